This design comes from an exercise in tuning for small area, a short achievable clock period and few clock cycles per item on the open sky130 flow, not from production work. At most, simulation tests tie the RTL to the original design; equivalence was not proved. Runs are listed by start time; runs that overlapped did not see each other's results, and the first one shown may already differ from the original design. The series may have gaps, and a smaller design here may also do less where the tests do not look. For runs 5 to 17, 20 to 25 and 30, only the layout was checked, not whether the RTL still works.

<file path="config.mk">
export PLATFORM = sky130hd
export DESIGN_NAME = proc_core_param
export DESIGN_NICKNAME = proc_core_param
export VERILOG_FILES = /design/flow/design.v
export SDC_FILE = /design/flow/constraint.sdc
export NUM_CORES = 4
export LEC_CHECK = 0
export CAP_MARGIN = 20
export CORE_MARGIN = 2
export CORE_UTILIZATION = 40
export SLEW_MARGIN = 20
</file>
<file path="constraint.sdc">
create_clock -name core_clock -period 6.0 [get_ports {clk}]
set_input_delay 1.2000 -clock core_clock [delete_from_list [all_inputs] [get_ports {clk}]]
set_output_delay 1.2000 -clock core_clock [all_outputs]
set_load 0.01 [all_outputs]
</file>
<file path="design.v">
module proc_core_param #(
    parameter int DATA_W = 16,
    parameter int NREG   = 16,
    parameter int PC_W   = 8
) (
    input  logic                    clk,
    input  logic                    rst,
    input  logic                    run,
    output logic [PC_W-1:0]         imem_addr,
    input  logic [DATA_W-1:0]       imem_data,
    input  logic [$clog2(NREG)-1:0] dbg_sel,
    output logic [DATA_W-1:0]       dbg_data,
    output logic                    done,
    output logic                    halted,
    output logic                    zero_flag,
    output logic                    carry_flag,
    output logic                    illegal
);
    localparam int RA_W = $clog2(NREG);
    localparam int IR_W = 4 + 2 * RA_W;
    localparam logic [3:0] OP_NOP  = 4'd0;
    localparam logic [3:0] OP_LDI  = 4'd1;
    localparam logic [3:0] OP_MOV  = 4'd2;
    localparam logic [3:0] OP_ADD  = 4'd3;
    localparam logic [3:0] OP_SUB  = 4'd4;
    localparam logic [3:0] OP_JZ   = 4'd5;
    localparam logic [3:0] OP_HALT = 4'd6;
    generate
        if (NREG < 2 || (1 << RA_W) != NREG) begin : g_bad_nreg
            $error("proc_core_param: NREG must be a power of two >= 2");
        end
        if (DATA_W < IR_W) begin : g_bad_width
            $error("proc_core_param: DATA_W must be >= 4 + 2*log2(NREG)");
        end
        if (PC_W > DATA_W) begin : g_bad_pc
            $error("proc_core_param: PC_W must not exceed DATA_W");
        end
    endgenerate
    typedef enum logic [2:0] {
        S_FETCH, S_WAIT, S_DECODE, S_FETCH2, S_WAIT2, S_EXEC, S_HALT
    } state_t;
    state_t                       state, state_nx;
    logic [PC_W-1:0]              pc, pc_nx;
    logic [IR_W-1:0]              ir;
    logic [DATA_W-1:0]            opnd;
    logic [NREG-1:0][DATA_W-1:0]  regs;
    logic                         stall_q;
    logic [3:0]                   op, dec_op;
    logic [RA_W-1:0]              rx, ry;
    logic [DATA_W-1:0]            a, b;
    logic [DATA_W:0]              sum, diff;
    assign op     = ir[IR_W-1 -: 4];
    assign rx     = ir[IR_W-5 -: RA_W];
    assign ry     = ir[IR_W-5-RA_W -: RA_W];
    assign dec_op = imem_data[DATA_W-1 -: 4];
    assign a    = regs[rx];
    assign b    = regs[ry];
    assign sum  = {1'b0, a} + {1'b0, b};
    assign diff = {1'b0, a} - {1'b0, b};
    assign dbg_data = regs[dbg_sel];
    always_comb begin
        state_nx = state;
        pc_nx    = pc;
        case (state)
            S_FETCH:  state_nx = S_WAIT;
            S_WAIT:   state_nx = stall_q ? S_FETCH : S_DECODE;
            S_DECODE: begin
                pc_nx    = pc + 1'b1;
                state_nx = (dec_op == OP_LDI || dec_op == OP_JZ) ? S_FETCH2 : S_EXEC;
            end
            S_FETCH2: state_nx = S_WAIT2;
            S_WAIT2: begin
                if (stall_q) begin
                    state_nx = S_FETCH2;
                end else begin
                    pc_nx    = pc + 1'b1;
                    state_nx = S_EXEC;
                end
            end
            S_EXEC: begin
                if (op == OP_JZ && a == '0)
                    pc_nx = opnd[PC_W-1:0];
                state_nx = (op == OP_HALT) ? S_HALT : S_FETCH;
            end
            S_HALT:   state_nx = S_HALT;
            default:  state_nx = S_FETCH;
        endcase
        if (!run) begin
            state_nx = state;
            pc_nx    = pc;
        end
    end
    always_ff @(posedge clk or posedge rst) begin
        if (rst) begin
            state      <= S_FETCH;
            pc         <= '0;
            imem_addr  <= '0;
            ir         <= '0;
            opnd       <= '0;
            regs       <= '0;
            stall_q    <= 1'b0;
            done       <= 1'b0;
            halted     <= 1'b0;
            zero_flag  <= 1'b0;
            carry_flag <= 1'b0;
            illegal    <= 1'b0;
        end else begin
            done    <= 1'b0;
            stall_q <= ~run;
            if (run) begin
                state <= state_nx;
                pc    <= pc_nx;
                if (state_nx == S_FETCH || state_nx == S_FETCH2)
                    imem_addr <= pc_nx;
                case (state)
                    S_DECODE: ir <= imem_data[DATA_W-1 -: IR_W];
                    S_WAIT2:  if (!stall_q) opnd <= imem_data;
                    S_EXEC: begin
                        done <= (op != OP_HALT);
                        case (op)
                            OP_NOP, OP_JZ: ;
                            OP_LDI: regs[rx] <= opnd;
                            OP_MOV: regs[rx] <= b;
                            OP_ADD: begin
                                regs[rx]   <= sum[DATA_W-1:0];
                                zero_flag  <= (sum[DATA_W-1:0] == '0);
                                carry_flag <= sum[DATA_W];
                            end
                            OP_SUB: begin
                                regs[rx]   <= diff[DATA_W-1:0];
                                zero_flag  <= (diff[DATA_W-1:0] == '0);
                                carry_flag <= diff[DATA_W];
                            end
                            OP_HALT: halted <= 1'b1;
                            default: illegal <= 1'b1;
                        endcase
                    end
                    default: ;
                endcase
            end
        end
    end
endmodule
</file>
<file path="run.sh">
#!/bin/bash
# synth_recipe.tcl (not shown) runs the flow's synth.tcl, then flattens the netlist and writes it again
# the make line also repeats each setting of config.mk as NAME=value (left out here)
make -C /OpenROAD-flow-scripts/flow DESIGN_CONFIG=/design/flow/config.mk WORK_HOME=/design/flow/orfs CLKGATE_MAP_FILE= SYNTH_SCRIPT=/design/flow/synth_recipe.tcl finish
</file>
==> qor.yml, run 1 <==
outcome:
  status: "finished clean"
synthesis:
  syn_nets: 1781
  synth_top_area_cell: "dfrtp_1"
  synth_fa_ha_area_share_pct: 2.651
  syn_inst: 1717
  synthTopCellsByArea: "dfrtp_1, mux4_2, o21ai_0"
  synth_comb_area_leader: "multiplexers"
  yosysUniqueCellTypes: 72
  ys_async_sr_fraction_pct: 100.0
  syn_area_per_cell_um2: 11.60
  yosysSeqAreaShare_pct: 38.82
  synth_top_area_share_pct: 38.82
  synth_compound_area_share_pct: 13.44
  synth_ff_type: "dfrtp_1"
  synthSimpleGateAreaFrac_pct: 9.662
  synth_edf_count: 0
  muxShareOfSynthArea_pct: 30.48
  ys_ff_latch: 309
  synth-xor-area-share_pct: 1.011
  syn_area_um2: 19920
  yosysWarnings: 1
placement:
  pre_cts_ws_ns: 0.6557
  hpwlAfterDp_mm: 48.34
  place.gp.congestion: 0.9576
  numPortBuffers: 51
clocking:
  cts_tree: "built"
  cts_buffers: 38
  cts_setup_buffers: 0
  clk_transition_reported_paths_ns: 0.06
  h-tree-depth: 2
  clock-root-buffer: "clkbuf_16"
  clk_latency_ns: 0.57
  hold_buffers: 0
  cts_max_path_buffers: 3
  cts_sinks: 309
  cts_resized: 0
setup_path:
  ff2ff_path_depth: 14
  cp_top_family: "compound AO/OA/AOI/OAI gates"
  worstPathRequired_ns: 6.45
  crit_type: "reg -> reg"
  cp_num_buf_inv: 2
  cp-start-kind: "register"
  crit_cells: 14
  cp.arrival_ns: 5.82
  crit_chain: "buf_12 > mux4_2 > mux2_2 > nor2_1 > a21oi_1 > ha_1 > nor2_1 > or4b_1 > o311ai_0 > mux2_2 > a2111oi_0 > a211oi_1 > buf_4 > o21ai_0"
  crit_path_top_delay_cell: "dfrtp_4"
  crit_fanout: 40
  crit_path_end_kind: "register"
  cp_slowest_stage_delay_ns: 0.93
global_route:
  grt_overflow_total: 0
  grt_pass1_wl_mm: 103.7
  antenna_found_initial: 0
  grt_max_degree: 126
  grt_pass1_vias: 15850
  track_usage_pct: 27.43
floorplan:
  chipWidth_um: 227.1
  io_pins: 52
  initial_utilization_pct: 40.60
  die-area_um2: 51590
  coreArea_um2: 49050
  rows: 81
  die_h_um: 227.1
final_layout:
  final_common_cell: "dfrtp_1"
  syn_to_final_growth_pct: 13.92
  antenna_cells: 0
  fill_cells: 4553
  nets: 1824
  drive_above_1_share_pct: 25.43
  final_cell_mix: "dfrtp_1, nand2_1, mux4_2, o21ai_0, buf_4"
sta:
  finalHoldViolations: 0
  fin_crit_sh_pct: 89.53
  fin_worst_skew_ns: 0.02531
  setup_slack_ns: 0.6283
  slew_headroom_pct: 35.55
  final-setup-viol-count: 0
  slew_viol_final: 0
  fin_crit_ns: 5.372
  fmax_mhz: 186.2
  tightest_slew_ns: 0.9668
  rsz0062_at_grt: "false"
  setup-tns-final_ns: 0
drt:
  vias_per_cell: 6.514
  dr.pass1.iters: 5
  drt_wl_total_mm: 69.30
  vias: 15950
  drc: 0
  ant_nets: 0
  drt_iter0_drc: 2109
  wl_per_cell_um: 28.30
hold_path:
  hold_depth: 1
  min_path_type: "reg -> reg"
flow_run:
  maxCapViolCount: 0
[path summary, 6_finish.rpt]
check | slack (ns) | start | endpoint
worst max-delay path | 0.63 | ir[4] | regs[91]
worst min register to register | 0.48 | halted | halted
worst min-delay path | 0.48 | halted | halted
max in group asynchronous | 3.99 | rst | regs[132]
worst max register to register | 0.63 | ir[4] | regs[91]
min in group asynchronous | 1.01 | rst | regs[155]
[synthesized netlist by cell type (17+ instances only)]
cell and instances:
a21oi_1 43, a22o_1 66, buf_1 19, buf_2 23, clkbuf_1 84, dfrtp_1 309, ha_1 39, inv_1 35
mux2_2 64, mux2i_1 41, mux4_2 217, nand2_1 244, nor2_1 63, nor2b_1 17, nor3_1 18, o21ai_0 210
xnor2_1 17
[metrics by stage]
step	std cells	util, %	instance area, um^2	hold slack, ns
after floorplan	1717	-	19920	0.4740
after global placement	2383	43.61	21390	0.4569
after detailed placement	2383	43.61	21390	0.4694
after CTS	2448	46.21	22670	0.4886
after global routing	2449	46.26	22690	0.4985
final	2449	46.26	22690	0.4837
[logic make-up after synthesis]
group	count (synthesis)
AOI/OAI and AO/OA	421
DFF	309
adders and majority gates	41
xor gates and xnor gates	23
buffers and inverters	175
muxes	324
and+or+nand+nor	424
[flip-flops by register name, indices dropped and copies added (netlist names)]
register / count
state: 3
zero_flag: 1
halted: 1
pc: 8
stall_q: 1
ir: 12
done: 1
illegal: 1
imem_addr: 8
regs: 256
opnd: 16
carry_flag: 1
[layer usage]
layer	GRT usage (%)	share of wire, %	up-vias
met5	0	0	-
met4	10.08	4.1	0
met3	6.324	10	183
met2	41.30	45	924
met1	38.86	41	8202
li1	-	-	6645
[cell type report]
| cell class | instances | area, um^2 | share of cell area (%) |
|---|---|---|---|
| multi-input combinational | 1233 | 11420 | 50.33 |
| sequential | 309 | 7744 | 34.13 |
| timing repair buffer | 141 | 1274 | 5.614 |
| clock buffer | 50 | 1067 | 4.704 |
| tap | 664 | 830.8 | 3.662 |
| clock inverter | 15 | 211.5 | 0.9320 |
| inverter | 37 | 142.6 | 0.6287 |
Testbench counts, summed over its fixed seeds: cycles 73,792, instrs 15,299.
Power of run 1 is not shown: the default activity estimate is doubtful for this run.
==> run 2: changes to the inputs <==
==> design.v (replaced) <==
module proc_core_param #(
    parameter int DATA_W = 16,
    parameter int NREG   = 16,
    parameter int PC_W   = 8
) (
    input  logic                    clk,
    input  logic                    rst,
    input  logic                    run,
    output logic [PC_W-1:0]         imem_addr,
    input  logic [DATA_W-1:0]       imem_data,
    input  logic [$clog2(NREG)-1:0] dbg_sel,
    output logic [DATA_W-1:0]       dbg_data,
    output logic                    done,
    output logic                    halted,
    output logic                    zero_flag,
    output logic                    carry_flag,
    output logic                    illegal
);
    localparam int RA_W = $clog2(NREG);
    localparam logic [3:0] OP_NOP  = 4'd0;
    localparam logic [3:0] OP_LDI  = 4'd1;
    localparam logic [3:0] OP_MOV  = 4'd2;
    localparam logic [3:0] OP_ADD  = 4'd3;
    localparam logic [3:0] OP_SUB  = 4'd4;
    localparam logic [3:0] OP_JZ   = 4'd5;
    localparam logic [3:0] OP_HALT = 4'd6;
    logic [PC_W-1:0]              fa;
    logic                         dv;
    logic                         ir_v;
    logic [3:0]                   ir_op;
    logic [RA_W-1:0]              ir_rx, ir_ry;
    logic [NREG-1:0][DATA_W-1:0]  regs;
    logic [3:0]                   d_op;
    logic                         two_word, ex, first, d_halt, taken, go;
    logic [DATA_W-1:0]            a, b, wdata;
    logic [DATA_W:0]              s;
    logic                         sub;
    assign d_op     = imem_data[DATA_W-1 -: 4];
    assign two_word = (ir_op == OP_LDI) || (ir_op == OP_JZ);
    assign ex       = ir_v && (!two_word || dv);
    assign first    = dv && !(ir_v && two_word);
    assign d_halt   = first && (d_op == OP_HALT);
    assign go       = run && !halted;
    assign a = regs[ir_rx];
    assign b = regs[ir_ry];
    assign taken     = ir_v && dv && (ir_op == OP_JZ) && (a == '0);
    assign imem_addr = taken ? imem_data[PC_W-1:0] : fa;
    assign sub   = (ir_op == OP_SUB);
    assign s     = {1'b0, a} + {1'b0, b ^ {DATA_W{sub}}} + {{DATA_W{1'b0}}, sub};
    assign wdata = (ir_op == OP_LDI) ? imem_data : (ir_op == OP_MOV) ? b : s[DATA_W-1:0];
    assign dbg_data = regs[dbg_sel];
    always_ff @(posedge clk or posedge rst) begin
        if (rst) begin
            fa    <= '0;
            dv    <= 1'b0;
            ir_v  <= 1'b0;
            ir_op <= '0;
            ir_rx <= '0;
            ir_ry <= '0;
        end else if (go) begin
            dv <= 1'b1;
            fa <= imem_addr + 1'b1;
            if (first) begin
                ir_v  <= !d_halt;
                ir_op <= d_op;
                ir_rx <= imem_data[DATA_W-5 -: RA_W];
                ir_ry <= imem_data[DATA_W-5-RA_W -: RA_W];
            end else if (ex) begin
                ir_v <= 1'b0;
            end
        end else begin
            dv <= 1'b0;
            fa <= fa - {{(PC_W-1){1'b0}}, dv};
        end
    end
    always_ff @(posedge clk or posedge rst) begin
        if (rst) begin
            regs       <= '0;
            done       <= 1'b0;
            halted     <= 1'b0;
            zero_flag  <= 1'b0;
            carry_flag <= 1'b0;
            illegal    <= 1'b0;
        end else begin
            done <= go && ex;
            if (go) begin
                if (d_halt) halted <= 1'b1;
                if (ex) begin
                    case (ir_op)
                        OP_NOP, OP_JZ: ;
                        OP_LDI, OP_MOV: regs[ir_rx] <= wdata;
                        OP_ADD, OP_SUB: begin
                            regs[ir_rx] <= wdata;
                            zero_flag   <= (s[DATA_W-1:0] == '0);
                            carry_flag  <= s[DATA_W] ^ sub;
                        end
                        default: illegal <= 1'b1;
                    endcase
                end
            end
        end
    end
endmodule
==> qor.yml, run 2 <==
clocking:
  cts_tree: "built"
  cts_buffers: 35
  clk_latency_ns: 0.57
  h-tree-depth: 2
  hold_buffers: 0
  clk_transition_reported_paths_ns: 0.06
  cts_resized: 0
  cts_sinks: 283
  cts_setup_buffers: 1
  clock-root-buffer: "clkbuf_16"
  cts_max_path_buffers: 3
final_layout:
  multi_input_area_um2: 10620
  drive_above_1_share_pct: 25.22
  syn_to_final_growth_pct: 13.14
  fill_cells: 4166
  final_cell_mix: "dfrtp_1, nand2_1, mux4_2, o21ai_0, mux2i_1"
  top_register: "regs"
  top_regs: "regs (256), fa (8)"
  largest_reg_flops: 256
  seq_area_um2: 7093
  nets: 1632
  instances_no_fill: 2211
  final_common_cell: "dfrtp_1"
drt:
  ant_nets: 0
  drc: 0
  vias_per_cell: 6.655
  drt_wl_total_mm: 66.54
  wl_per_cell_um: 30.09
  vias: 14720
  drt_iter0_drc: 1849
  dr.pass1.iters: 6
floorplan:
  coreArea_um2: 45380
  io_pins: 52
  chipWidth_um: 218.2
  die_h_um: 218.2
  die-area_um2: 47620
  initial_utilization_pct: 40.45
  rows: 78
global_route:
  grt_pass1_vias: 14530
  grt_max_degree: 167
  track_usage_pct: 28.39
  grt_pass1_wl_mm: 98.26
  grt_overflow_total: 0
  antenna_found_initial: 3
setup_path:
  crit_chain: "nor2b_1 > buf_4 > a221oi_1 > a22oi_1 > o21ai_0 > nor4_1 > nand4_1 > buf_4 > mux2i_1 > inv_1 > clkdlybuf4s50_1"
  crit_type: "reg -> out"
  critPathLaunch: "ir_rx[1]"
  worstPathRequired_ns: 4.80
  crit_fanout: 13
  cp-endpoint: "imem_addr[6]"
  crit_cells: 11
  cp_num_buf_inv: 4
  rr_endpoint: "regs[138]"
  cp.arrival_ns: 4.68
  ff2ff_path_depth: 15
  crit_path_top_delay_cell: "nor2b_1"
  cp_slowest_stage_delay_ns: 0.70
  cp-start-kind: "register"
  crit_path_end_kind: "primary output"
  reg2reg_from: "ir_rx[0]"
  crit_top_cell: "buf_4"
  cp_top_family: "simple AND/OR/NAND/NOR gates"
  r2r_slack_ns: 0.59
synthesis:
  syn_area_per_cell_um2: 11.74
  yosysWarnings: 1
  synth_top_cells_by_count: "dfrtp_1, nand2_1, mux4_2, o21ai_0"
  synth_edf_count: 0
  synth_top_area_share_pct: 38.58
  synth.most_common_cell: "dfrtp_1"
  yosysUniqueCellTypes: 78
  ys_async_sr_fraction_pct: 100.0
  synthTopCellsByArea: "dfrtp_1, mux4_2, nand2_1"
  yosysSeqAreaShare_pct: 38.58
  synth_ff_type: "dfrtp_1"
  syn_inst: 1563
  syn_nets: 1609
  synth_top_area_cell: "dfrtp_1"
  syn_area_um2: 18360
  ys_ff_latch: 283
sta:
  setup-tns-final_ns: 0
  fin_crit_sh_pct: 97.97
  fin_worst_skew_ns: 0.03115
  fin_hold_ws_ns: 0.4860
  slew_headroom_pct: 22.11
  final-setup-viol-count: 0
  finalHoldViolations: 0
  slew_viol_final: 0
  tightest_slew_ns: 1.159
  rsz0062_at_grt: "false"
  fin_crit_ns: 5.878
  fmax_mhz: 170.1
  setup_slack_ns: 0.1215
placement:
  pre_cts_ws_ns: 0.5645
  place.gp.congestion: 0.9866
  numPortBuffers: 51
  dp_cells: 2147
  hpwlAfterDp_mm: 43.11
outcome:
  status: "finished clean"
hold_path:
  min_path_type: "reg -> reg"
flow_run:
  maxCapViolCount: 0
[run 2: worst min-delay path by stage]
| stage | from | to | slack [ns] | depth (start not counted) |
|---|---|---|---|---|
| 3_5_place_dp | halted | halted | 0.48 | 1 |
| 4_1_cts | halted | halted | 0.49 | 1 |
| 6_report | halted | halted | 0.49 | 1 |
| 5_1_grt | halted | halted | 0.50 | 1 |
| 3_3_place_gp | illegal | illegal | 0.46 | 1 |
| 2_1_floorplan | ir_v | ir_v | 0.47 | 2 |
[run 2: per-layer routing]
metal / GRT usage [%] / share of wire, % / up-vias
li1: - / - / 6046
met1: 38.22 / 39 / 7560
met2: 42.68 / 45 / 867
met3: 7.502 / 10 / 236
met4: 13.83 / 5.4 / 6
met5: 0 / 0.056 / -
[run 2: metrics by stage]
| stage | area, um^2 | utilization, % |
|---|---|---|
| after floorplan | 18360 | - |
| after global placement | 19560 | 43.10 |
| after detailed placement | 19560 | 43.11 |
| after CTS | 20750 | 45.73 |
| after global routing | 20760 | 45.75 |
| final | 20770 | 45.76 |
[run 2: area by class of cell]
cell class | instances | area share (%)
diodes | 1 | 0.01205
inverters | 23 | 0.4338
clock buffers | 50 | 5.025
multi-input cells | 1132 | 51.14
repair buffers | 111 | 5.013
clock inverters | 11 | 0.6085
well taps | 600 | 3.615
flip-flops and latches | 283 | 34.16
[run 2: logic make-up (layout without fill, tap and decap cells)]
| kind of cell | count (synthesis) | in the layout | synth area share (%) |
|---|---|---|---|
| compound gates | 370 | 370 | 13.61 |
| xor+xnor | 42 | 42 | 2.120 |
| fa+ha+maj | 23 | 23 | 1.609 |
| buf+inv | 148 | 195 | 3.654 |
| flops | 283 | 283 | 38.58 |
| mux | 316 | 316 | 31.48 |
| other cells | 0 | 1 | 0 |
| simple gates | 381 | 381 | 8.950 |
Testbench counts for the RTL of run 2, summed over its fixed seeds: cycles 21,661, instrs 15,299.
Power of run 2 is not shown: the default activity estimate is doubtful for this run.
==> run 3: changes to the inputs <==
--- a/config.mk
+++ b/config.mk
@@ -7,5 +7,6 @@
 export LEC_CHECK = 0
 export CAP_MARGIN = 20
 export CORE_MARGIN = 2
-export CORE_UTILIZATION = 40
+export CORE_UTILIZATION = 50
+export SETUP_SLACK_MARGIN = 2.5
 export SLEW_MARGIN = 20
==> qor.yml, run 3 <==
outcome:
  status: "finished clean"
synthesis:
  synth_top_area_cell: "dfrtp_1"
  synth.most_common_cell: "dfrtp_1"
  yosysUniqueCellTypes: 78
  synth_ff_type: "dfrtp_1"
  synthTopCellsByArea: "dfrtp_1, mux4_2, nand2_1"
  ys_ff_latch: 283
  syn_nets: 1609
  ys_async_sr_fraction_pct: 100.0
  yosysSeqAreaShare_pct: 38.58
  yosysWarnings: 1
  syn_inst: 1563
  syn_area_per_cell_um2: 11.74
  synth_top_area_share_pct: 38.58
  synth_edf_count: 0
  synth_top_cells_by_count: "dfrtp_1, nand2_1, mux4_2, o21ai_0"
  syn_area_um2: 18360
clocking:
  cts_tree: "built"
  clock-root-buffer: "clkbuf_16"
  clk_latency_ns: 0.57
  clk_transition_reported_paths_ns: 0.07
  cts_sinks: 283
  h-tree-depth: 2
  cts_buffers: 36
  hold_buffers: 0
  cts_max_path_buffers: 3
sta:
  final-setup-viol-count: 0
  finalHoldViolations: 0
  slew_viol_final: 0
  fin_crit_sh_pct: 82.04
  setup-tns-final_ns: 0
  rsz0062_at_grt: "true"
  setup_slack_ns: 1.077
  fin_crit_ns: 4.923
  fin_worst_skew_ns: 0.02628
  tightest_slew_ns: 1.032
  slew_headroom_pct: 31.08
  fmax_mhz: 203.1
final_layout:
  final_common_cell: "dfrtp_1"
  seq_area_um2: 7104
  final_core_util_pct: 64.62
  syn_to_final_growth_pct: 27.96
  multi_input_area_um2: 11840
  top_regs: "regs (256), fa (8)"
  drive_above_1_share_pct: 41.15
  fill_cells: 2734
  antenna_cells: 0
  final_cell_mix: "dfrtp_1, nand2_1, mux4_2, o21ai_1, buf_4"
  nets: 1742
  largest_reg_flops: 256
  top_register: "regs"
setup_path:
  cp_num_buf_inv: 5
  worstPathRequired_ns: 4.80
  cp.arrival_ns: 3.72
  crit_type: "reg -> out"
  crit_fanout: 10
  ff2ff_path_depth: 17
  cp_top_family: "compound AO/OA/AOI/OAI gates"
  crit_path_end_kind: "primary output"
  cp-start-kind: "register"
  crit_chain: "buf_12 > bufbuf_16 > mux2i_1 > a221oi_1 > nor2_1 > o211ai_1 > nor4_4 > nand4_1 > buf_6 > buf_12 > mux2_2 > buf_6"
  cp_slowest_stage_delay_ns: 0.51
  crit_path_top_delay_cell: "a221oi_1"
  crit_cells: 12
drt:
  drt_wl_total_mm: 72.60
  vias_per_cell: 7.211
  vias: 15800
  drc: 0
  drt_iter0_drc: 2027
  ant_nets: 0
  wl_per_cell_um: 33.14
  dr.pass1.iters: 6
placement:
  hpwlAfterDp_mm: 42.43
  numPortBuffers: 51
  place.gp.congestion: 0.9333
  pre_cts_ws_ns: 0.6683
global_route:
  antenna_found_initial: 1
  grt_overflow_total: 0
  grt_max_degree: 151
  track_usage_pct: 37.37
  grt_pass1_vias: 15040
  grt_pass1_wl_mm: 102.7
floorplan:
  die-area_um2: 38260
  chipWidth_um: 195.6
  io_pins: 52
  rows: 70
  die_h_um: 195.6
  coreArea_um2: 36350
  initial_utilization_pct: 50.50
flow_run:
  maxCapViolCount: 0
hold_path:
  min_path_type: "reg -> reg"
  hold_depth: 1
-- run 3: cell counts after synthesis --
Identical to the previous run, type by type.
-- run 3: path summary, 6_finish.rpt --
check | slack [ns] | endpoint | startpoint
setup / recovery | 1.08 | imem_addr[4] | ir_rx[0]
hold / removal | 0.48 | illegal | illegal
setup reg to reg | 1.11 | regs[92] | ir_ry[0]
hold reg to reg | 0.48 | illegal | illegal
max in group asynchronous | 3.60 | regs[124] | rst
min in group asynchronous | 0.93 | regs[246] | rst
-- run 3: layout make-up --
class | instances | share of cell area (%)
Clock buffer | 51 | 4.507
Inverter | 23 | 0.3836
Multi-Input combinational cell | 1139 | 50.40
Timing Repair Buffer | 213 | 11.51
Clock inverter | 14 | 0.4635
Sequential cell | 283 | 30.25
Tap cell | 468 | 2.493
-- run 3: kinds of logic (layout without fill, tap and decap cells) --
family,Yosys count,count (layout),synth area share [%]
buffers and inverters,148,301,3.654
adders and majority gates,23,23,1.609
xor gates and xnor gates,42,42,2.120
AOI/OAI and AO/OA,370,377,13.61
DFF,283,283,38.58
and+or+nand+nor,381,381,8.950
muxes,316,316,31.48
-- run 3: per-stage QoR --
step           cell area (um^2)  hold slack (ns)  instances
6_report                  23490           0.4810       2191
5_1_grt                   23490           0.5059       2191
4_1_cts                   22400           0.4862       2152
3_5_place_dp              19590           0.4682       2017
3_3_place_gp              19590           0.4635       2017
2_1_floorplan             18940           0.4712       1563
-- run 3: worst register-to-register path, stage by stage, from the launching register on --
cell	delay, ns
dfrtp_4	0.48
buf_12	0.16
mux4_2	0.51
mux4_2	0.61
xnor2_2	0.21
inv_1	0.10
fa_2	0.37
nand2b_4	0.15
a211o_1	0.22
and3_4	0.18
o311a_4	0.31
o31a_1	0.37
o21ai_4	0.26
xor2_2	0.23
a21oi_4	0.09
buf_12	0.16
clkbuf_16	0.18
o31ai_2	0.18
-- run 3: routing by layer --
layer	track usage, %	up-vias	share of wire [%]
met1	51.88	8066	37
met4	16.82	2	5.2
met3	9.326	253	13
met2	55.87	1166	44
li1	-	6313	-
met5	1.405	-	0.10
-- run 3: what timing repair did --
action,CTS,global route
pin swaps,18,48
setup buffers,54,32
endpoints found under the setup margin,290,283
hold endpoints to repair,0,0
cloned,16,7
resized for setup,283,146
Power of run 3 is not shown: the default activity estimate is doubtful for this run.
==> run 4: changes to the inputs <==
--- a/config.mk
+++ b/config.mk
@@ -5,6 +5,7 @@
 export SDC_FILE = /design/flow/constraint.sdc
 export NUM_CORES = 4
 export LEC_CHECK = 0
+export ABC_CLOCK_PERIOD_IN_PS = 3000
 export CAP_MARGIN = 20
 export CORE_MARGIN = 2
 export CORE_UTILIZATION = 50
==> qor.yml, run 4 <==
final_layout:
  largest_reg_flops: 256
  instances_no_fill: 2191
  nets: 1742
  antenna_cells: 0
  syn_to_final_growth_pct: 27.96
  top_register: "regs"
  fill_cells: 2734
  drive_above_1_share_pct: 41.15
  final_cell_mix: "dfrtp_1, nand2_1, mux4_2, o21ai_1, buf_4"
  final_core_util_pct: 64.62
  seq_area_um2: 7104
  top_regs: "regs (256), fa (8)"
  final_common_cell: "dfrtp_1"
  multi_input_area_um2: 11840
  final_cell_area_um2: 23490
drt:
  ant_nets: 0
  vias: 15800
  drc: 0
  wl_per_cell_um: 33.14
  vias_per_cell: 7.211
  drt_iter0_drc: 2027
  dr.pass1.iters: 6
  drt_wl_total_mm: 72.60
synthesis:
  syn_area_per_cell_um2: 11.74
  synth_top_cells_by_count: "dfrtp_1, nand2_1, mux4_2, o21ai_0"
  synthTopCellsByArea: "dfrtp_1, mux4_2, nand2_1"
  synth_top_area_share_pct: 38.58
  syn_nets: 1609
  yosysSeqAreaShare_pct: 38.58
  syn_area_um2: 18360
  ys_ff_latch: 283
  yosysUniqueCellTypes: 78
  synth_edf_count: 0
  ys_async_sr_fraction_pct: 100.0
  synth_top_area_cell: "dfrtp_1"
  synth.most_common_cell: "dfrtp_1"
  yosysWarnings: 1
  syn_inst: 1563
  synth_ff_type: "dfrtp_1"
global_route:
  grt_pass1_wl_mm: 102.7
  grt_max_degree: 151
  antenna_found_initial: 1
  grt_overflow_total: 0
  track_usage_pct: 37.37
  grt_pass1_vias: 15040
sta:
  slew_headroom_pct: 31.08
  fin_worst_skew_ns: 0.02628
  slew_viol_final: 0
  fin_crit_ns: 4.923
  final-setup-viol-count: 0
  finalHoldViolations: 0
  tightest_slew_ns: 1.032
  fin_crit_sh_pct: 82.04
  fmax_mhz: 203.1
  setup-tns-final_ns: 0
  rsz0062_at_grt: "true"
setup_path:
  crit_type: "reg -> out"
  worstPathRequired_ns: 4.80
  cp-start-kind: "register"
  crit_fanout: 10
  cp.arrival_ns: 3.72
  crit_path_end_kind: "primary output"
floorplan:
  chipWidth_um: 195.6
  die-area_um2: 38260
  io_pins: 52
  die_h_um: 195.6
  rows: 70
  initial_utilization_pct: 50.50
  coreArea_um2: 36350
flow_run:
  maxCapViolCount: 0
clocking:
  cts_tree: "built"
  cts_sinks: 283
  hold_buffers: 0
  h-tree-depth: 2
  clock-root-buffer: "clkbuf_16"
  clk_transition_reported_paths_ns: 0.07
  cts_max_path_buffers: 3
  clk_latency_ns: 0.57
  cts_buffers: 36
placement:
  dp_cells: 2017
  numPortBuffers: 51
  dpl-instance-area_um2: 19590
  place.gp.congestion: 0.9333
  hpwlAfterDp_mm: 42.43
hold_path:
  min_path_type: "reg -> reg"
outcome:
  status: "finished clean"
## run 4: timing repair
action	in CTS	in global routing
gates cloned	16	7
pin swaps	18	48
setup buffers	54	32
setup endpoints to repair	290	283
resized for setup	283	146
## run 4: area by class of cell
class	count	share of cell area, %
Multi-Input combinational cell	1139	50.40
Sequential cell	283	30.25
Timing Repair Buffer	213	11.51
Clock buffer	51	4.507
Tap cell	468	2.493
Clock inverter	14	0.4635
Inverter	23	0.3836
## run 4: final timing paths
kind / from / endpoint / slack, ns / depth (start not counted)
hold reg to reg: illegal / illegal / 0.48 / 1
setup / recovery: ir_rx[0] / imem_addr[4] / 1.08 / 12
hold / removal: illegal / illegal / 0.48 / 1
setup reg to reg: ir_ry[0] / regs[92] / 1.11 / 17
min in group asynchronous: rst / regs[246] / 0.93 / 2
max in group asynchronous: rst / regs[124] / 3.60 / 4
## run 4: logic make-up (layout without fill, tap and decap cells)
kind of cell	after synthesis	after routing	synth area share, %
and+or+nand+nor	381	381	8.950
AOI/OAI and AO/OA	370	377	13.61
muxes	316	316	31.48
DFF	283	283	38.58
buffers and inverters	148	301	3.654
xor gates and xnor gates	42	42	2.120
adders and majority gates	23	23	1.609
## run 4: worst max-delay path, stage by stage (launching register included)
cell and delay, ns:
dfrtp_4 0.50, buf_12 0.16, bufbuf_16 0.29, mux2i_1 0.14, a221oi_1 0.51, nor2_1 0.20, o211ai_1 0.41, nor4_4 0.05
nand4_1 0.12, buf_6 0.14, buf_12 0.14, mux2_2 0.36, buf_6 0.13
## run 4: metrics by stage
step,setup WS (ns),hold WS [ns]
after global routing,1.028,0.5059
after global placement,0.7133,0.4635
final,1.077,0.4810
after detailed placement,0.6683,0.4682
after floorplan,1.051,0.4712
after CTS,1.126,0.4862
## run 4: metal layers
layer  vias up  wire length (um)  track usage [%]
met5         -                76            1.405
met2      1166             32280            55.87
met1      8066             27100            51.88
li1       6313                 -                -
met4         2              3753            16.82
met3       253              9394            9.326
Power of run 4 is not shown: the default activity estimate is doubtful for this run.
==> run 5: changes to the inputs <==
--- a/design.v
+++ b/design.v
@@ -30,6 +30,9 @@
     logic [3:0]                   ir_op;
     logic [RA_W-1:0]              ir_rx, ir_ry;
     logic [NREG-1:0][DATA_W-1:0]  regs;
+    logic                         ir_tk;
+    logic [NREG-1:0]              rzero;
+    logic                         we, wzero, d_zero;
     logic [3:0]                   d_op;
     logic                         two_word, ex, first, d_halt, taken, go;
     logic [DATA_W-1:0]            a, b, wdata;
@@ -43,12 +46,18 @@
     assign go       = run && !halted;
     assign a = regs[ir_rx];
     assign b = regs[ir_ry];
-    assign taken     = ir_v && dv && (ir_op == OP_JZ) && (a == '0);
+    assign taken     = ir_v && dv && ir_tk;
     assign imem_addr = taken ? imem_data[PC_W-1:0] : fa;
     assign sub   = (ir_op == OP_SUB);
     assign s     = {1'b0, a} + {1'b0, b ^ {DATA_W{sub}}} + {{DATA_W{1'b0}}, sub};
     assign wdata = (ir_op == OP_LDI) ? imem_data : (ir_op == OP_MOV) ? b : s[DATA_W-1:0];
     assign dbg_data = regs[dbg_sel];
+    always_comb
+        for (int i = 0; i < NREG; i++) rzero[i] = (regs[i] == '0);
+    assign we     = ex && (ir_op == OP_LDI || ir_op == OP_MOV || ir_op == OP_ADD || ir_op == OP_SUB);
+    assign wzero  = (wdata == '0);
+    assign d_zero = (we && ir_rx == imem_data[DATA_W-5 -: RA_W]) ? wzero
+                                                                 : rzero[imem_data[DATA_W-5 -: RA_W]];
     always_ff @(posedge clk or posedge rst) begin
         if (rst) begin
             fa    <= '0;
@@ -57,6 +66,7 @@
             ir_op <= '0;
             ir_rx <= '0;
             ir_ry <= '0;
+            ir_tk <= 1'b0;
         end else if (go) begin
             dv <= 1'b1;
             fa <= imem_addr + 1'b1;
@@ -65,6 +75,7 @@
                 ir_op <= d_op;
                 ir_rx <= imem_data[DATA_W-5 -: RA_W];
                 ir_ry <= imem_data[DATA_W-5-RA_W -: RA_W];
+                ir_tk <= (d_op == OP_JZ) && d_zero;
             end else if (ex) begin
                 ir_v <= 1'b0;
             end
--- a/config.mk
+++ b/config.mk
@@ -5,7 +5,6 @@
 export SDC_FILE = /design/flow/constraint.sdc
 export NUM_CORES = 4
 export LEC_CHECK = 0
-export ABC_CLOCK_PERIOD_IN_PS = 3000
 export CAP_MARGIN = 20
 export CORE_MARGIN = 2
 export CORE_UTILIZATION = 50
==> qor.yml, run 5 <==
sta:
  slew_viol_final: 0
  fin_hold_ws_ns: 0.4746
  finalHoldViolations: 0
  tightest_slew_ns: 1.014
  setup-tns-final_ns: 0
  fin_crit_ns: 4.461
  final-setup-viol-count: 0
  fin_worst_skew_ns: 0.02582
  fin_crit_sh_pct: 74.35
  rsz0062_at_grt: "true"
  fmax_mhz: 224.2
  slew_headroom_pct: 31.78
synthesis:
  synth_top_area_cell: "dfrtp_1"
  synth_top_area_share_pct: 37.87
  syn_area_per_cell_um2: 11.86
  synthSimpleGateAreaFrac_pct: 11.35
  syn_inst: 1583
  synth_compound_area_share_pct: 12.14
  syn_nets: 1630
  yosysWarnings: 1
  synth_top_cells_by_count: "dfrtp_1, mux4_2, nand2_1, o21ai_0, a22o_1"
  synth-xor-area-share_pct: 2.007
  muxShareOfSynthArea_pct: 31.97
  yosysSeqAreaShare_pct: 37.87
  synth_fa_ha_area_share_pct: 1.640
  synthTopCellsByArea: "dfrtp_1, mux4_2, nand2_1"
  ys_ff_latch: 284
  ys_async_sr_fraction_pct: 100.0
  synth_comb_area_leader: "multiplexers"
  synth_edf_count: 0
  synth.most_common_cell: "dfrtp_1"
  syn_area_um2: 18770
  yosysUniqueCellTypes: 70
  synth_ff_type: "dfrtp_1"
final_layout:
  syn_to_final_growth_pct: 26.56
  top_regs: "regs (256), fa (8)"
  fill_cells: 2786
  top_register: "regs"
  final_common_cell: "dfrtp_1"
  drive_above_1_share_pct: 40.23
  nets: 1790
  largest_reg_flops: 256
  final_cell_mix: "dfrtp_1, mux4_2, nand2_1, buf_4, o21ai_1"
setup_path:
  r2r_slack_ns: 1.54
  ff2ff_path_depth: 16
  crit_type: "reg -> reg"
  cp-start-kind: "register"
  crit_fanout: 6
  rr_endpoint: "regs[172]"
  crit_path_end_kind: "register"
  cp.arrival_ns: 4.88
  worstPathRequired_ns: 6.42
  reg2reg_from: "ir_ry[0]"
floorplan:
  initial_utilization_pct: 51.02
  rows: 70
  die_h_um: 197.7
  io_pins: 52
  die-area_um2: 39100
  coreArea_um2: 36790
  chipWidth_um: 197.7
flow_run:
  maxCapViolCount: 0
drt:
  drt_wl_total_mm: 80.81
  vias_per_cell: 7.636
  drc: 0
  drt_iter0_drc: 2405
  dr.pass1.iters: 6
  wl_per_cell_um: 36.16
  vias: 17070
  ant_nets: 0
global_route:
  gr-usage-met1_pct: 55.48
  met3_usage_pct: 14.61
  busiest_layer: "met2"
  grt_pass1_wl_mm: 116.3
  grt_max_degree: 165
  grt_pass1_vias: 16490
  antenna_found_initial: 3
  track_usage_pct: 41.82
  met2_usage_pct: 58.49
  grt_overflow_total: 0
hold_path:
  worstHoldEndpoint: "illegal"
  min_path_type: "reg -> reg"
  min-delay-start: "illegal"
  hold_depth: 1
clocking:
  clk_transition_reported_paths_ns: 0.06
  clock-root-buffer: "clkbuf_16"
  cts_max_path_buffers: 3
  cts_sinks: 284
  cts_tree: "built"
  clk_latency_ns: 0.57
  h-tree-depth: 2
  cts_buffers: 35
outcome:
  status: "finished clean"
placement:
  hpwlAfterDp_mm: 52.96
  place.gp.congestion: 1.035
  numPortBuffers: 51
[run 5: area by class of cell]
| cell class | instances | area (um^2) | area share, % |
|---|---|---|---|
| repair buffers | 241 | 2892 | 12.17 |
| flip-flops and latches | 284 | 7129 | 30.01 |
| diodes | 2 | 5.005 | 0.02107 |
| clock buffers | 47 | 1013 | 4.267 |
| clock inverters | 12 | 75.07 | 0.3161 |
| multi-input cells | 1160 | 11970 | 50.39 |
| inverters | 21 | 82.58 | 0.3477 |
| well taps | 468 | 585.6 | 2.465 |
[run 5: how the worst max path moves through the flow]
stage | slack (ns) | to | startpoint
2_1_floorplan | 1.04 | carry_flag | rst
3_3_place_gp | 1.15 | ir_tk | ir_rx[0]
3_5_place_dp | 1.02 | ir_tk | ir_rx[0]
4_1_cts | 1.75 | ir_tk | ir_ry[0]
5_1_grt | 1.48 | zero_flag | ir_ry[0]
6_report | 1.54 | regs[172] | ir_ry[0]
[run 5: critical path, cell delays in order, from the launching register on]
cell and delay (ns):
dfrtp_4 0.51, buf_12 0.16, buf_8 0.13, buf_8 0.13
buf_12 0.12, mux4_2 0.30, mux4_2 0.55, xnor2_1 0.22
ha_2 0.33, a21oi_1 0.54, a21oi_2 0.15, a211oi_2 0.27
xor2_1 0.27, o211a_1 0.28, buf_12 0.15, clkbuf_16 0.16
o21ai_2 0.05
[run 5: cells by family after synthesis]
family	count (synthesis)
XOR/XNOR	43
AO/OA/AOI/OAI	352
AND/OR/NAND/NOR	440
flip-flops	284
multiplexers	300
adder cells (fa/ha/maj)	24
buffers and inverters	140
[run 5: metal layers]
metal  wire length (um)  share of wire (%)
met3              12000                 15
met5                 13              0.016
met4               6840                8.5
met1              28220                 35
met2              33750                 42
[run 5: stage by stage]
stage                     instance area (um^2)  util [%]  cells  setup WS [ns]
after detailed placement                 20060     54.53   2032          1.023
final                                    23750     64.57   2235          1.539
after global placement                   20050     54.52   2032          1.148
after CTS                                22870     62.18   2188          1.745
after global routing                     23750     64.56   2233          1.476
after floorplan                          19480         -   1583          1.037
[run 5: timing repair]
| item | in CTS | in global routing |
|---|---|---|
| setup buffers | 88 | 41 |
| gates resized for setup | 255 | 103 |
| pin swaps | 24 | 22 |
| gates cloned | 9 | 4 |
| hold buffers | 0 | 0 |
| endpoints found under the hold margin | 0 | 0 |
| setup endpoints to repair | 283 | 264 |
Power of run 5 is not shown: the default activity estimate is doubtful for this run.
==> run 6: changes to the inputs <==
--- a/design.v
+++ b/design.v
@@ -49,7 +49,21 @@
     assign taken     = ir_v && dv && ir_tk;
     assign imem_addr = taken ? imem_data[PC_W-1:0] : fa;
     assign sub   = (ir_op == OP_SUB);
-    assign s     = {1'b0, a} + {1'b0, b ^ {DATA_W{sub}}} + {{DATA_W{1'b0}}, sub};
+    logic [DATA_W-1:0] bx, ag, ap, cg, cp;
+    always_comb begin
+        bx = b ^ {DATA_W{sub}};
+        ag = a & bx;
+        ap = a ^ bx;
+        cg = ag;
+        cp = ap;
+        cg[0] = ag[0] | (ap[0] & sub);
+        for (int d = 1; d < DATA_W; d = d * 2)
+            for (int i = DATA_W - 1; i >= d; i--) begin
+                cg[i] = cg[i] | (cp[i] & cg[i-d]);
+                cp[i] = cp[i] & cp[i-d];
+            end
+    end
+    assign s = {cg[DATA_W-1], ap ^ {cg[DATA_W-2:0], sub}};
     assign wdata = (ir_op == OP_LDI) ? imem_data : (ir_op == OP_MOV) ? b : s[DATA_W-1:0];
     assign dbg_data = regs[dbg_sel];
     always_comb
==> qor.yml, run 6 <==
global_route:
  met2_usage_pct: 61.51
  grt_overflow_total: 0
  grt_pass1_wl_mm: 118.8
  track_usage_pct: 42.85
  gr-usage-met1_pct: 55.84
  grt_pass1_vias: 16700
  antenna_found_initial: 1
  busiest_layer: "met2"
  met3_usage_pct: 17.06
  grt_max_degree: 106
clocking:
  cts_sinks: 284
  cts_tree: "built"
  h-tree-depth: 2
  cts_max_path_buffers: 3
  hold_buffers: 0
  clk_transition_reported_paths_ns: 0.07
  clock-root-buffer: "clkbuf_16"
  cts_buffers: 35
  clk_latency_ns: 0.57
placement:
  hpwlAfterDp_mm: 54.59
  numPortBuffers: 51
  place.gp.congestion: 1.030
  dp_cells: 2066
drt:
  dr.pass1.iters: 6
  vias_per_cell: 7.669
  wl_per_cell_um: 36.69
  ant_nets: 0
  vias: 17450
  drt_wl_total_mm: 83.47
  drt_iter0_drc: 2609
  drc: 0
hold_path:
  min_path_type: "reg -> reg"
sta:
  slew_headroom_pct: 15.63
  tightest_slew_ns: 1.254
  finalHoldViolations: 0
  slew_viol_final: 0
  fin_hold_ws_ns: 0.4876
  fin_worst_skew_ns: 0.02105
  setup-tns-final_ns: 0
  fin_crit_sh_pct: 81.01
  final-setup-viol-count: 0
  rsz0062_at_grt: "true"
  fin_crit_ns: 4.861
  fmax_mhz: 205.7
synthesis:
  syn_area_um2: 18940
  synth_top_area_cell: "dfrtp_1"
  synth_ff_type: "dfrtp_1"
  syn_nets: 1620
  yosysSeqAreaShare_pct: 37.52
  synth_top_area_share_pct: 37.52
  synth_edf_count: 0
  synthTopCellsByArea: "dfrtp_1, mux4_2, mux2_2"
  syn_inst: 1573
  synth.most_common_cell: "dfrtp_1"
  ys_ff_latch: 284
  yosysWarnings: 1
  yosysUniqueCellTypes: 70
  synth_top_cells_by_count: "dfrtp_1, mux4_2, nand2_1, o21ai_0, clkbuf_1"
  syn_area_per_cell_um2: 12.04
  ys_async_sr_fraction_pct: 100.0
setup_path:
  cp.arrival_ns: 5.33
  worstPathRequired_ns: 6.47
  cp-start-kind: "register"
  r2r_slack_ns: 1.14
  crit_path_end_kind: "register"
  crit_type: "reg -> reg"
  crit_fanout: 5
floorplan:
  initial_utilization_pct: 50.53
  io_pins: 52
  die-area_um2: 39460
  rows: 71
  die_h_um: 198.6
  chipWidth_um: 198.6
  coreArea_um2: 37490
final_layout:
  final_common_cell: "dfrtp_1"
  nets: 1786
  largest_reg_flops: 256
  fill_cells: 2862
  final_core_util_pct: 65.06
  top_regs: "regs (256), fa (8)"
  final_cell_mix: "dfrtp_1, mux4_2, nand2_1, buf_4, a22o_1"
  syn_to_final_growth_pct: 28.76
  drive_above_1_share_pct: 44.19
  top_register: "regs"
  instances_no_fill: 2275
flow_run:
  maxCapViolCount: 0
outcome:
  status: "finished clean"
[run 6: cell count changes after synthesis, sizes merged, moves of 8 or more]
cell	before	now
a21o	3	13
a22o	84	66
a22oi	3	11
a32o	0	24
inv	20	28
mux2	45	77
nand2	211	176
o21ai	170	128
or3	3	13
xor2	18	5
[run 6: through the flow]
stage          cell area [um^2]  worst slack (ns)
2_1_floorplan             19620             1.037
3_3_place_gp              20380            0.7693
3_5_place_dp              20380            0.6463
4_1_cts                   23310             1.141
5_1_grt                   24390             1.051
6_report                  24390             1.139
[run 6: worst paths after layout]
check | startpoint | end | cells after the start
setup / recovery | ir_ry[0] | ir_tk | 14
hold / removal | halted | halted | 1
setup reg to reg | ir_ry[0] | ir_tk | 14
hold reg to reg | halted | halted | 1
max in group asynchronous | rst | regs[34] | 4
min in group asynchronous | rst | regs[122] | 2
[run 6: final cells by class]
class	count	area (um^2)	area share, %
Inverter	28	108.9	0.4463
Clock buffer	47	1003	4.114
Clock inverter	14	226.5	0.9285
Sequential cell	284	7127	29.22
Antenna cell	1	2.502	0.01026
Multi-Input combinational cell	1139	12350	50.65
Tap cell	511	639.4	2.621
Timing Repair Buffer	251	2928	12.00
[run 6: routing by layer]
metal | routed length (um) | up-vias | share of wire, %
met5 | 78 | - | 0.093
met4 | 6156 | 4 | 7.4
met3 | 12470 | 412 | 15
met2 | 35520 | 1595 | 43
met1 | 29250 | 8814 | 35
li1 | - | 6621 | -
[run 6: worst max-delay path, cell delays in order (launching register included)]
cell and delay [ns]:
dfrtp_4 0.51, buf_12 0.15, buf_16 0.13, mux4_2 0.42
mux4_2 0.60, xnor2_2 0.20, ha_4 0.29, o21a_1 0.15
o21a_1 0.16, nor3_2 0.06, or4b_4 0.53, or4_4 0.53
or4_1 0.41, or4_4 0.43, o31ai_2 0.17
[run 6: logic make-up after synthesis]
group | count (synthesis) | share of synthesized area (%)
buffers and inverters | 150 | 3.237
adder cells (fa/ha/maj) | 24 | 1.625
AO/OA/AOI/OAI | 340 | 12.29
AND/OR/NAND/NOR | 420 | 11.06
multiplexers | 320 | 32.65
XOR/XNOR | 35 | 1.618
flip-flops | 284 | 37.52
[run 6: repair_timing]
action | CTS | global route
setup endpoints to repair | 283 | 255
setup buffers | 82 | 54
gates resized for setup | 256 | 133
gates cloned | 8 | 2
pin swaps | 27 | 31
Power of run 6 is not shown: the default activity estimate is doubtful for this run.
==> run 7: changes to the inputs <==
==> design.v (replaced) <==
module proc_core_param #(
    parameter int DATA_W = 16,
    parameter int NREG   = 16,
    parameter int PC_W   = 8
) (
    input  logic                    clk,
    input  logic                    rst,
    input  logic                    run,
    output logic [PC_W-1:0]         imem_addr,
    input  logic [DATA_W-1:0]       imem_data,
    input  logic [$clog2(NREG)-1:0] dbg_sel,
    output logic [DATA_W-1:0]       dbg_data,
    output logic                    done,
    output logic                    halted,
    output logic                    zero_flag,
    output logic                    carry_flag,
    output logic                    illegal
);
    localparam int RA_W = $clog2(NREG);
    localparam logic [3:0] OP_NOP  = 4'd0;
    localparam logic [3:0] OP_LDI  = 4'd1;
    localparam logic [3:0] OP_MOV  = 4'd2;
    localparam logic [3:0] OP_ADD  = 4'd3;
    localparam logic [3:0] OP_SUB  = 4'd4;
    localparam logic [3:0] OP_JZ   = 4'd5;
    localparam logic [3:0] OP_HALT = 4'd6;
    logic [PC_W-1:0]              fa;
    logic                         dv;
    logic                         ir_v;
    logic [3:0]                   ir_op;
    logic [RA_W-1:0]              ir_rx;
    logic [DATA_W-1:0]            opa, opb;
    logic [NREG-1:0][DATA_W-1:0]  regs;
    logic [3:0]                   d_op;
    logic [RA_W-1:0]              d_rx, d_ry;
    logic                         two_word, ex, first, d_halt, taken, go, we;
    logic [DATA_W-1:0]            wdata;
    logic [DATA_W:0]              s;
    logic                         sub;
    assign d_op     = imem_data[DATA_W-1 -: 4];
    assign d_rx     = imem_data[DATA_W-5 -: RA_W];
    assign d_ry     = imem_data[DATA_W-5-RA_W -: RA_W];
    assign two_word = (ir_op == OP_LDI) || (ir_op == OP_JZ);
    assign ex       = ir_v && (!two_word || dv);
    assign first    = dv && !(ir_v && two_word);
    assign d_halt   = first && (d_op == OP_HALT);
    assign go       = run && !halted;
    assign we       = ex && (ir_op == OP_LDI || ir_op == OP_MOV || ir_op == OP_ADD || ir_op == OP_SUB);
    assign taken     = ir_v && dv && (ir_op == OP_JZ) && (opa == '0);
    assign imem_addr = taken ? imem_data[PC_W-1:0] : fa;
    logic [DATA_W-1:0] bx, ag, ap, cg, cp;
    assign sub = (ir_op == OP_SUB);
    always_comb begin
        bx = opb ^ {DATA_W{sub}};
        ag = opa & bx;
        ap = opa ^ bx;
        cg = ag;
        cp = ap;
        cg[0] = ag[0] | (ap[0] & sub);
        for (int d = 1; d < DATA_W; d = d * 2)
            for (int i = DATA_W - 1; i >= d; i--) begin
                cg[i] = cg[i] | (cp[i] & cg[i-d]);
                cp[i] = cp[i] & cp[i-d];
            end
    end
    assign s     = {cg[DATA_W-1], ap ^ {cg[DATA_W-2:0], sub}};
    assign wdata = (ir_op == OP_LDI) ? imem_data : (ir_op == OP_MOV) ? opb : s[DATA_W-1:0];
    assign dbg_data = regs[dbg_sel];
    always_ff @(posedge clk or posedge rst) begin
        if (rst) begin
            fa    <= '0;
            dv    <= 1'b0;
            ir_v  <= 1'b0;
            ir_op <= '0;
            ir_rx <= '0;
        end else if (go) begin
            dv <= 1'b1;
            fa <= imem_addr + 1'b1;
            if (first) begin
                ir_v  <= !d_halt;
                ir_op <= d_op;
                ir_rx <= d_rx;
            end else if (ex) begin
                ir_v <= 1'b0;
            end
        end else begin
            dv <= 1'b0;
            fa <= fa - {{(PC_W-1){1'b0}}, dv};
        end
    end
    always_ff @(posedge clk) begin
        if (go && first) begin
            opa <= (we && ir_rx == d_rx) ? wdata : regs[d_rx];
            opb <= (we && ir_rx == d_ry) ? wdata : regs[d_ry];
        end
    end
    always_ff @(posedge clk or posedge rst) begin
        if (rst) begin
            regs       <= '0;
            done       <= 1'b0;
            halted     <= 1'b0;
            zero_flag  <= 1'b0;
            carry_flag <= 1'b0;
            illegal    <= 1'b0;
        end else begin
            done <= go && ex;
            if (go) begin
                if (d_halt) halted <= 1'b1;
                if (we) regs[ir_rx] <= wdata;
                if (ex) begin
                    case (ir_op)
                        OP_NOP, OP_LDI, OP_MOV, OP_JZ: ;
                        OP_ADD, OP_SUB: begin
                            zero_flag  <= (s[DATA_W-1:0] == '0);
                            carry_flag <= s[DATA_W] ^ sub;
                        end
                        default: illegal <= 1'b1;
                    endcase
                end
            end
        end
    end
endmodule
--- a/config.mk
+++ b/config.mk
@@ -8,5 +8,5 @@
 export CAP_MARGIN = 20
 export CORE_MARGIN = 2
 export CORE_UTILIZATION = 50
-export SETUP_SLACK_MARGIN = 2.5
+export SETUP_SLACK_MARGIN = 3.3
 export SLEW_MARGIN = 20
==> qor.yml, run 7 <==
outcome:
  status: "finished clean"
placement:
  place.gp.congestion: 0.8536
  numPortBuffers: 51
  hpwlAfterDp_mm: 34.00
setup_path:
  crit_fanout: 8
  crit_chain: "buf_16 > buf_16 > buf_12 > mux4_2 > mux4_2 > buf_6"
  crit_path_top_delay_cell: "mux4_2"
  ff2ff_path_depth: 16
  cp-start-kind: "primary input"
  crit_path_end_kind: "primary output"
  r2r_slack_ns: 2.10
  cp-endpoint: "dbg_data[13]"
  reg2reg_from: "ir_op[1]"
  critPathLaunch: "dbg_sel[0]"
  cp.arrival_ns: 2.81
  worstPathRequired_ns: 4.80
  cp_slowest_stage_delay_ns: 0.54
  rr_endpoint: "regs[139]"
  crit_type: "in -> out"
drt:
  wl_per_cell_um: 29.30
  drc: 0
  ant_nets: 0
  dr.pass1.iters: 8
  drt_wl_total_mm: 68.95
  vias_per_cell: 6.655
  vias: 15660
  drt_iter0_drc: 1731
hold_path:
  min_path_type: "reg -> reg"
global_route:
  grt_max_degree: 140
  grt_pass1_vias: 15230
  antenna_found_initial: 1
  gr-usage-met1_pct: 45.41
  met3_usage_pct: 9.941
  grt_pass1_wl_mm: 96.92
  grt_overflow_total: 0
  busiest_layer: "met2"
  met2_usage_pct: 51.68
  track_usage_pct: 33.83
synthesis:
  synth_ff_type: "dfrtp_1"
  yosysSeqAreaShare_pct: 41.72
  yosysUniqueCellTypes: 63
  syn_area_um2: 19040
  synth_top_area_cell: "dfrtp_1"
  ys_ff_latch: 311
  synth_top_cells_by_count: "nand2_1, dfrtp_1, mux4_2, o21ai_0, clkbuf_1"
  syn_area_per_cell_um2: 12.13
  synthTopCellsByArea: "dfrtp_1, mux4_2, nand2_1"
  synth.most_common_cell: "nand2_1"
  synth_edf_count: 32
  syn_inst: 1570
  yosysWarnings: 1
  ys_async_sr_fraction_pct: 89.71
  syn_nets: 1616
  synth_top_area_share_pct: 36.67
clocking:
  h-tree-depth: 2
  clk_latency_ns: 0.56
  cts_sinks: 311
  cts_tree: "built"
  cts_max_path_buffers: 3
  cts_buffers: 37
  clk_transition_reported_paths_ns: 0.06
  clock-root-buffer: "clkbuf_16"
sta:
  setup-tns-final_ns: 0
  slew_viol_final: 0
  rsz0062_at_grt: "true"
  fin_worst_skew_ns: 0.02655
  finalHoldViolations: 0
  slew_headroom_pct: 36.23
  final-setup-viol-count: 0
  tightest_slew_ns: 0.9565
  fin_crit_sh_pct: 66.78
  fin_crit_ns: 4.007
  fmax_mhz: 249.6
floorplan:
  io_pins: 52
  initial_utilization_pct: 50.67
  die-area_um2: 39660
  die_h_um: 199.1
  rows: 71
  chipWidth_um: 199.1
  coreArea_um2: 37580
final_layout:
  multi_input_area_um2: 12320
  drive_above_1_share_pct: 52.20
  top_regs: "regs (256), opa (16), opb (16)"
  final_cell_mix: "dfrtp_1, nand2_1, mux4_2, buf_4, o21ai_2"
  top_register: "regs"
  final_common_cell: "dfrtp_1"
  nets: 1859
  fill_cells: 2429
  syn_to_final_growth_pct: 38.62
  seq_area_um2: 7949
  largest_reg_flops: 256
flow_run:
  maxCapViolCount: 0
run 7: timing repair:
| action | in CTS | in global routing |
|---|---|---|
| hold endpoints to repair | 0 | 0 |
| resized for setup | 377 | 253 |
| hold buffers | 0 | 0 |
| pin swaps | 44 | 92 |
| setup endpoints to repair | 358 | 319 |
| gates cloned | 20 | 15 |
| setup buffers | 160 | 62 |
run 7: cells by family (layout without fill, tap and decap cells):
family                   count (synthesis)  count (layout)  share of synthesized area (%)
AND/OR/NAND/NOR                        386             397                          8.859
AO/OA/AOI/OAI                          337             337                          10.26
flip-flops                             311             311                          41.72
multiplexers                           297             297                          31.68
buffers and inverters                  164             424                          3.542
XOR/XNOR                                52              52                          2.392
adder cells (fa/ha/maj)                 23              23                          1.551
other                                    0               1                              0
run 7: worst max-delay path: cells and delay by family:
kind / cells / cell delay (ns)
mux: 2 / 1.03
buf+inv: 4 / 0.55
run 7: worst min-delay path by stage:
stage | from | depth (start not counted) | endpoint | slack (ns)
after global routing | illegal | 1 | illegal | 0.53
final | illegal | 1 | illegal | 0.48
after floorplan | regs[173] | 2 | regs[173] | 0.47
after global placement | halted | 1 | halted | 0.46
after CTS | illegal | 1 | illegal | 0.49
after detailed placement | halted | 1 | halted | 0.47
run 7: routing by layer:
metal / part of all wire, % / vias up
met5: 0 / -
met4: 5.1 / 0
met3: 10 / 224
met2: 47 / 924
met1: 38 / 8044
li1: - / 6468
run 7: area by class of cell:
type | instances | share of cell area (%)
Antenna cell | 1 | 0.009481
Inverter | 18 | 0.2702
Tap cell | 511 | 2.422
Clock buffer | 50 | 3.925
Sequential cell | 311 | 30.12
Timing Repair Buffer | 339 | 15.63
Clock inverter | 17 | 0.9481
Multi-Input combinational cell | 1106 | 46.68
run 7: through the flow:
step	std cells	setup slack [ns]	utilization [%]	area (um^2)	hold WS (ns)
global route	2352	1.970	70.23	26390	0.5289
CTS	2275	2.017	65.23	24510	0.4912
floorplan	1570	1.107	-	19840	0.4732
finish	2353	1.993	70.24	26390	0.4831
global placement	2028	1.192	53.51	20110	0.4596
detailed placement	2028	1.123	53.51	20110	0.4693
Power of run 7 is not shown: the default activity estimate is doubtful for this run.
==> run 8: changes to the inputs <==
--- a/config.mk
+++ b/config.mk
@@ -8,5 +8,5 @@
 export CAP_MARGIN = 20
 export CORE_MARGIN = 2
 export CORE_UTILIZATION = 50
-export SETUP_SLACK_MARGIN = 3.3
+export SETUP_SLACK_MARGIN = 2.5
 export SLEW_MARGIN = 20
==> qor.yml, run 8 <==
synthesis:
  synth.most_common_cell: "nand2_1"
  yosysUniqueCellTypes: 63
  yosysWarnings: 1
  synth_top_area_cell: "dfrtp_1"
  ys_async_sr_fraction_pct: 89.71
  syn_area_um2: 19040
  yosysSeqAreaShare_pct: 41.72
  synth_top_area_share_pct: 36.67
  synth_top_cells_by_count: "nand2_1, dfrtp_1, mux4_2, o21ai_0, clkbuf_1"
  syn_nets: 1616
  synthTopCellsByArea: "dfrtp_1, mux4_2, nand2_1"
  syn_inst: 1570
  synth_ff_type: "dfrtp_1"
  syn_area_per_cell_um2: 12.13
  synth_edf_count: 32
  ys_ff_latch: 311
sta:
  final-setup-viol-count: 0
  fin_worst_skew_ns: 0.01974
  tightest_slew_ns: 1.175
  finalHoldViolations: 0
  setup-tns-final_ns: 0
  fin_crit_sh_pct: 66.04
  fmax_mhz: 252.4
  slew_headroom_pct: 21.06
  slew_viol_final: 0
  rsz0062_at_grt: "true"
  fin_crit_ns: 3.963
setup_path:
  crit_type: "in -> out"
  crit_path_top_delay_cell: "mux4_2"
  crit_fanout: 7
  cp-start-kind: "primary input"
  r2r_slack_ns: 2.45
  cp_slowest_stage_delay_ns: 0.51
  cp-endpoint: "dbg_data[10]"
  crit_chain: "buf_16 > buf_16 > buf_6 > mux4_2 > mux4_2 > buf_6"
  worstPathRequired_ns: 4.80
  cp_num_buf_inv: 4
  rr_endpoint: "regs[171]"
  crit_cells: 6
  cp.arrival_ns: 2.76
  critPathLaunch: "dbg_sel[0]"
  crit_path_end_kind: "primary output"
  reg2reg_from: "ir_op[1]"
  cp_top_family: "multiplexers"
  ff2ff_path_depth: 14
clocking:
  cts_buffers: 38
  cts_max_path_buffers: 3
  cts_sinks: 311
  hold_buffers: 0
  clk_transition_reported_paths_ns: 0.06
  cts_tree: "built"
  clock-root-buffer: "clkbuf_16"
  clk_latency_ns: 0.56
  h-tree-depth: 2
floorplan:
  io_pins: 52
  rows: 71
  die_h_um: 199.1
  initial_utilization_pct: 50.67
  die-area_um2: 39660
  chipWidth_um: 199.1
  coreArea_um2: 37580
drt:
  wl_per_cell_um: 27.19
  ant_nets: 0
  vias: 14500
  drc: 0
  dr.pass1.iters: 5
  drt_wl_total_mm: 60.36
  drt_iter0_drc: 1418
  vias_per_cell: 6.533
outcome:
  status: "finished clean"
final_layout:
  top_register: "regs"
  antenna_cells: 0
  final_common_cell: "nand2_1"
  nets: 1730
  syn_to_final_growth_pct: 23.90
  final_cell_mix: "nand2_1, dfrtp_1, mux4_2, o21ai_0, buf_4"
  seq_area_um2: 7946
  largest_reg_flops: 256
  fill_cells: 2903
  top_regs: "regs (256), opa (16), opb (16)"
  multi_input_area_um2: 11270
  drive_above_1_share_pct: 40.61
global_route:
  track_usage_pct: 30.79
  grt_max_degree: 177
  grt_pass1_vias: 13920
  grt_pass1_wl_mm: 89.15
  antenna_found_initial: 0
  grt_overflow_total: 0
hold_path:
  min_path_type: "reg -> reg"
placement:
  numPortBuffers: 51
  hpwlAfterDp_mm: 34.38
  place.gp.congestion: 0.8837
flow_run:
  maxCapViolCount: 0
run 8: stage by stage:
stage / utilization (%) / hold slack, ns / worst slack [ns] / instance area [um^2] / instances
2_1_floorplan: - / 0.4766 / 1.107 / 19270 / 1570
3_3_place_gp: 53.28 / 0.4599 / 1.198 / 20020 / 2036
3_5_place_dp: 53.30 / 0.4664 / 1.172 / 20030 / 2037
4_1_cts: 59.67 / 0.4800 / 2.033 / 22420 / 2170
5_1_grt: 62.78 / 0.4915 / 2.007 / 23590 / 2220
6_report: 62.78 / 0.4778 / 2.037 / 23590 / 2220
run 8: area by class of cell:
class	count	area share (%)
Multi-Input combinational cell	1097	47.76
Sequential cell	311	33.69
Timing Repair Buffer	218	10.61
Clock buffer	51	4.408
Tap cell	511	2.710
Clock inverter	14	0.5251
Inverter	18	0.3023
run 8: logic make-up after synthesis:
family | synth area share (%)
XOR/XNOR | 2.392
multiplexers | 31.68
AND/OR/NAND/NOR | 8.859
flip-flops | 41.72
buffers and inverters | 3.542
adder cells (fa/ha/maj) | 1.551
AO/OA/AOI/OAI | 10.26
run 8: what timing repair did:
| action | CTS | global route |
|---|---|---|
| pin swaps | 10 | 72 |
| setup endpoints to repair | 284 | 226 |
| gates cloned | 8 | 5 |
| resized for setup | 214 | 171 |
| setup buffers | 60 | 45 |
run 8: metal layers:
| metal | share of wire, % | global-route usage (%) | wire (um) |
|---|---|---|---|
| met4 | 4.3 | 13.21 | 2573 |
| met1 | 40 | 42.89 | 24190 |
| met2 | 47 | 47.43 | 28540 |
| met3 | 8.4 | 6.228 | 5054 |
| met5 | 0 | 0 | 0 |
run 8: how the worst min path moves through the flow:
stage,endpoint,cells past startpoint,start,slack (ns)
6_report,halted,1,halted,0.48
2_1_floorplan,regs[109],2,regs[109],0.48
5_1_grt,halted,1,halted,0.49
3_3_place_gp,carry_flag,2,carry_flag,0.46
3_5_place_dp,halted,1,halted,0.47
4_1_cts,halted,1,halted,0.48
run 8: worst register-to-register path, stage by stage (launching register included):
cell,delay [ns]
dfrtp_2,0.43
nor4b_4,0.28
buf_6,0.17
xor2_1,0.16
ha_1,0.29
a21o_1,0.25
a31o_2,0.24
a21o_1,0.21
a211o_1,0.29
a221oi_2,0.28
xor2_1,0.25
o21ai_2,0.11
o21ai_4,0.15
clkbuf_16,0.24
o21ai_2,0.05
Power of run 8 is not shown: the default activity estimate is doubtful for this run.
==> run 9: changes to the inputs <==
--- a/config.mk
+++ b/config.mk
@@ -8,5 +8,6 @@
 export CAP_MARGIN = 20
 export CORE_MARGIN = 2
 export CORE_UTILIZATION = 50
-export SETUP_SLACK_MARGIN = 2.5
+export CTS_BUF_LIST = sky130_fd_sc_hd__clkbuf_4 sky130_fd_sc_hd__clkbuf_8
+export SETUP_SLACK_MARGIN = 2.0
 export SLEW_MARGIN = 20
==> qor.yml, run 9 <==
synthesis:
  synthTopCellsByArea: "dfrtp_1, mux4_2, nand2_1"
  ys_ff_latch: 311
  synth_edf_count: 32
  yosysSeqAreaShare_pct: 41.72
  synth_top_cells_by_count: "nand2_1, dfrtp_1, mux4_2, o21ai_0, clkbuf_1"
  synth_top_area_share_pct: 36.67
  yosysWarnings: 1
  yosysUniqueCellTypes: 63
  syn_area_per_cell_um2: 12.13
  syn_area_um2: 19040
  synth_ff_type: "dfrtp_1"
  syn_nets: 1616
  synth_top_area_cell: "dfrtp_1"
  synth.most_common_cell: "nand2_1"
  syn_inst: 1570
  ys_async_sr_fraction_pct: 89.71
final_layout:
  top_regs: "regs (256), opa (16), opb (16)"
  nets: 1690
  fill_cells: 3018
  final_cell_area_um2: 22230
  final_cell_mix: "nand2_1, dfrtp_1, mux4_2, o21ai_0, buf_4"
  drive_above_1_share_pct: 33.77
  final_common_cell: "nand2_1"
  syn_to_final_growth_pct: 16.76
  largest_reg_flops: 256
  top_register: "regs"
drt:
  vias: 14060
  ant_nets: 0
  vias_per_cell: 6.392
  drt_wl_total_mm: 56.64
  wl_per_cell_um: 25.75
  dr.pass1.iters: 5
  drt_iter0_drc: 1256
  drc: 0
global_route:
  grt_pass1_wl_mm: 86.68
  grt_overflow_total: 0
  grt_pass1_vias: 14010
  antenna_found_initial: 1
  met2_usage_pct: 46.87
  track_usage_pct: 29.75
  grt_max_degree: 124
  gr-usage-met1_pct: 41.11
  met3_usage_pct: 5.198
  busiest_layer: "met2"
sta:
  slew_viol_final: 0
  fin_crit_ns: 3.988
  setup-tns-final_ns: 0
  fin_hold_ws_ns: 0.4761
  setup_slack_ns: 2.012
  fin_crit_sh_pct: 66.46
  rsz0062_at_grt: "true"
  fmax_mhz: 250.8
  final-setup-viol-count: 0
  tightest_slew_ns: 1.065
  finalHoldViolations: 0
  fin_worst_skew_ns: 0.03172
  slew_headroom_pct: 29.03
setup_path:
  cp-start-kind: "register"
  worstPathRequired_ns: 4.80
  crit_path_top_delay_cell: "clkdlybuf4s50_1"
  cp_num_buf_inv: 3
  crit_fanout: 8
  cp_top_family: "buffers and inverters"
  cp_slowest_stage_delay_ns: 0.49
  crit_chain: "nor4_4 > nand3_2 > nor3_4 > buf_12 > mux2i_2 > inv_1 > clkdlybuf4s50_1"
  crit_type: "reg -> out"
  crit_path_end_kind: "primary output"
  cp.arrival_ns: 2.79
clocking:
  clk_latency_ns: 0.65
  cts_tree: "built"
  hold_buffers: 0
  cts_buffers: 56
  clock-root-buffer: "clkbuf_8"
  clk_transition_reported_paths_ns: 0.06
  h-tree-depth: 2
  cts_sinks: 311
  cts_max_path_buffers: 3
floorplan:
  rows: 71
  die-area_um2: 39660
  die_h_um: 199.1
  coreArea_um2: 37580
  chipWidth_um: 199.1
  initial_utilization_pct: 50.67
  io_pins: 52
placement:
  dpl-instance-area_um2: 19990
  numPortBuffers: 51
  place.gp.congestion: 0.8919
  hpwlAfterDp_mm: 33.09
  pre_cts_ws_ns: 1.148
flow_run:
  maxCapViolCount: 0
outcome:
  status: "finished clean"
hold_path:
  min_path_type: "reg -> reg"
==> run 9: cell count changes in the layout (fill, tap and decap cells not counted), moves of 17 or more <==
cell,delta
clkbuf_8,+72
buf_6,-45
o21ai_2,-41
clkbuf_16,-38
o21ai_0,+35
clkbuf_4,+19
buf_4,-17
==> run 9: cell families (layout without fill, tap and decap cells) <==
logic type               Yosys count  after routing  synth area share [%]
XOR/XNOR                          52             52                 2.392
flip-flops                       311            311                 41.72
adder cells (fa/ha/maj)           23             23                 1.551
AND/OR/NAND/NOR                  386            386                 8.859
AO/OA/AOI/OAI                    337            337                 10.26
multiplexers                     297            297                 31.68
other                              0              1                     0
buffers and inverters            164            282                 3.542
==> run 9: timing repair <==
action | 4_1_cts | 5_1_grt
gates cloned | 6 | 2
setup buffers | 34 | 22
pin swaps | 5 | 2
resized for setup | 94 | 19
setup endpoints to repair | 129 | 87
==> run 9: cell type report <==
type / count / area (um^2) / area share (%)
Sequential cell: 311 / 7948 / 35.75
Timing Repair Buffer: 162 / 1748 / 7.862
Antenna cell: 1 / 2.502 / 0.01126
Multi-Input combinational cell: 1095 / 10550 / 47.43
Clock buffer: 95 / 1189 / 5.347
Clock inverter: 7 / 88.84 / 0.3996
Inverter: 18 / 71.32 / 0.3208
Tap cell: 511 / 639.4 / 2.876
==> run 9: per-stage QoR <==
| step | cells | util, % |
|---|---|---|
| finish | 2200 | 59.16 |
| global route | 2199 | 59.15 |
| CTS | 2175 | 58.43 |
| detailed placement | 2033 | 53.21 |
| global placement | 2033 | 53.21 |
| floorplan | 1570 | - |
==> run 9: worst paths after layout <==
| check | endpoint | depth (start not counted) | slack (ns) | startpoint |
|---|---|---|---|---|
| max reg2reg | opb[11] | 13 | 2.24 | ir_op[0] |
| min | illegal | 1 | 0.48 | illegal |
| max | imem_addr[6] | 7 | 2.01 | opa[8] |
| min in group asynchronous | regs[196] | 2 | 1.11 | rst |
| min reg2reg | illegal | 1 | 0.48 | illegal |
| max in group asynchronous | regs[47] | 3 | 3.74 | rst |
==> run 9: layer usage <==
layer | routed length [um] | vias to the layer above
li1 | - | 6099
met1 | 22890 | 7178
met2 | 26950 | 644
met3 | 4581 | 140
met4 | 2204 | 2
met5 | 18 | -
Power of run 9 is not shown: the default activity estimate is doubtful for this run.
==> run 10: changes to the inputs <==
--- a/config.mk
+++ b/config.mk
@@ -8,6 +8,5 @@
 export CAP_MARGIN = 20
 export CORE_MARGIN = 2
 export CORE_UTILIZATION = 50
-export CTS_BUF_LIST = sky130_fd_sc_hd__clkbuf_4 sky130_fd_sc_hd__clkbuf_8
 export SETUP_SLACK_MARGIN = 2.0
 export SLEW_MARGIN = 20
==> qor.yml, run 10 <==
outcome:
  status: "finished clean"
clocking:
  clk_transition_reported_paths_ns: 0.06
  cts_buffers: 36
  cts_max_path_buffers: 3
  h-tree-depth: 2
  hold_buffers: 0
  clock-root-buffer: "clkbuf_16"
  cts_sinks: 311
  clk_latency_ns: 0.54
  cts_tree: "built"
floorplan:
  rows: 71
  initial_utilization_pct: 50.67
  die-area_um2: 39660
  die_h_um: 199.1
  io_pins: 52
  chipWidth_um: 199.1
  coreArea_um2: 37580
setup_path:
  crit_fanout: 5
  crit_type: "in -> out"
  worstPathRequired_ns: 4.80
  crit_path_end_kind: "primary output"
  cp-start-kind: "primary input"
  cp.arrival_ns: 2.78
global_route:
  grt_pass1_vias: 13880
  track_usage_pct: 29.78
  antenna_found_initial: 0
  grt_max_degree: 124
  grt_overflow_total: 0
  grt_pass1_wl_mm: 86.86
sta:
  fin_worst_skew_ns: 0.02346
  fin_hold_ws_ns: 0.4777
  final-setup-viol-count: 0
  fin_crit_sh_pct: 66.28
  tightest_slew_ns: 1.055
  rsz0062_at_grt: "false"
  finalHoldViolations: 0
  fin_crit_ns: 3.977
  fmax_mhz: 251.5
  slew_viol_final: 0
  setup-tns-final_ns: 0
  slew_headroom_pct: 29.65
synthesis:
  synth_top_cells_by_count: "nand2_1, dfrtp_1, mux4_2, o21ai_0, clkbuf_1"
  syn_area_per_cell_um2: 12.13
  yosysWarnings: 1
  yosysSeqAreaShare_pct: 41.72
  synth.most_common_cell: "nand2_1"
  ys_async_sr_fraction_pct: 89.71
  synth_fa_ha_area_share_pct: 1.551
  synth_edf_count: 32
  synthTopCellsByArea: "dfrtp_1, mux4_2, nand2_1"
  synth_top_area_share_pct: 36.67
  syn_area_um2: 19040
  synth-xor-area-share_pct: 2.392
  syn_inst: 1570
  synth_compound_area_share_pct: 10.26
  synthSimpleGateAreaFrac_pct: 8.859
  synth_comb_area_leader: "multiplexers"
  muxShareOfSynthArea_pct: 31.68
  synth_ff_type: "dfrtp_1"
  synth_top_area_cell: "dfrtp_1"
  syn_nets: 1616
  yosysUniqueCellTypes: 63
  ys_ff_latch: 311
final_layout:
  nets: 1662
  syn_to_final_growth_pct: 16.31
  top_register: "regs"
  top_regs: "regs (256), opa (16), opb (16)"
  instances_no_fill: 2153
  antenna_cells: 0
  final_cell_mix: "nand2_1, dfrtp_1, mux4_2, o21ai_0, buf_4"
  final_common_cell: "nand2_1"
  largest_reg_flops: 256
  drive_above_1_share_pct: 31.67
  final_core_util_pct: 58.93
drt:
  dr.pass1.iters: 6
  vias: 13910
  ant_nets: 0
  drt_iter0_drc: 1170
  drt_wl_total_mm: 56.78
  vias_per_cell: 6.461
  drc: 0
  wl_per_cell_um: 26.37
hold_path:
  min_path_type: "reg -> reg"
placement:
  dp_cells: 2033
  numPortBuffers: 51
  hpwlAfterDp_mm: 33.09
  place.gp.congestion: 0.8919
flow_run:
  maxCapViolCount: 0
==> run 10: changes by cell type in the layout (fill, tap and decap cells not counted), moves of 4 or more <==
cell / change
buf_4: -7
clkbuf_16: +37
clkbuf_4: -19
clkbuf_8: -72
clkdlybuf4s50_1: +4
dlygate4sd2_1: -4
==> run 10: cell type report <==
cell class                      instances  area (um^2)
Fill cell                            2993        15430
Multi-Input combinational cell       1095        10570
Clock buffer                           44        992.2
Sequential cell                       311         7946
Inverter                               18        71.32
Clock inverter                         20        241.5
Tap cell                              511        639.4
Timing Repair Buffer                  154         1688
==> run 10: metrics by stage <==
step                      instance area (um^2)  worst slack (ns)
after global routing                     22150             1.982
final                                    22150             2.023
after CTS                                21820             1.890
after global placement                   19990             1.180
after floorplan                          19060             1.107
after detailed placement                 19990             1.148
==> run 10: worst paths after layout <==
| path | startpoint | slack [ns] | depth (start not counted) | endpoint |
|---|---|---|---|---|
| setup / recovery | dbg_sel[0] | 2.02 | 5 | dbg_data[12] |
| hold / removal | illegal | 0.48 | 1 | illegal |
| setup reg to reg | ir_op[0] | 2.09 | 13 | opb[11] |
| hold reg to reg | illegal | 0.48 | 1 | illegal |
| max in group asynchronous | rst | 3.61 | 3 | regs[42] |
| min in group asynchronous | rst | 1.22 | 2 | regs[196] |
==> run 10: worst max-delay path: stages <==
cell and delay, ns:
buf_16 0.11, buf_4 0.13, mux4_2 0.49, mux4_2 0.52, dlygate4sd2_1 0.31
==> run 10: cells by family (layout without fill, tap and decap cells) <==
| family | Yosys count | after routing |
|---|---|---|
| AOI/OAI and AO/OA | 337 | 337 |
| and+or+nand+nor | 386 | 386 |
| adders and majority gates | 23 | 23 |
| buffers and inverters | 164 | 236 |
| muxes | 297 | 297 |
| DFF | 311 | 311 |
| xor gates and xnor gates | 52 | 52 |
==> run 10: timing repair <==
| action | in CTS | in global routing |
|---|---|---|
| pin swaps | 1 | 6 |
| endpoints found under the hold margin | 0 | 0 |
| cloned | 6 | 2 |
| setup endpoints to repair | 131 | 86 |
| resized for setup | 86 | 26 |
| setup buffers | 27 | 21 |
==> run 10: metal layers <==
layer	track usage (%)	vias up	wire length [um]
met5	0	-	0
li1	-	6013	-
met2	46.64	631	26800
met3	5.553	139	4781
met4	12.00	0	2232
met1	41.46	7128	22960
Power of run 10 is not shown: the default activity estimate is doubtful for this run.
==> run 11: changes to the inputs <==
--- a/config.mk
+++ b/config.mk
@@ -8,5 +8,4 @@
 export CAP_MARGIN = 20
 export CORE_MARGIN = 2
 export CORE_UTILIZATION = 50
-export SETUP_SLACK_MARGIN = 2.0
 export SLEW_MARGIN = 20
==> qor.yml, run 11 <==
final_layout:
  instances_no_fill: 2104
  syn_to_final_growth_pct: 11.70
  fill_cells: 3090
  antenna_cells: 0
  multi_input_area_um2: 10450
  final_core_util_pct: 56.60
  seq_area_um2: 7943
  largest_reg_flops: 256
  top_regs: "regs (256), opa (16), opb (16)"
  drive_above_1_share_pct: 27.18
  final_cell_mix: "nand2_1, dfrtp_1, mux4_2, o21ai_0, buf_4"
  final_common_cell: "nand2_1"
  nets: 1611
  top_register: "regs"
setup_path:
  rr_endpoint: "opa[13]"
  cp-start-kind: "primary input"
  reg2reg_from: "ir_op[2]"
  r2r_slack_ns: 1.73
  crit_path_end_kind: "primary output"
  cp.arrival_ns: 3.55
  crit_fanout: 21
  crit_type: "in -> out"
  worstPathRequired_ns: 4.80
  ff2ff_path_depth: 13
global_route:
  grt_pass1_wl_mm: 85.03
  grt_max_degree: 162
  grt_overflow_total: 0
  grt_pass1_vias: 13710
  track_usage_pct: 29.08
  antenna_found_initial: 1
synthesis:
  synth_ff_type: "dfrtp_1"
  syn_area_per_cell_um2: 12.13
  ys_async_sr_fraction_pct: 89.71
  synth_edf_count: 32
  synth_top_area_cell: "dfrtp_1"
  synthTopCellsByArea: "dfrtp_1, mux4_2, nand2_1"
  syn_nets: 1616
  synth.most_common_cell: "nand2_1"
  syn_inst: 1570
  yosysUniqueCellTypes: 63
  synth_top_cells_by_count: "nand2_1, dfrtp_1, mux4_2, o21ai_0, clkbuf_1"
  synth_top_area_share_pct: 36.67
  yosysSeqAreaShare_pct: 41.72
  yosysWarnings: 1
  syn_area_um2: 19040
  ys_ff_latch: 311
clocking:
  clock-root-buffer: "clkbuf_16"
  h-tree-depth: 2
  clk_transition_reported_paths_ns: 0.06
  cts_setup_buffers: 0
  cts_max_path_buffers: 3
  cts_resized: 0
  cts_tree: "built"
  cts_buffers: 37
  clk_latency_ns: 0.55
  hold_buffers: 0
  cts_sinks: 311
floorplan:
  die_h_um: 199.1
  io_pins: 52
  rows: 71
  die-area_um2: 39660
  coreArea_um2: 37580
  chipWidth_um: 199.1
  initial_utilization_pct: 50.67
sta:
  fin_worst_skew_ns: 0.01924
  fin_crit_sh_pct: 79.12
  final-setup-viol-count: 0
  finalHoldViolations: 0
  fin_crit_ns: 4.747
  rsz0062_at_grt: "false"
  slew_viol_final: 0
  fin_hold_ws_ns: 0.4736
  setup-tns-final_ns: 0
  tightest_slew_ns: 1.028
  slew_headroom_pct: 31.18
  fmax_mhz: 210.6
hold_path:
  min_path_type: "reg -> reg"
  hold_depth: 1
  worstHoldEndpoint: "illegal"
  min-delay-start: "illegal"
drt:
  ant_nets: 0
  vias: 13520
  drc: 0
  vias_per_cell: 6.425
  drt_wl_total_mm: 54.33
  drt_iter0_drc: 1257
  dr.pass1.iters: 5
  wl_per_cell_um: 25.82
flow_run:
  maxCapViolCount: 0
placement:
  place.gp.congestion: 0.9016
  numPortBuffers: 51
  hpwlAfterDp_mm: 34.43
  dp_cells: 2036
outcome:
  status: "finished clean"
run 11: cell counts after synthesis:
No cell type changed its count.
run 11: how the worst max path moves through the flow:
| stage | startpoint | endpoint | slack [ns] | cells past startpoint |
|---|---|---|---|---|
| finish | dbg_sel[0] | dbg_data[11] | 1.25 | 5 |
| global route | dbg_sel[0] | dbg_data[11] | 1.15 | 5 |
| CTS | dbg_sel[0] | dbg_data[11] | 1.24 | 5 |
| detailed placement | dbg_sel[0] | dbg_data[11] | 1.24 | 5 |
| global placement | dbg_sel[1] | dbg_data[7] | 1.28 | 5 |
| floorplan | rst | carry_flag | 1.11 | 1 |
run 11: area by class of cell:
cell class | instances | area share (%)
multi-input combinational | 1095 | 49.12
sequential | 311 | 37.35
clock inverter | 14 | 0.7177
clock buffer | 53 | 5.077
inverter | 18 | 0.3353
tap | 511 | 3.006
timing repair buffer | 102 | 4.401
run 11: through the flow:
stage | cell area (um^2) | worst slack (ns)
6_report | 21270 | 1.253
5_1_grt | 21270 | 1.153
4_1_cts | 21240 | 1.236
3_5_place_dp | 20010 | 1.240
3_3_place_gp | 20000 | 1.279
2_1_floorplan | 19040 | 1.107
run 11: critical path: stages:
cell and delay, ns:
buf_4 0.37, buf_4 0.39, mux4_2 0.55, mux4_2 0.51, clkdlybuf4s50_1 0.50
run 11: kinds of logic after synthesis:
group	count (synthesis)	synth area share, %
simple gates	386	8.859
compound gates	337	10.26
mux	297	31.68
xor+xnor	52	2.392
fa+ha+maj	23	1.551
flops	311	41.72
buf+inv	164	3.542
run 11: metal layers:
layer / global-route usage [%] / vias up / part of all wire, %
li1: - / 5906 / -
met1: 41.26 / 6980 / 42
met2: 46.23 / 529 / 48
met3: 4.473 / 104 / 6.8
met4: 9.978 / 0 / 3.2
met5: 0 / - / 0
Power of run 11 is not shown: the default activity estimate is doubtful for this run.
==> run 12: changes to the inputs <==
--- a/config.mk
+++ b/config.mk
@@ -8,4 +8,5 @@
 export CAP_MARGIN = 20
 export CORE_MARGIN = 2
 export CORE_UTILIZATION = 50
+export SETUP_SLACK_MARGIN = 1.5
 export SLEW_MARGIN = 20
==> qor.yml, run 12 <==
outcome:
  status: "finished clean"
drt:
  drt_wl_total_mm: 54.47
  drt_iter0_drc: 1324
  highest_layer: "met4"
  vias: 13570
  routed-wl-met3_mm: 3.743
  met1_length_mm: 22.82
  met2_length_mm: 26.08
  drc: 0
  ant_nets: 0
  dr.pass1.iters: 7
  wl_per_cell_um: 25.88
  vias_per_cell: 6.445
clocking:
  clk_latency_ns: 0.55
  clock-root-buffer: "clkbuf_16"
  cts_buffers: 37
  cts_max_path_buffers: 3
  cts_sinks: 311
  hold_buffers: 0
  cts_setup_buffers: 0
  cts_tree: "built"
  h-tree-depth: 2
  clk_transition_reported_paths_ns: 0.06
synthesis:
  synthTopCellsByArea: "dfrtp_1, mux4_2, nand2_1"
  synth_top_area_cell: "dfrtp_1"
  syn_nets: 1616
  syn_area_um2: 19040
  synth_edf_count: 32
  synth_top_area_share_pct: 36.67
  synth_ff_type: "dfrtp_1"
  synth.most_common_cell: "nand2_1"
  synth_top_cells_by_count: "nand2_1, dfrtp_1, mux4_2, o21ai_0, clkbuf_1"
  ys_async_sr_fraction_pct: 89.71
  yosysSeqAreaShare_pct: 41.72
  yosysUniqueCellTypes: 63
  yosysWarnings: 1
  syn_area_per_cell_um2: 12.13
  ys_ff_latch: 311
  syn_inst: 1570
final_layout:
  largest_reg_flops: 256
  multi_input_area_um2: 10450
  nets: 1612
  fill_cells: 3082
  top_regs: "regs (256), opa (16), opb (16)"
  final_common_cell: "nand2_1"
  drive_above_1_share_pct: 27.29
  antenna_cells: 0
  final_cell_mix: "nand2_1, dfrtp_1, mux4_2, o21ai_0, buf_4"
  syn_to_final_growth_pct: 12.09
  seq_area_um2: 7943
  top_register: "regs"
floorplan:
  die_h_um: 199.1
  initial_utilization_pct: 50.67
  chipWidth_um: 199.1
  coreArea_um2: 37580
  die-area_um2: 39660
  io_pins: 52
  rows: 71
global_route:
  grt_pass1_vias: 13720
  antenna_found_initial: 1
  track_usage_pct: 29.08
  grt_overflow_total: 0
  grt_max_degree: 162
  grt_pass1_wl_mm: 85.04
sta:
  slew_headroom_pct: 31.47
  slew_viol_final: 0
  fin_crit_ns: 4.420
  fin_worst_skew_ns: 0.02089
  tightest_slew_ns: 1.024
  final-setup-viol-count: 0
  setup-tns-final_ns: 0
  fin_crit_sh_pct: 73.66
  finalHoldViolations: 0
  rsz0062_at_grt: "false"
  fmax_mhz: 226.3
setup_path:
  ff2ff_path_depth: 13
  crit_type: "in -> out"
  crit_path_end_kind: "primary output"
  worstPathRequired_ns: 4.80
  cp.arrival_ns: 3.22
  crit_chain: "buf_12 > buf_16 > mux4_2 > mux4_2 > clkdlybuf4s50_1"
  crit_path_top_delay_cell: "mux4_2"
  crit_top_cell: "mux4_2"
  crit_fanout: 22
  cp-start-kind: "primary input"
  cp_slowest_stage_delay_ns: 0.52
hold_path:
  hold_depth: 1
  min_path_type: "reg -> reg"
placement:
  hpwlAfterDp_mm: 34.43
  place.gp.congestion: 0.9016
  numPortBuffers: 51
flow_run:
  maxCapViolCount: 0
==> run 12: cell counts after synthesis <==
No cell type changed its count.
==> run 12: stage by stage <==
step	std cells	cell area [um^2]	setup WS, ns	utilization [%]	hold slack, ns
floorplan	1570	19040	1.107	-	0.4766
global placement	2036	20000	1.279	53.23	0.4659
detailed placement	2036	20010	1.240	53.25	0.4617
CTS	2103	21280	1.451	56.62	0.4779
global route	2105	21340	1.518	56.79	0.4808
finish	2105	21340	1.580	56.79	0.4736
==> run 12: metal layers <==
metal	global-route usage, %	vias up
met5	0	-
met4	9.978	0
met1	41.26	6998
met3	4.473	113
li1	-	5919
met2	46.24	536
==> run 12: layout make-up <==
cell class,count,area share [%]
clock buffer,53,5.060
clock inverter,14,0.7152
inverter,18,0.3342
multi-input combinational,1095,48.95
sequential,311,37.22
tap,511,2.996
timing repair buffer,103,4.725
==> run 12: critical path: cells and delay by family <==
kind,cells,cell delay (ns)
buf+inv,3,0.93
mux,2,1.04
==> run 12: timing repair <==
action / CTS / global route
gates cloned: 0 / 1
endpoints found under the setup margin: 14 / 20
gates resized for setup: 8 / 4
pin swaps: 0 / 1
==> run 12: cell families (layout without fill, tap and decap cells) <==
group                    after synthesis  in the layout  share of synthesized area [%]
AO/OA/AOI/OAI                        337            337                          10.26
buffers and inverters                164            188                          3.542
adder cells (fa/ha/maj)               23             23                          1.551
flip-flops                           311            311                          41.72
AND/OR/NAND/NOR                      386            386                          8.859
multiplexers                         297            297                          31.68
XOR/XNOR                              52             52                          2.392
==> run 12: path summary, 6_finish.rpt <==
| path | startpoint | end | slack [ns] |
|---|---|---|---|
| max | dbg_sel[0] | dbg_data[12] | 1.58 |
| min | illegal | illegal | 0.47 |
| max reg2reg | ir_op[2] | opa[7] | 1.75 |
| min reg2reg | illegal | illegal | 0.47 |
| max in group asynchronous | rst | regs[166] | 3.98 |
| min in group asynchronous | rst | regs[209] | 0.90 |
Power of run 12 is not shown: the default activity estimate is doubtful for this run.
==> run 13: changes to the inputs <==
--- a/design.v
+++ b/design.v
@@ -65,7 +65,14 @@
     end
     assign s     = {cg[DATA_W-1], ap ^ {cg[DATA_W-2:0], sub}};
     assign wdata = (ir_op == OP_LDI) ? imem_data : (ir_op == OP_MOV) ? opb : s[DATA_W-1:0];
-    assign dbg_data = regs[dbg_sel];
+    logic [NREG-1:0]  dbg_oh, a_oh, b_oh;
+    logic [DATA_W-1:0] rd_a, rd_b;
+    assign dbg_oh = {{(NREG-1){1'b0}}, 1'b1} << dbg_sel;
+    assign a_oh   = {{(NREG-1){1'b0}}, 1'b1} << d_rx;
+    assign b_oh   = {{(NREG-1){1'b0}}, 1'b1} << d_ry;
+    proc_core_param_rdmux #(.N(NREG), .W(DATA_W)) u_rd_dbg (.oh(dbg_oh), .r(regs), .q(dbg_data));
+    proc_core_param_rdmux #(.N(NREG), .W(DATA_W)) u_rd_a   (.oh(a_oh),   .r(regs), .q(rd_a));
+    proc_core_param_rdmux #(.N(NREG), .W(DATA_W)) u_rd_b   (.oh(b_oh),   .r(regs), .q(rd_b));
     always_ff @(posedge clk or posedge rst) begin
         if (rst) begin
             fa    <= '0;
@@ -90,8 +97,8 @@
     end
     always_ff @(posedge clk) begin
         if (go && first) begin
-            opa <= (we && ir_rx == d_rx) ? wdata : regs[d_rx];
-            opb <= (we && ir_rx == d_ry) ? wdata : regs[d_ry];
+            opa <= (we && ir_rx == d_rx) ? wdata : rd_a;
+            opb <= (we && ir_rx == d_ry) ? wdata : rd_b;
         end
     end
     always_ff @(posedge clk or posedge rst) begin
@@ -121,3 +128,16 @@
         end
     end
 endmodule
+module proc_core_param_rdmux #(
+    parameter int N = 16,
+    parameter int W = 16
+) (
+    input  logic [N-1:0]   oh,
+    input  logic [N*W-1:0] r,
+    output logic [W-1:0]   q
+);
+    always_comb begin
+        q = '0;
+        for (int i = 0; i < N; i++) q = q | (r[i*W +: W] & {W{oh[i]}});
+    end
+endmodule
--- a/config.mk
+++ b/config.mk
@@ -8,5 +8,7 @@
 export CAP_MARGIN = 20
 export CORE_MARGIN = 2
 export CORE_UTILIZATION = 50
-export SETUP_SLACK_MARGIN = 1.5
+export SETUP_SLACK_MARGIN = 2.0
 export SLEW_MARGIN = 20
+export SYNTH_HIERARCHICAL = 1
+export SYNTH_MINIMUM_KEEP_SIZE = 0
==> qor.yml, run 13 <==
synthesis:
  syn_area_per_cell_um2: 11.26
  syn_area_um2: 18920
  ys_ff_latch: 311
  synth_edf_count: 32
  yosysUniqueCellTypes: 74
  yosysWarnings: 8
  yosysSeqAreaShare_pct: 41.98
  syn_inst: 1680
  synth_top_area_share_pct: 36.90
  syn_nets: 1726
  ys_async_sr_fraction_pct: 89.71
  synthTopCellsByArea: "dfrtp_1, mux2_2, a22o_1"
  synth_ff_type: "dfrtp_1"
  synth_top_area_cell: "dfrtp_1"
  synth_top_cells_by_count: "dfrtp_1, mux2_2, a22o_1, a221oi_1, nor2_1"
  synth.most_common_cell: "dfrtp_1"
drt:
  highest_layer: "met5"
  routed-wl-met3_mm: 8.136
  wl_per_cell_um: 31.12
  ant_nets: 0
  drc: 0
  met2_length_mm: 30.19
  vias: 16000
  met1_length_mm: 27.59
  drt_wl_total_mm: 68.96
  drt_iter0_drc: 1944
  vias_per_cell: 7.220
  dr.pass1.iters: 8
sta:
  finalHoldViolations: 0
  setup-tns-final_ns: 0
  fin_crit_ns: 4.086
  fin_crit_sh_pct: 68.10
  final-setup-viol-count: 0
  fmax_mhz: 244.7
  fin_worst_skew_ns: 0.03305
  slew_headroom_pct: 14.92
  slew_viol_final: 0
  tightest_slew_ns: 1.275
  rsz0062_at_grt: "true"
clocking:
  clock-root-buffer: "clkbuf_16"
  hold_buffers: 0
  cts_max_path_buffers: 3
  cts_tree: "built"
  cts_sinks: 311
  clk_latency_ns: 0.57
  clk_transition_reported_paths_ns: 0.06
  cts_buffers: 38
  h-tree-depth: 2
outcome:
  status: "finished clean"
floorplan:
  io_pins: 52
  coreArea_um2: 37490
  die-area_um2: 39410
  initial_utilization_pct: 50.46
  chipWidth_um: 198.5
  die_h_um: 198.5
  rows: 71
final_layout:
  final_common_cell: "dfrtp_1"
  top_register: "regs"
  final_cell_mix: "dfrtp_1, mux2_2, a22o_1, a221oi_1, nand2_1"
  multi_input_area_um2: 10620
  seq_area_um2: 7946
  drive_above_1_share_pct: 31.79
  antenna_cells: 0
  top_regs: "regs (256), opa (16), opb (16)"
  final_core_util_pct: 57.81
  largest_reg_flops: 256
  fill_cells: 3205
  nets: 1724
  syn_to_final_growth_pct: 14.56
global_route:
  track_usage_pct: 35.05
  grt_max_degree: 135
  grt_pass1_wl_mm: 101.3
  grt_overflow_total: 0
  grt_pass1_vias: 15150
  antenna_found_initial: 6
setup_path:
  crit_path_end_kind: "register"
  ff2ff_path_depth: 12
  cp.arrival_ns: 4.38
  cp-start-kind: "primary input"
  reg2reg_from: "ir_op[2]"
  crit_fanout: 16
  worstPathRequired_ns: 6.29
  crit_type: "in -> reg"
  rr_endpoint: "opa[14]"
  r2r_slack_ns: 2.17
flow_run:
  maxCapViolCount: 0
hold_path:
  min_path_type: "reg -> reg"
  min-delay-start: "illegal"
  worstHoldEndpoint: "illegal"
  hold_depth: 1
placement:
  hpwlAfterDp_mm: 44.04
  place.gp.congestion: 0.9478
  numPortBuffers: 51
-- run 13: worst max-delay path, stage by stage --
cell	delay, ns
clkdlybuf4s50_1	0.83
nand2_1	0.48
nor2_1	0.08
buf_4	0.22
a22o_1	0.22
a221oi_1	0.49
nand4_1	0.42
mux2_2	0.42
-- run 13: cell families after synthesis --
family / count (synthesis) / synth area share [%]
simple gates: 328 / 9.054
flops: 311 / 41.98
buf+inv: 183 / 5.965
compound gates: 520 / 23.27
mux: 271 / 16.13
xor+xnor: 44 / 2.037
fa+ha+maj: 23 / 1.561
-- run 13: repair_timing --
action	4_1_cts	5_1_grt
setup buffers	7	17
resized for setup	104	46
pin swaps	11	14
setup endpoints to repair	149	174
-- run 13: cell type report --
cell class	instances	share of cell area [%]
Clock buffer	53	4.930
Clock inverter	14	0.5889
Inverter	15	0.2771
Multi-Input combinational cell	1186	49.02
Sequential cell	311	36.67
Tap cell	511	2.950
Timing Repair Buffer	126	5.571
-- run 13: metrics by stage --
stage,instance area [um^2],instances,setup slack (ns),hold slack (ns)
after floorplan,18920,1680,1.107,0.4960
after global placement,19670,2124,0.9021,0.4585
after detailed placement,19720,2125,0.9091,0.4609
after CTS,21260,2199,1.857,0.4774
after global routing,21670,2216,1.833,0.4871
final,21670,2216,1.914,0.4739
-- run 13: worst max-delay path by stage --
stage,depth (start not counted),to,slack [ns],start
2_1_floorplan,1,carry_flag,1.11,rst
4_1_cts,8,dbg_data[12],1.86,dbg_sel[0]
3_5_place_dp,7,dbg_data[12],0.91,dbg_sel[3]
3_3_place_gp,7,dbg_data[12],0.90,dbg_sel[3]
6_report,8,opa[4],1.91,imem_data[11]
5_1_grt,9,dbg_data[12],1.83,dbg_sel[3]
-- run 13: routing by layer --
metal,track usage [%],vias to the layer above
met5,0,-
met4,15.04,6
met3,11.60,229
met2,52.28,1043
met1,46.63,8037
li1,-,6685
Power of run 13 is not shown: the default activity estimate is doubtful for this run.
==> run 14: changes to the inputs <==
--- a/design.v
+++ b/design.v
@@ -101,9 +101,20 @@
             opb <= (we && ir_rx == d_ry) ? wdata : rd_b;
         end
     end
+    logic [NREG-1:0]              nwrow;
+    logic [NREG-1:0][DATA_W-1:0]  regs_d;
+    logic [DATA_W-1:0]            wdata_n;
+    assign nwrow   = ~((go && we) ? ({{(NREG-1){1'b0}}, 1'b1} << ir_rx) : '0);
+    assign wdata_n = ~wdata;
+    always_comb
+        for (int i = 0; i < NREG; i++)
+            regs_d[i] = ~((wdata_n | {DATA_W{nwrow[i]}}) & ~(regs[i] & {DATA_W{nwrow[i]}}));
+    always_ff @(posedge clk or posedge rst) begin
+        if (rst) regs <= '0;
+        else     regs <= regs_d;
+    end
     always_ff @(posedge clk or posedge rst) begin
         if (rst) begin
-            regs       <= '0;
             done       <= 1'b0;
             halted     <= 1'b0;
             zero_flag  <= 1'b0;
@@ -113,7 +124,6 @@
             done <= go && ex;
             if (go) begin
                 if (d_halt) halted <= 1'b1;
-                if (we) regs[ir_rx] <= wdata;
                 if (ex) begin
                     case (ir_op)
                         OP_NOP, OP_LDI, OP_MOV, OP_JZ: ;
==> qor.yml, run 14 <==
placement:
  pre_cts_ws_ns: 0.8362
  hpwlAfterDp_mm: 45.20
  numPortBuffers: 51
  dp_cells: 2180
  place.gp.congestion: 0.9311
floorplan:
  rows: 70
  coreArea_um2: 36700
  chipWidth_um: 197.3
  die-area_um2: 38930
  io_pins: 52
  initial_utilization_pct: 50.92
  die_h_um: 197.3
synthesis:
  synth_ff_type: "dfrtp_1"
  ys_async_sr_fraction_pct: 89.71
  syn_nets: 1829
  synth_top_cells_by_count: "dfrtp_1, a22o_1, a221oi_1, mux2_2, nand2_1"
  yosysSeqAreaShare_pct: 42.51
  syn_inst: 1786
  yosysWarnings: 8
  syn_area_um2: 18690
  synth_top_area_cell: "dfrtp_1"
  synthTopCellsByArea: "dfrtp_1, mux2_2, a22o_1"
  synth_top_area_share_pct: 37.36
  syn_area_per_cell_um2: 10.46
  yosysUniqueCellTypes: 78
  ys_ff_latch: 311
  synth_edf_count: 32
  synth.most_common_cell: "dfrtp_1"
global_route:
  grt_max_degree: 168
  grt_overflow_total: 0
  track_usage_pct: 37.26
  grt_pass1_wl_mm: 105.5
  grt_pass1_vias: 15690
  antenna_found_initial: 2
setup_path:
  cp.arrival_ns: 2.82
  crit_type: "reg -> out"
  worstPathRequired_ns: 4.80
  crit_fanout: 6
  crit_path_end_kind: "primary output"
  cp-start-kind: "register"
final_layout:
  drive_above_1_share_pct: 25.11
  final_cell_mix: "dfrtp_1, a22o_1, mux2_2, nand2_1, a221oi_1"
  instances_no_fill: 2268
  antenna_cells: 0
  final_common_cell: "dfrtp_1"
  nets: 1815
  syn_to_final_growth_pct: 13.24
drt:
  drc: 0
  drt_wl_total_mm: 72.86
  dr.pass1.iters: 6
  ant_nets: 0
  vias: 16550
  wl_per_cell_um: 32.13
  drt_iter0_drc: 2200
  vias_per_cell: 7.298
clocking:
  clk_latency_ns: 0.57
  cts_tree: "built"
  h-tree-depth: 2
  clock-root-buffer: "clkbuf_16"
  cts_sinks: 311
  cts_buffers: 37
  cts_max_path_buffers: 3
  clk_transition_reported_paths_ns: 0.06
  hold_buffers: 0
sta:
  finalHoldViolations: 0
  slew_headroom_pct: 18.26
  setup_slack_ns: 1.981
  slew_viol_final: 0
  rsz0062_at_grt: "true"
  fin_worst_skew_ns: 0.03080
  final-setup-viol-count: 0
  fmax_mhz: 248.8
  setup-tns-final_ns: 0
  tightest_slew_ns: 1.222
  fin_crit_ns: 4.019
  fin_crit_sh_pct: 66.99
flow_run:
  maxCapViolCount: 0
hold_path:
  min_path_type: "reg -> reg"
outcome:
  status: "finished clean"
[run 14: cells by family after synthesis]
logic type	count (synthesis)	synth area share, %
buffers and inverters	207	6.509
xor gates and xnor gates	48	2.250
AOI/OAI and AO/OA	603	25.67
DFF	311	42.51
adders and majority gates	20	1.379
muxes	185	11.13
and+or+nand+nor	412	10.56
[run 14: critical path, stage by stage, from the launching register on]
cell and delay [ns]:
edfxtp_1 0.43, or4_4 0.59, or3_4 0.41, nor2_4 0.16
mux2_2 0.38, dlygate4sd2_1 0.30
[run 14: per-layer routing]
layer  wire [um]  up-vias  track usage [%]
li1            -     6956                -
met1       29240     8178            50.73
met2       30490     1171            53.95
met3        9363      246            11.81
met4        3772        0            17.52
met5           0        -                0
[run 14: final cells by class]
type                    count  area, um^2
well taps                 468       585.6
fillers                  3199       15540
inverters                  23       90.09
flip-flops and latches    311        7948
clock buffers              49        1054
multi-input cells        1270       10150
clock inverters            18       163.9
repair buffers            129        1166
[run 14: final timing paths]
kind,from,endpoint,slack [ns],cells after the start
min,illegal,illegal,0.48,1
max reg2reg,ir_op[1],opa[8],2.08,10
max,opa[15],imem_addr[6],1.98,5
max in group asynchronous,rst,ir_op[1],3.89,3
min in group asynchronous,rst,asynchronous set/reset pin,1.15,3
min reg2reg,illegal,illegal,0.48,1
[run 14: stage by stage]
step | area (um^2) | hold WS [ns] | utilization [%]
after floorplan | 18690 | 0.4894 | -
after global placement | 19380 | 0.4565 | 52.80
after detailed placement | 19390 | 0.4636 | 52.84
after CTS | 20960 | 0.4789 | 57.12
after global routing | 21160 | 0.4853 | 57.66
final | 21160 | 0.4760 | 57.66
[run 14: timing repair]
action,in CTS,in global routing
endpoints found under the setup margin,105,70
setup buffers,7,11
cloned,2,0
pin swaps,9,13
resized for setup,111,43
Power of run 14 is not shown: the default activity estimate is doubtful for this run.
==> run 15: changes to the inputs <==
--- a/design.v
+++ b/design.v
@@ -29,7 +29,8 @@
     logic                         ir_v;
     logic [3:0]                   ir_op;
     logic [RA_W-1:0]              ir_rx;
-    logic [DATA_W-1:0]            opa, opb;
+    logic [DATA_W-1:0]            opa, opb, opa_d, opb_d;
+    logic                         ir_tk;
     logic [NREG-1:0][DATA_W-1:0]  regs;
     logic [3:0]                   d_op;
     logic [RA_W-1:0]              d_rx, d_ry;
@@ -46,7 +47,7 @@
     assign d_halt   = first && (d_op == OP_HALT);
     assign go       = run && !halted;
     assign we       = ex && (ir_op == OP_LDI || ir_op == OP_MOV || ir_op == OP_ADD || ir_op == OP_SUB);
-    assign taken     = ir_v && dv && (ir_op == OP_JZ) && (opa == '0);
+    assign taken     = ir_v && dv && ir_tk;
     assign imem_addr = taken ? imem_data[PC_W-1:0] : fa;
     logic [DATA_W-1:0] bx, ag, ap, cg, cp;
     assign sub = (ir_op == OP_SUB);
@@ -80,6 +81,7 @@
             ir_v  <= 1'b0;
             ir_op <= '0;
             ir_rx <= '0;
+            ir_tk <= 1'b0;
         end else if (go) begin
             dv <= 1'b1;
             fa <= imem_addr + 1'b1;
@@ -87,6 +89,7 @@
                 ir_v  <= !d_halt;
                 ir_op <= d_op;
                 ir_rx <= d_rx;
+                ir_tk <= (d_op == OP_JZ) && (opa_d == '0);
             end else if (ex) begin
                 ir_v <= 1'b0;
             end
@@ -95,10 +98,12 @@
             fa <= fa - {{(PC_W-1){1'b0}}, dv};
         end
     end
+    assign opa_d = (we && ir_rx == d_rx) ? wdata : rd_a;
+    assign opb_d = (we && ir_rx == d_ry) ? wdata : rd_b;
     always_ff @(posedge clk) begin
         if (go && first) begin
-            opa <= (we && ir_rx == d_rx) ? wdata : rd_a;
-            opb <= (we && ir_rx == d_ry) ? wdata : rd_b;
+            opa <= opa_d;
+            opb <= opb_d;
         end
     end
     logic [NREG-1:0]              nwrow;
--- a/config.mk
+++ b/config.mk
@@ -8,7 +8,7 @@
 export CAP_MARGIN = 20
 export CORE_MARGIN = 2
 export CORE_UTILIZATION = 50
-export SETUP_SLACK_MARGIN = 2.0
+export SETUP_SLACK_MARGIN = 2.6
 export SLEW_MARGIN = 20
 export SYNTH_HIERARCHICAL = 1
 export SYNTH_MINIMUM_KEEP_SIZE = 0
==> qor.yml, run 15 <==
floorplan:
  coreArea_um2: 36260
  initial_utilization_pct: 50.39
  die-area_um2: 38090
  io_pins: 52
  chipWidth_um: 195.2
  rows: 70
  die_h_um: 195.2
setup_path:
  crit_path_end_kind: "primary output"
  crit_fanout: 8
  crit_chain: "buf_12 > nand2b_4 > nor2_2 > buf_6 > a22o_1 > a221oi_2 > nand4_1 > buf_2"
  cp.arrival_ns: 2.61
  crit_path_top_delay_cell: "nand4_1"
  crit_type: "in -> out"
  worstPathRequired_ns: 4.80
  cp-start-kind: "primary input"
  cp_slowest_stage_delay_ns: 0.25
global_route:
  track_usage_pct: 36.27
  grt_pass1_wl_mm: 104.4
  grt_max_degree: 137
  antenna_found_initial: 1
  grt_overflow_total: 0
  grt_pass1_vias: 15880
hold_path:
  min_path_type: "reg -> reg"
drt:
  drt_wl_total_mm: 71.08
  vias_per_cell: 6.970
  drt_iter0_drc: 2285
  drc: 0
  wl_per_cell_um: 28.73
  vias: 17250
  ant_nets: 0
  dr.pass1.iters: 6
synthesis:
  synth_edf_count: 32
  synth_top_area_cell: "dfrtp_1"
  syn_area_per_cell_um2: 9.540
  syn_nets: 1957
  yosysUniqueCellTypes: 78
  synth_top_cells_by_count: "nand2_1, dfrtp_1, o21ai_0, a22o_1, a221oi_1"
  synthTopCellsByArea: "dfrtp_1, a22o_1, a221oi_1"
  syn_inst: 1915
  ys_async_sr_fraction_pct: 89.74
  yosysSeqAreaShare_pct: 43.61
  syn_area_um2: 18270
  synth_ff_type: "dfrtp_1"
  yosysWarnings: 8
  synth.most_common_cell: "nand2_1"
  synth_top_area_share_pct: 38.35
  ys_ff_latch: 312
sta:
  rsz0062_at_grt: "true"
  slew_headroom_pct: 33.83
  tightest_slew_ns: 0.9915
  final-setup-viol-count: 0
  setup-tns-final_ns: 0
  slew_viol_final: 0
  fin_worst_skew_ns: 0.02573
  finalHoldViolations: 0
  fin_crit_ns: 3.814
  fmax_mhz: 262.2
  fin_crit_sh_pct: 63.56
final_layout:
  final_core_util_pct: 62.61
  drive_above_1_share_pct: 27.47
  final_common_cell: "nand2_1"
  syn_to_final_growth_pct: 24.25
  instances_no_fill: 2474
  multi_input_area_um2: 10660
  nets: 2023
  seq_area_um2: 7975
  antenna_cells: 0
  final_cell_mix: "nand2_1, dfrtp_1, o21ai_0, a22o_1"
  fill_cells: 3047
placement:
  place.gp.congestion: 1.006
  dp_cells: 2311
  hpwlAfterDp_mm: 47.87
  numPortBuffers: 51
clocking:
  cts_sinks: 312
  cts_max_path_buffers: 3
  clock-root-buffer: "clkbuf_16"
  h-tree-depth: 2
  clk_latency_ns: 0.56
  cts_tree: "built"
  cts_buffers: 37
  clk_transition_reported_paths_ns: 0.06
flow_run:
  maxCapViolCount: 0
outcome:
  status: "finished clean"
==> run 15: cell type report <==
cell class,instances,area share [%]
Tap cell,468,2.580
Multi-Input combinational cell,1390,46.97
Sequential cell,312,35.13
Clock inverter,13,0.5512
Inverter,14,0.2480
Clock buffer,51,4.668
Timing Repair Buffer,226,9.850
==> run 15: critical path, delay by kind of cell <==
family / cells / cell delay (ns)
compound gates: 2 / 0.45
simple gates: 3 / 0.48
buf+inv: 3 / 0.48
==> run 15: worst paths after layout <==
| kind | startpoint | to | slack (ns) | cells past startpoint |
|---|---|---|---|---|
| worst max-delay path | dbg_sel[1] | dbg_data[15] | 2.19 | 8 |
| worst min-delay path | illegal | illegal | 0.48 | 1 |
| worst max register to register | ir_op[0] | ir_tk | 2.45 | 13 |
| worst min register to register | illegal | illegal | 0.48 | 1 |
| max in group asynchronous | rst | ir_op[0] | 3.54 | 3 |
| min in group asynchronous | rst | asynchronous set/reset pin | 1.16 | 2 |
==> run 15: timing repair <==
action | CTS | global route
cloned | 1 | 7
setup buffers | 62 | 28
endpoints found under the hold margin | 0 | 0
hold buffers | 0 | 0
pin swaps | 49 | 74
gates resized for setup | 320 | 221
endpoints found under the setup margin | 276 | 264
==> run 15: per-layer routing <==
layer	track usage, %	wire length, um	vias up
met2	55.73	31280	1037
met5	0	0	-
met3	8.618	7561	168
met4	11.08	2444	0
met1	51.00	29800	8540
li1	-	-	7500
==> run 15: logic make-up (layout without fill, tap and decap cells) <==
family / Yosys count / after routing / synth area share, %
AO/OA/AOI/OAI: 764 / 764 / 30.56
AND/OR/NAND/NOR: 521 / 521 / 13.15
flip-flops: 312 / 312 / 43.61
buffers and inverters: 213 / 304 / 6.725
XOR/XNOR: 50 / 50 / 2.397
multiplexers: 36 / 36 / 2.212
adder cells (fa/ha/maj): 19 / 19 / 1.342
==> run 15: through the flow <==
step	hold WS, ns	instance area [um^2]	worst slack (ns)
final	0.4838	22700	2.186
after global routing	0.5114	22700	2.213
after detailed placement	0.4699	19100	0.7343
after global placement	0.4667	19050	0.7095
after CTS	0.4844	21600	2.254
after floorplan	0.4853	18500	1.093
Power of run 15 is not shown: the default activity estimate is doubtful for this run.
==> run 16: changes to the inputs <==
--- a/config.mk
+++ b/config.mk
@@ -8,7 +8,7 @@
 export CAP_MARGIN = 20
 export CORE_MARGIN = 2
 export CORE_UTILIZATION = 50
-export SETUP_SLACK_MARGIN = 2.6
+export SETUP_SLACK_MARGIN = 2.0
 export SLEW_MARGIN = 20
 export SYNTH_HIERARCHICAL = 1
 export SYNTH_MINIMUM_KEEP_SIZE = 0
==> qor.yml, run 16 <==
outcome:
  status: "finished clean"
setup_path:
  crit_path_end_kind: "register"
  cp_slowest_stage_delay_ns: 0.59
  crit_fanout: 16
  worstPathRequired_ns: 6.46
  cp-start-kind: "primary input"
  crit_type: "in -> reg"
  crit_path_top_delay_cell: "or4_1"
  cp_top_family: "simple AND/OR/NAND/NOR gates"
  crit_chain: "clkdlybuf4s15_2 > nand2b_1 > nor3_2 > buf_4 > a22o_1 > a221oi_1 > nand4_1 > or4_1 > nor2_1 > and4_1 > a41oi_1 > a2111oi_2 > o2111ai_1 > o32ai_1"
  cp.arrival_ns: 4.59
  cp_num_buf_inv: 2
global_route:
  grt_max_degree: 136
  grt_pass1_vias: 15560
  antenna_found_initial: 2
  track_usage_pct: 37.21
  grt_pass1_wl_mm: 106.0
  grt_overflow_total: 0
final_layout:
  final_cell_area_um2: 20710
  final_core_util_pct: 57.12
  fill_cells: 3235
  multi_input_area_um2: 9756
  nets: 1924
  seq_area_um2: 7973
  syn_to_final_growth_pct: 13.36
  drive_above_1_share_pct: 15.96
  final_common_cell: "nand2_1"
  final_cell_mix: "nand2_1, dfrtp_1, o21ai_0, a22o_1, a221oi_1"
  antenna_cells: 0
sta:
  slew_headroom_pct: 30.53
  fin_worst_skew_ns: 0.02156
  fin_crit_sh_pct: 68.73
  fin_hold_ws_ns: 0.4904
  setup-tns-final_ns: 0
  final-setup-viol-count: 0
  finalHoldViolations: 0
  tightest_slew_ns: 1.038
  fin_crit_ns: 4.124
  slew_viol_final: 0
  rsz0062_at_grt: "true"
  fmax_mhz: 242.5
synthesis:
  synth_top_area_share_pct: 38.35
  syn_area_um2: 18270
  synth.most_common_cell: "nand2_1"
  syn_inst: 1915
  syn_nets: 1957
  ys_ff_latch: 312
  synth_ff_type: "dfrtp_1"
  yosysWarnings: 8
  yosysUniqueCellTypes: 78
  syn_area_per_cell_um2: 9.540
  ys_async_sr_fraction_pct: 89.74
  synth_edf_count: 32
  synthTopCellsByArea: "dfrtp_1, a22o_1, a221oi_1"
  synth_top_cells_by_count: "nand2_1, dfrtp_1, o21ai_0, a22o_1, a221oi_1"
  synth_top_area_cell: "dfrtp_1"
  yosysSeqAreaShare_pct: 43.61
clocking:
  cts_buffers: 37
  cts_tree: "built"
  clock-root-buffer: "clkbuf_16"
  clk_transition_reported_paths_ns: 0.06
  cts_max_path_buffers: 3
  clk_latency_ns: 0.57
  hold_buffers: 0
  cts_sinks: 312
  h-tree-depth: 2
drt:
  vias: 16630
  routed-wl-met3_mm: 7.977
  met1_length_mm: 29.80
  ant_nets: 0
  drt_iter0_drc: 2666
  wl_per_cell_um: 29.61
  dr.pass1.iters: 6
  met2_length_mm: 30.86
  drc: 0
  vias_per_cell: 6.989
  highest_layer: "met5"
  drt_wl_total_mm: 70.43
placement:
  dpl-instance-area_um2: 18940
  place.gp.congestion: 1.025
  numPortBuffers: 51
  hpwlAfterDp_mm: 49.12
floorplan:
  coreArea_um2: 36260
  io_pins: 52
  die-area_um2: 38090
  rows: 70
  initial_utilization_pct: 50.39
  chipWidth_um: 195.2
  die_h_um: 195.2
hold_path:
  min_path_type: "reg -> reg"
flow_run:
  maxCapViolCount: 0
## run 16: cell counts after synthesis
Identical to the previous run, type by type.
## run 16: worst register-to-register path, delay by kind of cell, from the launching register on
kind	cells	cell delay, ns
multiplexers	1	0.37
buffers and inverters	3	0.57
adder cells (fa/ha/maj)	1	0.43
XOR/XNOR	1	0.11
AO/OA/AOI/OAI	4	1.22
flip-flops	1	0.49
AND/OR/NAND/NOR	3	0.64
## run 16: routing by layer
metal | vias up | track usage (%)
li1 | 7292 | -
met1 | 8153 | 54.36
met2 | 1015 | 55.85
met3 | 163 | 8.826
met4 | 4 | 9.104
met5 | - | 0
## run 16: metrics by stage
step	setup WS [ns]	instances
final	1.876	2379
after global routing	1.780	2379
after CTS	1.955	2379
after detailed placement	0.8544	2306
after global placement	0.8129	2304
after floorplan	1.093	1915
## run 16: path summary, 6_finish.rpt
kind / startpoint / to / slack (ns) / cells after the start
worst min register to register: carry_flag / carry_flag / 0.49 / 2
worst max register to register: ir_op[0] / ir_tk / 2.04 / 13
min in group asynchronous: rst / asynchronous set/reset pin / 1.20 / 2
max in group asynchronous: rst / asynchronous set/reset pin / 3.52 / 3
worst max-delay path: imem_data[11] / ir_tk / 1.88 / 14
worst min-delay path: carry_flag / carry_flag / 0.49 / 2
## run 16: timing repair
| action | in CTS | in global routing |
|---|---|---|
| setup buffers | 5 | 0 |
| pin swaps | 7 | 8 |
| resized for setup | 135 | 40 |
| endpoints found under the setup margin | 176 | 123 |
## run 16: cell type report
type,instances,area share [%]
Sequential cell,312,38.49
Clock buffer,50,5.153
Tap cell,468,2.827
Clock inverter,18,0.7249
Timing Repair Buffer,127,5.425
Multi-Input combinational cell,1390,47.10
Inverter,14,0.2719
## run 16: kinds of logic (layout without fill, tap and decap cells)
kind of cell               after synthesis  in the layout  share of synthesized area (%)
buffers and inverters                  213            209                          6.725
and+or+nand+nor                        521            521                          13.15
muxes                                   36             36                          2.212
DFF                                    312            312                          43.61
xor gates and xnor gates                50             50                          2.397
AOI/OAI and AO/OA                      764            764                          30.56
adders and majority gates               19             19                          1.342
Power of run 16 is not shown: the default activity estimate is doubtful for this run.
==> run 17: changes to the inputs <==
--- a/config.mk
+++ b/config.mk
@@ -7,7 +7,7 @@
 export LEC_CHECK = 0
 export CAP_MARGIN = 20
 export CORE_MARGIN = 2
-export CORE_UTILIZATION = 50
+export CORE_UTILIZATION = 65
 export SETUP_SLACK_MARGIN = 2.0
 export SLEW_MARGIN = 20
 export SYNTH_HIERARCHICAL = 1
==> qor.yml, run 17 <==
sta:
  slew_viol_final: 0
  tightest_slew_ns: 1.177
  slew_headroom_pct: 21.46
  fin_crit_sh_pct: 66.32
  final-setup-viol-count: 0
  fin_hold_ws_ns: 0.4839
  fin_crit_ns: 3.979
  rsz0062_at_grt: "true"
  setup_slack_ns: 2.021
  fmax_mhz: 251.3
  setup-tns-final_ns: 0
  fin_worst_skew_ns: 0.02634
  finalHoldViolations: 0
setup_path:
  crit_path_end_kind: "primary output"
  reg2reg_from: "ir_op[0]"
  cp_slowest_stage_delay_ns: 0.28
  worstPathRequired_ns: 4.80
  rr_endpoint: "ir_tk"
  cp-start-kind: "primary input"
  cp.arrival_ns: 2.78
  crit_path_top_delay_cell: "a221oi_2"
  crit_fanout: 16
  ff2ff_path_depth: 13
  crit_type: "in -> out"
  crit_chain: "buf_4 > nand2b_4 > nor2_1 > buf_6 > a22o_1 > a221oi_2 > nand4_1 > clkbuf_2"
  r2r_slack_ns: 2.08
global_route:
  antenna_found_initial: 1
  grt_overflow_total: 0
  grt_max_degree: 180
  track_usage_pct: 46.41
  grt_pass1_vias: 16620
  grt_pass1_wl_mm: 102.1
clocking:
  h-tree-depth: 2
  cts_tree: "built"
  cts_max_path_buffers: 3
  clk_latency_ns: 0.54
  clock-root-buffer: "clkbuf_16"
  cts_buffers: 35
  cts_sinks: 312
  clk_transition_reported_paths_ns: 0.06
floorplan:
  die_h_um: 171.7
  initial_utilization_pct: 65.94
  die-area_um2: 29470
  coreArea_um2: 27710
  io_pins: 52
  chipWidth_um: 171.7
  rows: 61
drt:
  wl_per_cell_um: 29.84
  drt_wl_total_mm: 68.23
  ant_nets: 0
  drt_iter0_drc: 3022
  vias: 17600
  drc: 0
  vias_per_cell: 7.698
  dr.pass1.iters: 10
hold_path:
  hold_depth: 2
  worstHoldEndpoint: "zero_flag"
  min-delay-start: "zero_flag"
  min_path_type: "reg -> reg"
synthesis:
  synth_top_cells_by_count: "nand2_1, dfrtp_1, o21ai_0, a22o_1, a221oi_1"
  synth_top_area_cell: "dfrtp_1"
  synth_edf_count: 32
  ys_async_sr_fraction_pct: 89.74
  ys_ff_latch: 312
  syn_inst: 1915
  synth.most_common_cell: "nand2_1"
  synthTopCellsByArea: "dfrtp_1, a22o_1, a221oi_1"
  synth_ff_type: "dfrtp_1"
  syn_area_um2: 18270
  yosysWarnings: 8
  synth_top_area_share_pct: 38.35
  syn_nets: 1957
  yosysUniqueCellTypes: 78
  syn_area_per_cell_um2: 9.540
  yosysSeqAreaShare_pct: 43.61
placement:
  place.gp.congestion: 1.050
  hpwlAfterDp_mm: 46.02
  numPortBuffers: 51
  pre_cts_ws_ns: 0.7956
  dpl-instance-area_um2: 18790
outcome:
  status: "finished clean"
final_layout:
  final_cell_area_um2: 20630
  drive_above_1_share_pct: 16.41
  fill_cells: 1965
  syn_to_final_growth_pct: 12.90
  final_cell_mix: "nand2_1, dfrtp_1, o21ai_0, a22o_1, a221oi_1"
  final_common_cell: "nand2_1"
  nets: 1924
flow_run:
  maxCapViolCount: 0
run 17: cell count changes in the layout (fill, tap and decap cells not counted), moves of 4 or more:
cell | previous run | this run
buf_2 | 4 | 0
a221oi_1 | 143 | 137
clkbuf_4 | 0 | 4
clkdlybuf4s15_2 | 4 | 0
clkbuf_2 | 2 | 7
nand2b_1 | 9 | 5
clkbuf_16 | 39 | 35
dlygate4sd2_1 | 5 | 1
buf_4 | 70 | 76
run 17: kinds of logic after synthesis:
logic type	Yosys count	synth area share (%)
AO/OA/AOI/OAI	764	30.56
XOR/XNOR	50	2.397
flip-flops	312	43.61
AND/OR/NAND/NOR	521	13.15
adder cells (fa/ha/maj)	19	1.342
buffers and inverters	213	6.725
multiplexers	36	2.212
run 17: critical path: cells and delay by family:
family | cells | cell delay [ns]
buf+inv | 3 | 0.55
compound gates | 2 | 0.51
simple gates | 3 | 0.51
run 17: area by class of cell:
cell class | instances | area, um^2 | area share [%]
Antenna cell | 1 | 2.502 | 0.01213
Tap cell | 378 | 473.0 | 2.293
Multi-Input combinational cell | 1390 | 9866 | 47.83
Clock buffer | 47 | 991.0 | 4.804
Timing Repair Buffer | 129 | 1089 | 5.277
Inverter | 14 | 56.30 | 0.2730
Sequential cell | 312 | 7973 | 38.65
Clock inverter | 15 | 177.7 | 0.8613
run 17: worst max-delay path by stage:
| stage | from | slack [ns] | depth (start not counted) | to |
|---|---|---|---|---|
| 2_1_floorplan | rst | 1.09 | 1 | asynchronous set/reset pin |
| 3_3_place_gp | imem_data[10] | 0.76 | 14 | ir_tk |
| 3_5_place_dp | imem_data[10] | 0.80 | 14 | ir_tk |
| 4_1_cts | dbg_sel[1] | 1.96 | 8 | dbg_data[13] |
| 5_1_grt | run | 1.93 | 10 | register |
| 6_report | dbg_sel[1] | 2.02 | 8 | dbg_data[14] |
run 17: per-stage QoR:
step	util [%]	std cells
finish	74.45	2286
global route	74.44	2285
CTS	73.26	2282
detailed placement	67.82	2215
global placement	67.79	2214
floorplan	-	1915
run 17: what timing repair did:
action                                  in CTS  in global routing
resized for setup                          122                 77
setup buffers                                5                  2
hold endpoints to repair                     0                  0
pin swaps                                    8                  9
endpoints found under the setup margin      93                105
hold buffers                                 0                  0
run 17: per-layer routing:
metal	share of wire [%]	GRT usage (%)
met2	42	68.33
met1	37	63.43
met3	15	15.58
met4	5.2	17.94
met5	0.081	1.391
Power of run 17 is not shown: the default activity estimate is doubtful for this run.
==> run 18: changes to the inputs <==
--- a/design.v
+++ b/design.v
@@ -32,6 +32,7 @@
     logic [DATA_W-1:0]            opa, opb, opa_d, opb_d;
     logic                         ir_tk;
     logic [NREG-1:0][DATA_W-1:0]  regs;
+    logic [NREG-1:0]              valid, wrow;
     logic [3:0]                   d_op;
     logic [RA_W-1:0]              d_rx, d_ry;
     logic                         two_word, ex, first, d_halt, taken, go, we;
@@ -68,9 +69,9 @@
     assign wdata = (ir_op == OP_LDI) ? imem_data : (ir_op == OP_MOV) ? opb : s[DATA_W-1:0];
     logic [NREG-1:0]  dbg_oh, a_oh, b_oh;
     logic [DATA_W-1:0] rd_a, rd_b;
-    assign dbg_oh = {{(NREG-1){1'b0}}, 1'b1} << dbg_sel;
-    assign a_oh   = {{(NREG-1){1'b0}}, 1'b1} << d_rx;
-    assign b_oh   = {{(NREG-1){1'b0}}, 1'b1} << d_ry;
+    assign dbg_oh = ({{(NREG-1){1'b0}}, 1'b1} << dbg_sel) & valid;
+    assign a_oh   = ({{(NREG-1){1'b0}}, 1'b1} << d_rx) & valid;
+    assign b_oh   = ({{(NREG-1){1'b0}}, 1'b1} << d_ry) & valid;
     proc_core_param_rdmux #(.N(NREG), .W(DATA_W)) u_rd_dbg (.oh(dbg_oh), .r(regs), .q(dbg_data));
     proc_core_param_rdmux #(.N(NREG), .W(DATA_W)) u_rd_a   (.oh(a_oh),   .r(regs), .q(rd_a));
     proc_core_param_rdmux #(.N(NREG), .W(DATA_W)) u_rd_b   (.oh(b_oh),   .r(regs), .q(rd_b));
@@ -106,17 +107,13 @@
             opb <= opb_d;
         end
     end
-    logic [NREG-1:0]              nwrow;
-    logic [NREG-1:0][DATA_W-1:0]  regs_d;
-    logic [DATA_W-1:0]            wdata_n;
-    assign nwrow   = ~((go && we) ? ({{(NREG-1){1'b0}}, 1'b1} << ir_rx) : '0);
-    assign wdata_n = ~wdata;
-    always_comb
+    assign wrow = (go && we) ? ({{(NREG-1){1'b0}}, 1'b1} << ir_rx) : '0;
+    always_ff @(posedge clk)
         for (int i = 0; i < NREG; i++)
-            regs_d[i] = ~((wdata_n | {DATA_W{nwrow[i]}}) & ~(regs[i] & {DATA_W{nwrow[i]}}));
+            if (wrow[i]) regs[i] <= wdata;
     always_ff @(posedge clk or posedge rst) begin
-        if (rst) regs <= '0;
-        else     regs <= regs_d;
+        if (rst) valid <= '0;
+        else     valid <= valid | wrow;
     end
     always_ff @(posedge clk or posedge rst) begin
         if (rst) begin
--- a/config.mk
+++ b/config.mk
@@ -7,7 +7,9 @@
 export LEC_CHECK = 0
 export CAP_MARGIN = 20
 export CORE_MARGIN = 2
-export CORE_UTILIZATION = 65
+export CORE_UTILIZATION = 50
+export CTS_CLUSTER_DIAMETER = 100
+export CTS_CLUSTER_SIZE = 20
 export SETUP_SLACK_MARGIN = 2.0
 export SLEW_MARGIN = 20
 export SYNTH_HIERARCHICAL = 1
==> qor.yml, run 18 <==
sta:
  fin_crit_sh_pct: 66.44
  setup_slack_ns: 2.014
  tightest_slew_ns: 1.160
  fin_crit_ns: 3.986
  slew_headroom_pct: 22.65
  final-setup-viol-count: 0
  fmax_mhz: 250.9
  setup-tns-final_ns: 0
  slew_viol_final: 0
  fin_worst_skew_ns: 0.01798
  finalHoldViolations: 0
  rsz0062_at_grt: "true"
setup_path:
  rr_endpoint: "ir_tk"
  cp-start-kind: "primary input"
  reg2reg_from: "ir_op[3]"
  r2r_slack_ns: 2.11
  ff2ff_path_depth: 13
  crit_fanout: 16
  crit_path_end_kind: "primary output"
  worstPathRequired_ns: 4.80
  cp.arrival_ns: 2.79
  crit_type: "in -> out"
floorplan:
  die-area_um2: 36640
  chipWidth_um: 191.4
  io_pins: 52
  rows: 68
  initial_utilization_pct: 50.84
  die_h_um: 191.4
  coreArea_um2: 34540
clocking:
  cts_sinks: 328
  cts_max_path_buffers: 3
  hold_buffers: 0
  clk_latency_ns: 0.53
  clk_transition_reported_paths_ns: 0.09
  cts_buffers: 20
  h-tree-depth: 1
  cts_tree: "built"
  clock-root-buffer: "clkbuf_16"
drt:
  dr.pass1.iters: 5
  vias_per_cell: 7.464
  drt_wl_total_mm: 63.29
  drt_iter0_drc: 1977
  ant_nets: 0
  wl_per_cell_um: 33.61
  drc: 0
  vias: 14060
final_layout:
  largest_reg_flops: 256
  syn_to_final_growth_pct: 11.90
  final_cell_mix: "edfxtp_1, a22o_1, a221oi_1, buf_4, nand2_1"
  drive_above_1_share_pct: 20.39
  final_common_cell: "edfxtp_1"
  top_register: "regs"
  nets: 1463
  fill_cells: 2883
  instances_no_fill: 1883
synthesis:
  yosysSeqAreaShare_pct: 54.95
  yosysWarnings: 8
  syn_inst: 1394
  syn_nets: 1437
  synthTopCellsByArea: "edfxtp_1, a22o_1, a221oi_1"
  synth_ff_type: "edfxtp_1"
  synth_top_area_cell: "edfxtp_1"
  ys_async_sr_fraction_pct: 12.20
  syn_area_per_cell_um2: 12.60
  yosysUniqueCellTypes: 68
  synth_edf_count: 288
  syn_area_um2: 17560
  synth_top_area_share_pct: 49.25
  ys_ff_latch: 328
  synth.most_common_cell: "edfxtp_1"
  synth_top_cells_by_count: "edfxtp_1, a22o_1, a221oi_1, nand2_1, nand4_1"
hold_path:
  min_path_type: "reg -> reg"
  hold_depth: 1
  worstHoldEndpoint: "halted"
  min-delay-start: "halted"
global_route:
  grt_pass1_wl_mm: 91.05
  grt_pass1_vias: 13350
  grt_overflow_total: 0
  track_usage_pct: 34.35
  grt_max_degree: 44
  antenna_found_initial: 3
placement:
  pre_cts_ws_ns: 0.9097
  numPortBuffers: 51
  dp_cells: 1827
  hpwlAfterDp_mm: 41.56
  place.gp.congestion: 1.007
flow_run:
  maxCapViolCount: 0
outcome:
  status: "finished clean"
==> run 18: cell types whose count changed in the layout (fill, tap and decap cells not counted), sizes merged, moves of 30 or more <==
cell / change
and3: +40
clkbuf: -30
o21ai: -255
edfxtp: +256
dfrtp: -240
nand2: -243
==> run 18: worst max path at each step <==
| stage | start | end | slack [ns] | cells after the start |
|---|---|---|---|---|
| after CTS | dbg_sel[1] | dbg_data[8] | 1.97 | 8 |
| final | dbg_sel[3] | dbg_data[10] | 2.01 | 8 |
| after global routing | ir_op[0] | ir_tk | 1.94 | 13 |
| after global placement | dbg_sel[1] | dbg_data[10] | 0.92 | 7 |
| after detailed placement | dbg_sel[3] | dbg_data[10] | 0.91 | 7 |
| after floorplan | ir_op[0] | ir_tk | 2.03 | 16 |
==> run 18: cell type report <==
type                            instances  area [um^2]  share of cell area (%)
Antenna cell                            1        2.502                 0.01273
Inverter                               21        85.08                  0.4330
Tap cell                              455        569.3                   2.897
Multi-Input combinational cell        918         7626                   38.81
Timing Repair Buffer                  131         1126                   5.731
Clock inverter                          2        38.79                  0.1974
Sequential cell                       328         9654                   49.13
Clock buffer                           27        548.0                   2.789
==> run 18: routing by layer <==
metal / GRT usage [%] / share of wire, % / vias to the layer above
li1: - / - / 5850
met2: 54.89 / 45 / 1008
met1: 46.63 / 39 / 7023
met4: 11.45 / 4.1 / 0
met3: 7.325 / 12 / 174
met5: 0 / 0 / -
==> run 18: worst max-delay path, cell delays in order <==
cell and delay [ns]:
buf_2 0.15, nor2_1 0.11, and3_1 0.20, buf_6 0.17, a22o_1 0.23, a221oi_1 0.24
nand4_1 0.25, buf_2 0.21
==> run 18: cell families after synthesis <==
group | share of synthesized area [%]
AND/OR/NAND/NOR | 10.02
XOR/XNOR | 2.444
multiplexers | 2.130
buffers and inverters | 5.550
adder cells (fa/ha/maj) | 1.468
flip-flops | 54.95
AO/OA/AOI/OAI | 23.44
==> run 18: stage by stage <==
step,utilization (%),area [um^2],hold slack (ns)
2_1_floorplan,-,17570,0.4601
3_3_place_gp,52.75,18220,0.4632
3_5_place_dp,52.75,18220,0.4706
4_1_cts,56.53,19530,0.4903
5_1_grt,56.88,19650,0.5007
6_report,56.89,19650,0.4840
==> run 18: what timing repair did <==
item	4_1_cts	5_1_grt
gates cloned	3	0
setup buffers	18	5
gates resized for setup	205	29
endpoints found under the setup margin	59	29
hold endpoints to repair	0	0
pin swaps	28	8
Testbench counts for the RTL of run 18, summed over its fixed seeds: cycles 21,661, instrs 15,299.
Power of run 18 is not shown: the default activity estimate is doubtful for this run.
==> run 19: changes to the inputs <==
--- a/config.mk
+++ b/config.mk
@@ -10,7 +10,7 @@
 export CORE_UTILIZATION = 50
 export CTS_CLUSTER_DIAMETER = 100
 export CTS_CLUSTER_SIZE = 20
-export SETUP_SLACK_MARGIN = 2.0
+export SETUP_SLACK_MARGIN = 2.3
 export SLEW_MARGIN = 20
 export SYNTH_HIERARCHICAL = 1
 export SYNTH_MINIMUM_KEEP_SIZE = 0
==> qor.yml, run 19 <==
placement:
  hpwlAfterDp_mm: 41.18
  place.gp.congestion: 0.9412
  pre_cts_ws_ns: 0.8775
  dp_cells: 1831
  dpl-instance-area_um2: 18250
  numPortBuffers: 51
floorplan:
  die_h_um: 191.4
  chipWidth_um: 191.4
  rows: 68
  io_pins: 52
  coreArea_um2: 34540
  die-area_um2: 36640
  initial_utilization_pct: 50.84
clocking:
  cts_sinks: 328
  cts_tree: "built"
  cts_buffers: 21
  cts_max_path_buffers: 3
  h-tree-depth: 1
  clk_transition_reported_paths_ns: 0.08
  clock-root-buffer: "clkbuf_16"
  clk_latency_ns: 0.56
synthesis:
  yosysUniqueCellTypes: 68
  synth_top_cells_by_count: "edfxtp_1, a22o_1, a221oi_1, nand2_1, nand4_1"
  synthTopCellsByArea: "edfxtp_1, a22o_1, a221oi_1"
  synth_ff_type: "edfxtp_1"
  syn_area_per_cell_um2: 12.60
  ys_async_sr_fraction_pct: 12.20
  ys_ff_latch: 328
  synth_top_area_cell: "edfxtp_1"
  syn_area_um2: 17560
  syn_nets: 1437
  yosysWarnings: 8
  yosysSeqAreaShare_pct: 54.95
  synth_top_area_share_pct: 49.25
  synth_edf_count: 288
  synth.most_common_cell: "edfxtp_1"
  syn_inst: 1394
sta:
  finalHoldViolations: 0
  final-setup-viol-count: 0
  tightest_slew_ns: 1.210
  setup_slack_ns: 1.997
  fin_crit_sh_pct: 66.72
  slew_viol_final: 0
  rsz0062_at_grt: "true"
  slew_headroom_pct: 19.31
  fmax_mhz: 249.8
  fin_crit_ns: 4.003
  setup-tns-final_ns: 0
  fin_worst_skew_ns: 0.03893
setup_path:
  crit_path_end_kind: "primary output"
  worstPathRequired_ns: 4.80
  crit_type: "in -> out"
  cp.arrival_ns: 2.80
  crit_fanout: 8
  cp-start-kind: "primary input"
final_layout:
  final_common_cell: "edfxtp_1"
  syn_to_final_growth_pct: 16.25
  fill_cells: 2821
  nets: 1491
  top_register: "regs"
  instances_no_fill: 1918
  drive_above_1_share_pct: 25.36
  final_cell_mix: "edfxtp_1, a22o_1, a221oi_1, buf_4, nand2_1"
  antenna_cells: 0
  final_cell_area_um2: 20410
  largest_reg_flops: 256
drt:
  drc: 0
  wl_per_cell_um: 34.34
  vias_per_cell: 7.539
  drt_iter0_drc: 1872
  ant_nets: 0
  dr.pass1.iters: 6
  vias: 14460
  drt_wl_total_mm: 65.86
global_route:
  antenna_found_initial: 2
  track_usage_pct: 35.16
  grt_pass1_vias: 13410
  grt_pass1_wl_mm: 92.08
  grt_max_degree: 44
  grt_overflow_total: 0
hold_path:
  min_path_type: "reg -> reg"
flow_run:
  maxCapViolCount: 0
outcome:
  status: "finished clean"
## run 19: path summary, 6_finish.rpt
check	start	end	slack (ns)	cells past startpoint
max reg2reg	ir_op[3]	ir_tk	2.23	16
min reg2reg	illegal	illegal	0.47	2
min	illegal	illegal	0.47	2
min in group asynchronous	rst	valid[10]	1.11	3
max	dbg_sel[2]	dbg_data[14]	2.00	8
max in group asynchronous	rst	ir_op[2]	4.46	3
## run 19: logic make-up after synthesis
kind of cell,synth area share (%)
adders and majority gates,1.468
muxes,2.130
xor gates and xnor gates,2.444
AOI/OAI and AO/OA,23.44
DFF,54.95
buffers and inverters,5.550
and+or+nand+nor,10.02
## run 19: cell type report
| class | instances | area [um^2] | share of cell area [%] |
|---|---|---|---|
| Sequential cell | 328 | 9654 | 47.29 |
| Timing Repair Buffer | 157 | 1469 | 7.195 |
| Tap cell | 455 | 569.3 | 2.789 |
| Clock inverter | 5 | 50.05 | 0.2452 |
| Clock buffer | 33 | 580.6 | 2.844 |
| Multi-Input combinational cell | 919 | 8003 | 39.20 |
| Inverter | 21 | 88.84 | 0.4352 |
## run 19: worst max-delay path: stages
cell and delay (ns):
buf_8 0.11, and2_4 0.16, buf_4 0.13, buf_6 0.12
and3_4 0.26, a221oi_2 0.30, nand4_1 0.27, buf_2 0.23
## run 19: what timing repair did
item	CTS	global route
gates resized for setup	260	70
gates cloned	6	1
setup buffers	24	18
endpoints found under the setup margin	208	95
pin swaps	44	60
hold buffers	0	0
## run 19: per-layer routing
| layer | track usage (%) | wire (um) |
|---|---|---|
| met5 | 0 | 0 |
| met4 | 17.28 | 4051 |
| met3 | 9.014 | 8153 |
| met2 | 53.93 | 28960 |
| met1 | 46.45 | 24700 |
## run 19: through the flow
step	hold WS (ns)	util (%)
2_1_floorplan	0.4601	-
3_3_place_gp	0.4508	52.82
3_5_place_dp	0.4566	52.83
4_1_cts	0.4761	57.69
5_1_grt	0.5100	59.10
6_report	0.4665	59.10
Power of run 19 is not shown: the default activity estimate is doubtful for this run.
==> run 20: changes to the inputs <==
--- a/design.v
+++ b/design.v
@@ -28,11 +28,13 @@
     logic                         dv;
     logic                         ir_v;
     logic [3:0]                   ir_op;
-    logic [RA_W-1:0]              ir_rx;
-    logic [DATA_W-1:0]            opa, opb, opa_d, opb_d;
+    logic [RA_W-1:0]              ir_rx, ir_ry;
+    logic [DATA_W-1:0]            opa, opb;
     logic                         ir_tk;
     logic [NREG-1:0][DATA_W-1:0]  regs;
     logic [NREG-1:0]              valid, wrow;
+    logic [NREG-1:0]              zf, rzero;
+    logic                         wzero, d_zero;
     logic [3:0]                   d_op;
     logic [RA_W-1:0]              d_rx, d_ry;
     logic                         two_word, ex, first, d_halt, taken, go, we;
@@ -68,13 +70,12 @@
     assign s     = {cg[DATA_W-1], ap ^ {cg[DATA_W-2:0], sub}};
     assign wdata = (ir_op == OP_LDI) ? imem_data : (ir_op == OP_MOV) ? opb : s[DATA_W-1:0];
     logic [NREG-1:0]  dbg_oh, a_oh, b_oh;
-    logic [DATA_W-1:0] rd_a, rd_b;
     assign dbg_oh = ({{(NREG-1){1'b0}}, 1'b1} << dbg_sel) & valid;
-    assign a_oh   = ({{(NREG-1){1'b0}}, 1'b1} << d_rx) & valid;
-    assign b_oh   = ({{(NREG-1){1'b0}}, 1'b1} << d_ry) & valid;
+    assign a_oh   = ({{(NREG-1){1'b0}}, 1'b1} << ir_rx) & valid;
+    assign b_oh   = ({{(NREG-1){1'b0}}, 1'b1} << ir_ry) & valid;
     proc_core_param_rdmux #(.N(NREG), .W(DATA_W)) u_rd_dbg (.oh(dbg_oh), .r(regs), .q(dbg_data));
-    proc_core_param_rdmux #(.N(NREG), .W(DATA_W)) u_rd_a   (.oh(a_oh),   .r(regs), .q(rd_a));
-    proc_core_param_rdmux #(.N(NREG), .W(DATA_W)) u_rd_b   (.oh(b_oh),   .r(regs), .q(rd_b));
+    proc_core_param_rdmux #(.N(NREG), .W(DATA_W)) u_rd_a   (.oh(a_oh),   .r(regs), .q(opa));
+    proc_core_param_rdmux #(.N(NREG), .W(DATA_W)) u_rd_b   (.oh(b_oh),   .r(regs), .q(opb));
     always_ff @(posedge clk or posedge rst) begin
         if (rst) begin
             fa    <= '0;
@@ -82,6 +83,7 @@
             ir_v  <= 1'b0;
             ir_op <= '0;
             ir_rx <= '0;
+            ir_ry <= '0;
             ir_tk <= 1'b0;
         end else if (go) begin
             dv <= 1'b1;
@@ -90,7 +92,8 @@
                 ir_v  <= !d_halt;
                 ir_op <= d_op;
                 ir_rx <= d_rx;
-                ir_tk <= (d_op == OP_JZ) && (opa_d == '0);
+                ir_ry <= d_ry;
+                ir_tk <= (d_op == OP_JZ) && d_zero;
             end else if (ex) begin
                 ir_v <= 1'b0;
             end
@@ -99,18 +102,16 @@
             fa <= fa - {{(PC_W-1){1'b0}}, dv};
         end
     end
-    assign opa_d = (we && ir_rx == d_rx) ? wdata : rd_a;
-    assign opb_d = (we && ir_rx == d_ry) ? wdata : rd_b;
-    always_ff @(posedge clk) begin
-        if (go && first) begin
-            opa <= opa_d;
-            opb <= opb_d;
-        end
-    end
+    assign wzero  = (wdata == '0);
+    assign rzero  = ~valid | zf;
+    assign d_zero = (we && ir_rx == d_rx) ? wzero : rzero[d_rx];
     assign wrow = (go && we) ? ({{(NREG-1){1'b0}}, 1'b1} << ir_rx) : '0;
     always_ff @(posedge clk)
         for (int i = 0; i < NREG; i++)
-            if (wrow[i]) regs[i] <= wdata;
+            if (wrow[i]) begin
+                regs[i] <= wdata;
+                zf[i]   <= wzero;
+            end
     always_ff @(posedge clk or posedge rst) begin
         if (rst) valid <= '0;
         else     valid <= valid | wrow;
--- a/config.mk
+++ b/config.mk
@@ -10,7 +10,7 @@
 export CORE_UTILIZATION = 50
 export CTS_CLUSTER_DIAMETER = 100
 export CTS_CLUSTER_SIZE = 20
-export SETUP_SLACK_MARGIN = 2.3
+export SETUP_SLACK_MARGIN = 2.0
 export SLEW_MARGIN = 20
 export SYNTH_HIERARCHICAL = 1
 export SYNTH_MINIMUM_KEEP_SIZE = 0
==> qor.yml, run 20 <==
synthesis:
  synth_top_area_cell: "edfxtp_1"
  synth.most_common_cell: "edfxtp_1"
  ys_async_sr_fraction_pct: 13.92
  yosysSeqAreaShare_pct: 54.50
  synth_ff_type: "edfxtp_1"
  synth_top_cells_by_count: "edfxtp_1, a22o_1, a221oi_1, nor2_1, nand4_1"
  yosysUniqueCellTypes: 77
  syn_inst: 1355
  syn_area_per_cell_um2: 12.55
  ys_ff_latch: 316
  syn_area_um2: 17010
  yosysWarnings: 8
  syn_nets: 1399
  synthTopCellsByArea: "edfxtp_1, a22o_1, a221oi_1"
  synth_top_area_share_pct: 48.02
  synth_edf_count: 272
floorplan:
  io_pins: 52
  chipWidth_um: 188.4
  initial_utilization_pct: 50.72
  die-area_um2: 35510
  coreArea_um2: 33530
  die_h_um: 188.4
  rows: 67
setup_path:
  cp_top_family: "simple AND/OR/NAND/NOR gates"
  cp_num_buf_inv: 4
  worstPathRequired_ns: 6.49
  reg2reg_from: "ir_ry[2]"
  crit_path_end_kind: "register"
  rr_endpoint: "ir_tk"
  ff2ff_path_depth: 20
  crit_top_cell: "buf_6"
  crit_type: "reg -> reg"
  crit_path_top_delay_cell: "or4_4"
  crit_fanout: 6
  cp.arrival_ns: 5.38
  r2r_slack_ns: 1.12
  cp_slowest_stage_delay_ns: 0.51
  crit_chain: "nor2b_4 > and3_4 > buf_6 > a22o_1 > a221oi_4 > nand4_1 > buf_6 > xor2_4 > fa_2 > a21oi_4 > o211ai_4 > a211oi_2 > xor2_1 > nor2_1 > or3_4 > or4_4 > nor4_4 > buf_6 > buf_12 > a21o_1"
  cp-start-kind: "register"
global_route:
  track_usage_pct: 37.79
  grt_pass1_wl_mm: 96.48
  grt_pass1_vias: 13540
  grt_max_degree: 45
  grt_overflow_total: 0
  antenna_found_initial: 7
sta:
  fin_crit_ns: 4.882
  final-setup-viol-count: 0
  setup-tns-final_ns: 0
  fin_crit_sh_pct: 81.37
  slew_viol_final: 0
  tightest_slew_ns: 1.024
  slew_headroom_pct: 31.55
  fin_worst_skew_ns: 0.04626
  finalHoldViolations: 0
  fmax_mhz: 204.8
  rsz0062_at_grt: "true"
clocking:
  clk_transition_reported_paths_ns: 0.10
  cts_tree: "built"
  cts_max_path_buffers: 3
  h-tree-depth: 1
  cts_buffers: 20
  clock-root-buffer: "clkbuf_16"
  cts_sinks: 316
  hold_buffers: 0
  clk_latency_ns: 0.56
drt:
  wl_per_cell_um: 35.72
  drt_iter0_drc: 2253
  drt_wl_total_mm: 69.08
  drc: 0
  ant_nets: 0
  vias_per_cell: 7.515
  vias: 14530
  dr.pass1.iters: 7
placement:
  hpwlAfterDp_mm: 43.81
  dp_cells: 1787
  numPortBuffers: 51
  place.gp.congestion: 0.9744
hold_path:
  min_path_type: "reg -> reg"
  hold_depth: 1
  worstHoldEndpoint: "halted"
  min-delay-start: "halted"
final_layout:
  final_cell_mix: "edfxtp_1, a22o_1, buf_4, a221oi_1, a221oi_2"
  fill_cells: 2580
  final_core_util_pct: 62.94
  largest_reg_flops: 256
  final_common_cell: "edfxtp_1"
  top_register: "regs"
  top_regs: "regs (256), valid (16), zf (16)"
  nets: 1520
  syn_to_final_growth_pct: 24.10
  drive_above_1_share_pct: 32.21
  instances_no_fill: 1934
outcome:
  status: "finished clean"
flow_run:
  maxCapViolCount: 0
## run 20: changes by cell type after synthesis, sizes merged, moves of 10 or more
cell / before / now
and3: 43 / 53
nand2: 66 / 53
edfxtp: 288 / 272
nor3: 16 / 6
mux2: 27 / 16
## run 20: worst max-delay path by stage
stage	cells past startpoint	to	start	slack [ns]
4_1_cts	20	ir_tk	ir_ry[2]	1.25
2_1_floorplan	18	zf[0]	ir_rx[3]	1.47
3_5_place_dp	17	ir_tk	ir_ry[3]	0.24
3_3_place_gp	17	ir_tk	ir_ry[3]	0.27
5_1_grt	20	ir_tk	ir_ry[0]	1.01
6_report	20	ir_tk	ir_ry[2]	1.12
## run 20: per-stage QoR
| step | worst slack (ns) | hold slack [ns] | area (um^2) |
|---|---|---|---|
| floorplan | 1.472 | 0.4727 | 17110 |
| global placement | 0.2746 | 0.4589 | 17800 |
| detailed placement | 0.2385 | 0.4611 | 17800 |
| CTS | 1.247 | 0.4814 | 20300 |
| global route | 1.012 | 0.5010 | 21100 |
| finish | 1.118 | 0.4779 | 21110 |
## run 20: logic make-up (layout without fill, tap and decap cells)
group                    after synthesis  after routing  synth area share, %
buffers and inverters                150            275                5.665
AO/OA/AOI/OAI                        506            506                24.82
flip-flops                           316            316                54.50
AND/OR/NAND/NOR                      293            297                9.475
XOR/XNOR                              44             44                2.266
multiplexers                          25             25                1.685
adder cells (fa/ha/maj)               21             21                1.589
other                                  0              2                    0
## run 20: area by class of cell
| class | count | area, um^2 | share of cell area [%] |
|---|---|---|---|
| Tap cell | 448 | 560.5 | 2.656 |
| Clock buffer | 28 | 551.8 | 2.614 |
| Antenna cell | 2 | 5.005 | 0.02371 |
| Clock inverter | 2 | 28.78 | 0.1363 |
| Timing Repair Buffer | 219 | 2056 | 9.740 |
| Sequential cell | 316 | 9274 | 43.94 |
| Inverter | 26 | 105.1 | 0.4980 |
| Multi-Input combinational cell | 893 | 8526 | 40.39 |
## run 20: per-layer routing
metal	wire length, um	share of wire [%]	GRT usage, %	vias to the layer above
li1	-	-	-	5918
met1	25620	37	50.31	7247
met2	30400	44	57.41	1113
met3	9341	14	12.26	250
met4	3679	5.3	15.17	6
met5	35	0.051	0	-
## run 20: repair_timing
item                       4_1_cts  5_1_grt
setup buffers                   68       40
cloned                           5        2
pin swaps                       43       51
setup endpoints to repair      268      248
gates resized for setup        337       79
Power of run 20 is not shown: the default activity estimate is doubtful for this run.
==> run 21: changes to the inputs <==
--- a/design.v
+++ b/design.v
@@ -28,13 +28,11 @@
     logic                         dv;
     logic                         ir_v;
     logic [3:0]                   ir_op;
-    logic [RA_W-1:0]              ir_rx, ir_ry;
-    logic [DATA_W-1:0]            opa, opb;
+    logic [RA_W-1:0]              ir_rx;
+    logic [DATA_W-1:0]            opa, opb, opa_d, opb_d;
     logic                         ir_tk;
     logic [NREG-1:0][DATA_W-1:0]  regs;
     logic [NREG-1:0]              valid, wrow;
-    logic [NREG-1:0]              zf, rzero;
-    logic                         wzero, d_zero;
     logic [3:0]                   d_op;
     logic [RA_W-1:0]              d_rx, d_ry;
     logic                         two_word, ex, first, d_halt, taken, go, we;
@@ -70,12 +68,13 @@
     assign s     = {cg[DATA_W-1], ap ^ {cg[DATA_W-2:0], sub}};
     assign wdata = (ir_op == OP_LDI) ? imem_data : (ir_op == OP_MOV) ? opb : s[DATA_W-1:0];
     logic [NREG-1:0]  dbg_oh, a_oh, b_oh;
+    logic [DATA_W-1:0] rd_a, rd_b;
     assign dbg_oh = ({{(NREG-1){1'b0}}, 1'b1} << dbg_sel) & valid;
-    assign a_oh   = ({{(NREG-1){1'b0}}, 1'b1} << ir_rx) & valid;
-    assign b_oh   = ({{(NREG-1){1'b0}}, 1'b1} << ir_ry) & valid;
+    assign a_oh   = ({{(NREG-1){1'b0}}, 1'b1} << d_rx) & valid;
+    assign b_oh   = ({{(NREG-1){1'b0}}, 1'b1} << d_ry) & valid;
     proc_core_param_rdmux #(.N(NREG), .W(DATA_W)) u_rd_dbg (.oh(dbg_oh), .r(regs), .q(dbg_data));
-    proc_core_param_rdmux #(.N(NREG), .W(DATA_W)) u_rd_a   (.oh(a_oh),   .r(regs), .q(opa));
-    proc_core_param_rdmux #(.N(NREG), .W(DATA_W)) u_rd_b   (.oh(b_oh),   .r(regs), .q(opb));
+    proc_core_param_rdmux #(.N(NREG), .W(DATA_W)) u_rd_a   (.oh(a_oh),   .r(regs), .q(rd_a));
+    proc_core_param_rdmux #(.N(NREG), .W(DATA_W)) u_rd_b   (.oh(b_oh),   .r(regs), .q(rd_b));
     always_ff @(posedge clk or posedge rst) begin
         if (rst) begin
             fa    <= '0;
@@ -83,7 +82,6 @@
             ir_v  <= 1'b0;
             ir_op <= '0;
             ir_rx <= '0;
-            ir_ry <= '0;
             ir_tk <= 1'b0;
         end else if (go) begin
             dv <= 1'b1;
@@ -92,8 +90,7 @@
                 ir_v  <= !d_halt;
                 ir_op <= d_op;
                 ir_rx <= d_rx;
-                ir_ry <= d_ry;
-                ir_tk <= (d_op == OP_JZ) && d_zero;
+                ir_tk <= (d_op == OP_JZ) && (opa_d == '0);
             end else if (ex) begin
                 ir_v <= 1'b0;
             end
@@ -102,16 +99,18 @@
             fa <= fa - {{(PC_W-1){1'b0}}, dv};
         end
     end
-    assign wzero  = (wdata == '0);
-    assign rzero  = ~valid | zf;
-    assign d_zero = (we && ir_rx == d_rx) ? wzero : rzero[d_rx];
+    assign opa_d = (we && ir_rx == d_rx) ? wdata : rd_a;
+    assign opb_d = (we && ir_rx == d_ry) ? wdata : rd_b;
+    always_ff @(posedge clk) begin
+        if (go && first) begin
+            opa <= opa_d;
+            opb <= opb_d;
+        end
+    end
     assign wrow = (go && we) ? ({{(NREG-1){1'b0}}, 1'b1} << ir_rx) : '0;
     always_ff @(posedge clk)
         for (int i = 0; i < NREG; i++)
-            if (wrow[i]) begin
-                regs[i] <= wdata;
-                zf[i]   <= wzero;
-            end
+            if (wrow[i]) regs[i] <= wdata;
     always_ff @(posedge clk or posedge rst) begin
         if (rst) valid <= '0;
         else     valid <= valid | wrow;
@@ -149,8 +148,22 @@
     input  logic [N*W-1:0] r,
     output logic [W-1:0]   q
 );
-    always_comb begin
-        q = '0;
-        for (int i = 0; i < N; i++) q = q | (r[i*W +: W] & {W{oh[i]}});
+    for (genvar j = 0; j < W; j++) begin : g_bit
+        logic [7:0] rlo, rhi;
+        logic       ulo, uhi;
+        for (genvar m = 0; m < 8; m++) begin : g_col
+            assign rlo[m] = r[m*W + j];
+            assign rhi[m] = r[(m+8)*W + j];
+        end
+        proc_core_param_ao8 u_lo (.s(oh[7:0]),  .d(rlo), .y(ulo));
+        proc_core_param_ao8 u_hi (.s(oh[15:8]), .d(rhi), .y(uhi));
+        assign q[j] = ulo | uhi;
     end
 endmodule
+module proc_core_param_ao8 (
+    input  logic [7:0] s,
+    input  logic [7:0] d,
+    output logic       y
+);
+    assign y = |(s & d);
+endmodule
==> qor.yml, run 21 <==
floorplan:
  rows: 67
  io_pins: 52
  chipWidth_um: 187.4
  die_h_um: 187.4
  initial_utilization_pct: 50.40
  coreArea_um2: 33360
  die-area_um2: 35110
setup_path:
  crit_top_cell: "buf_2"
  cp-endpoint: "dbg_data[9]"
  cp_num_buf_inv: 3
  cp.arrival_ns: 2.85
  crit_chain: "buf_2 > nor2b_4 > and3_4 > buf_12 > a22oi_2 > nand4_1 > or2_1 > buf_2"
  critPathLaunch: "dbg_sel[1]"
  cp-start-kind: "primary input"
  crit_cells: 8
  worstPathRequired_ns: 4.80
  crit_fanout: 8
  crit_type: "in -> out"
  ff2ff_path_depth: 14
  r2r_slack_ns: 2.01
  crit_path_end_kind: "primary output"
  cp_slowest_stage_delay_ns: 0.32
  cp_top_family: "simple AND/OR/NAND/NOR gates"
  crit_path_top_delay_cell: "or2_1"
  reg2reg_from: "ir_op[3]"
  rr_endpoint: "ir_tk"
sta:
  setup_slack_ns: 1.947
  finalHoldViolations: 0
  setup-tns-final_ns: 0
  slew_headroom_pct: 21.44
  fmax_mhz: 246.7
  final-setup-viol-count: 0
  fin_hold_ws_ns: 0.4917
  tightest_slew_ns: 1.178
  rsz0062_at_grt: "true"
  fin_crit_ns: 4.053
  fin_worst_skew_ns: 0.03130
  fin_crit_sh_pct: 67.55
  slew_viol_final: 0
drt:
  drt_iter0_drc: 2256
  drt_wl_total_mm: 64.57
  drc: 0
  routed-wl-met3_mm: 8.222
  wl_per_cell_um: 32.81
  ant_nets: 0
  dr.pass1.iters: 8
  met2_length_mm: 28.11
  met1_length_mm: 24.14
  highest_layer: "met4"
  vias: 14420
  vias_per_cell: 7.329
synthesis:
  syn_inst: 1366
  ys_async_sr_fraction_pct: 12.20
  syn_nets: 1409
  yosysSeqAreaShare_pct: 57.39
  synth_edf_count: 288
  synth.most_common_cell: "a22oi_1"
  synthTopCellsByArea: "edfxtp_1, a22oi_1, dfrtp_1"
  yosysUniqueCellTypes: 68
  synth_top_area_cell: "edfxtp_1"
  synth_top_area_share_pct: 51.43
  synth_top_cells_by_count: "a22oi_1, edfxtp_1, nand4_1, or2_1, nand2_1"
  ys_ff_latch: 328
  synth_ff_type: "edfxtp_1"
  yosysWarnings: 7
  syn_area_per_cell_um2: 12.31
  syn_area_um2: 16810
final_layout:
  top_register: "regs"
  largest_reg_flops: 256
  final_cell_area_um2: 19600
  final_common_cell: "a22oi_1"
  syn_to_final_growth_pct: 16.55
  nets: 1547
  final_cell_mix: "a22oi_1, edfxtp_1, nand4_1, buf_4, or2_1"
  drive_above_1_share_pct: 17.79
clocking:
  cts_max_path_buffers: 3
  h-tree-depth: 1
  clk_latency_ns: 0.55
  cts_buffers: 20
  cts_sinks: 328
  clock-root-buffer: "clkbuf_16"
  clk_transition_reported_paths_ns: 0.09
  hold_buffers: 0
  cts_tree: "built"
placement:
  pre_cts_ws_ns: 0.9154
  hpwlAfterDp_mm: 41.52
  dpl-instance-area_um2: 18370
  place.gp.congestion: 0.9579
  numPortBuffers: 51
hold_path:
  hold_depth: 2
  min_path_type: "reg -> reg"
global_route:
  grt_pass1_vias: 13300
  grt_pass1_wl_mm: 91.10
  track_usage_pct: 35.65
  antenna_found_initial: 1
  grt_max_degree: 43
  grt_overflow_total: 0
outcome:
  status: "finished clean"
flow_run:
  maxCapViolCount: 0
## run 21: cell types whose count changed after synthesis, sizes merged, moves of 7 or more
cell    previous run  this run
nand2             53        60
a221oi           193         0
or2               13        66
clkbuf            37        19
mux2              16        34
nand4             54       101
a22oi              1       387
inv               26        14
edfxtp           272       288
a21oi             32        24
buf               87        10
o21ai             28        19
a22o             193         0
## run 21: routing by layer
metal	up-vias	GRT usage, %
met2	1178	53.29
li1	5962	-
met5	-	0
met1	7062	48.37
met3	222	8.687
met4	0	18.84
## run 21: stage by stage
| stage | util [%] | cells |
|---|---|---|
| floorplan | - | 1366 |
| global placement | 55.06 | 1903 |
| detailed placement | 55.06 | 1903 |
| CTS | 58.22 | 1960 |
| global route | 58.72 | 1966 |
| finish | 58.74 | 1968 |
## run 21: worst min-delay path by stage
| stage | start | end |
|---|---|---|
| after floorplan | valid[0] | valid[0] |
| after global placement | illegal | illegal |
| after detailed placement | illegal | illegal |
| after CTS | illegal | illegal |
| after global routing | halted | halted |
| final | zero_flag | zero_flag |
## run 21: final cells by class
| type | count | area [um^2] |
|---|---|---|
| Sequential cell | 328 | 9654 |
| Timing Repair Buffer | 145 | 1300 |
| Inverter | 14 | 52.55 |
| Multi-Input combinational cell | 995 | 7431 |
| Antenna cell | 2 | 5.005 |
| Fill cell | 2775 | 13770 |
| Clock buffer | 35 | 578.1 |
| Clock inverter | 1 | 16.27 |
| Tap cell | 448 | 560.5 |
## run 21: worst reg2reg max path: stages, from the launching register on
cell	delay (ns)
dfrtp_2	0.43
nor4b_4	0.33
buf_12	0.18
buf_4	0.14
xor2_1	0.16
ha_1	0.33
nor2_2	0.24
o31ai_4	0.11
a32o_2	0.32
a221o_1	0.37
xnor2_2	0.26
a21oi_4	0.10
mux2_2	0.30
or4_1	0.54
o21ai_1	0.13
## run 21: kinds of logic after synthesis
logic type      synth area share, %
compound gates                21.13
xor+xnor                      2.545
fa+ha+maj                     1.533
buf+inv                       1.072
flops                         57.39
mux                           2.634
simple gates                  13.70
## run 21: per-module statistics from Yosys, one instance, submodules excluded, excerpt
module               times used  cells inside
proc_core_param               1           838
proc_core_param_ao8          96             5
## run 21: repair_timing
action / in CTS / in global routing
gates resized for setup: 169 / 31
endpoints found under the setup margin: 95 / 66
cloned: 2 / 1
setup buffers: 19 / 5
pin swaps: 38 / 28
Power of run 21 is not shown: the default activity estimate is doubtful for this run.
==> run 22: changes to the inputs <==
--- a/config.mk
+++ b/config.mk
@@ -10,7 +10,7 @@
 export CORE_UTILIZATION = 50
 export CTS_CLUSTER_DIAMETER = 100
 export CTS_CLUSTER_SIZE = 20
-export SETUP_SLACK_MARGIN = 2.0
+export SETUP_SLACK_MARGIN = 2.4
 export SLEW_MARGIN = 20
 export SYNTH_HIERARCHICAL = 1
 export SYNTH_MINIMUM_KEEP_SIZE = 0
==> qor.yml, run 22 <==
setup_path:
  crit_type: "in -> out"
  cp_slowest_stage_delay_ns: 0.35
  crit_fanout: 7
  cp-start-kind: "primary input"
  reg2reg_from: "ir_op[0]"
  worstPathRequired_ns: 4.80
  crit_path_top_delay_cell: "or2_1"
  crit_path_end_kind: "primary output"
  rr_endpoint: "ir_tk"
  r2r_slack_ns: 2.05
  crit_chain: "buf_8 > nor2b_4 > and3_4 > buf_12 > buf_6 > a22oi_2 > nand4_1 > or2_1 > buf_2"
  ff2ff_path_depth: 13
  cp.arrival_ns: 2.82
final_layout:
  final_common_cell: "a22oi_1"
  seq_area_um2: 9654
  final_cell_area_um2: 20620
  top_register: "regs"
  syn_to_final_growth_pct: 22.63
  final_cell_mix: "a22oi_1, edfxtp_1, nand4_1, buf_4, or2_1"
  drive_above_1_share_pct: 24.87
  multi_input_area_um2: 7797
  final_core_util_pct: 61.80
  fill_cells: 2675
  nets: 1593
  largest_reg_flops: 256
  antenna_cells: 0
synthesis:
  yosysWarnings: 7
  synthTopCellsByArea: "edfxtp_1, a22oi_1, dfrtp_1"
  yosysSeqAreaShare_pct: 57.39
  syn_nets: 1409
  ys_ff_latch: 328
  syn_area_per_cell_um2: 12.31
  syn_inst: 1366
  ys_async_sr_fraction_pct: 12.20
  syn_area_um2: 16810
  synth_edf_count: 288
  synth_top_area_cell: "edfxtp_1"
  synth.most_common_cell: "a22oi_1"
  yosysUniqueCellTypes: 68
  synth_top_cells_by_count: "a22oi_1, edfxtp_1, nand4_1, or2_1, nand2_1"
  synth_top_area_share_pct: 51.43
  synth_ff_type: "edfxtp_1"
placement:
  place.gp.congestion: 0.9929
  hpwlAfterDp_mm: 40.02
  dpl-instance-area_um2: 18370
  numPortBuffers: 51
  pre_cts_ws_ns: 0.9290
clocking:
  clock-root-buffer: "clkbuf_16"
  clk_latency_ns: 0.55
  h-tree-depth: 1
  clk_transition_reported_paths_ns: 0.09
  cts_sinks: 328
  cts_buffers: 20
  cts_max_path_buffers: 3
  cts_tree: "built"
sta:
  tightest_slew_ns: 1.101
  fin_crit_ns: 4.019
  fmax_mhz: 248.8
  slew_headroom_pct: 26.63
  finalHoldViolations: 0
  final-setup-viol-count: 0
  slew_viol_final: 0
  fin_worst_skew_ns: 0.02758
  setup_slack_ns: 1.981
  setup-tns-final_ns: 0
  fin_crit_sh_pct: 66.99
  rsz0062_at_grt: "true"
drt:
  ant_nets: 0
  drc: 0
  vias: 14620
  drt_wl_total_mm: 65.21
  wl_per_cell_um: 32.41
  vias_per_cell: 7.268
  drt_iter0_drc: 2318
  dr.pass1.iters: 7
floorplan:
  die-area_um2: 35110
  initial_utilization_pct: 50.40
  io_pins: 52
  die_h_um: 187.4
  coreArea_um2: 33360
  rows: 67
  chipWidth_um: 187.4
global_route:
  met2_usage_pct: 55.20
  antenna_found_initial: 3
  gr-usage-met1_pct: 48.29
  grt_overflow_total: 0
  grt_pass1_vias: 13740
  met3_usage_pct: 7.974
  grt_max_degree: 43
  track_usage_pct: 35.99
  grt_pass1_wl_mm: 92.43
  busiest_layer: "met2"
hold_path:
  min-delay-start: "illegal"
  min_path_type: "reg -> reg"
  worstHoldEndpoint: "illegal"
  hold_depth: 1
outcome:
  status: "finished clean"
flow_run:
  maxCapViolCount: 0
-- run 22: cell counts after synthesis --
Identical to the previous run, type by type.
-- run 22: logic make-up after synthesis --
group	after synthesis	synth area share (%)
AO/OA/AOI/OAI	483	21.13
AND/OR/NAND/NOR	404	13.70
buffers and inverters	43	1.072
flip-flops	328	57.39
XOR/XNOR	48	2.545
adder cells (fa/ha/maj)	20	1.533
multiplexers	40	2.634
-- run 22: timing repair --
item / in CTS / in global routing
pin swaps: 60 / 73
resized for setup: 246 / 92
hold buffers: 0 / 0
setup buffers: 51 / 21
gates cloned: 6 / 2
endpoints found under the setup margin: 251 / 78
-- run 22: Yosys stat by module, one instance, submodules excluded, excerpt --
module               cells  flops+latches
proc_core_param        838            328
proc_core_param_ao8      5              0
-- run 22: critical path, delay by kind of cell --
family          cells  cell delay [ns]
compound gates      1             0.15
buf+inv             4             0.52
simple gates        4             0.95
-- run 22: per-stage QoR --
step	std cells	hold slack, ns
after global routing	2012	0.5102
after floorplan	1366	0.4535
after CTS	1989	0.4921
after global placement	1896	0.4609
after detailed placement	1896	0.4692
final	2012	0.4839
-- run 22: metal layers --
metal / up-vias / share of wire [%]
met5: - / 0
met4: 0 / 6.4
met3: 239 / 12
met2: 1167 / 44
met1: 7165 / 38
li1: 6053 / -
-- run 22: cell type report --
class	instances	area share [%]
tap	448	2.718
inverter	14	0.2731
multi-input combinational	997	37.82
clock inverter	2	0.06068
sequential	328	46.82
timing repair buffer	189	9.478
clock buffer	34	2.834
-- run 22: worst max path at each step --
stage,startpoint,to,slack [ns],depth (start not counted)
2_1_floorplan,ir_op[3],ir_tk,2.27,14
3_3_place_gp,dbg_sel[3],dbg_data[12],0.91,7
3_5_place_dp,dbg_sel[2],dbg_data[1],0.93,7
4_1_cts,dbg_sel[2],dbg_data[8],2.04,8
5_1_grt,ir_op[0],ir_tk,1.91,14
6_report,dbg_sel[1],dbg_data[1],1.98,9
Power of run 22 is not shown: the default activity estimate is doubtful for this run.
==> run 23: changes to the inputs <==
==> flow/run.sh (new file) <==
#!/bin/bash
# Standard layout, with gate sizing not restricted to same-footprint cells.
bash standard.sh MATCH_CELL_FOOTPRINT=0 finish > standard.log 2>&1
==> standard.sh (new file) <==
#!/bin/bash
# synth_recipe.tcl (not shown) runs the flow's synth.tcl, then flattens the netlist and writes it again
# the make line also repeats each setting of config.mk as NAME=value (left out here)
make -C /OpenROAD-flow-scripts/flow DESIGN_CONFIG=/design/flow/config.mk WORK_HOME=/design/flow/orfs CLKGATE_MAP_FILE= SYNTH_SCRIPT=/design/flow/synth_recipe.tcl "${@:-finish}"
removed: run.sh
==> qor.yml, run 23 <==
sta:
  slew_viol_final: 0
  tightest_slew_ns: 1.083
  final-setup-viol-count: 0
  fin_worst_skew_ns: 0.02983
  fmax_mhz: 247.5
  fin_crit_ns: 4.040
  slew_headroom_pct: 27.77
  finalHoldViolations: 0
  rsz0062_at_grt: "true"
  setup-tns-final_ns: 0
  fin_crit_sh_pct: 67.33
floorplan:
  die_h_um: 187.4
  rows: 67
  die-area_um2: 35110
  chipWidth_um: 187.4
  io_pins: 52
  coreArea_um2: 33360
  initial_utilization_pct: 50.40
setup_path:
  cp.arrival_ns: 2.84
  crit_fanout: 6
  cp-start-kind: "primary input"
  r2r_slack_ns: 2.11
  ff2ff_path_depth: 16
  crit_path_end_kind: "primary output"
  worstPathRequired_ns: 4.80
  crit_type: "in -> out"
  rr_endpoint: "ir_tk"
  reg2reg_from: "ir_op[2]"
clocking:
  hold_buffers: 0
  cts_sinks: 328
  cts_max_path_buffers: 3
  clk_transition_reported_paths_ns: 0.08
  clock-root-buffer: "clkbuf_16"
  h-tree-depth: 1
  cts_buffers: 20
  cts_tree: "built"
  clk_latency_ns: 0.55
synthesis:
  synthTopCellsByArea: "edfxtp_1, a22oi_1, dfrtp_1"
  synth_top_area_cell: "edfxtp_1"
  synth_top_area_share_pct: 51.43
  syn_area_per_cell_um2: 12.31
  syn_area_um2: 16810
  ys_async_sr_fraction_pct: 12.20
  ys_ff_latch: 328
  yosysSeqAreaShare_pct: 57.39
  syn_inst: 1366
  yosysUniqueCellTypes: 68
  synth_top_cells_by_count: "a22oi_1, edfxtp_1, nand4_1, or2_1, nand2_1"
  synth.most_common_cell: "a22oi_1"
  syn_nets: 1409
  yosysWarnings: 7
  synth_ff_type: "edfxtp_1"
  synth_edf_count: 288
drt:
  dr.pass1.iters: 6
  vias_per_cell: 7.247
  wl_per_cell_um: 32.19
  ant_nets: 0
  drt_wl_total_mm: 64.74
  vias: 14570
  drc: 0
  drt_iter0_drc: 2233
final_layout:
  syn_to_final_growth_pct: 22.48
  nets: 1590
  drive_above_1_share_pct: 24.60
  largest_reg_flops: 256
  top_register: "regs"
  final_cell_mix: "a22oi_1, edfxtp_1, nand4_1, buf_4, or2_1"
  final_common_cell: "a22oi_1"
global_route:
  track_usage_pct: 35.89
  grt_pass1_vias: 13650
  grt_pass1_wl_mm: 92.20
  grt_overflow_total: 0
  grt_max_degree: 43
  antenna_found_initial: 2
hold_path:
  worstHoldEndpoint: "zero_flag"
  min_path_type: "reg -> reg"
  min-delay-start: "zero_flag"
  hold_depth: 2
placement:
  hpwlAfterDp_mm: 40.02
  place.gp.congestion: 0.9929
  numPortBuffers: 51
outcome:
  status: "finished clean"
flow_run:
  maxCapViolCount: 0
## run 23: cell counts after synthesis
Identical to the previous run, type by type.
## run 23: worst max-delay path by stage
stage | startpoint | endpoint | cells after the start
2_1_floorplan | ir_op[3] | ir_tk | 14
3_5_place_dp | dbg_sel[2] | dbg_data[1] | 7
3_3_place_gp | dbg_sel[3] | dbg_data[12] | 7
5_1_grt | ir_op[2] | ir_tk | 16
6_report | dbg_sel[3] | dbg_data[13] | 9
4_1_cts | dbg_sel[3] | dbg_data[10] | 9
## run 23: per-stage QoR
stage / setup slack, ns / instance area [um^2] / util, % / cells / hold slack (ns)
4_1_cts: 2.089 / 20030 / 60.03 / 1983 / 0.4921
3_5_place_dp: 0.9290 / 18370 / 55.05 / 1896 / 0.4692
2_1_floorplan: 2.274 / 16910 / - / 1366 / 0.4535
5_1_grt: 1.979 / 20590 / 61.71 / 2009 / 0.5103
3_3_place_gp: 0.9077 / 18370 / 55.05 / 1896 / 0.4609
6_report: 1.960 / 20590 / 61.73 / 2011 / 0.4899
## run 23: cells by family after synthesis
family,Yosys count,synth area share (%)
adder cells (fa/ha/maj),20,1.533
AND/OR/NAND/NOR,404,13.70
multiplexers,40,2.634
flip-flops,328,57.39
AO/OA/AOI/OAI,483,21.13
buffers and inverters,43,1.072
XOR/XNOR,48,2.545
## run 23: final cells by class
cell class	count	area (um^2)
fillers	2688	12770
flip-flops and latches	328	9654
multi-input cells	996	7787
repair buffers	187	1934
clock buffers	34	584.3
well taps	448	560.5
inverters	14	56.30
clock inverters	2	12.51
diodes	2	5.005
## run 23: layer usage
layer | global-route usage, % | vias up | wire [um] | share of wire, %
met3 | 8.424 | 232 | 7827 | 12
li1 | - | 6043 | - | -
met2 | 54.42 | 1144 | 28400 | 44
met4 | 19.08 | 2 | 3979 | 6.1
met1 | 48.19 | 7152 | 24520 | 38
met5 | 0 | - | 16 | 0.025
## run 23: modules after synthesis, one instance, submodules excluded, a selection
module	flops+latches	cell area (um^2)	copies in the design	cells
proc_core_param	328	13030	1	838
proc_core_param_ao8	0	36.28	96	5
## run 23: worst max-delay path, cell delays in order
cell and delay [ns]:
buf_8 0.11, nor2b_4 0.14, and3_4 0.21, buf_12 0.13
clkbuf_16 0.17, a22oi_2 0.15, nand4_1 0.25, or2_1 0.33
buf_2 0.15
## run 23: what timing repair did
item | CTS | global route
cloned | 6 | 1
endpoints found under the setup margin | 251 | 61
resized for setup | 225 | 71
setup buffers | 45 | 25
pin swaps | 87 | 71
Power of run 23 is not shown: the default activity estimate is doubtful for this run.
==> run 24: changes to the inputs <==
--- a/design.v
+++ b/design.v
@@ -30,6 +30,7 @@
     logic [3:0]                   ir_op;
     logic [RA_W-1:0]              ir_rx;
     logic [DATA_W-1:0]            opa, opb, opa_d, opb_d;
+    logic                         fwd_a, rd_a_zero, wzero;
     logic                         ir_tk;
     logic [NREG-1:0][DATA_W-1:0]  regs;
     logic [NREG-1:0]              valid, wrow;
@@ -72,7 +73,7 @@
     assign dbg_oh = ({{(NREG-1){1'b0}}, 1'b1} << dbg_sel) & valid;
     assign a_oh   = ({{(NREG-1){1'b0}}, 1'b1} << d_rx) & valid;
     assign b_oh   = ({{(NREG-1){1'b0}}, 1'b1} << d_ry) & valid;
-    proc_core_param_rdmux #(.N(NREG), .W(DATA_W)) u_rd_dbg (.oh(dbg_oh), .r(regs), .q(dbg_data));
+    proc_core_param_rdmux_fast #(.N(NREG), .W(DATA_W)) u_rd_dbg (.oh(dbg_oh), .r(regs), .q(dbg_data));
     proc_core_param_rdmux #(.N(NREG), .W(DATA_W)) u_rd_a   (.oh(a_oh),   .r(regs), .q(rd_a));
     proc_core_param_rdmux #(.N(NREG), .W(DATA_W)) u_rd_b   (.oh(b_oh),   .r(regs), .q(rd_b));
     always_ff @(posedge clk or posedge rst) begin
@@ -90,7 +91,7 @@
                 ir_v  <= !d_halt;
                 ir_op <= d_op;
                 ir_rx <= d_rx;
-                ir_tk <= (d_op == OP_JZ) && (opa_d == '0);
+                ir_tk <= (d_op == OP_JZ) && (fwd_a ? wzero : rd_a_zero);
             end else if (ex) begin
                 ir_v <= 1'b0;
             end
@@ -99,7 +100,10 @@
             fa <= fa - {{(PC_W-1){1'b0}}, dv};
         end
     end
-    assign opa_d = (we && ir_rx == d_rx) ? wdata : rd_a;
+    assign fwd_a = we && ir_rx == d_rx;
+    assign opa_d = fwd_a ? wdata : rd_a;
+    proc_core_param_zero16 u_z_rd (.x(rd_a),  .y(rd_a_zero));
+    proc_core_param_zero16 u_z_wd (.x(wdata), .y(wzero));
     assign opb_d = (we && ir_rx == d_ry) ? wdata : rd_b;
     always_ff @(posedge clk) begin
         if (go && first) begin
@@ -167,3 +171,51 @@
 );
     assign y = |(s & d);
 endmodule
+module proc_core_param_rdmux_fast #(
+    parameter int N = 16,
+    parameter int W = 16
+) (
+    input  logic [N-1:0]   oh,
+    input  logic [N*W-1:0] r,
+    output logic [W-1:0]   q
+);
+    for (genvar j = 0; j < W; j++) begin : g_bit
+        logic [3:0] t;
+        logic [1:0] n;
+        for (genvar m = 0; m < 4; m++) begin : g_q
+            logic [3:0] col;
+            for (genvar k = 0; k < 4; k++) begin : g_col
+                assign col[k] = r[(4*m+k)*W + j];
+            end
+            proc_core_param_ao4 u_ao (.s(oh[4*m +: 4]), .d(col), .y(t[m]));
+        end
+        proc_core_param_nor2  u_n0 (.a(t[0]), .b(t[1]), .y(n[0]));
+        proc_core_param_nor2  u_n1 (.a(t[2]), .b(t[3]), .y(n[1]));
+        proc_core_param_nand2 u_q  (.a(n[0]), .b(n[1]), .y(q[j]));
+    end
+endmodule
+module proc_core_param_ao4 (
+    input  logic [3:0] s,
+    input  logic [3:0] d,
+    output logic       y
+);
+    assign y = |(s & d);
+endmodule
+module proc_core_param_nor2 (
+    input  logic a, b,
+    output logic y
+);
+    assign y = ~(a | b);
+endmodule
+module proc_core_param_nand2 (
+    input  logic a, b,
+    output logic y
+);
+    assign y = ~(a & b);
+endmodule
+module proc_core_param_zero16 (
+    input  logic [15:0] x,
+    output logic        y
+);
+    assign y = ~|x;
+endmodule
==> run.sh (new file) <==
#!/bin/bash
# synth_recipe.tcl (not shown) runs the flow's synth.tcl, then flattens the netlist and writes it again
# the make line also repeats each setting of config.mk as NAME=value (left out here)
make -C /OpenROAD-flow-scripts/flow DESIGN_CONFIG=/design/flow/config.mk WORK_HOME=/design/flow/orfs CLKGATE_MAP_FILE= SYNTH_SCRIPT=/design/flow/synth_recipe.tcl finish
removed: flow/run.sh
removed: standard.sh
==> qor.yml, run 24 <==
clocking:
  clk_latency_ns: 0.54
  cts_buffers: 20
  clk_transition_reported_paths_ns: 0.09
  cts_max_path_buffers: 3
  cts_tree: "built"
  h-tree-depth: 1
  clock-root-buffer: "clkbuf_16"
  cts_sinks: 328
sta:
  finalHoldViolations: 0
  rsz0062_at_grt: "true"
  final-setup-viol-count: 0
  fin_worst_skew_ns: 0.01681
  tightest_slew_ns: 1.077
  fin_hold_ws_ns: 0.4916
  fmax_mhz: 246.0
  setup-tns-final_ns: 0
  fin_crit_ns: 4.066
  slew_viol_final: 0
  fin_crit_sh_pct: 67.76
  slew_headroom_pct: 28.19
floorplan:
  rows: 67
  initial_utilization_pct: 50.53
  chipWidth_um: 187.9
  coreArea_um2: 33450
  die_h_um: 187.9
  io_pins: 52
  die-area_um2: 35290
global_route:
  grt_pass1_wl_mm: 96.01
  antenna_found_initial: 0
  grt_max_degree: 41
  grt_overflow_total: 0
  track_usage_pct: 37.45
  grt_pass1_vias: 14420
synthesis:
  synth_top_cells_by_count: "a22oi_1, edfxtp_1, nand2_1, nor2_1, nand4_1"
  synth_edf_count: 288
  syn_nets: 1462
  synth_top_area_cell: "edfxtp_1"
  synthTopCellsByArea: "edfxtp_1, a22oi_1, dfrtp_1"
  yosysSeqAreaShare_pct: 57.09
  ys_ff_latch: 328
  syn_area_per_cell_um2: 11.91
  syn_inst: 1419
  yosysWarnings: 7
  synth_ff_type: "edfxtp_1"
  synth_top_area_share_pct: 51.17
  ys_async_sr_fraction_pct: 12.20
  yosysUniqueCellTypes: 67
  synth.most_common_cell: "a22oi_1"
  syn_area_um2: 16900
final_layout:
  seq_area_um2: 9654
  fill_cells: 2541
  largest_reg_flops: 256
  final_cell_area_um2: 21380
  multi_input_area_um2: 8199
  final_common_cell: "a22oi_1"
  syn_to_final_growth_pct: 26.52
  final_cell_mix: "a22oi_1, edfxtp_1, nand2_1, a22oi_2, buf_4"
  final_core_util_pct: 63.93
  top_register: "regs"
  drive_above_1_share_pct: 28.50
  nets: 1657
flow_run:
  maxCapViolCount: 0
placement:
  dpl-instance-area_um2: 18400
  place.gp.congestion: 0.9678
  hpwlAfterDp_mm: 39.46
  numPortBuffers: 51
setup_path:
  crit_type: "in -> reg"
  crit_path_top_delay_cell: "clkdlybuf4s50_1"
  crit_path_end_kind: "register"
  cp.arrival_ns: 4.53
  worstPathRequired_ns: 6.46
  crit_chain: "clkdlybuf4s50_1 > and2_1 > and3_2 > a22oi_1 > nand4_1 > or2_1 > nor4_1 > and4_1 > mux2i_2 > o22ai_1"
  crit_fanout: 16
  cp_slowest_stage_delay_ns: 0.61
  ff2ff_path_depth: 16
  cp-start-kind: "primary input"
drt:
  ant_nets: 0
  drt_iter0_drc: 2329
  vias_per_cell: 7.201
  vias: 14990
  dr.pass1.iters: 6
  wl_per_cell_um: 32.52
  drc: 0
  drt_wl_total_mm: 67.70
outcome:
  status: "finished clean"
hold_path:
  min_path_type: "reg -> reg"
  hold_depth: 1
## run 24: what timing repair did
item,4_1_cts,5_1_grt
endpoints found under the setup margin,228,149
setup buffers,55,25
pin swaps,121,96
endpoints found under the hold margin,0,0
resized for setup,374,91
hold buffers,0,0
cloned,12,1
## run 24: final cells by class
class / instances / share of cell area (%)
clock inverter: 2 / 0.07607
inverter: 19 / 0.3335
antenna: 6 / 0.07022
clock buffer: 34 / 2.686
tap: 448 / 2.621
multi-input combinational: 1049 / 38.34
sequential: 328 / 45.15
timing repair buffer: 196 / 10.72
## run 24: cells by family (layout without fill, tap and decap cells)
| kind of cell | after synthesis | in the layout | synth area share, % |
|---|---|---|---|
| AND/OR/NAND/NOR | 454 | 454 | 13.88 |
| flip-flops | 328 | 328 | 57.09 |
| buffers and inverters | 42 | 251 | 1.036 |
| XOR/XNOR | 47 | 47 | 2.436 |
| other | 0 | 6 | 0 |
| AO/OA/AOI/OAI | 481 | 481 | 20.96 |
| adder cells (fa/ha/maj) | 20 | 20 | 1.525 |
| multiplexers | 47 | 47 | 3.072 |
## run 24: critical path: cells and delay by family
| family | cells | cell delay, ns |
|---|---|---|
| buf+inv | 1 | 0.61 |
| compound gates | 2 | 0.47 |
| simple gates | 6 | 2.12 |
| mux | 1 | 0.11 |
## run 24: path summary, 6_finish.rpt
| kind | from | to | slack (ns) |
|---|---|---|---|
| hold / removal | carry_flag | carry_flag | 0.49 |
| hold reg to reg | carry_flag | carry_flag | 0.49 |
| max in group asynchronous | rst | ir_op[0] | 4.47 |
| min in group asynchronous | rst | fa[7] | 1.10 |
| setup reg to reg | ir_op[1] | ir_tk | 2.13 |
| setup / recovery | imem_data[8] | ir_tk | 1.93 |
## run 24: per-module statistics from Yosys, one instance, submodules excluded, excerpt
module                  times used  cells  flip-flops and latches
proc_core_param_nand2           16      1                       0
proc_core_param_ao4             64      3                       0
proc_core_param_zero16           2      5                       0
proc_core_param                  1    817                     328
proc_core_param_ao8             64      5                       0
proc_core_param_nor2            32      1                       0
## run 24: metal layers
layer | part of all wire [%] | track usage (%) | up-vias
met3 | 13 | 9.002 | 296
met4 | 7.3 | 23.11 | 0
met5 | 0 | 0 | -
met2 | 44 | 56.70 | 1187
li1 | - | - | 6182
met1 | 36 | 48.86 | 7328
## run 24: stage by stage
stage / std cells / setup slack, ns
2_1_floorplan: 1419 / 1.992
3_3_place_gp: 1945 / 1.025
3_5_place_dp: 1946 / 1.011
4_1_cts: 2049 / 2.155
5_1_grt: 2076 / 1.960
6_report: 2082 / 1.934
Power of run 24 is not shown: the default activity estimate is doubtful for this run.
==> run 25: changes to the inputs <==
==> flow/run.sh (new file) <==
#!/bin/bash
# Standard layout; the port buffers are buf_4 cells instead of the default choice.
bash standard.sh "BUFFER_PORTS_ARGS=-buffer_cell sky130_fd_sc_hd__buf_4" finish > standard.log 2>&1
==> standard.sh (new file) <==
#!/bin/bash
# synth_recipe.tcl (not shown) runs the flow's synth.tcl, then flattens the netlist and writes it again
# the make line also repeats each setting of config.mk as NAME=value (left out here)
make -C /OpenROAD-flow-scripts/flow DESIGN_CONFIG=/design/flow/config.mk WORK_HOME=/design/flow/orfs CLKGATE_MAP_FILE= SYNTH_SCRIPT=/design/flow/synth_recipe.tcl "${@:-finish}"
removed: run.sh
==> qor.yml, run 25 <==
global_route:
  grt_pass1_wl_mm: 96.26
  track_usage_pct: 37.64
  grt_max_degree: 41
  grt_pass1_vias: 14340
  antenna_found_initial: 4
  grt_overflow_total: 0
synthesis:
  synth.most_common_cell: "a22oi_1"
  yosysWarnings: 7
  synth_top_cells_by_count: "a22oi_1, edfxtp_1, nand2_1, nor2_1, nand4_1"
  synthTopCellsByArea: "edfxtp_1, a22oi_1, dfrtp_1"
  ys_async_sr_fraction_pct: 12.20
  synth_edf_count: 288
  ys_ff_latch: 328
  synth_top_area_cell: "edfxtp_1"
  syn_nets: 1462
  syn_area_um2: 16900
  synth_ff_type: "edfxtp_1"
  syn_area_per_cell_um2: 11.91
  yosysSeqAreaShare_pct: 57.09
  synth_top_area_share_pct: 51.17
  syn_inst: 1419
  yosysUniqueCellTypes: 67
final_layout:
  multi_input_area_um2: 8036
  drive_above_1_share_pct: 26.85
  fill_cells: 2536
  largest_reg_flops: 256
  top_register: "regs"
  final_common_cell: "a22oi_1"
  final_cell_mix: "a22oi_1, edfxtp_1, nand2_1, buf_4, a22oi_2"
  syn_to_final_growth_pct: 22.93
  antenna_cells: 0
  seq_area_um2: 9654
  nets: 1634
clocking:
  clk_latency_ns: 0.54
  cts_sinks: 328
  clock-root-buffer: "clkbuf_16"
  cts_buffers: 20
  cts_max_path_buffers: 3
  h-tree-depth: 1
  clk_transition_reported_paths_ns: 0.09
  hold_buffers: 0
  cts_tree: "built"
floorplan:
  die-area_um2: 35290
  rows: 67
  io_pins: 52
  die_h_um: 187.9
  initial_utilization_pct: 50.53
  coreArea_um2: 33450
  chipWidth_um: 187.9
drt:
  drt_wl_total_mm: 67.78
  vias: 14970
  drc: 0
  vias_per_cell: 7.291
  drt_iter0_drc: 2399
  dr.pass1.iters: 8
  wl_per_cell_um: 33.01
  ant_nets: 0
sta:
  fin_worst_skew_ns: 0.01830
  slew_headroom_pct: 20.71
  rsz0062_at_grt: "true"
  fmax_mhz: 261.5
  setup-tns-final_ns: 0
  slew_viol_final: 0
  fin_crit_ns: 3.824
  fin_crit_sh_pct: 63.73
  tightest_slew_ns: 1.189
  finalHoldViolations: 0
  final-setup-viol-count: 0
setup_path:
  cp-start-kind: "register"
  crit_type: "reg -> reg"
  cp.arrival_ns: 4.28
  worstPathRequired_ns: 6.46
  crit_path_end_kind: "register"
  crit_fanout: 10
placement:
  numPortBuffers: 51
  place.gp.congestion: 0.9482
  hpwlAfterDp_mm: 39.98
hold_path:
  min_path_type: "reg -> reg"
outcome:
  status: "finished clean"
flow_run:
  maxCapViolCount: 0
run 25: final timing paths:
| path | cells after the start | start | slack, ns | to |
|---|---|---|---|---|
| worst min register to register | 1 | illegal | 0.48 | illegal |
| min in group asynchronous | 3 | rst | 0.79 | fa[7] |
| worst max register to register | 17 | ir_op[1] | 2.18 | ir_tk |
| max in group asynchronous | 3 | rst | 4.78 | ir_op[3] |
| worst min-delay path | 1 | illegal | 0.48 | illegal |
| worst max-delay path | 17 | ir_op[1] | 2.18 | ir_tk |
run 25: cells by family after synthesis:
logic type	count (synthesis)	synth area share [%]
buffers and inverters	42	1.036
AND/OR/NAND/NOR	454	13.88
AO/OA/AOI/OAI	481	20.96
adder cells (fa/ha/maj)	20	1.525
XOR/XNOR	47	2.436
flip-flops	328	57.09
multiplexers	47	3.072
run 25: final cells by class:
class	count	share of cell area, %
Inverter	19	0.3432
Clock buffer	34	2.764
Sequential cell	328	46.47
Tap cell	448	2.698
Multi-Input combinational cell	1052	38.68
Clock inverter	2	0.07226
Timing Repair Buffer	170	8.979
run 25: what timing repair did:
| action | CTS | global route |
|---|---|---|
| endpoints found under the setup margin | 186 | 134 |
| endpoints found under the hold margin | 0 | 0 |
| setup buffers | 74 | 5 |
| gates cloned | 4 | 0 |
| gates resized for setup | 194 | 61 |
| pin swaps | 123 | 47 |
run 25: modules after synthesis (local to each module, per instance), a selection:
module / copies in the design / cells / flops+latches
proc_core_param: 1 / 817 / 328
proc_core_param_ao4: 64 / 3 / 0
proc_core_param_ao8: 64 / 5 / 0
proc_core_param_nand2: 16 / 1 / 0
proc_core_param_zero16: 2 / 5 / 0
proc_core_param_nor2: 32 / 1 / 0
run 25: stage by stage:
| step | worst slack, ns | cells | hold slack (ns) | util [%] | area (um^2) |
|---|---|---|---|---|---|
| floorplan | 1.992 | 1419 | 0.4535 | - | 17010 |
| global placement | 1.313 | 1932 | 0.4663 | 54.30 | 18160 |
| detailed placement | 1.265 | 1934 | 0.4674 | 54.41 | 18200 |
| CTS | 2.242 | 2048 | 0.4917 | 61.28 | 20500 |
| global route | 2.114 | 2053 | 0.5155 | 62.12 | 20780 |
| finish | 2.176 | 2053 | 0.4833 | 62.12 | 20780 |
run 25: per-layer routing:
| metal | wire [um] | global-route usage (%) | vias to the layer above |
|---|---|---|---|
| met5 | 72 | 1.374 | - |
| met1 | 24690 | 49.93 | 7281 |
| met2 | 28310 | 54.39 | 1277 |
| met3 | 9031 | 10.33 | 282 |
| li1 | - | - | 6125 |
| met4 | 5672 | 24.32 | 4 |
run 25: critical path: stages (launching register included):
cell and delay, ns:
dfrtp_2 0.45, nor4b_4 0.27, buf_6 0.17, buf_12 0.15
buf_4 0.15, xor2_1 0.07, ha_1 0.24, or2_2 0.34
o221ai_1 0.18, a21oi_1 0.13, nor4bb_4 0.45, nand4_1 0.17
o21ai_2 0.18, nor2_4 0.05, nor4_1 0.29, and4_1 0.24
mux2i_1 0.07, o22ai_1 0.14
Power of run 25 is not shown: the default activity estimate is doubtful for this run.
==> run 26: changes to the inputs <==
--- a/design.v
+++ b/design.v
@@ -26,50 +26,33 @@
     localparam logic [3:0] OP_HALT = 4'd6;
     logic [PC_W-1:0]              fa;
     logic                         dv;
-    logic                         ir_v;
-    logic [3:0]                   ir_op;
+    logic                         ir_v, ir_ldi, ir_mov, ir_add, ir_sub, ir_jz, ir_ill;
     logic [RA_W-1:0]              ir_rx;
     logic [DATA_W-1:0]            opa, opb, opa_d, opb_d;
-    logic                         fwd_a, rd_a_zero, wzero;
-    logic                         ir_tk;
     logic [NREG-1:0][DATA_W-1:0]  regs;
     logic [NREG-1:0]              valid, wrow;
     logic [3:0]                   d_op;
     logic [RA_W-1:0]              d_rx, d_ry;
-    logic                         two_word, ex, first, d_halt, taken, go, we;
-    logic [DATA_W-1:0]            wdata;
+    logic                         two_word, ex, first, d_halt, opa_zero, taken, go, we;
+    logic [DATA_W-1:0]            wdata, rd_a, rd_b;
     logic [DATA_W:0]              s;
-    logic                         sub;
     assign d_op     = imem_data[DATA_W-1 -: 4];
     assign d_rx     = imem_data[DATA_W-5 -: RA_W];
     assign d_ry     = imem_data[DATA_W-5-RA_W -: RA_W];
-    assign two_word = (ir_op == OP_LDI) || (ir_op == OP_JZ);
+    assign two_word = ir_ldi || ir_jz;
     assign ex       = ir_v && (!two_word || dv);
     assign first    = dv && !(ir_v && two_word);
     assign d_halt   = first && (d_op == OP_HALT);
     assign go       = run && !halted;
-    assign we       = ex && (ir_op == OP_LDI || ir_op == OP_MOV || ir_op == OP_ADD || ir_op == OP_SUB);
-    assign taken     = ir_v && dv && ir_tk;
+    assign we       = ex && (ir_ldi || ir_mov || ir_add || ir_sub);
+    proc_core_param_zero16 u_z_opa (.x(opa), .y(opa_zero));
+    assign taken     = ir_v && dv && ir_jz && opa_zero;
     assign imem_addr = taken ? imem_data[PC_W-1:0] : fa;
-    logic [DATA_W-1:0] bx, ag, ap, cg, cp;
-    assign sub = (ir_op == OP_SUB);
-    always_comb begin
-        bx = opb ^ {DATA_W{sub}};
-        ag = opa & bx;
-        ap = opa ^ bx;
-        cg = ag;
-        cp = ap;
-        cg[0] = ag[0] | (ap[0] & sub);
-        for (int d = 1; d < DATA_W; d = d * 2)
-            for (int i = DATA_W - 1; i >= d; i--) begin
-                cg[i] = cg[i] | (cp[i] & cg[i-d]);
-                cp[i] = cp[i] & cp[i-d];
-            end
-    end
-    assign s     = {cg[DATA_W-1], ap ^ {cg[DATA_W-2:0], sub}};
-    assign wdata = (ir_op == OP_LDI) ? imem_data : (ir_op == OP_MOV) ? opb : s[DATA_W-1:0];
+    logic [DATA_W-1:0] bx;
+    assign bx    = opb ^ {DATA_W{ir_sub}};
+    assign s     = {1'b0, opa} + {1'b0, bx} + {{DATA_W{1'b0}}, ir_sub};
+    assign wdata = ir_ldi ? imem_data : ir_mov ? opb : s[DATA_W-1:0];
     logic [NREG-1:0]  dbg_oh, a_oh, b_oh;
-    logic [DATA_W-1:0] rd_a, rd_b;
     assign dbg_oh = ({{(NREG-1){1'b0}}, 1'b1} << dbg_sel) & valid;
     assign a_oh   = ({{(NREG-1){1'b0}}, 1'b1} << d_rx) & valid;
     assign b_oh   = ({{(NREG-1){1'b0}}, 1'b1} << d_ry) & valid;
@@ -78,20 +61,28 @@
     proc_core_param_rdmux #(.N(NREG), .W(DATA_W)) u_rd_b   (.oh(b_oh),   .r(regs), .q(rd_b));
     always_ff @(posedge clk or posedge rst) begin
         if (rst) begin
-            fa    <= '0;
-            dv    <= 1'b0;
-            ir_v  <= 1'b0;
-            ir_op <= '0;
-            ir_rx <= '0;
-            ir_tk <= 1'b0;
+            fa     <= '0;
+            dv     <= 1'b0;
+            ir_v   <= 1'b0;
+            ir_ldi <= 1'b0;
+            ir_mov <= 1'b0;
+            ir_add <= 1'b0;
+            ir_sub <= 1'b0;
+            ir_jz  <= 1'b0;
+            ir_ill <= 1'b0;
+            ir_rx  <= '0;
         end else if (go) begin
             dv <= 1'b1;
             fa <= imem_addr + 1'b1;
             if (first) begin
-                ir_v  <= !d_halt;
-                ir_op <= d_op;
-                ir_rx <= d_rx;
-                ir_tk <= (d_op == OP_JZ) && (fwd_a ? wzero : rd_a_zero);
+                ir_v   <= !d_halt;
+                ir_ldi <= (d_op == OP_LDI);
+                ir_mov <= (d_op == OP_MOV);
+                ir_add <= (d_op == OP_ADD);
+                ir_sub <= (d_op == OP_SUB);
+                ir_jz  <= (d_op == OP_JZ);
+                ir_ill <= (d_op > OP_HALT);
+                ir_rx  <= d_rx;
             end else if (ex) begin
                 ir_v <= 1'b0;
             end
@@ -100,10 +91,7 @@
             fa <= fa - {{(PC_W-1){1'b0}}, dv};
         end
     end
-    assign fwd_a = we && ir_rx == d_rx;
-    assign opa_d = fwd_a ? wdata : rd_a;
-    proc_core_param_zero16 u_z_rd (.x(rd_a),  .y(rd_a_zero));
-    proc_core_param_zero16 u_z_wd (.x(wdata), .y(wzero));
+    assign opa_d = (we && ir_rx == d_rx) ? wdata : rd_a;
     assign opb_d = (we && ir_rx == d_ry) ? wdata : rd_b;
     always_ff @(posedge clk) begin
         if (go && first) begin
@@ -130,16 +118,11 @@
             done <= go && ex;
             if (go) begin
                 if (d_halt) halted <= 1'b1;
-                if (ex) begin
-                    case (ir_op)
-                        OP_NOP, OP_LDI, OP_MOV, OP_JZ: ;
-                        OP_ADD, OP_SUB: begin
-                            zero_flag  <= (s[DATA_W-1:0] == '0);
-                            carry_flag <= s[DATA_W] ^ sub;
-                        end
-                        default: illegal <= 1'b1;
-                    endcase
+                if (ex && (ir_add || ir_sub)) begin
+                    zero_flag  <= (s[DATA_W-1:0] == '0);
+                    carry_flag <= s[DATA_W] ^ ir_sub;
                 end
+                if (ex && ir_ill) illegal <= 1'b1;
             end
         end
     end
--- a/config.mk
+++ b/config.mk
@@ -10,7 +10,7 @@
 export CORE_UTILIZATION = 50
 export CTS_CLUSTER_DIAMETER = 100
 export CTS_CLUSTER_SIZE = 20
-export SETUP_SLACK_MARGIN = 2.4
+export SETUP_SLACK_MARGIN = 2.6
 export SLEW_MARGIN = 20
 export SYNTH_HIERARCHICAL = 1
 export SYNTH_MINIMUM_KEEP_SIZE = 0
==> qor.yml, run 26 <==
outcome:
  status: "finished clean"
floorplan:
  initial_utilization_pct: 50.72
  chipWidth_um: 188.4
  rows: 67
  io_pins: 52
  coreArea_um2: 33530
  die_h_um: 188.4
  die-area_um2: 35500
synthesis:
  synth_compound_area_share_pct: 21.10
  yosysUniqueCellTypes: 69
  synth_top_area_share_pct: 50.85
  synthTopCellsByArea: "edfxtp_1, a22oi_1, dfrtp_1"
  yosysSeqAreaShare_pct: 56.89
  syn_area_per_cell_um2: 11.96
  synth_fa_ha_area_share_pct: 1.516
  synth_top_cells_by_count: "a22oi_1, edfxtp_1, nand2_1, nand4_1, nor2_1"
  syn_area_um2: 17010
  yosysWarnings: 7
  muxShareOfSynthArea_pct: 3.097
  synth_top_area_cell: "edfxtp_1"
  synth-xor-area-share_pct: 2.163
  ys_ff_latch: 329
  syn_inst: 1422
  synth_edf_count: 288
  ys_async_sr_fraction_pct: 12.46
  synth_comb_area_leader: "compound AO/OA/AOI/OAI gates"
  synth_ff_type: "edfxtp_1"
  syn_nets: 1465
  synthSimpleGateAreaFrac_pct: 14.23
  synth.most_common_cell: "a22oi_1"
final_layout:
  final_cell_mix: "a22oi_1, edfxtp_1, nand2_1, buf_4, nand4_1"
  largest_reg_flops: 256
  top_register: "regs"
  syn_to_final_growth_pct: 23.72
  fill_cells: 2559
  drive_above_1_share_pct: 28.83
  final_common_cell: "a22oi_1"
  final_core_util_pct: 62.75
  nets: 1642
  final_cell_area_um2: 21040
sta:
  tightest_slew_ns: 1.198
  setup-tns-final_ns: 0
  fmax_mhz: 264.2
  setup_slack_ns: 2.215
  fin_crit_ns: 3.785
  finalHoldViolations: 0
  final-setup-viol-count: 0
  slew_viol_final: 0
  rsz0062_at_grt: "true"
  slew_headroom_pct: 20.14
  fin_crit_sh_pct: 63.09
  fin_worst_skew_ns: 0.01853
drt:
  vias_per_cell: 7.435
  wl_per_cell_um: 33.89
  ant_nets: 0
  dr.pass1.iters: 7
  vias: 15340
  drt_iter0_drc: 2426
  drt_wl_total_mm: 69.92
  drc: 0
setup_path:
  worstPathRequired_ns: 4.80
  crit_path_end_kind: "primary output"
  ff2ff_path_depth: 21
  cp.arrival_ns: 2.59
  crit_type: "in -> out"
  crit_fanout: 8
  crit_path_top_delay_cell: "and3_4"
  crit_chain: "buf_12 > and2_4 > buf_4 > and3_4 > a22oi_2 > nand2_1 > nor2_4 > nand2_2 > buf_6"
  cp_slowest_stage_delay_ns: 0.24
  cp-start-kind: "primary input"
global_route:
  grt_max_degree: 42
  antenna_found_initial: 1
  grt_pass1_vias: 14440
  grt_pass1_wl_mm: 97.64
  track_usage_pct: 37.97
  grt_overflow_total: 0
hold_path:
  min_path_type: "reg -> reg"
  hold_depth: 2
placement:
  place.gp.congestion: 0.9529
  dpl-instance-area_um2: 18140
  hpwlAfterDp_mm: 39.65
  numPortBuffers: 51
  pre_cts_ws_ns: 1.701
clocking:
  h-tree-depth: 1
  clock-root-buffer: "clkbuf_16"
  clk_latency_ns: 0.54
  cts_tree: "built"
  clk_transition_reported_paths_ns: 0.09
  hold_buffers: 0
  cts_buffers: 20
  cts_max_path_buffers: 3
  cts_sinks: 329
flow_run:
  maxCapViolCount: 0
[run 26: cell types whose count changed after synthesis, moves of 5 or more]
cell     previous run  this run
and3_1             50        55
xnor2_1            14        20
nor3b_1             0         9
nor2b_1            14        20
or2_1              44        32
o21ai_0            19        24
a21oi_1            30        19
xor2_1             33        22
or2_2               6        21
mux2i_1             8        13
nor2_1             80        69
[run 26: critical path, delay by kind of cell]
family | cells | cell delay, ns
AND/OR/NAND/NOR | 5 | 0.82
buffers and inverters | 3 | 0.38
AO/OA/AOI/OAI | 1 | 0.18
[run 26: area by class of cell]
class / count / area, um^2 / area share (%)
Timing Repair Buffer: 163 / 1705 / 8.105
Inverter: 24 / 91.34 / 0.4341
Antenna cell: 2 / 5.005 / 0.02379
Tap cell: 448 / 560.5 / 2.664
Clock buffer: 35 / 599.3 / 2.848
Clock inverter: 1 / 8.758 / 0.04163
Sequential cell: 329 / 9678 / 46.00
Multi-Input combinational cell: 1061 / 8392 / 39.88
[run 26: worst paths after layout]
kind                                 start           end  slack (ns)
worst max-delay path            dbg_sel[1]  dbg_data[14]        2.21
worst min-delay path             zero_flag     zero_flag        0.48
worst max register to register      opa[0]         fa[4]        2.51
worst min register to register   zero_flag     zero_flag        0.48
max in group asynchronous              rst        ir_sub        4.43
min in group asynchronous              rst         fa[4]        0.88
[run 26: cell families after synthesis]
group / Yosys count
and+or+nand+nor: 459
buffers and inverters: 44
DFF: 329
muxes: 48
adders and majority gates: 20
xor gates and xnor gates: 42
AOI/OAI and AO/OA: 480
[run 26: metal layers]
metal,routed length [um],share of wire [%],vias to the layer above,GRT usage (%)
li1,-,-,6200,-
met1,24730,35,7423,48.38
met2,30460,44,1419,56.53
met3,9829,14,296,12.89
met4,4902,7.0,0,22.30
met5,0,0,-,0
[run 26: through the flow]
step,hold slack [ns],std cells
after floorplan,0.4350,1422
after global placement,0.4464,1923
after detailed placement,0.4460,1923
after CTS,0.4655,2033
after global routing,0.5110,2061
final,0.4765,2063
[run 26: Yosys stat by module, one instance, submodules excluded, excerpt]
module,copies in the design,cells
proc_core_param,1,825
proc_core_param_zero16,1,5
proc_core_param_ao8,64,5
proc_core_param_ao4,64,3
proc_core_param_nand2,16,1
proc_core_param_nor2,32,1
[run 26: what timing repair did]
action / CTS / global route
resized for setup: 180 / 154
setup buffers: 61 / 28
gates cloned: 13 / 0
endpoints found under the setup margin: 270 / 118
pin swaps: 51 / 86
Testbench counts for the RTL of run 26, summed over its fixed seeds: cycles 21,661, instrs 15,299.
Power of run 26 is not shown: the default activity estimate is doubtful for this run.
==> run 27: changes to the inputs <==
--- a/config.mk
+++ b/config.mk
@@ -10,7 +10,7 @@
 export CORE_UTILIZATION = 50
 export CTS_CLUSTER_DIAMETER = 100
 export CTS_CLUSTER_SIZE = 20
-export SETUP_SLACK_MARGIN = 2.6
+export SETUP_SLACK_MARGIN = 2.2
 export SLEW_MARGIN = 20
 export SYNTH_HIERARCHICAL = 1
 export SYNTH_MINIMUM_KEEP_SIZE = 0
==> qor.yml, run 27 <==
final_layout:
  drive_above_1_share_pct: 18.06
  syn_to_final_growth_pct: 14.35
  top_register: "regs"
  seq_area_um2: 9678
  multi_input_area_um2: 7620
  final_cell_mix: "a22oi_1, edfxtp_1, nand2_1, buf_4, nand4_1"
  nets: 1576
  largest_reg_flops: 256
  final_core_util_pct: 58.00
  fill_cells: 2769
  final_common_cell: "a22oi_1"
synthesis:
  yosysWarnings: 7
  ys_ff_latch: 329
  synth_top_cells_by_count: "a22oi_1, edfxtp_1, nand2_1, nand4_1, nor2_1"
  yosysSeqAreaShare_pct: 56.89
  synth_top_area_share_pct: 50.85
  synth_ff_type: "edfxtp_1"
  syn_area_um2: 17010
  syn_inst: 1422
  synth_top_area_cell: "edfxtp_1"
  synthTopCellsByArea: "edfxtp_1, a22oi_1, dfrtp_1"
  yosysUniqueCellTypes: 69
  synth.most_common_cell: "a22oi_1"
  synth_edf_count: 288
  ys_async_sr_fraction_pct: 12.46
  syn_nets: 1465
  syn_area_per_cell_um2: 11.96
drt:
  highest_layer: "met4"
  dr.pass1.iters: 7
  ant_nets: 0
  drc: 0
  vias_per_cell: 7.379
  vias: 14690
  routed-wl-met3_mm: 8.678
  met2_length_mm: 28.82
  drt_wl_total_mm: 66.31
  wl_per_cell_um: 33.30
  drt_iter0_drc: 2682
  met1_length_mm: 23.73
placement:
  place.gp.congestion: 0.9330
  pre_cts_ws_ns: 1.726
  hpwlAfterDp_mm: 39.69
  numPortBuffers: 51
global_route:
  grt_pass1_vias: 13460
  grt_max_degree: 42
  grt_pass1_wl_mm: 91.31
  track_usage_pct: 35.27
  grt_overflow_total: 0
  antenna_found_initial: 4
sta:
  setup-tns-final_ns: 0
  fin_crit_ns: 3.859
  setup_slack_ns: 2.141
  finalHoldViolations: 0
  fin_worst_skew_ns: 0.02582
  tightest_slew_ns: 1.204
  rsz0062_at_grt: "true"
  slew_headroom_pct: 19.74
  final-setup-viol-count: 0
  slew_viol_final: 0
  fmax_mhz: 259.1
  fin_crit_sh_pct: 64.32
setup_path:
  crit_chain: "buf_4 > and2_4 > and3_4 > buf_4 > a22oi_1 > nand2_1 > nor2_4 > nand2_1 > buf_4"
  crit_path_end_kind: "primary output"
  crit_type: "in -> out"
  reg2reg_from: "ir_sub"
  crit_path_top_delay_cell: "nor2_4"
  crit_top_cell: "buf_4"
  critPathLaunch: "dbg_sel[1]"
  cp_slowest_stage_delay_ns: 0.22
  cp-endpoint: "dbg_data[13]"
  cp.arrival_ns: 2.66
  crit_fanout: 8
  worstPathRequired_ns: 4.80
  rr_endpoint: "opb[12]"
  r2r_slack_ns: 2.37
  cp-start-kind: "primary input"
  ff2ff_path_depth: 10
flow_run:
  maxCapViolCount: 0
clocking:
  cts_sinks: 329
  cts_buffers: 20
  cts_tree: "built"
  h-tree-depth: 1
  cts_max_path_buffers: 3
  clk_transition_reported_paths_ns: 0.09
  clk_latency_ns: 0.55
  clock-root-buffer: "clkbuf_16"
floorplan:
  die-area_um2: 35500
  initial_utilization_pct: 50.72
  io_pins: 52
  coreArea_um2: 33530
  chipWidth_um: 188.4
  die_h_um: 188.4
  rows: 67
outcome:
  status: "finished clean"
hold_path:
  min_path_type: "reg -> reg"
==> run 27: cell counts after synthesis <==
Identical to the previous run, type by type.
==> run 27: worst max-delay path: cells and delay by family <==
family                 cells  cell delay (ns)
buffers and inverters      3             0.47
and+or+nand+nor            5             0.81
AOI/OAI and AO/OA          1             0.17
==> run 27: layout make-up <==
class	instances	share of cell area, %
diodes	4	0.05147
clock buffers	26	2.689
clock inverters	2	0.1673
inverters	24	0.4697
multi-input cells	1056	39.18
flip-flops and latches	329	49.77
well taps	448	2.882
repair buffers	102	4.793
==> run 27: worst min-delay path by stage <==
| stage | slack [ns] | endpoint | cells past startpoint | from |
|---|---|---|---|---|
| global route | 0.49 | illegal | 1 | illegal |
| detailed placement | 0.45 | illegal | 1 | illegal |
| finish | 0.47 | illegal | 1 | illegal |
| CTS | 0.47 | illegal | 1 | illegal |
| floorplan | 0.43 | ir_add | 2 | ir_add |
| global placement | 0.44 | illegal | 1 | illegal |
==> run 27: kinds of logic (layout without fill, tap and decap cells) <==
kind of cell | count (synthesis) | in the layout | share of synthesized area (%)
buffers and inverters | 44 | 154 | 1.008
XOR/XNOR | 42 | 42 | 2.163
AO/OA/AOI/OAI | 480 | 480 | 21.10
flip-flops | 329 | 329 | 56.89
other | 0 | 4 | 0
AND/OR/NAND/NOR | 459 | 466 | 14.23
multiplexers | 48 | 48 | 3.097
adder cells (fa/ha/maj) | 20 | 20 | 1.516
==> run 27: modules after synthesis, one instance, submodules excluded, excerpt <==
| module | area, um^2 | cells | flip-flops and latches | times used |
|---|---|---|---|---|
| proc_core_param_ao8 | 36.28 | 5 | 0 | 64 |
| proc_core_param_zero16 | 33.78 | 5 | 0 | 1 |
| proc_core_param_nor2 | 3.754 | 1 | 0 | 32 |
| proc_core_param_ao4 | 18.77 | 3 | 0 | 64 |
| proc_core_param | 13070 | 825 | 329 | 1 |
| proc_core_param_nand2 | 3.754 | 1 | 0 | 16 |
==> run 27: timing repair <==
action,in CTS,in global routing
gates cloned,0,7
endpoints found under the setup margin,166,55
setup buffers,1,23
hold buffers,0,0
pin swaps,1,31
gates resized for setup,54,47
==> run 27: layer usage <==
metal / up-vias / global-route usage, %
met5: - / 0
met4: 0 / 20.91
met3: 294 / 9.033
met2: 1284 / 53.70
met1: 7072 / 45.76
li1: 6042 / -
==> run 27: metrics by stage <==
stage          instances  instance area, um^2  hold WS (ns)
2_1_floorplan       1422                17010        0.4350
3_3_place_gp        1928                18140        0.4435
3_5_place_dp        1928                18160        0.4546
5_1_grt             1987                19440        0.4918
6_report            1991                19450        0.4669
4_1_cts             1957                18870        0.4726
Power of run 27 is not shown: the default activity estimate is doubtful for this run.
==> run 28: changes to the inputs <==
--- a/design.v
+++ b/design.v
@@ -100,9 +100,19 @@
         end
     end
     assign wrow = (go && we) ? ({{(NREG-1){1'b0}}, 1'b1} << ir_rx) : '0;
-    always_ff @(posedge clk)
-        for (int i = 0; i < NREG; i++)
-            if (wrow[i]) regs[i] <= wdata;
+    logic [NREG-1:0][DATA_W-1:0]  regs_d;
+    logic [NREG-1:0]              nwrow;
+    logic [DATA_W-1:0]            wdata_n;
+    assign nwrow   = ~wrow;
+    assign wdata_n = ~wdata;
+    for (genvar i = 0; i < NREG; i++) begin : g_wrow
+        for (genvar j = 0; j < DATA_W; j++) begin : g_wbit
+            logic h;
+            proc_core_param_nand2 u_h (.a(regs[i][j]), .b(nwrow[i]), .y(h));
+            proc_core_param_o21ai u_d (.a1(wdata_n[j]), .a2(nwrow[i]), .b1(h), .y(regs_d[i][j]));
+        end
+    end
+    always_ff @(posedge clk) regs <= regs_d;
     always_ff @(posedge clk or posedge rst) begin
         if (rst) valid <= '0;
         else     valid <= valid | wrow;
@@ -202,3 +212,9 @@
 );
     assign y = ~|x;
 endmodule
+module proc_core_param_o21ai (
+    input  logic a1, a2, b1,
+    output logic y
+);
+    assign y = ~((a1 | a2) & b1);
+endmodule
==> qor.yml, run 28 <==
synthesis:
  yosysSeqAreaShare_pct: 42.70
  synth_top_cells_by_count: "a22oi_1, nand2_1, o21ai_1, dfxtp_1, nand4_1"
  synthSimpleGateAreaFrac_pct: 19.97
  synth.most_common_cell: "a22oi_1"
  syn_area_um2: 16660
  ys_ff_latch: 329
  synth-xor-area-share_pct: 2.156
  syn_nets: 1984
  synth_fa_ha_area_share_pct: 1.547
  synth_ff_type: "dfxtp_1"
  synth_top_area_cell: "dfxtp_1"
  muxShareOfSynthArea_pct: 2.674
  yosysWarnings: 7
  synth_edf_count: 32
  yosysUniqueCellTypes: 74
  syn_area_per_cell_um2: 8.582
  syn_inst: 1941
  synthTopCellsByArea: "dfxtp_1, a22oi_1, nand2_1"
  synth_compound_area_share_pct: 29.63
  ys_async_sr_fraction_pct: 12.46
  synth_comb_area_leader: "compound AO/OA/AOI/OAI gates"
  synth_top_area_share_pct: 30.77
drt:
  dr.pass1.iters: 7
  vias: 17010
  drt_iter0_drc: 2487
  vias_per_cell: 6.821
  drc: 0
  wl_per_cell_um: 26.94
  drt_wl_total_mm: 67.15
  ant_nets: 0
sta:
  fin_crit_ns: 3.899
  slew_headroom_pct: 21.02
  setup-tns-final_ns: 0
  fin_worst_skew_ns: 0.01833
  rsz0062_at_grt: "true"
  fin_crit_sh_pct: 64.98
  fmax_mhz: 256.5
  slew_viol_final: 0
  finalHoldViolations: 0
  tightest_slew_ns: 1.185
  final-setup-viol-count: 0
global_route:
  antenna_found_initial: 4
  grt_overflow_total: 0
  grt_max_degree: 42
  grt_pass1_wl_mm: 96.03
  grt_pass1_vias: 15480
  track_usage_pct: 35.72
final_layout:
  seq_area_um2: 7116
  final_common_cell: "a22oi_1"
  nets: 2081
  final_core_util_pct: 57.37
  syn_to_final_growth_pct: 12.63
  largest_reg_flops: 256
  fill_cells: 3106
  multi_input_area_um2: 9613
  final_cell_mix: "a22oi_1, nand2_1, o21ai_1, dfxtp_1, buf_4"
  drive_above_1_share_pct: 10.21
  top_register: "regs"
setup_path:
  r2r_slack_ns: 2.49
  crit_path_top_delay_cell: "and3_4"
  crit_type: "in -> out"
  cp.arrival_ns: 2.70
  critPathLaunch: "dbg_sel[1]"
  crit_fanout: 16
  cp-endpoint: "dbg_data[2]"
  crit_path_end_kind: "primary output"
  crit_cells: 8
  cp_top_family: "simple AND/OR/NAND/NOR gates"
  cp_num_buf_inv: 2
  cp-start-kind: "primary input"
  ff2ff_path_depth: 12
  cp_slowest_stage_delay_ns: 0.44
  crit_chain: "buf_4 > nor2b_4 > and3_4 > a22oi_1 > nand2_1 > nor2_2 > nand2_1 > buf_4"
  rr_endpoint: "regs[60]"
  worstPathRequired_ns: 4.80
  reg2reg_from: "ir_sub"
floorplan:
  initial_utilization_pct: 50.94
  die_h_um: 186.5
  coreArea_um2: 32700
  rows: 66
  chipWidth_um: 186.5
  die-area_um2: 34790
  io_pins: 52
hold_path:
  min_path_type: "reg -> reg"
  min-delay-start: "illegal"
placement:
  hpwlAfterDp_mm: 41.83
  place.gp.congestion: 0.9565
  numPortBuffers: 51
clocking:
  cts_max_path_buffers: 3
  clock-root-buffer: "clkbuf_16"
  cts_sinks: 329
  cts_buffers: 20
  cts_tree: "built"
  clk_transition_reported_paths_ns: 0.08
  h-tree-depth: 1
  hold_buffers: 0
  clk_latency_ns: 0.54
outcome:
  status: "finished clean"
flow_run:
  maxCapViolCount: 0
[run 28: changes by cell type after synthesis, moves of 7 or more]
cell      previous run  this run
o21ai_1              1       257
dfxtp_1              0       256
or2_2               21         4
nor2_1              69        62
inv_1               23        34
nand2b_1             4        24
edfxtp_1           288        32
nand2_1            123       385
[run 28: how the worst min path moves through the flow]
stage | endpoint | slack, ns | depth (start not counted)
after global placement | illegal | 0.44 | 1
after global routing | illegal | 0.50 | 1
after CTS | illegal | 0.47 | 1
after detailed placement | illegal | 0.45 | 1
after floorplan | ir_add | 0.43 | 2
final | illegal | 0.47 | 1
[run 28: modules after synthesis, one instance, submodules excluded, excerpt]
| module | area, um^2 | times used |
|---|---|---|
| proc_core_param_zero16 | 33.78 | 1 |
| proc_core_param_nor2 | 3.754 | 32 |
| proc_core_param_ao4 | 18.77 | 64 |
| proc_core_param_o21ai | 5.005 | 256 |
| proc_core_param_ao8 | 36.28 | 64 |
| proc_core_param | 10480 | 1 |
[run 28: per-layer routing]
| layer | up-vias | wire, um | global-route usage, % |
|---|---|---|---|
| met3 | 308 | 7432 | 6.865 |
| met2 | 1167 | 29740 | 56.95 |
| met5 | - | 9 | 0 |
| met4 | 2 | 3839 | 16.51 |
| met1 | 7926 | 26130 | 47.01 |
| li1 | 7602 | - | - |
[run 28: metrics by stage]
stage / hold WS (ns) / cell area (um^2) / std cells / setup WS [ns]
after floorplan: 0.4350 / 16660 / 1941 / 2.315
after global placement: 0.4394 / 17660 / 2438 / 1.807
after detailed placement: 0.4468 / 17660 / 2438 / 1.781
after CTS: 0.4734 / 18360 / 2470 / 2.186
after global routing: 0.4990 / 18750 / 2490 / 2.107
final: 0.4709 / 18760 / 2493 / 2.101
[run 28: repair_timing]
item / CTS / global route
setup buffers: 0 / 12
gates resized for setup: 37 / 43
endpoints found under the setup margin: 56 / 81
pin swaps: 0 / 9
gates cloned: 0 / 8
[run 28: kinds of logic (layout without fill, tap and decap cells)]
family	count (synthesis)	in the layout
buffers and inverters	53	152
DFF	329	329
xor gates and xnor gates	41	41
and+or+nand+nor	707	715
muxes	40	40
other	0	3
adders and majority gates	20	20
AOI/OAI and AO/OA	751	751
[run 28: layout make-up]
type	count	share of cell area, %
repair buffers	83	3.922
clock inverters	1	0.04669
inverters	37	0.7603
flip-flops and latches	329	37.93
well taps	442	2.948
multi-input cells	1567	51.24
diodes	3	0.04002
clock buffers	31	3.115
[run 28: worst reg2reg max path, delay by kind of cell (launching register included)]
| family | cells | cell delay [ns] |
|---|---|---|
| and+or+nand+nor | 1 | 0.17 |
| AOI/OAI and AO/OA | 6 | 1.50 |
| DFF | 1 | 0.63 |
| muxes | 1 | 0.28 |
| adders and majority gates | 1 | 0.43 |
| buffers and inverters | 3 | 0.44 |
Testbench counts for the RTL of run 28, summed over its fixed seeds: cycles 21,661, instrs 15,299.
Power of run 28 is not shown: the default activity estimate is doubtful for this run.
==> run 29: changes to the inputs <==
--- a/config.mk
+++ b/config.mk
@@ -8,9 +8,9 @@
 export CAP_MARGIN = 20
 export CORE_MARGIN = 2
 export CORE_UTILIZATION = 50
-export CTS_CLUSTER_DIAMETER = 100
-export CTS_CLUSTER_SIZE = 20
-export SETUP_SLACK_MARGIN = 2.2
+export CTS_CLUSTER_DIAMETER = 110
+export CTS_CLUSTER_SIZE = 24
+export SETUP_SLACK_MARGIN = 2.0
 export SLEW_MARGIN = 20
 export SYNTH_HIERARCHICAL = 1
 export SYNTH_MINIMUM_KEEP_SIZE = 0
==> qor.yml, run 29 <==
outcome:
  status: "finished clean"
setup_path:
  reg2reg_from: "ir_sub"
  crit_path_end_kind: "primary output"
  crit_path_top_delay_cell: "and3_2"
  cp.arrival_ns: 2.86
  cp_slowest_stage_delay_ns: 0.39
  crit_chain: "buf_4 > and2_1 > and3_2 > a22oi_1 > nand2_1 > nor2_1 > nand2_1 > buf_4"
  r2r_slack_ns: 2.32
  crit_fanout: 16
  cp-start-kind: "primary input"
  cp_num_buf_inv: 2
  cp_top_family: "simple AND/OR/NAND/NOR gates"
  worstPathRequired_ns: 4.80
  rr_endpoint: "regs[60]"
  crit_type: "in -> out"
  ff2ff_path_depth: 12
synthesis:
  syn_area_per_cell_um2: 8.582
  ys_async_sr_fraction_pct: 12.46
  yosysWarnings: 7
  synth_top_area_cell: "dfxtp_1"
  syn_area_um2: 16660
  muxShareOfSynthArea_pct: 2.674
  synth_comb_area_leader: "compound AO/OA/AOI/OAI gates"
  syn_inst: 1941
  syn_nets: 1984
  synthSimpleGateAreaFrac_pct: 19.97
  synth_top_cells_by_count: "a22oi_1, nand2_1, o21ai_1, dfxtp_1, nand4_1"
  yosysSeqAreaShare_pct: 42.70
  yosysUniqueCellTypes: 74
  synth-xor-area-share_pct: 2.156
  synth_edf_count: 32
  ys_ff_latch: 329
  synth_compound_area_share_pct: 29.63
  synth_fa_ha_area_share_pct: 1.547
  synth.most_common_cell: "a22oi_1"
  synth_top_area_share_pct: 30.77
  synthTopCellsByArea: "dfxtp_1, a22oi_1, nand2_1"
  synth_ff_type: "dfxtp_1"
sta:
  fmax_mhz: 246.0
  rsz0062_at_grt: "true"
  fin_hold_ws_ns: 0.4657
  fin_crit_sh_pct: 67.74
  fin_worst_skew_ns: 0.01759
  tightest_slew_ns: 1.188
  fin_crit_ns: 4.065
  setup-tns-final_ns: 0
  final-setup-viol-count: 0
  slew_viol_final: 0
  finalHoldViolations: 0
  slew_headroom_pct: 20.05
global_route:
  grt_max_degree: 42
  grt_pass1_vias: 15410
  grt_pass1_wl_mm: 95.50
  grt_overflow_total: 0
  track_usage_pct: 35.52
  antenna_found_initial: 5
floorplan:
  initial_utilization_pct: 50.94
  chipWidth_um: 186.5
  die_h_um: 186.5
  rows: 66
  coreArea_um2: 32700
  die-area_um2: 34790
  io_pins: 52
hold_path:
  min-delay-start: "illegal"
  worstHoldEndpoint: "illegal"
  min_path_type: "reg -> reg"
  hold_depth: 1
placement:
  numPortBuffers: 51
  hpwlAfterDp_mm: 41.83
  place.gp.congestion: 0.9565
drt:
  vias: 16590
  met2_length_mm: 28.73
  vias_per_cell: 6.722
  drt_iter0_drc: 2433
  drt_wl_total_mm: 64.29
  ant_nets: 0
  routed-wl-met3_mm: 6.607
  dr.pass1.iters: 6
  met1_length_mm: 26.00
  drc: 0
  highest_layer: "met5"
  wl_per_cell_um: 26.05
final_layout:
  top_register: "regs"
  drive_above_1_share_pct: 8.008
  final_cell_mix: "a22oi_1, nand2_1, o21ai_1, dfxtp_1, buf_4"
  syn_to_final_growth_pct: 9.419
  largest_reg_flops: 256
  final_common_cell: "a22oi_1"
  nets: 2059
clocking:
  hold_buffers: 0
  cts_tree: "built"
  cts_buffers: 17
  cts_max_path_buffers: 3
  clk_transition_reported_paths_ns: 0.10
  cts_sinks: 329
  clk_latency_ns: 0.53
  h-tree-depth: 1
  clock-root-buffer: "clkbuf_16"
flow_run:
  maxCapViolCount: 0
[run 29: cell count changes in the layout (fill, tap and decap cells not counted), moves of 5 or more]
cell	before	now
and3_2	3	12
nor2_1	46	61
clkbuf_16	22	17
buf_12	9	1
nor2_2	15	3
and3_4	22	5
[run 29: timing repair]
item                                    CTS  global route
setup buffers                             0             1
pin swaps                                 0             0
endpoints found under the setup margin   21            88
gates resized for setup                  17            10
[run 29: Yosys stat by module (local to each module, per instance), a selection]
module                  flops+latches  area, um^2  cells inside
proc_core_param_ao8                 0       36.28             5
proc_core_param_zero16              0       33.78             5
proc_core_param_ao4                 0       18.77             3
proc_core_param_o21ai               0       5.005             1
proc_core_param_nand2               0       3.754             1
proc_core_param_nor2                0       3.754             1
[run 29: worst max path at each step]
stage | slack, ns | endpoint | startpoint | cells after the start
global route | 1.92 | dbg_data[2] | dbg_sel[1] | 8
floorplan | 2.32 | opa[8] | ir_sub | 10
detailed placement | 1.78 | dbg_data[7] | dbg_sel[0] | 8
CTS | 2.03 | regs[236] | ir_sub | 11
finish | 1.94 | dbg_data[2] | dbg_sel[1] | 8
global placement | 1.81 | dbg_data[2] | dbg_sel[0] | 8
[run 29: layout make-up]
| class | instances | area, um^2 |
|---|---|---|
| Antenna cell | 3 | 7.507 |
| Clock buffer | 25 | 475.5 |
| Clock inverter | 1 | 5.005 |
| Fill cell | 3141 | 14480 |
| Inverter | 37 | 142.6 |
| Multi-Input combinational cell | 1559 | 9376 |
| Sequential cell | 329 | 7113 |
| Tap cell | 442 | 553.0 |
| Timing Repair Buffer | 72 | 553.0 |
[run 29: cell families after synthesis]
group                    count (synthesis)
AO/OA/AOI/OAI                          751
AND/OR/NAND/NOR                        707
flip-flops                             329
buffers and inverters                   53
XOR/XNOR                                41
multiplexers                            40
adder cells (fa/ha/maj)                 20
[run 29: stage by stage]
step                      setup slack [ns]  area [um^2]  utilization (%)  instances
after floorplan                      2.315        16660                -       1941
after global placement               1.807        17660            54.01       2438
after detailed placement             1.781        17660            54.01       2438
after CTS                            2.033        18170            55.56       2464
after global routing                 1.919        18220            55.71       2465
final                                1.936        18230            55.74       2468
[run 29: per-layer routing]
metal / vias to the layer above / GRT usage [%]
li1: 7527 / -
met1: 7797 / 46.70
met2: 1038 / 56.31
met3: 227 / 7.316
met4: 2 / 16.39
met5: - / 0
Power of run 29 is not shown: the default activity estimate is doubtful for this run.
==> run 30: changes to the inputs <==
--- a/design.v
+++ b/design.v
@@ -57,8 +57,8 @@
     assign a_oh   = ({{(NREG-1){1'b0}}, 1'b1} << d_rx) & valid;
     assign b_oh   = ({{(NREG-1){1'b0}}, 1'b1} << d_ry) & valid;
     proc_core_param_rdmux_fast #(.N(NREG), .W(DATA_W)) u_rd_dbg (.oh(dbg_oh), .r(regs), .q(dbg_data));
-    proc_core_param_rdmux #(.N(NREG), .W(DATA_W)) u_rd_a   (.oh(a_oh),   .r(regs), .q(rd_a));
-    proc_core_param_rdmux #(.N(NREG), .W(DATA_W)) u_rd_b   (.oh(b_oh),   .r(regs), .q(rd_b));
+    proc_core_param_rdmux_small #(.W(DATA_W)) u_rd_a   (.oh(a_oh),   .r(regs), .q(rd_a));
+    proc_core_param_rdmux_small #(.W(DATA_W)) u_rd_b   (.oh(b_oh),   .r(regs), .q(rd_b));
     always_ff @(posedge clk or posedge rst) begin
         if (rst) begin
             fa     <= '0;
@@ -137,33 +137,6 @@
         end
     end
 endmodule
-module proc_core_param_rdmux #(
-    parameter int N = 16,
-    parameter int W = 16
-) (
-    input  logic [N-1:0]   oh,
-    input  logic [N*W-1:0] r,
-    output logic [W-1:0]   q
-);
-    for (genvar j = 0; j < W; j++) begin : g_bit
-        logic [7:0] rlo, rhi;
-        logic       ulo, uhi;
-        for (genvar m = 0; m < 8; m++) begin : g_col
-            assign rlo[m] = r[m*W + j];
-            assign rhi[m] = r[(m+8)*W + j];
-        end
-        proc_core_param_ao8 u_lo (.s(oh[7:0]),  .d(rlo), .y(ulo));
-        proc_core_param_ao8 u_hi (.s(oh[15:8]), .d(rhi), .y(uhi));
-        assign q[j] = ulo | uhi;
-    end
-endmodule
-module proc_core_param_ao8 (
-    input  logic [7:0] s,
-    input  logic [7:0] d,
-    output logic       y
-);
-    assign y = |(s & d);
-endmodule
 module proc_core_param_rdmux_fast #(
     parameter int N = 16,
     parameter int W = 16
@@ -218,3 +191,34 @@
 );
     assign y = ~((a1 | a2) & b1);
 endmodule
+module proc_core_param_rdmux_small #(
+    parameter int W = 16
+) (
+    input  logic [15:0]     oh,
+    input  logic [16*W-1:0] r,
+    output logic [W-1:0]    q
+);
+    for (genvar j = 0; j < W; j++) begin : g_bit
+        logic [5:0] t;
+        for (genvar m = 0; m < 5; m++) begin : g_aoi
+            proc_core_param_aoi222 u_aoi (
+                .a1(oh[3*m]),   .a2(r[(3*m)*W + j]),
+                .b1(oh[3*m+1]), .b2(r[(3*m+1)*W + j]),
+                .c1(oh[3*m+2]), .c2(r[(3*m+2)*W + j]), .y(t[m]));
+        end
+        proc_core_param_nand2 u_last (.a(oh[15]), .b(r[15*W + j]), .y(t[5]));
+        proc_core_param_nand6 u_or (.a(t), .y(q[j]));
+    end
+endmodule
+module proc_core_param_aoi222 (
+    input  logic a1, a2, b1, b2, c1, c2,
+    output logic y
+);
+    assign y = ~((a1 & a2) | (b1 & b2) | (c1 & c2));
+endmodule
+module proc_core_param_nand6 (
+    input  logic [5:0] a,
+    output logic       y
+);
+    assign y = ~&a;
+endmodule
--- a/config.mk
+++ b/config.mk
@@ -8,9 +8,9 @@
 export CAP_MARGIN = 20
 export CORE_MARGIN = 2
 export CORE_UTILIZATION = 50
-export CTS_CLUSTER_DIAMETER = 110
-export CTS_CLUSTER_SIZE = 24
-export SETUP_SLACK_MARGIN = 2.0
+export CTS_CLUSTER_DIAMETER = 100
+export CTS_CLUSTER_SIZE = 20
+export SETUP_SLACK_MARGIN = 2.2
 export SLEW_MARGIN = 20
 export SYNTH_HIERARCHICAL = 1
 export SYNTH_MINIMUM_KEEP_SIZE = 0
==> qor.yml, run 30 <==
global_route:
  grt_pass1_vias: 14720
  grt_max_degree: 42
  grt_pass1_wl_mm: 92.52
  track_usage_pct: 36.16
  antenna_found_initial: 0
  grt_overflow_total: 0
synthesis:
  syn_area_per_cell_um2: 8.833
  synth_top_area_share_pct: 31.45
  synth_comb_area_leader: "compound AO/OA/AOI/OAI gates"
  synth-xor-area-share_pct: 2.203
  muxShareOfSynthArea_pct: 2.733
  synth_edf_count: 32
  synthSimpleGateAreaFrac_pct: 20.17
  synthTopCellsByArea: "dfxtp_1, a222oi_1, nand2_1"
  syn_nets: 1888
  syn_inst: 1845
  synth_ff_type: "dfxtp_1"
  yosysWarnings: 7
  yosysSeqAreaShare_pct: 43.64
  yosysUniqueCellTypes: 74
  ys_async_sr_fraction_pct: 12.46
  synth_top_cells_by_count: "nand2_1, o21ai_1, dfxtp_1, a222oi_1, a22oi_1"
  synth_fa_ha_area_share_pct: 1.582
  synth_top_area_cell: "dfxtp_1"
  ys_ff_latch: 329
  synth_compound_area_share_pct: 28.32
  syn_area_um2: 16300
  synth.most_common_cell: "nand2_1"
drt:
  dr.pass1.iters: 11
  ant_nets: 0
  vias: 16460
  vias_per_cell: 6.877
  wl_per_cell_um: 27.07
  drt_wl_total_mm: 64.81
  drc: 0
  drt_iter0_drc: 2986
clocking:
  clk_transition_reported_paths_ns: 0.09
  clk_latency_ns: 0.56
  cts_tree: "built"
  hold_buffers: 0
  cts_max_path_buffers: 3
  clock-root-buffer: "clkbuf_16"
  cts_sinks: 329
  h-tree-depth: 1
  cts_buffers: 20
setup_path:
  cp-endpoint: "dbg_data[2]"
  crit_path_end_kind: "primary output"
  ff2ff_path_depth: 12
  critPathLaunch: "dbg_sel[3]"
  crit_type: "in -> out"
  crit_fanout: 16
  cp.arrival_ns: 2.64
  r2r_slack_ns: 2.45
  cp-start-kind: "primary input"
  rr_endpoint: "regs[220]"
  reg2reg_from: "ir_sub"
  worstPathRequired_ns: 4.80
final_layout:
  instances_no_fill: 2394
  top_register: "regs"
  final_common_cell: "nand2_1"
  syn_to_final_growth_pct: 13.00
  fill_cells: 2967
  antenna_cells: 0
  largest_reg_flops: 256
  drive_above_1_share_pct: 11.32
  final_cell_mix: "nand2_1, o21ai_1, dfxtp_1, a222oi_1, a22oi_1"
  nets: 1987
  seq_area_um2: 7116
  multi_input_area_um2: 9326
placement:
  numPortBuffers: 51
  place.gp.congestion: 0.9713
  hpwlAfterDp_mm: 40.45
  dp_cells: 2343
hold_path:
  hold_depth: 1
  min_path_type: "reg -> reg"
sta:
  fin_worst_skew_ns: 0.03068
  rsz0062_at_grt: "true"
  finalHoldViolations: 0
  slew_viol_final: 0
  slew_headroom_pct: 25.66
  tightest_slew_ns: 1.115
  final-setup-viol-count: 0
  setup-tns-final_ns: 0
  fin_crit_sh_pct: 64.04
  fin_crit_ns: 3.842
  fmax_mhz: 260.3
floorplan:
  rows: 66
  initial_utilization_pct: 50.47
  die-area_um2: 34050
  coreArea_um2: 32290
  io_pins: 52
  die_h_um: 184.5
  chipWidth_um: 184.5
outcome:
  status: "finished clean"
flow_run:
  maxCapViolCount: 0
==> run 30: cell types whose count changed after synthesis, sizes merged <==
cell,delta
a22oi,-256
a222oi,+160
nand4,-64
and4,+32
nand2,+32
nand3,+32
or2,-32
==> run 30: critical path, cell delays in order <==
cell	delay, ns
buf_4	0.12
nor2b_2	0.33
and3_4	0.46
a22oi_1	0.13
nand2_1	0.08
nor2_1	0.05
nand2_1	0.11
buf_4	0.14
==> run 30: logic make-up (layout without fill, tap and decap cells) <==
family                     count (synthesis)  in the layout
xor gates and xnor gates                  41             41
buffers and inverters                     53            150
adders and majority gates                 20             20
AOI/OAI and AO/OA                        655            655
and+or+nand+nor                          707            717
DFF                                      329            329
muxes                                     40             40
==> run 30: stage by stage <==
step	setup slack, ns	cell area [um^2]	hold WS (ns)	util (%)
floorplan	2.315	16300	0.4350	-
global placement	1.717	17310	0.4423	53.61
detailed placement	1.718	17310	0.4513	53.62
CTS	2.097	18060	0.4701	55.93
global route	2.168	18420	0.5023	57.03
finish	2.158	18420	0.4682	57.03
==> run 30: modules after synthesis (local to each module, per instance), excerpt <==
| module | cells | cell area [um^2] |
|---|---|---|
| proc_core_param_nand2 | 1 | 3.754 |
| proc_core_param_aoi222 | 1 | 10.01 |
| proc_core_param | 832 | 10480 |
| proc_core_param_ao4 | 3 | 18.77 |
| proc_core_param_o21ai | 1 | 5.005 |
| proc_core_param_zero16 | 5 | 33.78 |
| proc_core_param_nand6 | 2 | 13.76 |
==> run 30: cell type report <==
type / count / share of cell area, %
clock buffer: 27 / 2.860
clock inverter: 3 / 0.1767
inverter: 37 / 0.7746
multi-input combinational: 1473 / 50.65
sequential: 329 / 38.64
tap: 442 / 3.003
timing repair buffer: 83 / 3.900
==> run 30: layer usage <==
metal  GRT usage (%)  routed length [um]  vias up
li1                -                   -     7408
met1           45.50               24980     7666
met2           57.47               28930     1119
met3           8.674                6783      271
met4           19.17                4125        0
met5               0                   0        -
==> run 30: worst min-delay path by stage <==
stage,end,startpoint
detailed placement,illegal,illegal
global placement,illegal,illegal
global route,illegal,illegal
finish,illegal,illegal
CTS,illegal,illegal
floorplan,ir_add,ir_add
==> run 30: repair_timing <==
action / in CTS / in global routing
gates cloned: 3 / 7
endpoints found under the setup margin: 56 / 64
gates resized for setup: 53 / 42
setup buffers: 0 / 11
pin swaps: 2 / 20
Power of run 30 is not shown: the default activity estimate is doubtful for this run.
==> run 31: changes to the inputs <==
--- a/design.v
+++ b/design.v
@@ -53,10 +53,12 @@
     assign s     = {1'b0, opa} + {1'b0, bx} + {{DATA_W{1'b0}}, ir_sub};
     assign wdata = ir_ldi ? imem_data : ir_mov ? opb : s[DATA_W-1:0];
     logic [NREG-1:0]  dbg_oh, a_oh, b_oh;
-    assign dbg_oh = ({{(NREG-1){1'b0}}, 1'b1} << dbg_sel) & valid;
+    logic [NREG-1:0]  dbg_oh_hi;
+    proc_core_param_dec16 u_dec_dbg_lo (.sel(dbg_sel), .en(valid), .oh(dbg_oh));
+    proc_core_param_dec16 u_dec_dbg_hi (.sel(dbg_sel), .en(valid), .oh(dbg_oh_hi));
     assign a_oh   = ({{(NREG-1){1'b0}}, 1'b1} << d_rx) & valid;
     assign b_oh   = ({{(NREG-1){1'b0}}, 1'b1} << d_ry) & valid;
-    proc_core_param_rdmux_fast #(.N(NREG), .W(DATA_W)) u_rd_dbg (.oh(dbg_oh), .r(regs), .q(dbg_data));
+    proc_core_param_rdmux_fast #(.N(NREG), .W(DATA_W)) u_rd_dbg (.oh_lo(dbg_oh), .oh_hi(dbg_oh_hi), .r(regs), .q(dbg_data));
     proc_core_param_rdmux_small #(.W(DATA_W)) u_rd_a   (.oh(a_oh),   .r(regs), .q(rd_a));
     proc_core_param_rdmux_small #(.W(DATA_W)) u_rd_b   (.oh(b_oh),   .r(regs), .q(rd_b));
     always_ff @(posedge clk or posedge rst) begin
@@ -141,12 +143,15 @@
     parameter int N = 16,
     parameter int W = 16
 ) (
-    input  logic [N-1:0]   oh,
+    input  logic [N-1:0]   oh_lo,
+    input  logic [N-1:0]   oh_hi,
     input  logic [N*W-1:0] r,
     output logic [W-1:0]   q
 );
     for (genvar j = 0; j < W; j++) begin : g_bit
+        logic [N-1:0] oh;
         logic [3:0] t;
+        assign oh = (j < W / 2) ? oh_lo : oh_hi;
         logic [1:0] n;
         for (genvar m = 0; m < 4; m++) begin : g_q
             logic [3:0] col;
@@ -183,7 +188,21 @@
     input  logic [15:0] x,
     output logic        y
 );
-    assign y = ~|x;
+    logic [7:0] n1;
+    logic [3:0] n2;
+    logic [1:0] n3;
+    logic       nz;
+    for (genvar i = 0; i < 8; i++) begin : g_l1
+        proc_core_param_nor2 u (.a(x[2*i]), .b(x[2*i+1]), .y(n1[i]));
+    end
+    for (genvar i = 0; i < 4; i++) begin : g_l2
+        proc_core_param_nand2 u (.a(n1[2*i]), .b(n1[2*i+1]), .y(n2[i]));
+    end
+    for (genvar i = 0; i < 2; i++) begin : g_l3
+        proc_core_param_nor2 u (.a(n2[2*i]), .b(n2[2*i+1]), .y(n3[i]));
+    end
+    proc_core_param_nand2 u_l4 (.a(n3[0]), .b(n3[1]), .y(nz));
+    assign y = ~nz;
 endmodule
 module proc_core_param_o21ai (
     input  logic a1, a2, b1,
@@ -222,3 +241,10 @@
 );
     assign y = ~&a;
 endmodule
+module proc_core_param_dec16 (
+    input  logic [3:0]  sel,
+    input  logic [15:0] en,
+    output logic [15:0] oh
+);
+    assign oh = (16'd1 << sel) & en;
+endmodule
--- a/config.mk
+++ b/config.mk
@@ -7,7 +7,7 @@
 export LEC_CHECK = 0
 export CAP_MARGIN = 20
 export CORE_MARGIN = 2
-export CORE_UTILIZATION = 50
+export CORE_UTILIZATION = 65
 export CTS_CLUSTER_DIAMETER = 100
 export CTS_CLUSTER_SIZE = 20
 export SETUP_SLACK_MARGIN = 2.2
==> qor.yml, run 31 <==
final_layout:
  nets: 1998
  top_register: "regs"
  drive_above_1_share_pct: 10.23
  largest_reg_flops: 256
  antenna_cells: 0
  syn_to_final_growth_pct: 10.46
  final_cell_mix: "nand2_1, o21ai_1, dfxtp_1, a222oi_1, a22oi_1"
  final_common_cell: "nand2_1"
global_route:
  grt_max_degree: 42
  grt_overflow_total: 0
  grt_pass1_vias: 15450
  grt_pass1_wl_mm: 88.47
  track_usage_pct: 42.67
  antenna_found_initial: 2
drt:
  vias_per_cell: 7.456
  met1_length_mm: 22.29
  dr.pass1.iters: 13
  vias: 17110
  drt_wl_total_mm: 58.75
  met2_length_mm: 24.81
  drt_iter0_drc: 3939
  ant_nets: 0
  drc: 0
  wl_per_cell_um: 25.60
  routed-wl-met3_mm: 8.669
  highest_layer: "met5"
floorplan:
  io_pins: 52
  chipWidth_um: 163.2
  die_h_um: 163.2
  die-area_um2: 26640
  initial_utilization_pct: 65.82
  coreArea_um2: 25040
  rows: 58
sta:
  finalHoldViolations: 0
  fin_worst_skew_ns: 0.02151
  final-setup-viol-count: 0
  slew_headroom_pct: 23.50
  fin_crit_ns: 3.855
  slew_viol_final: 0
  rsz0062_at_grt: "true"
  fin_crit_sh_pct: 64.24
  tightest_slew_ns: 1.147
  fmax_mhz: 259.4
  setup-tns-final_ns: 0
clocking:
  cts_max_path_buffers: 3
  cts_buffers: 20
  cts_sinks: 329
  clk_latency_ns: 0.54
  h-tree-depth: 1
  clk_transition_reported_paths_ns: 0.09
  cts_tree: "built"
  clock-root-buffer: "clkbuf_16"
synthesis:
  ys_ff_latch: 329
  yosysUniqueCellTypes: 69
  yosysSeqAreaShare_pct: 43.16
  yosysWarnings: 7
  synthTopCellsByArea: "dfxtp_1, a222oi_1, nand2_1"
  syn_inst: 1886
  synth.most_common_cell: "nand2_1"
  syn_area_per_cell_um2: 8.738
  synth_top_cells_by_count: "nand2_1, o21ai_1, dfxtp_1, a222oi_1, a22oi_1"
  syn_nets: 1929
  ys_async_sr_fraction_pct: 12.46
  synth_top_area_cell: "dfxtp_1"
  synth_edf_count: 32
  syn_area_um2: 16480
  synth_top_area_share_pct: 31.10
  synth_ff_type: "dfxtp_1"
setup_path:
  cp.arrival_ns: 2.65
  crit_type: "in -> out"
  worstPathRequired_ns: 4.80
  cp-start-kind: "primary input"
  crit_fanout: 8
  crit_path_end_kind: "primary output"
hold_path:
  min_path_type: "reg -> reg"
outcome:
  status: "finished clean"
placement:
  numPortBuffers: 51
  hpwlAfterDp_mm: 38.84
  place.gp.congestion: 0.9570
flow_run:
  maxCapViolCount: 0
run 31: changes by cell type in the layout (fill, tap and decap cells not counted), moves of 5 or more:
cell,delta
nor2_1,+15
buf_4,-14
and3_2,+9
buf_12,-7
nor2b_1,+5
run 31: worst max-delay path, stage by stage:
cell and delay, ns:
buf_4 0.16, and2b_2 0.26, and3_4 0.24, a22oi_1 0.23, nand2_1 0.11, nor2_2 0.19, nand2_1 0.10, buf_4 0.15
run 31: per-module statistics from Yosys, one instance, submodules excluded, a selection:
module,times used,cells,cell area [um^2],flops+latches
proc_core_param,1,814,10340,329
proc_core_param_ao4,64,3,18.77,0
proc_core_param_aoi222,160,1,10.01,0
proc_core_param_o21ai,256,1,5.005,0
proc_core_param_zero16,1,1,3.754,0
proc_core_param_nor2,42,1,3.754,0
proc_core_param_nand2,309,1,3.754,0
run 31: cell families after synthesis:
logic type | synth area share (%)
buffers and inverters | 1.207
and+or+nand+nor | 21.27
xor gates and xnor gates | 2.126
DFF | 43.16
adders and majority gates | 1.564
muxes | 2.764
AOI/OAI and AO/OA | 27.92
run 31: per-layer routing:
metal	track usage (%)	up-vias
li1	-	7472
met1	58.31	7871
met2	63.54	1498
met3	11.22	269
met4	19.15	2
met5	0	-
run 31: final cells by class:
class                      count  area (um^2)
clock buffer                  31        563.0
clock inverter                 1        16.27
fill                        1966         6834
inverter                      36        135.1
multi-input combinational   1505         9439
sequential                   329         7116
tap                          330        412.9
timing repair buffer          63        520.5
run 31: per-stage QoR:
step	util (%)	std cells	setup slack (ns)	hold slack (ns)	instance area, um^2
2_1_floorplan	-	1886	2.272	0.4494	16480
3_3_place_gp	69.03	2259	1.889	0.4694	17280
3_5_place_dp	69.31	2262	1.693	0.4766	17350
4_1_cts	71.87	2294	2.201	0.4931	17990
5_1_grt	72.70	2295	2.133	0.5023	18200
6_report	72.70	2295	2.145	0.4866	18200
run 31: repair_timing:
item | in CTS | in global routing
gates resized for setup | 35 | 55
hold buffers | 0 | 0
setup endpoints to repair | 63 | 119
pin swaps | 0 | 9
setup buffers | 0 | 1
run 31: path summary, 6_finish.rpt:
path	slack (ns)	startpoint	cells past startpoint	end
max	2.15	dbg_sel[0]	8	dbg_data[11]
min	0.49	illegal	1	illegal
max reg2reg	2.36	ir_sub	11	regs[220]
min reg2reg	0.49	illegal	1	illegal
max in group asynchronous	4.74	rst	3	ir_sub
min in group asynchronous	0.80	rst	3	fa[4]
Testbench counts for the RTL of run 31, summed over its fixed seeds: cycles 21,661, instrs 15,299.
Power of run 31 is not shown: the default activity estimate is doubtful for this run.
==> run 32: changes to the inputs <==
==> flow/run.sh (replaced) <==
#!/bin/bash
# Standard layout; the port buffers are buf_4 cells instead of the default
# choice, and after global routing extra gate sizing runs on the worst paths
# (flow/post_grt.tcl).
bash standard.sh "BUFFER_PORTS_ARGS=-buffer_cell sky130_fd_sc_hd__buf_4" "POST_GLOBAL_ROUTE_TCL=$PWD/flow/post_grt.tcl" finish > standard.log 2>&1
==> flow/post_grt.tcl (new file) <==
# Greedy gate sizing on the worst setup path, after global routing (with global-
# route parasitics): for each cell on the worst path, try the other drive
# strengths of the same cell and keep the change that most improves the worst
# slack. Then legalize, reroute the changed nets and rewrite the route guides.
proc my_sizes {cell} {
  set name [get_name $cell]
  if {![regexp {^(.*_)[0-9]+$} $name -> base]} { return {} }
  set out {}
  foreach c [get_lib_cells */${base}*] {
    set n [get_name $c]
    if {[regexp "^${base}\[0-9\]+\$" $n]} { lappend out $n }
  }
  return $out
}

proc my_worst {} { return [expr {[sta::worst_slack_cmd max] * 1e9}] }

proc my_ep_slack {ep} {
  return [get_property [lindex [find_timing_paths -to $ep -path_delay max] 0] slack]
}

# Upsize or downsize one cell at a time on the worst path: a change is kept when
# it improves that path's endpoint without lowering the worst slack.
proc my_size_pass {max_iter target} {
  set changed 0
  for {set it 0} {$it < $max_iter} {incr it} {
    set ws [my_worst]
    if {$ws >= $target} { break }
    set pe [lindex [find_timing_paths -path_delay max -sort_by_slack -group_path_count 1] 0]
    set ep [get_property $pe endpoint]
    set insts {}
    foreach pt [get_property $pe points] {
      set pin [get_property $pt pin]
      if {[$pin instance] eq "NULL"} { continue }
      if {[get_property $pin direction] ne "output"} { continue }
      set inst [get_cells -of_objects $pin]
      if {[regexp {__(e?df|dl|sdf)} [get_property $inst ref_name]]} { continue }
      lappend insts $inst
    }
    set best_es $ws
    set best {}
    foreach inst $insts {
      set iname [get_full_name $inst]
      set cur [get_property $inst ref_name]
      foreach cand [my_sizes [get_lib_cells */$cur]] {
        if {$cand eq $cur} { continue }
        replace_cell $iname [lindex [get_lib_cells */$cand] 0]
        set es [my_ep_slack $ep]
        if {$es > $best_es + 0.001 && [my_worst] >= $ws - 0.0001} {
          set best_es $es
          set best [list $iname $cand]
        }
        replace_cell $iname [lindex [get_lib_cells */$cur] 0]
      }
    }
    if {$best eq {}} { break }
    replace_cell [lindex $best 0] [lindex [get_lib_cells */[lindex $best 1]] 0]
    incr changed
    puts "my_size: [lindex $best 0] -> [lindex $best 1], [get_full_name $ep] $ws -> $best_es, worst [my_worst]"
  }
  return $changed
}

puts "my_size: start, worst slack [my_worst]"
global_route -start_incremental
set n [my_size_pass 400 2.8]
detailed_placement
global_route -end_incremental
estimate_parasitics -global_routing
puts "my_size: resized $n cells, worst slack [my_worst]"
write_guides $::env(RESULTS_DIR)/route.guide
--- a/config.mk
+++ b/config.mk
@@ -7,7 +7,7 @@
 export LEC_CHECK = 0
 export CAP_MARGIN = 20
 export CORE_MARGIN = 2
-export CORE_UTILIZATION = 65
+export CORE_UTILIZATION = 50
 export CTS_CLUSTER_DIAMETER = 100
 export CTS_CLUSTER_SIZE = 20
 export SETUP_SLACK_MARGIN = 2.2
==> qor.yml, run 32 <==
clocking:
  h-tree-depth: 1
  cts_max_path_buffers: 3
  cts_buffers: 20
  clock-root-buffer: "clkbuf_16"
  cts_setup_buffers: 0
  cts_resized: 40
  cts_sinks: 329
  cts_tree: "built"
  clk_latency_ns: 0.55
  clk_transition_reported_paths_ns: 0.08
  hold_buffers: 0
floorplan:
  chipWidth_um: 185.5
  coreArea_um2: 32540
  initial_utilization_pct: 50.65
  die-area_um2: 34430
  rows: 66
  io_pins: 52
  die_h_um: 185.5
synthesis:
  syn_nets: 1929
  syn_area_um2: 16480
  syn_area_per_cell_um2: 8.738
  syn_inst: 1886
  synth_top_area_cell: "dfxtp_1"
  yosysSeqAreaShare_pct: 43.16
  synth_edf_count: 32
  synth_top_cells_by_count: "nand2_1, o21ai_1, dfxtp_1, a222oi_1, a22oi_1"
  synth_ff_type: "dfxtp_1"
  synth_top_area_share_pct: 31.10
  synth.most_common_cell: "nand2_1"
  synthTopCellsByArea: "dfxtp_1, a222oi_1, nand2_1"
  ys_ff_latch: 329
  yosysUniqueCellTypes: 69
  ys_async_sr_fraction_pct: 12.46
  yosysWarnings: 7
setup_path:
  crit_path_end_kind: "primary output"
  crit_fanout: 8
  cp-start-kind: "primary input"
  worstPathRequired_ns: 4.80
  crit_type: "in -> out"
  cp.arrival_ns: 2.73
global_route:
  antenna_found_initial: 0
  track_usage_pct: 35.06
  grt_overflow_total: 0
  grt_pass1_wl_mm: 91.63
  grt_pass1_vias: 15210
  grt_max_degree: 42
final_layout:
  top_register: "regs"
  syn_to_final_growth_pct: 10.92
  antenna_cells: 0
  drive_above_1_share_pct: 9.949
  largest_reg_flops: 256
  final_cell_area_um2: 18280
  instances_no_fill: 2412
  final_cell_mix: "nand2_1, o21ai_1, dfxtp_1, a222oi_1, a22oi_1"
  nets: 2004
  final_common_cell: "nand2_1"
  fill_cells: 3061
placement:
  hpwlAfterDp_mm: 41.47
  dpl-instance-area_um2: 17490
  pre_cts_ws_ns: 1.879
  dp_cells: 2380
  place.gp.congestion: 0.9323
  numPortBuffers: 51
hold_path:
  min_path_type: "reg -> reg"
sta:
  slew_viol_final: 0
  slew_headroom_pct: 27.75
  fmax_mhz: 254.4
  fin_worst_skew_ns: 0.02157
  tightest_slew_ns: 1.084
  setup_slack_ns: 2.070
  setup-tns-final_ns: 0
  final-setup-viol-count: 0
  fin_crit_sh_pct: 65.51
  finalHoldViolations: 0
  fin_crit_ns: 3.930
drt:
  vias_per_cell: 6.831
  drt_wl_total_mm: 61.51
  vias: 16480
  dr.pass1.iters: 10
  wl_per_cell_um: 25.50
  drc: 0
  ant_nets: 0
  drt_iter0_drc: 2792
outcome:
  status: "finished clean"
flow_run:
  maxCapViolCount: 0
-- run 32: cell counts after synthesis --
Identical to the previous run, type by type.
-- run 32: layout make-up --
type                            instances  area, um^2  share of cell area (%)
Multi-Input combinational cell       1505        9435                   51.62
Clock buffer                           30       559.3                   3.060
Timing Repair Buffer                   69       467.9                   2.560
Sequential cell                       329        7113                   38.91
Clock inverter                          1       11.26                 0.06161
Tap cell                              442       553.0                   3.026
Inverter                               36       138.9                  0.7598
-- run 32: critical path, stage by stage --
cell and delay [ns]:
buf_4 0.15, and2_1 0.19, and3_2 0.30, a22oi_1 0.21
nand2_1 0.09, nor2_1 0.23, nand2_1 0.18, buf_1 0.17
-- run 32: stage by stage --
stage                     hold slack [ns]  util (%)
after CTS                          0.4651     55.75
after floorplan                    0.4494         -
after detailed placement           0.4457     53.75
final                              0.4591     56.18
after global placement             0.4420     53.75
-- run 32: kinds of logic (layout without fill, tap and decap cells) --
kind of cell,after synthesis,in the layout,synth area share [%]
muxes,41,41,2.764
xor gates and xnor gates,40,40,2.126
DFF,329,329,43.16
buffers and inverters,52,136,1.207
and+or+nand+nor,749,749,21.27
AOI/OAI and AO/OA,655,655,27.92
adders and majority gates,20,20,1.564
-- run 32: layer usage --
layer  global-route usage (%)  wire, um  up-vias
met3                    8.276      7100      157
li1                         -         -     7469
met5                        0         0        -
met2                    53.10     26370     1017
met4                    14.87      2543        0
met1                    47.90     25490     7833
-- run 32: path summary, 6_finish.rpt --
path / from / end / slack, ns / depth (start not counted)
worst max register to register: ir_sub / zero_flag / 2.34 / 10
worst min-delay path: illegal / illegal / 0.46 / 1
max in group asynchronous: rst / ir_sub / 4.73 / 3
worst min register to register: illegal / illegal / 0.46 / 1
worst max-delay path: dbg_sel[0] / dbg_data[9] / 2.07 / 8
min in group asynchronous: rst / fa[3] / 0.79 / 3
-- run 32: modules after synthesis, one instance, submodules excluded, excerpt --
| module | copies in the design | cells inside | flip-flops and latches | area, um^2 |
|---|---|---|---|---|
| proc_core_param_nand6 | 32 | 2 | 0 | 13.76 |
| proc_core_param_nand2 | 309 | 1 | 0 | 3.754 |
| proc_core_param_zero16 | 1 | 1 | 0 | 3.754 |
| proc_core_param_ao4 | 64 | 3 | 0 | 18.77 |
| proc_core_param_dec16 | 2 | 24 | 0 | 146.4 |
| proc_core_param_aoi222 | 160 | 1 | 0 | 10.01 |
| proc_core_param_nor2 | 42 | 1 | 0 | 3.754 |
Power of run 32 is not shown: the default activity estimate is doubtful for this run.
==> run 33: changes to the inputs <==
==> flow/run.sh (replaced) <==
#!/bin/bash
# Standard layout; the port buffers are buf_4 cells instead of the default
# choice, and before global routing extra gate sizing runs on the worst paths
# (flow/pre_grt.tcl).
bash standard.sh "BUFFER_PORTS_ARGS=-buffer_cell sky130_fd_sc_hd__buf_4" "PRE_GLOBAL_ROUTE_TCL=$PWD/flow/pre_grt.tcl" finish > standard.log 2>&1
==> flow/pre_grt.tcl (new file) <==
# Greedy gate sizing on the worst setup paths before global routing (with
# placement parasitics): for each cell on the worst path, try the other drive
# strengths of the same cell and keep the change that most improves that path
# without lowering the worst slack. Then legalize the placement.
proc my_sizes {cell} {
  set name [get_name $cell]
  if {![regexp {^(.*_)[0-9]+$} $name -> base]} { return {} }
  set out {}
  foreach c [get_lib_cells */${base}*] {
    set n [get_name $c]
    if {[regexp "^${base}\[0-9\]+\$" $n]} { lappend out $n }
  }
  return $out
}

proc my_worst {} { return [expr {[sta::worst_slack_cmd max] * 1e9}] }

proc my_ep_slack {ep} {
  return [get_property [lindex [find_timing_paths -to $ep -path_delay max] 0] slack]
}

# Upsize or downsize one cell at a time on the worst path: a change is kept when
# it improves that path's endpoint without lowering the worst slack.
proc my_size_pass {max_iter target} {
  set changed 0
  for {set it 0} {$it < $max_iter} {incr it} {
    set ws [my_worst]
    if {$ws >= $target} { break }
    set pe [lindex [find_timing_paths -path_delay max -sort_by_slack -group_path_count 1] 0]
    set ep [get_property $pe endpoint]
    set insts {}
    foreach pt [get_property $pe points] {
      set pin [get_property $pt pin]
      if {[$pin instance] eq "NULL"} { continue }
      if {[get_property $pin direction] ne "output"} { continue }
      set inst [get_cells -of_objects $pin]
      if {[regexp {__(e?df|dl|sdf)} [get_property $inst ref_name]]} { continue }
      lappend insts $inst
    }
    set best_es $ws
    set best {}
    foreach inst $insts {
      set iname [get_full_name $inst]
      set cur [get_property $inst ref_name]
      foreach cand [my_sizes [get_lib_cells */$cur]] {
        if {$cand eq $cur} { continue }
        replace_cell $iname [lindex [get_lib_cells */$cand] 0]
        set es [my_ep_slack $ep]
        if {$es > $best_es + 0.001 && [my_worst] >= $ws - 0.0001} {
          set best_es $es
          set best [list $iname $cand]
        }
        replace_cell $iname [lindex [get_lib_cells */$cur] 0]
      }
    }
    if {$best eq {}} { break }
    replace_cell [lindex $best 0] [lindex [get_lib_cells */[lindex $best 1]] 0]
    incr changed
    puts "my_size: [lindex $best 0] -> [lindex $best 1], [get_full_name $ep] $ws -> $best_es, worst [my_worst]"
  }
  return $changed
}

set_propagated_clock [all_clocks]
estimate_parasitics -placement
puts "my_size: start, worst slack [my_worst]"
set n [my_size_pass 400 2.7]
detailed_placement
estimate_parasitics -placement
puts "my_size: resized $n cells, worst slack [my_worst]"
removed: flow/post_grt.tcl
==> qor.yml, run 33 <==
outcome:
  status: "finished clean"
floorplan:
  die_h_um: 185.5
  io_pins: 52
  chipWidth_um: 185.5
  die-area_um2: 34430
  coreArea_um2: 32540
  initial_utilization_pct: 50.65
  rows: 66
synthesis:
  synthTopCellsByArea: "dfxtp_1, a222oi_1, nand2_1"
  syn_inst: 1886
  ys_ff_latch: 329
  synth_top_cells_by_count: "nand2_1, o21ai_1, dfxtp_1, a222oi_1, a22oi_1"
  syn_area_um2: 16480
  syn_nets: 1929
  synth_edf_count: 32
  synth_ff_type: "dfxtp_1"
  yosysUniqueCellTypes: 69
  synth_top_area_cell: "dfxtp_1"
  yosysSeqAreaShare_pct: 43.16
  synth.most_common_cell: "nand2_1"
  ys_async_sr_fraction_pct: 12.46
  syn_area_per_cell_um2: 8.738
  synth_top_area_share_pct: 31.10
  yosysWarnings: 7
drt:
  ant_nets: 0
  vias_per_cell: 6.848
  drt_iter0_drc: 2823
  dr.pass1.iters: 12
  wl_per_cell_um: 25.54
  drc: 0
  drt_wl_total_mm: 61.60
  vias: 16520
clocking:
  clock-root-buffer: "clkbuf_16"
  clk_transition_reported_paths_ns: 0.08
  cts_tree: "built"
  hold_buffers: 0
  cts_max_path_buffers: 3
  cts_sinks: 329
  cts_buffers: 20
  h-tree-depth: 1
  clk_latency_ns: 0.55
global_route:
  antenna_found_initial: 0
  grt_max_degree: 42
  grt_pass1_vias: 15230
  grt_overflow_total: 0
  grt_pass1_wl_mm: 91.78
  track_usage_pct: 35.11
setup_path:
  crit_top_cell: "nand2_1"
  crit_path_end_kind: "primary output"
  cp-start-kind: "primary input"
  crit_fanout: 8
  cp.arrival_ns: 2.62
  critPathLaunch: "dbg_sel[1]"
  reg2reg_from: "ir_sub"
  crit_type: "in -> out"
  worstPathRequired_ns: 4.80
  cp_slowest_stage_delay_ns: 0.42
  cp_num_buf_inv: 2
  crit_path_top_delay_cell: "and3_2"
  cp_top_family: "simple AND/OR/NAND/NOR gates"
  crit_chain: "buf_12 > nor2b_1 > and3_2 > a22oi_1 > nand2_1 > nor2_2 > nand2_1 > buf_1"
sta:
  fmax_mhz: 261.5
  rsz0062_at_grt: "true"
  fin_crit_sh_pct: 63.74
  slew_headroom_pct: 25.03
  final-setup-viol-count: 0
  finalHoldViolations: 0
  fin_crit_ns: 3.824
  slew_viol_final: 0
  setup-tns-final_ns: 0
  fin_worst_skew_ns: 0.02219
  tightest_slew_ns: 1.125
final_layout:
  final_core_util_pct: 56.06
  drive_above_1_share_pct: 9.086
  nets: 2004
  final_cell_area_um2: 18240
  instances_no_fill: 2412
  antenna_cells: 0
  syn_to_final_growth_pct: 10.68
  final_cell_mix: "nand2_1, o21ai_1, dfxtp_1, a222oi_1, a22oi_1"
  final_common_cell: "nand2_1"
  top_register: "regs"
  largest_reg_flops: 256
flow_run:
  maxCapViolCount: 0
hold_path:
  min-delay-start: "illegal"
  min_path_type: "reg -> reg"
placement:
  hpwlAfterDp_mm: 41.47
  dpl-instance-area_um2: 17490
  numPortBuffers: 51
  dp_cells: 2380
  place.gp.congestion: 0.9323
-- run 33: cell counts after synthesis --
Identical to the previous run, type by type.
-- run 33: final cells by class --
cell class	count	area [um^2]
Inverter	36	138.9
Multi-Input combinational cell	1505	9360
Tap cell	442	553.0
Clock inverter	1	11.26
Fill cell	3072	14300
Clock buffer	30	559.3
Sequential cell	329	7113
Timing Repair Buffer	69	504.2
-- run 33: repair_timing --
item                                    in CTS  in global routing
pin swaps                                    0                  1
endpoints found under the setup margin      46                 86
resized for setup                           40                 28
setup buffers                                0                  1
-- run 33: cells by family (layout without fill, tap and decap cells) --
kind of cell    Yosys count  count (layout)  share of synthesized area, %
simple gates            749             749                         21.27
compound gates          655             655                         27.92
flops                   329             329                         43.16
buf+inv                  52             136                         1.207
mux                      41              41                         2.764
xor+xnor                 40              40                         2.126
fa+ha+maj                20              20                         1.564
-- run 33: metrics by stage --
step	worst slack [ns]	hold WS, ns
6_report	2.176	0.4592
5_1_grt	2.107	0.4809
4_1_cts	2.205	0.4651
3_5_place_dp	1.879	0.4457
3_3_place_gp	1.972	0.4420
2_1_floorplan	2.272	0.4494
-- run 33: modules after synthesis, one instance, submodules excluded, a selection --
module | cells | copies in the design
proc_core_param_ao4 | 3 | 64
proc_core_param_nand6 | 2 | 32
proc_core_param_aoi222 | 1 | 160
proc_core_param_nor2 | 1 | 42
proc_core_param_zero16 | 1 | 1
proc_core_param_nand2 | 1 | 309
-- run 33: per-layer routing --
layer	GRT usage, %	up-vias	share of wire (%)
met5	0	-	0
met4	14.80	0	4.2
met3	8.374	163	12
met2	53.36	1052	43
met1	47.79	7820	41
li1	-	7482	-
-- run 33: path summary, 6_finish.rpt --
kind | slack (ns) | depth (start not counted) | end
worst max-delay path | 2.18 | 8 | dbg_data[9]
worst min-delay path | 0.46 | 1 | illegal
worst min register to register | 0.46 | 1 | illegal
min in group asynchronous | 0.79 | 3 | fa[3]
max in group asynchronous | 4.74 | 3 | ir_sub
worst max register to register | 2.36 | 10 | zero_flag
Power of run 33 is not shown: the default activity estimate is doubtful for this run.
==> run 34: changes to the inputs <==
==> flow/run.sh (replaced) <==
#!/bin/bash
# Standard layout; the port buffers are buf_4 cells instead of the default choice.
bash standard.sh "BUFFER_PORTS_ARGS=-buffer_cell sky130_fd_sc_hd__buf_4" finish > standard.log 2>&1
removed: flow/pre_grt.tcl
==> qor.yml, run 34 <==
final_layout:
  nets: 2004
  drive_above_1_share_pct: 10.51
  syn_to_final_growth_pct: 11.14
  antenna_cells: 0
  final_cell_mix: "nand2_1, o21ai_1, dfxtp_1, a222oi_1, a22oi_1"
  final_common_cell: "nand2_1"
  fill_cells: 3044
  largest_reg_flops: 256
  top_register: "regs"
outcome:
  status: "finished clean"
hold_path:
  worstHoldEndpoint: "illegal"
  min_path_type: "reg -> reg"
  min-delay-start: "illegal"
  hold_depth: 1
clocking:
  cts_tree: "built"
  cts_buffers: 20
  clk_transition_reported_paths_ns: 0.08
  cts_max_path_buffers: 3
  clk_latency_ns: 0.55
  clock-root-buffer: "clkbuf_16"
  h-tree-depth: 1
  cts_sinks: 329
synthesis:
  ys_ff_latch: 329
  synth_edf_count: 32
  yosysWarnings: 7
  syn_nets: 1929
  yosysUniqueCellTypes: 69
  synth-xor-area-share_pct: 2.126
  syn_inst: 1886
  synth_top_cells_by_count: "nand2_1, o21ai_1, dfxtp_1, a222oi_1, a22oi_1"
  synth_comb_area_leader: "compound AO/OA/AOI/OAI gates"
  synth_ff_type: "dfxtp_1"
  yosysSeqAreaShare_pct: 43.16
  syn_area_per_cell_um2: 8.738
  synthSimpleGateAreaFrac_pct: 21.27
  synth_fa_ha_area_share_pct: 1.564
  synthTopCellsByArea: "dfxtp_1, a222oi_1, nand2_1"
  muxShareOfSynthArea_pct: 2.764
  synth.most_common_cell: "nand2_1"
  synth_top_area_share_pct: 31.10
  ys_async_sr_fraction_pct: 12.46
  synth_compound_area_share_pct: 27.92
  synth_top_area_cell: "dfxtp_1"
  syn_area_um2: 16480
setup_path:
  ff2ff_path_depth: 10
  crit_type: "in -> out"
  r2r_slack_ns: 2.37
  reg2reg_from: "ir_sub"
  rr_endpoint: "zero_flag"
  crit_fanout: 8
  cp_slowest_stage_delay_ns: 0.40
  crit_path_end_kind: "primary output"
  cp.arrival_ns: 2.66
  cp-start-kind: "primary input"
  crit_path_top_delay_cell: "and3_2"
  crit_chain: "buf_4 > nor2_1 > and3_2 > a22oi_1 > nand2_1 > nor2_1 > nand2_1 > buf_4"
  worstPathRequired_ns: 4.80
floorplan:
  chipWidth_um: 185.5
  die-area_um2: 34430
  rows: 66
  initial_utilization_pct: 50.65
  die_h_um: 185.5
  io_pins: 52
  coreArea_um2: 32540
sta:
  fmax_mhz: 259.1
  fin_hold_ws_ns: 0.4594
  slew_viol_final: 0
  setup-tns-final_ns: 0
  rsz0062_at_grt: "true"
  slew_headroom_pct: 26.70
  fin_crit_ns: 3.860
  final-setup-viol-count: 0
  tightest_slew_ns: 1.100
  fin_worst_skew_ns: 0.02557
  finalHoldViolations: 0
  fin_crit_sh_pct: 64.33
drt:
  drt_iter0_drc: 2761
  wl_per_cell_um: 25.57
  vias_per_cell: 6.855
  ant_nets: 0
  vias: 16540
  drc: 0
  drt_wl_total_mm: 61.68
  dr.pass1.iters: 12
global_route:
  grt_pass1_vias: 15210
  antenna_found_initial: 0
  grt_max_degree: 42
  grt_pass1_wl_mm: 91.63
  track_usage_pct: 35.06
  grt_overflow_total: 0
placement:
  hpwlAfterDp_mm: 41.47
  place.gp.congestion: 0.9323
  numPortBuffers: 51
flow_run:
  maxCapViolCount: 0
==> run 34: repair_timing <==
action,in CTS,in global routing
resized for setup,40,47
pin swaps,0,2
setup endpoints to repair,46,86
setup buffers,0,1
hold buffers,0,0
==> run 34: through the flow <==
stage               setup WS (ns)  area [um^2]  util, %  cells
floorplan                   2.272        16480        -   1886
global placement            1.972        17490    53.75   2380
detailed placement          1.879        17490    53.75   2380
CTS                         2.205        18140    55.75   2411
global route                2.099        18320    56.29   2412
finish                      2.140        18320    56.29   2412
==> run 34: logic make-up (layout without fill, tap and decap cells) <==
group,count (synthesis),count (layout)
DFF,329,329
and+or+nand+nor,749,749
xor gates and xnor gates,40,40
muxes,41,41
adders and majority gates,20,20
AOI/OAI and AO/OA,655,655
buffers and inverters,52,136
==> run 34: worst max path at each step <==
stage / from / endpoint / cells past startpoint
6_report: dbg_sel[1] / dbg_data[9] / 8
5_1_grt: dbg_sel[0] / dbg_data[7] / 8
4_1_cts: dbg_sel[2] / dbg_data[12] / 8
3_5_place_dp: run / regs[83] / 8
3_3_place_gp: run / regs[178] / 9
2_1_floorplan: ir_sub / opa[8] / 10
==> run 34: cell type report <==
cell class	count	area (um^2)	share of cell area, %
Multi-Input combinational cell	1505	9422	51.44
Sequential cell	329	7113	38.84
Clock buffer	30	559.3	3.054
Tap cell	442	553.0	3.020
Timing Repair Buffer	69	518.0	2.828
Inverter	36	138.9	0.7583
Clock inverter	1	11.26	0.06148
==> run 34: metal layers <==
metal / track usage, % / vias up / routed length (um)
li1: - / 7473 / -
met4: 14.87 / 0 / 2530
met2: 53.10 / 1039 / 26360
met3: 8.276 / 162 / 6912
met5: 0 / - / 0
met1: 47.90 / 7861 / 25880
==> run 34: critical path: cells and delay by family <==
| family | cells | cell delay [ns] |
|---|---|---|
| simple gates | 5 | 1.01 |
| buf+inv | 2 | 0.30 |
| compound gates | 1 | 0.13 |
==> run 34: per-module statistics from Yosys, one instance, submodules excluded, a selection <==
module                  copies in the design  cells  flops+latches  cell area (um^2)
proc_core_param_aoi222                   160      1              0             10.01
proc_core_param_nor2                      42      1              0             3.754
proc_core_param_ao4                       64      3              0             18.77
proc_core_param_o21ai                    256      1              0             5.005
proc_core_param_nand2                    309      1              0             3.754
proc_core_param_dec16                      2     24              0             146.4
proc_core_param                            1    814            329             10340
proc_core_param_nand6                     32      2              0             13.76
proc_core_param_zero16                     1      1              0             3.754
Power of run 34 is not shown: the default activity estimate is doubtful for this run.
==> run 35: changes to the inputs <==
--- a/config.mk
+++ b/config.mk
@@ -9,8 +9,8 @@
 export CORE_MARGIN = 2
 export CORE_UTILIZATION = 50
 export CTS_CLUSTER_DIAMETER = 100
-export CTS_CLUSTER_SIZE = 20
-export SETUP_SLACK_MARGIN = 2.2
+export CTS_CLUSTER_SIZE = 22
+export SETUP_SLACK_MARGIN = 2.35
 export SLEW_MARGIN = 20
 export SYNTH_HIERARCHICAL = 1
 export SYNTH_MINIMUM_KEEP_SIZE = 0
==> qor.yml, run 35 <==
final_layout:
  drive_above_1_share_pct: 13.60
  top_register: "regs"
  final_cell_mix: "nand2_1, o21ai_1, dfxtp_1, a222oi_1, a22oi_1"
  final_common_cell: "nand2_1"
  largest_reg_flops: 256
  nets: 2008
  antenna_cells: 0
  syn_to_final_growth_pct: 13.80
  fill_cells: 2971
floorplan:
  rows: 66
  io_pins: 52
  coreArea_um2: 32540
  die_h_um: 185.5
  chipWidth_um: 185.5
  initial_utilization_pct: 50.65
  die-area_um2: 34430
clocking:
  cts_sinks: 329
  h-tree-depth: 1
  cts_buffers: 18
  cts_tree: "built"
  clock-root-buffer: "clkbuf_16"
  cts_max_path_buffers: 3
  clk_latency_ns: 0.53
  clk_transition_reported_paths_ns: 0.09
sta:
  fin_crit_ns: 3.733
  fmax_mhz: 267.9
  final-setup-viol-count: 0
  tightest_slew_ns: 1.092
  slew_headroom_pct: 27.20
  slew_viol_final: 0
  fin_crit_sh_pct: 62.21
  setup-tns-final_ns: 0
  finalHoldViolations: 0
  rsz0062_at_grt: "true"
  fin_worst_skew_ns: 0.01794
synthesis:
  yosysSeqAreaShare_pct: 43.16
  syn_area_per_cell_um2: 8.738
  synth_edf_count: 32
  ys_async_sr_fraction_pct: 12.46
  synth_top_area_share_pct: 31.10
  yosysWarnings: 7
  yosysUniqueCellTypes: 69
  syn_inst: 1886
  synthTopCellsByArea: "dfxtp_1, a222oi_1, nand2_1"
  ys_ff_latch: 329
  synth_top_cells_by_count: "nand2_1, o21ai_1, dfxtp_1, a222oi_1, a22oi_1"
  syn_area_um2: 16480
  syn_nets: 1929
  synth.most_common_cell: "nand2_1"
  synth_ff_type: "dfxtp_1"
  synth_top_area_cell: "dfxtp_1"
setup_path:
  crit_fanout: 8
  r2r_slack_ns: 2.53
  crit_path_end_kind: "primary output"
  crit_path_top_delay_cell: "and2b_2"
  crit_chain: "buf_12 > and2b_2 > and3_4 > a22oi_1 > nand2_1 > nor2_2 > nand2_2 > buf_4"
  cp_num_buf_inv: 2
  crit_type: "in -> out"
  reg2reg_from: "ir_sub"
  critPathLaunch: "dbg_sel[0]"
  cp_slowest_stage_delay_ns: 0.24
  cp_top_family: "simple AND/OR/NAND/NOR gates"
  cp-start-kind: "primary input"
  cp.arrival_ns: 2.53
  worstPathRequired_ns: 4.80
global_route:
  antenna_found_initial: 2
  track_usage_pct: 35.20
  grt_pass1_vias: 15260
  grt_max_degree: 42
  grt_pass1_wl_mm: 92.65
  grt_overflow_total: 0
drt:
  drc: 0
  drt_iter0_drc: 2769
  dr.pass1.iters: 9
  drt_wl_total_mm: 61.65
  ant_nets: 0
  wl_per_cell_um: 25.56
  vias: 16510
  vias_per_cell: 6.843
hold_path:
  min_path_type: "reg -> reg"
  min-delay-start: "illegal"
placement:
  hpwlAfterDp_mm: 41.60
  place.gp.congestion: 0.9199
  numPortBuffers: 51
flow_run:
  maxCapViolCount: 0
outcome:
  status: "finished clean"
[run 35: area by class of cell]
class / instances / area, um^2 / area share [%]
Multi-Input combinational cell: 1505 / 9733 / 51.90
Tap cell: 442 / 553.0 / 2.949
Sequential cell: 329 / 7116 / 37.94
Clock buffer: 25 / 498.0 / 2.655
Inverter: 36 / 153.9 / 0.8207
Timing Repair Buffer: 75 / 699.4 / 3.730
[run 35: final timing paths]
kind,cells past startpoint,end
setup / recovery,8,dbg_data[8]
hold / removal,1,illegal
setup reg to reg,12,regs[252]
hold reg to reg,1,illegal
max in group asynchronous,3,ir_sub
min in group asynchronous,3,fa[2]
[run 35: repair_timing]
action / 4_1_cts / 5_1_grt
hold buffers: 0 / 0
pin swaps: 45 / 27
gates resized for setup: 133 / 47
setup buffers: 3 / 4
endpoints found under the setup margin: 155 / 197
[run 35: cell families after synthesis]
| family | share of synthesized area [%] |
|---|---|
| adder cells (fa/ha/maj) | 1.564 |
| buffers and inverters | 1.207 |
| AND/OR/NAND/NOR | 21.27 |
| multiplexers | 2.764 |
| AO/OA/AOI/OAI | 27.92 |
| XOR/XNOR | 2.126 |
| flip-flops | 43.16 |
[run 35: per-module statistics from Yosys, one instance, submodules excluded, excerpt]
module	times used	area, um^2
proc_core_param	1	10340
proc_core_param_ao4	64	18.77
proc_core_param_aoi222	160	10.01
proc_core_param_dec16	2	146.4
proc_core_param_nand2	309	3.754
proc_core_param_nand6	32	13.76
proc_core_param_nor2	42	3.754
proc_core_param_o21ai	256	5.005
proc_core_param_zero16	1	3.754
[run 35: stage by stage]
stage	util (%)	cells	cell area [um^2]	setup WS [ns]	hold WS, ns
floorplan	-	1886	16480	2.477	0.4494
finish	57.64	2412	18750	2.267	0.4748
global route	57.64	2412	18750	2.269	0.4918
detailed placement	53.85	2380	17520	1.648	0.4553
CTS	56.86	2408	18500	2.298	0.4763
global placement	53.71	2378	17470	1.845	0.4501
[run 35: per-layer routing]
layer  vias to the layer above  track usage, %  wire length (um)
li1                       7476               -                 -
met1                      7832           49.04             25730
met2                      1052           53.33             26530
met3                       145           7.768              7217
met4                         0           13.26              2167
met5                         -               0                 0
Power of run 35 is not shown: the default activity estimate is doubtful for this run.
==> run 36: changes to the inputs <==
==> flow/run.sh (replaced) <==
#!/bin/bash
# Standard layout; the port buffers are buf_4 cells instead of the default
# choice, and before global routing extra gate sizing runs on the worst paths
# (flow/pre_grt.tcl).
bash standard.sh "BUFFER_PORTS_ARGS=-buffer_cell sky130_fd_sc_hd__buf_4" "PRE_GLOBAL_ROUTE_TCL=$PWD/flow/pre_grt.tcl" finish > standard.log 2>&1
==> flow/pre_grt.tcl (new file) <==
# Greedy gate sizing on the worst setup paths before global routing (with
# placement parasitics, re-estimated after every change): for each cell on the worst path, try the other drive
# strengths of the same cell and keep the change that most improves that path
# without lowering the worst slack. Then legalize the placement.
proc my_sizes {cell} {
  set name [get_name $cell]
  if {![regexp {^(.*_)[0-9]+$} $name -> base]} { return {} }
  set out {}
  foreach c [get_lib_cells */${base}*] {
    set n [get_name $c]
    if {[regexp "^${base}\[0-9\]+\$" $n]} { lappend out $n }
  }
  return $out
}

proc my_worst {} { return [expr {[sta::worst_slack_cmd max] * 1e9}] }

proc my_ep_slack {ep} {
  return [get_property [lindex [find_timing_paths -to $ep -path_delay max] 0] slack]
}

# Upsize or downsize one cell at a time on the worst path: a change is kept when
# it improves that path's endpoint without lowering the worst slack.
proc my_size_pass {max_iter target} {
  set changed 0
  for {set it 0} {$it < $max_iter} {incr it} {
    estimate_parasitics -placement
    set ws [my_worst]
    if {$ws >= $target} { break }
    set pe [lindex [find_timing_paths -path_delay max -sort_by_slack -group_path_count 1] 0]
    set ep [get_property $pe endpoint]
    set insts {}
    foreach pt [get_property $pe points] {
      set pin [get_property $pt pin]
      if {[$pin instance] eq "NULL"} { continue }
      if {[get_property $pin direction] ne "output"} { continue }
      set inst [get_cells -of_objects $pin]
      if {[regexp {__(e?df|dl|sdf)} [get_property $inst ref_name]]} { continue }
      lappend insts $inst
    }
    set best_es $ws
    set best {}
    foreach inst $insts {
      set iname [get_full_name $inst]
      set cur [get_property $inst ref_name]
      foreach cand [my_sizes [get_lib_cells */$cur]] {
        if {$cand eq $cur} { continue }
        replace_cell $iname [lindex [get_lib_cells */$cand] 0]
        estimate_parasitics -placement
        set es [my_ep_slack $ep]
        if {$es > $best_es + 0.001 && [my_worst] >= $ws - 0.0001} {
          set best_es $es
          set best [list $iname $cand]
        }
        replace_cell $iname [lindex [get_lib_cells */$cur] 0]
      }
    }
    if {$best eq {}} { break }
    replace_cell [lindex $best 0] [lindex [get_lib_cells */[lindex $best 1]] 0]
    incr changed
    puts "my_size: [lindex $best 0] -> [lindex $best 1], [get_full_name $ep] $ws -> $best_es, worst [my_worst]"
  }
  return $changed
}

set_propagated_clock [all_clocks]
estimate_parasitics -placement
puts "my_size: start, worst slack [my_worst]"
set n [my_size_pass 100 2.7]
detailed_placement
estimate_parasitics -placement
puts "my_size: resized $n cells, worst slack [my_worst]"
--- a/config.mk
+++ b/config.mk
@@ -9,8 +9,8 @@
 export CORE_MARGIN = 2
 export CORE_UTILIZATION = 50
 export CTS_CLUSTER_DIAMETER = 100
-export CTS_CLUSTER_SIZE = 22
-export SETUP_SLACK_MARGIN = 2.35
+export CTS_CLUSTER_SIZE = 20
+export SETUP_SLACK_MARGIN = 2.2
 export SLEW_MARGIN = 20
 export SYNTH_HIERARCHICAL = 1
 export SYNTH_MINIMUM_KEEP_SIZE = 0
==> qor.yml, run 36 <==
floorplan:
  chipWidth_um: 185.5
  die_h_um: 185.5
  initial_utilization_pct: 50.65
  die-area_um2: 34430
  coreArea_um2: 32540
  rows: 66
  io_pins: 52
synthesis:
  synth_ff_type: "dfxtp_1"
  ys_async_sr_fraction_pct: 12.46
  synth_edf_count: 32
  yosysSeqAreaShare_pct: 43.16
  ys_ff_latch: 329
  synth.most_common_cell: "nand2_1"
  synth_top_area_share_pct: 31.10
  yosysWarnings: 7
  synth_top_cells_by_count: "nand2_1, o21ai_1, dfxtp_1, a222oi_1, a22oi_1"
  synth_top_area_cell: "dfxtp_1"
  syn_area_um2: 16480
  synthTopCellsByArea: "dfxtp_1, a222oi_1, nand2_1"
  syn_area_per_cell_um2: 8.738
  yosysUniqueCellTypes: 69
  syn_inst: 1886
  syn_nets: 1929
global_route:
  grt_pass1_wl_mm: 91.89
  antenna_found_initial: 0
  grt_pass1_vias: 15230
  grt_overflow_total: 0
  track_usage_pct: 35.12
  grt_max_degree: 42
sta:
  slew_viol_final: 0
  finalHoldViolations: 0
  fin_worst_skew_ns: 0.02379
  fin_crit_sh_pct: 63.03
  setup-tns-final_ns: 0
  fin_crit_ns: 3.782
  rsz0062_at_grt: "true"
  slew_headroom_pct: 25.92
  tightest_slew_ns: 1.111
  final-setup-viol-count: 0
  fmax_mhz: 264.4
drt:
  dr.pass1.iters: 12
  drt_wl_total_mm: 61.49
  vias_per_cell: 6.848
  vias: 16530
  ant_nets: 0
  drt_iter0_drc: 2914
  wl_per_cell_um: 25.48
  drc: 0
clocking:
  clk_transition_reported_paths_ns: 0.08
  cts_max_path_buffers: 3
  cts_tree: "built"
  cts_buffers: 20
  h-tree-depth: 1
  clk_latency_ns: 0.55
  clock-root-buffer: "clkbuf_16"
  hold_buffers: 0
  cts_sinks: 329
setup_path:
  crit_fanout: 8
  critPathLaunch: "dbg_sel[2]"
  cp_slowest_stage_delay_ns: 0.33
  crit_top_cell: "nand2_1"
  reg2reg_from: "ir_sub"
  crit_type: "in -> out"
  crit_path_end_kind: "primary output"
  worstPathRequired_ns: 4.80
  cp-start-kind: "primary input"
  cp.arrival_ns: 2.58
  crit_chain: "buf_12 > nor2b_2 > and3_2 > a22oi_1 > nand2_1 > nor2_1 > nand2_1 > buf_4"
  crit_path_top_delay_cell: "and3_2"
final_layout:
  largest_reg_flops: 256
  final_common_cell: "nand2_1"
  fill_cells: 3039
  final_cell_mix: "nand2_1, o21ai_1, dfxtp_1, a222oi_1, a22oi_1"
  seq_area_um2: 7113
  multi_input_area_um2: 9379
  drive_above_1_share_pct: 10.20
  top_register: "regs"
  nets: 2005
  syn_to_final_growth_pct: 11.42
  antenna_cells: 0
placement:
  place.gp.congestion: 0.9323
  hpwlAfterDp_mm: 41.47
  numPortBuffers: 51
hold_path:
  min_path_type: "reg -> reg"
  min-delay-start: "illegal"
flow_run:
  maxCapViolCount: 0
outcome:
  status: "finished clean"
-- run 36: cell count changes in the layout (fill, tap and decap cells not counted), moves of 4 or more --
cell        change
a22oi_1        +41
a22oi_2        -41
and3_4         -21
and3_2         +19
nor2_2          -6
nand2_1         +5
nand2_2         -5
nor2_1          +5
buf_6           -4
clkinvlp_4      -4
-- run 36: metal layers --
metal / part of all wire (%) / global-route usage [%] / vias to the layer above
li1: - / - / 7479
met1: 41 / 48.30 / 7803
met2: 43 / 53.21 / 1090
met3: 12 / 7.807 / 153
met4: 3.9 / 14.83 / 0
met5: 0 / 0 / -
-- run 36: through the flow --
step	utilization, %	setup WS [ns]	std cells	hold slack [ns]	cell area [um^2]
finish	56.43	2.218	2413	0.4591	18360
global route	56.43	2.191	2413	0.4809	18360
CTS	55.75	2.205	2411	0.4651	18140
detailed placement	53.75	1.879	2380	0.4457	17490
global placement	53.75	1.972	2380	0.4420	17490
floorplan	-	2.272	1886	0.4494	16480
-- run 36: worst max-delay path, delay by kind of cell --
kind	cells	cell delay, ns
AO/OA/AOI/OAI	1	0.20
buffers and inverters	2	0.26
AND/OR/NAND/NOR	5	0.91
-- run 36: area by class of cell --
cell class	count	share of cell area (%)
clock inverter	1	0.06133
timing repair buffer	70	3.291
tap	442	3.012
inverter	36	0.7700
clock buffer	30	3.046
multi-input combinational	1505	51.08
sequential	329	38.74
-- run 36: path summary, 6_finish.rpt --
kind	endpoint	slack, ns	depth (start not counted)
worst max-delay path	dbg_data[13]	2.22	8
worst min register to register	illegal	0.46	1
max in group asynchronous	ir_sub	4.74	3
worst max register to register	regs[77]	2.45	11
min in group asynchronous	fa[3]	0.79	3
worst min-delay path	illegal	0.46	1
-- run 36: logic make-up after synthesis --
logic type	share of synthesized area, %
simple gates	21.27
fa+ha+maj	1.564
mux	2.764
flops	43.16
buf+inv	1.207
xor+xnor	2.126
compound gates	27.92
-- run 36: Yosys stat by module (local to each module, per instance), a selection --
module                  cell area, um^2  times used
proc_core_param_aoi222            10.01         160
proc_core_param_zero16            3.754           1
proc_core_param_nor2              3.754          42
proc_core_param                   10340           1
proc_core_param_o21ai             5.005         256
proc_core_param_nand6             13.76          32
-- run 36: repair_timing --
| item | 4_1_cts | 5_1_grt |
|---|---|---|
| resized for setup | 40 | 13 |
| setup buffers | 0 | 1 |
| setup endpoints to repair | 46 | 74 |
| pin swaps | 0 | 1 |
Power of run 36 is not shown: the default activity estimate is doubtful for this run.
==> run 37: changes to the inputs <==
--- a/flow/pre_grt.tcl
+++ b/flow/pre_grt.tcl
@@ -66,7 +66,7 @@
 set_propagated_clock [all_clocks]
 estimate_parasitics -placement
 puts "my_size: start, worst slack [my_worst]"
-set n [my_size_pass 100 2.7]
+set n [my_size_pass 120 2.8]
 detailed_placement
 estimate_parasitics -placement
 puts "my_size: resized $n cells, worst slack [my_worst]"
--- a/config.mk
+++ b/config.mk
@@ -9,8 +9,8 @@
 export CORE_MARGIN = 2
 export CORE_UTILIZATION = 50
 export CTS_CLUSTER_DIAMETER = 100
-export CTS_CLUSTER_SIZE = 20
-export SETUP_SLACK_MARGIN = 2.2
+export CTS_CLUSTER_SIZE = 22
+export SETUP_SLACK_MARGIN = 2.5
 export SLEW_MARGIN = 20
 export SYNTH_HIERARCHICAL = 1
 export SYNTH_MINIMUM_KEEP_SIZE = 0
==> qor.yml, run 37 <==
final_layout:
  final_cell_mix: "nand2_1, o21ai_1, dfxtp_1, a222oi_1, a22oi_2"
  top_register: "regs"
  nets: 2024
  drive_above_1_share_pct: 17.74
  antenna_cells: 0
  syn_to_final_growth_pct: 16.85
  largest_reg_flops: 256
  final_common_cell: "nand2_1"
sta:
  fin_worst_skew_ns: 0.02929
  fin_crit_ns: 3.667
  tightest_slew_ns: 1.137
  slew_headroom_pct: 24.21
  fin_crit_sh_pct: 61.11
  rsz0062_at_grt: "true"
  slew_viol_final: 0
  fmax_mhz: 272.7
  finalHoldViolations: 0
  setup-tns-final_ns: 0
  final-setup-viol-count: 0
synthesis:
  ys_ff_latch: 329
  yosysSeqAreaShare_pct: 43.16
  synth-xor-area-share_pct: 2.126
  muxShareOfSynthArea_pct: 2.764
  yosysWarnings: 7
  synth_ff_type: "dfxtp_1"
  syn_area_per_cell_um2: 8.738
  synth.most_common_cell: "nand2_1"
  synthSimpleGateAreaFrac_pct: 21.27
  syn_nets: 1929
  synth_fa_ha_area_share_pct: 1.564
  synth_top_cells_by_count: "nand2_1, o21ai_1, dfxtp_1, a222oi_1, a22oi_1"
  ys_async_sr_fraction_pct: 12.46
  syn_area_um2: 16480
  synthTopCellsByArea: "dfxtp_1, a222oi_1, nand2_1"
  yosysUniqueCellTypes: 69
  synth_edf_count: 32
  synth_comb_area_leader: "compound AO/OA/AOI/OAI gates"
  synth_compound_area_share_pct: 27.92
  synth_top_area_cell: "dfxtp_1"
  synth_top_area_share_pct: 31.10
  syn_inst: 1886
drt:
  dr.pass1.iters: 9
  met1_length_mm: 26.12
  vias_per_cell: 6.861
  drc: 0
  vias: 16690
  met2_length_mm: 26.59
  highest_layer: "met5"
  wl_per_cell_um: 25.72
  ant_nets: 0
  drt_iter0_drc: 2917
  drt_wl_total_mm: 62.55
  routed-wl-met3_mm: 7.178
global_route:
  grt_pass1_vias: 15170
  track_usage_pct: 35.59
  grt_max_degree: 42
  grt_overflow_total: 0
  antenna_found_initial: 2
  grt_pass1_wl_mm: 93.54
setup_path:
  crit_top_cell: "nand2_1"
  cp-start-kind: "primary input"
  worstPathRequired_ns: 4.80
  cp_slowest_stage_delay_ns: 0.24
  cp.arrival_ns: 2.47
  crit_chain: "buf_12 > and2b_4 > and3_4 > a22oi_2 > nand2_1 > nor2_2 > nand2_1 > buf_6"
  cp_num_buf_inv: 2
  crit_path_top_delay_cell: "and3_4"
  crit_path_end_kind: "primary output"
  cp_top_family: "simple AND/OR/NAND/NOR gates"
  crit_type: "in -> out"
  crit_fanout: 8
outcome:
  status: "finished clean"
clocking:
  cts_max_path_buffers: 3
  cts_sinks: 329
  clk_transition_reported_paths_ns: 0.09
  clock-root-buffer: "clkbuf_16"
  cts_tree: "built"
  h-tree-depth: 1
  clk_latency_ns: 0.55
  cts_buffers: 19
floorplan:
  rows: 66
  io_pins: 52
  initial_utilization_pct: 50.65
  chipWidth_um: 185.5
  coreArea_um2: 32540
  die-area_um2: 34430
  die_h_um: 185.5
placement:
  numPortBuffers: 51
  place.gp.congestion: 0.9233
  hpwlAfterDp_mm: 41.85
flow_run:
  maxCapViolCount: 0
hold_path:
  min_path_type: "reg -> reg"
## run 37: cell counts after synthesis
Identical to the previous run, type by type.
## run 37: final cells by class
| cell class | count | area, um^2 |
|---|---|---|
| tap | 442 | 553.0 |
| fill | 2998 | 13280 |
| clock buffer | 27 | 509.2 |
| clock inverter | 3 | 33.78 |
| timing repair buffer | 90 | 832.0 |
| multi-input combinational | 1505 | 10060 |
| sequential | 329 | 7113 |
| inverter | 36 | 150.1 |
## run 37: through the flow
step | instance area, um^2 | std cells | setup WS, ns | hold slack (ns) | util, %
3_3_place_gp | 17490 | 2380 | 1.941 | 0.4427 | 53.76
5_1_grt | 19260 | 2432 | 2.332 | 0.4827 | 59.18
4_1_cts | 18600 | 2416 | 2.345 | 0.4675 | 57.18
2_1_floorplan | 16480 | 1886 | 2.530 | 0.4494 | -
3_5_place_dp | 17490 | 2380 | 1.858 | 0.4463 | 53.76
6_report | 19260 | 2432 | 2.333 | 0.4636 | 59.18
## run 37: final timing paths
kind | start | to | slack, ns | depth (start not counted)
worst min register to register | illegal | illegal | 0.46 | 1
worst min-delay path | illegal | illegal | 0.46 | 1
worst max register to register | opa[0] | regs[124] | 2.65 | 13
min in group asynchronous | rst | fa[3] | 0.78 | 3
max in group asynchronous | rst | ir_sub | 4.75 | 3
worst max-delay path | dbg_sel[3] | dbg_data[10] | 2.33 | 8
## run 37: cell families (layout without fill, tap and decap cells)
kind of cell               Yosys count  in the layout
and+or+nand+nor                    749            749
AOI/OAI and AO/OA                  655            655
DFF                                329            329
buffers and inverters               52            156
muxes                               41             41
xor gates and xnor gates            40             40
adders and majority gates           20             20
## run 37: Yosys stat by module, one instance, submodules excluded, a selection
module / flops+latches / area [um^2]
proc_core_param: 329 / 10340
proc_core_param_dec16: 0 / 146.4
proc_core_param_ao4: 0 / 18.77
proc_core_param_nand6: 0 / 13.76
proc_core_param_aoi222: 0 / 10.01
proc_core_param_o21ai: 0 / 5.005
proc_core_param_nand2: 0 / 3.754
proc_core_param_nor2: 0 / 3.754
proc_core_param_zero16: 0 / 3.754
## run 37: routing by layer
metal | up-vias | global-route usage, %
met5 | - | 1.926
met4 | 6 | 14.11
met3 | 211 | 8.355
met2 | 1061 | 52.85
met1 | 7898 | 49.72
li1 | 7510 | -
## run 37: repair_timing
action	in CTS	in global routing
hold buffers	0	0
setup buffers	6	16
cloned	0	0
endpoints found under the setup margin	135	193
resized for setup	156	105
pin swaps	54	73
Power of run 37 is not shown: the default activity estimate is doubtful for this run.
==> run 38: changes to the inputs <==
--- a/flow/pre_grt.tcl
+++ b/flow/pre_grt.tcl
@@ -66,7 +66,7 @@
 set_propagated_clock [all_clocks]
 estimate_parasitics -placement
 puts "my_size: start, worst slack [my_worst]"
-set n [my_size_pass 120 2.8]
+set n [my_size_pass 100 2.7]
 detailed_placement
 estimate_parasitics -placement
 puts "my_size: resized $n cells, worst slack [my_worst]"
--- a/config.mk
+++ b/config.mk
@@ -7,10 +7,10 @@
 export LEC_CHECK = 0
 export CAP_MARGIN = 20
 export CORE_MARGIN = 2
-export CORE_UTILIZATION = 50
+export CORE_UTILIZATION = 60
 export CTS_CLUSTER_DIAMETER = 100
 export CTS_CLUSTER_SIZE = 22
-export SETUP_SLACK_MARGIN = 2.5
+export SETUP_SLACK_MARGIN = 2.35
 export SLEW_MARGIN = 20
 export SYNTH_HIERARCHICAL = 1
 export SYNTH_MINIMUM_KEEP_SIZE = 0
==> qor.yml, run 38 <==
drt:
  drt_wl_total_mm: 60.36
  ant_nets: 0
  drt_iter0_drc: 3418
  dr.pass1.iters: 11
  wl_per_cell_um: 26.13
  vias: 16930
  vias_per_cell: 7.330
  drc: 0
placement:
  place.gp.congestion: 0.9497
  hpwlAfterDp_mm: 39.63
  numPortBuffers: 51
synthesis:
  syn_nets: 1929
  yosysUniqueCellTypes: 69
  syn_area_per_cell_um2: 8.738
  yosysWarnings: 7
  yosysSeqAreaShare_pct: 43.16
  synth_edf_count: 32
  synth_top_area_share_pct: 31.10
  ys_async_sr_fraction_pct: 12.46
  synth.most_common_cell: "nand2_1"
  synthTopCellsByArea: "dfxtp_1, a222oi_1, nand2_1"
  syn_area_um2: 16480
  synth_ff_type: "dfxtp_1"
  ys_ff_latch: 329
  synth_top_area_cell: "dfxtp_1"
  syn_inst: 1886
  synth_top_cells_by_count: "nand2_1, o21ai_1, dfxtp_1, a222oi_1, a22oi_1"
global_route:
  antenna_found_initial: 2
  grt_max_degree: 42
  track_usage_pct: 40.65
  grt_pass1_vias: 15500
  grt_overflow_total: 0
  grt_pass1_wl_mm: 90.49
hold_path:
  min_path_type: "reg -> reg"
sta:
  tightest_slew_ns: 1.091
  slew_viol_final: 0
  final-setup-viol-count: 0
  fmax_mhz: 272.2
  fin_crit_ns: 3.674
  slew_headroom_pct: 26.97
  fin_worst_skew_ns: 0.01584
  finalHoldViolations: 0
  setup-tns-final_ns: 0
  fin_crit_sh_pct: 61.23
  rsz0062_at_grt: "true"
clocking:
  cts_max_path_buffers: 3
  cts_sinks: 329
  clk_latency_ns: 0.53
  clk_transition_reported_paths_ns: 0.09
  clock-root-buffer: "clkbuf_16"
  cts_tree: "built"
  cts_buffers: 18
  h-tree-depth: 1
  hold_buffers: 0
floorplan:
  io_pins: 52
  die-area_um2: 28810
  chipWidth_um: 169.7
  coreArea_um2: 26950
  rows: 60
  die_h_um: 169.7
  initial_utilization_pct: 61.15
final_layout:
  top_register: "regs"
  final_common_cell: "nand2_1"
  final_core_util_pct: 69.21
  largest_reg_flops: 256
  drive_above_1_share_pct: 13.71
  syn_to_final_growth_pct: 13.19
  antenna_cells: 0
  fill_cells: 2248
  nets: 2004
  final_cell_mix: "nand2_1, o21ai_1, dfxtp_1, a222oi_1, a22oi_1"
setup_path:
  crit_type: "in -> out"
  cp.arrival_ns: 2.47
  worstPathRequired_ns: 4.80
  cp-start-kind: "primary input"
  crit_path_end_kind: "primary output"
  crit_fanout: 8
flow_run:
  maxCapViolCount: 0
outcome:
  status: "finished clean"
## run 38: cell count changes in the layout (fill, tap and decap cells not counted), sizes merged
cell / previous run / this run
buf: 90 / 71
inv: 32 / 33
clkinvlp: 4 / 0
clkbuf: 27 / 28
## run 38: what timing repair did
| action | CTS | global route |
|---|---|---|
| cloned | 0 | 0 |
| setup buffers | 2 | 1 |
| pin swaps | 39 | 35 |
| endpoints found under the setup margin | 59 | 98 |
| gates resized for setup | 123 | 45 |
## run 38: per-layer routing
| metal | up-vias | share of wire (%) | GRT usage [%] |
|---|---|---|---|
| met1 | 7894 | 38 | 53.49 |
| met3 | 220 | 14 | 12.80 |
| met4 | 4 | 4.7 | 19.14 |
| li1 | 7482 | - | - |
| met5 | - | 0.038 | 0.6957 |
| met2 | 1332 | 43 | 60.91 |
## run 38: worst paths after layout
path / startpoint / endpoint / cells after the start / slack, ns
worst min register to register: illegal / illegal / 1 / 0.48
worst max register to register: ir_sub / zero_flag / 12 / 2.38
min in group asynchronous: rst / fa[4] / 3 / 0.81
worst min-delay path: illegal / illegal / 1 / 0.48
max in group asynchronous: rst / valid[7] / 3 / 4.76
worst max-delay path: dbg_sel[3] / dbg_data[7] / 8 / 2.33
## run 38: critical path: stages
cell	delay, ns
buf_12	0.12
nor2_1	0.28
and3_4	0.34
a22oi_1	0.11
nand2_1	0.14
nor2_1	0.07
nand2_2	0.10
buf_6	0.11
## run 38: kinds of logic (layout without fill, tap and decap cells)
| group | after synthesis | in the layout | synth area share, % |
|---|---|---|---|
| AOI/OAI and AO/OA | 655 | 655 | 27.92 |
| xor gates and xnor gates | 40 | 40 | 2.126 |
| adders and majority gates | 20 | 20 | 1.564 |
| buffers and inverters | 52 | 135 | 1.207 |
| DFF | 329 | 329 | 43.16 |
| muxes | 41 | 41 | 2.764 |
| and+or+nand+nor | 749 | 749 | 21.27 |
## run 38: per-module statistics from Yosys (local to each module, per instance), excerpt
| module | cell area [um^2] | flops+latches | cells | copies in the design |
|---|---|---|---|---|
| proc_core_param_ao4 | 18.77 | 0 | 3 | 64 |
| proc_core_param_nand2 | 3.754 | 0 | 1 | 309 |
| proc_core_param | 10340 | 329 | 814 | 1 |
| proc_core_param_o21ai | 5.005 | 0 | 1 | 256 |
| proc_core_param_zero16 | 3.754 | 0 | 1 | 1 |
| proc_core_param_nand6 | 13.76 | 0 | 2 | 32 |
| proc_core_param_dec16 | 146.4 | 0 | 24 | 2 |
| proc_core_param_aoi222 | 10.01 | 0 | 1 | 160 |
| proc_core_param_nor2 | 3.754 | 0 | 1 | 42 |
## run 38: final cells by class
cell class / instances / area, um^2 / share of cell area [%]
Clock buffer: 28 / 509.2 / 2.730
Inverter: 36 / 137.6 / 0.7379
Multi-Input combinational cell: 1505 / 9787 / 52.47
Sequential cell: 329 / 7112 / 38.13
Tap cell: 341 / 426.7 / 2.287
Timing Repair Buffer: 71 / 680.7 / 3.649
## run 38: through the flow
stage	instance area, um^2	setup WS, ns	cells	hold WS, ns
floorplan	16480	2.477	1886	0.4494
global placement	17330	1.967	2275	0.4425
detailed placement	17390	1.725	2278	0.4619
CTS	18330	2.296	2308	0.4854
global route	18650	2.279	2310	0.4964
finish	18650	2.326	2310	0.4826
Power of run 38 is not shown: the default activity estimate is doubtful for this run.
==> run 39: changes to the inputs <==
--- a/config.mk
+++ b/config.mk
@@ -7,7 +7,7 @@
 export LEC_CHECK = 0
 export CAP_MARGIN = 20
 export CORE_MARGIN = 2
-export CORE_UTILIZATION = 60
+export CORE_UTILIZATION = 50
 export CTS_CLUSTER_DIAMETER = 100
 export CTS_CLUSTER_SIZE = 22
 export SETUP_SLACK_MARGIN = 2.35
==> qor.yml, run 39 <==
outcome:
  status: "finished clean"
setup_path:
  crit_type: "in -> out"
  crit_path_top_delay_cell: "and3_4"
  cp.arrival_ns: 2.46
  crit_chain: "buf_12 > nor2b_2 > and3_4 > a22oi_1 > nand2_1 > nor2_4 > nand2_2 > buf_1"
  worstPathRequired_ns: 4.80
  cp-start-kind: "primary input"
  crit_path_end_kind: "primary output"
  crit_fanout: 8
  cp_slowest_stage_delay_ns: 0.35
sta:
  fin_crit_sh_pct: 61.08
  slew_headroom_pct: 26.11
  fmax_mhz: 272.9
  setup-tns-final_ns: 0
  fin_worst_skew_ns: 0.02441
  final-setup-viol-count: 0
  tightest_slew_ns: 1.108
  fin_crit_ns: 3.665
  rsz0062_at_grt: "true"
  finalHoldViolations: 0
  slew_viol_final: 0
clocking:
  clk_transition_reported_paths_ns: 0.09
  h-tree-depth: 1
  cts_max_path_buffers: 3
  clock-root-buffer: "clkbuf_16"
  cts_tree: "built"
  cts_buffers: 18
  cts_sinks: 329
  clk_latency_ns: 0.53
synthesis:
  syn_nets: 1929
  ys_async_sr_fraction_pct: 12.46
  synth_top_area_cell: "dfxtp_1"
  syn_area_um2: 16480
  yosysWarnings: 7
  synth.most_common_cell: "nand2_1"
  synth_top_area_share_pct: 31.10
  yosysUniqueCellTypes: 69
  synth_edf_count: 32
  synthTopCellsByArea: "dfxtp_1, a222oi_1, nand2_1"
  synth_ff_type: "dfxtp_1"
  synth_top_cells_by_count: "nand2_1, o21ai_1, dfxtp_1, a222oi_1, a22oi_1"
  syn_inst: 1886
  ys_ff_latch: 329
  yosysSeqAreaShare_pct: 43.16
  syn_area_per_cell_um2: 8.738
global_route:
  grt_max_degree: 42
  grt_pass1_wl_mm: 92.70
  antenna_found_initial: 2
  grt_overflow_total: 0
  grt_pass1_vias: 15330
  track_usage_pct: 35.21
drt:
  drt_wl_total_mm: 61.41
  drt_iter0_drc: 2786
  wl_per_cell_um: 25.46
  drc: 0
  ant_nets: 0
  vias: 16390
  vias_per_cell: 6.795
  dr.pass1.iters: 10
final_layout:
  fill_cells: 2964
  drive_above_1_share_pct: 13.92
  final_common_cell: "nand2_1"
  final_cell_mix: "nand2_1, o21ai_1, dfxtp_1, a222oi_1, a22oi_1"
  syn_to_final_growth_pct: 14.13
  final_core_util_pct: 57.81
  nets: 2007
  largest_reg_flops: 256
  top_register: "regs"
floorplan:
  die_h_um: 185.5
  initial_utilization_pct: 50.65
  chipWidth_um: 185.5
  die-area_um2: 34430
  coreArea_um2: 32540
  io_pins: 52
  rows: 66
flow_run:
  maxCapViolCount: 0
placement:
  hpwlAfterDp_mm: 41.60
  numPortBuffers: 51
  place.gp.congestion: 0.9199
hold_path:
  min_path_type: "reg -> reg"
run 39: worst max-delay path, delay by kind of cell:
family          cells  cell delay [ns]
buf+inv             2             0.26
compound gates      1             0.11
simple gates        5             0.89
run 39: layout make-up:
class | count | area [um^2] | share of cell area [%]
Inverter | 36 | 153.9 | 0.8183
Antenna cell | 1 | 2.502 | 0.01330
Sequential cell | 329 | 7116 | 37.83
Tap cell | 442 | 553.0 | 2.940
Clock buffer | 25 | 498.0 | 2.648
Multi-Input combinational cell | 1505 | 9792 | 52.06
Timing Repair Buffer | 74 | 693.2 | 3.685
run 39: what timing repair did:
| item | 4_1_cts | 5_1_grt |
|---|---|---|
| endpoints found under the setup margin | 155 | 184 |
| resized for setup | 133 | 40 |
| hold buffers | 0 | 0 |
| endpoints found under the hold margin | 0 | 0 |
| pin swaps | 45 | 19 |
| setup buffers | 3 | 3 |
run 39: cell families after synthesis:
family / count (synthesis) / share of synthesized area [%]
compound gates: 655 / 27.92
xor+xnor: 40 / 2.126
fa+ha+maj: 20 / 1.564
buf+inv: 52 / 1.207
flops: 329 / 43.16
mux: 41 / 2.764
simple gates: 749 / 21.27
run 39: worst paths after layout:
kind / start / endpoint / slack (ns) / cells after the start
max in group asynchronous: rst / ir_sub / 4.72 / 3
hold / removal: illegal / illegal / 0.47 / 1
min in group asynchronous: rst / fa[2] / 0.80 / 3
hold reg to reg: illegal / illegal / 0.47 / 1
setup reg to reg: ir_sub / regs[220] / 2.51 / 12
setup / recovery: dbg_sel[1] / dbg_data[7] / 2.34 / 8
run 39: stage by stage:
step,hold slack (ns),setup WS (ns),cell area [um^2],std cells
after floorplan,0.4494,2.477,16480,1886
after global placement,0.4501,1.845,17470,2378
after detailed placement,0.4553,1.648,17520,2380
after CTS,0.4763,2.298,18500,2408
after global routing,0.4918,2.302,18810,2411
final,0.4739,2.335,18810,2412
run 39: per-layer routing:
metal	share of wire (%)	track usage, %	vias up
li1	-	-	7473
met1	41	48.79	7701
met2	43	53.31	1069
met3	12	7.963	146
met4	3.6	13.70	0
met5	0	0	-
run 39: per-module statistics from Yosys (local to each module, per instance), excerpt:
module                  area, um^2  flip-flops and latches  times used  cells inside
proc_core_param              10340                     329           1           814
proc_core_param_ao4          18.77                       0          64             3
proc_core_param_aoi222       10.01                       0         160             1
proc_core_param_dec16        146.4                       0           2            24
proc_core_param_nand2        3.754                       0         309             1
proc_core_param_nand6        13.76                       0          32             2
proc_core_param_nor2         3.754                       0          42             1
proc_core_param_o21ai        5.005                       0         256             1
Power of run 39 is not shown: the default activity estimate is doubtful for this run.
==> run 40: changes to the inputs <==
--- a/flow/pre_grt.tcl
+++ b/flow/pre_grt.tcl
@@ -1,7 +1,8 @@
 # Greedy gate sizing on the worst setup paths before global routing (with
 # placement parasitics, re-estimated after every change): for each cell on the worst path, try the other drive
 # strengths of the same cell and keep the change that most improves that path
-# without lowering the worst slack. Then legalize the placement.
+# without lowering the worst slack. Then downsize cells off the critical paths,
+# and legalize the placement.
 proc my_sizes {cell} {
   set name [get_name $cell]
   if {![regexp {^(.*_)[0-9]+$} $name -> base]} { return {} }
@@ -63,10 +64,57 @@
   return $changed
 }
 
+# Downsize cells off the critical paths: a smaller drive strength is kept when
+# every path through the cell keeps at least guard ns more slack than the
+# worst slack had before, and the worst slack does not drop.
+proc my_downsize_pass {guard} {
+  estimate_parasitics -placement
+  set ws0 [my_worst]
+  set changed 0
+  set saved 0.0
+  foreach inst [get_cells *] {
+    set cur [get_property $inst ref_name]
+    if {[regexp {__(e?df|dl|sdf|clkbuf|clkinv|tap|fill|decap)} $cur]} { continue }
+    set sizes [my_sizes [get_lib_cells */$cur]]
+    if {[llength $sizes] < 2} { continue }
+    set cur_area [get_property [lindex [get_lib_cells */$cur] 0] area]
+    set iname [get_full_name $inst]
+    set outs {}
+    foreach p [get_pins -of_objects $inst -filter "direction == output"] { lappend outs $p }
+    if {$outs eq {}} { continue }
+    # smaller cells, smallest first
+    set cands {}
+    foreach c $sizes {
+      set a [get_property [lindex [get_lib_cells */$c] 0] area]
+      if {$a < $cur_area - 0.01} { lappend cands [list $a $c] }
+    }
+    foreach ac [lsort -real -index 0 $cands] {
+      set c [lindex $ac 1]
+      replace_cell $iname [lindex [get_lib_cells */$c] 0]
+      estimate_parasitics -placement
+      set ok [expr {[my_worst] >= $ws0 - 0.0001}]
+      if {$ok} {
+        set pe [lindex [find_timing_paths -through [lindex $outs 0] -path_delay max] 0]
+        if {$pe ne "" && [get_property $pe slack] < $ws0 + $guard} { set ok 0 }
+      }
+      if {$ok} {
+        incr changed
+        set saved [expr {$saved + $cur_area - [lindex $ac 0]}]
+        break
+      }
+      replace_cell $iname [lindex [get_lib_cells */$cur] 0]
+    }
+  }
+  estimate_parasitics -placement
+  puts "my_downsize: $changed cells, [format %.1f $saved] um2 saved, worst slack $ws0 -> [my_worst]"
+  return $changed
+}
+
 set_propagated_clock [all_clocks]
 estimate_parasitics -placement
 puts "my_size: start, worst slack [my_worst]"
 set n [my_size_pass 100 2.7]
+my_downsize_pass 0.1
 detailed_placement
 estimate_parasitics -placement
 puts "my_size: resized $n cells, worst slack [my_worst]"
==> qor.yml, run 40 <==
floorplan:
  coreArea_um2: 32540
  die_h_um: 185.5
  initial_utilization_pct: 50.65
  chipWidth_um: 185.5
  io_pins: 52
  die-area_um2: 34430
  rows: 66
drt:
  dr.pass1.iters: 10
  drc: 0
  drt_iter0_drc: 2727
  vias: 16470
  drt_wl_total_mm: 61.31
  ant_nets: 0
  vias_per_cell: 6.829
  wl_per_cell_um: 25.42
sta:
  rsz0062_at_grt: "true"
  fmax_mhz: 273.0
  finalHoldViolations: 0
  final-setup-viol-count: 0
  slew_viol_final: 0
  fin_hold_ws_ns: 0.4698
  setup-tns-final_ns: 0
  tightest_slew_ns: 1.089
  fin_crit_sh_pct: 61.05
  fin_crit_ns: 3.663
  fin_worst_skew_ns: 0.01903
  slew_headroom_pct: 27.38
setup_path:
  crit_fanout: 8
  crit_type: "in -> out"
  cp-start-kind: "primary input"
  cp.arrival_ns: 2.46
  crit_path_end_kind: "primary output"
  worstPathRequired_ns: 4.80
final_layout:
  fill_cells: 3018
  final_common_cell: "nand2_1"
  final_cell_area_um2: 18580
  nets: 2007
  final_core_util_pct: 57.11
  top_register: "regs"
  final_cell_mix: "nand2_1, o21ai_1, dfxtp_1, a222oi_1, a22oi_1"
  drive_above_1_share_pct: 12.14
  syn_to_final_growth_pct: 12.76
  largest_reg_flops: 256
clocking:
  cts_buffers: 18
  clk_latency_ns: 0.53
  clk_transition_reported_paths_ns: 0.09
  cts_max_path_buffers: 3
  cts_sinks: 329
  clock-root-buffer: "clkbuf_16"
  cts_tree: "built"
  h-tree-depth: 1
  hold_buffers: 0
synthesis:
  ys_ff_latch: 329
  synth_top_area_share_pct: 31.10
  yosysUniqueCellTypes: 69
  synth_top_area_cell: "dfxtp_1"
  syn_area_per_cell_um2: 8.738
  synth_ff_type: "dfxtp_1"
  syn_area_um2: 16480
  ys_async_sr_fraction_pct: 12.46
  synth_edf_count: 32
  yosysSeqAreaShare_pct: 43.16
  syn_inst: 1886
  syn_nets: 1929
  yosysWarnings: 7
  synth.most_common_cell: "nand2_1"
  synthTopCellsByArea: "dfxtp_1, a222oi_1, nand2_1"
  synth_top_cells_by_count: "nand2_1, o21ai_1, dfxtp_1, a222oi_1, a22oi_1"
hold_path:
  min_path_type: "reg -> reg"
flow_run:
  maxCapViolCount: 0
global_route:
  grt_max_degree: 42
  grt_overflow_total: 0
  antenna_found_initial: 2
  track_usage_pct: 35.23
  grt_pass1_wl_mm: 92.78
  grt_pass1_vias: 15320
placement:
  dpl-instance-area_um2: 17520
  numPortBuffers: 51
  hpwlAfterDp_mm: 41.60
  place.gp.congestion: 0.9199
outcome:
  status: "finished clean"
## run 40: final timing paths
check	slack [ns]	cells after the start	endpoint	from
setup reg to reg	2.54	12	regs[252]	ir_sub
hold reg to reg	0.47	1	illegal	illegal
hold / removal	0.47	1	illegal	illegal
setup / recovery	2.34	8	dbg_data[7]	dbg_sel[1]
max in group asynchronous	4.67	3	ir_sub	rst
min in group asynchronous	0.81	3	fa[2]	rst
## run 40: cell families after synthesis
family | count (synthesis) | synth area share (%)
flops | 329 | 43.16
fa+ha+maj | 20 | 1.564
simple gates | 749 | 21.27
xor+xnor | 40 | 2.126
compound gates | 655 | 27.92
mux | 41 | 2.764
buf+inv | 52 | 1.207
## run 40: final cells by class
type / instances / area [um^2] / share of cell area, %
antenna: 1 / 2.502 / 0.01347
clock buffer: 25 / 498.0 / 2.680
inverter: 36 / 153.9 / 0.8282
multi-input combinational: 1505 / 9711 / 52.26
sequential: 329 / 7116 / 38.29
tap: 442 / 553.0 / 2.976
timing repair buffer: 74 / 549.3 / 2.956
## run 40: stage by stage
| stage | setup slack, ns | instances |
|---|---|---|
| after CTS | 2.298 | 2408 |
| after global placement | 1.845 | 2378 |
| after global routing | 2.302 | 2411 |
| final | 2.337 | 2412 |
| after detailed placement | 1.648 | 2380 |
| after floorplan | 2.477 | 1886 |
## run 40: Yosys stat by module (local to each module, per instance), a selection
module                  cells  times used
proc_core_param_zero16      1           1
proc_core_param_o21ai       1         256
proc_core_param_aoi222      1         160
proc_core_param_nand6       2          32
proc_core_param           814           1
proc_core_param_ao4         3          64
proc_core_param_nor2        1          42
proc_core_param_dec16      24           2
proc_core_param_nand2       1         309
## run 40: critical path: stages
cell and delay [ns]:
buf_12 0.10, nor2b_2 0.28, and3_4 0.36, a22oi_1 0.11
nand2_1 0.12, nor2_4 0.06, nand2_2 0.08, buf_1 0.16
## run 40: layer usage
metal | GRT usage [%] | wire length [um] | vias up
met3 | 7.885 | 7380 | 137
met5 | 0 | 0 | -
met1 | 48.91 | 25370 | 7778
met4 | 13.64 | 2130 | 0
li1 | - | - | 7473
met2 | 53.31 | 26430 | 1084
## run 40: timing repair
action / CTS / global route
pin swaps: 45 / 17
setup buffers: 3 / 3
gates cloned: 0 / 0
endpoints found under the setup margin: 155 / 177
resized for setup: 133 / 37
hold endpoints to repair: 0 / 0
Power of run 40 is not shown: the default activity estimate is doubtful for this run.
==> run 41: changes to the inputs <==
--- a/flow/pre_grt.tcl
+++ b/flow/pre_grt.tcl
@@ -114,7 +114,7 @@
 estimate_parasitics -placement
 puts "my_size: start, worst slack [my_worst]"
 set n [my_size_pass 100 2.7]
-my_downsize_pass 0.1
+my_downsize_pass 0.05
 detailed_placement
 estimate_parasitics -placement
 puts "my_size: resized $n cells, worst slack [my_worst]"
--- a/config.mk
+++ b/config.mk
@@ -10,7 +10,7 @@
 export CORE_UTILIZATION = 50
 export CTS_CLUSTER_DIAMETER = 100
 export CTS_CLUSTER_SIZE = 22
-export SETUP_SLACK_MARGIN = 2.35
+export SETUP_SLACK_MARGIN = 2.0
 export SLEW_MARGIN = 20
 export SYNTH_HIERARCHICAL = 1
 export SYNTH_MINIMUM_KEEP_SIZE = 0
==> qor.yml, run 41 <==
outcome:
  status: "finished clean"
synthesis:
  synth_top_area_cell: "dfxtp_1"
  yosysSeqAreaShare_pct: 43.16
  ys_ff_latch: 329
  syn_nets: 1929
  syn_inst: 1886
  synth_edf_count: 32
  yosysUniqueCellTypes: 69
  synth_top_area_share_pct: 31.10
  syn_area_um2: 16480
  ys_async_sr_fraction_pct: 12.46
  synth_ff_type: "dfxtp_1"
  syn_area_per_cell_um2: 8.738
  yosysWarnings: 7
  synthTopCellsByArea: "dfxtp_1, a222oi_1, nand2_1"
  synth_top_cells_by_count: "nand2_1, o21ai_1, dfxtp_1, a222oi_1, a22oi_1"
  synth.most_common_cell: "nand2_1"
final_layout:
  final_common_cell: "nand2_1"
  largest_reg_flops: 256
  top_register: "regs"
  antenna_cells: 0
  nets: 2002
  final_cell_mix: "nand2_1, o21ai_1, dfxtp_1, a222oi_1, a22oi_1"
  seq_area_um2: 7113
  drive_above_1_share_pct: 6.819
  multi_input_area_um2: 9223
  fill_cells: 3108
  syn_to_final_growth_pct: 8.891
sta:
  slew_headroom_pct: 21.70
  slew_viol_final: 0
  setup_slack_ns: 2.054
  setup-tns-final_ns: 0
  fin_worst_skew_ns: 0.01187
  final-setup-viol-count: 0
  fin_crit_sh_pct: 65.77
  fmax_mhz: 253.4
  fin_crit_ns: 3.946
  finalHoldViolations: 0
  rsz0062_at_grt: "false"
  tightest_slew_ns: 1.174
global_route:
  grt_max_degree: 42
  grt_pass1_vias: 15180
  antenna_found_initial: 1
  track_usage_pct: 35.06
  grt_pass1_wl_mm: 91.69
  grt_overflow_total: 0
drt:
  drt_iter0_drc: 2900
  vias_per_cell: 6.880
  ant_nets: 0
  dr.pass1.iters: 10
  drc: 0
  vias: 16560
  drt_wl_total_mm: 61.66
  wl_per_cell_um: 25.62
floorplan:
  chipWidth_um: 185.5
  coreArea_um2: 32540
  io_pins: 52
  initial_utilization_pct: 50.65
  die_h_um: 185.5
  die-area_um2: 34430
  rows: 66
clocking:
  clk_transition_reported_paths_ns: 0.09
  clock-root-buffer: "clkbuf_16"
  cts_max_path_buffers: 3
  h-tree-depth: 1
  cts_setup_buffers: 0
  cts_tree: "built"
  cts_sinks: 329
  clk_latency_ns: 0.53
  hold_buffers: 0
  cts_buffers: 18
setup_path:
  crit_type: "in -> out"
  reg2reg_from: "ir_sub"
  cp-start-kind: "primary input"
  worstPathRequired_ns: 4.80
  ff2ff_path_depth: 11
  critPathLaunch: "dbg_sel[2]"
  crit_fanout: 8
  crit_path_end_kind: "primary output"
  cp.arrival_ns: 2.75
placement:
  pre_cts_ws_ns: 1.879
  place.gp.congestion: 0.9323
  hpwlAfterDp_mm: 41.47
  numPortBuffers: 51
hold_path:
  min_path_type: "reg -> reg"
  min-delay-start: "illegal"
  hold_depth: 1
flow_run:
  maxCapViolCount: 0
-- run 41: logic make-up after synthesis --
family          after synthesis  synth area share [%]
compound gates              655                 27.92
fa+ha+maj                    20                 1.564
xor+xnor                     40                 2.126
simple gates                749                 21.27
buf+inv                      52                 1.207
mux                          41                 2.764
flops                       329                 43.16
-- run 41: final timing paths --
path / to / slack [ns]
min in group asynchronous: fa[3] / 0.81
max in group asynchronous: ir_sub / 4.68
min: illegal / 0.46
min reg2reg: illegal / 0.46
max: dbg_data[8] / 2.05
max reg2reg: regs[220] / 2.48
-- run 41: what timing repair did --
item | CTS | global route
gates resized for setup | 0 | 2
setup endpoints to repair | 0 | 6
hold endpoints to repair | 0 | 0
-- run 41: worst max-delay path, cell delays in order --
cell and delay (ns):
buf_12 0.10, nor2b_1 0.32, and3_1 0.56, a22oi_1 0.16, nand2_1 0.13, nor2_2 0.06
nand2_2 0.08, buf_4 0.12
-- run 41: per-module statistics from Yosys (local to each module, per instance), excerpt --
module,cells,flops+latches
proc_core_param,814,329
proc_core_param_ao4,3,0
proc_core_param_aoi222,1,0
proc_core_param_dec16,24,0
proc_core_param_nand2,1,0
proc_core_param_nand6,2,0
proc_core_param_nor2,1,0
proc_core_param_o21ai,1,0
-- run 41: final cells by class --
class	instances	share of cell area (%)
Multi-Input combinational cell	1505	51.39
Inverter	36	0.7530
Clock buffer	26	2.796
Tap cell	442	3.082
Sequential cell	329	39.64
Timing Repair Buffer	69	2.336
-- run 41: metrics by stage --
| step | util (%) | std cells | area, um^2 | hold WS, ns |
|---|---|---|---|---|
| after floorplan | - | 1886 | 16480 | 0.4494 |
| after global placement | 53.75 | 2380 | 17490 | 0.4420 |
| after detailed placement | 53.75 | 2380 | 17490 | 0.4457 |
| after CTS | 55.30 | 2406 | 17990 | 0.4666 |
| after global routing | 55.15 | 2407 | 17940 | 0.4796 |
| final | 55.15 | 2407 | 17940 | 0.4617 |
-- run 41: per-layer routing --
layer / vias to the layer above / track usage, % / wire length (um)
met1: 7792 / 48.12 / 25160
met5: - / 0 / 13
li1: 7468 / - / -
met2: 1109 / 53.54 / 26430
met4: 2 / 14.83 / 2578
met3: 188 / 7.357 / 7478
Power of run 41 is not shown: the default activity estimate is doubtful for this run.
==> run 42: changes to the inputs <==
--- a/config.mk
+++ b/config.mk
@@ -10,7 +10,7 @@
 export CORE_UTILIZATION = 50
 export CTS_CLUSTER_DIAMETER = 100
 export CTS_CLUSTER_SIZE = 22
-export SETUP_SLACK_MARGIN = 2.0
+export SETUP_SLACK_MARGIN = 2.2
 export SLEW_MARGIN = 20
 export SYNTH_HIERARCHICAL = 1
 export SYNTH_MINIMUM_KEEP_SIZE = 0
==> qor.yml, run 42 <==
outcome:
  status: "finished clean"
sta:
  rsz0062_at_grt: "false"
  slew_headroom_pct: 23.58
  slew_viol_final: 0
  fin_worst_skew_ns: 0.01594
  tightest_slew_ns: 1.146
  final-setup-viol-count: 0
  setup-tns-final_ns: 0
  fmax_mhz: 267.1
  finalHoldViolations: 0
  fin_crit_ns: 3.745
  fin_crit_sh_pct: 62.41
synthesis:
  synth_edf_count: 32
  ys_ff_latch: 329
  synth_top_cells_by_count: "nand2_1, o21ai_1, dfxtp_1, a222oi_1, a22oi_1"
  syn_area_um2: 16480
  yosysSeqAreaShare_pct: 43.16
  synth.most_common_cell: "nand2_1"
  synthTopCellsByArea: "dfxtp_1, a222oi_1, nand2_1"
  ys_async_sr_fraction_pct: 12.46
  syn_inst: 1886
  syn_nets: 1929
  synth_top_area_share_pct: 31.10
  synth_top_area_cell: "dfxtp_1"
  yosysUniqueCellTypes: 69
  syn_area_per_cell_um2: 8.738
  synth_ff_type: "dfxtp_1"
  yosysWarnings: 7
global_route:
  grt_max_degree: 42
  grt_pass1_wl_mm: 92.14
  grt_overflow_total: 0
  grt_pass1_vias: 15220
  track_usage_pct: 35.19
  antenna_found_initial: 1
clocking:
  clk_latency_ns: 0.53
  cts_buffers: 18
  cts_tree: "built"
  clock-root-buffer: "clkbuf_16"
  h-tree-depth: 1
  cts_max_path_buffers: 3
  cts_sinks: 329
  clk_transition_reported_paths_ns: 0.09
floorplan:
  rows: 66
  initial_utilization_pct: 50.65
  die_h_um: 185.5
  chipWidth_um: 185.5
  io_pins: 52
  die-area_um2: 34430
  coreArea_um2: 32540
drt:
  drt_wl_total_mm: 61.91
  drt_iter0_drc: 2907
  vias_per_cell: 6.864
  drc: 0
  wl_per_cell_um: 25.70
  dr.pass1.iters: 13
  ant_nets: 0
  vias: 16540
setup_path:
  crit_chain: "buf_12 > nor2_1 > and3_2 > a22oi_1 > nand2_1 > nor2_1 > nand2_1 > buf_4"
  crit_fanout: 8
  worstPathRequired_ns: 4.80
  cp-start-kind: "primary input"
  cp_slowest_stage_delay_ns: 0.41
  cp_num_buf_inv: 2
  crit_path_end_kind: "primary output"
  cp.arrival_ns: 2.54
  crit_path_top_delay_cell: "and3_2"
  crit_type: "in -> out"
  cp_top_family: "simple AND/OR/NAND/NOR gates"
  r2r_slack_ns: 2.44
final_layout:
  syn_to_final_growth_pct: 9.870
  final_core_util_pct: 55.65
  fill_cells: 3106
  largest_reg_flops: 256
  nets: 2004
  final_cell_mix: "nand2_1, o21ai_1, dfxtp_1, a222oi_1, a22oi_1"
  antenna_cells: 0
  final_common_cell: "nand2_1"
  drive_above_1_share_pct: 8.338
  top_register: "regs"
hold_path:
  min_path_type: "reg -> reg"
placement:
  place.gp.congestion: 0.9323
  hpwlAfterDp_mm: 41.47
  numPortBuffers: 51
flow_run:
  maxCapViolCount: 0
[run 42: cell types whose count changed in the layout (fill, tap and decap cells not counted), moves of 3 or more]
cell	change
and3_4	+12
nor2_2	-5
and3_1	-23
nor2_4	+7
and3_2	+11
nor2b_1	-3
[run 42: per-module statistics from Yosys, one instance, submodules excluded, excerpt]
module | cells | times used | area (um^2)
proc_core_param_nand6 | 2 | 32 | 13.76
proc_core_param_nor2 | 1 | 42 | 3.754
proc_core_param_nand2 | 1 | 309 | 3.754
proc_core_param_o21ai | 1 | 256 | 5.005
proc_core_param_ao4 | 3 | 64 | 18.77
proc_core_param_zero16 | 1 | 1 | 3.754
proc_core_param_aoi222 | 1 | 160 | 10.01
proc_core_param_dec16 | 24 | 2 | 146.4
proc_core_param | 814 | 1 | 10340
[run 42: repair_timing]
item	4_1_cts	5_1_grt
gates resized for setup	39	8
endpoints found under the setup margin	44	82
hold buffers	0	0
pin swaps	0	1
setup buffers	0	1
[run 42: per-stage QoR]
stage	setup WS [ns]	cells	instance area [um^2]	hold slack [ns]
6_report	2.255	2409	18110	0.4578
2_1_floorplan	2.272	1886	16480	0.4494
5_1_grt	2.200	2409	18110	0.4796
4_1_cts	2.201	2406	18070	0.4666
3_3_place_gp	1.972	2380	17490	0.4420
3_5_place_dp	1.879	2380	17490	0.4457
[run 42: metal layers]
metal / vias to the layer above / global-route usage, % / wire (um)
li1: 7483 / - / -
met1: 7833 / 48.24 / 25640
met2: 1048 / 53.33 / 26530
met3: 170 / 7.924 / 7157
met4: 2 / 15.06 / 2564
met5: - / 0 / 13
[run 42: cells by family (layout without fill, tap and decap cells)]
family          Yosys count  in the layout  share of synthesized area (%)
fa+ha+maj                20             20                          1.564
buf+inv                  52            133                          1.207
compound gates          655            655                          27.92
mux                      41             41                          2.764
xor+xnor                 40             40                          2.126
simple gates            749            749                          21.27
flops                   329            329                          43.16
[run 42: cell type report]
cell class	instances	area, um^2	area share [%]
flip-flops and latches	329	7113	39.29
clock buffers	26	501.7	2.771
repair buffers	71	445.4	2.460
well taps	442	553.0	3.054
inverters	36	135.1	0.7463
multi-input cells	1505	9358	51.68
[run 42: final timing paths]
kind	cells past startpoint	endpoint	startpoint
worst max register to register	11	regs[221]	ir_sub
worst min-delay path	1	illegal	illegal
worst max-delay path	8	dbg_data[14]	dbg_sel[1]
worst min register to register	1	illegal	illegal
max in group asynchronous	3	ir_sub	rst
min in group asynchronous	3	fa[3]	rst
[run 42: worst reg2reg max path, cell delays in order, from the launching register on]
cell,delay [ns]
dfrtp_2,0.66
buf_4,0.28
xor2_1,0.16
ha_1,0.34
a21o_1,0.22
a31o_2,0.29
nor3_1,0.23
a21o_1,0.22
xor2_1,0.20
o21ai_1,0.14
inv_1,0.56
o21ai_1,0.13
Power of run 42 is not shown: the default activity estimate is doubtful for this run.
==> run 43: changes to the inputs <==
--- a/flow/pre_grt.tcl
+++ b/flow/pre_grt.tcl
@@ -1,8 +1,8 @@
 # Greedy gate sizing on the worst setup paths before global routing (with
 # placement parasitics, re-estimated after every change): for each cell on the worst path, try the other drive
 # strengths of the same cell and keep the change that most improves that path
-# without lowering the worst slack. Then downsize cells off the critical paths,
-# and legalize the placement.
+# without lowering the worst slack. Then downsize cells off the critical paths;
+# both twice. Then legalize the placement.
 proc my_sizes {cell} {
   set name [get_name $cell]
   if {![regexp {^(.*_)[0-9]+$} $name -> base]} { return {} }
@@ -115,6 +115,8 @@
 puts "my_size: start, worst slack [my_worst]"
 set n [my_size_pass 100 2.7]
 my_downsize_pass 0.05
+incr n [my_size_pass 100 2.7]
+my_downsize_pass 0.05
 detailed_placement
 estimate_parasitics -placement
 puts "my_size: resized $n cells, worst slack [my_worst]"
==> qor.yml, run 43 <==
global_route:
  grt_pass1_vias: 15220
  track_usage_pct: 35.19
  grt_max_degree: 42
  grt_overflow_total: 0
  busiest_layer: "met2"
  met2_usage_pct: 53.33
  met3_usage_pct: 7.924
  antenna_found_initial: 1
  gr-usage-met1_pct: 48.24
  grt_pass1_wl_mm: 92.14
final_layout:
  drive_above_1_share_pct: 8.338
  top_register: "regs"
  syn_to_final_growth_pct: 9.870
  final_common_cell: "nand2_1"
  largest_reg_flops: 256
  nets: 2004
  fill_cells: 3106
  final_cell_mix: "nand2_1, o21ai_1, dfxtp_1, a222oi_1, a22oi_1"
  antenna_cells: 0
  final_cell_area_um2: 18110
synthesis:
  syn_area_um2: 16480
  syn_area_per_cell_um2: 8.738
  synth_ff_type: "dfxtp_1"
  synth_top_cells_by_count: "nand2_1, o21ai_1, dfxtp_1, a222oi_1, a22oi_1"
  synth_top_area_share_pct: 31.10
  yosysSeqAreaShare_pct: 43.16
  syn_inst: 1886
  yosysUniqueCellTypes: 69
  synth.most_common_cell: "nand2_1"
  ys_ff_latch: 329
  yosysWarnings: 7
  synth_edf_count: 32
  syn_nets: 1929
  synth_top_area_cell: "dfxtp_1"
  ys_async_sr_fraction_pct: 12.46
  synthTopCellsByArea: "dfxtp_1, a222oi_1, nand2_1"
sta:
  setup-tns-final_ns: 0
  final-setup-viol-count: 0
  fin_crit_sh_pct: 62.41
  slew_headroom_pct: 23.58
  setup_slack_ns: 2.255
  fin_worst_skew_ns: 0.01594
  tightest_slew_ns: 1.146
  slew_viol_final: 0
  fmax_mhz: 267.1
  rsz0062_at_grt: "false"
  fin_crit_ns: 3.745
  finalHoldViolations: 0
flow_run:
  maxCapViolCount: 0
setup_path:
  cp_top_family: "simple AND/OR/NAND/NOR gates"
  cp-start-kind: "primary input"
  crit_fanout: 8
  cp_slowest_stage_delay_ns: 0.41
  crit_chain: "buf_12 > nor2_1 > and3_2 > a22oi_1 > nand2_1 > nor2_1 > nand2_1 > buf_4"
  crit_path_end_kind: "primary output"
  worstPathRequired_ns: 4.80
  crit_path_top_delay_cell: "and3_2"
  cp.arrival_ns: 2.54
  crit_type: "in -> out"
  cp_num_buf_inv: 2
clocking:
  cts_buffers: 18
  clock-root-buffer: "clkbuf_16"
  clk_latency_ns: 0.53
  cts_max_path_buffers: 3
  cts_sinks: 329
  cts_tree: "built"
  clk_transition_reported_paths_ns: 0.09
  h-tree-depth: 1
drt:
  dr.pass1.iters: 13
  drt_iter0_drc: 2907
  ant_nets: 0
  vias: 16540
  vias_per_cell: 6.864
  drt_wl_total_mm: 61.91
  wl_per_cell_um: 25.70
  drc: 0
hold_path:
  min_path_type: "reg -> reg"
placement:
  dpl-instance-area_um2: 17490
  pre_cts_ws_ns: 1.879
  hpwlAfterDp_mm: 41.47
  place.gp.congestion: 0.9323
  numPortBuffers: 51
floorplan:
  die_h_um: 185.5
  die-area_um2: 34430
  coreArea_um2: 32540
  rows: 66
  initial_utilization_pct: 50.65
  chipWidth_um: 185.5
  io_pins: 52
outcome:
  status: "finished clean"
-- run 43: worst register-to-register path: stages (launching register included) --
cell     delay [ns]
dfrtp_2        0.66
buf_4          0.28
xor2_1         0.16
ha_1           0.34
a21o_1         0.22
a31o_2         0.29
nor3_1         0.23
a21o_1         0.22
xor2_1         0.20
o21ai_1        0.14
inv_1          0.56
o21ai_1        0.13
-- run 43: per-layer routing --
layer / vias to the layer above / part of all wire (%) / routed length (um)
li1: 7483 / - / -
met5: - / 0.021 / 13
met1: 7833 / 41 / 25640
met4: 2 / 4.1 / 2564
met3: 170 / 12 / 7157
met2: 1048 / 43 / 26530
-- run 43: through the flow --
stage                     util, %  cells  hold WS (ns)
after floorplan                 -   1886        0.4494
after global placement      53.75   2380        0.4420
after detailed placement    53.75   2380        0.4457
after CTS                   55.53   2406        0.4666
after global routing        55.65   2409        0.4796
final                       55.65   2409        0.4578
-- run 43: cells by family (layout without fill, tap and decap cells) --
family | Yosys count | count (layout) | share of synthesized area (%)
adders and majority gates | 20 | 20 | 1.564
xor gates and xnor gates | 40 | 40 | 2.126
and+or+nand+nor | 749 | 749 | 21.27
muxes | 41 | 41 | 2.764
AOI/OAI and AO/OA | 655 | 655 | 27.92
buffers and inverters | 52 | 133 | 1.207
DFF | 329 | 329 | 43.16
-- run 43: what timing repair did --
item                       in CTS  in global routing
hold buffers                    0                  0
resized for setup              39                  8
setup buffers                   0                  1
gates cloned                    0                  0
pin swaps                       0                  1
setup endpoints to repair      44                 82
-- run 43: cell type report --
cell class / instances / area, um^2 / share of cell area, %
multi-input combinational: 1505 / 9358 / 51.68
timing repair buffer: 71 / 445.4 / 2.460
tap: 442 / 553.0 / 3.054
inverter: 36 / 135.1 / 0.7463
sequential: 329 / 7113 / 39.29
clock buffer: 26 / 501.7 / 2.771
-- run 43: final timing paths --
| path | start | to | slack, ns | cells after the start |
|---|---|---|---|---|
| setup / recovery | dbg_sel[1] | dbg_data[14] | 2.26 | 8 |
| hold / removal | illegal | illegal | 0.46 | 1 |
| setup reg to reg | ir_sub | regs[221] | 2.44 | 11 |
| hold reg to reg | illegal | illegal | 0.46 | 1 |
| max in group asynchronous | rst | ir_sub | 4.68 | 3 |
| min in group asynchronous | rst | fa[3] | 0.81 | 3 |
-- run 43: modules after synthesis (local to each module, per instance), a selection --
module | area, um^2 | flip-flops and latches
proc_core_param_nand6 | 13.76 | 0
proc_core_param_o21ai | 5.005 | 0
proc_core_param_ao4 | 18.77 | 0
proc_core_param_zero16 | 3.754 | 0
proc_core_param_nor2 | 3.754 | 0
proc_core_param_aoi222 | 10.01 | 0
proc_core_param | 10340 | 329
Power of run 43 is not shown: the default activity estimate is doubtful for this run.
==> run 44: changes to the inputs <==
--- a/flow/pre_grt.tcl
+++ b/flow/pre_grt.tcl
@@ -1,8 +1,8 @@
 # Greedy gate sizing on the worst setup paths before global routing (with
 # placement parasitics, re-estimated after every change): for each cell on the worst path, try the other drive
 # strengths of the same cell and keep the change that most improves that path
-# without lowering the worst slack. Then downsize cells off the critical paths;
-# both twice. Then legalize the placement.
+# without lowering the worst slack. Then downsize cells off the critical paths,
+# and legalize the placement.
 proc my_sizes {cell} {
   set name [get_name $cell]
   if {![regexp {^(.*_)[0-9]+$} $name -> base]} { return {} }
@@ -115,8 +115,6 @@
 puts "my_size: start, worst slack [my_worst]"
 set n [my_size_pass 100 2.7]
 my_downsize_pass 0.05
-incr n [my_size_pass 100 2.7]
-my_downsize_pass 0.05
 detailed_placement
 estimate_parasitics -placement
 puts "my_size: resized $n cells, worst slack [my_worst]"
--- a/config.mk
+++ b/config.mk
@@ -7,7 +7,7 @@
 export LEC_CHECK = 0
 export CAP_MARGIN = 20
 export CORE_MARGIN = 2
-export CORE_UTILIZATION = 50
+export CORE_UTILIZATION = 60
 export CTS_CLUSTER_DIAMETER = 100
 export CTS_CLUSTER_SIZE = 22
 export SETUP_SLACK_MARGIN = 2.2
==> qor.yml, run 44 <==
synthesis:
  synth.most_common_cell: "nand2_1"
  synth_top_cells_by_count: "nand2_1, o21ai_1, dfxtp_1, a222oi_1, a22oi_1"
  yosysUniqueCellTypes: 69
  syn_nets: 1929
  syn_area_per_cell_um2: 8.738
  syn_area_um2: 16480
  syn_inst: 1886
  ys_ff_latch: 329
  synth_edf_count: 32
  synthTopCellsByArea: "dfxtp_1, a222oi_1, nand2_1"
  synth_top_area_share_pct: 31.10
  yosysSeqAreaShare_pct: 43.16
  ys_async_sr_fraction_pct: 12.46
  yosysWarnings: 7
  synth_top_area_cell: "dfxtp_1"
  synth_ff_type: "dfxtp_1"
global_route:
  track_usage_pct: 40.19
  grt_max_degree: 42
  antenna_found_initial: 0
  grt_overflow_total: 0
  grt_pass1_wl_mm: 89.56
  grt_pass1_vias: 15320
drt:
  ant_nets: 0
  drc: 0
  dr.pass1.iters: 10
  vias_per_cell: 7.201
  vias: 16590
  drt_iter0_drc: 3339
  drt_wl_total_mm: 58.98
  wl_per_cell_um: 25.60
clocking:
  hold_buffers: 0
  clk_latency_ns: 0.53
  clock-root-buffer: "clkbuf_16"
  h-tree-depth: 1
  clk_transition_reported_paths_ns: 0.10
  cts_tree: "built"
  cts_max_path_buffers: 3
  cts_sinks: 329
  cts_buffers: 18
final_layout:
  final_cell_mix: "nand2_1, o21ai_1, dfxtp_1, a222oi_1, a22oi_1"
  antenna_cells: 0
  drive_above_1_share_pct: 7.794
  nets: 1998
  top_register: "regs"
  largest_reg_flops: 256
  syn_to_final_growth_pct: 8.868
  fill_cells: 2329
  final_common_cell: "nand2_1"
sta:
  fmax_mhz: 264.4
  fin_crit_ns: 3.783
  finalHoldViolations: 0
  fin_worst_skew_ns: 0.01789
  final-setup-viol-count: 0
  tightest_slew_ns: 1.143
  fin_crit_sh_pct: 63.04
  slew_viol_final: 0
  rsz0062_at_grt: "true"
  slew_headroom_pct: 23.79
  setup-tns-final_ns: 0
floorplan:
  initial_utilization_pct: 61.15
  io_pins: 52
  die_h_um: 169.7
  die-area_um2: 28810
  coreArea_um2: 26950
  chipWidth_um: 169.7
  rows: 60
setup_path:
  cp.arrival_ns: 2.58
  worstPathRequired_ns: 4.80
  cp-start-kind: "primary input"
  crit_fanout: 8
  crit_type: "in -> out"
  crit_path_end_kind: "primary output"
flow_run:
  maxCapViolCount: 0
placement:
  numPortBuffers: 51
  place.gp.congestion: 0.9517
  hpwlAfterDp_mm: 39.25
hold_path:
  min_path_type: "reg -> reg"
outcome:
  status: "finished clean"
run 44: cell counts after synthesis:
Identical to the previous run, type by type.
run 44: stage by stage:
step           hold WS (ns)  instance area (um^2)  std cells  worst slack (ns)  utilization [%]
2_1_floorplan        0.4494                 16480       1886             2.272                -
3_3_place_gp         0.4479                 17310       2272             1.833            64.23
3_5_place_dp         0.4536                 17330       2273             1.616            64.31
4_1_cts              0.4750                 17930       2301             2.173            66.52
5_1_grt              0.4833                 17940       2304             2.190            66.57
6_report             0.4683                 17940       2304             2.217            66.57
run 44: layout make-up:
| cell class | instances | area (um^2) | share of cell area, % |
|---|---|---|---|
| tap | 341 | 426.7 | 2.378 |
| multi-input combinational | 1505 | 9356 | 52.15 |
| inverter | 36 | 135.1 | 0.7532 |
| clock buffer | 28 | 509.2 | 2.838 |
| sequential | 329 | 7112 | 39.64 |
| timing repair buffer | 65 | 401.6 | 2.239 |
run 44: final timing paths:
kind                                 start          end  slack (ns)  cells past startpoint
worst max-delay path            dbg_sel[2]  dbg_data[8]        2.22                      8
worst min-delay path               illegal      illegal        0.47                      1
worst max register to register      ir_sub    regs[108]        2.42                     12
worst min register to register     illegal      illegal        0.47                      1
max in group asynchronous              rst    valid[14]        4.71                      3
min in group asynchronous              rst        fa[1]        0.82                      3
run 44: kinds of logic (layout without fill, tap and decap cells):
| logic type | Yosys count | count (layout) | synth area share [%] |
|---|---|---|---|
| and+or+nand+nor | 749 | 749 | 21.27 |
| AOI/OAI and AO/OA | 655 | 655 | 27.92 |
| DFF | 329 | 329 | 43.16 |
| buffers and inverters | 52 | 129 | 1.207 |
| muxes | 41 | 41 | 2.764 |
| xor gates and xnor gates | 40 | 40 | 2.126 |
| adders and majority gates | 20 | 20 | 1.564 |
run 44: timing repair:
| item | 4_1_cts | 5_1_grt |
|---|---|---|
| pin swaps | 0 | 2 |
| setup endpoints to repair | 46 | 51 |
| setup buffers | 0 | 1 |
| resized for setup | 39 | 11 |
run 44: modules after synthesis (local to each module, per instance), excerpt:
module                  cells  flip-flops and latches  copies in the design
proc_core_param_ao4         3                       0                    64
proc_core_param_nand6       2                       0                    32
proc_core_param_o21ai       1                       0                   256
proc_core_param_nor2        1                       0                    42
proc_core_param_nand2       1                       0                   309
proc_core_param_zero16      1                       0                     1
run 44: per-layer routing:
layer | wire (um) | vias to the layer above | GRT usage, %
li1 | - | 7461 | -
met1 | 23190 | 7780 | 53.88
met2 | 25430 | 1181 | 60.80
met3 | 8034 | 168 | 11.82
met4 | 2331 | 0 | 16.72
met5 | 0 | - | 0
run 44: worst max-delay path: stages:
cell and delay [ns]:
buf_12 0.11, and2_4 0.17, and3_1 0.30, a22oi_2 0.29, nand2_1 0.07, nor2_1 0.17, nand2_2 0.11, buf_4 0.16
Power of run 44 is not shown: the default activity estimate is doubtful for this run.

==> port drivers added, routing unchanged <==
The results above use ideal ports. As a check the final layouts listed here were re-extracted and re-timed, cells and wires unchanged.
Step 1 assumes that a clkbuf_16 drives the clock port and a buf_2 every other input.
Step 2 adds t to the input delays and takes it off the output delays; t is the mean of the earliest and latest rising clock arrival at the registers after step 1. Input paths then give back, and output paths get back, about the clock's delay inside the block.
Slacks: ideal ports / drivers / drivers and shift; pairs: ideal ports / drivers.
run	shift t [ns]	setup slack, ns	hold slack, ns	slew at the worst register clock pin (ns)	cell pins on the clock port's net
run 1	0.607	0.628 / 0.628 / 0.628	0.484 / 0.484 / 0.484	0.07 / 0.07	1
run 2	0.611	0.122 / 0.064 / 0.588	0.486 / 0.486 / 0.486	0.07 / 0.07	1
run 3	0.612	1.077 / 1.021 / 1.113	0.481 / 0.481 / 0.481	0.07 / 0.07	1
run 4	0.612	1.077 / 1.021 / 1.113	0.481 / 0.481 / 0.481	0.07 / 0.07	1
run 5	0.609	1.539 / 1.539 / 1.520	0.475 / 0.475 / 0.475	0.07 / 0.07	1
run 6	0.615	1.139 / 1.139 / 1.120	0.488 / 0.488 / 0.488	0.07 / 0.07	1
run 7	0.601	1.993 / 1.849 / 1.849	0.483 / 0.483 / 0.483	0.07 / 0.07	1
run 8	0.600	2.037 / 1.780 / 1.780	0.478 / 0.478 / 0.478	0.06 / 0.06	1
run 9	0.686	2.012 / 1.834 / 1.551	0.476 / 0.476 / 0.476	0.06 / 0.06	1
run 10	0.582	2.023 / 1.808 / 1.733	0.478 / 0.478 / 0.478	0.07 / 0.07	1
run 11	0.597	1.253 / 1.228 / 1.228	0.474 / 0.474 / 0.474	0.06 / 0.06	1
run 12	0.597	1.580 / 1.518 / 1.349	0.474 / 0.474 / 0.474	0.06 / 0.06	1
run 13	0.609	1.914 / 1.905 / 1.334	0.474 / 0.474 / 0.474	0.06 / 0.06	1
run 14	0.611	1.981 / 1.925 / 1.419	0.476 / 0.476 / 0.476	0.07 / 0.07	1
run 15	0.601	2.186 / 2.125 / 1.876	0.484 / 0.484 / 0.484	0.07 / 0.07	1
run 16	0.609	1.876 / 1.894 / 1.284	0.490 / 0.490 / 0.490	0.06 / 0.06	1
run 17	0.579	2.021 / 1.987 / 1.473	0.484 / 0.484 / 0.484	0.06 / 0.06	1
run 18	0.582	2.014 / 1.989 / 1.473	0.484 / 0.484 / 0.484	0.09 / 0.09	1
run 19	0.597	1.997 / 1.952 / 1.652	0.467 / 0.467 / 0.467	0.09 / 0.09	1
run 20	0.588	1.118 / 1.118 / 1.118	0.478 / 0.478 / 0.478	0.10 / 0.10	1
run 21	0.584	1.947 / 1.899 / 1.415	0.492 / 0.492 / 0.492	0.10 / 0.10	1
run 22	0.590	1.981 / 1.913 / 1.454	0.484 / 0.484 / 0.484	0.10 / 0.10	1
run 23	0.590	1.960 / 1.897 / 1.496	0.490 / 0.490 / 0.490	0.10 / 0.10	1
run 24	0.583	1.934 / 1.957 / 1.374	0.492 / 0.492 / 0.492	0.09 / 0.09	1
run 25	0.581	2.176 / 2.176 / 1.840	0.483 / 0.483 / 0.483	0.09 / 0.09	1
run 26	0.585	2.215 / 2.135 / 2.135	0.476 / 0.476 / 0.476	0.09 / 0.09	1
run 27	0.592	2.141 / 2.120 / 2.120	0.467 / 0.467 / 0.467	0.09 / 0.09	1
run 28	0.591	2.101 / 2.067 / 2.037	0.471 / 0.471 / 0.471	0.10 / 0.10	1
run 29	0.577	1.936 / 1.907 / 1.696	0.466 / 0.466 / 0.466	0.10 / 0.10	1
run 30	0.599	2.158 / 2.134 / 1.783	0.468 / 0.468 / 0.468	0.09 / 0.09	1
run 31	0.579	2.145 / 2.121 / 1.827	0.487 / 0.487 / 0.487	0.09 / 0.09	1
run 32	0.589	2.070 / 2.047 / 1.962	0.459 / 0.459 / 0.459	0.09 / 0.09	1
run 33	0.590	2.176 / 2.114 / 1.968	0.459 / 0.459 / 0.459	0.09 / 0.09	1
run 34	0.591	2.140 / 2.116 / 1.979	0.459 / 0.459 / 0.459	0.09 / 0.09	1
run 35	0.575	2.267 / 2.201 / 2.034	0.475 / 0.475 / 0.475	0.10 / 0.10	1
run 36	0.591	2.218 / 2.168 / 1.980	0.459 / 0.459 / 0.459	0.09 / 0.09	1
run 37	0.597	2.333 / 2.267 / 2.045	0.464 / 0.464 / 0.464	0.10 / 0.10	1
run 38	0.573	2.326 / 2.274 / 1.892	0.483 / 0.483 / 0.483	0.10 / 0.10	1
run 39	0.572	2.335 / 2.268 / 2.035	0.474 / 0.474 / 0.474	0.10 / 0.10	1
run 40	0.573	2.337 / 2.270 / 1.860	0.470 / 0.470 / 0.470	0.10 / 0.10	1
run 41	0.580	2.054 / 1.986 / 1.861	0.462 / 0.462 / 0.462	0.10 / 0.10	1
run 42	0.577	2.255 / 2.208 / 1.933	0.458 / 0.458 / 0.458	0.10 / 0.10	1
run 43	0.577	2.255 / 2.208 / 1.933	0.458 / 0.458 / 0.458	0.10 / 0.10	1
run 44	0.573	2.217 / 2.168 / 1.940	0.468 / 0.468 / 0.468	0.10 / 0.10	1
After both steps setup and hold are still met in every run listed. For run 16, which loses most, drivers alone change the setup slack by +0.018 ns; drivers and shift together by -0.592 ns.
